What follows belongs to an exercise in optimizing a design on an open flow for small area, a short achievable clock period and few clock cycles; a production flow would make more cautious choices. At most, simulation tests tie the RTL to the original design; equivalence was not proved. Order is by start time. A run may have started before the one above it ended, and the first run may already hold edits. The series may have gaps, and a smaller design here may also do less where the tests do not look. For runs 7 to 11, 13, 18 to 22 and 27, only the layout was checked, not whether the RTL still works. Power is estimated from default activity; no workload was simulated.

## flow/design.v

```verilog
package csr_nfa_pkg;
	typedef logic [8-1:0] symbol_t;
	typedef logic [24-1:0] state_idx_t;
	typedef logic [16-1:0] line_addr_t;
	typedef logic [128-1:0] mem_line_t;
	typedef logic [4-1:0] lane_mask_t;
	typedef enum logic [1:0] {scan_wait_char, scan_probe, scan_visit, scan_swap} scan_state_e;
	typedef enum logic [2:0] {fetch_idle, fetch_ptr_read, fetch_ptr_wait, fetch_ptr_second,
		fetch_edge_read, fetch_edge_wait} fetch_state_e;
	function automatic logic [32-1:0] lane_word(input mem_line_t line,
		input logic [1:0] lane);
		lane_word = line[128-1-lane*32 -: 32];
	endfunction
endpackage
`timescale 1ns/1ns
module active_scan
(
	input logic clk,
	input logic reset,
	input csr_nfa_pkg::state_idx_t num_states,
	input logic char_valid,
	input csr_nfa_pkg::symbol_t char_a,
	input csr_nfa_pkg::symbol_t char_b,
	output logic char_ready,
	output csr_nfa_pkg::symbol_t scan_char_a,
	output csr_nfa_pkg::symbol_t scan_char_b,
	output logic visit_valid,
	output csr_nfa_pkg::state_idx_t visit_state,
	output logic visit_a,
	output logic visit_b,
	input logic visit_ready,
	input logic visit_done,
	input logic [64-1:0] hit_a,
	input logic [64-1:0] hit_b
);
	localparam int MAP_W = 64;
	localparam int IDX_W = $clog2(64);
	csr_nfa_pkg::scan_state_e state_q;
	csr_nfa_pkg::state_idx_t idx;
	logic [MAP_W-1:0] current_a;
	logic [MAP_W-1:0] current_b;
	logic [MAP_W-1:0] next_a;
	logic [MAP_W-1:0] next_b;
	logic last_idx;
	logic idx_active;
	assign char_ready = (state_q == csr_nfa_pkg::scan_wait_char);
	assign last_idx = (idx == num_states - 1'b1);
	assign idx_active = current_a[idx[IDX_W-1:0]] | current_b[idx[IDX_W-1:0]];
	always_ff @(posedge clk)
	begin
		if (char_valid && char_ready)
		begin
			scan_char_a <= char_a;
			scan_char_b <= char_b;
		end
	end
	always_ff @(posedge clk)
	begin
		if (reset)
		begin
			state_q <= csr_nfa_pkg::scan_wait_char;
			idx <= '0;
			visit_valid <= 1'b0;
			visit_state <= '0;
			visit_a <= 1'b0;
			visit_b <= 1'b0;
			current_a <= MAP_W'(1);
			current_b <= MAP_W'(1);
			next_a <= '0;
			next_b <= '0;
		end
		else
		begin
			next_a <= next_a | hit_a;
			next_b <= next_b | hit_b;
			case (state_q)
				csr_nfa_pkg::scan_wait_char:
				begin
					if (char_valid)
					begin
						idx <= '0;
						state_q <= csr_nfa_pkg::scan_probe;
					end
				end
				csr_nfa_pkg::scan_probe:
				begin
					if (idx_active)
					begin
						visit_valid <= 1'b1;
						visit_state <= idx;
						visit_a <= current_a[idx[IDX_W-1:0]];
						visit_b <= current_b[idx[IDX_W-1:0]];
						state_q <= csr_nfa_pkg::scan_visit;
					end
					else if (last_idx)
						state_q <= csr_nfa_pkg::scan_swap;
					else
						idx <= idx + 1'b1;
				end
				csr_nfa_pkg::scan_visit:
				begin
					if (visit_ready)
						visit_valid <= 1'b0;
					if (visit_done)
					begin
						if (last_idx)
							state_q <= csr_nfa_pkg::scan_swap;
						else
						begin
							idx <= idx + 1'b1;
							state_q <= csr_nfa_pkg::scan_probe;
						end
					end
				end
				default:
				begin
					current_a <= next_a;
					current_b <= next_b;
					next_a <= '0;
					next_b <= '0;
					state_q <= csr_nfa_pkg::scan_wait_char;
				end
			endcase
		end
	end
endmodule
`timescale 1ns/1ns
module csr_fetch
(
	input logic clk,
	input logic reset,
	input csr_nfa_pkg::state_idx_t num_states,
	input logic visit_valid,
	input csr_nfa_pkg::state_idx_t visit_state,
	input logic visit_a,
	input logic visit_b,
	output logic visit_ready,
	output logic rd_en,
	output csr_nfa_pkg::line_addr_t rd_addr,
	input csr_nfa_pkg::mem_line_t rd_data,
	output logic item_valid,
	output csr_nfa_pkg::mem_line_t item_line,
	output csr_nfa_pkg::lane_mask_t item_mask,
	output logic item_a,
	output logic item_b,
	output logic item_last,
	output logic item_accepting
);
	localparam int WORD_ADDR_W = 16 + 2;
	csr_nfa_pkg::fetch_state_e state_q;
	csr_nfa_pkg::state_idx_t cur_k;
	logic cur_a;
	logic cur_b;
	logic crossed;
	logic [32-1:0] ptr_lo;
	logic [WORD_ADDR_W-1:0] word_addr;
	logic [WORD_ADDR_W-1:0] remain;
	logic [1:0] ptr_lane;
	logic [1:0] ptr_lane_next;
	logic [32-1:0] lo_word;
	logic [32-1:0] hi_word;
	logic [32-1:0] edge_count;
	logic ptr_done;
	logic acc_item;
	logic edge_item;
	logic [1:0] start_lane;
	logic [2:0] room;
	logic [2:0] take;
	logic line_last;
	csr_nfa_pkg::lane_mask_t mask;
	assign visit_ready = (state_q == csr_nfa_pkg::fetch_idle);
	assign ptr_lane = cur_k[1:0];
	assign ptr_lane_next = ptr_lane + 2'd1;
	assign lo_word = crossed ? ptr_lo : csr_nfa_pkg::lane_word(rd_data, ptr_lane);
	assign hi_word = crossed ? csr_nfa_pkg::lane_word(rd_data, 0)
		: csr_nfa_pkg::lane_word(rd_data, ptr_lane_next);
	assign ptr_done = crossed || (ptr_lane != 2'd3);
	assign edge_count = hi_word - lo_word;
	assign start_lane = word_addr[1:0];
	assign room = 3'd4 - {1'b0, start_lane};
	assign line_last = (remain <= WORD_ADDR_W'(room));
	assign take = line_last ? remain[2:0] : room;
	always_comb
	begin
		for (int l = 0; l < 4; l++)
			mask[l] = (l >= start_lane) && (l < start_lane + take);
	end
	always_comb
	begin
		rd_en = 1'b0;
		rd_addr = cur_k[16+1:2];
		case (state_q)
			csr_nfa_pkg::fetch_ptr_read:
				rd_en = 1'b1;
			csr_nfa_pkg::fetch_ptr_second:
			begin
				rd_en = 1'b1;
				rd_addr = cur_k[16+1:2] + 1'b1;
			end
			csr_nfa_pkg::fetch_edge_read:
			begin
				rd_en = 1'b1;
				rd_addr = word_addr[WORD_ADDR_W-1:2];
			end
			default:
				rd_en = 1'b0;
		endcase
	end
	assign acc_item = (state_q == csr_nfa_pkg::fetch_ptr_wait) && ptr_done && (edge_count == '0);
	assign edge_item = (state_q == csr_nfa_pkg::fetch_edge_wait);
	assign item_valid = acc_item || edge_item;
	assign item_line = rd_data;
	assign item_mask = edge_item ? mask : '0;
	assign item_a = cur_a;
	assign item_b = cur_b;
	assign item_last = acc_item || (edge_item && line_last);
	assign item_accepting = acc_item;
	always_ff @(posedge clk)
	begin
		if (reset)
		begin
			state_q <= csr_nfa_pkg::fetch_idle;
			crossed <= 1'b0;
		end
		else
		begin
			case (state_q)
				csr_nfa_pkg::fetch_idle:
				begin
					if (visit_valid)
					begin
						cur_k <= visit_state;
						cur_a <= visit_a;
						cur_b <= visit_b;
						crossed <= 1'b0;
						state_q <= csr_nfa_pkg::fetch_ptr_read;
					end
				end
				csr_nfa_pkg::fetch_ptr_read:
					state_q <= csr_nfa_pkg::fetch_ptr_wait;
				csr_nfa_pkg::fetch_ptr_wait:
				begin
					if (!ptr_done)
					begin
						ptr_lo <= csr_nfa_pkg::lane_word(rd_data, 3);
						crossed <= 1'b1;
						state_q <= csr_nfa_pkg::fetch_ptr_second;
					end
					else if (edge_count == '0)
						state_q <= csr_nfa_pkg::fetch_idle;
					else
					begin
						word_addr <= WORD_ADDR_W'(num_states) + WORD_ADDR_W'(lo_word) + 1'b1;
						remain <= edge_count[WORD_ADDR_W-1:0];
						state_q <= csr_nfa_pkg::fetch_edge_read;
					end
				end
				csr_nfa_pkg::fetch_ptr_second:
					state_q <= csr_nfa_pkg::fetch_ptr_wait;
				csr_nfa_pkg::fetch_edge_read:
					state_q <= csr_nfa_pkg::fetch_edge_wait;
				default:
				begin
					word_addr <= word_addr + WORD_ADDR_W'(take);
					remain <= remain - WORD_ADDR_W'(take);
					if (line_last)
						state_q <= csr_nfa_pkg::fetch_idle;
					else
						state_q <= csr_nfa_pkg::fetch_edge_read;
				end
			endcase
		end
	end
endmodule
`timescale 1ns/1ns
module lane_match
(
	input logic clk,
	input logic reset,
	input csr_nfa_pkg::symbol_t char_a,
	input csr_nfa_pkg::symbol_t char_b,
	input logic item_valid,
	input csr_nfa_pkg::mem_line_t item_line,
	input csr_nfa_pkg::lane_mask_t item_mask,
	input logic item_a,
	input logic item_b,
	input logic item_last,
	input logic item_accepting,
	output logic [64-1:0] hit_a,
	output logic [64-1:0] hit_b,
	output logic accept_a,
	output logic accept_b,
	output logic visit_done
);
	localparam int IDX_W = $clog2(64);
	logic [64-1:0] hit_a_d;
	logic [64-1:0] hit_b_d;
	always_comb
	begin
		logic [32-1:0] word;
		csr_nfa_pkg::symbol_t sym;
		csr_nfa_pkg::state_idx_t tgt;
		hit_a_d = '0;
		hit_b_d = '0;
		for (int l = 0; l < 4; l++)
		begin
			word = csr_nfa_pkg::lane_word(item_line, l);
			sym = word[32-1 -: 8];
			tgt = word[24-1:0];
			if (item_valid && item_mask[l] && (tgt < 64))
			begin
				if (item_a && (sym == char_a))
					hit_a_d[tgt[IDX_W-1:0]] = 1'b1;
				if (item_b && (sym == char_b))
					hit_b_d[tgt[IDX_W-1:0]] = 1'b1;
			end
		end
	end
	always_ff @(posedge clk)
	begin
		if (reset)
		begin
			hit_a <= '0;
			hit_b <= '0;
			accept_a <= 1'b0;
			accept_b <= 1'b0;
			visit_done <= 1'b0;
		end
		else
		begin
			hit_a <= hit_a_d;
			hit_b <= hit_b_d;
			accept_a <= item_valid && item_accepting && item_a;
			accept_b <= item_valid && item_accepting && item_b;
			visit_done <= item_valid && item_last;
		end
	end
endmodule
`timescale 1ns/1ns
module csr_nfa_top
(
	input logic clk,
	input logic reset,
	input csr_nfa_pkg::state_idx_t num_states,
	output logic char_ready,
	input logic char_valid,
	input csr_nfa_pkg::symbol_t char_a,
	input csr_nfa_pkg::symbol_t char_b,
	output logic rd_en,
	output csr_nfa_pkg::line_addr_t rd_addr,
	input csr_nfa_pkg::mem_line_t rd_data,
	output logic accept_a,
	output logic accept_b
);
	csr_nfa_pkg::symbol_t scan_char_a;
	csr_nfa_pkg::symbol_t scan_char_b;
	logic visit_valid;
	csr_nfa_pkg::state_idx_t visit_state;
	logic visit_a;
	logic visit_b;
	logic visit_ready;
	logic visit_done;
	logic [64-1:0] hit_a;
	logic [64-1:0] hit_b;
	logic item_valid;
	csr_nfa_pkg::mem_line_t item_line;
	csr_nfa_pkg::lane_mask_t item_mask;
	logic item_a;
	logic item_b;
	logic item_last;
	logic item_accepting;
	active_scan u_scan (.clk(clk), .reset(reset), .num_states(num_states),
		.char_valid(char_valid), .char_a(char_a), .char_b(char_b), .char_ready(char_ready),
		.scan_char_a(scan_char_a), .scan_char_b(scan_char_b),
		.visit_valid(visit_valid), .visit_state(visit_state), .visit_a(visit_a),
		.visit_b(visit_b), .visit_ready(visit_ready), .visit_done(visit_done),
		.hit_a(hit_a), .hit_b(hit_b));
	csr_fetch u_fetch (.clk(clk), .reset(reset), .num_states(num_states),
		.visit_valid(visit_valid), .visit_state(visit_state), .visit_a(visit_a),
		.visit_b(visit_b), .visit_ready(visit_ready),
		.rd_en(rd_en), .rd_addr(rd_addr), .rd_data(rd_data),
		.item_valid(item_valid), .item_line(item_line), .item_mask(item_mask),
		.item_a(item_a), .item_b(item_b), .item_last(item_last),
		.item_accepting(item_accepting));
	lane_match u_match (.clk(clk), .reset(reset), .char_a(scan_char_a), .char_b(scan_char_b),
		.item_valid(item_valid), .item_line(item_line), .item_mask(item_mask),
		.item_a(item_a), .item_b(item_b), .item_last(item_last),
		.item_accepting(item_accepting), .hit_a(hit_a), .hit_b(hit_b),
		.accept_a(accept_a), .accept_b(accept_b), .visit_done(visit_done));
endmodule
```

## flow/run.sh

```bash
#!/bin/bash
# synth_recipe.tcl (not shown) runs the flow's synth.tcl, then flattens the netlist and writes it again
# the make line also repeats each setting of config.mk as NAME=value (left out here)
make -C /OpenROAD-flow-scripts/flow DESIGN_CONFIG=/design/flow/config.mk WORK_HOME=/design/flow/orfs CLKGATE_MAP_FILE= SYNTH_SCRIPT=/design/flow/synth_recipe.tcl finish
```

## flow/config.mk

```make
export PLATFORM = sky130hd
export DESIGN_NAME = csr_nfa_top
export DESIGN_NICKNAME = csr_nfa_top
export VERILOG_FILES = /design/flow/design.v
export SDC_FILE = /design/flow/constraint.sdc
export NUM_CORES = 4
export LEC_CHECK = 0
export ABC_AREA = 1
export CAP_MARGIN = 20
export CELL_PAD_IN_SITES_DETAIL_PLACEMENT = 1
export CELL_PAD_IN_SITES_GLOBAL_PLACEMENT = 2
export CORE_MARGIN = 2
export CORE_UTILIZATION = 35
export SLEW_MARGIN = 20
```

## flow/constraint.sdc

```tcl
create_clock -name core_clock -period 10.0 [get_ports {clk}]
set_input_delay 2.0000 -clock core_clock [delete_from_list [all_inputs] [get_ports {clk}]]
set_output_delay 2.0000 -clock core_clock [all_outputs]
set_load 0.01 [all_outputs]
```

==> flow_summary_export.csv, run 1 <==
group,metric,value,unit
status,status,"complete, no violations",
detailed_routing,via_count,38267,
floorplan,core,0.100,sq mm
floorplan,row_count,116,
cts,cts-htree-levels,3,
cts,cts.sinks,542,
floorplan,start_util,35.2,%
synthesis,syn_nets,5751,
synthesis,synth_seq_cells,542,
synthesis,synth_cell_types,55,
detailed_routing,drc,0,
layout,drive_gt1_share,4.29,%
synthesis,synth_fa_ha_area_share,3.21,%
timing,setup-violations-final,0,
worst_setup_path,critPathSlowestCell,"ha_1",
floorplan,die_y,321,um
timing,post-route-period-util,59.9,%
floorplan,io_pins,191,
detailed_routing,wl,160,mm
power,p_switching,3.55,mW
timing,fin_crit,5.99,ns
layout,seq_area,0.0119,sq mm
timing,finClkSkew,0.0304,ns
grt,grt_pass1_wl,243,mm
power,switching_share,42.3,%
cts,clkTransAtPathRegs,0.06,ns
detailed_routing,detail-route-antenna-nets,0,
cts,cts_tree,"done",
cts,cts_resized,0,
detailed_routing,drt_first_iter_violations,2890,
placed_design,hpwlAfterDp,117,mm
power,vdd_drop_max,0.131,mV
worst_setup_path,cpPeakStageDelay,0.89,ns
flow_run,maxCapViolations,0,
power,p_per_area,209,mW/mm^2
power,leakage,16.4,nW
layout,multi_input_area,0.0202,sq mm
power,pwr-share-seq,30.9,%
power,power.total,8.40,mW
hold_path,hold_class,"flip-flop to flip-flop",
synthesis,yosysSeqAreaShare,33.8,%
cts,insertion_delay,0.67,ns
detailed_routing,via_per_inst,5.61,
grt,grt_max_degree,100,
worst_setup_path,end_kind,"flip-flop",
worst_setup_path,worstPathArrival,6.27,ns
detailed_routing,first_pass_iters,6,
synthesis,synthesis.area,0.0352,sq mm
cts,cts_hold_buf,0,
timing,timing.hold.ws,0.432,ns
synthesis,synth_warnings,3,
timing,slew_viol_final,0,
cts,cts-root-buf,"clkbuf_16",
layout,design_area,0.0402,sq mm
grt,antenna_found_initial,14,
layout,fillers,12965,
cts,post_cts_buffers,0,
timing,max_slew_margin,25.9,%
layout,final_util,40.2,%
timing,hold_viol_final,0,
worst_setup_path,start_kind,"flip-flop",
grt,grt_usage,30.8,%
worst_setup_path,path_max_fanout,43,
floorplan,fp.dieW,321,um
timing,tns,0,ns
synthesis,avgSynthCellArea,6.41,sq um
power,internal_power,4.85,mW
power,p_clk_share,30.3,%
synthesis,synth_xor_area_share,2.31,%
floorplan,die-area,0.103,sq mm
placed_design,dpl_cell_area,0.0379,sq mm
worst_setup_path,critical_path_class,"flip-flop to flip-flop",
synthesis,netlist_instances,5492,
timing,rsz0062_at_grt,"false",
placed_design,finalWeightedCongestion,0.886,
worst_setup_path,cp_data_required_time,10.28,ns
synthesis,synthMuxAreaShare,0.0284,%
grt,gr-total-overflow,0,
cts,clockBufferDepth,3,
synthesis,async_reset_ff_share,0,%
timing,worst_slew_pin_slew,1.10,ns
cts,cts_inserted_buffers,67,
synthesis,synth_comb_area_leader,"simple AND/OR/NAND/NOR gates",
timing,max_freq,167,MHz
layout,area_growth,14.2,%
power,comb_power_share,38.9,%
placed_design,port_buffers,190,
synthesis,synth_flop_cell,"dfxtp_1",
detailed_routing,avgRoutedWirePerCell,23.5,um
layout,final_nets,5728,
synthesis,synth_compound_area_share,12.1,%
grt,grt_pass1_vias,37891,
synthesis,synth_edf_count,104,
synthesis,synthSimpleGateAreaFrac,39.4,%
## final cells by class
class | count | share of cell area (%)
Inverter | 466 | 4.36
Timing Repair Buffer | 257 | 5.98
Clock inverter | 27 | 0.921
Sequential cell | 542 | 29.6
Multi-Input combinational cell | 4135 | 50.3
Antenna cell | 3 | 0.0187
Tap cell | 1298 | 4.04
Clock buffer | 92 | 4.76
## cells in the mapped netlist (9+ instances only)
cell / number / area, sq um
o22ai_1: 31 / 194
nand4_1: 353 / 2210
buf_2: 72 / 360
clkbuf_1: 227 / 852
o21ai_1: 10 / 50.1
o21bai_1: 11 / 82.6
inv_1: 456 / 1710
nor3_1: 76 / 380
edfxtp_1: 104 / 3120
a21oi_1: 241 / 1210
dfxtp_1: 438 / 8770
a221oi_1: 11 / 96.3
o211ai_1: 30 / 225
buf_1: 28 / 105
nor4_1: 28 / 175
o21ai_0: 392 / 1960
a211oi_1: 11 / 82.6
o221ai_1: 9 / 78.8
nand3_1: 528 / 2640
nor2_1: 1378 / 5170
xor2_1: 58 / 508
buf_4: 14 / 105
ha_1: 84 / 1050
nand3b_1: 14 / 105
xnor2_1: 35 / 307
nand2_1: 752 / 2820
## state kept, by name, summed over array words and instances, names as in the netlist, 2 cells and up
name                flops
u_scan.scan_char_a      8
u_fetch.word_addr      18
u_scan.idx             24
u_scan.visit_state     18
u_fetch.cur_k          18
u_fetch.state_q         3
u_scan.scan_char_b      8
u_scan.next_b          64
u_scan.state_q          2
u_scan.current_a       64
u_match.hit_b          64
u_scan.current_b       64
u_fetch.remain         18
u_match.hit_a          64
u_fetch.ptr_lo         32
u_scan.next_a          64
## through the flow
stage	worst slack, ns	cells
final	4.01	6820
after global routing	3.55	6818
after CTS	4.05	6817
after detailed placement	3.49	6698
after global placement	3.46	6698
after floorplan	4.74	5492
## power groups by stage
stage | logic, mW | registers (mW) | clock network [mW]
floorplan | 2.22 | 2.57 | 0
global placement | 3.22 | 2.63 | 0
detailed placement | 3.25 | 2.64 | 0
CTS | 3.26 | 2.59 | 2.60
global route | 3.64 | 2.61 | 2.68
finish | 3.27 | 2.59 | 2.54
## final timing paths
| kind | depth (start not counted) | slack, ns | endpoint | from |
|---|---|---|---|---|
| max reg2reg | 25 | 4.01 | u_fetch.word_addr[14] | u_fetch.cur_k[1] |
| max | 25 | 4.01 | u_fetch.word_addr[14] | u_fetch.cur_k[1] |
| min | 0 | 0.43 | u_fetch.cur_a | u_scan.visit_a |
| min reg2reg | 0 | 0.43 | u_fetch.cur_a | u_scan.visit_a |
## worst max-delay path: cells and delay by family, from the launching register on
kind / cells / cell delay (ns)
buffers and inverters: 6 / 1.72
adder cells (fa/ha/maj): 3 / 1.61
AND/OR/NAND/NOR: 10 / 1.07
AO/OA/AOI/OAI: 5 / 0.54
flip-flops: 1 / 0.38
XOR/XNOR: 1 / 0.20
## cell families (layout without fill, tap and decap cells)
group,after synthesis,after routing
simple gates,3171,3171
xor+xnor,93,93
fa+ha+maj,88,88
buf+inv,815,842
mux,1,1
compound gates,782,782
other cells,0,3
flops,542,542
## placed cells by master, fill, tap and decap left out, types with 52 or more instances in the layout
cell type / count
nor2_1: 1371
nand2_1: 749
nand3_1: 528
inv_1: 450
dfxtp_1: 436
o21ai_0: 390
nand4_1: 353
a21oi_1: 241
clkdlybuf4s50_1: 189
edfxtp_1: 104
ha_1: 83
nor3_1: 75
clkbuf_16: 70
buf_4: 67
xor2_1: 52
## layer usage
layer | global-route usage [%] | vias to the layer above | wire length (um)
met4 | 7.06 | 8 | 3520
li1 | - | 18292 | -
met2 | 48.3 | 1055 | 70800
met5 | 0 | - | 50
met1 | 43.6 | 18683 | 76000
met3 | 5.46 | 229 | 10000
Testbench counts, summed over its fixed seeds: cycles 554,462.
==> run 2: changes to the inputs <==
==> flow/design.v (replaced) <==
package csr_nfa_pkg;
	typedef logic [8-1:0] symbol_t;
	typedef logic [24-1:0] state_idx_t;
	typedef logic [16-1:0] line_addr_t;
	typedef logic [128-1:0] mem_line_t;
	typedef logic [4-1:0] lane_mask_t;
	typedef enum logic [1:0] {scan_wait_char, scan_probe, scan_visit, scan_swap} scan_state_e;
	typedef enum logic [2:0] {fetch_idle, fetch_ptr_read, fetch_ptr_wait, fetch_ptr_second,
		fetch_edge_read, fetch_edge_wait} fetch_state_e;
	function automatic logic [32-1:0] lane_word(input mem_line_t line,
		input logic [1:0] lane);
		lane_word = line[128-1-lane*32 -: 32];
	endfunction
endpackage
`timescale 1ns/1ns
module csr_nfa_top
(
	input logic clk,
	input logic reset,
	input csr_nfa_pkg::state_idx_t num_states,
	output logic char_ready,
	input logic char_valid,
	input csr_nfa_pkg::symbol_t char_a,
	input csr_nfa_pkg::symbol_t char_b,
	output logic rd_en,
	output csr_nfa_pkg::line_addr_t rd_addr,
	input csr_nfa_pkg::mem_line_t rd_data,
	output logic accept_a,
	output logic accept_b
);
	localparam int NS = 64;    
	localparam int NL = NS / 4 + 1;         
	localparam int PW = 18;                 
	function automatic logic [4:0] low17(input logic [NL-1:0] v);
		low17 = 5'd0;
		for (int i = NL - 1; i >= 0; i--)
			if (v[i])
				low17 = 5'(i);
	endfunction
	function automatic logic [NL-1:0] need_lines(input logic [NS-1:0] u);
		logic [NS+4:0] ext;
		ext = {4'b0, u, 1'b0};
		for (int g = 0; g < NL; g++)
			need_lines[g] = |ext[4*g +: 5];
	endfunction
	logic [6:0] n_q;
	logic [6:0] n1_q;
	logic [5:0] nm1_q;
	always_ff @(posedge clk)
		if (reset)
		begin
			n_q <= num_states[6:0];
			n1_q <= num_states[6:0] + 7'd1;
			nm1_q <= num_states[5:0] - 6'd1;
		end
	logic running;
	csr_nfa_pkg::symbol_t ca_q;
	csr_nfa_pkg::symbol_t cb_q;
	logic [NS-1:0] cur_a;
	logic [NS-1:0] cur_b;
	logic [NS-1:0] nxt_a;
	logic [NS-1:0] nxt_b;
	logic [NL-1:0] pend;
	logic [4:0] widx;
	logic pv;
	logic [3:0] pfa;
	logic [3:0] pfb;
	logic [PW-1:0] hp [5];
	logic [3:0] rem_a;
	logic [3:0] rem_b;
	logic [3:0] acc_pa;
	logic [3:0] acc_pb;
	logic busy;
	logic [15:0] s_line;
	logic [15:0] s_last;
	logic [1:0] s_fl;
	logic [1:0] s_ll;
	logic s_first;
	logic s_a;
	logic s_b;
	logic ev;
	logic [3:0] em;
	logic et_a;
	logic et_b;
	logic [3:0] lm_a;
	logic [3:0] lm_b;
	logic [5:0] lt [4];
	logic [6:0] cnt_a;
	logic [6:0] cnt_b;
	logic [3:0] rem;
	logic rem_single;
	logic ptr_go;
	logic e_go;
	logic s_is_last;
	logic seq_load;
	logic taken;
	assign rem = rem_a | rem_b;
	assign rem_single = (rem & (rem - 4'd1)) == 4'd0;
	assign ptr_go = (|pend) && !pv && ((rem == 4'd0) || (rem_single && !busy));
	assign e_go = busy && !ptr_go;
	assign s_is_last = (s_line == s_last);
	assign seq_load = (|rem) && (!busy || (s_is_last && e_go));
	assign taken = ptr_go && (running || char_valid);
	assign rd_en = ptr_go || busy;
	assign rd_addr = ptr_go ? {11'd0, widx} : s_line;
	assign char_ready = !running;
	logic [NS-1:0] hit_a;
	logic [NS-1:0] hit_b;
	always_comb
	begin
		hit_a = '0;
		hit_b = '0;
		for (int l = 0; l < 4; l++)
		begin
			if (lm_a[l])
				hit_a[lt[l]] = 1'b1;
			if (lm_b[l])
				hit_b[lt[l]] = 1'b1;
		end
	end
	logic [NS-1:0] new_a;
	logic [NS-1:0] new_b;
	logic quiet;
	assign new_a = nxt_a | hit_a;
	assign new_b = nxt_b | hit_b;
	assign quiet = running && (pend == '0) && !pv && (rem == 4'd0) && !busy && !ev
		&& (acc_pa == 4'd0) && (acc_pb == 4'd0) && (cnt_a <= 7'd1) && (cnt_b <= 7'd1);
	always_ff @(posedge clk)
	begin
		if (char_valid && !running)
		begin
			ca_q <= char_a;
			cb_q <= char_b;
		end
	end
	logic [NL-1:0] pend_step;
	logic [NL-1:0] pend_rest;
	assign pend_step = need_lines(new_a | new_b);
	assign pend_rest = pend & (pend - 1'b1);
	always_ff @(posedge clk)
	begin
		if (reset)
		begin
			running <= 1'b0;
			cur_a <= NS'(1);
			cur_b <= NS'(1);
			nxt_a <= '0;
			nxt_b <= '0;
			pend <= NL'(1);
			widx <= 5'd0;
		end
		else
		begin
			if (!running && char_valid)
				running <= 1'b1;
			if (quiet)
			begin
				running <= 1'b0;
				cur_a <= new_a;
				cur_b <= new_b;
				nxt_a <= '0;
				nxt_b <= '0;
				pend <= pend_step;
				widx <= low17(pend_step);
			end
			else
			begin
				nxt_a <= new_a;
				nxt_b <= new_b;
				if (taken)
				begin
					pend <= pend_rest;
					widx <= low17(pend_rest);
				end
			end
		end
	end
	logic [NS+3:0] ext_a;
	logic [NS+3:0] ext_b;
	assign ext_a = {3'b0, cur_a, 1'b0};
	assign ext_b = {3'b0, cur_b, 1'b0};
	logic [PW-1:0] lane_p [4];
	logic [3:0] p_eq;
	always_comb
	begin
		for (int l = 0; l < 4; l++)
			lane_p[l] = rd_data[128-1-32*l-14 -: PW];
		p_eq[0] = (hp[4] == lane_p[0]);
		for (int l = 1; l < 4; l++)
			p_eq[l] = (lane_p[l-1] == lane_p[l]);
	end
	logic [3:0] ld_oh;
	logic [PW-1:0] ld_lo;
	logic [PW-1:0] ld_hi;
	logic [PW-1:0] ld_start;
	logic [PW-1:0] ld_end;
	assign ld_oh = rem & (~rem + 4'd1);
	always_comb
	begin
		ld_lo = '0;
		ld_hi = '0;
		for (int i = 0; i < 4; i++)
			if (ld_oh[i])
			begin
				ld_lo = hp[i];
				ld_hi = hp[i+1];
			end
	end
	assign ld_start = ld_lo + PW'(n1_q);
	assign ld_end = ld_hi + PW'(n_q);
	always_ff @(posedge clk)
	begin
		if (reset)
		begin
			pv <= 1'b0;
			rem_a <= '0;
			rem_b <= '0;
			acc_pa <= '0;
			acc_pb <= '0;
			busy <= 1'b0;
		end
		else
		begin
			pv <= taken;
			if (taken)
			begin
				pfa <= ext_a[4*widx +: 4];
				pfb <= ext_b[4*widx +: 4];
			end
			acc_pa <= '0;
			acc_pb <= '0;
			if (pv)
			begin
				hp[0] <= hp[4];
				for (int l = 0; l < 4; l++)
					hp[l+1] <= lane_p[l];
				rem_a <= pfa & ~p_eq;
				rem_b <= pfb & ~p_eq;
				acc_pa <= pfa & p_eq;
				acc_pb <= pfb & p_eq;
			end
			else if (seq_load)
			begin
				rem_a <= rem_a & ~ld_oh;
				rem_b <= rem_b & ~ld_oh;
			end
			if (seq_load)
			begin
				busy <= 1'b1;
				s_line <= ld_start[PW-1:2];
				s_fl <= ld_start[1:0];
				s_last <= ld_end[PW-1:2];
				s_ll <= ld_end[1:0];
				s_first <= 1'b1;
				s_a <= |(rem_a & ld_oh);
				s_b <= |(rem_b & ld_oh);
			end
			else if (e_go)
			begin
				s_line <= s_line + 16'd1;
				s_first <= 1'b0;
				if (s_is_last)
					busy <= 1'b0;
			end
		end
	end
	always_ff @(posedge clk)
	begin
		if (reset)
			ev <= 1'b0;
		else
			ev <= e_go;
		for (int l = 0; l < 4; l++)
			em[l] <= (!s_first || (2'(l) >= s_fl)) && (!s_is_last || (2'(l) <= s_ll));
		et_a <= s_a;
		et_b <= s_b;
	end
	always_ff @(posedge clk)
	begin
		logic [32-1:0] w;
		logic ok;
		for (int l = 0; l < 4; l++)
		begin
			w = csr_nfa_pkg::lane_word(rd_data, 2'(l));
			ok = !reset && ev && em[l] && (w[23:6] == '0) && (w[5:0] <= nm1_q);
			lm_a[l] <= ok && et_a && (w[31:24] == ca_q);
			lm_b[l] <= ok && et_b && (w[31:24] == cb_q);
			lt[l] <= w[5:0];
		end
	end
	function automatic logic [2:0] pop4(input logic [3:0] v);
		pop4 = 3'(v[0]) + 3'(v[1]) + 3'(v[2]) + 3'(v[3]);
	endfunction
	always_ff @(posedge clk)
	begin
		if (reset)
		begin
			cnt_a <= '0;
			cnt_b <= '0;
			accept_a <= 1'b0;
			accept_b <= 1'b0;
		end
		else
		begin
			accept_a <= (cnt_a != '0);
			accept_b <= (cnt_b != '0);
			cnt_a <= cnt_a - 7'(cnt_a != '0) + 7'(pop4(acc_pa));
			cnt_b <= cnt_b - 7'(cnt_b != '0) + 7'(pop4(acc_pb));
		end
	end
endmodule
==> flow_summary_export.csv, run 2 <==
group,metric,value,unit
detailed_routing,first_pass_iters,6,
floorplan,row_count,108,
detailed_routing,wl,140,mm
worst_setup_path,reg2reg_to,"s_last[15]",
detailed_routing,drt_first_iter_violations,2404,
synthesis,synth.area.top_cells,"dfxtp_1 23%, edfxtp_1 17%, nand2_1 8.1%",
cts,post_cts_buffers,0,
placed_design,hpwlAfterDp,102,mm
timing,slew_viol_final,0,
timing,fin_crit,5.98,ns
timing,rsz0062_at_grt,"false",
worst_setup_path,worstPathArrival,3.98,ns
placed_design,port_buffers,173,
grt,grt_usage,30.9,%
timing,max_freq,167,MHz
detailed_routing,via_count,30104,
layout,area_growth,15.8,%
synthesis,yosysSeqAreaShare,39.7,%
placed_design,finalWeightedCongestion,0.892,
worst_setup_path,end_kind,"output port",
cts,clkTransAtPathRegs,0.06,ns
detailed_routing,drc,0,
floorplan,io_pins,191,
synthesis,synth_top_area_share,22.9,%
cts,cts.sinks,524,
synthesis,avgSynthCellArea,7.49,sq um
layout,final_common_cell,"nand2_1",
timing,setup-violations-final,0,
power,power.total,7.55,mW
grt,grt_pass1_wl,206,mm
synthesis,synth_warnings,4,
worst_setup_path,crit_chain,"nor2_2, nand2_1, nor2_2, nand2_1, nor2_2, nand2_1, inv_1, nand2_1, nor2_2, nand2_1, nor2_4, nand4_1, nor2_1, inv_2, nand2_2, nand2_1, o21ai_0, clkdlybuf4s50_1",
cts,insertion_delay,0.63,ns
worst_setup_path,ff2ff_setup_slack,4.89,ns
layout,final_nets,4483,
cts,cts-root-buf,"clkbuf_16",
layout,diodes,0,
grt,grt_max_degree,105,
synthesis,synth_seq_cells,524,
floorplan,die_y,300,um
detailed_routing,via_per_inst,5.56,
worst_setup_path,cp_top_family,"simple AND/OR/NAND/NOR gates",
power,vdd_drop_max,0.225,mV
synthesis,synth_cell_types,67,
layout,regMostFlops,"hp",
floorplan,fp.dieW,300,um
synthesis,synth_common_cells,"660 x nand2_1, 608 x inv_1, 508 x nor2_1",
timing,worst_slew_pin_slew,1.30,ns
grt,grt_pass1_vias,30401,
detailed_routing,detail-route-antenna-nets,0,
worst_setup_path,path_max_fanout,24,
synthesis,synth_flop_cell,"dfxtp_1",
floorplan,start_util,35.4,%
timing,post-route-period-util,59.8,%
synthesis,synth_edf_count,172,
worst_setup_path,cp_data_required_time,8.00,ns
worst_setup_path,crit_top_cell,"nand2_1",
synthesis,yosysMostFrequentCell,"nand2_1",
status,status,"complete, no violations",
synthesis,synthesis.area,0.0308,sq mm
cts,cts-htree-levels,3,
floorplan,die-area,0.0903,sq mm
synthesis,async_reset_ff_share,0,%
worst_setup_path,crit_end,"rd_addr[2]",
worst_setup_path,crit_buf_inv,3,
detailed_routing,avgRoutedWirePerCell,25.9,um
cts,cts_hold_buf,0,
timing,hold_viol_final,0,
cts,clockBufferDepth,3,
worst_setup_path,critical_path_class,"flip-flop to output port",
power,leakage,14.8,nW
worst_setup_path,start_kind,"flip-flop",
floorplan,core,0.0869,sq mm
timing,tns,0,ns
worst_setup_path,cpPeakStageDelay,0.62,ns
power,p_per_area,212,mW/mm^2
synthesis,syn_nets,4380,
cts,cts_tree,"done",
timing,max_slew_margin,12.7,%
layout,layoutNonFillerInstCount,5417,
worst_setup_path,cp.depth,18,
timing,finClkSkew,0.0370,ns
worst_setup_path,critPathSlowestCell,"clkdlybuf4s50_1",
cts,cts_resized,0,
hold_path,hold_class,"flip-flop to flip-flop",
flow_run,maxCapViolations,0,
worst_setup_path,cp-startpoint,"pend[0]",
layout,mostFrequentLayoutCells,"659 x nand2_1, 607 x inv_1, 505 x nor2_1",
layout,largest_reg_flops,90,
worst_setup_path,rr_worst_depth,24,
layout,drive_gt1_share,6.48,%
placed_design,dpl.cell_count,5297,
grt,gr-total-overflow,0,
synthesis,netlist_instances,4108,
cts,cts_inserted_buffers,67,
synthesis,synth.largest_area_cell,"dfxtp_1",
worst_setup_path,timing.rr.start,"rem_a[0]",
grt,antenna_found_initial,4,
==> run 2: cell types whose count changed after synthesis, moves of 73 or more <==
cell      delta
nand4_1    -216
nand2_1     -92
clkbuf_1   -118
dfxtp_1     -86
o21ai_0    -197
nand3_1    -309
a21oi_1     -73
nor2_1     -870
inv_1      +152
o211ai_1   +140
==> run 2: routing by layer <==
layer / up-vias / track usage (%) / wire [um]
li1: 14108 / - / -
met5: - / 0 / 13
met2: 911 / 49.4 / 62400
met3: 250 / 3.58 / 7290
met1: 14833 / 43.0 / 65400
met4: 2 / 10.6 / 5040
==> run 2: worst min-delay path by stage <==
stage	startpoint	end	slack, ns	cells past startpoint
after floorplan	s_a	et_a	0.32	0
after global placement	hp[4][9]	hp[0][9]	0.44	0
after detailed placement	hp[4][9]	hp[0][9]	0.45	0
after CTS	hp[4][9]	hp[0][9]	0.45	0
after global routing	cur_b[40]	cur_b[40]	0.49	2
final	cur_a[56]	cur_a[56]	0.46	2
==> run 2: logic make-up (layout without fill, tap and decap cells) <==
family	after synthesis	in the layout	share of synthesized area, %
flip-flops	524	524	39.7
AND/OR/NAND/NOR	1714	1714	24.8
AO/OA/AOI/OAI	809	809	16.9
adder cells (fa/ha/maj)	101	101	4.30
multiplexers	1	1	0.0366
XOR/XNOR	112	112	3.19
buffers and inverters	847	1001	11.0
==> run 2: tightest hold or removal path: cells and delay by family, from the launching register on <==
family	cells	cell delay (ns)
compound gates	1	0.05
buf+inv	1	0.06
flops	1	0.29
==> run 2: through the flow <==
stage | hold slack, ns | area, sq um | worst slack [ns] | utilization [%]
detailed placement | 0.451 | 33500 | 4.59 | 38.6
global route | 0.487 | 35600 | 3.56 | 41.0
global placement | 0.438 | 33500 | 4.63 | 38.6
CTS | 0.450 | 35600 | 3.91 | 41.0
finish | 0.459 | 35600 | 4.02 | 41.0
floorplan | 0.323 | 30800 | 4.41 | -
==> run 2: cell type report <==
type / count / area, sq um
Sequential cell: 524 / 12200
Multi-Input combinational cell: 2737 / 15200
Clock inverter: 19 / 141
Fill cell: 10688 / 51300
Tap cell: 1155 / 1450
Clock buffer: 101 / 1960
Timing Repair Buffer: 245 / 2270
Inverter: 636 / 2390
==> run 2: power by group <==
part | switching, mW | total, mW | internal [mW]
Clock | 1.01 | 2.37 | 1.36
Sequential | 0.193 | 2.71 | 2.51
Combinational | 1.67 | 2.47 | 0.805
Total | 2.87 | 7.55 | 4.68
Testbench counts for the RTL of run 2, summed over its fixed seeds: cycles 111,721.
==> run 3: changes to the inputs <==
==> flow/design.v (replaced) <==
package csr_nfa_pkg;
	typedef logic [8-1:0] symbol_t;
	typedef logic [24-1:0] state_idx_t;
	typedef logic [16-1:0] line_addr_t;
	typedef logic [128-1:0] mem_line_t;
	typedef logic [4-1:0] lane_mask_t;
	typedef enum logic [1:0] {scan_wait_char, scan_probe, scan_visit, scan_swap} scan_state_e;
	typedef enum logic [2:0] {fetch_idle, fetch_ptr_read, fetch_ptr_wait, fetch_ptr_second,
		fetch_edge_read, fetch_edge_wait} fetch_state_e;
	function automatic logic [32-1:0] lane_word(input mem_line_t line,
		input logic [1:0] lane);
		lane_word = line[128-1-lane*32 -: 32];
	endfunction
endpackage
`timescale 1ns/1ns
module csr_nfa_top
(
	input logic clk,
	input logic reset,
	input csr_nfa_pkg::state_idx_t num_states,
	output logic char_ready,
	input logic char_valid,
	input csr_nfa_pkg::symbol_t char_a,
	input csr_nfa_pkg::symbol_t char_b,
	output logic rd_en,
	output csr_nfa_pkg::line_addr_t rd_addr,
	input csr_nfa_pkg::mem_line_t rd_data,
	output logic accept_a,
	output logic accept_b
);
	localparam int NS = 64;    
	localparam int NL = NS / 4 + 1;         
	localparam int PW = 18;                 
	function automatic logic [NL-1:0] low_oh(input logic [NL-1:0] v);
		logic seen;
		seen = 1'b0;
		for (int i = 0; i < NL; i++)
		begin
			low_oh[i] = v[i] && !seen;
			seen = seen || v[i];
		end
	endfunction
	function automatic logic [4:0] enc17(input logic [NL-1:0] oh);
		enc17 = '0;
		for (int i = 0; i < NL; i++)
			if (oh[i])
				enc17 = enc17 | 5'(i);
	endfunction
	function automatic logic [NL-1:0] need_lines(input logic [NS-1:0] u);
		logic [NS+4:0] ext;
		ext = {4'b0, u, 1'b0};
		for (int g = 0; g < NL; g++)
			need_lines[g] = |ext[4*g +: 5];
	endfunction
	function automatic logic [3:0] line_flags(input logic [NS-1:0] u, input logic [NL-1:0] oh);
		logic [NS+3:0] ext;
		ext = {3'b0, u, 1'b0};
		line_flags = '0;
		for (int g = 0; g < NL; g++)
			line_flags = line_flags | (ext[4*g +: 4] & {4{oh[g]}});
	endfunction
	logic [6:0] n1_q;
	logic [5:0] nm1_q;
	always_ff @(posedge clk)
		if (reset)
		begin
			n1_q <= num_states[6:0] + 7'd1;
			nm1_q <= num_states[5:0] - 6'd1;
		end
	logic running;
	csr_nfa_pkg::symbol_t ca_q;
	csr_nfa_pkg::symbol_t cb_q;
	logic [NS-1:0] cur_a;
	logic [NS-1:0] cur_b;
	logic [NS-1:0] nxt_a;
	logic [NS-1:0] nxt_b;
	logic [NL-1:0] pend;
	logic ir_en;
	logic [15:0] ir_addr;
	logic ir_ptr;
	logic ir_edge;
	logic [3:0] ir_la;
	logic [3:0] ir_lb;
	logic dt_ptr;
	logic dt_edge;
	logic [3:0] dt_la;
	logic [3:0] dt_lb;
	logic [PW-1:0] hp [5];
	logic [PW-1:0] raw3;
	logic [3:0] rem_a;
	logic [3:0] rem_b;
	logic [3:0] acc_pa;
	logic [3:0] acc_pb;
	logic s_busy;
	logic [15:0] s_line;
	logic [15:0] s_last;
	logic [1:0] s_ll;
	logic s_a;
	logic s_b;
	logic [3:0] lm_a;
	logic [3:0] lm_b;
	logic [5:0] lt [4];
	logic [6:0] cnt_a;
	logic [6:0] cnt_b;
	assign rd_en = ir_en;
	assign rd_addr = ir_addr;
	assign char_ready = !running;
	logic [NS-1:0] hit_a;
	logic [NS-1:0] hit_b;
	always_comb
	begin
		logic [7:0] hi_oh [4];
		logic [7:0] lo_oh [4];
		for (int l = 0; l < 4; l++)
			for (int k = 0; k < 8; k++)
			begin
				hi_oh[l][k] = (lt[l][5:3] == 3'(k));
				lo_oh[l][k] = (lt[l][2:0] == 3'(k));
			end
		for (int j = 0; j < NS; j++)
		begin
			hit_a[j] = 1'b0;
			hit_b[j] = 1'b0;
			for (int l = 0; l < 4; l++)
			begin
				hit_a[j] = hit_a[j] | (lm_a[l] & hi_oh[l][j/8] & lo_oh[l][j%8]);
				hit_b[j] = hit_b[j] | (lm_b[l] & hi_oh[l][j/8] & lo_oh[l][j%8]);
			end
		end
	end
	logic [NS-1:0] new_a;
	logic [NS-1:0] new_b;
	logic quiet;
	assign new_a = nxt_a | hit_a;
	assign new_b = nxt_b | hit_b;
	assign quiet = running && (pend == '0) && !ir_ptr && !ir_edge && !dt_ptr && !dt_edge
		&& (rem_a == '0) && (rem_b == '0) && !s_busy
		&& (acc_pa == '0) && (acc_pb == '0) && (cnt_a <= 7'd1) && (cnt_b <= 7'd1);
	logic [NL-1:0] pend_step;
	logic [NL-1:0] pend_src;
	logic [NL-1:0] pend_oh;
	logic conf;
	assign pend_step = need_lines(new_a | new_b);
	assign pend_src = quiet ? pend_step : pend;
	assign pend_oh = low_oh(pend_src);
	assign conf = ir_ptr && (running || char_valid);
	logic [3:0] rem;
	logic [3:0] d_oh;
	logic [PW-1:0] d_s;
	logic [PW-1:0] d_e;
	logic [PW-1:0] d_lastw;
	logic d_single;
	logic [3:0] d_mask;
	logic d_a;
	logic d_b;
	assign rem = rem_a | rem_b;
	assign d_oh = rem & ~{rem[2:0] | {rem[1:0], 1'b0} | {rem[0], 2'b0}, 1'b0};
	always_comb
	begin
		d_s = '0;
		d_e = '0;
		for (int i = 0; i < 4; i++)
			if (d_oh[i])
			begin
				d_s = hp[i];
				d_e = hp[i+1];
			end
		d_lastw = d_e - 1'b1;
		d_single = (d_s[PW-1:2] == d_lastw[PW-1:2]);
		for (int l = 0; l < 4; l++)
			d_mask[l] = (2'(l) >= d_s[1:0]) && (!d_single || (2'(l) <= d_lastw[1:0]));
		d_a = |(rem_a & d_oh);
		d_b = |(rem_b & d_oh);
	end
	logic rem_single;
	logic s_is_last;
	logic hold_ok;
	logic ptr_issue;
	logic merge;
	logic [3:0] s_mask;
	assign rem_single = (d_oh == rem);
	assign s_is_last = (s_line == s_last);
	assign hold_ok = (rem == '0) || (rem_single && (!s_busy || s_is_last));
	assign ptr_issue = quiet ? (pend_step != '0)
		: ((pend != '0) && !dt_ptr && hold_ok
			&& (ir_ptr ? (!running && !char_valid) : running ? 1'b1 : 1'b1));
	assign merge = s_busy && s_is_last && (rem != '0) && (d_s[PW-1:2] == s_line);
	always_comb
		for (int l = 0; l < 4; l++)
			s_mask[l] = !s_is_last || (2'(l) <= s_ll);
	always_ff @(posedge clk)
	begin
		if (reset)
		begin
			ir_en <= 1'b1;
			ir_addr <= '0;
			ir_ptr <= 1'b1;
			ir_edge <= 1'b0;
			s_busy <= 1'b0;
			rem_a <= '0;
			rem_b <= '0;
		end
		else
		begin
			ir_en <= 1'b0;
			ir_ptr <= 1'b0;
			ir_edge <= 1'b0;
			if (ptr_issue)
			begin
				ir_en <= 1'b1;
				ir_ptr <= 1'b1;
				ir_addr <= {11'd0, enc17(pend_oh)};
			end
			else if (s_busy)
			begin
				ir_en <= 1'b1;
				ir_edge <= 1'b1;
				ir_addr <= s_line;
				ir_la <= (s_a ? s_mask : 4'd0) | ((merge && d_a) ? d_mask : 4'd0);
				ir_lb <= (s_b ? s_mask : 4'd0) | ((merge && d_b) ? d_mask : 4'd0);
				s_line <= s_line + 16'd1;
				if (s_is_last)
				begin
					s_busy <= merge && !d_single;
					s_last <= d_lastw[PW-1:2];
					s_ll <= d_lastw[1:0];
					s_a <= d_a;
					s_b <= d_b;
				end
			end
			else if (rem != '0)
			begin
				ir_en <= 1'b1;
				ir_edge <= 1'b1;
				ir_addr <= d_s[PW-1:2];
				ir_la <= d_a ? d_mask : 4'd0;
				ir_lb <= d_b ? d_mask : 4'd0;
				s_busy <= !d_single;
				s_line <= d_s[PW-1:2] + 16'd1;
				s_last <= d_lastw[PW-1:2];
				s_ll <= d_lastw[1:0];
				s_a <= d_a;
				s_b <= d_b;
			end
			if (dt_ptr)
			begin
				rem_a <= dt_la & ~p_eq;
				rem_b <= dt_lb & ~p_eq;
			end
			else if (!ptr_issue && ((s_busy && merge) || (!s_busy && rem != '0)))
			begin
				rem_a <= rem_a & ~d_oh;
				rem_b <= rem_b & ~d_oh;
			end
		end
	end
	logic [PW-1:0] lane_p [4];
	logic [3:0] p_eq;
	always_comb
	begin
		for (int l = 0; l < 4; l++)
			lane_p[l] = rd_data[128-1-32*l-14 -: PW];
		p_eq[0] = (raw3 == lane_p[0]);
		for (int l = 1; l < 4; l++)
			p_eq[l] = (lane_p[l-1] == lane_p[l]);
	end
	always_ff @(posedge clk)
	begin
		if (dt_ptr)
		begin
			hp[0] <= hp[4];
			for (int l = 0; l < 4; l++)
				hp[l+1] <= lane_p[l] + PW'(n1_q);
			raw3 <= lane_p[3];
		end
	end
	always_ff @(posedge clk)
	begin
		if (char_valid && !running)
		begin
			ca_q <= char_a;
			cb_q <= char_b;
		end
	end
	always_ff @(posedge clk)
	begin
		if (reset)
		begin
			running <= 1'b0;
			cur_a <= NS'(1);
			cur_b <= NS'(1);
			nxt_a <= '0;
			nxt_b <= '0;
			pend <= NL'(1);
			dt_ptr <= 1'b0;
			dt_edge <= 1'b0;
			acc_pa <= '0;
			acc_pb <= '0;
		end
		else
		begin
			if (!running && char_valid)
				running <= 1'b1;
			if (quiet)
			begin
				running <= 1'b0;
				cur_a <= new_a;
				cur_b <= new_b;
				nxt_a <= '0;
				nxt_b <= '0;
				pend <= pend_step;
			end
			else
			begin
				nxt_a <= new_a;
				nxt_b <= new_b;
				if (conf)
					pend <= pend & ~low_oh(pend);
			end
			dt_ptr <= conf;
			dt_edge <= ir_edge;
			acc_pa <= dt_ptr ? (dt_la & p_eq) : 4'd0;
			acc_pb <= dt_ptr ? (dt_lb & p_eq) : 4'd0;
		end
	end
	logic [NL-1:0] ir_oh;
	always_comb
		for (int g = 0; g < NL; g++)
			ir_oh[g] = (ir_addr[4:0] == 5'(g));
	always_ff @(posedge clk)
	begin
		if (ir_ptr)
		begin
			dt_la <= line_flags(cur_a, ir_oh);
			dt_lb <= line_flags(cur_b, ir_oh);
		end
		else
		begin
			dt_la <= ir_la;
			dt_lb <= ir_lb;
		end
	end
	always_ff @(posedge clk)
	begin
		logic [32-1:0] w;
		logic ok;
		for (int l = 0; l < 4; l++)
		begin
			w = csr_nfa_pkg::lane_word(rd_data, 2'(l));
			ok = !reset && dt_edge && (w[23:6] == '0) && (w[5:0] <= nm1_q);
			lm_a[l] <= ok && dt_la[l] && (w[31:24] == ca_q);
			lm_b[l] <= ok && dt_lb[l] && (w[31:24] == cb_q);
			lt[l] <= w[5:0];
		end
	end
	function automatic logic [2:0] pop4(input logic [3:0] v);
		pop4 = 3'(v[0]) + 3'(v[1]) + 3'(v[2]) + 3'(v[3]);
	endfunction
	always_ff @(posedge clk)
	begin
		if (reset)
		begin
			cnt_a <= '0;
			cnt_b <= '0;
			accept_a <= 1'b0;
			accept_b <= 1'b0;
		end
		else
		begin
			accept_a <= (cnt_a != '0);
			accept_b <= (cnt_b != '0);
			cnt_a <= cnt_a - 7'(cnt_a != '0) + 7'(pop4(acc_pa));
			cnt_b <= cnt_b - 7'(cnt_b != '0) + 7'(pop4(acc_pb));
		end
	end
endmodule
==> flow_summary_export.csv, run 3 <==
group,metric,value,unit
placed_design,port_buffers,173,
worst_setup_path,ff2ff_setup_slack,4.66,ns
timing,max_freq,187,MHz
floorplan,row_count,108,
floorplan,core,0.0870,sq mm
layout,layoutNonFillerInstCount,5519,
hold_path,hold-path-cell-count,2,
timing,finClkSkew,0.0288,ns
synthesis,netlist_instances,4154,
hold_path,hold_class,"flip-flop to flip-flop",
timing,post-route-period-util,53.4,%
grt,antenna_found_initial,8,
power,p_per_area,233,mW/mm^2
detailed_routing,detail-route-antenna-nets,0,
synthesis,synth_top_area_share,23.9,%
cts,cts_inserted_buffers,70,
placed_design,dpl.cell_count,5389,
floorplan,die-area,0.0905,sq mm
timing,setup-violations-final,0,
worst_setup_path,crit_top_cell,"nand4_1",
synthesis,synth.largest_area_cell,"dfxtp_1",
synthesis,synth_edf_count,180,
detailed_routing,via_count,29572,
worst_setup_path,critical_path_class,"flip-flop to flip-flop",
timing,timing.hold.ws,0.453,ns
worst_setup_path,timing.rr.start,"s_busy",
floorplan,fp.dieW,301,um
grt,grt_usage,29.8,%
layout,mostFrequentLayoutCells,"785 x nand2_1, 624 x nor2_1, 481 x inv_1",
placed_design,finalWeightedCongestion,0.948,
flow_run,maxCapViolations,0,
worst_setup_path,cp_data_required_time,10.24,ns
worst_setup_path,path_max_fanout,83,
detailed_routing,first_pass_iters,6,
grt,grt_max_degree,95,
cts,clkTransAtPathRegs,0.06,ns
synthesis,yosysMostFrequentCell,"nand2_1",
layout,final_util,41.6,%
floorplan,die_y,301,um
layout,final_nets,4580,
synthesis,synth.area.top_cells,"dfxtp_1 24%, edfxtp_1 18%, nand2_1 9.6%",
layout,regMostFlops,"hp",
cts,cts-htree-levels,3,
floorplan,io_pins,191,
hold_path,worstHoldStart,"ir_edge",
placed_design,hpwlAfterDp,103,mm
worst_setup_path,critPathSlowestCell,"inv_1",
synthesis,synth_flop_cell,"dfxtp_1",
timing,hold_viol_final,0,
status,status,"complete, no violations",
detailed_routing,drc,0,
floorplan,start_util,35.4,%
cts,cts_resized,0,
timing,tns,0,ns
hold_path,whs_endpoint,"dt_edge",
cts,clockBufferDepth,3,
power,vdd_drop_max,0.148,mV
detailed_routing,wl,136,mm
grt,gr-total-overflow,0,
layout,area_growth,17.3,%
timing,max_slew_margin,22.5,%
synthesis,synth_seq_cells,548,
synthesis,yosysSeqAreaShare,41.4,%
worst_setup_path,worstPathArrival,5.58,ns
synthesis,async_reset_ff_share,0,%
synthesis,synth_common_cells,"786 x nand2_1, 633 x nor2_1, 481 x inv_1",
worst_setup_path,cpPeakStageDelay,0.75,ns
synthesis,synthesis.area,0.0308,sq mm
grt,grt_pass1_vias,29569,
detailed_routing,avgRoutedWirePerCell,24.6,um
detailed_routing,via_per_inst,5.36,
synthesis,synth_cell_types,63,
worst_setup_path,end_kind,"flip-flop",
timing,fin_crit,5.34,ns
layout,largest_reg_flops,90,
timing,worst_slew_pin_slew,1.16,ns
worst_setup_path,reg2reg_to,"s_line[15]",
synthesis,avgSynthCellArea,7.42,sq um
worst_setup_path,start_kind,"flip-flop",
power,power.total,8.43,mW
layout,final_common_cell,"nand2_1",
worst_setup_path,crit_chain,"inv_1, nand4_1, nor4_1, nand4_1, nor2_4, buf_4, buf_4, nor2_1, nand4_1, nand2_2, nor2_1, nand2_1, inv_1",
worst_setup_path,cp-startpoint,"s_busy",
grt,grt_pass1_wl,198,mm
detailed_routing,drt_first_iter_violations,2225,
cts,cts.sinks,548,
synthesis,synth_warnings,6,
cts,cts_tree,"done",
timing,slew_viol_final,0,
cts,cts_hold_buf,0,
synthesis,syn_nets,4428,
cts,post_cts_buffers,0,
layout,drive_gt1_share,5.43,%
cts,cts-root-buf,"clkbuf_16",
timing,rsz0062_at_grt,"false",
worst_setup_path,rr_worst_depth,13,
cts,insertion_delay,0.64,ns
layout,fillers,10677,
power,leakage,15.2,nW
run 3: worst max path at each step:
stage,endpoint,slack [ns],cells past startpoint
6_report,s_line[15],4.66,13
5_1_grt,s_line[15],4.07,13
4_1_cts,s_line[15],4.60,13
3_5_place_dp,hp[3][16],4.30,12
3_3_place_gp,hp[3][16],4.31,12
2_1_floorplan,s_a,4.72,12
run 3: per-stage QoR:
step | instance area (sq um) | setup slack (ns)
after CTS | 36200 | 4.60
after global routing | 36200 | 4.07
after global placement | 33800 | 4.31
final | 36200 | 4.66
after detailed placement | 33800 | 4.30
after floorplan | 30800 | 4.72
run 3: area by class of cell:
type	instances	area, sq um	share of cell area (%)
diodes	1	2.50	0.00691
clock buffers	90	1930	5.33
clock inverters	39	443	1.22
inverters	502	1890	5.21
multi-input cells	2966	15600	43.2
flip-flops and latches	548	12800	35.3
well taps	1155	1450	3.99
repair buffers	218	2060	5.70
run 3: critical path: cells and delay by family, from the launching register on:
kind / cells / cell delay, ns
buffers and inverters: 4 / 2.59
flip-flops: 1 / 0.58
AND/OR/NAND/NOR: 9 / 1.75
run 3: logic make-up (layout without fill, tap and decap cells):
family	count (synthesis)	count (layout)	synth area share (%)
compound gates	825	825	15.3
simple gates	1873	1873	26.0
flops	548	548	41.4
buf+inv	640	849	8.03
fa+ha+maj	103	103	4.42
xor+xnor	163	163	4.79
mux	2	2	0.0649
other cells	0	1	0
run 3: report_power, final:
part / switching, mW / leakage (nW) / internal, mW / total, mW
combinational: 1.96 / 9.36 / 0.920 / 2.88
sequential: 0.225 / 4.68 / 2.68 / 2.91
clock: 1.09 / 1.16 / 1.56 / 2.65
run 3: routing by layer:
layer	vias up	GRT usage [%]	part of all wire, %
met5	-	0.794	0.071
met3	229	5.69	6.4
li1	14178	-	-
met2	857	46.3	44
met4	2	9.74	3.2
met1	14306	41.4	46
Testbench counts for the RTL of run 3, summed over its fixed seeds: cycles 112,731.
==> run 4: changes to the inputs <==
--- a/flow/config.mk
+++ b/flow/config.mk
@@ -5,10 +5,12 @@
 export SDC_FILE = /design/flow/constraint.sdc
 export NUM_CORES = 4
 export LEC_CHECK = 0
-export ABC_AREA = 1
+export ABC_AREA = 0
+export ABC_CLOCK_PERIOD_IN_PS = 3500
 export CAP_MARGIN = 20
 export CELL_PAD_IN_SITES_DETAIL_PLACEMENT = 1
 export CELL_PAD_IN_SITES_GLOBAL_PLACEMENT = 2
 export CORE_MARGIN = 2
-export CORE_UTILIZATION = 35
+export CORE_UTILIZATION = 50
+export SETUP_SLACK_MARGIN = 5
 export SLEW_MARGIN = 20
==> flow_summary_export.csv, run 4 <==
group,metric,value,unit
timing,finalWorstSetupSlack,5.10,ns
detailed_routing,avgRoutedWirePerCell,30.0,um
floorplan,io_pins,191,
cts,cts_inserted_buffers,61,
worst_setup_path,cp_data_required_time,10.32,ns
synthesis,synth_flop_cell,"dfxtp_1",
cts,clkTransAtPathRegs,0.07,ns
layout,mostFrequentLayoutCells,"385 x nor2_1, 363 x dfxtp_1, 263 x o22ai_1",
flow_run,maxCapViolations,0,
layout,area_growth,16.3,%
timing,tns,0,ns
detailed_routing,via_count,28255,
synthesis,yosysSeqAreaShare,42.8,%
worst_setup_path,start_kind,"flip-flop",
synthesis,synthesis.area,0.0298,sq mm
synthesis,netlist_instances,3248,
timing,post-route-period-util,49.0,%
cts,cts-htree-levels,2,
layout,drive_gt1_share,9.43,%
synthesis,synth.area.top_cells,"dfxtp_1 25%, edfxtp_1 18%, o22ai_1 5.5%",
timing,hold_viol_final,0,
floorplan,start_util,50.5,%
worst_setup_path,worstPathArrival,5.22,ns
synthesis,synth_seq_cells,548,
synthesis,yosysMostFrequentCell,"nor2_1",
synthesis,avgSynthCellArea,9.18,sq um
layout,fillers,6621,
worst_setup_path,cp-startpoint,"lt[3][4]",
detailed_routing,detail-route-antenna-nets,0,
synthesis,synth_top_area_share,24.7,%
grt,gr-total-overflow,0,
timing,max_freq,204,MHz
layout,design_area,0.0347,sq mm
placed_design,pre_cts_slack,4.50,ns
worst_setup_path,path_max_fanout,20,
floorplan,fp.dieW,248,um
layout,final_nets,3605,
cts,cts-root-buf,"clkbuf_16",
placed_design,port_buffers,173,
floorplan,die-area,0.0616,sq mm
layout,final_common_cell,"nor2_1",
timing,timing.hold.ws,0.440,ns
cts,cts.sinks,548,
worst_setup_path,timing.rr.start,"lt[3][4]",
timing,rsz0062_at_grt,"false",
placed_design,dpl_cell_area,0.0322,sq mm
hold_path,worstHoldStart,"hp[4][17]",
floorplan,row_count,89,
synthesis,async_reset_ff_share,0,%
detailed_routing,first_pass_iters,6,
status,status,"complete, no violations",
cts,clockBufferDepth,3,
timing,slew_viol_final,0,
placed_design,hpwlAfterDp,89.5,mm
synthesis,synth_common_cells,"386 x nor2_1, 368 x dfxtp_1, 263 x o22ai_1",
placed_design,finalWeightedCongestion,0.989,
synthesis,synth_edf_count,180,
power,vdd_drop_max,0.250,mV
cts,insertion_delay,0.66,ns
detailed_routing,wl,125,mm
layout,regMostFlops,"hp",
detailed_routing,drt_first_iter_violations,2986,
timing,fin_crit,4.90,ns
grt,grt_pass1_vias,28299,
layout,largest_reg_flops,90,
timing,worst_slew_pin_slew,1.24,ns
synthesis,synth_cell_types,97,
floorplan,core,0.0590,sq mm
worst_setup_path,critical_path_class,"flip-flop to flip-flop",
detailed_routing,drc,0,
timing,max_slew_margin,16.5,%
grt,antenna_found_initial,5,
synthesis,synth_warnings,6,
grt,grt_max_degree,104,
synthesis,synth.largest_area_cell,"dfxtp_1",
timing,setup-violations-final,0,
synthesis,syn_nets,3522,
grt,grt_pass1_wl,180,mm
grt,grt_usage,39.5,%
detailed_routing,via_per_inst,6.79,
hold_path,hold_class,"flip-flop to flip-flop",
worst_setup_path,end_kind,"flip-flop",
power,p_per_area,216,mW/mm^2
cts,cts_tree,"done",
floorplan,die_y,248,um
timing,finClkSkew,0.0318,ns
power,leakage,12.4,nW
-- run 4: changes by cell type in the layout (fill, tap and decap cells not counted), moves of 50 or more --
cell,before,now
a211oi_1,8,133
a21oi_1,301,62
buf_4,45,95
inv_1,481,106
nand2_1,785,111
nand3_1,177,72
nor2_1,624,385
nor3_1,70,155
o21ai_0,294,79
o22ai_1,64,263
xnor2_1,41,152
-- run 4: worst paths after layout --
check                    end  depth (start not counted)  slack, ns
setup / recovery  s_last[14]                         11       5.10
hold / removal     hp[0][17]                          0       0.44
setup reg to reg  s_last[14]                         11       5.10
hold reg to reg    hp[0][17]                          0       0.44
-- run 4: timing repair --
item,CTS,global route
gates resized for setup,13,27
setup buffers,6,0
gates cloned,1,0
hold buffers,0,0
pin swaps,1,0
setup endpoints to repair,54,90
-- run 4: final cells by class --
type	count	area (sq um)	area share [%]
multi-input cells	2340	15800	45.6
flip-flops and latches	548	12800	36.9
repair buffers	272	2520	7.26
clock buffers	78	1700	4.89
well taps	773	967	2.79
clock inverters	38	488	1.41
inverters	108	405	1.17
diodes	4	10.0	0.0289
-- run 4: where the power goes --
group          switching (mW)  internal [mW]  total (mW)  leakage, nW
Clock                    1.01           1.46        2.47         1.06
Combinational            1.38          0.876        2.26         6.63
Sequential              0.225           2.56        2.78         4.68
Total                    2.61           4.89        7.51         12.4
-- run 4: per-layer routing --
metal | vias up | global-route usage, % | part of all wire (%)
met5 | - | 0 | 0.020
met4 | 4 | 16.4 | 4.1
met3 | 318 | 12.9 | 12
met2 | 1566 | 59.5 | 44
met1 | 14109 | 52.0 | 41
li1 | 12258 | - | -
-- run 4: kinds of logic after synthesis --
logic type      share of synthesized area [%]
compound gates                           18.1
flops                                    42.8
fa+ha+maj                                4.58
buf+inv                                  4.85
simple gates                             20.2
mux                                     0.709
xor+xnor                                 8.70
-- run 4: metrics by stage --
step           total power, mW  utilization [%]  cells
4_1_cts                   7.46             58.5   4156
3_5_place_dp              4.99             54.6   4033
5_1_grt                   7.79             58.7   4157
3_3_place_gp              4.87             54.5   4033
6_report                  7.51             58.8   4161
2_1_floorplan             4.21                -   3248
-- run 4: critical path, stage by stage (launching register included) --
cell and delay, ns:
dfxtp_1 0.87, or4b_2 0.39, o22ai_1 0.13, nor3_1 0.63, nand2_1 0.13, nor3_1 0.68, nand4_1 0.25, o41ai_4 0.61
nand3_1 0.13, buf_4 0.25, a211oi_2 0.17, buf_4 0.30
==> run 5: changes to the inputs <==
--- a/flow/config.mk
+++ b/flow/config.mk
@@ -5,8 +5,7 @@
 export SDC_FILE = /design/flow/constraint.sdc
 export NUM_CORES = 4
 export LEC_CHECK = 0
-export ABC_AREA = 0
-export ABC_CLOCK_PERIOD_IN_PS = 3500
+export ABC_AREA = 1
 export CAP_MARGIN = 20
 export CELL_PAD_IN_SITES_DETAIL_PLACEMENT = 1
 export CELL_PAD_IN_SITES_GLOBAL_PLACEMENT = 2
==> flow_summary_export.csv, run 5 <==
group,metric,value,unit
synthesis,netlist_instances,4154,
synthesis,synth_edf_count,180,
synthesis,synth_cell_types,63,
floorplan,row_count,91,
synthesis,synth_flop_cell,"dfxtp_1",
synthesis,synth_seq_cells,548,
floorplan,io_pins,191,
floorplan,die_y,252,um
floorplan,start_util,50.3,%
synthesis,syn_nets,4428,
synthesis,yosysMostFrequentCell,"nand2_1",
synthesis,synth_top_area_share,23.9,%
synthesis,async_reset_ff_share,0,%
status,status,"aborted with a tool error",
synthesis,synth_common_cells,"786 x nand2_1, 633 x nor2_1, 481 x inv_1",
synthesis,synth_compound_area_share,15.3,%
synthesis,yosysSeqAreaShare,41.4,%
synthesis,synthesis.area,0.0308,sq mm
synthesis,synthMuxAreaShare,0.0649,%
synthesis,synth_comb_area_leader,"simple AND/OR/NAND/NOR gates",
synthesis,synth_fa_ha_area_share,4.42,%
synthesis,synth_warnings,6,
status,tool.error,"[ERROR GPL-0301] Utilization 100.180 % exceeds 100%.",
status,flow.stopped_at,"global placement (3_3_place_gp)",
synthesis,synth_xor_area_share,4.79,%
placed_design,port_buffers,173,
synthesis,avgSynthCellArea,7.42,sq um
floorplan,fp.dieW,252,um
synthesis,synth.area.top_cells,"dfxtp_1 24%, edfxtp_1 18%, nand2_1 9.6%",
synthesis,synthSimpleGateAreaFrac,26.0,%
synthesis,synth.largest_area_cell,"dfxtp_1",
==> run 5: cell families after synthesis <==
| family | after synthesis |
|---|---|
| AND/OR/NAND/NOR | 1873 |
| buffers and inverters | 640 |
| XOR/XNOR | 163 |
| multiplexers | 2 |
| AO/OA/AOI/OAI | 825 |
| adder cells (fa/ha/maj) | 103 |
| flip-flops | 548 |
==> run 6: changes to the inputs <==
--- a/flow/config.mk
+++ b/flow/config.mk
@@ -7,9 +7,9 @@
 export LEC_CHECK = 0
 export ABC_AREA = 1
 export CAP_MARGIN = 20
-export CELL_PAD_IN_SITES_DETAIL_PLACEMENT = 1
-export CELL_PAD_IN_SITES_GLOBAL_PLACEMENT = 2
+export CELL_PAD_IN_SITES_DETAIL_PLACEMENT = 0
+export CELL_PAD_IN_SITES_GLOBAL_PLACEMENT = 1
 export CORE_MARGIN = 2
-export CORE_UTILIZATION = 50
+export CORE_UTILIZATION = 45
 export SETUP_SLACK_MARGIN = 5
 export SLEW_MARGIN = 20
==> flow_summary_export.csv, run 6 <==
group,metric,value,unit
status,status,"complete, no violations",
placed_design,hpwlAfterDp,88.9,mm
worst_setup_path,cp_data_required_time,10.34,ns
timing,tns,0,ns
cts,insertion_delay,0.62,ns
hold_path,worstHoldStart,"hp[4][7]",
power,vdd_drop_max,0.142,mV
detailed_routing,wl,119,mm
synthesis,synth.largest_area_cell,"dfxtp_1",
cts,cts-htree-levels,3,
worst_setup_path,timing.rr.start,"lt[0][2]",
synthesis,synthSimpleGateAreaFrac,26.0,%
layout,layoutNonFillerInstCount,5213,
detailed_routing,via_count,29363,
synthesis,synth_comb_area_leader,"simple AND/OR/NAND/NOR gates",
synthesis,synthMuxAreaShare,0.0649,%
floorplan,start_util,45.7,%
cts,cts.sinks,548,
grt,grt_max_degree,251,
grt,antenna_found_initial,4,
synthesis,synth_edf_count,180,
synthesis,synth_xor_area_share,4.79,%
worst_setup_path,cpPeakStageDelay,0.71,ns
synthesis,synth.area.top_cells,"dfxtp_1 24%, edfxtp_1 18%, nand2_1 9.6%",
power,p_per_area,228,mW/mm^2
timing,hold_viol_final,0,
synthesis,synth_fa_ha_area_share,4.42,%
grt,gr-total-overflow,0,
synthesis,netlist_instances,4154,
synthesis,avgSynthCellArea,7.42,sq um
worst_setup_path,end_kind,"flip-flop",
worst_setup_path,critical_path_class,"primary input to flip-flop",
synthesis,synthesis.area,0.0308,sq mm
timing,setup-violations-final,0,
layout,fillers,6681,
synthesis,yosysMostFrequentCell,"nand2_1",
grt,grt_use_met2,49.3,%
placed_design,dpl.cell_count,5094,
detailed_routing,first_pass_iters,6,
layout,regMostFlops,"hp",
cts,post_cts_buffers,0,
layout,final_nets,4563,
cts,cts-root-buf,"clkbuf_16",
worst_setup_path,path_max_fanout,5,
timing,worst_slew_pin_slew,1.18,ns
synthesis,synth_warnings,6,
cts,cts_tree,"done",
floorplan,die_y,266,um
layout,mostFrequentLayoutCells,"785 x nand2_1, 626 x nor2_1, 480 x inv_1",
floorplan,row_count,95,
grt,grt_use_met1,48.2,%
grt,grt_usage,33.1,%
floorplan,io_pins,191,
floorplan,fp.dieW,266,um
cts,clkTransAtPathRegs,0.06,ns
grt,grt_pass1_wl,174,mm
synthesis,synth_top_area_share,23.9,%
timing,max_slew_margin,21.3,%
flow_run,maxCapViolations,0,
timing,slew_viol_final,0,
synthesis,synth_seq_cells,548,
worst_setup_path,start_kind,"primary input",
layout,final_common_cell,"nand2_1",
detailed_routing,via_per_inst,5.63,
layout,largest_reg_flops,90,
synthesis,async_reset_ff_share,0,%
worst_setup_path,cp-startpoint,"rd_data[64]",
cts,clockBufferDepth,3,
grt,met3_usage,7.42,%
layout,drive_gt1_share,4.98,%
synthesis,synth_compound_area_share,15.3,%
hold_path,hold-path-cell-count,0,
synthesis,synth_cell_types,63,
detailed_routing,detail-route-antenna-nets,0,
synthesis,syn_nets,4428,
layout,multi_input_area,0.0157,sq mm
synthesis,synth_common_cells,"786 x nand2_1, 633 x nor2_1, 481 x inv_1",
grt,top_usage_layer,"met2",
detailed_routing,drt_first_iter_violations,3151,
worst_setup_path,critPathSlowestCell,"clkdlybuf4s50_1",
worst_setup_path,rr_worst_depth,18,
detailed_routing,drc,0,
timing,fin_crit,4.77,ns
layout,area_growth,15.5,%
placed_design,finalWeightedCongestion,0.962,
worst_setup_path,crit_chain,"clkdlybuf4s50_1, ha_1, inv_1, fa_1, o21ai_0, a21oi_1, inv_1, a21oi_1, inv_1, nand2_1, a21oi_1, nand3_1, nor3_2, nand3_1, nor2_1, xor2_1",
worst_setup_path,worstPathArrival,5.12,ns
timing,max_freq,209,MHz
power,leakage,15.1,nW
synthesis,synth_flop_cell,"dfxtp_1",
grt,grt_pass1_vias,26958,
timing,rsz0062_at_grt,"false",
synthesis,yosysSeqAreaShare,41.4,%
floorplan,core,0.0675,sq mm
timing,post-route-period-util,47.7,%
timing,finClkSkew,0.0313,ns
layout,seq_area,0.0128,sq mm
hold_path,hold_class,"flip-flop to flip-flop",
detailed_routing,avgRoutedWirePerCell,22.8,um
placed_design,port_buffers,173,
floorplan,die-area,0.0706,sq mm
cts,cts_inserted_buffers,66,
==> run 6: routing by layer <==
layer  vias to the layer above  wire, um
met2                      1232     50100
met4                         0      3400
met5                         -         0
met3                       209     11500
met1                     13746     53900
li1                      14176         -
==> run 6: kinds of logic (layout without fill, tap and decap cells) <==
| logic type | count (synthesis) | after routing |
|---|---|---|
| simple gates | 1873 | 1873 |
| compound gates | 825 | 825 |
| buf+inv | 640 | 825 |
| flops | 548 | 548 |
| xor+xnor | 163 | 163 |
| fa+ha+maj | 103 | 103 |
| mux | 2 | 2 |
| other cells | 0 | 1 |
==> run 6: what timing repair did <==
item,CTS,global route
setup endpoints to repair,25,69
gates resized for setup,2,5
hold buffers,0,0
==> run 6: path summary, 6_finish.rpt <==
path         slack, ns          to
min reg2reg       0.44    hp[0][7]
max reg2reg       5.38  s_line[15]
min               0.44    hp[0][7]
max               5.23   hp[2][16]
==> run 6: stage by stage <==
stage | hold slack [ns] | util (%) | setup WS [ns] | power [mW] | area (sq um)
after floorplan | 0.411 | - | 5.72 | 4.76 | 30800
after global placement | 0.433 | 49.5 | 4.32 | 5.67 | 33400
after detailed placement | 0.437 | 49.5 | 4.33 | 5.68 | 33400
after CTS | 0.439 | 52.7 | 5.02 | 8.13 | 35600
after global routing | 0.454 | 52.7 | 5.01 | 8.61 | 35600
final | 0.440 | 52.7 | 5.23 | 8.12 | 35600
==> run 6: layout make-up <==
class / instances / share of cell area [%]
sequential: 548 / 35.9
inverter: 502 / 5.31
clock inverter: 24 / 0.780
antenna: 1 / 0.00703
timing repair buffer: 205 / 5.57
multi-input combinational: 2966 / 44.0
tap: 873 / 3.07
clock buffer: 94 / 5.37
==> run 6: critical path: cells and delay by family <==
kind / cells / cell delay, ns
buffers and inverters: 4 / 0.90
XOR/XNOR: 1 / 0.08
AND/OR/NAND/NOR: 5 / 0.73
AO/OA/AOI/OAI: 4 / 0.78
adder cells (fa/ha/maj): 2 / 0.64
==> run 6: power breakdown <==
group	internal (mW)	switching [mW]	leakage (nW)	total [mW]
combinational	0.905	1.86	9.32	2.77
clock	1.44	1.01	1.08	2.45
sequential	2.68	0.222	4.68	2.90
==> run 7: changes to the inputs <==
--- a/flow/design.v
+++ b/flow/design.v
@@ -46,6 +46,10 @@
 			if (oh[i])
 				enc17 = enc17 | 5'(i);
 	endfunction
+	function automatic logic [NL-1:0] dec17(input logic [4:0] g);
+		for (int i = 0; i < NL; i++)
+			dec17[i] = (g == 5'(i));
+	endfunction
 	function automatic logic [NL-1:0] need_lines(input logic [NS-1:0] u);
 		logic [NS+4:0] ext;
 		ext = {4'b0, u, 1'b0};
@@ -59,6 +63,11 @@
 		for (int g = 0; g < NL; g++)
 			line_flags = line_flags | (ext[4*g +: 4] & {4{oh[g]}});
 	endfunction
+	function automatic logic [2:0] count5(input logic [PW-1:0] lo, input logic [PW-1:0] hi);
+		logic [PW-1:0] d;
+		d = hi - lo;
+		count5 = (d > PW'(5)) ? 3'd5 : d[2:0];
+	endfunction
 	logic [6:0] n1_q;
 	logic [5:0] nm1_q;
 	always_ff @(posedge clk)
@@ -68,6 +77,7 @@
 			nm1_q <= num_states[5:0] - 6'd1;
 		end
 	logic running;
+	logic quiet;
 	csr_nfa_pkg::symbol_t ca_q;
 	csr_nfa_pkg::symbol_t cb_q;
 	logic [NS-1:0] cur_a;
@@ -78,15 +88,22 @@
 	logic ir_en;
 	logic [15:0] ir_addr;
 	logic ir_ptr;
+	logic ir_spec;
 	logic ir_edge;
 	logic [3:0] ir_la;
 	logic [3:0] ir_lb;
 	logic dt_ptr;
+	logic dt_spec;
 	logic dt_edge;
 	logic [3:0] dt_la;
 	logic [3:0] dt_lb;
+	logic [4:0] dt_g;
+	logic spec_held;
+	logic [4:0] spec_g;
 	logic [PW-1:0] hp [5];
 	logic [PW-1:0] raw3;
+	logic [2:0] hc [4];
+	logic [3:0] heq;
 	logic [3:0] rem_a;
 	logic [3:0] rem_b;
 	logic [3:0] acc_pa;
@@ -130,24 +147,53 @@
 	end
 	logic [NS-1:0] new_a;
 	logic [NS-1:0] new_b;
-	logic quiet;
+	logic [NL-1:0] need_new;
+	logic [NL-1:0] low_new;
 	assign new_a = nxt_a | hit_a;
 	assign new_b = nxt_b | hit_b;
-	assign quiet = running && (pend == '0) && !ir_ptr && !ir_edge && !dt_ptr && !dt_edge
-		&& (rem_a == '0) && (rem_b == '0) && !s_busy
-		&& (acc_pa == '0) && (acc_pb == '0) && (cnt_a <= 7'd1) && (cnt_b <= 7'd1);
-	logic [NL-1:0] pend_step;
-	logic [NL-1:0] pend_src;
-	logic [NL-1:0] pend_oh;
-	logic conf;
-	assign pend_step = need_lines(new_a | new_b);
-	assign pend_src = quiet ? pend_step : pend;
-	assign pend_oh = low_oh(pend_src);
-	assign conf = ir_ptr && (running || char_valid);
+	assign need_new = need_lines(new_a | new_b);
+	assign low_new = low_oh(need_new);
+	logic [PW-1:0] lane_p [4];
+	logic [3:0] p_eq;
+	logic [2:0] p_c [4];
+	always_comb
+	begin
+		for (int l = 0; l < 4; l++)
+			lane_p[l] = rd_data[128-1-32*l-14 -: PW];
+		p_eq[0] = (raw3 == lane_p[0]);
+		p_c[0] = count5(raw3, lane_p[0]);
+		for (int l = 1; l < 4; l++)
+		begin
+			p_eq[l] = (lane_p[l-1] == lane_p[l]);
+			p_c[l] = count5(lane_p[l-1], lane_p[l]);
+		end
+	end
+	logic spec_have;
+	logic [NL-1:0] spec_oh;
+	logic spec_ok;
+	logic [3:0] spec_eq;
+	logic [3:0] spec_fa;
+	logic [3:0] spec_fb;
+	assign spec_have = dt_spec || spec_held;
+	assign spec_oh = dec17(dt_spec ? dt_g : spec_g);
+	assign spec_ok = spec_have && ((low_new & spec_oh) != '0);
+	assign spec_eq = dt_spec ? p_eq : heq;
+	assign spec_fa = line_flags(new_a, spec_oh);
+	assign spec_fb = line_flags(new_b, spec_oh);
+	logic [NL-1:0] late_oh;
+	logic late_ok;
+	logic [3:0] late_fa;
+	logic [3:0] late_fb;
+	assign late_oh = dec17(dt_g);
+	assign late_ok = (late_oh & low_oh(pend)) != '0;
+	assign late_fa = line_flags(cur_a, late_oh);
+	assign late_fb = line_flags(cur_b, late_oh);
 	logic [3:0] rem;
 	logic [3:0] d_oh;
 	logic [PW-1:0] d_s;
 	logic [PW-1:0] d_e;
+	logic [2:0] d_c;
+	logic [3:0] d_end;
 	logic [PW-1:0] d_lastw;
 	logic d_single;
 	logic [3:0] d_mask;
@@ -159,35 +205,53 @@
 	begin
 		d_s = '0;
 		d_e = '0;
+		d_c = '0;
 		for (int i = 0; i < 4; i++)
 			if (d_oh[i])
 			begin
 				d_s = hp[i];
 				d_e = hp[i+1];
+				d_c = hc[i];
 			end
-		d_lastw = d_e - 1'b1;
-		d_single = (d_s[PW-1:2] == d_lastw[PW-1:2]);
+		d_end = {2'b0, d_s[1:0]} + {1'b0, d_c};
+		d_single = (d_end <= 4'd4);
 		for (int l = 0; l < 4; l++)
-			d_mask[l] = (2'(l) >= d_s[1:0]) && (!d_single || (2'(l) <= d_lastw[1:0]));
+			d_mask[l] = (4'(l) >= {2'b0, d_s[1:0]}) && (4'(l) < d_end);
+		d_lastw = d_e - 1'b1;
 		d_a = |(rem_a & d_oh);
 		d_b = |(rem_b & d_oh);
 	end
 	logic rem_single;
 	logic s_is_last;
 	logic hold_ok;
+	logic edge_ok;
 	logic ptr_issue;
+	logic spec_issue;
 	logic merge;
 	logic [3:0] s_mask;
+	logic [NL-1:0] ptr_oh;
+	logic [7:0] cnt_a_nx;
+	logic [7:0] cnt_b_nx;
+	logic quiet_next;
 	assign rem_single = (d_oh == rem);
 	assign s_is_last = (s_line == s_last);
 	assign hold_ok = (rem == '0) || (rem_single && (!s_busy || s_is_last));
-	assign ptr_issue = quiet ? (pend_step != '0)
-		: ((pend != '0) && !dt_ptr && hold_ok
-			&& (ir_ptr ? (!running && !char_valid) : running ? 1'b1 : 1'b1));
+	assign edge_ok = running || char_valid;
+	assign cnt_a_nx = 8'(cnt_a) - 8'(cnt_a != '0) + 8'(acc_pa[0]) + 8'(acc_pa[1]) + 8'(acc_pa[2]) + 8'(acc_pa[3]);
+	assign cnt_b_nx = 8'(cnt_b) - 8'(cnt_b != '0) + 8'(acc_pb[0]) + 8'(acc_pb[1]) + 8'(acc_pb[2]) + 8'(acc_pb[3]);
+	assign quiet_next = running && !quiet && (pend == '0) && !ir_ptr && !ir_edge && !dt_ptr
+		&& (rem == '0) && !s_busy && (cnt_a_nx <= 8'd1) && (cnt_b_nx <= 8'd1);
+	assign ptr_issue = quiet ? (!spec_have && !ir_spec && (need_new != '0))
+		: ((pend != '0) && !dt_ptr && !dt_spec && hold_ok && (!ir_ptr || (!running && !char_valid)));
+	assign spec_issue = running && !quiet && (pend == '0) && (rem == '0) && !s_busy
+		&& !ir_ptr && !dt_ptr && !ir_spec && !dt_spec && !spec_held && (need_new != '0);
+	assign ptr_oh = quiet ? low_new : low_oh(pend);
 	assign merge = s_busy && s_is_last && (rem != '0) && (d_s[PW-1:2] == s_line);
 	always_comb
 		for (int l = 0; l < 4; l++)
 			s_mask[l] = !s_is_last || (2'(l) <= s_ll);
+	logic edge_go;
+	assign edge_go = edge_ok && !quiet && !ptr_issue && (s_busy || rem != '0);
 	always_ff @(posedge clk)
 	begin
 		if (reset)
@@ -195,23 +259,29 @@
 			ir_en <= 1'b1;
 			ir_addr <= '0;
 			ir_ptr <= 1'b1;
+			ir_spec <= 1'b0;
 			ir_edge <= 1'b0;
 			s_busy <= 1'b0;
-			rem_a <= '0;
-			rem_b <= '0;
 		end
 		else
 		begin
 			ir_en <= 1'b0;
 			ir_ptr <= 1'b0;
+			ir_spec <= 1'b0;
 			ir_edge <= 1'b0;
 			if (ptr_issue)
 			begin
 				ir_en <= 1'b1;
 				ir_ptr <= 1'b1;
-				ir_addr <= {11'd0, enc17(pend_oh)};
+				ir_addr <= {11'd0, enc17(ptr_oh)};
 			end
-			else if (s_busy)
+			else if (spec_issue)
+			begin
+				ir_en <= 1'b1;
+				ir_spec <= 1'b1;
+				ir_addr <= {11'd0, enc17(low_new)};
+			end
+			else if (edge_go && s_busy)
 			begin
 				ir_en <= 1'b1;
 				ir_edge <= 1'b1;
@@ -228,7 +298,7 @@
 					s_b <= d_b;
 				end
 			end
-			else if (rem != '0)
+			else if (edge_go)
 			begin
 				ir_en <= 1'b1;
 				ir_edge <= 1'b1;
@@ -242,36 +312,76 @@
 				s_a <= d_a;
 				s_b <= d_b;
 			end
-			if (dt_ptr)
-			begin
-				rem_a <= dt_la & ~p_eq;
-				rem_b <= dt_lb & ~p_eq;
-			end
-			else if (!ptr_issue && ((s_busy && merge) || (!s_busy && rem != '0)))
-			begin
-				rem_a <= rem_a & ~d_oh;
-				rem_b <= rem_b & ~d_oh;
-			end
 		end
 	end
-	logic [PW-1:0] lane_p [4];
-	logic [3:0] p_eq;
-	always_comb
-	begin
-		for (int l = 0; l < 4; l++)
-			lane_p[l] = rd_data[128-1-32*l-14 -: PW];
-		p_eq[0] = (raw3 == lane_p[0]);
-		for (int l = 1; l < 4; l++)
-			p_eq[l] = (lane_p[l-1] == lane_p[l]);
-	end
 	always_ff @(posedge clk)
 	begin
-		if (dt_ptr)
+		if (dt_ptr || dt_spec)
 		begin
 			hp[0] <= hp[4];
 			for (int l = 0; l < 4; l++)
+			begin
 				hp[l+1] <= lane_p[l] + PW'(n1_q);
+				hc[l] <= p_c[l];
+			end
 			raw3 <= lane_p[3];
+			heq <= p_eq;
+		end
+	end
+	logic take;
+	assign take = running || char_valid;
+	always_ff @(posedge clk)
+	begin
+		if (reset)
+		begin
+			rem_a <= '0;
+			rem_b <= '0;
+			acc_pa <= '0;
+			acc_pb <= '0;
+			spec_held <= 1'b0;
+		end
+		else
+		begin
+			if (take)
+			begin
+				acc_pa <= '0;
+				acc_pb <= '0;
+			end
+			if (quiet)
+			begin
+				spec_held <= 1'b0;
+				rem_a <= spec_ok ? (spec_fa & ~spec_eq) : 4'd0;
+				rem_b <= spec_ok ? (spec_fb & ~spec_eq) : 4'd0;
+				acc_pa <= spec_ok ? (spec_fa & spec_eq) : 4'd0;
+				acc_pb <= spec_ok ? (spec_fb & spec_eq) : 4'd0;
+			end
+			else if (dt_ptr)
+			begin
+				rem_a <= dt_la & ~p_eq;
+				rem_b <= dt_lb & ~p_eq;
+				acc_pa <= dt_la & p_eq;
+				acc_pb <= dt_lb & p_eq;
+			end
+			else if (dt_spec && !running)
+			begin
+				rem_a <= late_ok ? (late_fa & ~p_eq) : 4'd0;
+				rem_b <= late_ok ? (late_fb & ~p_eq) : 4'd0;
+				acc_pa <= late_ok ? (late_fa & p_eq) : 4'd0;
+				acc_pb <= late_ok ? (late_fb & p_eq) : 4'd0;
+			end
+			else
+			begin
+				if (dt_spec)
+				begin
+					spec_held <= 1'b1;
+					spec_g <= dt_g;
+				end
+				if (edge_go && (s_busy ? merge : 1'b1))
+				begin
+					rem_a <= rem_a & ~d_oh;
+					rem_b <= rem_b & ~d_oh;
+				end
+			end
 		end
 	end
 	always_ff @(posedge clk)
@@ -287,18 +397,19 @@
 		if (reset)
 		begin
 			running <= 1'b0;
+			quiet <= 1'b0;
 			cur_a <= NS'(1);
 			cur_b <= NS'(1);
 			nxt_a <= '0;
 			nxt_b <= '0;
 			pend <= NL'(1);
 			dt_ptr <= 1'b0;
+			dt_spec <= 1'b0;
 			dt_edge <= 1'b0;
-			acc_pa <= '0;
-			acc_pb <= '0;
 		end
 		else
 		begin
+			quiet <= quiet_next;
 			if (!running && char_valid)
 				running <= 1'b1;
 			if (quiet)
@@ -308,31 +419,29 @@
 				cur_b <= new_b;
 				nxt_a <= '0;
 				nxt_b <= '0;
-				pend <= pend_step;
+				pend <= need_new & ~(spec_ok ? spec_oh : '0);
 			end
 			else
 			begin
 				nxt_a <= new_a;
 				nxt_b <= new_b;
-				if (conf)
+				if (ir_ptr && (running || char_valid))
 					pend <= pend & ~low_oh(pend);
+				else if (dt_spec && !running && late_ok)
+					pend <= pend & ~late_oh;
 			end
-			dt_ptr <= conf;
+			dt_ptr <= ir_ptr && (running || char_valid);
+			dt_spec <= ir_spec;
 			dt_edge <= ir_edge;
-			acc_pa <= dt_ptr ? (dt_la & p_eq) : 4'd0;
-			acc_pb <= dt_ptr ? (dt_lb & p_eq) : 4'd0;
 		end
 	end
-	logic [NL-1:0] ir_oh;
-	always_comb
-		for (int g = 0; g < NL; g++)
-			ir_oh[g] = (ir_addr[4:0] == 5'(g));
 	always_ff @(posedge clk)
 	begin
+		dt_g <= ir_addr[4:0];
 		if (ir_ptr)
 		begin
-			dt_la <= line_flags(cur_a, ir_oh);
-			dt_lb <= line_flags(cur_b, ir_oh);
+			dt_la <= line_flags(cur_a, dec17(ir_addr[4:0]));
+			dt_lb <= line_flags(cur_b, dec17(ir_addr[4:0]));
 		end
 		else
 		begin
@@ -353,9 +462,6 @@
 			lt[l] <= w[5:0];
 		end
 	end
-	function automatic logic [2:0] pop4(input logic [3:0] v);
-		pop4 = 3'(v[0]) + 3'(v[1]) + 3'(v[2]) + 3'(v[3]);
-	endfunction
 	always_ff @(posedge clk)
 	begin
 		if (reset)
@@ -367,10 +473,13 @@
 		end
 		else
 		begin
-			accept_a <= (cnt_a != '0);
-			accept_b <= (cnt_b != '0);
-			cnt_a <= cnt_a - 7'(cnt_a != '0) + 7'(pop4(acc_pa));
-			cnt_b <= cnt_b - 7'(cnt_b != '0) + 7'(pop4(acc_pb));
+			accept_a <= take && (cnt_a != '0);
+			accept_b <= take && (cnt_b != '0);
+			if (take)
+			begin
+				cnt_a <= cnt_a_nx[6:0];
+				cnt_b <= cnt_b_nx[6:0];
+			end
 		end
 	end
 endmodule
--- a/flow/config.mk
+++ b/flow/config.mk
@@ -5,7 +5,8 @@
 export SDC_FILE = /design/flow/constraint.sdc
 export NUM_CORES = 4
 export LEC_CHECK = 0
-export ABC_AREA = 1
+export ABC_AREA = 0
+export ABC_CLOCK_PERIOD_IN_PS = 3500
 export CAP_MARGIN = 20
 export CELL_PAD_IN_SITES_DETAIL_PLACEMENT = 0
 export CELL_PAD_IN_SITES_GLOBAL_PLACEMENT = 1
==> flow_summary_export.csv, run 7 <==
group,metric,value,unit
status,status,"complete, no violations",
power,switching_share,33.5,%
cts,cts_tree,"done",
power,p_per_area,176,mW/mm^2
worst_setup_path,worstPathArrival,5.40,ns
placed_design,dpl_cell_area,0.0385,sq mm
worst_setup_path,crit_chain,"nand4bb_1, o22ai_1, nor3_2, nand2_1, or4_1, or2_1, nor4_2, a2111oi_1, a21bo_1, a21oi_1, a21oi_1, a221oi_1",
worst_setup_path,cpPeakStageDelay,0.89,ns
detailed_routing,first_pass_iters,9,
synthesis,synth.area.top_cells,"dfxtp_1 21%, edfxtp_1 17%, o22ai_1 5.8%",
synthesis,syn_nets,4355,
layout,layoutNonFillerInstCount,5270,
timing,hold_viol_final,0,
timing,rsz0062_at_grt,"false",
worst_setup_path,critical_path_class,"flip-flop to flip-flop",
power,p_switching,2.42,mW
detailed_routing,drt_first_iter_violations,4729,
synthesis,synthSimpleGateAreaFrac,21.7,%
power,leakage,15.0,nW
layout,area_growth,16.5,%
detailed_routing,detail-route-antenna-nets,0,
floorplan,core,0.0776,sq mm
hold_path,hold_class,"flip-flop to flip-flop",
cts,cts-htree-levels,3,
timing,setup-violations-final,0,
grt,grt_pass1_wl,233,mm
floorplan,die-area,0.0808,sq mm
detailed_routing,avgRoutedWirePerCell,31.3,um
layout,mostFrequentLayoutCells,"484 x nor2_1, 367 x dfxtp_1, 328 x o22ai_1",
synthesis,yosysSeqAreaShare,38.3,%
synthesis,synth_top_area_share,21.3,%
hold_path,hold-path-cell-count,0,
hold_path,whs_endpoint,"hp[0][13]",
layout,final_common_cell,"nor2_1",
placed_design,finalWeightedCongestion,1.06,
synthesis,synth_warnings,8,
synthesis,yosysMostFrequentCell,"nor2_1",
power,pwr-share-seq,38.0,%
detailed_routing,via_per_inst,6.79,
synthesis,synth_fa_ha_area_share,6.37,%
worst_setup_path,timing.rr.start,"lt[2][3]",
worst_setup_path,cp_top_family,"simple AND/OR/NAND/NOR gates",
floorplan,io_pins,191,
power,p_clk_share,35.1,%
timing,timing.hold.ws,0.418,ns
synthesis,synth_common_cells,"492 x nor2_1, 377 x dfxtp_1, 328 x o22ai_1",
worst_setup_path,crit_top_cell,"a21oi_1",
synthesis,synth_seq_cells,577,
synthesis,synth.largest_area_cell,"dfxtp_1",
synthesis,synth_edf_count,200,
power,comb_power_share,26.9,%
worst_setup_path,rr_worst_depth,12,
grt,grt_max_degree,119,
flow_run,maxCapViolations,0,
timing,slew_viol_final,0,
synthesis,synth_comb_area_leader,"simple AND/OR/NAND/NOR gates",
floorplan,start_util,45.6,%
grt,gr-total-overflow,0,
cts,cts-root-buf,"clkbuf_16",
grt,grt_usage,39.3,%
layout,diodes,0,
floorplan,die_y,284,um
cts,clkTransAtPathRegs,0.06,ns
synthesis,synth_xor_area_share,5.97,%
timing,tns,0,ns
synthesis,synth_compound_area_share,20.6,%
synthesis,netlist_instances,4013,
synthesis,async_reset_ff_share,0,%
layout,final_nets,4522,
timing,worst_slew_pin_slew,1.15,ns
synthesis,synthMuxAreaShare,1.36,%
worst_setup_path,end_kind,"flip-flop",
placed_design,pre_cts_slack,2.57,ns
timing,finClkSkew,0.0452,ns
worst_setup_path,reg2reg_to,"ir_addr[3]",
timing,post-route-period-util,49.1,%
placed_design,port_buffers,173,
power,vdd_drop_max,0.103,mV
timing,max_freq,204,MHz
cts,cts_hold_buf,0,
cts,cts.sinks,577,
grt,antenna_found_initial,7,
placed_design,dpl.cell_count,5142,
layout,regMostFlops,"hp",
timing,fin_crit,4.91,ns
cts,clockBufferDepth,3,
timing,max_slew_margin,22.6,%
worst_setup_path,crit_buf_inv,0,
layout,drive_gt1_share,11.4,%
worst_setup_path,path_max_fanout,16,
floorplan,row_count,102,
placed_design,hpwlAfterDp,122,mm
power,internal_power,4.82,mW
grt,grt_pass1_vias,33242,
floorplan,fp.dieW,284,um
synthesis,synth_flop_cell,"dfxtp_1",
cts,cts_inserted_buffers,68,
layout,largest_reg_flops,90,
timing,finalWorstSetupSlack,5.10,ns
cts,insertion_delay,0.64,ns
worst_setup_path,cp_data_required_time,10.50,ns
hold_path,worstHoldStart,"hp[4][13]",
worst_setup_path,ff2ff_setup_slack,5.10,ns
detailed_routing,drc,0,
layout,design_area,0.0412,sq mm
synthesis,avgSynthCellArea,8.81,sq um
worst_setup_path,critPathSlowestCell,"or4_1",
synthesis,synthesis.area,0.0354,sq mm
detailed_routing,wl,165,mm
detailed_routing,via_count,35779,
synthesis,synth_cell_types,90,
worst_setup_path,start_kind,"flip-flop",
==> run 7: cell types whose count changed in the layout (fill, tap and decap cells not counted), moves of 115 or more <==
cell / before / now
a21oi_1: 301 / 111
o21ai_0: 293 / 106
nor2_1: 626 / 484
nand3_1: 177 / 62
inv_1: 480 / 198
a211oi_1: 8 / 137
nand2_1: 785 / 248
o22ai_1: 64 / 328
buf_4: 30 / 166
==> run 7: worst max path at each step <==
stage                 from    endpoint  slack (ns)  cells after the start
2_1_floorplan   char_valid  s_line[12]        5.01                     17
3_3_place_gp   rd_data[65]    hc[1][0]        2.56                     11
3_5_place_dp   rd_data[65]    hc[1][0]        2.57                     11
4_1_cts        rd_data[79]    hc[1][0]        4.98                     11
5_1_grt           lt[2][3]  ir_addr[3]        4.99                     12
6_report          lt[2][3]  ir_addr[3]        5.10                     12
==> run 7: repair_timing <==
action                     4_1_cts  5_1_grt
setup endpoints to repair      116       48
gates resized for setup         84       89
pin swaps                        9       18
cloned                           1        0
setup buffers                    2        5
==> run 7: logic make-up after synthesis <==
| group | count (synthesis) |
|---|---|
| and+or+nand+nor | 1466 |
| AOI/OAI and AO/OA | 1063 |
| DFF | 577 |
| buffers and inverters | 448 |
| xor gates and xnor gates | 241 |
| adders and majority gates | 171 |
| muxes | 47 |
==> run 7: routing by layer <==
metal  vias to the layer above  global-route usage [%]  wire, um
met1                     17200                    51.5     63400
li1                      15391                       -         -
met5                         -                       0       146
met4                        10                    20.5     10500
met3                       554                    11.0     21200
met2                      2624                    58.9     69600
==> run 7: metrics by stage <==
stage,total power [mW],utilization (%)
after CTS,7.18,52.7
after detailed placement,4.66,49.6
after global routing,7.51,53.1
after floorplan,3.96,-
final,7.24,53.1
after global placement,4.60,49.6
==> run 7: cell type report <==
cell class | count | area [sq um]
fillers | 7223 | 36400
inverters | 203 | 766
clock inverters | 26 | 299
flip-flops and latches | 577 | 13600
repair buffers | 341 | 3000
well taps | 1040 | 1300
repair inverters | 1 | 5.00
multi-input cells | 2988 | 20300
clock buffers | 94 | 1930
==> run 7: power by group through the flow <==
| stage | Sequential, mW | Clock (mW) | Combinational [mW] |
|---|---|---|---|
| finish | 2.75 | 2.54 | 1.95 |
| detailed placement | 2.80 | 0 | 1.86 |
| global route | 2.76 | 2.64 | 2.11 |
| global placement | 2.79 | 0 | 1.81 |
| CTS | 2.75 | 2.55 | 1.89 |
| floorplan | 2.73 | 0 | 1.23 |
==> run 8: changes to the inputs <==
--- a/flow/design.v
+++ b/flow/design.v
@@ -68,12 +68,16 @@
 		d = hi - lo;
 		count5 = (d > PW'(5)) ? 3'd5 : d[2:0];
 	endfunction
+	logic [6:0] n_q;
 	logic [6:0] n1_q;
+	logic [6:0] n5_q;
 	logic [5:0] nm1_q;
 	always_ff @(posedge clk)
 		if (reset)
 		begin
+			n_q <= num_states[6:0];
 			n1_q <= num_states[6:0] + 7'd1;
+			n5_q <= num_states[6:0] + 7'd5;
 			nm1_q <= num_states[5:0] - 6'd1;
 		end
 	logic running;
@@ -97,11 +101,8 @@
 	logic dt_edge;
 	logic [3:0] dt_la;
 	logic [3:0] dt_lb;
-	logic [4:0] dt_g;
 	logic spec_held;
-	logic [4:0] spec_g;
 	logic [PW-1:0] hp [5];
-	logic [PW-1:0] raw3;
 	logic [2:0] hc [4];
 	logic [3:0] heq;
 	logic [3:0] rem_a;
@@ -160,8 +161,8 @@
 	begin
 		for (int l = 0; l < 4; l++)
 			lane_p[l] = rd_data[128-1-32*l-14 -: PW];
-		p_eq[0] = (raw3 == lane_p[0]);
-		p_c[0] = count5(raw3, lane_p[0]);
+		p_eq[0] = (hp[4] == lane_p[0]);
+		p_c[0] = count5(hp[4], lane_p[0]);
 		for (int l = 1; l < 4; l++)
 		begin
 			p_eq[l] = (lane_p[l-1] == lane_p[l]);
@@ -169,28 +170,15 @@
 		end
 	end
 	logic spec_have;
-	logic [NL-1:0] spec_oh;
-	logic spec_ok;
 	logic [3:0] spec_eq;
-	logic [3:0] spec_fa;
-	logic [3:0] spec_fb;
 	assign spec_have = dt_spec || spec_held;
-	assign spec_oh = dec17(dt_spec ? dt_g : spec_g);
-	assign spec_ok = spec_have && ((low_new & spec_oh) != '0);
 	assign spec_eq = dt_spec ? p_eq : heq;
-	assign spec_fa = line_flags(new_a, spec_oh);
-	assign spec_fb = line_flags(new_b, spec_oh);
-	logic [NL-1:0] late_oh;
-	logic late_ok;
-	logic [3:0] late_fa;
-	logic [3:0] late_fb;
-	assign late_oh = dec17(dt_g);
-	assign late_ok = (late_oh & low_oh(pend)) != '0;
-	assign late_fa = line_flags(cur_a, late_oh);
-	assign late_fb = line_flags(cur_b, late_oh);
 	logic [3:0] rem;
 	logic [3:0] d_oh;
+	logic [PW-1:0] d_lo;
+	logic [PW-1:0] d_hi;
 	logic [PW-1:0] d_s;
+	logic [PW-1:0] d_s4;
 	logic [PW-1:0] d_e;
 	logic [2:0] d_c;
 	logic [3:0] d_end;
@@ -203,21 +191,23 @@
 	assign d_oh = rem & ~{rem[2:0] | {rem[1:0], 1'b0} | {rem[0], 2'b0}, 1'b0};
 	always_comb
 	begin
-		d_s = '0;
-		d_e = '0;
+		d_lo = '0;
+		d_hi = '0;
 		d_c = '0;
 		for (int i = 0; i < 4; i++)
 			if (d_oh[i])
 			begin
-				d_s = hp[i];
-				d_e = hp[i+1];
+				d_lo = hp[i];
+				d_hi = hp[i+1];
 				d_c = hc[i];
 			end
+		d_s = d_lo + PW'(n1_q);
+		d_s4 = d_lo + PW'(n5_q);
+		d_lastw = d_hi + PW'(n_q);
 		d_end = {2'b0, d_s[1:0]} + {1'b0, d_c};
 		d_single = (d_end <= 4'd4);
 		for (int l = 0; l < 4; l++)
 			d_mask[l] = (4'(l) >= {2'b0, d_s[1:0]}) && (4'(l) < d_end);
-		d_lastw = d_e - 1'b1;
 		d_a = |(rem_a & d_oh);
 		d_b = |(rem_b & d_oh);
 	end
@@ -244,7 +234,7 @@
 	assign ptr_issue = quiet ? (!spec_have && !ir_spec && (need_new != '0))
 		: ((pend != '0) && !dt_ptr && !dt_spec && hold_ok && (!ir_ptr || (!running && !char_valid)));
 	assign spec_issue = running && !quiet && (pend == '0) && (rem == '0) && !s_busy
-		&& !ir_ptr && !dt_ptr && !ir_spec && !dt_spec && !spec_held && (need_new != '0);
+		&& !ir_ptr && !dt_ptr && !ir_spec && !dt_spec && !spec_held && need_new[0];
 	assign ptr_oh = quiet ? low_new : low_oh(pend);
 	assign merge = s_busy && s_is_last && (rem != '0) && (d_s[PW-1:2] == s_line);
 	always_comb
@@ -279,7 +269,7 @@
 			begin
 				ir_en <= 1'b1;
 				ir_spec <= 1'b1;
-				ir_addr <= {11'd0, enc17(low_new)};
+				ir_addr <= '0;
 			end
 			else if (edge_go && s_busy)
 			begin
@@ -306,7 +296,7 @@
 				ir_la <= d_a ? d_mask : 4'd0;
 				ir_lb <= d_b ? d_mask : 4'd0;
 				s_busy <= !d_single;
-				s_line <= d_s[PW-1:2] + 16'd1;
+				s_line <= d_s4[PW-1:2];
 				s_last <= d_lastw[PW-1:2];
 				s_ll <= d_lastw[1:0];
 				s_a <= d_a;
@@ -321,10 +311,9 @@
 			hp[0] <= hp[4];
 			for (int l = 0; l < 4; l++)
 			begin
-				hp[l+1] <= lane_p[l] + PW'(n1_q);
+				hp[l+1] <= lane_p[l];
 				hc[l] <= p_c[l];
 			end
-			raw3 <= lane_p[3];
 			heq <= p_eq;
 		end
 	end
@@ -350,10 +339,10 @@
 			if (quiet)
 			begin
 				spec_held <= 1'b0;
-				rem_a <= spec_ok ? (spec_fa & ~spec_eq) : 4'd0;
-				rem_b <= spec_ok ? (spec_fb & ~spec_eq) : 4'd0;
-				acc_pa <= spec_ok ? (spec_fa & spec_eq) : 4'd0;
-				acc_pb <= spec_ok ? (spec_fb & spec_eq) : 4'd0;
+				rem_a <= spec_have ? ({new_a[2:0], 1'b0} & ~spec_eq) : 4'd0;
+				rem_b <= spec_have ? ({new_b[2:0], 1'b0} & ~spec_eq) : 4'd0;
+				acc_pa <= spec_have ? ({new_a[2:0], 1'b0} & spec_eq) : 4'd0;
+				acc_pb <= spec_have ? ({new_b[2:0], 1'b0} & spec_eq) : 4'd0;
 			end
 			else if (dt_ptr)
 			begin
@@ -364,18 +353,15 @@
 			end
 			else if (dt_spec && !running)
 			begin
-				rem_a <= late_ok ? (late_fa & ~p_eq) : 4'd0;
-				rem_b <= late_ok ? (late_fb & ~p_eq) : 4'd0;
-				acc_pa <= late_ok ? (late_fa & p_eq) : 4'd0;
-				acc_pb <= late_ok ? (late_fb & p_eq) : 4'd0;
+				rem_a <= pend[0] ? ({cur_a[2:0], 1'b0} & ~p_eq) : 4'd0;
+				rem_b <= pend[0] ? ({cur_b[2:0], 1'b0} & ~p_eq) : 4'd0;
+				acc_pa <= pend[0] ? ({cur_a[2:0], 1'b0} & p_eq) : 4'd0;
+				acc_pb <= pend[0] ? ({cur_b[2:0], 1'b0} & p_eq) : 4'd0;
 			end
 			else
 			begin
 				if (dt_spec)
-				begin
 					spec_held <= 1'b1;
-					spec_g <= dt_g;
-				end
 				if (edge_go && (s_busy ? merge : 1'b1))
 				begin
 					rem_a <= rem_a & ~d_oh;
@@ -419,7 +405,7 @@
 				cur_b <= new_b;
 				nxt_a <= '0;
 				nxt_b <= '0;
-				pend <= need_new & ~(spec_ok ? spec_oh : '0);
+				pend <= need_new & {{(NL-1){1'b1}}, !spec_have};
 			end
 			else
 			begin
@@ -427,8 +413,8 @@
 				nxt_b <= new_b;
 				if (ir_ptr && (running || char_valid))
 					pend <= pend & ~low_oh(pend);
-				else if (dt_spec && !running && late_ok)
-					pend <= pend & ~late_oh;
+				else if (dt_spec && !running)
+					pend <= pend & {{(NL-1){1'b1}}, 1'b0};
 			end
 			dt_ptr <= ir_ptr && (running || char_valid);
 			dt_spec <= ir_spec;
@@ -437,7 +423,6 @@
 	end
 	always_ff @(posedge clk)
 	begin
-		dt_g <= ir_addr[4:0];
 		if (ir_ptr)
 		begin
 			dt_la <= line_flags(cur_a, dec17(ir_addr[4:0]));
==> flow/flow/run.sh (new file) <==
#!/bin/bash
# The standard layout, with repair_timing aiming at a larger setup margin
set -euo pipefail
bash standard.sh SETUP_SLACK_MARGIN=6.5 finish > standard_run.log 2>&1
==> flow/standard.sh (new file) <==
#!/bin/bash
# synth_recipe.tcl (not shown) runs the flow's synth.tcl, then flattens the netlist and writes it again
# the make line also repeats each setting of config.mk as NAME=value (left out here)
make -C /OpenROAD-flow-scripts/flow DESIGN_CONFIG=/design/flow/config.mk WORK_HOME=/design/flow/orfs CLKGATE_MAP_FILE= SYNTH_SCRIPT=/design/flow/synth_recipe.tcl "${@:-finish}"
removed: flow/run.sh
==> flow_summary_export.csv, run 8 <==
group,metric,value,unit
synthesis,avgSynthCellArea,8.83,sq um
synthesis,synth.largest_area_cell,"dfxtp_1",
synthesis,synth_top_area_share,23.0,%
timing,worst_slew_pin_slew,1.24,ns
floorplan,start_util,45.3,%
synthesis,synth_warnings,8,
power,switching_share,35.0,%
grt,grt_pass1_wl,207,mm
layout,final_nets,4365,
detailed_routing,avgRoutedWirePerCell,28.9,um
floorplan,core,0.0714,sq mm
layout,largest_reg_flops,90,
timing,max_freq,217,MHz
power,pwr-share-seq,33.5,%
synthesis,synth.area.top_cells,"dfxtp_1 23%, edfxtp_1 18%, ha_1 5.6%",
cts,cts_inserted_buffers,67,
placed_design,hpwlAfterDp,97.2,mm
floorplan,io_pins,191,
synthesis,synth_edf_count,189,
synthesis,yosysMostFrequentCell,"nor2_1",
status,status,"complete, no violations",
cts,clkTransAtPathRegs,0.06,ns
timing,max_slew_margin,17.2,%
timing,rsz0062_at_grt,"true",
layout,final_util,60.7,%
detailed_routing,detail-route-antenna-nets,0,
synthesis,synth_cell_types,91,
detailed_routing,drt_first_iter_violations,3958,
power,comb_power_share,35.3,%
cts,cts_tree,"done",
layout,regMostFlops,"hp",
layout,mostFrequentLayoutCells,"459 x nor2_1, 327 x dfxtp_1, 283 x buf_4",
worst_setup_path,worstPathArrival,4.95,ns
synthesis,synth_seq_cells,561,
power,leakage,16.0,nW
power,p_clk_share,31.2,%
grt,grt_usage,37.6,%
cts,cts-htree-levels,3,
timing,post-route-period-util,46.0,%
flow_run,maxCapViolations,0,
detailed_routing,first_pass_iters,7,
worst_setup_path,cp_data_required_time,10.35,ns
placed_design,pre_cts_slack,3.97,ns
cts,clockBufferDepth,3,
worst_setup_path,end_kind,"flip-flop",
synthesis,syn_nets,3994,
floorplan,row_count,98,
power,internal_power,5.29,mW
detailed_routing,via_count,32898,
detailed_routing,wl,146,mm
detailed_routing,via_per_inst,6.53,
synthesis,async_reset_ff_share,0,%
worst_setup_path,critical_path_class,"primary input to flip-flop",
placed_design,port_buffers,173,
timing,tns,0,ns
grt,grt_max_degree,100,
power,p_switching,2.85,mW
layout,area_growth,33.9,%
synthesis,netlist_instances,3664,
cts,insertion_delay,0.62,ns
hold_path,worstHoldStart,"ir_addr[5]",
power,p_per_area,188,mW/mm^2
synthesis,synth_common_cells,"474 x nor2_1, 372 x dfxtp_1, 265 x o22ai_1",
detailed_routing,drc,0,
synthesis,synthesis.area,0.0323,sq mm
floorplan,fp.dieW,272,um
worst_setup_path,cp-startpoint,"rd_data[65]",
grt,antenna_found_initial,6,
worst_setup_path,path_max_fanout,4,
synthesis,synth_flop_cell,"dfxtp_1",
power,vdd_drop_max,0.162,mV
cts,cts-root-buf,"clkbuf_16",
timing,finClkSkew,0.0266,ns
timing,hold_viol_final,0,
layout,drive_gt1_share,27.0,%
timing,finalWorstSetupSlack,5.40,ns
timing,fin_crit,4.60,ns
synthesis,yosysSeqAreaShare,40.6,%
placed_design,finalWeightedCongestion,1.00,
grt,gr-total-overflow,0,
timing,setup-violations-final,0,
hold_path,hold_class,"flip-flop to flip-flop",
timing,slew_viol_final,0,
worst_setup_path,start_kind,"primary input",
cts,cts.sinks,561,
worst_setup_path,timing.rr.start,"rem_b[0]",
floorplan,die_y,272,um
floorplan,die-area,0.0740,sq mm
grt,grt_pass1_vias,31266,
layout,final_common_cell,"nor2_1",
-- run 8: changes by cell type in the layout (fill, tap and decap cells not counted), moves of 46 or more --
| cell | before | now |
|---|---|---|
| ha_4 | 4 | 50 |
| xnor2_1 | 142 | 92 |
| buf_4 | 166 | 283 |
| nor3_2 | 41 | 104 |
| nand2_1 | 248 | 156 |
| nor3_1 | 177 | 77 |
| buf_6 | 2 | 53 |
| clkdlybuf4s50_1 | 140 | 87 |
| ha_1 | 145 | 80 |
| o22ai_1 | 328 | 256 |
-- run 8: repair_timing --
action / CTS / global route
setup endpoints to repair: 235 / 198
hold buffers: 0 / 0
setup buffers: 222 / 95
gates cloned: 8 / 2
pin swaps: 174 / 158
resized for setup: 694 / 233
-- run 8: final timing paths --
check / slack (ns) / endpoint / depth (start not counted)
setup / recovery: 5.40 / hc[2][2] / 15
hold / removal: 0.46 / ir_addr[5] / 1
setup reg to reg: 5.45 / s_last[15] / 22
hold reg to reg: 0.46 / ir_addr[5] / 1
-- run 8: cells by family after synthesis --
kind of cell	share of synthesized area (%)
AND/OR/NAND/NOR	20.3
XOR/XNOR	5.70
flip-flops	40.6
buffers and inverters	5.45
AO/OA/AOI/OAI	20.9
multiplexers	0.572
adder cells (fa/ha/maj)	6.48
-- run 8: cell type report --
class,instances,area (sq um)
antenna,4,10.0
timing repair inverter,1,7.51
inverter,175,723
timing repair buffer,550,5230
tap,950,1190
multi-input combinational,2679,20600
sequential,561,13300
clock inverter,22,245
clock buffer,99,2020
fill,6067,28100
-- run 8: per-layer routing --
| layer | vias to the layer above | global-route usage, % | part of all wire [%] |
|---|---|---|---|
| met3 | 628 | 9.52 | 9.7 |
| met4 | 4 | 26.2 | 8.7 |
| met5 | - | 0.513 | 0.043 |
| met2 | 2059 | 58.9 | 44 |
| met1 | 15779 | 45.3 | 37 |
| li1 | 14428 | - | - |
-- run 8: metrics by stage --
stage	area (sq um)	total power, mW	std cells	hold WS [ns]
after global placement	35200	4.94	4587	0.442
after floorplan	33100	4.21	3664	0.424
after CTS	41700	7.91	4939	0.464
after global routing	43300	8.43	5037	0.483
after detailed placement	35200	5.00	4588	0.450
final	43300	8.13	5041	0.457
-- run 8: worst max-delay path: stages --
cell and delay [ns]:
buf_2 0.10, buf_6 0.14, inv_4 0.09, ha_4 0.20, nor2b_1 0.12, o21a_1 0.18, o21a_1 0.19, o21a_1 0.18
o21a_1 0.23, or2_4 0.26, a21oi_2 0.16, xnor2_2 0.10, a2111oi_4 0.29, nand4b_1 0.25, or3b_4 0.45
-- run 8: power groups by stage --
stage | sequential [mW] | combinational (mW) | clock [mW]
finish | 2.72 | 2.87 | 2.54
global placement | 2.76 | 2.18 | 0
CTS | 2.71 | 2.65 | 2.54
detailed placement | 2.76 | 2.24 | 0
floorplan | 2.66 | 1.55 | 0
global route | 2.73 | 3.07 | 2.63
==> run 9: changes to the inputs <==
--- a/flow/design.v
+++ b/flow/design.v
@@ -115,6 +115,8 @@
 	logic [1:0] s_ll;
 	logic s_a;
 	logic s_b;
+	logic [1:0] s_idx;
+	logic s_inhold;
 	logic [3:0] lm_a;
 	logic [3:0] lm_b;
 	logic [5:0] lt [4];
@@ -236,7 +238,21 @@
 	assign spec_issue = running && !quiet && (pend == '0) && (rem == '0) && !s_busy
 		&& !ir_ptr && !dt_ptr && !ir_spec && !dt_spec && !spec_held && need_new[0];
 	assign ptr_oh = quiet ? low_new : low_oh(pend);
-	assign merge = s_busy && s_is_last && (rem != '0) && (d_s[PW-1:2] == s_line);
+	logic gap_empty;
+	logic [1:0] d_idx;
+	always_comb
+	begin
+		gap_empty = 1'b1;
+		d_idx = '0;
+		for (int k = 0; k < 4; k++)
+		begin
+			if (d_oh[k])
+				d_idx = 2'(k);
+			if ((2'(k) > s_idx) && ((d_oh >> (k + 1)) != '0) && !heq[k])
+				gap_empty = 1'b0;
+		end
+	end
+	assign merge = s_busy && s_is_last && s_inhold && (rem != '0) && (s_ll != 2'd3) && gap_empty;
 	always_comb
 		for (int l = 0; l < 4; l++)
 			s_mask[l] = !s_is_last || (2'(l) <= s_ll);
@@ -281,6 +297,7 @@
 				s_line <= s_line + 16'd1;
 				if (s_is_last)
 				begin
+					s_idx <= d_idx;
 					s_busy <= merge && !d_single;
 					s_last <= d_lastw[PW-1:2];
 					s_ll <= d_lastw[1:0];
@@ -296,6 +313,7 @@
 				ir_la <= d_a ? d_mask : 4'd0;
 				ir_lb <= d_b ? d_mask : 4'd0;
 				s_busy <= !d_single;
+				s_idx <= d_idx;
 				s_line <= d_s4[PW-1:2];
 				s_last <= d_lastw[PW-1:2];
 				s_ll <= d_lastw[1:0];
@@ -306,6 +324,10 @@
 	end
 	always_ff @(posedge clk)
 	begin
+		if (dt_ptr || dt_spec || reset)
+			s_inhold <= 1'b0;
+		else if (edge_go && !s_busy)
+			s_inhold <= 1'b1;
 		if (dt_ptr || dt_spec)
 		begin
 			hp[0] <= hp[4];
==> flow/run.sh (new file) <==
#!/bin/bash
# synth_recipe.tcl (not shown) runs the flow's synth.tcl, then flattens the netlist and writes it again
# the make line also repeats each setting of config.mk as NAME=value (left out here)
make -C /OpenROAD-flow-scripts/flow DESIGN_CONFIG=/design/flow/config.mk WORK_HOME=/design/flow/orfs CLKGATE_MAP_FILE= SYNTH_SCRIPT=/design/flow/synth_recipe.tcl finish
==> flow/config.mk (replaced) <==
export PLATFORM = sky130hd
export DESIGN_NAME = csr_nfa_top
export DESIGN_NICKNAME = csr_nfa_top
export VERILOG_FILES = /design/flow/design.v
export SDC_FILE = /design/flow/constraint.sdc
export NUM_CORES = 4
export LEC_CHECK = 0
export ABC_AREA = 1
export CAP_MARGIN = 20
export CELL_PAD_IN_SITES_DETAIL_PLACEMENT = 0
export CELL_PAD_IN_SITES_GLOBAL_PLACEMENT = 1
export CORE_MARGIN = 2
export CORE_UTILIZATION = 45
export SLEW_MARGIN = 20
removed: flow/flow/run.sh
removed: flow/standard.sh
==> flow_summary_export.csv, run 9 <==
group,metric,value,unit
floorplan,core,0.0756,sq mm
detailed_routing,avgRoutedWirePerCell,24.1,um
synthesis,synth_seq_cells,564,
worst_setup_path,end_kind,"flip-flop",
power,p_switching,3.90,mW
synthesis,syn_nets,4957,
power,internal_power,5.71,mW
cts,clkTransAtPathRegs,0.06,ns
placed_design,port_buffers,173,
synthesis,synth.area.top_cells,"dfxtp_1 22%, edfxtp_1 17%, nor2_1 8.3%",
power,p_clk_share,28.2,%
floorplan,die-area,0.0782,sq mm
grt,grt_pass1_vias,31695,
synthesis,yosysMostFrequentCell,"nor2_1",
placed_design,finalWeightedCongestion,1.03,
synthesis,synth_top_area_share,21.8,%
grt,gr-total-overflow,0,
detailed_routing,drt_first_iter_violations,3364,
grt,grt_max_degree,88,
layout,largest_reg_flops,90,
power,p_per_area,244,mW/mm^2
timing,finClkSkew,0.0226,ns
worst_setup_path,ff2ff_setup_slack,5.12,ns
layout,fillers,7571,
power,pwr-share-seq,31.0,%
layout,final_nets,5101,
timing,worst_slew_pin_slew,1.17,ns
detailed_routing,detail-route-antenna-nets,0,
cts,cts-root-buf,"clkbuf_16",
layout,drive_gt1_share,6.28,%
cts,cts_resized,0,
hold_path,hold_class,"flip-flop to flip-flop",
timing,setup-violations-final,0,
layout,final_common_cell,"nor2_1",
detailed_routing,via_count,33375,
floorplan,die_y,280,um
timing,slew_viol_final,0,
synthesis,yosysSeqAreaShare,38.6,%
synthesis,synth.largest_area_cell,"dfxtp_1",
layout,mostFrequentLayoutCells,"750 x nor2_1, 640 x inv_1, 627 x nand2_1",
cts,cts.sinks,564,
floorplan,io_pins,191,
timing,max_freq,184,MHz
detailed_routing,drc,0,
detailed_routing,dr.max_layer_used,"met5",
timing,timing.hold.ws,0.459,ns
timing,fin_crit,5.44,ns
cts,cts_hold_buf,0,
synthesis,synth_cell_types,71,
grt,grt_pass1_wl,206,mm
detailed_routing,via_per_inst,5.75,
worst_setup_path,rr_worst_depth,19,
worst_setup_path,cp_data_required_time,10.57,ns
worst_setup_path,path_max_fanout,48,
worst_setup_path,worstPathArrival,6.01,ns
power,switching_share,40.5,%
floorplan,row_count,101,
worst_setup_path,critical_path_class,"primary input to flip-flop",
hold_path,hold-path-cell-count,0,
synthesis,synth_flop_cell,"dfxtp_1",
timing,hold_viol_final,0,
synthesis,synth_warnings,8,
worst_setup_path,crit_chain,"clkdlybuf4s50_1, nor2_2, nor2_1, inv_1, nand3_1, nand4_1, buf_4, inv_1, o21ai_0, nand2_1, o21ai_0, nor2_1, nor2_1",
worst_setup_path,start_kind,"primary input",
synthesis,avgSynthCellArea,7.39,sq um
synthesis,synthesis.area,0.0342,sq mm
synthesis,synth_edf_count,191,
layout,regMostFlops,"hp",
detailed_routing,first_pass_iters,8,
detailed_routing,wl,140,mm
worst_setup_path,timing.rr.start,"rem_a[0]",
hold_path,worstHoldStart,"hp[4][13]",
power,vdd_drop_max,0.180,mV
power,leakage,16.4,nW
grt,antenna_found_initial,2,
layout,area_growth,15.0,%
status,status,"complete, no violations",
worst_setup_path,crit_top_cell,"nor2_1",
grt,grt_usage,35.4,%
power,comb_power_share,40.7,%
placed_design,hpwlAfterDp,104,mm
synthesis,netlist_instances,4627,
worst_setup_path,reg2reg_to,"ir_lb[0]",
flow_run,maxCapViolations,0,
cts,cts_inserted_buffers,70,
worst_setup_path,critPathSlowestCell,"o21ai_0",
timing,post-route-period-util,54.4,%
synthesis,async_reset_ff_share,0,%
cts,post_cts_buffers,0,
detailed_routing,wl_met2,63.7,mm
detailed_routing,wl_met3,9.06,mm
floorplan,start_util,45.3,%
worst_setup_path,cpPeakStageDelay,0.76,ns
floorplan,fp.dieW,280,um
cts,cts-htree-levels,3,
timing,tns,0,ns
cts,insertion_delay,0.63,ns
timing,rsz0062_at_grt,"false",
detailed_routing,m1WireLength,56.0,mm
cts,cts_tree,"done",
cts,clockBufferDepth,3,
timing,max_slew_margin,21.8,%
hold_path,whs_endpoint,"hp[0][13]",
synthesis,synth_common_cells,"756 x nor2_1, 642 x inv_1, 629 x nand2_1",
==> run 9: changes by cell type in the layout (fill, tap and decap cells not counted), sizes merged, moves of 45 or more <==
cell	before	now
a211oi	139	21
a21oi	139	307
buf	391	37
clkdlybuf4s50	87	172
inv	178	680
nand2	175	640
nand3	46	332
nand4	66	111
nor2	474	789
nor3	194	69
o21ai	149	222
o22ai	265	164
xnor2	102	43
==> run 9: logic make-up (layout without fill, tap and decap cells) <==
kind of cell,after synthesis,after routing,synth area share [%]
compound gates,896,896,15.5
simple gates,2039,2039,26.6
xor+xnor,151,151,3.87
fa+ha+maj,159,159,6.10
buf+inv,818,1019,9.35
other cells,0,1,0
flops,564,564,38.6
==> run 9: power groups by stage <==
stage	Clock [mW]	Sequential [mW]	Combinational (mW)
after floorplan	0	2.92	2.68
after global placement	0	3.02	3.86
after detailed placement	0	3.02	3.88
after CTS	2.74	2.98	3.91
after global routing	2.83	3.01	4.37
final	2.72	2.98	3.91
==> run 9: layout make-up <==
| cell class | count | area, sq um | area share [%] |
|---|---|---|---|
| Multi-Input combinational cell | 3245 | 17900 | 45.5 |
| Sequential cell | 564 | 13200 | 33.5 |
| Inverter | 681 | 2580 | 6.55 |
| Timing Repair Buffer | 209 | 2000 | 5.08 |
| Clock buffer | 85 | 1880 | 4.78 |
| Tap cell | 978 | 1220 | 3.11 |
| Clock inverter | 44 | 543 | 1.38 |
| Antenna cell | 1 | 2.50 | 0.00636 |
==> run 9: worst max-delay path, delay by kind of cell <==
kind                   cells  cell delay [ns]
buffers and inverters      4             1.55
AOI/OAI and AO/OA          2             0.95
and+or+nand+nor            7             1.48
==> run 9: metal layers <==
metal  GRT usage, %  up-vias
met3           5.40      405
li1               -    15919
met5              0        -
met4           23.9        2
met2           57.7     1401
met1           43.4    15648
==> run 9: stage by stage <==
step                utilization, %  setup WS (ns)  power [mW]  cell area (sq um)  cells
floorplan                        -           5.10        5.60              34200   4627
global route                  52.1           4.29        10.2              39400   5807
finish                        52.1           4.56        9.61              39400   5807
CTS                           52.1           4.20        9.63              39300   5806
global placement              48.9           3.55        6.88              36900   5677
detailed placement            48.9           3.59        6.91              36900   5677
==> run 9: worst max path at each step <==
stage	slack (ns)	from	cells after the start	to
final	4.56	char_valid	13	ir_addr[4]
after global routing	4.29	char_valid	11	ir_addr[4]
after CTS	4.20	char_valid	11	ir_addr[4]
after detailed placement	3.59	char_valid	11	ir_addr[4]
after global placement	3.55	char_valid	11	ir_addr[4]
after floorplan	5.10	dt_spec	10	s_a
==> run 10: changes to the inputs <==
--- a/flow/design.v
+++ b/flow/design.v
@@ -63,11 +63,6 @@
 		for (int g = 0; g < NL; g++)
 			line_flags = line_flags | (ext[4*g +: 4] & {4{oh[g]}});
 	endfunction
-	function automatic logic [2:0] count5(input logic [PW-1:0] lo, input logic [PW-1:0] hi);
-		logic [PW-1:0] d;
-		d = hi - lo;
-		count5 = (d > PW'(5)) ? 3'd5 : d[2:0];
-	endfunction
 	logic [6:0] n_q;
 	logic [6:0] n1_q;
 	logic [6:0] n5_q;
@@ -103,7 +98,6 @@
 	logic [3:0] dt_lb;
 	logic spec_held;
 	logic [PW-1:0] hp [5];
-	logic [2:0] hc [4];
 	logic [3:0] heq;
 	logic [3:0] rem_a;
 	logic [3:0] rem_b;
@@ -158,18 +152,13 @@
 	assign low_new = low_oh(need_new);
 	logic [PW-1:0] lane_p [4];
 	logic [3:0] p_eq;
-	logic [2:0] p_c [4];
 	always_comb
 	begin
 		for (int l = 0; l < 4; l++)
 			lane_p[l] = rd_data[128-1-32*l-14 -: PW];
 		p_eq[0] = (hp[4] == lane_p[0]);
-		p_c[0] = count5(hp[4], lane_p[0]);
 		for (int l = 1; l < 4; l++)
-		begin
 			p_eq[l] = (lane_p[l-1] == lane_p[l]);
-			p_c[l] = count5(lane_p[l-1], lane_p[l]);
-		end
 	end
 	logic spec_have;
 	logic [3:0] spec_eq;
@@ -182,8 +171,6 @@
 	logic [PW-1:0] d_s;
 	logic [PW-1:0] d_s4;
 	logic [PW-1:0] d_e;
-	logic [2:0] d_c;
-	logic [3:0] d_end;
 	logic [PW-1:0] d_lastw;
 	logic d_single;
 	logic [3:0] d_mask;
@@ -195,21 +182,18 @@
 	begin
 		d_lo = '0;
 		d_hi = '0;
-		d_c = '0;
 		for (int i = 0; i < 4; i++)
 			if (d_oh[i])
 			begin
 				d_lo = hp[i];
 				d_hi = hp[i+1];
-				d_c = hc[i];
 			end
 		d_s = d_lo + PW'(n1_q);
 		d_s4 = d_lo + PW'(n5_q);
 		d_lastw = d_hi + PW'(n_q);
-		d_end = {2'b0, d_s[1:0]} + {1'b0, d_c};
-		d_single = (d_end <= 4'd4);
+		d_single = (d_s[PW-1:2] == d_lastw[PW-1:2]);
 		for (int l = 0; l < 4; l++)
-			d_mask[l] = (4'(l) >= {2'b0, d_s[1:0]}) && (4'(l) < d_end);
+			d_mask[l] = (2'(l) >= d_s[1:0]) && (!d_single || (2'(l) <= d_lastw[1:0]));
 		d_a = |(rem_a & d_oh);
 		d_b = |(rem_b & d_oh);
 	end
@@ -334,7 +318,6 @@
 			for (int l = 0; l < 4; l++)
 			begin
 				hp[l+1] <= lane_p[l];
-				hc[l] <= p_c[l];
 			end
 			heq <= p_eq;
 		end
--- a/flow/config.mk
+++ b/flow/config.mk
@@ -5,7 +5,7 @@
 export SDC_FILE = /design/flow/constraint.sdc
 export NUM_CORES = 4
 export LEC_CHECK = 0
-export ABC_AREA = 1
+export ABC_AREA = 0
 export CAP_MARGIN = 20
 export CELL_PAD_IN_SITES_DETAIL_PLACEMENT = 0
 export CELL_PAD_IN_SITES_GLOBAL_PLACEMENT = 1
==> flow_summary_export.csv, run 10 <==
group,metric,value,unit
synthesis,synth_cell_types,96,
detailed_routing,avgRoutedWirePerCell,27.7,um
cts,cts_resized,0,
timing,finClkSkew,0.0233,ns
floorplan,fp.dieW,257,um
hold_path,hold_class,"flip-flop to flip-flop",
synthesis,synthesis.area,0.0289,sq mm
power,vdd_drop_max,0.139,mV
synthesis,avgSynthCellArea,9.19,sq um
flow_run,maxCapViolations,0,
detailed_routing,drc,0,
detailed_routing,detail-route-antenna-nets,0,
status,status,"complete, no violations",
worst_setup_path,cpPeakStageDelay,0.73,ns
grt,grt_pass1_wl,166,mm
placed_design,hpwlAfterDp,82.9,mm
placed_design,port_buffers,173,
synthesis,synth_warnings,6,
detailed_routing,wl,115,mm
synthesis,yosysSeqAreaShare,44.4,%
layout,fillers,5777,
grt,grt_max_degree,111,
timing,worst_slew_pin_slew,1.20,ns
synthesis,synth_edf_count,179,
timing,hold_viol_final,0,
grt,gr-total-overflow,0,
layout,largest_reg_flops,90,
floorplan,die-area,0.0663,sq mm
worst_setup_path,worstPathArrival,6.20,ns
synthesis,synth.largest_area_cell,"dfxtp_1",
detailed_routing,via_count,26543,
floorplan,core,0.0633,sq mm
floorplan,die_y,257,um
layout,mostFrequentLayoutCells,"424 x nor2_1, 372 x dfxtp_1, 278 x o22ai_1",
layout,seq_area,0.0128,sq mm
detailed_routing,via_per_inst,6.40,
synthesis,synth_seq_cells,552,
worst_setup_path,cp_data_required_time,10.34,ns
layout,regMostFlops,"hp",
layout,diodes,0,
synthesis,netlist_instances,3146,
timing,max_freq,170,MHz
detailed_routing,first_pass_iters,8,
cts,clkTransAtPathRegs,0.06,ns
cts,clockBufferDepth,3,
cts,post_cts_buffers,0,
timing,post-route-period-util,58.7,%
placed_design,finalWeightedCongestion,0.939,
synthesis,synth_flop_cell,"dfxtp_1",
grt,grt_pass1_vias,25104,
worst_setup_path,start_kind,"flip-flop",
timing,tns,0,ns
timing,fin_crit,5.87,ns
worst_setup_path,path_max_fanout,16,
cts,cts.sinks,552,
power,leakage,11.8,nW
floorplan,io_pins,191,
timing,rsz0062_at_grt,"false",
timing,finalWorstSetupSlack,4.13,ns
layout,final_nets,3511,
layout,multi_input_area,0.0147,sq mm
timing,setup-violations-final,0,
worst_setup_path,critPathSlowestCell,"or4_4",
placed_design,pre_cts_slack,3.99,ns
cts,cts_hold_buf,0,
synthesis,syn_nets,3401,
power,p_per_area,212,mW/mm^2
grt,antenna_found_initial,1,
timing,slew_viol_final,0,
synthesis,synth.area.top_cells,"dfxtp_1 26%, edfxtp_1 19%, o22ai_1 6.0%",
grt,grt_usage,33.8,%
timing,timing.hold.ws,0.455,ns
cts,cts_tree,"done",
worst_setup_path,critical_path_class,"flip-flop to flip-flop",
cts,insertion_delay,0.61,ns
synthesis,async_reset_ff_share,0,%
cts,cts-htree-levels,3,
worst_setup_path,crit_chain,"or4_4, nor2_1, nand2_1, o22ai_1, nor2_1, ha_1, fa_1, a211oi_1, o21ai_0, a31o_2, nand4_1, xor2_1, xor2_1, nor4_1, and4bb_1, o2111a_2, o211ai_1",
detailed_routing,drt_first_iter_violations,3801,
layout,drive_gt1_share,8.81,%
worst_setup_path,end_kind,"flip-flop",
cts,cts-root-buf,"clkbuf_16",
floorplan,row_count,92,
timing,max_slew_margin,19.1,%
layout,area_growth,16.6,%
floorplan,start_util,45.7,%
cts,cts_inserted_buffers,66,
synthesis,synth_top_area_share,25.8,%
synthesis,yosysMostFrequentCell,"nor2_1",
synthesis,synth_common_cells,"426 x nor2_1, 373 x dfxtp_1, 278 x o22ai_1",
layout,final_common_cell,"nor2_1",
## run 10: routing by layer
layer	wire, um	global-route usage [%]	vias to the layer above	part of all wire (%)
li1	-	-	11980	-
met1	48300	46.3	12810	42
met2	48000	48.9	1492	42
met3	13800	11.2	259	12
met4	4840	13.3	2	4.2
met5	87	1.02	-	0.076
## run 10: cell type report
type	instances	share of cell area [%]
multi-input cells	2256	43.6
flip-flops and latches	552	38.1
repair buffers	278	7.46
clock buffers	95	5.93
well taps	846	3.14
inverters	102	1.14
clock inverters	21	0.642
## run 10: worst paths after layout
kind | endpoint | from | cells past startpoint | slack (ns)
setup reg to reg | ir_lb[3] | rem_b[1] | 17 | 4.13
setup / recovery | ir_lb[3] | rem_b[1] | 17 | 4.13
hold / removal | cnt_a[5] | cnt_a[5] | 2 | 0.46
hold reg to reg | cnt_a[5] | cnt_a[5] | 2 | 0.46
## run 10: cells by family after synthesis
family,share of synthesized area [%]
flops,44.4
fa+ha+maj,3.88
xor+xnor,7.48
mux,0.407
simple gates,19.8
buf+inv,5.02
compound gates,19.0
## run 10: per-stage QoR
stage               instances  area, sq um  util [%]  total power [mW]
detailed placement       4032        31500      49.7              4.67
floorplan                3146        28900         -              3.99
CTS                      4148        33700      53.2              7.13
finish                   4150        33700      53.3              7.13
global placement         4031        31500      49.7              4.62
global route             4150        33700      53.3              7.46
## run 10: critical path, delay by kind of cell, from the launching register on
family	cells	cell delay, ns
AOI/OAI and AO/OA	6	1.54
and+or+nand+nor	7	2.43
DFF	1	0.52
xor gates and xnor gates	2	0.43
adders and majority gates	2	0.68
## run 10: power by group
part	total, mW	switching (mW)	internal, mW
combinational	1.98	1.20	0.774
clock	2.47	0.981	1.49
sequential	2.68	0.178	2.50
total	7.13	2.36	4.77
==> run 11: changes to the inputs <==
--- a/flow/config.mk
+++ b/flow/config.mk
@@ -8,7 +8,8 @@
 export ABC_AREA = 0
 export CAP_MARGIN = 20
 export CELL_PAD_IN_SITES_DETAIL_PLACEMENT = 0
-export CELL_PAD_IN_SITES_GLOBAL_PLACEMENT = 1
+export CELL_PAD_IN_SITES_GLOBAL_PLACEMENT = 0
 export CORE_MARGIN = 2
-export CORE_UTILIZATION = 45
+export CORE_UTILIZATION = 55
+export SETUP_SLACK_MARGIN = 5
 export SLEW_MARGIN = 20
==> flow_summary_export.csv, run 11 <==
group,metric,value,unit
synthesis,avgSynthCellArea,9.19,sq um
worst_setup_path,critPathSlowestCell,"dfxtp_1",
worst_setup_path,crit_buf_inv,1,
floorplan,io_pins,191,
cts,cts-htree-levels,2,
grt,gr-total-overflow,0,
timing,hold_viol_final,0,
worst_setup_path,crit_end,"s_line[6]",
cts,cts_tree,"done",
worst_setup_path,critical_path_class,"flip-flop to flip-flop",
synthesis,yosysSeqAreaShare,44.4,%
cts,cts_hold_buf,0,
power,p_clk_share,32.8,%
synthesis,synth_seq_cells,552,
floorplan,fp.dieW,233,um
detailed_routing,via_per_inst,6.93,
layout,largest_reg_flops,90,
placed_design,hpwlAfterDp,77.3,mm
worst_setup_path,reg2reg_to,"s_line[6]",
placed_design,port_buffers,173,
power,comb_power_share,29.4,%
worst_setup_path,ff2ff_setup_slack,4.99,ns
worst_setup_path,crit_chain,"nand4b_2, o22ai_1, nor3_1, nand4_1, or4_1, and4bb_1, and4_1, a31oi_2, or3_4, nor2_4, buf_12",
layout,regMostFlops,"hp",
power,power.total,7.08,mW
timing,tns,0,ns
synthesis,synth_edf_count,179,
synthesis,netlist_instances,3146,
detailed_routing,via_count,27426,
layout,area_growth,15.7,%
cts,cts.sinks,552,
cts,cts_inserted_buffers,58,
floorplan,start_util,55.4,%
power,pwr-share-seq,37.8,%
cts,clkTransAtPathRegs,0.06,ns
power,p_per_area,212,mW/mm^2
timing,fin_crit,5.01,ns
worst_setup_path,cp.depth,11,
floorplan,row_count,84,
grt,antenna_found_initial,2,
synthesis,synth_cell_types,96,
layout,final_nets,3476,
worst_setup_path,cp_data_required_time,10.34,ns
timing,slew_viol_final,0,
worst_setup_path,worstPathArrival,5.35,ns
flow_run,maxCapViolations,0,
detailed_routing,avgRoutedWirePerCell,28.1,um
cts,insertion_delay,0.64,ns
grt,grt_max_degree,211,
worst_setup_path,timing.rr.start,"lt[3][4]",
synthesis,synthesis.area,0.0289,sq mm
grt,grt_pass1_vias,25546,
power,vdd_drop_max,0.132,mV
synthesis,syn_nets,3401,
synthesis,synth.area.top_cells,"dfxtp_1 26%, edfxtp_1 19%, o22ai_1 6.0%",
timing,setup-violations-final,0,
power,p_switching,2.40,mW
timing,finalWorstSetupSlack,4.99,ns
detailed_routing,wl,111,mm
worst_setup_path,cp-startpoint,"lt[3][4]",
worst_setup_path,rr_worst_depth,11,
synthesis,yosysMostFrequentCell,"nor2_1",
detailed_routing,drc,0,
layout,design_area,0.0334,sq mm
placed_design,finalWeightedCongestion,1.01,
cts,clockBufferDepth,3,
detailed_routing,detail-route-antenna-nets,0,
placed_design,dpl.cell_count,3814,
placed_design,pre_cts_slack,3.63,ns
timing,finClkSkew,0.0301,ns
detailed_routing,first_pass_iters,10,
worst_setup_path,start_kind,"flip-flop",
timing,worst_slew_pin_slew,1.15,ns
timing,post-route-period-util,50.1,%
power,switching_share,33.9,%
layout,drive_gt1_share,9.11,%
synthesis,synth_warnings,6,
timing,max_freq,200,MHz
power,internal_power,4.68,mW
hold_path,hold_class,"flip-flop to flip-flop",
layout,mostFrequentLayoutCells,"416 x nor2_1, 359 x dfxtp_1, 278 x o22ai_1",
synthesis,synth_common_cells,"426 x nor2_1, 373 x dfxtp_1, 278 x o22ai_1",
floorplan,die_y,233,um
synthesis,synth_flop_cell,"dfxtp_1",
cts,cts-root-buf,"clkbuf_16",
grt,grt_usage,39.9,%
layout,final_common_cell,"nor2_1",
worst_setup_path,end_kind,"flip-flop",
detailed_routing,drt_first_iter_violations,4588,
layout,fillers,4387,
layout,layoutNonFillerInstCount,3960,
placed_design,dpl_cell_area,0.0308,sq mm
floorplan,die-area,0.0544,sq mm
timing,max_slew_margin,23.3,%
synthesis,async_reset_ff_share,0,%
floorplan,core,0.0522,sq mm
worst_setup_path,path_max_fanout,16,
timing,rsz0062_at_grt,"false",
status,status,"complete, no violations",
synthesis,synth.largest_area_cell,"dfxtp_1",
worst_setup_path,cp_top_family,"simple AND/OR/NAND/NOR gates",
synthesis,synth_top_area_share,25.8,%
grt,grt_pass1_wl,161,mm
power,leakage,11.7,nW
worst_setup_path,cpPeakStageDelay,0.94,ns
[run 11: worst min-delay path by stage]
stage | from | to | slack, ns | depth (start not counted)
after detailed placement | cnt_a[5] | cnt_a[5] | 0.45 | 2
after global placement | ir_addr[5] | ir_addr[5] | 0.44 | 2
after global routing | cnt_a[5] | cnt_a[5] | 0.47 | 2
after CTS | cnt_a[5] | cnt_a[5] | 0.46 | 2
final | cnt_a[5] | cnt_a[5] | 0.46 | 2
after floorplan | dt_la[1] | lm_a[1] | 0.42 | 2
[run 11: per-layer routing]
layer  GRT usage [%]  part of all wire [%]  vias to the layer above
met5               0                 0.062                        -
met4            23.2                   7.0                        6
met3            11.9                    13                      486
met2            59.8                    43                     2014
met1            51.1                    38                    12983
li1                -                     -                    11937
[run 11: logic make-up (layout without fill, tap and decap cells)]
logic type	count (synthesis)	in the layout	share of synthesized area [%]
xor+xnor	247	247	7.48
compound gates	794	794	19.0
mux	11	11	0.407
flops	552	552	44.4
other cells	0	1	0
buf+inv	338	462	5.02
fa+ha+maj	85	85	3.88
simple gates	1119	1120	19.8
[run 11: tightest hold or removal path: cells and delay by family, from the launching register on]
| kind | cells | cell delay [ns] |
|---|---|---|
| flops | 1 | 0.31 |
| compound gates | 1 | 0.05 |
| simple gates | 1 | 0.05 |
[run 11: power by group through the flow]
stage / Combinational [mW] / Sequential, mW / Clock (mW)
after floorplan: 1.35 / 2.64 / 0
after global placement: 1.92 / 2.71 / 0
after detailed placement: 1.97 / 2.71 / 0
after CTS: 2.02 / 2.67 / 2.32
after global routing: 2.24 / 2.69 / 2.42
final: 2.08 / 2.68 / 2.33
[run 11: what timing repair did]
action,in CTS,in global routing
setup buffers,7,25
resized for setup,22,36
cloned,2,0
pin swaps,4,5
endpoints found under the setup margin,69,36
[run 11: cell type report]
| cell class | instances | area [sq um] | share of cell area (%) |
|---|---|---|---|
| antenna | 1 | 2.50 | 0.00748 |
| clock buffer | 89 | 1860 | 5.57 |
| clock inverter | 21 | 199 | 0.595 |
| inverter | 102 | 383 | 1.14 |
| multi-input combinational | 2257 | 14800 | 44.4 |
| sequential | 552 | 12900 | 38.5 |
| tap | 688 | 861 | 2.57 |
| timing repair buffer | 250 | 2430 | 7.26 |
[run 11: stage by stage]
step	hold WS [ns]	utilization (%)
detailed placement	0.453	59.0
CTS	0.461	63.3
global route	0.474	64.0
floorplan	0.424	-
global placement	0.442	59.0
finish	0.457	64.0
==> run 12: changes to the inputs <==
--- a/flow/design.v
+++ b/flow/design.v
@@ -217,11 +217,11 @@
 	assign cnt_b_nx = 8'(cnt_b) - 8'(cnt_b != '0) + 8'(acc_pb[0]) + 8'(acc_pb[1]) + 8'(acc_pb[2]) + 8'(acc_pb[3]);
 	assign quiet_next = running && !quiet && (pend == '0) && !ir_ptr && !ir_edge && !dt_ptr
 		&& (rem == '0) && !s_busy && (cnt_a_nx <= 8'd1) && (cnt_b_nx <= 8'd1);
-	assign ptr_issue = quiet ? (!spec_have && !ir_spec && (need_new != '0))
-		: ((pend != '0) && !dt_ptr && !dt_spec && hold_ok && (!ir_ptr || (!running && !char_valid)));
+	assign ptr_issue = !quiet && (pend != '0) && !dt_ptr && !dt_spec && hold_ok
+		&& (!ir_ptr || (!running && !char_valid));
 	assign spec_issue = running && !quiet && (pend == '0) && (rem == '0) && !s_busy
 		&& !ir_ptr && !dt_ptr && !ir_spec && !dt_spec && !spec_held && need_new[0];
-	assign ptr_oh = quiet ? low_new : low_oh(pend);
+	assign ptr_oh = low_oh(pend);
 	logic gap_empty;
 	logic [1:0] d_idx;
 	always_comb
--- a/flow/config.mk
+++ b/flow/config.mk
@@ -8,8 +8,8 @@
 export ABC_AREA = 0
 export CAP_MARGIN = 20
 export CELL_PAD_IN_SITES_DETAIL_PLACEMENT = 0
-export CELL_PAD_IN_SITES_GLOBAL_PLACEMENT = 0
+export CELL_PAD_IN_SITES_GLOBAL_PLACEMENT = 1
 export CORE_MARGIN = 2
-export CORE_UTILIZATION = 55
+export CORE_UTILIZATION = 45
 export SETUP_SLACK_MARGIN = 5
 export SLEW_MARGIN = 20
==> flow_summary_export.csv, run 12 <==
group,metric,value,unit
status,status,"complete, no violations",
worst_setup_path,reg2reg_to,"ir_lb[2]",
detailed_routing,wl,114,mm
synthesis,avgSynthCellArea,9.12,sq um
synthesis,async_reset_ff_share,0,%
synthesis,synth_common_cells,"405 x nor2_1, 373 x dfxtp_1, 279 x o22ai_1",
worst_setup_path,cp_data_required_time,10.49,ns
timing,max_slew_margin,16.6,%
synthesis,synth_edf_count,179,
placed_design,dpl.cell_count,3901,
power,vdd_drop_max,0.146,mV
timing,post-route-period-util,49.2,%
flow_run,maxCapViolations,0,
worst_setup_path,critical_path_class,"primary input to flip-flop",
worst_setup_path,timing.rr.start,"rem_a[0]",
floorplan,row_count,91,
layout,final_common_cell,"nor2_1",
floorplan,die-area,0.0640,sq mm
layout,largest_reg_flops,90,
grt,grt_pass1_wl,165,mm
synthesis,syn_nets,3314,
floorplan,die_y,253,um
cts,clockBufferDepth,3,
grt,grt_pass1_vias,24730,
layout,design_area,0.0325,sq mm
timing,tns,0,ns
power,power.total,6.81,mW
worst_setup_path,cpPeakStageDelay,0.47,ns
grt,grt_max_degree,146,
worst_setup_path,critPathSlowestCell,"nor4_1",
timing,worst_slew_pin_slew,1.24,ns
floorplan,core,0.0615,sq mm
timing,setup-violations-final,0,
worst_setup_path,path_max_fanout,32,
worst_setup_path,rr_worst_depth,11,
power,p_per_area,209,mW/mm^2
worst_setup_path,start_kind,"primary input",
synthesis,synthesis.area,0.0279,sq mm
layout,drive_gt1_share,6.80,%
cts,insertion_delay,0.67,ns
detailed_routing,detail-route-antenna-nets,0,
synthesis,netlist_instances,3059,
cts,clkTransAtPathRegs,0.06,ns
synthesis,synth_seq_cells,552,
synthesis,synth_cell_types,68,
timing,finClkSkew,0.0395,ns
timing,fin_crit,4.92,ns
worst_setup_path,ff2ff_setup_slack,5.15,ns
cts,cts_inserted_buffers,61,
detailed_routing,drt_first_iter_violations,3517,
timing,hold_viol_final,0,
detailed_routing,drc,0,
detailed_routing,via_per_inst,6.49,
grt,gr-total-overflow,0,
synthesis,synth_flop_cell,"dfxtp_1",
placed_design,dpl_cell_area,0.0304,sq mm
worst_setup_path,crit_buf_inv,1,
layout,area_growth,16.7,%
hold_path,worstHoldStart,"cnt_a[5]",
hold_path,hold_class,"flip-flop to flip-flop",
layout,regMostFlops,"hp",
detailed_routing,first_pass_iters,8,
cts,cts.sinks,552,
layout,mostFrequentLayoutCells,"402 x nor2_1, 371 x dfxtp_1, 279 x o22ai_1",
placed_design,finalWeightedCongestion,0.941,
synthesis,yosysMostFrequentCell,"nor2_1",
detailed_routing,via_count,26101,
synthesis,synth.largest_area_cell,"dfxtp_1",
synthesis,yosysSeqAreaShare,46.1,%
grt,grt_usage,35.0,%
hold_path,hold-path-cell-count,2,
timing,slew_viol_final,0,
cts,cts_hold_buf,0,
synthesis,synth_top_area_share,26.8,%
worst_setup_path,crit_chain,"clkdlybuf4s50_1, or2_2, and2_1, nor4_1, o21a_2, or3_4, mux2_2, o21ai_0, a221oi_1",
timing,rsz0062_at_grt,"false",
layout,final_nets,3438,
layout,layoutNonFillerInstCount,4024,
hold_path,whs_endpoint,"cnt_a[5]",
grt,antenna_found_initial,3,
detailed_routing,avgRoutedWirePerCell,28.4,um
worst_setup_path,cp_top_family,"simple AND/OR/NAND/NOR gates",
placed_design,hpwlAfterDp,82.5,mm
timing,timing.hold.ws,0.455,ns
floorplan,io_pins,191,
timing,max_freq,203,MHz
cts,cts-htree-levels,2,
floorplan,fp.dieW,253,um
synthesis,synth.area.top_cells,"dfxtp_1 27%, edfxtp_1 19%, o22ai_1 6.3%",
cts,cts_tree,"done",
worst_setup_path,worstPathArrival,5.41,ns
synthesis,synth_warnings,6,
floorplan,start_util,45.4,%
placed_design,port_buffers,173,
power,leakage,11.2,nW
worst_setup_path,end_kind,"flip-flop",
cts,cts-root-buf,"clkbuf_16",
==> run 12: worst reg2reg max path: cells and delay by family, from the launching register on <==
kind,cells,cell delay [ns]
compound gates,3,1.42
buf+inv,1,0.21
simple gates,5,2.24
xor+xnor,2,0.36
flops,1,0.36
==> run 12: timing repair <==
action	CTS	global route
resized for setup	20	15
endpoints found under the setup margin	51	34
hold endpoints to repair	0	0
setup buffers	2	3
pin swaps	2	2
gates cloned	1	1
==> run 12: how the worst max path moves through the flow <==
stage	start	endpoint	slack, ns	cells past startpoint
floorplan	rem_a[1]	ir_lb[2]	5.08	20
global placement	rem_a[1]	ir_lb[2]	3.65	17
detailed placement	rem_a[1]	ir_lb[1]	3.47	17
CTS	rem_a[3]	ir_lb[2]	5.00	18
global route	rem_a[0]	ir_lb[2]	5.00	21
finish	char_valid	ir_addr[0]	5.08	9
==> run 12: cell type report <==
cell class	instances	area (sq um)
sequential	552	12800
tap	790	988
antenna	1	2.50
inverter	109	414
timing repair buffer	238	2260
clock buffer	90	1800
clock inverter	23	183
fill	5713	28900
multi-input combinational	2221	14100
==> run 12: power by group <==
part           internal, mW  switching, mW
clock network          1.29          0.975
logic                 0.741           1.17
registers              2.49          0.153
==> run 12: per-layer routing <==
| metal | wire length (um) | part of all wire, % | vias to the layer above | track usage, % |
|---|---|---|---|---|
| li1 | - | - | 11697 | - |
| met1 | 48200 | 42 | 12649 | 48.3 |
| met2 | 49800 | 44 | 1457 | 53.7 |
| met3 | 12400 | 11 | 296 | 8.71 |
| met4 | 3980 | 3.5 | 2 | 11.7 |
| met5 | 8 | 0.0070 | - | 0 |
==> run 12: stage by stage <==
step,setup WS (ns),utilization [%]
2_1_floorplan,5.08,-
5_1_grt,5.00,52.9
3_3_place_gp,3.65,49.4
6_report,5.08,52.9
3_5_place_dp,3.47,49.4
4_1_cts,5.00,52.8
==> run 12: logic make-up (layout without fill, tap and decap cells) <==
group / Yosys count / after routing / synth area share (%)
flip-flops: 552 / 552 / 46.1
other: 0 / 1 / 0
buffers and inverters: 288 / 460 / 4.02
multiplexers: 11 / 11 / 0.417
AO/OA/AOI/OAI: 763 / 763 / 18.6
adder cells (fa/ha/maj): 85 / 85 / 4.02
AND/OR/NAND/NOR: 1111 / 1113 / 19.0
XOR/XNOR: 249 / 249 / 7.87
Testbench counts for the RTL of run 12, summed over its fixed seeds: cycles 104,565.
==> run 13: changes to the inputs <==
--- a/flow/design.v
+++ b/flow/design.v
@@ -77,6 +77,7 @@
 		end
 	logic running;
 	logic quiet;
+	logic quiet_d;
 	csr_nfa_pkg::symbol_t ca_q;
 	csr_nfa_pkg::symbol_t cb_q;
 	logic [NS-1:0] cur_a;
@@ -118,7 +119,7 @@
 	logic [6:0] cnt_b;
 	assign rd_en = ir_en;
 	assign rd_addr = ir_addr;
-	assign char_ready = !running;
+	assign char_ready = !running || quiet;
 	logic [NS-1:0] hit_a;
 	logic [NS-1:0] hit_b;
 	always_comb
@@ -212,13 +213,12 @@
 	assign rem_single = (d_oh == rem);
 	assign s_is_last = (s_line == s_last);
 	assign hold_ok = (rem == '0) || (rem_single && (!s_busy || s_is_last));
-	assign edge_ok = running || char_valid;
+	assign edge_ok = running;
 	assign cnt_a_nx = 8'(cnt_a) - 8'(cnt_a != '0) + 8'(acc_pa[0]) + 8'(acc_pa[1]) + 8'(acc_pa[2]) + 8'(acc_pa[3]);
 	assign cnt_b_nx = 8'(cnt_b) - 8'(cnt_b != '0) + 8'(acc_pb[0]) + 8'(acc_pb[1]) + 8'(acc_pb[2]) + 8'(acc_pb[3]);
 	assign quiet_next = running && !quiet && (pend == '0) && !ir_ptr && !ir_edge && !dt_ptr
-		&& (rem == '0) && !s_busy && (cnt_a_nx <= 8'd1) && (cnt_b_nx <= 8'd1);
-	assign ptr_issue = !quiet && (pend != '0) && !dt_ptr && !dt_spec && hold_ok
-		&& (!ir_ptr || (!running && !char_valid));
+		&& (rem == '0) && !s_busy && (cnt_a_nx == 8'd0) && (cnt_b_nx == 8'd0);
+	assign ptr_issue = !quiet && (pend != '0) && !dt_ptr && !dt_spec && hold_ok && !ir_ptr;
 	assign spec_issue = running && !quiet && (pend == '0) && (rem == '0) && !s_busy
 		&& !ir_ptr && !dt_ptr && !ir_spec && !dt_spec && !spec_held && need_new[0];
 	assign ptr_oh = low_oh(pend);
@@ -323,7 +323,7 @@
 		end
 	end
 	logic take;
-	assign take = running || char_valid;
+	assign take = running;
 	always_ff @(posedge clk)
 	begin
 		if (reset)
@@ -356,7 +356,7 @@
 				acc_pa <= dt_la & p_eq;
 				acc_pb <= dt_lb & p_eq;
 			end
-			else if (dt_spec && !running)
+			else if (dt_spec && quiet_d)
 			begin
 				rem_a <= pend[0] ? ({cur_a[2:0], 1'b0} & ~p_eq) : 4'd0;
 				rem_b <= pend[0] ? ({cur_b[2:0], 1'b0} & ~p_eq) : 4'd0;
@@ -377,7 +377,7 @@
 	end
 	always_ff @(posedge clk)
 	begin
-		if (char_valid && !running)
+		if (char_valid && char_ready)
 		begin
 			ca_q <= char_a;
 			cb_q <= char_b;
@@ -389,6 +389,7 @@
 		begin
 			running <= 1'b0;
 			quiet <= 1'b0;
+			quiet_d <= 1'b0;
 			cur_a <= NS'(1);
 			cur_b <= NS'(1);
 			nxt_a <= '0;
@@ -401,11 +402,12 @@
 		else
 		begin
 			quiet <= quiet_next;
+			quiet_d <= quiet;
 			if (!running && char_valid)
 				running <= 1'b1;
 			if (quiet)
 			begin
-				running <= 1'b0;
+				running <= char_valid;
 				cur_a <= new_a;
 				cur_b <= new_b;
 				nxt_a <= '0;
@@ -418,7 +420,7 @@
 				nxt_b <= new_b;
 				if (ir_ptr && (running || char_valid))
 					pend <= pend & ~low_oh(pend);
-				else if (dt_spec && !running)
+				else if (dt_spec && quiet_d)
 					pend <= pend & {{(NL-1){1'b1}}, 1'b0};
 			end
 			dt_ptr <= ir_ptr && (running || char_valid);
==> flow/flow/run.sh (new file) <==
#!/bin/bash
# The standard layout, with repair_timing aiming at a larger setup margin
set -euo pipefail
bash standard.sh SETUP_SLACK_MARGIN=6 finish > standard_run.log 2>&1
==> flow/standard.sh (new file) <==
#!/bin/bash
# synth_recipe.tcl (not shown) runs the flow's synth.tcl, then flattens the netlist and writes it again
# the make line also repeats each setting of config.mk as NAME=value (left out here)
make -C /OpenROAD-flow-scripts/flow DESIGN_CONFIG=/design/flow/config.mk WORK_HOME=/design/flow/orfs CLKGATE_MAP_FILE= SYNTH_SCRIPT=/design/flow/synth_recipe.tcl "${@:-finish}"
removed: flow/run.sh
==> flow_summary_export.csv, run 13 <==
group,metric,value,unit
status,status,"complete, no violations",
synthesis,synthesis.area,0.0281,sq mm
detailed_routing,detail-route-antenna-nets,0,
detailed_routing,via_per_inst,6.35,
synthesis,synth_flop_cell,"dfxtp_1",
floorplan,start_util,45.6,%
detailed_routing,drt_first_iter_violations,3877,
placed_design,dpl_cell_area,0.0308,sq mm
detailed_routing,wl,120,mm
synthesis,synth_common_cells,"374 x dfxtp_1, 354 x nand2_1, 309 x nor2_1",
cts,cts_hold_buf,0,
cts,clockBufferDepth,3,
synthesis,synth_warnings,6,
layout,design_area,0.0340,sq mm
placed_design,finalWeightedCongestion,0.970,
timing,max_slew_margin,21.7,%
grt,grt_pass1_vias,25161,
power,p_per_area,193,mW/mm^2
layout,final_nets,3598,
floorplan,die_y,254,um
synthesis,syn_nets,3412,
timing,slew_viol_final,0,
worst_setup_path,cp_data_required_time,10.38,ns
worst_setup_path,start_kind,"flip-flop",
cts,cts.sinks,553,
synthesis,yosysSeqAreaShare,45.7,%
placed_design,port_buffers,173,
flow_run,maxCapViolations,0,
synthesis,synth_top_area_share,26.6,%
power,vdd_drop_max,0.154,mV
worst_setup_path,worstPathArrival,4.77,ns
detailed_routing,avgRoutedWirePerCell,28.3,um
layout,largest_reg_flops,90,
synthesis,yosysMostFrequentCell,"dfxtp_1",
layout,regMostFlops,"hp",
cts,cts-htree-levels,2,
synthesis,synth_seq_cells,553,
grt,grt_usage,36.3,%
layout,area_growth,20.9,%
floorplan,row_count,91,
cts,clkTransAtPathRegs,0.06,ns
layout,final_common_cell,"dfxtp_1",
synthesis,async_reset_ff_share,0,%
grt,grt_pass1_wl,170,mm
worst_setup_path,end_kind,"flip-flop",
grt,gr-total-overflow,0,
timing,post-route-period-util,43.9,%
layout,mostFrequentLayoutCells,"362 x dfxtp_1, 349 x nand2_1, 293 x nor2_1",
timing,setup-violations-final,0,
cts,cts_tree,"done",
timing,finClkSkew,0.0330,ns
hold_path,hold_class,"flip-flop to flip-flop",
detailed_routing,first_pass_iters,7,
worst_setup_path,critical_path_class,"flip-flop to flip-flop",
synthesis,synth.largest_area_cell,"dfxtp_1",
layout,diodes,0,
power,leakage,12.2,nW
worst_setup_path,path_max_fanout,7,
power,power.total,6.55,mW
synthesis,synth.area.top_cells,"dfxtp_1 27%, edfxtp_1 19%, o21ai_0 4.8%",
detailed_routing,drc,0,
cts,insertion_delay,0.66,ns
placed_design,hpwlAfterDp,85.6,mm
placed_design,dpl.cell_count,4064,
synthesis,synth_edf_count,179,
floorplan,fp.dieW,254,um
cts,cts_inserted_buffers,61,
timing,fin_crit,4.39,ns
floorplan,die-area,0.0645,sq mm
timing,rsz0062_at_grt,"true",
synthesis,avgSynthCellArea,8.91,sq um
grt,grt_max_degree,119,
timing,hold_viol_final,0,
layout,drive_gt1_share,11.3,%
cts,cts-root-buf,"clkbuf_16",
timing,timing.hold.ws,0.452,ns
timing,max_freq,228,MHz
layout,fillers,5632,
grt,antenna_found_initial,5,
timing,worst_slew_pin_slew,1.17,ns
timing,tns,0,ns
synthesis,netlist_instances,3157,
layout,layoutNonFillerInstCount,4233,
synthesis,synth_cell_types,75,
floorplan,core,0.0617,sq mm
floorplan,io_pins,191,
detailed_routing,via_count,26886,
## run 13: worst max-delay path: stages, from the launching register on
cell      delay, ns
dfxtp_4        0.35
buf_12         0.12
or4_4          0.53
nor2_4         0.15
buf_6          0.14
nand2_8        0.08
o22ai_1        0.17
nor2_1         0.09
ha_1           0.42
nand2_1        0.10
o211ai_1       0.25
a21o_1         0.19
nand4_1        0.24
buf_4          0.28
nor3_2         0.12
xor2_1         0.29
xnor2_1        0.12
nor2_1         0.11
and4_4         0.28
a31oi_1        0.09
## run 13: cells by family (layout without fill, tap and decap cells)
kind of cell	Yosys count	count (layout)	share of synthesized area, %
multiplexers	18	18	0.641
AO/OA/AOI/OAI	793	793	18.0
XOR/XNOR	252	252	7.98
adder cells (fa/ha/maj)	84	84	3.95
buffers and inverters	268	503	3.78
AND/OR/NAND/NOR	1189	1193	19.9
flip-flops	553	553	45.7
## run 13: area by class of cell
cell class / count / area, sq um / area share [%]
clock buffers: 88 / 1880 / 5.52
multi-input cells: 2340 / 14800 / 43.5
repair buffers: 294 / 2780 / 8.19
well taps: 837 / 1050 / 3.08
inverters: 93 / 359 / 1.06
clock inverters: 28 / 241 / 0.711
flip-flops and latches: 553 / 12900 / 37.9
## run 13: where the power goes
group / internal (mW) / switching [mW] / total (mW)
Clock: 1.34 / 1.02 / 2.37
Combinational: 0.691 / 0.957 / 1.65
Sequential: 2.43 / 0.107 / 2.54
Total: 4.47 / 2.09 / 6.55
## run 13: through the flow
| stage | setup WS [ns] | util [%] |
|---|---|---|
| after floorplan | 5.72 | - |
| after global placement | 4.18 | 49.9 |
| after detailed placement | 4.03 | 49.9 |
| after CTS | 5.66 | 54.3 |
| after global routing | 5.46 | 55.1 |
| final | 5.61 | 55.1 |
## run 13: path summary, 6_finish.rpt
check / from / endpoint / slack, ns / cells after the start
worst max-delay path: rem_a[1] / ir_la[1] / 5.61 / 19
worst min-delay path: ir_addr[11] / ir_addr[11] / 0.45 / 2
worst max register to register: rem_a[1] / ir_la[1] / 5.61 / 19
worst min register to register: ir_addr[11] / ir_addr[11] / 0.45 / 2
## run 13: per-layer routing
layer,vias to the layer above,GRT usage [%],routed length [um]
met5,-,0,12
met4,2,10.9,3890
met3,257,10.5,15100
met2,1667,51.4,48800
met1,13049,52.8,51800
li1,11911,-,-
## run 13: repair_timing
action,CTS,global route
gates resized for setup,64,69
setup endpoints to repair,112,65
setup buffers,28,16
gates cloned,6,1
pin swaps,18,35
==> run 14: changes to the inputs <==
--- a/flow/design.v
+++ b/flow/design.v
@@ -63,16 +63,12 @@
 		for (int g = 0; g < NL; g++)
 			line_flags = line_flags | (ext[4*g +: 4] & {4{oh[g]}});
 	endfunction
-	logic [6:0] n_q;
 	logic [6:0] n1_q;
-	logic [6:0] n5_q;
 	logic [5:0] nm1_q;
 	always_ff @(posedge clk)
 		if (reset)
 		begin
-			n_q <= num_states[6:0];
 			n1_q <= num_states[6:0] + 7'd1;
-			n5_q <= num_states[6:0] + 7'd5;
 			nm1_q <= num_states[5:0] - 6'd1;
 		end
 	logic running;
@@ -99,12 +95,14 @@
 	logic [3:0] dt_lb;
 	logic spec_held;
 	logic [PW-1:0] hp [5];
+	logic [PW-1:0] raw3;
 	logic [3:0] heq;
 	logic [3:0] rem_a;
 	logic [3:0] rem_b;
 	logic [3:0] acc_pa;
 	logic [3:0] acc_pb;
 	logic s_busy;
+	logic ir_first;
 	logic [15:0] s_line;
 	logic [15:0] s_last;
 	logic [1:0] s_ll;
@@ -157,7 +155,7 @@
 	begin
 		for (int l = 0; l < 4; l++)
 			lane_p[l] = rd_data[128-1-32*l-14 -: PW];
-		p_eq[0] = (hp[4] == lane_p[0]);
+		p_eq[0] = (raw3 == lane_p[0]);
 		for (int l = 1; l < 4; l++)
 			p_eq[l] = (lane_p[l-1] == lane_p[l]);
 	end
@@ -173,7 +171,6 @@
 	logic [PW-1:0] d_s4;
 	logic [PW-1:0] d_e;
 	logic [PW-1:0] d_lastw;
-	logic d_single;
 	logic [3:0] d_mask;
 	logic d_a;
 	logic d_b;
@@ -189,12 +186,11 @@
 				d_lo = hp[i];
 				d_hi = hp[i+1];
 			end
-		d_s = d_lo + PW'(n1_q);
-		d_s4 = d_lo + PW'(n5_q);
-		d_lastw = d_hi + PW'(n_q);
-		d_single = (d_s[PW-1:2] == d_lastw[PW-1:2]);
+		d_s = d_lo;
+		d_s4 = {d_lo[PW-1:2] + 16'd1, d_lo[1:0]};
+		d_lastw = d_hi - 1'b1;
 		for (int l = 0; l < 4; l++)
-			d_mask[l] = (2'(l) >= d_s[1:0]) && (!d_single || (2'(l) <= d_lastw[1:0]));
+			d_mask[l] = (2'(l) >= d_s[1:0]);
 		d_a = |(rem_a & d_oh);
 		d_b = |(rem_b & d_oh);
 	end
@@ -210,16 +206,20 @@
 	logic [7:0] cnt_a_nx;
 	logic [7:0] cnt_b_nx;
 	logic quiet_next;
+	logic fl_last;
+	logic s_act;
+	assign fl_last = ir_first && (ir_addr == s_last);
+	assign s_act = s_busy && !fl_last;
 	assign rem_single = (d_oh == rem);
 	assign s_is_last = (s_line == s_last);
-	assign hold_ok = (rem == '0) || (rem_single && (!s_busy || s_is_last));
+	assign hold_ok = (rem == '0) || (rem_single && (!s_act || s_is_last));
 	assign edge_ok = running;
 	assign cnt_a_nx = 8'(cnt_a) - 8'(cnt_a != '0) + 8'(acc_pa[0]) + 8'(acc_pa[1]) + 8'(acc_pa[2]) + 8'(acc_pa[3]);
 	assign cnt_b_nx = 8'(cnt_b) - 8'(cnt_b != '0) + 8'(acc_pb[0]) + 8'(acc_pb[1]) + 8'(acc_pb[2]) + 8'(acc_pb[3]);
 	assign quiet_next = running && !quiet && (pend == '0) && !ir_ptr && !ir_edge && !dt_ptr
-		&& (rem == '0) && !s_busy && (cnt_a_nx == 8'd0) && (cnt_b_nx == 8'd0);
+		&& (rem == '0) && !s_act && (cnt_a_nx == 8'd0) && (cnt_b_nx == 8'd0);
 	assign ptr_issue = !quiet && (pend != '0) && !dt_ptr && !dt_spec && hold_ok && !ir_ptr;
-	assign spec_issue = running && !quiet && (pend == '0) && (rem == '0) && !s_busy
+	assign spec_issue = running && !quiet && (pend == '0) && (rem == '0) && !s_act
 		&& !ir_ptr && !dt_ptr && !ir_spec && !dt_spec && !spec_held && need_new[0];
 	assign ptr_oh = low_oh(pend);
 	logic gap_empty;
@@ -236,12 +236,12 @@
 				gap_empty = 1'b0;
 		end
 	end
-	assign merge = s_busy && s_is_last && s_inhold && (rem != '0) && (s_ll != 2'd3) && gap_empty;
+	assign merge = s_act && s_is_last && s_inhold && (rem != '0) && (s_ll != 2'd3) && gap_empty;
 	always_comb
 		for (int l = 0; l < 4; l++)
 			s_mask[l] = !s_is_last || (2'(l) <= s_ll);
 	logic edge_go;
-	assign edge_go = edge_ok && !quiet && !ptr_issue && (s_busy || rem != '0);
+	assign edge_go = edge_ok && !quiet && !ptr_issue && (s_act || rem != '0);
 	always_ff @(posedge clk)
 	begin
 		if (reset)
@@ -257,6 +257,9 @@
 		begin
 			ir_en <= 1'b0;
 			ir_ptr <= 1'b0;
+			ir_first <= 1'b0;
+			if (fl_last)
+				s_busy <= 1'b0;
 			ir_spec <= 1'b0;
 			ir_edge <= 1'b0;
 			if (ptr_issue)
@@ -271,7 +274,7 @@
 				ir_spec <= 1'b1;
 				ir_addr <= '0;
 			end
-			else if (edge_go && s_busy)
+			else if (edge_go && s_act)
 			begin
 				ir_en <= 1'b1;
 				ir_edge <= 1'b1;
@@ -282,7 +285,8 @@
 				if (s_is_last)
 				begin
 					s_idx <= d_idx;
-					s_busy <= merge && !d_single;
+					s_busy <= merge;
+					ir_first <= merge;
 					s_last <= d_lastw[PW-1:2];
 					s_ll <= d_lastw[1:0];
 					s_a <= d_a;
@@ -296,7 +300,8 @@
 				ir_addr <= d_s[PW-1:2];
 				ir_la <= d_a ? d_mask : 4'd0;
 				ir_lb <= d_b ? d_mask : 4'd0;
-				s_busy <= !d_single;
+				s_busy <= 1'b1;
+				ir_first <= 1'b1;
 				s_idx <= d_idx;
 				s_line <= d_s4[PW-1:2];
 				s_last <= d_lastw[PW-1:2];
@@ -310,14 +315,15 @@
 	begin
 		if (dt_ptr || dt_spec || reset)
 			s_inhold <= 1'b0;
-		else if (edge_go && !s_busy)
+		else if (edge_go && !s_act)
 			s_inhold <= 1'b1;
 		if (dt_ptr || dt_spec)
 		begin
 			hp[0] <= hp[4];
+			raw3 <= lane_p[3];
 			for (int l = 0; l < 4; l++)
 			begin
-				hp[l+1] <= lane_p[l];
+				hp[l+1] <= lane_p[l] + PW'(n1_q);
 			end
 			heq <= p_eq;
 		end
@@ -367,7 +373,7 @@
 			begin
 				if (dt_spec)
 					spec_held <= 1'b1;
-				if (edge_go && (s_busy ? merge : 1'b1))
+				if (edge_go && (s_act ? merge : 1'b1))
 				begin
 					rem_a <= rem_a & ~d_oh;
 					rem_b <= rem_b & ~d_oh;
@@ -428,6 +434,10 @@
 			dt_edge <= ir_edge;
 		end
 	end
+	logic [3:0] lane_cap;
+	always_comb
+		for (int l = 0; l < 4; l++)
+			lane_cap[l] = !fl_last || (2'(l) <= s_ll);
 	always_ff @(posedge clk)
 	begin
 		if (ir_ptr)
@@ -437,8 +447,8 @@
 		end
 		else
 		begin
-			dt_la <= ir_la;
-			dt_lb <= ir_lb;
+			dt_la <= ir_la & lane_cap;
+			dt_lb <= ir_lb & lane_cap;
 		end
 	end
 	always_ff @(posedge clk)
--- a/flow/config.mk
+++ b/flow/config.mk
@@ -6,10 +6,10 @@
 export NUM_CORES = 4
 export LEC_CHECK = 0
 export ABC_AREA = 0
-export CAP_MARGIN = 20
+export CAP_MARGIN = 35
 export CELL_PAD_IN_SITES_DETAIL_PLACEMENT = 0
 export CELL_PAD_IN_SITES_GLOBAL_PLACEMENT = 1
 export CORE_MARGIN = 2
 export CORE_UTILIZATION = 45
 export SETUP_SLACK_MARGIN = 5
-export SLEW_MARGIN = 20
+export SLEW_MARGIN = 35
==> flow_summary_export.csv, run 14 <==
group,metric,value,unit
status,status,"complete, no violations",
cts,cts-htree-levels,2,
worst_setup_path,cpPeakStageDelay,0.65,ns
worst_setup_path,cp_data_required_time,10.53,ns
power,p_switching,2.09,mW
floorplan,fp.dieW,257,um
worst_setup_path,worstPathArrival,4.47,ns
grt,top_usage_layer,"met1",
power,internal_power,4.55,mW
placed_design,pre_cts_slack,4.64,ns
timing,post-route-period-util,39.4,%
placed_design,dpl_cell_area,0.0314,sq mm
detailed_routing,avgRoutedWirePerCell,28.3,um
floorplan,die_y,257,um
flow_run,maxCapViolations,0,
detailed_routing,via_per_inst,6.46,
detailed_routing,drt_first_iter_violations,3902,
power,p_per_area,196,mW/mm^2
cts,cts.sinks,560,
grt,grt_use_met2,48.9,%
floorplan,core,0.0633,sq mm
detailed_routing,detail-route-antenna-nets,0,
timing,rsz0062_at_grt,"true",
layout,final_nets,3531,
synthesis,avgSynthCellArea,9.15,sq um
layout,mostFrequentLayoutCells,"366 x dfxtp_1, 269 x o22ai_1, 267 x nor2_1",
synthesis,synth.largest_area_cell,"dfxtp_1",
cts,cts_tree,"done",
cts,clockBufferDepth,3,
layout,design_area,0.0339,sq mm
worst_setup_path,critPathSlowestCell,"clkdlybuf4s50_1",
power,vdd_drop_max,0.158,mV
synthesis,synthesis.area,0.0289,sq mm
timing,hold_viol_final,0,
layout,fillers,5782,
worst_setup_path,critical_path_class,"primary input to flip-flop",
worst_setup_path,cp_top_family,"simple AND/OR/NAND/NOR gates",
detailed_routing,wl,118,mm
placed_design,dpl.cell_count,4037,
synthesis,synth_top_area_share,25.9,%
worst_setup_path,path_max_fanout,5,
power,leakage,12.3,nW
detailed_routing,via_count,26888,
detailed_routing,first_pass_iters,7,
synthesis,yosysSeqAreaShare,45.3,%
timing,slew_viol_final,0,
grt,antenna_found_initial,8,
worst_setup_path,crit_chain,"clkdlybuf4s50_1, xor2_1, nor4_1, nand3_1, nor4_4, nor2_1, a22o_1",
synthesis,netlist_instances,3156,
layout,largest_reg_flops,90,
power,switching_share,31.5,%
synthesis,yosysMostFrequentCell,"dfxtp_1",
timing,timing.hold.ws,0.454,ns
cts,insertion_delay,0.68,ns
synthesis,synth_cell_types,85,
layout,final_util,53.5,%
timing,worst_slew_pin_slew,0.999,ns
worst_setup_path,start_kind,"primary input",
hold_path,hold_class,"flip-flop to flip-flop",
timing,finClkSkew,0.0532,ns
cts,cts-root-buf,"clkbuf_16",
cts,cts_inserted_buffers,61,
layout,final_common_cell,"dfxtp_1",
floorplan,die-area,0.0662,sq mm
timing,setup-violations-final,0,
layout,layoutNonFillerInstCount,4162,
synthesis,synth_common_cells,"374 x dfxtp_1, 272 x nor2_1, 270 x o22ai_1",
power,comb_power_share,24.2,%
timing,tns,0,ns
floorplan,row_count,92,
placed_design,hpwlAfterDp,84.3,mm
detailed_routing,drc,0,
power,pwr-share-seq,40.1,%
synthesis,async_reset_ff_share,0,%
layout,area_growth,17.2,%
floorplan,io_pins,191,
grt,grt_pass1_wl,170,mm
worst_setup_path,end_kind,"flip-flop",
grt,gr-total-overflow,0,
placed_design,port_buffers,173,
timing,finalWorstSetupSlack,6.06,ns
timing,max_freq,254,MHz
placed_design,finalWeightedCongestion,0.973,
timing,max_slew_margin,32.8,%
layout,regMostFlops,"hp",
grt,grt_pass1_vias,25249,
synthesis,synth_edf_count,186,
floorplan,start_util,45.6,%
power,power.total,6.63,mW
synthesis,synth_seq_cells,560,
synthesis,syn_nets,3423,
worst_setup_path,crit_buf_inv,1,
layout,drive_gt1_share,8.90,%
grt,met3_usage,9.54,%
cts,clkTransAtPathRegs,0.06,ns
synthesis,synth.area.top_cells,"dfxtp_1 26%, edfxtp_1 19%, o22ai_1 5.8%",
timing,fin_crit,3.94,ns
power,p_clk_share,35.6,%
synthesis,synth_flop_cell,"dfxtp_1",
grt,grt_use_met1,50.6,%
grt,grt_max_degree,132,
grt,grt_usage,34.5,%
synthesis,synth_warnings,6,
[run 14: per-layer routing]
metal	share of wire, %	routed length, um
met1	44	51600
met2	41	48100
met3	12	14300
met4	3.1	3700
met5	0.086	101
[run 14: repair_timing]
item,CTS,global route
hold buffers,0,0
endpoints found under the setup margin,110,96
gates resized for setup,69,69
endpoints found under the hold margin,0,0
cloned,1,2
setup buffers,1,5
pin swaps,1,10
[run 14: cells by family (layout without fill, tap and decap cells)]
family                     Yosys count  in the layout  synth area share, %
DFF                                560            560                 45.3
xor gates and xnor gates           276            276                 8.37
other                                0              1                    0
muxes                               33             33                 1.21
adders and majority gates           97             97                 4.45
and+or+nand+nor                   1079           1082                 18.5
buffers and inverters              312            468                 4.40
AOI/OAI and AO/OA                  799            799                 17.8
[run 14: cell type report]
class	instances	area, sq um	area share (%)
flip-flops and latches	560	13100	38.6
inverters	113	427	1.26
repair buffers	241	2310	6.83
multi-input cells	2287	14900	44.0
well taps	846	1060	3.13
clock inverters	22	290	0.857
diodes	1	2.50	0.00739
clock buffers	92	1780	5.27
[run 14: path summary, 6_finish.rpt]
kind / from / to / slack, ns / depth (start not counted)
max: rd_data[101] / rem_a[0] / 6.06 / 7
min: cur_b[55] / cur_b[55] / 0.45 / 2
max reg2reg: lt[2][2] / s_b / 6.22 / 9
min reg2reg: cur_b[55] / cur_b[55] / 0.45 / 2
[run 14: power by group through the flow]
stage	sequential [mW]	clock, mW	combinational, mW
floorplan	2.63	0	1.09
global route	2.67	2.48	1.76
CTS	2.66	2.38	1.56
global placement	2.70	0	1.50
finish	2.66	2.36	1.61
detailed placement	2.70	0	1.55
[run 14: tightest hold or removal path, stage by stage, from the launching register on]
cell and delay (ns):
dfxtp_1 0.32, nand2_1 0.05, o21ai_0 0.05
Testbench counts for the RTL of run 14, summed over its fixed seeds: cycles 103,859.
==> run 15: changes to the inputs <==
==> flow/flow/run.sh (replaced) <==
#!/bin/bash
# The standard layout, with repair_timing aiming at a larger setup margin
set -euo pipefail
bash standard.sh SETUP_SLACK_MARGIN=6.6 finish > standard_run.log 2>&1
==> flow_summary_export.csv, run 15 <==
group,metric,value,unit
status,status,"complete, no violations",
cts,insertion_delay,0.66,ns
worst_setup_path,path_max_fanout,4,
worst_setup_path,rr_worst_depth,14,
detailed_routing,via_count,27469,
timing,worst_slew_pin_slew,1.12,ns
hold_path,hold_class,"flip-flop to flip-flop",
cts,cts_inserted_buffers,60,
timing,tns,0,ns
cts,clkTransAtPathRegs,0.06,ns
placed_design,hpwlAfterDp,84.4,mm
timing,max_slew_margin,25.1,%
timing,max_freq,282,MHz
layout,mostFrequentLayoutCells,"343 x dfxtp_1, 267 x o22ai_1, 260 x nor2_1",
power,power.total,7.04,mW
power,vdd_drop_max,0.199,mV
placed_design,pre_cts_slack,4.88,ns
timing,hold_viol_final,0,
worst_setup_path,critical_path_class,"primary input to flip-flop",
synthesis,synth.largest_area_cell,"dfxtp_1",
layout,area_growth,23.3,%
synthesis,synth_top_area_share,25.9,%
power,p_per_area,197,mW/mm^2
layout,design_area,0.0356,sq mm
grt,grt_pass1_vias,25993,
detailed_routing,detail-route-antenna-nets,0,
synthesis,yosysMostFrequentCell,"dfxtp_1",
worst_setup_path,start_kind,"primary input",
synthesis,synth_cell_types,85,
timing,finClkSkew,0.0380,ns
cts,cts-root-buf,"clkbuf_16",
detailed_routing,first_pass_iters,6,
worst_setup_path,end_kind,"flip-flop",
synthesis,synthesis.area,0.0289,sq mm
floorplan,fp.dieW,257,um
timing,finalWorstSetupSlack,6.45,ns
timing,setup-violations-final,0,
layout,fillers,5668,
synthesis,syn_nets,3423,
floorplan,die-area,0.0662,sq mm
synthesis,synth_warnings,6,
cts,cts_hold_buf,0,
synthesis,synth_flop_cell,"dfxtp_1",
worst_setup_path,cpPeakStageDelay,0.34,ns
worst_setup_path,cp_data_required_time,10.38,ns
worst_setup_path,worstPathArrival,3.93,ns
hold_path,hold-path-cell-count,0,
hold_path,worstHoldStart,"hp[4][14]",
detailed_routing,via_per_inst,6.47,
placed_design,dpl_cell_area,0.0317,sq mm
synthesis,avgSynthCellArea,9.15,sq um
hold_path,whs_endpoint,"hp[0][14]",
worst_setup_path,ff2ff_setup_slack,6.62,ns
cts,clockBufferDepth,3,
layout,regMostFlops,"hp",
timing,slew_viol_final,0,
detailed_routing,drt_first_iter_violations,4352,
timing,fin_crit,3.55,ns
layout,drive_gt1_share,17.7,%
floorplan,start_util,45.6,%
worst_setup_path,critPathSlowestCell,"fa_2",
synthesis,async_reset_ff_share,0,%
floorplan,core,0.0633,sq mm
timing,timing.hold.ws,0.447,ns
cts,cts-htree-levels,2,
flow_run,maxCapViolations,0,
placed_design,port_buffers,173,
layout,largest_reg_flops,90,
worst_setup_path,reg2reg_to,"quiet",
layout,final_nets,3611,
detailed_routing,drc,0,
synthesis,yosysSeqAreaShare,45.3,%
detailed_routing,wl,122,mm
synthesis,synth_edf_count,186,
timing,post-route-period-util,35.5,%
grt,grt_max_degree,132,
timing,rsz0062_at_grt,"true",
cts,cts_tree,"done",
synthesis,netlist_instances,3156,
cts,cts.sinks,560,
grt,gr-total-overflow,0,
grt,antenna_found_initial,5,
layout,final_common_cell,"dfxtp_1",
worst_setup_path,timing.rr.start,"cnt_b[1]",
synthesis,synth.area.top_cells,"dfxtp_1 26%, edfxtp_1 19%, o22ai_1 5.8%",
grt,grt_pass1_wl,174,mm
floorplan,row_count,92,
synthesis,synth_seq_cells,560,
floorplan,io_pins,191,
floorplan,die_y,257,um
worst_setup_path,crit_chain,"buf_12, ha_4, inv_2, fa_2, nor2b_1, o21ai_1, a21boi_1, o21a_1, o21ai_2, a21oi_2, buf_4, nand3_4, xnor2_4",
detailed_routing,avgRoutedWirePerCell,28.8,um
grt,grt_usage,35.4,%
placed_design,finalWeightedCongestion,0.969,
synthesis,synth_common_cells,"374 x dfxtp_1, 272 x nor2_1, 270 x o22ai_1",
power,leakage,13.0,nW
-- run 15: stage by stage --
stage                     cells  utilization [%]
after floorplan            3156                -
after global placement     4028             50.0
after detailed placement   4029             50.1
after CTS                  4216             55.4
after global routing       4242             56.3
final                      4243             56.3
-- run 15: cell families (layout without fill, tap and decap cells) --
family,count (synthesis),after routing,synth area share (%)
adder cells (fa/ha/maj),97,97,4.45
buffers and inverters,312,545,4.40
flip-flops,560,560,45.3
multiplexers,33,33,1.21
other,0,1,0
AO/OA/AOI/OAI,799,799,17.8
XOR/XNOR,276,276,8.37
AND/OR/NAND/NOR,1079,1086,18.5
-- run 15: critical path: cells and delay by family --
family	cells	cell delay, ns
adders and majority gates	2	0.47
buffers and inverters	3	0.28
and+or+nand+nor	2	0.22
xor gates and xnor gates	1	0.19
AOI/OAI and AO/OA	5	0.77
-- run 15: worst max path at each step --
stage | from | end | slack [ns] | cells after the start
floorplan | rd_data[96] | hp[1][16] | 6.22 | 11
global placement | rd_data[1] | hp[4][16] | 4.92 | 11
detailed placement | rd_data[1] | hp[4][16] | 4.88 | 11
CTS | rd_data[0] | hp[4][12] | 6.50 | 12
global route | rd_data[0] | hp[4][14] | 6.39 | 13
finish | rd_data[0] | hp[4][14] | 6.45 | 13
-- run 15: timing repair --
item,CTS,global route
gates cloned,8,3
resized for setup,372,179
pin swaps,60,66
endpoints found under the hold margin,0,0
setup buffers,65,20
setup endpoints to repair,310,164
-- run 15: power by group --
group	internal (mW)	switching [mW]	total, mW
combinational	0.808	1.12	1.93
clock	1.43	1.01	2.44
sequential	2.52	0.142	2.67
total	4.76	2.27	7.04
-- run 15: metal layers --
layer	part of all wire (%)	GRT usage, %	vias to the layer above
met3	12	9.82	360
met1	42	50.6	13249
met2	41	50.8	1801
li1	-	-	12055
met5	0.026	0	-
met4	4.1	13.0	4
-- run 15: final cells by class --
| class | count | area (sq um) | share of cell area [%] |
|---|---|---|---|
| timing repair inverter | 1 | 7.51 | 0.0211 |
| sequential | 560 | 13100 | 36.9 |
| antenna | 1 | 2.50 | 0.00702 |
| tap | 846 | 1060 | 2.97 |
| clock buffer | 76 | 1690 | 4.73 |
| multi-input combinational | 2291 | 16000 | 44.8 |
| inverter | 113 | 428 | 1.20 |
| timing repair buffer | 317 | 2860 | 8.04 |
| clock inverter | 38 | 480 | 1.35 |
==> run 16: changes to the inputs <==
==> flow/flow/run.sh (replaced) <==
#!/bin/bash
# The standard layout, with repair_timing aiming at a larger setup margin
set -euo pipefail
bash standard.sh SETUP_SLACK_MARGIN=6 finish > standard_run.log 2>&1
--- a/flow/config.mk
+++ b/flow/config.mk
@@ -11,5 +11,7 @@
 export CELL_PAD_IN_SITES_GLOBAL_PLACEMENT = 1
 export CORE_MARGIN = 2
 export CORE_UTILIZATION = 45
+export CTS_CLUSTER_DIAMETER = 80
+export CTS_CLUSTER_SIZE = 22
 export SETUP_SLACK_MARGIN = 5
 export SLEW_MARGIN = 35
==> flow_summary_export.csv, run 16 <==
group,metric,value,unit
status,status,"complete, no violations",
synthesis,avgSynthCellArea,9.15,sq um
worst_setup_path,worstPathArrival,1.95,ns
worst_setup_path,cp_data_required_time,8.00,ns
power,leakage,12.0,nW
timing,max_freq,253,MHz
floorplan,start_util,45.6,%
layout,final_nets,3509,
layout,design_area,0.0331,sq mm
detailed_routing,via_per_inst,6.48,
detailed_routing,avgRoutedWirePerCell,28.5,um
worst_setup_path,start_kind,"flip-flop",
floorplan,die_y,257,um
detailed_routing,drt_first_iter_violations,3938,
cts,cts-htree-levels,2,
synthesis,synth_common_cells,"374 x dfxtp_1, 272 x nor2_1, 270 x o22ai_1",
floorplan,core,0.0633,sq mm
layout,mostFrequentLayoutCells,"367 x dfxtp_1, 270 x o22ai_1, 267 x nor2_1",
timing,hold_viol_final,0,
timing,slew_viol_final,0,
cts,cts_hold_buf,0,
synthesis,synth.largest_area_cell,"dfxtp_1",
cts,cts-root-buf,"clkbuf_16",
grt,antenna_found_initial,8,
detailed_routing,detail-route-antenna-nets,0,
timing,fin_crit,3.95,ns
cts,clkTransAtPathRegs,0.09,ns
synthesis,synth.area.top_cells,"dfxtp_1 26%, edfxtp_1 19%, o22ai_1 5.8%",
worst_setup_path,path_max_fanout,11,
grt,grt_use_met2,48.8,%
grt,gr-total-overflow,0,
synthesis,yosysMostFrequentCell,"dfxtp_1",
layout,largest_reg_flops,90,
floorplan,io_pins,191,
synthesis,synth_top_area_share,25.9,%
timing,tns,0,ns
detailed_routing,drc,0,
timing,finClkSkew,0.0369,ns
placed_design,dpl_cell_area,0.0314,sq mm
cts,cts.sinks,560,
layout,final_common_cell,"dfxtp_1",
grt,grt_use_met1,50.3,%
worst_setup_path,critical_path_class,"flip-flop to output port",
worst_setup_path,rr_worst_depth,8,
cts,cts_inserted_buffers,37,
layout,multi_input_area,0.0149,sq mm
layout,seq_area,0.0131,sq mm
timing,max_slew_margin,34.0,%
grt,met3_usage,9.36,%
flow_run,maxCapViolations,0,
hold_path,hold_class,"flip-flop to flip-flop",
grt,grt_pass1_wl,169,mm
grt,grt_max_degree,132,
timing,post-route-period-util,39.5,%
layout,fillers,5841,
floorplan,row_count,92,
detailed_routing,via_count,26637,
floorplan,die-area,0.0662,sq mm
timing,rsz0062_at_grt,"true",
grt,top_usage_layer,"met1",
power,vdd_drop_max,0.162,mV
synthesis,synth_flop_cell,"dfxtp_1",
worst_setup_path,ff2ff_setup_slack,6.14,ns
placed_design,port_buffers,173,
hold_path,hold-path-cell-count,0,
power,p_per_area,180,mW/mm^2
synthesis,synth_edf_count,186,
layout,regMostFlops,"hp",
grt,grt_usage,34.3,%
layout,area_growth,14.4,%
synthesis,netlist_instances,3156,
timing,setup-violations-final,0,
power,power.total,5.97,mW
layout,drive_gt1_share,7.87,%
cts,cts_tree,"done",
cts,clockBufferDepth,3,
synthesis,yosysSeqAreaShare,45.3,%
grt,grt_pass1_vias,25033,
timing,worst_slew_pin_slew,0.987,ns
synthesis,async_reset_ff_share,0,%
synthesis,synth_seq_cells,560,
detailed_routing,wl,117,mm
synthesis,syn_nets,3423,
placed_design,hpwlAfterDp,84.3,mm
synthesis,synth_cell_types,85,
placed_design,finalWeightedCongestion,0.973,
cts,insertion_delay,0.61,ns
synthesis,synth_warnings,6,
floorplan,fp.dieW,257,um
synthesis,synthesis.area,0.0289,sq mm
worst_setup_path,end_kind,"output port",
layout,final_util,52.2,%
detailed_routing,first_pass_iters,9,
[run 16: metrics by stage]
step           hold WS (ns)  instances  worst slack, ns
3_5_place_dp          0.443       4037             4.64
2_1_floorplan         0.421       3156             6.00
6_report              0.450       4113             6.05
4_1_cts               0.452       4102             6.00
3_3_place_gp          0.435       4036             4.65
5_1_grt               0.456       4112             5.94
[run 16: cell type report]
type / count / share of cell area, %
Sequential cell: 560 / 39.6
Multi-Input combinational cell: 2285 / 45.0
Tap cell: 846 / 3.20
Inverter: 113 / 1.29
Clock buffer: 45 / 3.11
Clock inverter: 17 / 0.644
Timing Repair Buffer: 245 / 7.17
Antenna cell: 2 / 0.0151
[run 16: kinds of logic (layout without fill, tap and decap cells)]
kind of cell,after synthesis,after routing,share of synthesized area [%]
and+or+nand+nor,1079,1080,18.5
AOI/OAI and AO/OA,799,799,17.8
DFF,560,560,45.3
buffers and inverters,312,420,4.40
xor gates and xnor gates,276,276,8.37
adders and majority gates,97,97,4.45
muxes,33,33,1.21
other,0,2,0
[run 16: where the power goes]
group	internal [mW]	switching, mW	total (mW)
clock network	0.804	0.898	1.70
registers	2.52	0.142	2.66
logic	0.643	0.962	1.61
[run 16: repair_timing]
item	CTS	global route
resized for setup	67	75
cloned	1	1
pin swaps	4	12
setup buffers	2	7
endpoints found under the setup margin	148	108
[run 16: layer usage]
layer,share of wire (%),up-vias,routed length [um]
li1,-,11772,-
met1,44,12989,51200
met2,41,1605,47900
met3,12,267,14200
met4,3.2,4,3790
met5,0.042,-,49
[run 16: path summary, 6_finish.rpt]
path / startpoint / to
worst max-delay path: running / char_ready
worst min-delay path: hp[4][12] / hp[0][12]
worst max register to register: lt[3][4] / s_last[0]
worst min register to register: hp[4][12] / hp[0][12]
[run 16: critical path, stage by stage, from the launching register on]
cell and delay (ns):
dfxtp_4 0.36, buf_12 0.15, nor2b_4 0.14, inv_2 0.15
clkdlybuf4s50_1 0.56
==> run 17: changes to the inputs <==
--- a/flow/config.mk
+++ b/flow/config.mk
@@ -11,7 +11,6 @@
 export CELL_PAD_IN_SITES_GLOBAL_PLACEMENT = 1
 export CORE_MARGIN = 2
 export CORE_UTILIZATION = 45
-export CTS_CLUSTER_DIAMETER = 80
-export CTS_CLUSTER_SIZE = 22
 export SETUP_SLACK_MARGIN = 5
 export SLEW_MARGIN = 35
+export TNS_END_PERCENT = 10
==> flow_summary_export.csv, run 17 <==
group,metric,value,unit
detailed_routing,wl,119,mm
synthesis,synth_flop_cell,"dfxtp_1",
detailed_routing,drt_first_iter_violations,3554,
cts,cts-root-buf,"clkbuf_16",
grt,grt_pass1_wl,171,mm
power,leakage,12.1,nW
synthesis,yosysMostFrequentCell,"dfxtp_1",
synthesis,yosysSeqAreaShare,45.3,%
floorplan,core,0.0633,sq mm
floorplan,start_util,45.6,%
synthesis,synth_warnings,6,
worst_setup_path,timing.rr.start,"lt[2][4]",
worst_setup_path,reg2reg_to,"s_last[8]",
worst_setup_path,ff2ff_setup_slack,5.94,ns
synthesis,synth_seq_cells,560,
timing,tns,0,ns
synthesis,netlist_instances,3156,
timing,finClkSkew,0.0390,ns
detailed_routing,drc,0,
cts,cts_hold_buf,0,
layout,design_area,0.0338,sq mm
synthesis,synth_common_cells,"374 x dfxtp_1, 272 x nor2_1, 270 x o22ai_1",
timing,worst_slew_pin_slew,1.01,ns
layout,regMostFlops,"hp",
layout,mostFrequentLayoutCells,"369 x dfxtp_1, 269 x o22ai_1, 266 x nor2_1",
layout,layoutNonFillerInstCount,4163,
timing,timing.hold.ws,0.452,ns
timing,slew_viol_final,0,
worst_setup_path,cpPeakStageDelay,0.60,ns
placed_design,dpl.cell_count,4034,
cts,cts.sinks,560,
timing,post-route-period-util,41.5,%
layout,final_nets,3534,
worst_setup_path,critical_path_class,"primary input to flip-flop",
grt,gr-total-overflow,0,
power,p_per_area,199,mW/mm^2
timing,finalWorstSetupSlack,5.85,ns
layout,multi_input_area,0.0148,sq mm
timing,rsz0062_at_grt,"true",
placed_design,finalWeightedCongestion,0.976,
grt,grt_max_degree,132,
layout,final_common_cell,"dfxtp_1",
worst_setup_path,worstPathArrival,4.45,ns
layout,largest_reg_flops,90,
placed_design,pre_cts_slack,4.80,ns
hold_path,worstHoldStart,"hp[4][15]",
timing,hold_viol_final,0,
worst_setup_path,path_max_fanout,5,
hold_path,hold_class,"flip-flop to flip-flop",
layout,drive_gt1_share,8.17,%
synthesis,syn_nets,3423,
timing,setup-violations-final,0,
synthesis,synthesis.area,0.0289,sq mm
cts,insertion_delay,0.63,ns
synthesis,synth_top_area_share,25.9,%
detailed_routing,avgRoutedWirePerCell,28.6,um
synthesis,synth_edf_count,186,
flow_run,maxCapViolations,0,
cts,cts-htree-levels,3,
placed_design,dpl_cell_area,0.0313,sq mm
synthesis,synth.largest_area_cell,"dfxtp_1",
grt,grt_pass1_vias,25505,
status,status,"complete, no violations",
cts,cts_tree,"done",
hold_path,whs_endpoint,"hp[0][15]",
worst_setup_path,start_kind,"primary input",
worst_setup_path,rr_worst_depth,8,
grt,antenna_found_initial,6,
cts,clockBufferDepth,3,
floorplan,fp.dieW,257,um
layout,area_growth,17.0,%
layout,seq_area,0.0131,sq mm
detailed_routing,via_count,26874,
floorplan,die_y,257,um
floorplan,die-area,0.0662,sq mm
floorplan,row_count,92,
detailed_routing,first_pass_iters,8,
detailed_routing,detail-route-antenna-nets,0,
placed_design,port_buffers,173,
hold_path,hold-path-cell-count,0,
placed_design,hpwlAfterDp,84.9,mm
worst_setup_path,end_kind,"flip-flop",
synthesis,synth_cell_types,85,
layout,fillers,5836,
synthesis,async_reset_ff_share,0,%
power,vdd_drop_max,0.161,mV
worst_setup_path,cp_data_required_time,10.30,ns
synthesis,avgSynthCellArea,9.15,sq um
worst_setup_path,critPathSlowestCell,"clkdlybuf4s50_1",
cts,cts_inserted_buffers,67,
timing,max_freq,241,MHz
synthesis,synth.area.top_cells,"dfxtp_1 26%, edfxtp_1 19%, o22ai_1 5.8%",
grt,grt_usage,34.9,%
worst_setup_path,crit_chain,"clkdlybuf4s50_1, ha_1, inv_1, o21ai_0, a21oi_1, o21bai_1, a21oi_2, buf_4, xnor2_1",
timing,max_slew_margin,32.3,%
cts,clkTransAtPathRegs,0.06,ns
floorplan,io_pins,191,
detailed_routing,via_per_inst,6.46,
timing,fin_crit,4.15,ns
-- run 17: cell count changes in the layout (fill, tap and decap cells not counted), sizes merged, moves of 8 or more --
cell | before | now
dlymetal6s2s | 27 | 6
clkdlybuf4s50 | 131 | 156
clkinv | 2 | 16
inv | 124 | 113
buf | 75 | 67
clkbuf | 53 | 96
-- run 17: cell families after synthesis --
family	synth area share, %
flip-flops	45.3
adder cells (fa/ha/maj)	4.45
buffers and inverters	4.40
AO/OA/AOI/OAI	17.8
AND/OR/NAND/NOR	18.5
XOR/XNOR	8.37
multiplexers	1.21
-- run 17: critical path: cells and delay by family --
kind | cells | cell delay (ns)
AO/OA/AOI/OAI | 4 | 0.63
XOR/XNOR | 1 | 0.56
adder cells (fa/ha/maj) | 1 | 0.43
buffers and inverters | 3 | 0.80
-- run 17: how the worst max path moves through the flow --
stage,startpoint,endpoint,cells past startpoint
floorplan,rd_data[96],hp[1][16],11
finish,rd_data[3],hp[4][7],9
global route,rd_data[3],hp[4][17],9
global placement,rd_data[1],hp[4][13],10
detailed placement,rd_data[32],hp[3][12],12
CTS,lt[2][2],s_ll[1],9
-- run 17: layout make-up --
class                           instances  area share, %
Multi-Input combinational cell       2286           43.8
Sequential cell                       560           38.7
Timing Repair Buffer                  239           6.73
Clock buffer                           95           5.79
Tap cell                              846           3.13
Inverter                              113           1.26
Clock inverter                         23          0.636
Antenna cell                            1        0.00740
-- run 17: metal layers --
metal / global-route usage [%] / wire, um
met1: 50.1 / 51900
met2: 49.0 / 48200
met3: 10.8 / 14400
met4: 12.3 / 4430
met5: 1.68 / 209
-- run 17: stage by stage --
| stage | power [mW] | utilization, % |
|---|---|---|
| 2_1_floorplan | 3.72 | - |
| 3_3_place_gp | 4.20 | 49.4 |
| 3_5_place_dp | 4.24 | 49.5 |
| 4_1_cts | 6.69 | 53.1 |
| 5_1_grt | 7.01 | 53.4 |
| 6_report | 6.73 | 53.4 |
-- run 17: repair_timing --
action                                  in CTS  in global routing
endpoints found under the setup margin     161                176
pin swaps                                    3                  5
gates resized for setup                     41                 37
cloned                                       1                  1
setup buffers                                3                  4
-- run 17: power breakdown --
part,switching [mW],leakage (nW),internal (mW)
registers,0.149,4.77,2.52
logic,0.963,6.32,0.641
clock network,0.999,1.06,1.46
total,2.11,12.1,4.62
==> run 18: changes to the inputs <==
--- a/flow/design.v
+++ b/flow/design.v
@@ -46,6 +46,13 @@
 			if (oh[i])
 				enc17 = enc17 | 5'(i);
 	endfunction
+	function automatic logic [PW-1:0] add_base(input logic [PW-1:0] p, input logic [6:0] b);
+		logic [7:0] lo;
+		logic [PW-8:0] hi1;
+		lo = {1'b0, p[6:0]} + {1'b0, b};
+		hi1 = p[PW-1:7] + 1'b1;
+		add_base = {lo[7] ? hi1 : p[PW-1:7], lo[6:0]};
+	endfunction
 	function automatic logic [NL-1:0] dec17(input logic [4:0] g);
 		for (int i = 0; i < NL; i++)
 			dec17[i] = (g == 5'(i));
@@ -117,7 +124,8 @@
 	logic [6:0] cnt_b;
 	assign rd_en = ir_en;
 	assign rd_addr = ir_addr;
-	assign char_ready = !running || quiet;
+	logic ready_q;
+	assign char_ready = ready_q;
 	logic [NS-1:0] hit_a;
 	logic [NS-1:0] hit_b;
 	always_comb
@@ -323,7 +331,7 @@
 			raw3 <= lane_p[3];
 			for (int l = 0; l < 4; l++)
 			begin
-				hp[l+1] <= lane_p[l] + PW'(n1_q);
+				hp[l+1] <= add_base(lane_p[l], n1_q);
 			end
 			heq <= p_eq;
 		end
@@ -396,6 +404,7 @@
 			running <= 1'b0;
 			quiet <= 1'b0;
 			quiet_d <= 1'b0;
+			ready_q <= 1'b1;
 			cur_a <= NS'(1);
 			cur_b <= NS'(1);
 			nxt_a <= '0;
@@ -409,6 +418,7 @@
 		begin
 			quiet <= quiet_next;
 			quiet_d <= quiet;
+			ready_q <= quiet_next || (quiet ? !char_valid : (!running && !char_valid));
 			if (!running && char_valid)
 				running <= 1'b1;
 			if (quiet)
==> flow/flow/run.sh (replaced) <==
#!/bin/bash
# The standard layout, with repair_timing aiming at a larger setup margin
set -euo pipefail
bash standard.sh SETUP_SLACK_MARGIN=7 finish > standard_run.log 2>&1
--- a/flow/config.mk
+++ b/flow/config.mk
@@ -11,6 +11,7 @@
 export CELL_PAD_IN_SITES_GLOBAL_PLACEMENT = 1
 export CORE_MARGIN = 2
 export CORE_UTILIZATION = 45
+export CTS_CLUSTER_DIAMETER = 80
+export CTS_CLUSTER_SIZE = 22
 export SETUP_SLACK_MARGIN = 5
 export SLEW_MARGIN = 35
-export TNS_END_PERCENT = 10
==> flow_summary_export.csv, run 18 <==
group,metric,value,unit
status,status,"complete, no violations",
timing,post-route-period-util,38.7,%
timing,fin_crit,3.87,ns
timing,finalWorstSetupSlack,6.13,ns
power,leakage,13.6,nW
grt,grt_usage,35.1,%
power,p_per_area,164,mW/mm^2
flow_run,maxCapViolations,0,
timing,worst_slew_pin_slew,0.984,ns
synthesis,synth.area.top_cells,"dfxtp_1 26%, edfxtp_1 19%, xor2_1 4.4%",
layout,final_common_cell,"dfxtp_1",
floorplan,row_count,93,
synthesis,synth_compound_area_share,17.6,%
timing,max_freq,259,MHz
placed_design,hpwlAfterDp,85.3,mm
worst_setup_path,critical_path_class,"flip-flop to flip-flop",
grt,grt_pass1_vias,25879,
placed_design,port_buffers,173,
synthesis,synth.largest_area_cell,"dfxtp_1",
cts,cts-root-buf,"clkbuf_16",
worst_setup_path,cp-startpoint,"cnt_a[6]",
grt,antenna_found_initial,3,
cts,cts.sinks,561,
cts,clockBufferDepth,3,
timing,rsz0062_at_grt,"true",
worst_setup_path,end_kind,"flip-flop",
detailed_routing,first_pass_iters,8,
grt,gr-total-overflow,0,
synthesis,synth_warnings,6,
worst_setup_path,crit_end,"quiet",
worst_setup_path,worstPathArrival,4.40,ns
worst_setup_path,timing.rr.start,"cnt_a[6]",
detailed_routing,drc,0,
synthesis,syn_nets,3484,
synthesis,async_reset_ff_share,0,%
worst_setup_path,start_kind,"flip-flop",
synthesis,synth_edf_count,186,
detailed_routing,avgRoutedWirePerCell,28.1,um
synthesis,synth_top_area_share,25.7,%
layout,regMostFlops,"hp",
detailed_routing,via_count,27762,
layout,mostFrequentLayoutCells,"328 x dfxtp_1, 290 x nor2_1, 238 x nand2_1",
detailed_routing,wl,123,mm
detailed_routing,drt_first_iter_violations,3328,
placed_design,finalWeightedCongestion,0.959,
synthesis,synth_fa_ha_area_share,4.57,%
synthesis,synthSimpleGateAreaFrac,19.2,%
detailed_routing,via_per_inst,6.34,
hold_path,hold_class,"flip-flop to flip-flop",
floorplan,io_pins,191,
floorplan,die_y,259,um
worst_setup_path,rr_worst_depth,16,
synthesis,synth_seq_cells,561,
power,vdd_drop_max,0.119,mV
layout,design_area,0.0377,sq mm
power,power.total,6.18,mW
worst_setup_path,ff2ff_setup_slack,6.13,ns
synthesis,synth_comb_area_leader,"simple AND/OR/NAND/NOR gates",
worst_setup_path,reg2reg_to,"quiet",
synthesis,synthesis.area,0.0292,sq mm
floorplan,fp.dieW,259,um
timing,finClkSkew,0.0358,ns
worst_setup_path,path_max_fanout,2,
detailed_routing,detail-route-antenna-nets,0,
layout,final_nets,3768,
worst_setup_path,cp_data_required_time,10.53,ns
synthesis,avgSynthCellArea,9.10,sq um
placed_design,pre_cts_slack,4.81,ns
grt,grt_max_degree,127,
floorplan,core,0.0643,sq mm
cts,cts-htree-levels,2,
floorplan,die-area,0.0670,sq mm
layout,diodes,0,
synthesis,synth_xor_area_share,8.54,%
layout,final_util,58.6,%
cts,cts_inserted_buffers,38,
synthesis,synthMuxAreaShare,1.36,%
timing,setup-violations-final,0,
timing,slew_viol_final,0,
layout,drive_gt1_share,24.2,%
layout,largest_reg_flops,90,
floorplan,start_util,45.4,%
synthesis,yosysMostFrequentCell,"dfxtp_1",
cts,clkTransAtPathRegs,0.09,ns
layout,area_growth,28.9,%
grt,grt_pass1_wl,174,mm
synthesis,netlist_instances,3213,
timing,max_slew_margin,34.2,%
synthesis,synth_cell_types,73,
timing,hold_viol_final,0,
cts,insertion_delay,0.62,ns
hold_path,hold-path-cell-count,0,
timing,tns,0,ns
cts,cts_tree,"done",
placed_design,dpl_cell_area,0.0326,sq mm
cts,cts_hold_buf,0,
synthesis,synth_common_cells,"375 x dfxtp_1, 318 x nor2_1, 265 x nand2_1",
synthesis,yosysSeqAreaShare,44.8,%
synthesis,synth_flop_cell,"dfxtp_1",
run 18: cell count changes after synthesis, moves of 29 or more:
cell      delta
buf_2       -36
o21ai_0     -29
a22o_1      +87
clkbuf_1    +36
o22ai_1     -96
nor2_1      +46
run 18: area by class of cell:
| class | count | area (sq um) |
|---|---|---|
| timing repair inverter | 1 | 7.51 |
| clock inverter | 23 | 285 |
| timing repair buffer | 430 | 4340 |
| fill | 5555 | 26700 |
| inverter | 103 | 405 |
| multi-input combinational | 2362 | 17400 |
| clock buffer | 44 | 1020 |
| tap | 855 | 1070 |
| sequential | 561 | 13200 |
run 18: logic make-up (layout without fill, tap and decap cells):
family	after synthesis	after routing
fa+ha+maj	101	101
compound gates	764	764
xor+xnor	285	285
buf+inv	298	601
mux	39	39
flops	561	561
simple gates	1165	1173
run 18: metal layers:
metal / track usage, % / vias to the layer above / part of all wire (%)
met5: 0 / - / 0
met4: 10.1 / 0 / 2.9
met3: 10.8 / 215 / 12
met2: 51.2 / 1463 / 42
met1: 49.9 / 13733 / 43
li1: - / 12351 / -
run 18: how the worst min path moves through the flow:
stage / from / endpoint / slack [ns]
final: hp[4][3] / hp[0][3] / 0.45
after global routing: hp[4][1] / hp[0][1] / 0.46
after CTS: hp[4][1] / hp[0][1] / 0.46
after detailed placement: hp[4][1] / hp[0][1] / 0.44
after global placement: hp[4][10] / hp[0][10] / 0.43
after floorplan: hp[4][10] / hp[0][10] / 0.42
run 18: power breakdown:
group / total (mW) / switching (mW) / leakage (nW) / internal [mW]
Clock: 1.74 / 0.921 / 0.634 / 0.822
Combinational: 1.84 / 0.982 / 8.19 / 0.855
Sequential: 2.60 / 0.114 / 4.80 / 2.49
run 18: what timing repair did:
item                       CTS  global route
resized for setup          763           240
cloned                      14             4
setup buffers               96            65
setup endpoints to repair  457           335
pin swaps                  153           128
run 18: worst max-delay path, cell delays in order, from the launching register on:
cell	delay (ns)
dfxtp_4	0.36
nor3_4	0.21
nand3_4	0.11
ha_4	0.22
fa_1	0.50
fa_2	0.21
inv_2	0.04
fa_2	0.36
nand2_2	0.07
nand2_2	0.06
a21oi_4	0.15
xnor2_2	0.07
or4_1	0.53
or4_4	0.42
nor4_2	0.14
nand4_1	0.20
nor2_1	0.14
run 18: metrics by stage:
stage	hold WS, ns	std cells
finish	0.455	4379
global route	0.459	4379
CTS	0.456	4310
detailed placement	0.435	4133
global placement	0.432	4131
floorplan	0.421	3213
==> run 19: changes to the inputs <==
==> flow/flow/run.sh (replaced) <==
#!/bin/bash
# The standard layout, with repair_timing aiming at a larger setup margin
set -euo pipefail
bash standard.sh SETUP_SLACK_MARGIN=6.6 finish > standard_run.log 2>&1
==> flow_summary_export.csv, run 19 <==
group,metric,value,unit
status,status,"complete, no violations",
worst_setup_path,critical_path_class,"flip-flop to flip-flop",
placed_design,pre_cts_slack,4.93,ns
worst_setup_path,cp-startpoint,"cnt_a[1]",
synthesis,synthesis.area,0.0292,sq mm
synthesis,synth_common_cells,"375 x dfxtp_1, 318 x nor2_1, 265 x nand2_1",
worst_setup_path,start_kind,"flip-flop",
cts,cts-root-buf,"clkbuf_16",
layout,drive_gt1_share,15.4,%
layout,largest_reg_flops,90,
synthesis,netlist_instances,3213,
power,p_switching,1.97,mW
detailed_routing,via_per_inst,6.40,
floorplan,row_count,93,
power,switching_share,32.6,%
synthesis,synth_edf_count,186,
synthesis,synth.largest_area_cell,"dfxtp_1",
worst_setup_path,timing.rr.start,"cnt_a[1]",
floorplan,die-area,0.0670,sq mm
timing,timing.hold.ws,0.455,ns
layout,layoutNonFillerInstCount,4280,
synthesis,synth.area.top_cells,"dfxtp_1 26%, edfxtp_1 19%, xor2_1 4.4%",
worst_setup_path,worstPathArrival,4.48,ns
placed_design,hpwlAfterDp,85.7,mm
flow_run,maxCapViolations,0,
detailed_routing,drt_first_iter_violations,3329,
synthesis,synth_flop_cell,"dfxtp_1",
synthesis,yosysSeqAreaShare,44.8,%
cts,cts_hold_buf,0,
cts,cts_inserted_buffers,38,
cts,cts.sinks,561,
power,pwr-share-seq,43.3,%
timing,max_freq,252,MHz
floorplan,start_util,45.4,%
timing,setup-violations-final,0,
timing,fin_crit,3.97,ns
timing,tns,0,ns
synthesis,synth_warnings,6,
worst_setup_path,end_kind,"flip-flop",
detailed_routing,detail-route-antenna-nets,0,
placed_design,dpl.cell_count,4114,
power,comb_power_share,27.6,%
synthesis,syn_nets,3484,
grt,gr-total-overflow,0,
placed_design,finalWeightedCongestion,0.979,
timing,slew_viol_final,0,
timing,finClkSkew,0.0395,ns
worst_setup_path,reg2reg_to,"quiet",
worst_setup_path,crit_end,"quiet",
synthesis,synth_cell_types,73,
layout,regMostFlops,"hp",
timing,max_slew_margin,27.8,%
worst_setup_path,ff2ff_setup_slack,6.03,ns
floorplan,core,0.0643,sq mm
synthesis,synth_top_area_share,25.7,%
timing,worst_slew_pin_slew,1.08,ns
timing,finalWorstSetupSlack,6.03,ns
grt,grt_pass1_wl,172,mm
power,power.total,6.04,mW
hold_path,hold_class,"flip-flop to flip-flop",
placed_design,port_buffers,173,
layout,area_growth,20.2,%
cts,cts_tree,"done",
grt,grt_pass1_vias,25576,
detailed_routing,drc,0,
grt,grt_max_degree,74,
detailed_routing,first_pass_iters,8,
synthesis,synth_seq_cells,561,
worst_setup_path,rr_worst_depth,15,
floorplan,io_pins,191,
power,p_clk_share,29.1,%
layout,mostFrequentLayoutCells,"346 x dfxtp_1, 305 x nor2_1, 255 x nand2_1",
layout,final_nets,3666,
power,leakage,12.6,nW
detailed_routing,via_count,27379,
power,p_per_area,172,mW/mm^2
worst_setup_path,cp_data_required_time,10.51,ns
grt,antenna_found_initial,7,
cts,clockBufferDepth,3,
synthesis,yosysMostFrequentCell,"dfxtp_1",
detailed_routing,wl,120,mm
grt,grt_usage,34.7,%
layout,final_common_cell,"dfxtp_1",
cts,clkTransAtPathRegs,0.08,ns
floorplan,fp.dieW,259,um
power,internal_power,4.07,mW
timing,rsz0062_at_grt,"true",
worst_setup_path,path_max_fanout,2,
synthesis,avgSynthCellArea,9.10,sq um
floorplan,die_y,259,um
cts,insertion_delay,0.61,ns
synthesis,async_reset_ff_share,0,%
detailed_routing,avgRoutedWirePerCell,28.1,um
timing,post-route-period-util,39.7,%
timing,hold_viol_final,0,
cts,cts-htree-levels,2,
power,vdd_drop_max,0.163,mV
## run 19: cell counts after synthesis
No cell type changed its count.
## run 19: kinds of logic after synthesis
kind of cell | count (synthesis) | synth area share (%)
AOI/OAI and AO/OA | 764 | 17.6
xor gates and xnor gates | 285 | 8.54
adders and majority gates | 101 | 4.57
buffers and inverters | 298 | 3.90
DFF | 561 | 44.8
muxes | 39 | 1.36
and+or+nand+nor | 1165 | 19.2
## run 19: metrics by stage
stage	util (%)	area, sq um
2_1_floorplan	-	29700
3_3_place_gp	50.1	32200
3_5_place_dp	50.1	32300
4_1_cts	53.5	34400
5_1_grt	54.6	35100
6_report	54.6	35100
## run 19: layer usage
layer  vias to the layer above  share of wire, %  GRT usage [%]
li1                      12141                 -              -
met1                     13373                43           50.5
met2                      1575                41           49.5
met3                       282                11           8.56
met4                         8               4.2           13.1
met5                         -             0.050              0
## run 19: timing repair
| item | in CTS | in global routing |
|---|---|---|
| pin swaps | 61 | 36 |
| setup endpoints to repair | 342 | 257 |
| resized for setup | 406 | 118 |
| gates cloned | 8 | 2 |
| setup buffers | 56 | 30 |
## run 19: final cells by class
type | instances | area (sq um)
clock buffer | 46 | 1050
sequential | 561 | 13100
tap | 855 | 1070
timing repair buffer | 329 | 2890
timing repair inverter | 2 | 12.5
inverter | 103 | 399
antenna | 2 | 5.00
clock inverter | 22 | 264
multi-input combinational | 2360 | 16300
fill | 5834 | 29200
## run 19: worst min path at each step
stage | slack (ns) | depth (start not counted) | from | to
final | 0.46 | 0 | hp[4][10] | hp[0][10]
after global routing | 0.46 | 0 | hp[4][1] | hp[0][1]
after CTS | 0.45 | 0 | hp[4][10] | hp[0][10]
after detailed placement | 0.44 | 0 | hp[4][1] | hp[0][1]
after global placement | 0.43 | 0 | hp[4][10] | hp[0][10]
after floorplan | 0.42 | 2 | dt_la[0] | lm_a[0]
## run 19: worst max-delay path, cell delays in order (launching register included)
cell	delay, ns
dfxtp_4	0.35
nor3_4	0.21
nand3_4	0.10
ha_4	0.25
fa_1	0.50
fa_2	0.21
inv_2	0.04
fa_2	0.37
buf_4	0.15
buf_4	0.13
xor2_2	0.15
or4_1	0.50
or4_4	0.44
nor4_4	0.14
nand4_1	0.22
nor2_1	0.15
## run 19: power groups by stage
stage	logic, mW	clock network (mW)	registers, mW
2_1_floorplan	0.997	0	2.59
3_3_place_gp	1.36	0	2.66
3_5_place_dp	1.41	0	2.66
4_1_cts	1.56	1.78	2.61
5_1_grt	1.82	1.87	2.63
6_report	1.67	1.76	2.62
==> run 20: changes to the inputs <==
--- a/flow/design.v
+++ b/flow/design.v
@@ -225,8 +225,12 @@
 	assign cnt_a_nx = 8'(cnt_a) - 8'(cnt_a != '0) + 8'(acc_pa[0]) + 8'(acc_pa[1]) + 8'(acc_pa[2]) + 8'(acc_pa[3]);
 	assign cnt_b_nx = 8'(cnt_b) - 8'(cnt_b != '0) + 8'(acc_pb[0]) + 8'(acc_pb[1]) + 8'(acc_pb[2]) + 8'(acc_pb[3]);
 	assign quiet_next = running && !quiet && (pend == '0) && !ir_ptr && !ir_edge && !dt_ptr
-		&& (rem == '0) && !s_act && (cnt_a_nx == 8'd0) && (cnt_b_nx == 8'd0);
-	assign ptr_issue = !quiet && (pend != '0) && !dt_ptr && !dt_spec && hold_ok && !ir_ptr;
+		&& (rem == '0) && !s_act && (cnt_a <= 7'd1) && (acc_pa == '0) && (cnt_b <= 7'd1) && (acc_pb == '0);
+	logic [3:0] rem_next;
+	logic early_ok;
+	assign rem_next = (dt_la | dt_lb) & ~p_eq;
+	assign early_ok = (rem == '0) && ((rem_next & (rem_next - 4'd1)) == '0) && ((rem_next == '0) || !s_act || s_is_last);
+	assign ptr_issue = !quiet && (pend != '0) && !dt_spec && !ir_ptr && (dt_ptr ? early_ok : hold_ok);
 	assign spec_issue = running && !quiet && (pend == '0) && (rem == '0) && !s_act
 		&& !ir_ptr && !dt_ptr && !ir_spec && !dt_spec && !spec_held && need_new[0];
 	assign ptr_oh = low_oh(pend);
==> flow_summary_export.csv, run 20 <==
group,metric,value,unit
power,switching_share,35.8,%
placed_design,hpwlAfterDp,84.7,mm
power,p_switching,2.43,mW
detailed_routing,via_count,27357,
timing,fin_crit,4.93,ns
grt,grt_use_met2,50.1,%
placed_design,port_buffers,173,
layout,largest_reg_flops,90,
cts,cts-root-buf,"clkbuf_16",
detailed_routing,drt_first_iter_violations,3379,
layout,final_nets,3699,
cts,cts.sinks,561,
cts,cts_hold_buf,0,
synthesis,synth_compound_area_share,17.9,%
flow_run,maxCapViolations,0,
floorplan,start_util,45.6,%
power,vdd_drop_max,0.122,mV
worst_setup_path,path_max_fanout,5,
placed_design,dpl_cell_area,0.0325,sq mm
timing,finClkSkew,0.0432,ns
floorplan,die-area,0.0675,sq mm
synthesis,synth_cell_types,82,
synthesis,synth_xor_area_share,8.63,%
worst_setup_path,start_kind,"primary input",
detailed_routing,wl,119,mm
detailed_routing,first_pass_iters,6,
synthesis,synth.area.top_cells,"dfxtp_1 25%, edfxtp_1 19%, xnor2_1 4.7%",
power,leakage,13.4,nW
synthesis,synth_common_cells,"375 x dfxtp_1, 301 x nor2_1, 291 x nand2_1",
detailed_routing,via_per_inst,6.35,
floorplan,die_y,260,um
power,internal_power,4.35,mW
synthesis,synthSimpleGateAreaFrac,19.1,%
worst_setup_path,worstPathArrival,5.27,ns
power,p_clk_share,25.2,%
cts,cts_inserted_buffers,38,
timing,finalWorstSetupSlack,5.07,ns
synthesis,yosysSeqAreaShare,44.5,%
synthesis,synth_fa_ha_area_share,4.79,%
floorplan,io_pins,191,
grt,antenna_found_initial,10,
synthesis,synthMuxAreaShare,1.39,%
timing,max_freq,203,MHz
layout,design_area,0.0362,sq mm
synthesis,synth_edf_count,186,
timing,worst_slew_pin_slew,1.01,ns
synthesis,async_reset_ff_share,0,%
timing,hold_viol_final,0,
cts,clkTransAtPathRegs,0.10,ns
layout,drive_gt1_share,18.3,%
synthesis,synth_comb_area_leader,"simple AND/OR/NAND/NOR gates",
synthesis,synth_warnings,6,
placed_design,finalWeightedCongestion,1.02,
placed_design,pre_cts_slack,2.47,ns
power,comb_power_share,33.7,%
power,pwr-share-seq,41.0,%
worst_setup_path,cp_data_required_time,10.34,ns
detailed_routing,detail-route-antenna-nets,0,
timing,post-route-period-util,49.3,%
synthesis,yosysMostFrequentCell,"dfxtp_1",
worst_setup_path,critical_path_class,"primary input to flip-flop",
synthesis,synth_flop_cell,"dfxtp_1",
timing,setup-violations-final,0,
timing,slew_viol_final,0,
hold_path,hold_class,"flip-flop to flip-flop",
layout,regMostFlops,"hp",
cts,cts_tree,"done",
layout,area_growth,23.1,%
timing,max_slew_margin,32.2,%
detailed_routing,drc,0,
synthesis,avgSynthCellArea,9.17,sq um
synthesis,synthesis.area,0.0294,sq mm
synthesis,synth_seq_cells,561,
grt,grt_max_degree,96,
grt,top_usage_layer,"met2",
cts,clockBufferDepth,3,
grt,met3_usage,8.60,%
synthesis,synth_top_area_share,25.5,%
grt,grt_pass1_wl,171,mm
detailed_routing,avgRoutedWirePerCell,27.5,um
floorplan,fp.dieW,260,um
cts,insertion_delay,0.61,ns
synthesis,netlist_instances,3212,
floorplan,row_count,93,
floorplan,core,0.0646,sq mm
grt,gr-total-overflow,0,
power,p_per_area,187,mW/mm^2
layout,final_common_cell,"dfxtp_1",
grt,grt_use_met1,49.2,%
layout,fillers,5704,
timing,tns,0,ns
synthesis,synth.largest_area_cell,"dfxtp_1",
status,status,"complete, no violations",
layout,mostFrequentLayoutCells,"354 x dfxtp_1, 285 x nor2_1, 279 x nand2_1",
timing,rsz0062_at_grt,"true",
grt,grt_pass1_vias,25901,
cts,cts-htree-levels,2,
worst_setup_path,end_kind,"flip-flop",
grt,grt_usage,34.1,%
synthesis,syn_nets,3489,
[run 20: cell count changes after synthesis, sizes merged, moves of 12 or more]
| cell | delta |
|---|---|
| a22oi | -54 |
| a21oi | +33 |
| nand2 | +27 |
| o21ai | -25 |
| xnor2 | +19 |
| clkbuf | -17 |
| nor2 | -17 |
| a22o | +16 |
| a222oi | +15 |
| nor2b | -15 |
| xor2 | -14 |
| and2 | +12 |
[run 20: through the flow]
step | cells | util [%] | power, mW | hold slack, ns
finish | 4305 | 56.1 | 6.79 | 0.437
global route | 4302 | 56.1 | 7.08 | 0.459
CTS | 4262 | 54.2 | 6.64 | 0.449
detailed placement | 4121 | 50.2 | 4.75 | 0.435
global placement | 4120 | 50.2 | 4.71 | 0.433
floorplan | 3212 | - | 4.06 | 0.420
[run 20: worst paths after layout]
kind | startpoint | endpoint | slack [ns] | depth (start not counted)
worst max-delay path | rd_data[34] | s_line[12] | 5.07 | 19
worst min-delay path | cur_a[6] | dt_la[3] | 0.44 | 2
worst max register to register | pend[0] | ir_la[3] | 5.46 | 20
worst min register to register | cur_a[6] | dt_la[3] | 0.44 | 2
[run 20: cell families (layout without fill, tap and decap cells)]
kind of cell	Yosys count	count (layout)
AND/OR/NAND/NOR	1162	1170
AO/OA/AOI/OAI	767	767
flip-flops	561	561
XOR/XNOR	290	290
buffers and inverters	285	512
adder cells (fa/ha/maj)	107	107
multiplexers	40	40
other	0	3
[run 20: cell type report]
class / instances / area, sq um / share of cell area, %
Multi-Input combinational cell: 2374 / 17100 / 47.2
Sequential cell: 561 / 13100 / 36.2
Timing Repair Buffer: 350 / 3300 / 9.10
Tap cell: 855 / 1070 / 2.95
Clock buffer: 44 / 1040 / 2.86
Inverter: 97 / 372 / 1.03
Clock inverter: 21 / 238 / 0.656
Antenna cell: 3 / 7.51 / 0.0207
[run 20: worst max-delay path, cell delays in order]
cell and delay [ns]:
buf_4 0.16, xor2_4 0.17, nor4_4 0.27, nand3_2 0.16
o32ai_4 0.27, buf_12 0.16, o221ai_2 0.09, a2111o_2 0.55
nand2_8 0.11, mux2i_2 0.08, inv_1 0.12, ha_4 0.17
nand2_4 0.06, nor2_4 0.13, nand2_2 0.09, nor2_4 0.16
nand2_2 0.09, xnor2_2 0.15, mux2_4 0.26
[run 20: what timing repair did]
item                       4_1_cts  5_1_grt
pin swaps                       86       99
cloned                          13        1
setup endpoints to repair      381      340
gates resized for setup        463      277
setup buffers                   63       38
[run 20: layer usage]
| layer | vias to the layer above | part of all wire, % |
|---|---|---|
| met5 | - | 0.078 |
| met4 | 16 | 3.1 |
| met2 | 1585 | 42 |
| met3 | 239 | 12 |
| met1 | 13282 | 43 |
| li1 | 12235 | - |
[run 20: power by group through the flow]
stage,clock (mW),combinational [mW],sequential (mW)
global route,1.80,2.47,2.80
global placement,0,1.88,2.83
detailed placement,0,1.92,2.83
floorplan,0,1.34,2.72
finish,1.71,2.29,2.78
CTS,1.73,2.14,2.77
==> run 21: changes to the inputs <==
--- a/flow/design.v
+++ b/flow/design.v
@@ -229,8 +229,10 @@
 	logic [3:0] rem_next;
 	logic early_ok;
 	assign rem_next = (dt_la | dt_lb) & ~p_eq;
-	assign early_ok = (rem == '0) && ((rem_next & (rem_next - 4'd1)) == '0) && ((rem_next == '0) || !s_act || s_is_last);
-	assign ptr_issue = !quiet && (pend != '0) && !dt_spec && !ir_ptr && (dt_ptr ? early_ok : hold_ok);
+	logic ptr_norm;
+	assign early_ok = (rem == '0) && !s_act && ((rem_next & (rem_next - 4'd1)) == '0);
+	assign ptr_norm = !quiet && (pend != '0) && !dt_spec && !ir_ptr && !dt_ptr && hold_ok;
+	assign ptr_issue = ptr_norm || (!quiet && (pend != '0) && !ir_ptr && dt_ptr && early_ok);
 	assign spec_issue = running && !quiet && (pend == '0) && (rem == '0) && !s_act
 		&& !ir_ptr && !dt_ptr && !ir_spec && !dt_spec && !spec_held && need_new[0];
 	assign ptr_oh = low_oh(pend);
@@ -253,7 +255,7 @@
 		for (int l = 0; l < 4; l++)
 			s_mask[l] = !s_is_last || (2'(l) <= s_ll);
 	logic edge_go;
-	assign edge_go = edge_ok && !quiet && !ptr_issue && (s_act || rem != '0);
+	assign edge_go = edge_ok && !quiet && !ptr_norm && (s_act || rem != '0);
 	always_ff @(posedge clk)
 	begin
 		if (reset)
==> flow_summary_export.csv, run 21 <==
group,metric,value,unit
status,status,"complete, no violations",
synthesis,synth_seq_cells,561,
detailed_routing,first_pass_iters,9,
floorplan,start_util,45.7,%
power,vdd_drop_max,0.118,mV
power,internal_power,4.10,mW
power,power.total,6.21,mW
grt,antenna_found_initial,3,
grt,grt_max_degree,120,
floorplan,row_count,93,
floorplan,die-area,0.0678,sq mm
power,p_per_area,173,mW/mm^2
detailed_routing,detail-route-antenna-nets,0,
power,p_switching,2.11,mW
synthesis,synth.area.top_cells,"dfxtp_1 25%, edfxtp_1 19%, xnor2_1 4.7%",
detailed_routing,drt_first_iter_violations,2999,
layout,mostFrequentLayoutCells,"352 x dfxtp_1, 275 x nor2_1, 262 x nand2_1",
synthesis,synth_common_cells,"375 x dfxtp_1, 282 x nor2_1, 271 x nand2_1",
worst_setup_path,path_max_fanout,6,
synthesis,syn_nets,3490,
placed_design,hpwlAfterDp,86.4,mm
timing,max_freq,261,MHz
cts,cts-htree-levels,2,
cts,cts.sinks,561,
cts,clkTransAtPathRegs,0.09,ns
floorplan,io_pins,191,
timing,hold_viol_final,0,
layout,drive_gt1_share,17.9,%
detailed_routing,via_count,27145,
synthesis,yosysMostFrequentCell,"dfxtp_1",
layout,area_growth,21.3,%
placed_design,port_buffers,173,
synthesis,synthesis.area,0.0296,sq mm
synthesis,netlist_instances,3213,
synthesis,synth_cell_types,87,
hold_path,worstHoldStart,"hp[4][12]",
worst_setup_path,worstPathArrival,4.33,ns
cts,cts_tree,"done",
worst_setup_path,timing.rr.start,"lt[1][2]",
worst_setup_path,start_kind,"primary input",
timing,finClkSkew,0.0437,ns
hold_path,hold-path-cell-count,0,
timing,fin_crit,3.83,ns
detailed_routing,via_per_inst,6.33,
synthesis,yosysSeqAreaShare,44.3,%
layout,largest_reg_flops,90,
timing,setup-violations-final,0,
power,leakage,13.2,nW
placed_design,dpl_cell_area,0.0328,sq mm
grt,grt_pass1_vias,25569,
timing,rsz0062_at_grt,"true",
flow_run,maxCapViolations,0,
timing,max_slew_margin,29.1,%
cts,cts_hold_buf,0,
detailed_routing,avgRoutedWirePerCell,27.5,um
floorplan,core,0.0647,sq mm
timing,timing.hold.ws,0.445,ns
power,comb_power_share,30.1,%
power,switching_share,34.0,%
timing,worst_slew_pin_slew,1.06,ns
synthesis,avgSynthCellArea,9.20,sq um
power,p_clk_share,26.8,%
detailed_routing,wl,118,mm
synthesis,synth.largest_area_cell,"dfxtp_1",
grt,gr-total-overflow,0,
floorplan,fp.dieW,260,um
placed_design,finalWeightedCongestion,0.992,
synthesis,async_reset_ff_share,0,%
worst_setup_path,end_kind,"flip-flop",
synthesis,synth_top_area_share,25.4,%
timing,slew_viol_final,0,
cts,clockBufferDepth,3,
cts,cts_inserted_buffers,36,
layout,regMostFlops,"hp",
timing,post-route-period-util,38.3,%
hold_path,whs_endpoint,"hp[0][12]",
cts,insertion_delay,0.63,ns
layout,final_common_cell,"dfxtp_1",
power,pwr-share-seq,43.1,%
synthesis,synth_warnings,6,
worst_setup_path,critical_path_class,"primary input to flip-flop",
worst_setup_path,reg2reg_to,"ir_en",
grt,grt_usage,33.7,%
cts,cts-root-buf,"clkbuf_16",
detailed_routing,drc,0,
hold_path,hold_class,"flip-flop to flip-flop",
synthesis,synth_flop_cell,"dfxtp_1",
timing,tns,0,ns
worst_setup_path,cp_data_required_time,10.49,ns
worst_setup_path,rr_worst_depth,9,
floorplan,die_y,260,um
worst_setup_path,ff2ff_setup_slack,6.51,ns
synthesis,synth_edf_count,186,
layout,design_area,0.0359,sq mm
layout,final_nets,3689,
grt,grt_pass1_wl,169,mm
==> run 21: cell types whose count changed after synthesis, moves of 13 or more <==
cell and delta:
and2_1 -13, a22o_1 -13, nor3_1 +20, nor2_1 -19, o21a_1 +14, xor2_1 -13, a21oi_1 -26, nand2_1 -20
inv_1 +35
==> run 21: worst max-delay path by stage <==
stage | cells past startpoint | from | slack [ns] | endpoint
after global placement | 9 | rd_data[65] | 4.04 | ir_addr[3]
final | 10 | rd_data[101] | 6.17 | ir_addr[3]
after global routing | 10 | rd_data[107] | 6.16 | ir_addr[1]
after floorplan | 9 | rd_data[111] | 5.92 | ir_addr[1]
after detailed placement | 10 | rd_data[65] | 4.27 | ir_addr[8]
after CTS | 10 | rd_data[111] | 6.11 | ir_addr[3]
==> run 21: metal layers <==
layer	vias up	routed length (um)	track usage [%]
li1	12234	-	-
met1	13280	51800	49.3
met3	194	13200	8.84
met4	2	3310	9.63
met2	1435	49500	48.8
met5	-	11	0
==> run 21: per-stage QoR <==
stage	cells	util (%)	worst slack [ns]
floorplan	3213	-	5.92
global placement	4134	50.5	4.04
detailed placement	4138	50.7	4.27
CTS	4266	54.2	6.11
global route	4288	55.4	6.16
finish	4290	55.4	6.17
==> run 21: what timing repair did <==
item	4_1_cts	5_1_grt
gates resized for setup	437	227
setup buffers	62	22
setup endpoints to repair	266	254
gates cloned	7	0
pin swaps	91	73
==> run 21: cell families after synthesis <==
| family | count (synthesis) | share of synthesized area [%] |
|---|---|---|
| multiplexers | 38 | 1.31 |
| flip-flops | 561 | 44.3 |
| AND/OR/NAND/NOR | 1124 | 18.5 |
| adder cells (fa/ha/maj) | 106 | 4.74 |
| XOR/XNOR | 279 | 8.26 |
| AO/OA/AOI/OAI | 782 | 18.6 |
| buffers and inverters | 323 | 4.35 |
==> run 21: power by group through the flow <==
| stage | Combinational, mW | Sequential [mW] | Clock, mW |
|---|---|---|---|
| finish | 1.87 | 2.68 | 1.66 |
| global route | 2.02 | 2.69 | 1.76 |
| CTS | 1.77 | 2.67 | 1.68 |
| detailed placement | 1.61 | 2.73 | 0 |
| global placement | 1.57 | 2.72 | 0 |
| floorplan | 1.15 | 2.65 | 0 |
==> run 21: final cells by class <==
cell class                      count  area [sq um]
Fill cell                        5797         28800
Multi-Input combinational cell   2335         16800
Sequential cell                   561         13100
Timing Repair Buffer              344          3110
Tap cell                          855          1070
Clock buffer                       41           961
Inverter                          133           508
Clock inverter                     18           245
Timing Repair inverter              1          7.51
Antenna cell                        2          5.00
==> run 21: critical path, stage by stage <==
cell and delay, ns:
buf_4 0.16, xor2_1 0.17, nor4_1 0.23, nand3_1 0.20, o32a_4 0.40, nor3_4 0.31, nor2_2 0.08, a221oi_4 0.32
buf_12 0.17, mux2_4 0.29
==> run 22: changes to the inputs <==
--- a/flow/design.v
+++ b/flow/design.v
@@ -226,13 +226,7 @@
 	assign cnt_b_nx = 8'(cnt_b) - 8'(cnt_b != '0) + 8'(acc_pb[0]) + 8'(acc_pb[1]) + 8'(acc_pb[2]) + 8'(acc_pb[3]);
 	assign quiet_next = running && !quiet && (pend == '0) && !ir_ptr && !ir_edge && !dt_ptr
 		&& (rem == '0) && !s_act && (cnt_a <= 7'd1) && (acc_pa == '0) && (cnt_b <= 7'd1) && (acc_pb == '0);
-	logic [3:0] rem_next;
-	logic early_ok;
-	assign rem_next = (dt_la | dt_lb) & ~p_eq;
-	logic ptr_norm;
-	assign early_ok = (rem == '0) && !s_act && ((rem_next & (rem_next - 4'd1)) == '0);
-	assign ptr_norm = !quiet && (pend != '0) && !dt_spec && !ir_ptr && !dt_ptr && hold_ok;
-	assign ptr_issue = ptr_norm || (!quiet && (pend != '0) && !ir_ptr && dt_ptr && early_ok);
+	assign ptr_issue = !quiet && (pend != '0) && !dt_ptr && !dt_spec && hold_ok && !ir_ptr;
 	assign spec_issue = running && !quiet && (pend == '0) && (rem == '0) && !s_act
 		&& !ir_ptr && !dt_ptr && !ir_spec && !dt_spec && !spec_held && need_new[0];
 	assign ptr_oh = low_oh(pend);
@@ -255,7 +249,7 @@
 		for (int l = 0; l < 4; l++)
 			s_mask[l] = !s_is_last || (2'(l) <= s_ll);
 	logic edge_go;
-	assign edge_go = edge_ok && !quiet && !ptr_norm && (s_act || rem != '0);
+	assign edge_go = edge_ok && !quiet && !ptr_issue && (s_act || rem != '0);
 	always_ff @(posedge clk)
 	begin
 		if (reset)
==> flow_summary_export.csv, run 22 <==
group,metric,value,unit
synthesis,synth_xor_area_share,8.50,%
layout,largest_reg_flops,90,
timing,timing.hold.ws,0.456,ns
detailed_routing,wl,120,mm
power,leakage,12.8,nW
grt,grt_max_degree,128,
detailed_routing,first_pass_iters,9,
placed_design,pre_cts_slack,4.92,ns
layout,final_common_cell,"dfxtp_1",
grt,grt_usage,34.9,%
detailed_routing,drt_first_iter_violations,3547,
layout,regMostFlops,"hp",
synthesis,syn_nets,3485,
timing,setup-violations-final,0,
synthesis,synth_edf_count,186,
placed_design,port_buffers,173,
synthesis,synth_top_area_share,25.6,%
synthesis,synth_cell_types,89,
placed_design,finalWeightedCongestion,0.976,
floorplan,row_count,93,
detailed_routing,avgRoutedWirePerCell,28.3,um
layout,final_nets,3647,
synthesis,async_reset_ff_share,0,%
synthesis,synth_common_cells,"375 x dfxtp_1, 266 x nor2_1, 265 x nand2_1",
layout,area_growth,19.5,%
status,status,"complete, no violations",
worst_setup_path,cp-startpoint,"rd_data[65]",
layout,drive_gt1_share,15.9,%
hold_path,worstHoldStart,"hp[4][8]",
floorplan,fp.dieW,259,um
timing,finalWorstSetupSlack,6.47,ns
detailed_routing,detail-route-antenna-nets,0,
grt,antenna_found_initial,6,
timing,max_slew_margin,26.3,%
power,vdd_drop_max,0.209,mV
worst_setup_path,cp_data_required_time,10.32,ns
cts,clkTransAtPathRegs,0.09,ns
worst_setup_path,crit_buf_inv,1,
hold_path,hold_class,"flip-flop to flip-flop",
worst_setup_path,path_max_fanout,6,
synthesis,synthMuxAreaShare,1.22,%
cts,cts_tree,"done",
worst_setup_path,cp_top_family,"simple AND/OR/NAND/NOR gates",
worst_setup_path,cpPeakStageDelay,0.34,ns
grt,gr-total-overflow,0,
flow_run,maxCapViolations,0,
synthesis,avgSynthCellArea,9.14,sq um
timing,post-route-period-util,35.3,%
floorplan,io_pins,191,
detailed_routing,via_per_inst,6.42,
timing,worst_slew_pin_slew,1.10,ns
timing,fin_crit,3.53,ns
floorplan,core,0.0645,sq mm
worst_setup_path,critical_path_class,"primary input to flip-flop",
worst_setup_path,end_kind,"flip-flop",
synthesis,synth_comb_area_leader,"simple AND/OR/NAND/NOR gates",
grt,grt_pass1_vias,25872,
synthesis,synth.largest_area_cell,"dfxtp_1",
synthesis,yosysSeqAreaShare,44.6,%
floorplan,die-area,0.0672,sq mm
floorplan,start_util,45.5,%
timing,hold_viol_final,0,
timing,tns,0,ns
timing,rsz0062_at_grt,"true",
detailed_routing,via_count,27279,
detailed_routing,drc,0,
timing,slew_viol_final,0,
synthesis,synth_compound_area_share,17.7,%
layout,final_util,54.3,%
synthesis,synth_seq_cells,561,
worst_setup_path,crit_chain,"buf_12, ha_4, a21o_1, a21oi_2, o21bai_2, a2111oi_4, nor3_4, and4_4, nand4_1, xnor2_1",
worst_setup_path,timing.rr.start,"cnt_b[4]",
synthesis,yosysMostFrequentCell,"dfxtp_1",
synthesis,synth_flop_cell,"dfxtp_1",
cts,cts-root-buf,"clkbuf_16",
layout,mostFrequentLayoutCells,"347 x dfxtp_1, 257 x nand2_1, 256 x nor2_1",
worst_setup_path,worstPathArrival,3.85,ns
timing,finClkSkew,0.0292,ns
synthesis,synth_fa_ha_area_share,4.81,%
power,p_per_area,179,mW/mm^2
worst_setup_path,start_kind,"primary input",
synthesis,netlist_instances,3208,
cts,cts_hold_buf,0,
grt,grt_pass1_wl,174,mm
placed_design,hpwlAfterDp,87.6,mm
synthesis,synth_warnings,6,
synthesis,synthSimpleGateAreaFrac,18.9,%
cts,cts_inserted_buffers,35,
cts,cts-htree-levels,2,
cts,cts.sinks,561,
cts,clockBufferDepth,3,
floorplan,die_y,259,um
synthesis,synth.area.top_cells,"dfxtp_1 26%, edfxtp_1 19%, o22ai_1 5.0%",
timing,max_freq,283,MHz
cts,insertion_delay,0.59,ns
synthesis,synthesis.area,0.0293,sq mm
worst_setup_path,critPathSlowestCell,"nor3_4",
[run 22: report_power, final]
part	internal (mW)	switching (mW)
combinational	0.859	1.12
clock	0.771	0.855
sequential	2.54	0.143
[run 22: cells by family (layout without fill, tap and decap cells)]
kind of cell             after synthesis  in the layout
buffers and inverters                314            496
XOR/XNOR                             283            283
other                                  0              1
multiplexers                          35             35
flip-flops                           561            561
AND/OR/NAND/NOR                     1134           1136
adder cells (fa/ha/maj)              107            107
AO/OA/AOI/OAI                        774            774
[run 22: final cells by class]
class	count	area (sq um)
fillers	5860	29400
multi-input cells	2335	16400
clock inverters	15	190
clock buffers	44	962
diodes	1	2.50
inverters	108	410
repair buffers	329	2900
well taps	855	1070
flip-flops and latches	561	13200
[run 22: timing repair]
item	4_1_cts	5_1_grt
gates cloned	4	0
setup buffers	56	26
pin swaps	77	55
endpoints found under the setup margin	363	253
gates resized for setup	448	102
[run 22: worst paths after layout]
path / to / slack [ns] / cells after the start
worst max-delay path: hp[2][16] / 6.47 / 10
worst min-delay path: hp[0][8] / 0.46 / 0
worst max register to register: cnt_b[6] / 6.54 / 17
worst min register to register: hp[0][8] / 0.46 / 0
[run 22: stage by stage]
stage / cell area, sq um / power (mW) / cells
floorplan: 29700 / 3.82 / 3208
global placement: 32100 / 4.33 / 4099
detailed placement: 32200 / 4.37 / 4101
CTS: 34500 / 6.18 / 4220
global route: 35000 / 6.56 / 4247
finish: 35000 / 6.28 / 4248
[run 22: worst register-to-register path, cell delays in order, from the launching register on]
cell and delay (ns):
dfxtp_2 0.33, inv_2 0.07, ha_4 0.14, nand2_4 0.05, nor3_4 0.20, nand2_2 0.10, ha_4 0.24, fa_1 0.50
inv_2 0.04, fa_2 0.36, fa_2 0.37, a21o_1 0.17, a21o_1 0.17, a21o_1 0.17, a21oi_2 0.15, xnor2_1 0.08
mux2i_1 0.13, nor2_1 0.05
[run 22: layer usage]
| metal | global-route usage (%) | part of all wire [%] | vias up |
|---|---|---|---|
| li1 | - | - | 12141 |
| met1 | 50.3 | 44 | 13398 |
| met2 | 50.2 | 41 | 1522 |
| met3 | 11.0 | 12 | 210 |
| met4 | 9.04 | 2.7 | 8 |
| met5 | 0 | 0.041 | - |
==> run 23: changes to the inputs <==
--- a/flow/design.v
+++ b/flow/design.v
@@ -226,7 +226,13 @@
 	assign cnt_b_nx = 8'(cnt_b) - 8'(cnt_b != '0) + 8'(acc_pb[0]) + 8'(acc_pb[1]) + 8'(acc_pb[2]) + 8'(acc_pb[3]);
 	assign quiet_next = running && !quiet && (pend == '0) && !ir_ptr && !ir_edge && !dt_ptr
 		&& (rem == '0) && !s_act && (cnt_a <= 7'd1) && (acc_pa == '0) && (cnt_b <= 7'd1) && (acc_pb == '0);
-	assign ptr_issue = !quiet && (pend != '0) && !dt_ptr && !dt_spec && hold_ok && !ir_ptr;
+	logic [3:0] act_next;
+	logic ptr_norm;
+	logic early_ok;
+	assign act_next = dt_la | dt_lb;
+	assign early_ok = dt_ptr && (rem == '0) && (!s_act || s_is_last) && ((act_next & (act_next - 4'd1)) == '0);
+	assign ptr_norm = !dt_ptr && !dt_spec && hold_ok;
+	assign ptr_issue = !quiet && (pend != '0) && !ir_ptr && (ptr_norm || early_ok);
 	assign spec_issue = running && !quiet && (pend == '0) && (rem == '0) && !s_act
 		&& !ir_ptr && !dt_ptr && !ir_spec && !dt_spec && !spec_held && need_new[0];
 	assign ptr_oh = low_oh(pend);
==> flow/flow/run.sh (replaced) <==
#!/bin/bash
# The standard layout, with repair_timing aiming at a larger setup margin
# and plain buffers (instead of the default delay-cell buffers) on the ports
set -euo pipefail
bash standard.sh SETUP_SLACK_MARGIN=6.6 "BUFFER_PORTS_ARGS=-buffer_cell sky130_fd_sc_hd__buf_4" finish > standard_run.log 2>&1
==> flow_summary_export.csv, run 23 <==
group,metric,value,unit
cts,cts_hold_buf,0,
grt,antenna_found_initial,7,
layout,final_nets,3675,
worst_setup_path,crit_chain,"buf_12, buf_4, ha_4, nor2b_1, o21a_1, o21a_1, o21a_1, o21a_1, o22ai_1, nand4_1, buf_4, nor3_1",
layout,drive_gt1_share,19.1,%
detailed_routing,first_pass_iters,6,
synthesis,syn_nets,3477,
power,vdd_drop_max,0.147,mV
power,p_switching,2.60,mW
synthesis,yosysSeqAreaShare,44.4,%
layout,mostFrequentLayoutCells,"346 x dfxtp_1, 319 x buf_4, 300 x nor2_1",
synthesis,synth_flop_cell,"dfxtp_1",
cts,cts_tree,"done",
layout,largest_reg_flops,90,
placed_design,port_buffers,173,
timing,timing.hold.ws,0.458,ns
worst_setup_path,cp_top_family,"compound AO/OA/AOI/OAI gates",
cts,cts-htree-levels,2,
synthesis,synth_xor_area_share,8.47,%
power,p_per_area,202,mW/mm^2
timing,setup-violations-final,0,
power,power.total,7.04,mW
synthesis,synth_top_area_share,25.5,%
layout,regMostFlops,"hp",
worst_setup_path,path_max_fanout,3,
cts,clockBufferDepth,3,
worst_setup_path,end_kind,"flip-flop",
worst_setup_path,cp_data_required_time,10.52,ns
timing,max_freq,285,MHz
timing,slew_viol_final,0,
worst_setup_path,critPathSlowestCell,"o22ai_1",
synthesis,netlist_instances,3200,
grt,grt_pass1_wl,170,mm
timing,fin_crit,3.51,ns
timing,finalWorstSetupSlack,6.49,ns
synthesis,synth_compound_area_share,18.3,%
timing,finClkSkew,0.0312,ns
floorplan,die_y,260,um
placed_design,hpwlAfterDp,85.4,mm
worst_setup_path,start_kind,"primary input",
layout,final_common_cell,"dfxtp_1",
worst_setup_path,crit_top_cell,"o21a_1",
timing,max_slew_margin,20.4,%
timing,tns,0,ns
timing,hold_viol_final,0,
synthesis,async_reset_ff_share,0,%
synthesis,synth_fa_ha_area_share,4.79,%
detailed_routing,via_count,27262,
floorplan,io_pins,191,
timing,rsz0062_at_grt,"true",
cts,cts_inserted_buffers,38,
synthesis,synth.area.top_cells,"dfxtp_1 25%, edfxtp_1 19%, xor2_1 4.8%",
grt,grt_usage,34.1,%
timing,post-route-period-util,35.1,%
synthesis,synth_warnings,6,
synthesis,synth.largest_area_cell,"dfxtp_1",
synthesis,synthesis.area,0.0295,sq mm
synthesis,synthSimpleGateAreaFrac,18.9,%
detailed_routing,via_per_inst,6.37,
cts,insertion_delay,0.61,ns
floorplan,fp.dieW,260,um
placed_design,pre_cts_slack,5.49,ns
layout,design_area,0.0349,sq mm
power,p_clk_share,24.2,%
synthesis,avgSynthCellArea,9.21,sq um
synthesis,synth_comb_area_leader,"simple AND/OR/NAND/NOR gates",
detailed_routing,avgRoutedWirePerCell,27.7,um
power,comb_power_share,34.9,%
floorplan,core,0.0646,sq mm
synthesis,synthMuxAreaShare,1.20,%
layout,area_growth,18.5,%
cts,clkTransAtPathRegs,0.09,ns
synthesis,synth_seq_cells,561,
grt,gr-total-overflow,0,
detailed_routing,drc,0,
grt,grt_pass1_vias,25382,
power,internal_power,4.44,mW
synthesis,synth_edf_count,186,
worst_setup_path,critical_path_class,"primary input to flip-flop",
worst_setup_path,crit_buf_inv,3,
detailed_routing,detail-route-antenna-nets,0,
synthesis,synth_cell_types,94,
worst_setup_path,cpPeakStageDelay,0.31,ns
power,switching_share,37.0,%
synthesis,yosysMostFrequentCell,"dfxtp_1",
worst_setup_path,worstPathArrival,4.03,ns
floorplan,die-area,0.0676,sq mm
flow_run,maxCapViolations,0,
floorplan,row_count,93,
synthesis,synth_common_cells,"375 x dfxtp_1, 312 x nor2_1, 246 x nand2_1",
detailed_routing,drt_first_iter_violations,3450,
placed_design,finalWeightedCongestion,1.00,
power,pwr-share-seq,40.9,%
hold_path,hold_class,"flip-flop to flip-flop",
power,leakage,12.9,nW
grt,grt_max_degree,130,
floorplan,start_util,45.6,%
cts,cts.sinks,561,
detailed_routing,wl,118,mm
cts,cts-root-buf,"clkbuf_16",
placed_design,dpl_cell_area,0.0322,sq mm
timing,worst_slew_pin_slew,1.18,ns
status,status,"complete, no violations",
[run 23: worst reg2reg max path, cell delays in order (launching register included)]
cell and delay (ns):
dfxtp_2 0.34, inv_2 0.08, ha_4 0.14, nand2_4 0.05, nor3_4 0.14, nand2_1 0.08, ha_1 0.31, fa_1 0.50
inv_2 0.04, fa_2 0.36, fa_2 0.35, a21o_1 0.17, a21o_1 0.17, a21o_1 0.20, a21oi_2 0.16, xnor2_1 0.08
mux2i_1 0.13, nor2_1 0.05
[run 23: worst paths after layout]
path	start	end	slack [ns]	cells past startpoint
max	rd_data[97]	lm_a[0]	6.49	12
max reg2reg	cnt_b[4]	cnt_b[6]	6.53	17
min reg2reg	hp[4][17]	hp[0][17]	0.46	0
min	hp[4][17]	hp[0][17]	0.46	0
[run 23: power groups by stage]
stage	Clock (mW)	Combinational [mW]	Sequential (mW)
2_1_floorplan	0	1.54	2.78
3_3_place_gp	0	2.08	2.91
3_5_place_dp	0	2.13	2.91
4_1_cts	1.72	2.34	2.87
5_1_grt	1.80	2.66	2.90
6_report	1.70	2.46	2.88
[run 23: logic make-up after synthesis]
| logic type | after synthesis |
|---|---|
| xor+xnor | 285 |
| fa+ha+maj | 107 |
| compound gates | 794 |
| simple gates | 1136 |
| mux | 34 |
| buf+inv | 283 |
| flops | 561 |
[run 23: stage by stage]
stage	utilization (%)	cells
6_report	54.1	4279
5_1_grt	54.1	4278
3_5_place_dp	49.9	4121
3_3_place_gp	49.7	4118
4_1_cts	53.3	4248
2_1_floorplan	-	3200
[run 23: cell type report]
cell class              count  area, sq um
diodes                      1         2.50
clock buffers              44         1050
clock inverters            21          204
fillers                  5868        29700
inverters                  88          342
multi-input cells        2361        16300
flip-flops and latches    561        13100
well taps                 855         1070
repair buffers            347         2830
repair inverters            1         7.51
[run 23: metal layers]
layer / global-route usage (%) / routed length [um]
met5: 1.64 / 184
met4: 8.29 / 3360
met3: 8.12 / 13700
met2: 49.0 / 49400
met1: 50.9 / 51800
[run 23: timing repair]
item / CTS / global route
pin swaps: 64 / 45
setup endpoints to repair: 211 / 173
gates cloned: 7 / 1
gates resized for setup: 102 / 42
setup buffers: 55 / 29
Testbench counts for the RTL of run 23, summed over its fixed seeds: cycles 100,107.
==> run 24: changes to the inputs <==
==> flow/flow/run.sh (replaced) <==
#!/bin/bash
# The standard layout, with repair_timing aiming at a larger setup margin
set -euo pipefail
bash standard.sh SETUP_SLACK_MARGIN=6.6 finish > standard_run.log 2>&1
==> flow_summary_export.csv, run 24 <==
group,metric,value,unit
grt,grt_usage,34.2,%
placed_design,dpl_cell_area,0.0328,sq mm
placed_design,finalWeightedCongestion,0.977,
worst_setup_path,timing.rr.start,"rem_b[1]",
worst_setup_path,rr_worst_depth,14,
worst_setup_path,critical_path_class,"primary input to flip-flop",
timing,max_slew_margin,32.9,%
layout,area_growth,21.4,%
placed_design,hpwlAfterDp,85.2,mm
worst_setup_path,ff2ff_setup_slack,6.57,ns
synthesis,synthesis.area,0.0295,sq mm
layout,mostFrequentLayoutCells,"338 x dfxtp_1, 301 x nor2_1, 236 x nand2_1",
floorplan,core,0.0646,sq mm
timing,worst_slew_pin_slew,0.998,ns
status,status,"complete, no violations",
grt,grt_pass1_vias,25570,
timing,finalWorstSetupSlack,6.49,ns
cts,clockBufferDepth,3,
layout,largest_reg_flops,90,
power,switching_share,36.6,%
timing,post-route-period-util,35.1,%
layout,final_nets,3717,
detailed_routing,first_pass_iters,6,
synthesis,synth_seq_cells,561,
worst_setup_path,start_kind,"primary input",
worst_setup_path,end_kind,"flip-flop",
layout,final_common_cell,"dfxtp_1",
timing,rsz0062_at_grt,"true",
timing,max_freq,285,MHz
floorplan,start_util,45.6,%
hold_path,hold-path-cell-count,0,
cts,cts-root-buf,"clkbuf_16",
detailed_routing,avgRoutedWirePerCell,27.5,um
cts,clkTransAtPathRegs,0.09,ns
detailed_routing,detail-route-antenna-nets,0,
synthesis,synth_flop_cell,"dfxtp_1",
floorplan,fp.dieW,260,um
hold_path,whs_endpoint,"hp[0][5]",
grt,gr-total-overflow,0,
hold_path,hold_class,"flip-flop to flip-flop",
power,internal_power,4.53,mW
cts,cts_inserted_buffers,37,
power,p_switching,2.61,mW
power,comb_power_share,36.4,%
synthesis,synth_common_cells,"375 x dfxtp_1, 312 x nor2_1, 246 x nand2_1",
layout,design_area,0.0358,sq mm
timing,fin_crit,3.51,ns
timing,hold_viol_final,0,
power,p_per_area,200,mW/mm^2
floorplan,row_count,93,
timing,slew_viol_final,0,
synthesis,avgSynthCellArea,9.21,sq um
synthesis,synth_edf_count,186,
synthesis,synth_top_area_share,25.5,%
power,p_clk_share,23.5,%
layout,layoutNonFillerInstCount,4321,
power,pwr-share-seq,40.1,%
worst_setup_path,worstPathArrival,3.85,ns
flow_run,maxCapViolations,0,
detailed_routing,wl,119,mm
synthesis,synth.area.top_cells,"dfxtp_1 25%, edfxtp_1 19%, xor2_1 4.8%",
power,vdd_drop_max,0.112,mV
placed_design,pre_cts_slack,5.02,ns
worst_setup_path,path_max_fanout,4,
grt,grt_max_degree,130,
synthesis,netlist_instances,3200,
detailed_routing,via_count,27188,
synthesis,synth.largest_area_cell,"dfxtp_1",
placed_design,port_buffers,173,
placed_design,dpl.cell_count,4134,
detailed_routing,via_per_inst,6.29,
worst_setup_path,cp_data_required_time,10.34,ns
synthesis,yosysMostFrequentCell,"dfxtp_1",
detailed_routing,drt_first_iter_violations,3150,
floorplan,die-area,0.0676,sq mm
layout,drive_gt1_share,17.8,%
synthesis,yosysSeqAreaShare,44.4,%
timing,tns,0,ns
synthesis,synth_warnings,6,
timing,setup-violations-final,0,
cts,insertion_delay,0.61,ns
synthesis,async_reset_ff_share,0,%
cts,cts_tree,"done",
grt,antenna_found_initial,2,
hold_path,worstHoldStart,"hp[4][5]",
floorplan,die_y,260,um
power,leakage,13.2,nW
timing,finClkSkew,0.0386,ns
synthesis,synth_cell_types,94,
cts,cts-htree-levels,2,
timing,timing.hold.ws,0.453,ns
cts,cts.sinks,561,
worst_setup_path,reg2reg_to,"s_line[12]",
floorplan,io_pins,191,
synthesis,syn_nets,3477,
grt,grt_pass1_wl,171,mm
layout,regMostFlops,"hp",
detailed_routing,drc,0,
[run 24: worst max-delay path by stage]
| stage | start | to |
|---|---|---|
| 6_report | rd_data[97] | hp[1][15] |
| 3_3_place_gp | rd_data[97] | hp[1][17] |
| 4_1_cts | cnt_b[4] | cnt_b[6] |
| 2_1_floorplan | dt_ptr | s_line[14] |
| 5_1_grt | cnt_a[2] | cnt_a[6] |
| 3_5_place_dp | rd_data[97] | hp[1][17] |
[run 24: kinds of logic after synthesis]
group / count (synthesis) / share of synthesized area [%]
AO/OA/AOI/OAI: 794 / 18.3
AND/OR/NAND/NOR: 1136 / 18.9
multiplexers: 34 / 1.20
XOR/XNOR: 285 / 8.47
buffers and inverters: 283 / 3.86
adder cells (fa/ha/maj): 107 / 4.79
flip-flops: 561 / 44.4
[run 24: final cells by class]
cell class / count / area (sq um)
fillers: 5831 / 28800
multi-input cells: 2359 / 16500
flip-flops and latches: 561 / 13200
repair buffers: 393 / 3490
well taps: 855 / 1070
clock buffers: 42 / 997
inverters: 88 / 343
clock inverters: 22 / 220
diodes: 1 / 2.50
[run 24: worst max-delay path, stage by stage]
cell	delay [ns]
buf_12	0.11
ha_4	0.20
a21o_1	0.18
a21oi_2	0.16
nor2b_1	0.07
o21a_1	0.19
o41a_1	0.38
nand4_1	0.21
buf_6	0.15
nor3_2	0.04
xor2_1	0.15
[run 24: routing by layer]
metal	up-vias	GRT usage, %	routed length, um
met3	210	8.99	13500
met4	4	9.16	3120
met5	-	0	27
li1	12281	-	-
met1	13277	50.5	52400
met2	1416	49.1	49900
[run 24: power groups by stage]
stage               logic (mW)  registers (mW)  clock network (mW)
floorplan                 1.54            2.78                   0
global placement          2.11            2.90                   0
detailed placement        2.16            2.91                   0
CTS                       2.44            2.85                1.69
global route              2.83            2.88                1.77
finish                    2.60            2.86                1.68
[run 24: per-stage QoR]
stage,utilization [%],power (mW)
CTS,54.4,6.98
global route,55.4,7.48
floorplan,-,4.32
detailed placement,50.8,5.06
global placement,50.5,5.01
finish,55.4,7.14
[run 24: repair_timing]
action	in CTS	in global routing
hold endpoints to repair	0	0
pin swaps	73	51
setup buffers	87	29
gates resized for setup	417	106
endpoints found under the setup margin	424	209
cloned	4	2
hold buffers	0	0
==> run 25: changes to the inputs <==
==> flow/flow/run.sh (replaced) <==
#!/bin/bash
# The standard layout, with repair_timing aiming at a larger setup margin
# and plain buffers (instead of the default delay-cell buffers) on the ports
set -euo pipefail
bash standard.sh SETUP_SLACK_MARGIN=6.9 "BUFFER_PORTS_ARGS=-buffer_cell sky130_fd_sc_hd__buf_4" finish > standard_run.log 2>&1
==> flow_summary_export.csv, run 25 <==
group,metric,value,unit
status,status,"complete, no violations",
worst_setup_path,end_kind,"flip-flop",
detailed_routing,avgRoutedWirePerCell,27.7,um
floorplan,die-area,0.0676,sq mm
worst_setup_path,critPathSlowestCell,"o41a_1",
synthesis,synth_compound_area_share,18.3,%
timing,finClkSkew,0.0285,ns
timing,timing.hold.ws,0.457,ns
worst_setup_path,cp_data_required_time,10.40,ns
timing,post-route-period-util,35.0,%
cts,insertion_delay,0.62,ns
layout,drive_gt1_share,25.1,%
floorplan,core,0.0646,sq mm
layout,layoutNonFillerInstCount,4352,
synthesis,avgSynthCellArea,9.21,sq um
placed_design,finalWeightedCongestion,0.969,
grt,grt_usage,34.7,%
layout,fillers,5651,
placed_design,port_buffers,173,
synthesis,yosysSeqAreaShare,44.4,%
layout,mostFrequentLayoutCells,"324 x buf_4, 322 x dfxtp_1, 293 x nor2_1",
worst_setup_path,rr_worst_depth,13,
worst_setup_path,path_max_fanout,5,
timing,max_slew_margin,23.2,%
timing,tns,0,ns
worst_setup_path,cpPeakStageDelay,0.43,ns
worst_setup_path,crit_end,"hp[1][16]",
placed_design,hpwlAfterDp,86.1,mm
grt,grt_pass1_wl,173,mm
worst_setup_path,crit_chain,"buf_12, ha_4, a21o_1, a21oi_2, nor2b_1, o21a_1, o41a_1, nand4_1, nor3_2, xor2_1",
detailed_routing,detail-route-antenna-nets,0,
synthesis,synthMuxAreaShare,1.20,%
floorplan,row_count,93,
power,vdd_drop_max,0.138,mV
synthesis,synth_fa_ha_area_share,4.79,%
layout,final_nets,3748,
placed_design,dpl_cell_area,0.0324,sq mm
detailed_routing,wl,121,mm
grt,antenna_found_initial,3,
synthesis,syn_nets,3477,
worst_setup_path,worstPathArrival,3.90,ns
layout,area_growth,25.8,%
power,leakage,13.8,nW
timing,setup-violations-final,0,
synthesis,synthSimpleGateAreaFrac,18.9,%
detailed_routing,drt_first_iter_violations,3263,
timing,rsz0062_at_grt,"true",
worst_setup_path,reg2reg_to,"s_line[12]",
synthesis,synth_comb_area_leader,"simple AND/OR/NAND/NOR gates",
synthesis,synth_xor_area_share,8.47,%
synthesis,netlist_instances,3200,
synthesis,synth_warnings,6,
timing,max_freq,286,MHz
floorplan,fp.dieW,260,um
synthesis,synth_top_area_share,25.5,%
grt,grt_max_degree,66,
timing,worst_slew_pin_slew,1.14,ns
worst_setup_path,crit_buf_inv,1,
layout,regMostFlops,"hp",
cts,cts-root-buf,"clkbuf_16",
synthesis,synth.largest_area_cell,"dfxtp_1",
synthesis,synth_edf_count,186,
synthesis,synth_cell_types,94,
hold_path,hold_class,"flip-flop to flip-flop",
cts,cts-htree-levels,2,
detailed_routing,via_count,27656,
cts,cts.sinks,561,
synthesis,synth_flop_cell,"dfxtp_1",
timing,hold_viol_final,0,
layout,final_common_cell,"buf_4",
synthesis,synth_seq_cells,561,
layout,design_area,0.0371,sq mm
timing,slew_viol_final,0,
cts,clockBufferDepth,3,
synthesis,synth.area.top_cells,"dfxtp_1 25%, edfxtp_1 19%, xor2_1 4.8%",
layout,largest_reg_flops,90,
detailed_routing,drc,0,
worst_setup_path,ff2ff_setup_slack,6.51,ns
timing,fin_crit,3.50,ns
detailed_routing,first_pass_iters,6,
synthesis,synthesis.area,0.0295,sq mm
worst_setup_path,start_kind,"primary input",
synthesis,yosysMostFrequentCell,"dfxtp_1",
worst_setup_path,critical_path_class,"primary input to flip-flop",
cts,cts_hold_buf,0,
floorplan,start_util,45.6,%
grt,grt_pass1_vias,25950,
worst_setup_path,cp.depth,10,
worst_setup_path,timing.rr.start,"s_last[10]",
floorplan,die_y,260,um
flow_run,maxCapViolations,0,
synthesis,async_reset_ff_share,0,%
floorplan,io_pins,191,
worst_setup_path,cp-startpoint,"rd_data[97]",
cts,clkTransAtPathRegs,0.08,ns
detailed_routing,via_per_inst,6.35,
power,p_per_area,198,mW/mm^2
placed_design,dpl.cell_count,4125,
cts,cts_tree,"done",
worst_setup_path,cp_top_family,"compound AO/OA/AOI/OAI gates",
grt,gr-total-overflow,0,
cts,cts_inserted_buffers,37,
synthesis,synth_common_cells,"375 x dfxtp_1, 312 x nor2_1, 246 x nand2_1",
[run 25: cell type report]
type / instances / area (sq um) / area share [%]
Sequential cell: 561 / 13200 / 35.6
Antenna cell: 1 / 2.50 / 0.00675
Multi-Input combinational cell: 2360 / 17400 / 46.9
Inverter: 88 / 347 / 0.935
Clock buffer: 47 / 985 / 2.66
Tap cell: 855 / 1070 / 2.88
Timing Repair Buffer: 423 / 3880 / 10.5
Clock inverter: 17 / 183 / 0.493
[run 25: worst min-delay path by stage]
stage / from / to / slack, ns / cells past startpoint
after floorplan: cur_a[42] / cur_a[42] / 0.42 / 2
after global placement: hp[4][13] / hp[0][13] / 0.43 / 0
after detailed placement: hp[4][5] / hp[0][5] / 0.44 / 0
after CTS: hp[4][13] / hp[0][13] / 0.46 / 0
after global routing: hp[4][11] / hp[0][11] / 0.47 / 0
final: hp[4][11] / hp[0][11] / 0.46 / 0
[run 25: metal layers]
layer / vias to the layer above / GRT usage [%] / wire length (um)
li1: 12327 / - / -
met5: - / 1.57 / 145
met3: 259 / 10.8 / 14600
met4: 2 / 10.4 / 3780
met2: 1476 / 48.3 / 49700
met1: 13592 / 50.7 / 52500
[run 25: stage by stage]
stage,util (%),worst slack (ns),total power [mW]
after global routing,57.4,6.38,7.70
after CTS,55.2,6.50,7.05
after floorplan,-,5.63,4.35
after detailed placement,50.2,5.09,5.07
final,57.4,6.50,7.35
after global placement,50.0,5.15,5.01
[run 25: kinds of logic (layout without fill, tap and decap cells)]
logic type	count (synthesis)	after routing
XOR/XNOR	285	285
flip-flops	561	561
other	0	1
AO/OA/AOI/OAI	794	794
adder cells (fa/ha/maj)	107	107
AND/OR/NAND/NOR	1136	1140
buffers and inverters	283	575
multiplexers	34	34
[run 25: power breakdown]
| group | internal, mW | switching, mW |
|---|---|---|
| clock | 0.732 | 0.897 |
| sequential | 2.63 | 0.242 |
| combinational | 1.28 | 1.58 |
| total | 4.64 | 2.71 |
[run 25: worst register-to-register path: cells and delay by family, from the launching register on]
family	cells	cell delay, ns
adder cells (fa/ha/maj)	1	0.18
flip-flops	1	0.43
AO/OA/AOI/OAI	3	0.70
AND/OR/NAND/NOR	5	1.29
multiplexers	1	0.17
buffers and inverters	1	0.13
XOR/XNOR	2	0.35
[run 25: timing repair]
action	in CTS	in global routing
gates resized for setup	269	185
gates cloned	7	1
pin swaps	137	125
setup buffers	102	52
endpoints found under the setup margin	387	372
hold endpoints to repair	0	0
==> run 26: changes to the inputs <==
--- a/flow/design.v
+++ b/flow/design.v
@@ -467,6 +467,16 @@
 			dt_lb <= ir_lb & lane_cap;
 		end
 	end
+	logic [7:0] thr_hi;
+	logic [7:0] eq_hi;
+	logic [7:0] thr_lo;
+	always_comb
+		for (int k = 0; k < 8; k++)
+		begin
+			thr_hi[k] = (3'(k) < nm1_q[5:3]);
+			eq_hi[k] = (3'(k) == nm1_q[5:3]);
+			thr_lo[k] = (3'(k) <= nm1_q[2:0]);
+		end
 	always_ff @(posedge clk)
 	begin
 		logic [32-1:0] w;
@@ -474,7 +484,8 @@
 		for (int l = 0; l < 4; l++)
 		begin
 			w = csr_nfa_pkg::lane_word(rd_data, 2'(l));
-			ok = !reset && dt_edge && (w[23:6] == '0) && (w[5:0] <= nm1_q);
+			ok = !reset && dt_edge && (w[23:6] == '0)
+				&& (thr_hi[w[5:3]] || (eq_hi[w[5:3]] && thr_lo[w[2:0]]));
 			lm_a[l] <= ok && dt_la[l] && (w[31:24] == ca_q);
 			lm_b[l] <= ok && dt_lb[l] && (w[31:24] == cb_q);
 			lt[l] <= w[5:0];
==> flow/flow/run.sh (replaced) <==
#!/bin/bash
# The standard layout, with repair_timing aiming at a larger setup margin
# and plain buffers (instead of the default delay-cell buffers) on the ports
set -euo pipefail
bash standard.sh SETUP_SLACK_MARGIN=6.6 "BUFFER_PORTS_ARGS=-buffer_cell sky130_fd_sc_hd__buf_4" finish > standard_run.log 2>&1
==> flow_summary_export.csv, run 26 <==
group,metric,value,unit
synthesis,async_reset_ff_share,0,%
power,vdd_drop_max,0.139,mV
layout,multi_input_area,0.0157,sq mm
power,p_per_area,189,mW/mm^2
synthesis,synthSimpleGateAreaFrac,18.3,%
floorplan,die-area,0.0666,sq mm
layout,final_nets,3587,
grt,grt_pass1_wl,169,mm
synthesis,synth.largest_area_cell,"dfxtp_1",
cts,clkTransAtPathRegs,0.09,ns
synthesis,synth_compound_area_share,18.6,%
cts,insertion_delay,0.62,ns
synthesis,synth_xor_area_share,8.45,%
timing,slew_viol_final,0,
layout,seq_area,0.0131,sq mm
status,status,"complete, no violations",
synthesis,synth.area.top_cells,"dfxtp_1 26%, edfxtp_1 19%, xor2_1 5.0%",
layout,area_growth,17.8,%
synthesis,yosysMostFrequentCell,"dfxtp_1",
detailed_routing,first_pass_iters,8,
floorplan,fp.dieW,258,um
cts,cts_tree,"done",
timing,max_slew_margin,30.5,%
synthesis,synth_edf_count,186,
cts,cts-htree-levels,2,
synthesis,synth_comb_area_leader,"compound AO/OA/AOI/OAI gates",
timing,tns,0,ns
timing,finClkSkew,0.0370,ns
timing,setup-violations-final,0,
synthesis,netlist_instances,3154,
timing,post-route-period-util,34.3,%
floorplan,io_pins,191,
layout,drive_gt1_share,18.5,%
timing,fin_crit,3.43,ns
flow_run,maxCapViolations,0,
cts,cts_inserted_buffers,37,
grt,gr-total-overflow,0,
timing,hold_viol_final,0,
layout,final_common_cell,"dfxtp_1",
power,leakage,12.6,nW
detailed_routing,via_count,26846,
synthesis,synth_warnings,6,
cts,cts-root-buf,"clkbuf_16",
layout,regMostFlops,"hp",
layout,fillers,5928,
cts,clockBufferDepth,3,
worst_setup_path,cp_data_required_time,10.48,ns
worst_setup_path,critical_path_class,"flip-flop to flip-flop",
synthesis,synth_flop_cell,"dfxtp_1",
synthesis,synthMuxAreaShare,1.29,%
synthesis,synthesis.area,0.0290,sq mm
layout,mostFrequentLayoutCells,"357 x dfxtp_1, 300 x buf_4, 274 x nor2_1",
synthesis,synth_top_area_share,25.9,%
floorplan,die_y,258,um
layout,largest_reg_flops,90,
grt,grt_max_degree,128,
synthesis,avgSynthCellArea,9.21,sq um
detailed_routing,drt_first_iter_violations,3404,
floorplan,core,0.0641,sq mm
synthesis,yosysSeqAreaShare,45.1,%
worst_setup_path,start_kind,"flip-flop",
synthesis,synth_fa_ha_area_share,4.10,%
timing,max_freq,292,MHz
placed_design,hpwlAfterDp,85.0,mm
synthesis,synth_common_cells,"375 x dfxtp_1, 296 x nor2_1, 230 x nand2_1",
layout,final_util,53.4,%
timing,worst_slew_pin_slew,1.03,ns
worst_setup_path,worstPathArrival,3.91,ns
detailed_routing,drc,0,
placed_design,port_buffers,173,
worst_setup_path,end_kind,"flip-flop",
detailed_routing,wl,117,mm
synthesis,synth_seq_cells,561,
grt,antenna_found_initial,6,
placed_design,finalWeightedCongestion,0.967,
detailed_routing,avgRoutedWirePerCell,27.8,um
synthesis,synth_cell_types,90,
detailed_routing,detail-route-antenna-nets,0,
grt,grt_usage,34.2,%
timing,timing.hold.ws,0.455,ns
synthesis,syn_nets,3407,
floorplan,row_count,93,
worst_setup_path,path_max_fanout,16,
grt,grt_pass1_vias,25103,
detailed_routing,via_per_inst,6.37,
floorplan,start_util,45.3,%
cts,cts.sinks,561,
hold_path,hold_class,"flip-flop to flip-flop",
timing,rsz0062_at_grt,"true",
run 26: cell types whose count changed after synthesis, moves of 20 or more:
| cell | delta |
|---|---|
| o21a_1 | -31 |
| ha_1 | -24 |
| o21ai_0 | +20 |
| inv_1 | +33 |
| o21ai_1 | -23 |
| a221oi_1 | -21 |
run 26: kinds of logic after synthesis:
family	after synthesis
AND/OR/NAND/NOR	1088
AO/OA/AOI/OAI	793
flip-flops	561
buffers and inverters	305
XOR/XNOR	280
adder cells (fa/ha/maj)	91
multiplexers	36
run 26: routing by layer:
layer / vias to the layer above / share of wire [%] / GRT usage [%]
met2: 1473 / 42 / 49.6
met4: 4 / 3.2 / 11.1
met1: 13177 / 43 / 49.7
li1: 11986 / - / -
met5: - / 0.023 / 0
met3: 206 / 11 / 8.40
run 26: worst paths after layout:
kind	start	end	cells after the start	slack, ns
worst max-delay path	lt[3][1]	pend[3]	6	6.57
worst min-delay path	hp[4][4]	hp[0][4]	0	0.45
worst max register to register	lt[3][1]	pend[3]	6	6.57
worst min register to register	hp[4][4]	hp[0][4]	0	0.45
run 26: repair_timing:
action | 4_1_cts | 5_1_grt
hold buffers | 0 | 0
endpoints found under the setup margin | 220 | 214
pin swaps | 38 | 43
gates resized for setup | 63 | 70
gates cloned | 6 | 2
setup buffers | 25 | 22
run 26: cell type report:
| class | instances | share of cell area [%] |
|---|---|---|
| sequential | 561 | 38.4 |
| multi-input combinational | 2293 | 46.0 |
| clock buffer | 42 | 2.79 |
| tap | 855 | 3.13 |
| timing repair buffer | 322 | 7.63 |
| clock inverter | 22 | 0.706 |
| antenna | 3 | 0.0219 |
| inverter | 119 | 1.33 |
run 26: metrics by stage:
stage	setup slack [ns]	power, mW	area, sq um	std cells
final	6.57	6.46	34200	4217
after global placement	5.41	4.57	31800	4092
after CTS	6.46	6.37	33600	4190
after global routing	6.44	6.75	34200	4214
after floorplan	6.25	4.00	29500	3154
after detailed placement	5.43	4.63	31900	4095
run 26: report_power, final:
| part | switching [mW] | leakage, nW | internal (mW) |
|---|---|---|---|
| clock | 0.904 | 0.581 | 0.752 |
| combinational | 1.18 | 7.24 | 0.830 |
| sequential | 0.227 | 4.79 | 2.57 |
run 26: critical path, cell delays in order (launching register included):
cell     delay, ns
dfxtp_1       0.76
nor2_2        0.36
a22o_1        0.29
nor3_1        0.82
nand4_1       0.33
nor4_1        0.57
o21ai_0       0.16
Testbench counts for the RTL of run 26, summed over its fixed seeds: cycles 100,107.
==> run 27: changes to the inputs <==
--- a/flow/design.v
+++ b/flow/design.v
@@ -46,13 +46,6 @@
 			if (oh[i])
 				enc17 = enc17 | 5'(i);
 	endfunction
-	function automatic logic [PW-1:0] add_base(input logic [PW-1:0] p, input logic [6:0] b);
-		logic [7:0] lo;
-		logic [PW-8:0] hi1;
-		lo = {1'b0, p[6:0]} + {1'b0, b};
-		hi1 = p[PW-1:7] + 1'b1;
-		add_base = {lo[7] ? hi1 : p[PW-1:7], lo[6:0]};
-	endfunction
 	function automatic logic [NL-1:0] dec17(input logic [4:0] g);
 		for (int i = 0; i < NL; i++)
 			dec17[i] = (g == 5'(i));
@@ -70,12 +63,16 @@
 		for (int g = 0; g < NL; g++)
 			line_flags = line_flags | (ext[4*g +: 4] & {4{oh[g]}});
 	endfunction
+	logic [6:0] n_q;
 	logic [6:0] n1_q;
+	logic [6:0] n5_q;
 	logic [5:0] nm1_q;
 	always_ff @(posedge clk)
 		if (reset)
 		begin
+			n_q <= num_states[6:0];
 			n1_q <= num_states[6:0] + 7'd1;
+			n5_q <= num_states[6:0] + 7'd5;
 			nm1_q <= num_states[5:0] - 6'd1;
 		end
 	logic running;
@@ -102,7 +99,6 @@
 	logic [3:0] dt_lb;
 	logic spec_held;
 	logic [PW-1:0] hp [5];
-	logic [PW-1:0] raw3;
 	logic [3:0] heq;
 	logic [3:0] rem_a;
 	logic [3:0] rem_b;
@@ -163,7 +159,7 @@
 	begin
 		for (int l = 0; l < 4; l++)
 			lane_p[l] = rd_data[128-1-32*l-14 -: PW];
-		p_eq[0] = (raw3 == lane_p[0]);
+		p_eq[0] = (hp[4] == lane_p[0]);
 		for (int l = 1; l < 4; l++)
 			p_eq[l] = (lane_p[l-1] == lane_p[l]);
 	end
@@ -194,9 +190,9 @@
 				d_lo = hp[i];
 				d_hi = hp[i+1];
 			end
-		d_s = d_lo;
-		d_s4 = {d_lo[PW-1:2] + 16'd1, d_lo[1:0]};
-		d_lastw = d_hi - 1'b1;
+		d_s = d_lo + PW'(n1_q);
+		d_s4 = d_lo + PW'(n5_q);
+		d_lastw = d_hi + PW'(n_q);
 		for (int l = 0; l < 4; l++)
 			d_mask[l] = (2'(l) >= d_s[1:0]);
 		d_a = |(rem_a & d_oh);
@@ -334,10 +330,9 @@
 		if (dt_ptr || dt_spec)
 		begin
 			hp[0] <= hp[4];
-			raw3 <= lane_p[3];
 			for (int l = 0; l < 4; l++)
 			begin
-				hp[l+1] <= add_base(lane_p[l], n1_q);
+				hp[l+1] <= lane_p[l];
 			end
 			heq <= p_eq;
 		end
==> flow/flow/run.sh (replaced) <==
#!/bin/bash
# The standard layout, with repair_timing aiming at a larger setup margin
# and plain buffers (instead of the default delay-cell buffers) on the ports
set -euo pipefail
bash standard.sh SETUP_SLACK_MARGIN=6.6 "BUFFER_PORTS_ARGS=-buffer_cell sky130_fd_sc_hd__buf_2" finish > standard_run.log 2>&1
==> flow_summary_export.csv, run 27 <==
group,metric,value,unit
detailed_routing,via_count,26233,
layout,regMostFlops,"hp",
hold_path,hold_class,"flip-flop to flip-flop",
floorplan,die-area,0.0642,sq mm
timing,max_slew_margin,30.5,%
layout,mostFrequentLayoutCells,"358 x dfxtp_1, 281 x nor2_1, 273 x nand2_1",
worst_setup_path,critPathSlowestCell,"or4_4",
grt,gr-total-overflow,0,
synthesis,syn_nets,3300,
synthesis,netlist_instances,3063,
cts,clockBufferDepth,3,
placed_design,port_buffers,173,
worst_setup_path,critical_path_class,"flip-flop to flip-flop",
synthesis,synth_top_area_share,26.8,%
status,status,"complete, no violations",
synthesis,synth.largest_area_cell,"dfxtp_1",
synthesis,synth_common_cells,"375 x dfxtp_1, 299 x nor2_1, 279 x nand2_1",
detailed_routing,drc,0,
power,vdd_drop_max,0.147,mV
worst_setup_path,crit_chain,"or4_4, or3_4, buf_12, o22ai_4, a21oi_2, ha_2, inv_2, fa_2, nor2b_2, o31a_1, o311a_4, o2111ai_4, nor3_2, xor2_1, mux2i_1, o22ai_1",
placed_design,finalWeightedCongestion,0.965,
cts,cts_tree,"done",
floorplan,row_count,91,
grt,antenna_found_initial,3,
detailed_routing,wl,117,mm
synthesis,yosysSeqAreaShare,46.1,%
grt,grt_max_degree,109,
worst_setup_path,end_kind,"flip-flop",
timing,finClkSkew,0.0220,ns
layout,diodes,0,
grt,grt_pass1_vias,24629,
detailed_routing,detail-route-antenna-nets,0,
synthesis,synth_comb_area_leader,"simple AND/OR/NAND/NOR gates",
detailed_routing,via_per_inst,6.30,
synthesis,synth_flop_cell,"dfxtp_1",
floorplan,core,0.0616,sq mm
synthesis,synth_xor_area_share,7.72,%
cts,cts-htree-levels,2,
detailed_routing,first_pass_iters,8,
detailed_routing,drt_first_iter_violations,3352,
layout,final_util,54.6,%
synthesis,synth.area.top_cells,"dfxtp_1 27%, edfxtp_1 19%, xor2_1 5.3%",
floorplan,fp.dieW,253,um
layout,largest_reg_flops,90,
cts,cts.sinks,555,
synthesis,yosysMostFrequentCell,"dfxtp_1",
power,leakage,12.6,nW
worst_setup_path,cp_top_family,"compound AO/OA/AOI/OAI gates",
layout,final_common_cell,"dfxtp_1",
power,p_per_area,250,mW/mm^2
worst_setup_path,path_max_fanout,7,
synthesis,synth_edf_count,180,
cts,clkTransAtPathRegs,0.09,ns
floorplan,start_util,45.5,%
flow_run,maxCapViolations,0,
timing,setup-violations-final,0,
placed_design,dpl_cell_area,0.0302,sq mm
cts,insertion_delay,0.61,ns
timing,tns,0,ns
detailed_routing,avgRoutedWirePerCell,28.0,um
timing,hold_viol_final,0,
synthesis,synth_fa_ha_area_share,3.88,%
floorplan,die_y,253,um
timing,timing.hold.ws,0.463,ns
timing,max_freq,256,MHz
worst_setup_path,start_kind,"flip-flop",
layout,area_growth,20.1,%
grt,grt_pass1_wl,166,mm
floorplan,io_pins,191,
timing,post-route-period-util,39.1,%
layout,fillers,5559,
placed_design,hpwlAfterDp,84.2,mm
cts,cts-root-buf,"clkbuf_16",
synthesis,synth_compound_area_share,18.6,%
cts,cts_hold_buf,0,
power,power.total,8.41,mW
synthesis,synth_cell_types,84,
synthesis,synthesis.area,0.0280,sq mm
worst_setup_path,cpPeakStageDelay,0.54,ns
worst_setup_path,worstPathArrival,4.38,ns
synthesis,async_reset_ff_share,0,%
layout,final_nets,3537,
worst_setup_path,cp_data_required_time,10.47,ns
timing,slew_viol_final,0,
synthesis,synthSimpleGateAreaFrac,19.3,%
timing,rsz0062_at_grt,"true",
grt,grt_usage,35.5,%
layout,design_area,0.0336,sq mm
timing,worst_slew_pin_slew,1.03,ns
synthesis,avgSynthCellArea,9.14,sq um
synthesis,synth_warnings,6,
timing,fin_crit,3.91,ns
layout,drive_gt1_share,20.7,%
worst_setup_path,crit_buf_inv,2,
synthesis,synth_seq_cells,555,
synthesis,synthMuxAreaShare,0.715,%
cts,cts_inserted_buffers,39,
[run 27: tightest hold or removal path: stages, from the launching register on]
cell     delay, ns
dfxtp_1       0.34
nand2_1       0.04
o21ai_0       0.05
[run 27: timing repair]
item / 4_1_cts / 5_1_grt
setup buffers: 76 / 34
endpoints found under the setup margin: 350 / 226
gates cloned: 3 / 1
resized for setup: 176 / 83
pin swaps: 79 / 80
[run 27: layer usage]
metal	track usage [%]	vias to the layer above	part of all wire, %
met5	1.54	-	0.11
met4	9.32	2	2.6
met3	9.64	180	11
met2	52.7	1363	43
met1	50.5	12912	43
li1	-	11776	-
[run 27: stage by stage]
stage                     instances  worst slack, ns
after global routing           4164             6.02
after detailed placement       3981             4.97
after global placement         3980             4.99
final                          4164             6.09
after CTS                      4128             6.05
after floorplan                3063             6.06
[run 27: cells by family after synthesis]
family,Yosys count
xor+xnor,247
compound gates,771
buf+inv,266
fa+ha+maj,86
simple gates,1118
mux,20
flops,555
[run 27: power by group]
| group | leakage, nW | internal, mW | switching, mW |
|---|---|---|---|
| logic | 7.17 | 1.63 | 2.14 |
| registers | 4.73 | 2.61 | 0.257 |
| clock network | 0.661 | 0.867 | 0.912 |
| total | 12.6 | 5.10 | 3.30 |
[run 27: area by class of cell]
cell class / instances / area, sq um / share of cell area, %
multi-input cells: 2244 / 15200 / 45.2
clock inverters: 17 / 219 / 0.651
clock buffers: 51 / 1140 / 3.38
inverters: 89 / 348 / 1.03
repair buffers: 371 / 2750 / 8.18
flip-flops and latches: 555 / 12900 / 38.5
well taps: 837 / 1050 / 3.11
[run 27: worst paths after layout]
check	start	to	slack (ns)	cells past startpoint
setup / recovery	rem_a[0]	ir_addr[14]	6.09	16
hold reg to reg	cur_a[9]	cur_a[9]	0.46	2
setup reg to reg	rem_a[0]	ir_addr[14]	6.09	16
hold / removal	cur_a[9]	cur_a[9]	0.46	2
==> run 28: changes to the inputs <==
--- a/flow/design.v
+++ b/flow/design.v
@@ -46,6 +46,13 @@
 			if (oh[i])
 				enc17 = enc17 | 5'(i);
 	endfunction
+	function automatic logic [PW-1:0] add_base(input logic [PW-1:0] p, input logic [6:0] b);
+		logic [7:0] lo;
+		logic [PW-8:0] hi1;
+		lo = {1'b0, p[6:0]} + {1'b0, b};
+		hi1 = p[PW-1:7] + 1'b1;
+		add_base = {lo[7] ? hi1 : p[PW-1:7], lo[6:0]};
+	endfunction
 	function automatic logic [NL-1:0] dec17(input logic [4:0] g);
 		for (int i = 0; i < NL; i++)
 			dec17[i] = (g == 5'(i));
@@ -63,16 +70,12 @@
 		for (int g = 0; g < NL; g++)
 			line_flags = line_flags | (ext[4*g +: 4] & {4{oh[g]}});
 	endfunction
-	logic [6:0] n_q;
 	logic [6:0] n1_q;
-	logic [6:0] n5_q;
 	logic [5:0] nm1_q;
 	always_ff @(posedge clk)
 		if (reset)
 		begin
-			n_q <= num_states[6:0];
 			n1_q <= num_states[6:0] + 7'd1;
-			n5_q <= num_states[6:0] + 7'd5;
 			nm1_q <= num_states[5:0] - 6'd1;
 		end
 	logic running;
@@ -99,6 +102,7 @@
 	logic [3:0] dt_lb;
 	logic spec_held;
 	logic [PW-1:0] hp [5];
+	logic [PW-1:0] raw3;
 	logic [3:0] heq;
 	logic [3:0] rem_a;
 	logic [3:0] rem_b;
@@ -159,7 +163,7 @@
 	begin
 		for (int l = 0; l < 4; l++)
 			lane_p[l] = rd_data[128-1-32*l-14 -: PW];
-		p_eq[0] = (hp[4] == lane_p[0]);
+		p_eq[0] = (raw3 == lane_p[0]);
 		for (int l = 1; l < 4; l++)
 			p_eq[l] = (lane_p[l-1] == lane_p[l]);
 	end
@@ -190,9 +194,9 @@
 				d_lo = hp[i];
 				d_hi = hp[i+1];
 			end
-		d_s = d_lo + PW'(n1_q);
-		d_s4 = d_lo + PW'(n5_q);
-		d_lastw = d_hi + PW'(n_q);
+		d_s = d_lo;
+		d_s4 = {d_lo[PW-1:2] + 16'd1, d_lo[1:0]};
+		d_lastw = d_hi - 1'b1;
 		for (int l = 0; l < 4; l++)
 			d_mask[l] = (2'(l) >= d_s[1:0]);
 		d_a = |(rem_a & d_oh);
@@ -330,9 +334,10 @@
 		if (dt_ptr || dt_spec)
 		begin
 			hp[0] <= hp[4];
+			raw3 <= lane_p[3];
 			for (int l = 0; l < 4; l++)
 			begin
-				hp[l+1] <= lane_p[l];
+				hp[l+1] <= add_base(lane_p[l], n1_q);
 			end
 			heq <= p_eq;
 		end
--- a/flow/config.mk
+++ b/flow/config.mk
@@ -10,7 +10,7 @@
 export CELL_PAD_IN_SITES_DETAIL_PLACEMENT = 0
 export CELL_PAD_IN_SITES_GLOBAL_PLACEMENT = 1
 export CORE_MARGIN = 2
-export CORE_UTILIZATION = 45
+export CORE_UTILIZATION = 52
 export CTS_CLUSTER_DIAMETER = 80
 export CTS_CLUSTER_SIZE = 22
 export SETUP_SLACK_MARGIN = 5
==> flow_summary_export.csv, run 28 <==
group,metric,value,unit
timing,tns,0,ns
worst_setup_path,cpPeakStageDelay,0.70,ns
power,vdd_drop_max,0.148,mV
layout,final_util,60.9,%
detailed_routing,first_pass_iters,8,
layout,mostFrequentLayoutCells,"357 x dfxtp_1, 281 x nor2_1, 223 x nand2_1",
synthesis,yosysSeqAreaShare,45.1,%
timing,rsz0062_at_grt,"true",
hold_path,hold_class,"flip-flop to flip-flop",
layout,regMostFlops,"hp",
synthesis,synth_top_area_share,25.9,%
cts,cts-root-buf,"clkbuf_16",
detailed_routing,drt_first_iter_violations,3516,
hold_path,hold-path-cell-count,0,
timing,fin_crit,3.47,ns
synthesis,synth_compound_area_share,18.6,%
timing,setup-violations-final,0,
synthesis,synthSimpleGateAreaFrac,18.3,%
floorplan,row_count,86,
synthesis,synth_cell_types,90,
detailed_routing,drc,0,
synthesis,synth_comb_area_leader,"compound AO/OA/AOI/OAI gates",
layout,fillers,4734,
power,leakage,12.5,nW
cts,cts-htree-levels,2,
floorplan,fp.dieW,240,um
placed_design,hpwlAfterDp,80.4,mm
placed_design,pre_cts_slack,5.46,ns
detailed_routing,wl,113,mm
status,status,"complete, no violations",
floorplan,die-area,0.0577,sq mm
timing,post-route-period-util,34.7,%
cts,clkTransAtPathRegs,0.09,ns
synthesis,syn_nets,3407,
synthesis,netlist_instances,3154,
synthesis,synth_fa_ha_area_share,4.10,%
floorplan,io_pins,191,
floorplan,start_util,52.6,%
worst_setup_path,worstPathArrival,3.95,ns
layout,seq_area,0.0131,sq mm
detailed_routing,wl_met3,15.3,mm
timing,slew_viol_final,0,
layout,multi_input_area,0.0159,sq mm
grt,grt_usage,38.0,%
grt,grt_pass1_wl,161,mm
timing,finalWorstSetupSlack,6.53,ns
synthesis,synth.largest_area_cell,"dfxtp_1",
power,p_per_area,191,mW/mm^2
layout,area_growth,15.8,%
grt,grt_max_degree,78,
timing,worst_slew_pin_slew,1.07,ns
detailed_routing,wl_met2,46.0,mm
placed_design,finalWeightedCongestion,0.987,
timing,max_slew_margin,27.8,%
grt,antenna_found_initial,1,
timing,hold_viol_final,0,
worst_setup_path,start_kind,"flip-flop",
cts,cts_tree,"done",
timing,finClkSkew,0.0381,ns
detailed_routing,dr.max_layer_used,"met5",
worst_setup_path,critical_path_class,"flip-flop to flip-flop",
synthesis,synth_edf_count,186,
timing,timing.hold.ws,0.460,ns
floorplan,die_y,240,um
layout,drive_gt1_share,18.1,%
worst_setup_path,crit_chain,"nand2b_1, nor2_1, a22o_1, nor3_1, nand2_1, nor4_2, o32ai_1",
layout,largest_reg_flops,90,
synthesis,synthMuxAreaShare,1.29,%
layout,final_nets,3565,
cts,cts_inserted_buffers,36,
grt,gr-total-overflow,0,
synthesis,synth_seq_cells,561,
synthesis,synth_flop_cell,"dfxtp_1",
detailed_routing,via_count,27097,
synthesis,async_reset_ff_share,0,%
flow_run,maxCapViolations,0,
layout,final_common_cell,"dfxtp_1",
worst_setup_path,path_max_fanout,9,
worst_setup_path,critPathSlowestCell,"nor4_2",
timing,max_freq,288,MHz
floorplan,core,0.0552,sq mm
cts,insertion_delay,0.62,ns
synthesis,synth_common_cells,"375 x dfxtp_1, 296 x nor2_1, 230 x nand2_1",
synthesis,avgSynthCellArea,9.21,sq um
worst_setup_path,end_kind,"flip-flop",
detailed_routing,via_per_inst,6.63,
detailed_routing,m1WireLength,46.7,mm
worst_setup_path,rr_worst_depth,7,
cts,cts.sinks,561,
grt,grt_pass1_vias,24908,
detailed_routing,detail-route-antenna-nets,0,
synthesis,yosysMostFrequentCell,"dfxtp_1",
synthesis,synthesis.area,0.0290,sq mm
cts,clockBufferDepth,3,
detailed_routing,avgRoutedWirePerCell,27.6,um
synthesis,synth_xor_area_share,8.45,%
synthesis,synth.area.top_cells,"dfxtp_1 26%, edfxtp_1 19%, xor2_1 5.0%",
placed_design,port_buffers,173,
worst_setup_path,cp_data_required_time,10.47,ns
synthesis,synth_warnings,6,
power,power.total,6.42,mW
## run 28: through the flow
step | instance area, sq um | std cells
2_1_floorplan | 29500 | 3154
3_3_place_gp | 31100 | 3965
3_5_place_dp | 31100 | 3965
4_1_cts | 32800 | 4057
5_1_grt | 33600 | 4082
6_report | 33600 | 4085
## run 28: cell families (layout without fill, tap and decap cells)
family / Yosys count / in the layout
compound gates: 793 / 795
xor+xnor: 280 / 280
fa+ha+maj: 91 / 91
buf+inv: 305 / 479
flops: 561 / 561
mux: 36 / 36
other cells: 0 / 3
simple gates: 1088 / 1092
## run 28: timing repair
item	CTS	global route
setup buffers	27	20
cloned	5	4
pin swaps	29	54
hold buffers	0	0
setup endpoints to repair	222	152
endpoints found under the hold margin	0	0
resized for setup	69	116
## run 28: final timing paths
kind	from	to	slack, ns
worst min register to register	hp[4][14]	hp[0][14]	0.46
worst max register to register	lt[3][3]	pend[5]	6.53
worst min-delay path	hp[4][14]	hp[0][14]	0.46
worst max-delay path	lt[3][3]	pend[5]	6.53
## run 28: cell type report
class                   count  area share, %
multi-input cells        2294           47.2
flip-flops and latches    561           39.0
repair buffers            300           5.99
clock buffers              44           3.02
well taps                 748           2.78
inverters                 119           1.35
clock inverters            16          0.555
diodes                      3         0.0223
## run 28: critical path, delay by kind of cell, from the launching register on
kind            cells  cell delay [ns]
simple gates        5             2.26
flops               1             0.64
compound gates      2             0.46
## run 28: layer usage
layer  up-vias  GRT usage, %
met1     13107          54.5
met5         -          1.39
met3       290          11.9
li1      11942             -
met4         2          13.0
met2      1756          53.6
## run 28: power by group
part / total [mW] / leakage (nW) / switching [mW] / internal, mW
clock network: 1.66 / 0.586 / 0.873 / 0.788
registers: 2.78 / 4.78 / 0.216 / 2.57
logic: 1.98 / 7.09 / 1.17 / 0.802
total: 6.42 / 12.5 / 2.26 / 4.16
Testbench counts for the RTL of run 28, summed over its fixed seeds: cycles 100,107.
==> run 29: changes to the inputs <==
--- a/flow/config.mk
+++ b/flow/config.mk
@@ -10,7 +10,7 @@
 export CELL_PAD_IN_SITES_DETAIL_PLACEMENT = 0
 export CELL_PAD_IN_SITES_GLOBAL_PLACEMENT = 1
 export CORE_MARGIN = 2
-export CORE_UTILIZATION = 52
+export CORE_UTILIZATION = 45
 export CTS_CLUSTER_DIAMETER = 80
 export CTS_CLUSTER_SIZE = 22
 export SETUP_SLACK_MARGIN = 5
==> flow_summary_export.csv, run 29 <==
group,metric,value,unit
timing,finClkSkew,0.0373,ns
synthesis,synth_cell_types,90,
worst_setup_path,start_kind,"flip-flop",
power,vdd_drop_max,0.118,mV
worst_setup_path,rr_worst_depth,17,
timing,hold_viol_final,0,
layout,final_util,52.6,%
detailed_routing,detail-route-antenna-nets,0,
worst_setup_path,timing.rr.start,"cnt_b[3]",
worst_setup_path,end_kind,"flip-flop",
timing,max_freq,283,MHz
hold_path,worstHoldStart,"cur_b[31]",
worst_setup_path,worstPathArrival,4.00,ns
power,p_per_area,194,mW/mm^2
cts,cts.sinks,561,
cts,clockBufferDepth,3,
cts,clkTransAtPathRegs,0.08,ns
layout,mostFrequentLayoutCells,"352 x dfxtp_1, 278 x nor2_1, 224 x nand2_1",
layout,fillers,5978,
grt,grt_pass1_wl,168,mm
synthesis,avgSynthCellArea,9.21,sq um
synthesis,netlist_instances,3154,
detailed_routing,wl,117,mm
synthesis,syn_nets,3407,
synthesis,synth_seq_cells,561,
synthesis,synth_common_cells,"375 x dfxtp_1, 296 x nor2_1, 230 x nand2_1",
synthesis,synth.largest_area_cell,"dfxtp_1",
layout,diodes,0,
placed_design,port_buffers,173,
timing,max_slew_margin,29.8,%
hold_path,whs_endpoint,"cur_b[31]",
cts,cts_inserted_buffers,37,
timing,tns,0,ns
floorplan,die-area,0.0666,sq mm
layout,drive_gt1_share,18.3,%
grt,gr-total-overflow,0,
worst_setup_path,cpPeakStageDelay,0.50,ns
layout,final_nets,3567,
hold_path,hold_class,"flip-flop to flip-flop",
synthesis,synth_flop_cell,"dfxtp_1",
grt,grt_usage,34.0,%
layout,final_common_cell,"dfxtp_1",
detailed_routing,via_per_inst,6.40,
detailed_routing,drc,0,
placed_design,hpwlAfterDp,84.7,mm
synthesis,yosysMostFrequentCell,"dfxtp_1",
synthesis,yosysSeqAreaShare,45.1,%
grt,grt_max_degree,112,
timing,setup-violations-final,0,
layout,largest_reg_flops,90,
hold_path,hold-path-cell-count,2,
synthesis,synth_edf_count,186,
synthesis,synthesis.area,0.0290,sq mm
layout,regMostFlops,"hp",
worst_setup_path,crit_chain,"inv_2, ha_4, nand2_4, nor3_4, nand2_1, ha_1, fa_1, inv_2, fa_2, fa_2, a21o_1, a21oi_2, o21bai_1, a21oi_2, xnor2_1, mux2i_1, nor2_1",
floorplan,io_pins,191,
floorplan,start_util,45.3,%
power,leakage,12.5,nW
floorplan,die_y,258,um
grt,grt_pass1_vias,24543,
placed_design,finalWeightedCongestion,0.971,
cts,cts_tree,"done",
cts,cts-root-buf,"clkbuf_16",
timing,rsz0062_at_grt,"true",
floorplan,row_count,93,
timing,worst_slew_pin_slew,1.04,ns
cts,cts_hold_buf,0,
detailed_routing,avgRoutedWirePerCell,28.0,um
synthesis,synth_top_area_share,25.9,%
cts,insertion_delay,0.61,ns
flow_run,maxCapViolations,0,
layout,area_growth,16.1,%
worst_setup_path,cp_data_required_time,10.46,ns
worst_setup_path,critPathSlowestCell,"fa_1",
synthesis,synth_warnings,6,
worst_setup_path,path_max_fanout,3,
synthesis,synth.area.top_cells,"dfxtp_1 26%, edfxtp_1 19%, xor2_1 5.0%",
timing,post-route-period-util,35.4,%
timing,slew_viol_final,0,
detailed_routing,via_count,26846,
worst_setup_path,ff2ff_setup_slack,6.46,ns
detailed_routing,first_pass_iters,12,
status,status,"complete, no violations",
floorplan,fp.dieW,258,um
worst_setup_path,critical_path_class,"flip-flop to flip-flop",
cts,cts-htree-levels,2,
floorplan,core,0.0641,sq mm
worst_setup_path,reg2reg_to,"cnt_b[6]",
worst_setup_path,cp-startpoint,"cnt_b[3]",
grt,antenna_found_initial,3,
detailed_routing,drt_first_iter_violations,3417,
synthesis,async_reset_ff_share,0,%
timing,fin_crit,3.54,ns
==> run 29: worst max-delay path, delay by kind of cell (launching register included) <==
kind / cells / cell delay [ns]
AOI/OAI and AO/OA: 4 / 0.64
xor gates and xnor gates: 1 / 0.07
adders and majority gates: 5 / 1.72
buffers and inverters: 2 / 0.13
DFF: 1 / 0.34
muxes: 1 / 0.13
and+or+nand+nor: 4 / 0.37
==> run 29: metrics by stage <==
step	cell area (sq um)	hold slack [ns]	worst slack, ns	cells	total power [mW]
after floorplan	29500	0.421	6.25	3154	4.00
after global placement	31200	0.433	5.37	4071	4.56
after detailed placement	31300	0.442	5.40	4071	4.61
after CTS	33100	0.464	6.46	4171	6.41
after global routing	33700	0.470	6.27	4195	6.84
final	33700	0.460	6.46	4195	6.55
==> run 29: repair_timing <==
action | in CTS | in global routing
gates resized for setup | 76 | 114
cloned | 7 | 1
setup buffers | 28 | 22
endpoints found under the setup margin | 360 | 237
pin swaps | 37 | 53
==> run 29: area by class of cell <==
class                      count  area, sq um  share of cell area [%]
tap                          855         1070                    3.17
clock inverter                21          240                   0.713
sequential                   561        13100                    39.0
inverter                     119          452                    1.34
multi-input combinational   2293        15700                    46.6
clock buffer                  44         1010                    3.01
timing repair buffer         302         2080                    6.18
==> run 29: report_power, final <==
part	switching, mW	total (mW)	internal, mW
sequential	0.227	2.80	2.57
combinational	1.20	2.04	0.838
clock	0.908	1.72	0.811
total	2.34	6.55	4.22
==> run 29: how the worst max path moves through the flow <==
stage / to / slack [ns] / cells after the start
global placement: s_line[6] / 5.37 / 11
finish: cnt_b[6] / 6.46 / 17
CTS: cnt_b[6] / 6.46 / 17
floorplan: hp[4][15] / 6.25 / 10
detailed placement: s_line[12] / 5.40 / 11
global route: cnt_b[6] / 6.27 / 17
==> run 29: layer usage <==
metal	GRT usage, %	share of wire, %
met5	0	0.011
met2	49.8	43
met4	9.07	2.8
met3	7.00	11
met1	50.7	44
==> run 29: kinds of logic (layout without fill, tap and decap cells) <==
kind of cell    Yosys count  in the layout  share of synthesized area [%]
buf+inv                 305            486                           4.14
mux                      36             36                           1.29
simple gates           1088           1092                           18.3
fa+ha+maj                91             91                           4.10
compound gates          793            794                           18.6
xor+xnor                280            280                           8.45
flops                   561            561                           45.1
==> run 30: changes to the inputs <==
==> flow/flow/run.sh (replaced) <==
#!/bin/bash
# The standard layout, with repair_timing aiming at a larger setup margin
# and plain buffers (instead of the default delay-cell buffers) on the ports
set -euo pipefail
bash standard.sh SETUP_SLACK_MARGIN=6.3 "BUFFER_PORTS_ARGS=-buffer_cell sky130_fd_sc_hd__buf_2" finish > standard_run.log 2>&1
==> flow_summary_export.csv, run 30 <==
group,metric,value,unit
grt,grt_usage,33.9,%
placed_design,pre_cts_slack,5.35,ns
worst_setup_path,worstPathArrival,3.99,ns
worst_setup_path,start_kind,"primary input",
synthesis,avgSynthCellArea,9.21,sq um
timing,fin_crit,3.66,ns
timing,slew_viol_final,0,
timing,worst_slew_pin_slew,1.05,ns
timing,max_slew_margin,29.7,%
grt,grt_pass1_vias,24812,
placed_design,dpl_cell_area,0.0311,sq mm
cts,cts-root-buf,"clkbuf_16",
cts,insertion_delay,0.61,ns
worst_setup_path,critical_path_class,"primary input to flip-flop",
detailed_routing,drc,0,
synthesis,synth.area.top_cells,"dfxtp_1 26%, edfxtp_1 19%, xor2_1 5.0%",
grt,grt_pass1_wl,167,mm
timing,max_freq,273,MHz
synthesis,synth_cell_types,90,
detailed_routing,drt_first_iter_violations,3266,
synthesis,synth.largest_area_cell,"dfxtp_1",
cts,cts.sinks,561,
timing,finClkSkew,0.0390,ns
timing,hold_viol_final,0,
synthesis,synth_flop_cell,"dfxtp_1",
floorplan,start_util,45.3,%
timing,post-route-period-util,36.6,%
power,p_per_area,192,mW/mm^2
worst_setup_path,path_max_fanout,10,
cts,cts-htree-levels,2,
layout,final_common_cell,"dfxtp_1",
timing,rsz0062_at_grt,"true",
worst_setup_path,end_kind,"flip-flop",
layout,drive_gt1_share,14.9,%
layout,final_util,51.1,%
floorplan,fp.dieW,258,um
detailed_routing,first_pass_iters,8,
status,status,"complete, no violations",
synthesis,syn_nets,3407,
layout,final_nets,3530,
layout,area_growth,12.8,%
layout,design_area,0.0328,sq mm
synthesis,synthesis.area,0.0290,sq mm
cts,cts_inserted_buffers,37,
placed_design,hpwlAfterDp,84.3,mm
layout,seq_area,0.0131,sq mm
placed_design,port_buffers,173,
grt,antenna_found_initial,4,
synthesis,synth_warnings,6,
grt,gr-total-overflow,0,
floorplan,die-area,0.0666,sq mm
floorplan,die_y,258,um
synthesis,yosysMostFrequentCell,"dfxtp_1",
layout,multi_input_area,0.0154,sq mm
flow_run,maxCapViolations,0,
detailed_routing,via_count,26279,
synthesis,synth_seq_cells,561,
floorplan,io_pins,191,
detailed_routing,detail-route-antenna-nets,0,
power,vdd_drop_max,0.129,mV
placed_design,finalWeightedCongestion,0.947,
timing,finalWorstSetupSlack,6.34,ns
layout,largest_reg_flops,90,
hold_path,hold_class,"flip-flop to flip-flop",
detailed_routing,via_per_inst,6.32,
detailed_routing,wl,116,mm
cts,clockBufferDepth,3,
worst_setup_path,cp_data_required_time,10.33,ns
grt,grt_max_degree,127,
power,leakage,12.1,nW
cts,clkTransAtPathRegs,0.08,ns
layout,fillers,5990,
cts,cts_tree,"done",
timing,setup-violations-final,0,
timing,tns,0,ns
synthesis,yosysSeqAreaShare,45.1,%
synthesis,netlist_instances,3154,
synthesis,async_reset_ff_share,0,%
synthesis,synth_edf_count,186,
synthesis,synth_common_cells,"375 x dfxtp_1, 296 x nor2_1, 230 x nand2_1",
floorplan,row_count,93,
layout,regMostFlops,"hp",
layout,mostFrequentLayoutCells,"363 x dfxtp_1, 290 x nor2_1, 227 x nand2_1",
detailed_routing,avgRoutedWirePerCell,28.0,um
floorplan,core,0.0641,sq mm
synthesis,synth_top_area_share,25.9,%
## run 30: cell counts after synthesis
No cell type changed its count.
## run 30: where the power goes
group | internal (mW) | switching (mW) | leakage (nW) | total, mW
clock network | 0.788 | 0.873 | 0.591 | 1.66
registers | 2.57 | 0.212 | 4.78 | 2.78
logic | 0.724 | 1.12 | 6.72 | 1.85
total | 4.08 | 2.21 | 12.1 | 6.29
## run 30: area by class of cell
cell class	instances	share of cell area, %
clock buffers	44	3.16
diodes	2	0.0153
clock inverters	18	0.519
well taps	855	3.27
repair buffers	265	4.77
multi-input cells	2293	46.9
inverters	119	1.38
flip-flops and latches	561	40.0
## run 30: repair_timing
action,CTS,global route
pin swaps,5,13
endpoints found under the setup margin,179,137
setup buffers,3,11
hold buffers,0,0
cloned,4,1
gates resized for setup,23,36
## run 30: logic make-up after synthesis
group,after synthesis,share of synthesized area [%]
and+or+nand+nor,1088,18.3
adders and majority gates,91,4.10
xor gates and xnor gates,280,8.45
DFF,561,45.1
buffers and inverters,305,4.14
AOI/OAI and AO/OA,793,18.6
muxes,36,1.29
## run 30: layer usage
| metal | global-route usage (%) | wire length (um) |
|---|---|---|
| met1 | 48.1 | 50500 |
| met2 | 49.5 | 48900 |
| met3 | 10.8 | 13500 |
| met4 | 9.67 | 3320 |
| met5 | 0 | 170 |
## run 30: path summary, 6_finish.rpt
path	depth (start not counted)	to	slack, ns	startpoint
max reg2reg	10	s_line[6]	6.47	rem_b[0]
min reg2reg	0	hp[0][9]	0.46	hp[4][9]
max	10	hp[4][12]	6.34	rd_data[1]
min	0	hp[0][9]	0.46	hp[4][9]
## run 30: worst max-delay path, cell delays in order
cell and delay, ns:
buf_2 0.18, ha_4 0.22, a21o_1 0.16, a21oi_2 0.16, o21bai_1 0.11, a21oi_2 0.19
o21bai_2 0.11, a21oi_4 0.29, nor3b_1 0.12, xor2_1 0.44
## run 30: per-stage QoR
stage / cells / hold WS [ns] / power (mW)
4_1_cts: 4142 / 0.463 / 6.25
2_1_floorplan: 3154 / 0.421 / 3.98
5_1_grt: 4155 / 0.471 / 6.59
3_5_place_dp: 4073 / 0.443 / 4.56
3_3_place_gp: 4073 / 0.431 / 4.52
6_report: 4157 / 0.460 / 6.29
==> run 31: changes to the inputs <==
==> flow/flow/run.sh (replaced) <==
#!/bin/bash
# The standard layout, with repair_timing aiming at a larger setup margin
# and plain buffers (instead of the default delay-cell buffers) on the ports
set -euo pipefail
bash standard.sh SETUP_SLACK_MARGIN=6.9 "BUFFER_PORTS_ARGS=-buffer_cell sky130_fd_sc_hd__buf_2" finish > standard_run.log 2>&1
==> flow_summary_export.csv, run 31 <==
group,metric,value,unit
placed_design,pre_cts_slack,5.40,ns
grt,grt_max_degree,126,
synthesis,synthesis.area,0.0290,sq mm
power,leakage,13.7,nW
worst_setup_path,worstPathArrival,3.85,ns
detailed_routing,drt_first_iter_violations,3351,
synthesis,synth.area.top_cells,"dfxtp_1 26%, edfxtp_1 19%, xor2_1 5.0%",
cts,cts.sinks,561,
detailed_routing,drc,0,
power,power.total,6.98,mW
timing,max_freq,292,MHz
status,status,"complete, no violations",
detailed_routing,first_pass_iters,6,
synthesis,synth.largest_area_cell,"dfxtp_1",
timing,hold_viol_final,0,
worst_setup_path,cpPeakStageDelay,0.27,ns
floorplan,die-area,0.0666,sq mm
timing,slew_viol_final,0,
synthesis,avgSynthCellArea,9.21,sq um
layout,largest_reg_flops,90,
layout,drive_gt1_share,25.8,%
placed_design,finalWeightedCongestion,0.958,
cts,insertion_delay,0.60,ns
grt,antenna_found_initial,5,
flow_run,maxCapViolations,0,
detailed_routing,dr.max_layer_used,"met5",
cts,cts_hold_buf,0,
timing,post-route-period-util,34.3,%
synthesis,synth_edf_count,186,
cts,clkTransAtPathRegs,0.09,ns
synthesis,syn_nets,3407,
layout,fillers,5624,
worst_setup_path,end_kind,"flip-flop",
placed_design,port_buffers,173,
floorplan,start_util,45.3,%
cts,cts-htree-levels,2,
grt,gr-total-overflow,0,
timing,tns,0,ns
synthesis,synth_common_cells,"375 x dfxtp_1, 296 x nor2_1, 230 x nand2_1",
detailed_routing,m1WireLength,51.9,mm
synthesis,async_reset_ff_share,0,%
timing,setup-violations-final,0,
power,vdd_drop_max,0.138,mV
worst_setup_path,critPathSlowestCell,"nor4bb_4",
floorplan,io_pins,191,
synthesis,netlist_instances,3154,
layout,final_common_cell,"dfxtp_1",
floorplan,core,0.0641,sq mm
timing,max_slew_margin,29.3,%
layout,final_util,57.0,%
floorplan,die_y,258,um
detailed_routing,avgRoutedWirePerCell,27.7,um
cts,cts_tree,"done",
timing,rsz0062_at_grt,"true",
timing,finalWorstSetupSlack,6.57,ns
power,p_per_area,191,mW/mm^2
layout,area_growth,25.8,%
cts,clockBufferDepth,3,
synthesis,synth_top_area_share,25.9,%
worst_setup_path,start_kind,"primary input",
synthesis,synth_flop_cell,"dfxtp_1",
worst_setup_path,crit_chain,"buf_12, ha_4, a21o_1, a21oi_2, o21bai_1, a21oi_2, o21bai_2, a21oi_4, buf_12, buf_6, nor4bb_4, xor2_1",
placed_design,hpwlAfterDp,84.6,mm
layout,final_nets,3702,
detailed_routing,via_per_inst,6.29,
layout,mostFrequentLayoutCells,"329 x dfxtp_1, 276 x nor2_1, 222 x nand2_1",
worst_setup_path,cp_data_required_time,10.42,ns
detailed_routing,wl_met3,13.1,mm
synthesis,yosysMostFrequentCell,"dfxtp_1",
floorplan,row_count,93,
worst_setup_path,path_max_fanout,5,
floorplan,fp.dieW,258,um
layout,regMostFlops,"hp",
cts,cts-root-buf,"clkbuf_16",
synthesis,synth_warnings,6,
layout,design_area,0.0365,sq mm
synthesis,synth_cell_types,90,
detailed_routing,wl,120,mm
cts,cts_inserted_buffers,38,
timing,fin_crit,3.43,ns
detailed_routing,via_count,27243,
placed_design,dpl_cell_area,0.0315,sq mm
detailed_routing,detail-route-antenna-nets,0,
grt,grt_pass1_vias,25505,
grt,grt_pass1_wl,171,mm
grt,grt_usage,34.6,%
hold_path,hold_class,"flip-flop to flip-flop",
synthesis,synth_seq_cells,561,
timing,finClkSkew,0.0248,ns
timing,worst_slew_pin_slew,1.05,ns
synthesis,yosysSeqAreaShare,45.1,%
detailed_routing,wl_met2,51.6,mm
worst_setup_path,critical_path_class,"primary input to flip-flop",
## run 31: changes by cell type in the layout (fill, tap and decap cells not counted), moves of 26 or more
| cell | before | now |
|---|---|---|
| buf_12 | 0 | 26 |
| dfxtp_1 | 363 | 329 |
| dfxtp_2 | 11 | 39 |
| buf_6 | 2 | 61 |
| buf_4 | 89 | 206 |
| buf_2 | 174 | 118 |
## run 31: per-stage QoR
step / hold slack (ns) / std cells
global placement: 0.434 / 4074
finish: 0.458 / 4332
detailed placement: 0.443 / 4076
global route: 0.474 / 4331
CTS: 0.464 / 4271
floorplan: 0.421 / 3154
## run 31: final timing paths
| check | slack (ns) | cells after the start | endpoint | from |
|---|---|---|---|---|
| setup / recovery | 6.57 | 12 | hp[4][17] | rd_data[1] |
| setup reg to reg | 6.61 | 17 | cnt_a[6] | cnt_a[4] |
| hold / removal | 0.46 | 0 | hp[0][6] | hp[4][6] |
| hold reg to reg | 0.46 | 0 | hp[0][6] | hp[4][6] |
## run 31: cells by family (layout without fill, tap and decap cells)
kind of cell    Yosys count  in the layout  share of synthesized area [%]
simple gates           1088           1093                           18.3
compound gates          793            794                           18.6
flops                   561            561                           45.1
buf+inv                 305            621                           4.14
xor+xnor                280            280                           8.45
fa+ha+maj                91             91                           4.10
mux                      36             36                           1.29
other cells               0              1                              0
## run 31: per-layer routing
layer,vias up,GRT usage [%]
met5,-,0
met4,2,9.41
met3,204,9.24
met2,1409,51.3
met1,13405,49.8
li1,12223,-
## run 31: power breakdown
| part | internal (mW) | switching [mW] | leakage [nW] |
|---|---|---|---|
| sequential | 2.57 | 0.194 | 4.79 |
| combinational | 1.11 | 1.35 | 8.30 |
| clock | 0.841 | 0.911 | 0.649 |
## run 31: final cells by class
class	instances	area, sq um	share of cell area, %
Multi-Input combinational cell	2294	16700	45.8
Sequential cell	561	13200	36.0
Timing Repair Buffer	433	3760	10.3
Clock buffer	49	1140	3.12
Tap cell	855	1070	2.93
Inverter	119	467	1.28
Clock inverter	18	168	0.459
Timing Repair inverter	2	12.5	0.0342
Antenna cell	1	2.50	0.00685
## run 31: timing repair
action	in CTS	in global routing
setup buffers	118	56
cloned	10	4
endpoints found under the setup margin	369	376
gates resized for setup	324	182
pin swaps	101	113
## run 31: critical path: cells and delay by family
| family | cells | cell delay [ns] |
|---|---|---|
| adder cells (fa/ha/maj) | 1 | 0.25 |
| AO/OA/AOI/OAI | 6 | 0.72 |
| AND/OR/NAND/NOR | 1 | 0.27 |
| XOR/XNOR | 1 | 0.23 |
| buffers and inverters | 3 | 0.36 |
==> run 32: changes to the inputs <==
==> flow/flow/run.sh (replaced) <==
#!/bin/bash
# The standard layout, with repair_timing aiming at a larger setup margin
# and plain buffers (instead of the default delay-cell buffers) on the ports
set -euo pipefail
bash standard.sh SETUP_SLACK_MARGIN=6.6 "BUFFER_PORTS_ARGS=-buffer_cell sky130_fd_sc_hd__buf_2" finish > standard_run.log 2>&1
--- a/flow/config.mk
+++ b/flow/config.mk
@@ -12,6 +12,6 @@
 export CORE_MARGIN = 2
 export CORE_UTILIZATION = 45
 export CTS_CLUSTER_DIAMETER = 80
-export CTS_CLUSTER_SIZE = 22
+export CTS_CLUSTER_SIZE = 28
 export SETUP_SLACK_MARGIN = 5
 export SLEW_MARGIN = 35
==> flow_summary_export.csv, run 32 <==
group,metric,value,unit
status,status,"complete, no violations",
floorplan,fp.dieW,258,um
synthesis,synth_top_area_share,25.9,%
worst_setup_path,cp_data_required_time,10.46,ns
synthesis,synth_edf_count,186,
timing,hold_viol_final,0,
detailed_routing,wl,118,mm
floorplan,start_util,45.3,%
placed_design,pre_cts_slack,5.40,ns
placed_design,port_buffers,173,
cts,clkTransAtPathRegs,0.11,ns
layout,final_common_cell,"dfxtp_1",
floorplan,die_y,258,um
cts,cts_tree,"done",
timing,max_freq,282,MHz
worst_setup_path,cpPeakStageDelay,0.50,ns
worst_setup_path,critical_path_class,"flip-flop to flip-flop",
cts,cts.sinks,561,
worst_setup_path,timing.rr.start,"cnt_b[3]",
synthesis,synthesis.area,0.0290,sq mm
power,leakage,12.5,nW
grt,antenna_found_initial,6,
timing,rsz0062_at_grt,"true",
synthesis,synth_common_cells,"375 x dfxtp_1, 296 x nor2_1, 230 x nand2_1",
grt,grt_max_degree,112,
synthesis,syn_nets,3407,
synthesis,async_reset_ff_share,0,%
grt,grt_pass1_vias,24520,
detailed_routing,via_count,26833,
timing,setup-violations-final,0,
synthesis,yosysMostFrequentCell,"dfxtp_1",
synthesis,synth_seq_cells,561,
cts,cts_inserted_buffers,37,
synthesis,avgSynthCellArea,9.21,sq um
placed_design,hpwlAfterDp,84.7,mm
timing,post-route-period-util,35.4,%
cts,clockBufferDepth,3,
timing,fin_crit,3.54,ns
worst_setup_path,rr_worst_depth,17,
floorplan,row_count,93,
worst_setup_path,critPathSlowestCell,"fa_1",
synthesis,synth_cell_types,90,
layout,regMostFlops,"hp",
timing,max_slew_margin,25.4,%
worst_setup_path,cp-startpoint,"cnt_b[3]",
cts,cts-root-buf,"clkbuf_16",
timing,slew_viol_final,0,
detailed_routing,first_pass_iters,7,
synthesis,netlist_instances,3154,
grt,grt_pass1_wl,167,mm
synthesis,synth.largest_area_cell,"dfxtp_1",
timing,finClkSkew,0.0251,ns
cts,cts-htree-levels,2,
layout,largest_reg_flops,90,
worst_setup_path,path_max_fanout,3,
grt,grt_usage,34.0,%
floorplan,die-area,0.0666,sq mm
worst_setup_path,crit_end,"cnt_b[6]",
detailed_routing,detail-route-antenna-nets,0,
flow_run,maxCapViolations,0,
power,p_per_area,197,mW/mm^2
worst_setup_path,worstPathArrival,4.00,ns
floorplan,io_pins,191,
synthesis,synth_warnings,6,
detailed_routing,via_per_inst,6.38,
worst_setup_path,ff2ff_setup_slack,6.46,ns
power,power.total,6.65,mW
worst_setup_path,reg2reg_to,"cnt_b[6]",
cts,cts_hold_buf,0,
synthesis,yosysSeqAreaShare,45.1,%
synthesis,synth_flop_cell,"dfxtp_1",
detailed_routing,drt_first_iter_violations,3438,
synthesis,synth.area.top_cells,"dfxtp_1 26%, edfxtp_1 19%, xor2_1 5.0%",
worst_setup_path,end_kind,"flip-flop",
timing,finalWorstSetupSlack,6.46,ns
floorplan,core,0.0641,sq mm
layout,mostFrequentLayoutCells,"352 x dfxtp_1, 278 x nor2_1, 224 x nand2_1",
detailed_routing,avgRoutedWirePerCell,28.0,um
worst_setup_path,crit_chain,"inv_2, ha_4, nand2_4, nor3_4, nand2_1, ha_1, fa_1, inv_2, fa_2, fa_2, a21o_1, a21oi_2, o21bai_1, a21oi_2, xnor2_1, mux2i_1, nor2_1",
layout,drive_gt1_share,18.5,%
layout,area_growth,16.6,%
cts,insertion_delay,0.60,ns
layout,final_nets,3570,
worst_setup_path,start_kind,"flip-flop",
placed_design,finalWeightedCongestion,0.971,
hold_path,hold_class,"flip-flop to flip-flop",
timing,tns,0,ns
timing,worst_slew_pin_slew,1.11,ns
detailed_routing,drc,0,
grt,gr-total-overflow,0,
power,vdd_drop_max,0.117,mV
==> run 32: stage by stage <==
step	instances	utilization [%]	instance area, sq um	hold WS [ns]
2_1_floorplan	3154	-	29500	0.421
4_1_cts	4171	51.6	33100	0.464
3_3_place_gp	4071	48.6	31200	0.433
5_1_grt	4201	52.8	33800	0.468
3_5_place_dp	4071	48.8	31300	0.442
6_report	4203	52.8	33800	0.466
==> run 32: routing by layer <==
layer | share of wire (%) | GRT usage (%) | vias up
met3 | 11 | 8.40 | 211
met4 | 3.2 | 10.6 | 4
met5 | 0.022 | 0 | -
met2 | 42 | 49.0 | 1444
met1 | 44 | 49.6 | 13210
li1 | - | - | 11964
==> run 32: layout make-up <==
cell class                      count  area, sq um
Multi-Input combinational cell   2293        15700
Clock buffer                       41          993
Antenna cell                        2         5.00
Tap cell                          855         1070
Clock inverter                     27          378
Fill cell                        5968        30300
Inverter                          119          452
Timing Repair Buffer              305         2100
Sequential cell                   561        13100
==> run 32: critical path: cells and delay by family (launching register included) <==
family                     cells  cell delay (ns)
buffers and inverters          2             0.13
and+or+nand+nor                4             0.37
AOI/OAI and AO/OA              4             0.64
DFF                            1             0.34
xor gates and xnor gates       1             0.07
adders and majority gates      5             1.72
muxes                          1             0.13
==> run 32: worst min path at each step <==
stage / startpoint / endpoint / depth (start not counted) / slack (ns)
3_3_place_gp: cur_a[12] / cur_a[12] / 2 / 0.43
5_1_grt: hp[4][4] / hp[0][4] / 0 / 0.47
6_report: cur_a[18] / cur_a[18] / 2 / 0.47
3_5_place_dp: cur_a[10] / cur_a[10] / 2 / 0.44
4_1_cts: hp[4][4] / hp[0][4] / 0 / 0.46
2_1_floorplan: cur_b[60] / cur_b[60] / 2 / 0.42
==> run 32: logic make-up after synthesis <==
kind of cell             synth area share (%)
adder cells (fa/ha/maj)                  4.10
multiplexers                             1.29
buffers and inverters                    4.14
AO/OA/AOI/OAI                            18.6
AND/OR/NAND/NOR                          18.3
XOR/XNOR                                 8.45
flip-flops                               45.1
==> run 32: what timing repair did <==
action                     CTS  global route
cloned                       5             3
setup endpoints to repair  358           201
pin swaps                   26            59
setup buffers               27            26
resized for setup           67           124
==> run 32: report_power, final <==
part / switching (mW) / internal, mW / total, mW
sequential: 0.228 / 2.57 / 2.80
clock: 0.956 / 0.853 / 1.81
combinational: 1.21 / 0.841 / 2.05
==> run 33: changes to the inputs <==
--- a/flow/config.mk
+++ b/flow/config.mk
@@ -8,10 +8,10 @@
 export ABC_AREA = 0
 export CAP_MARGIN = 35
 export CELL_PAD_IN_SITES_DETAIL_PLACEMENT = 0
-export CELL_PAD_IN_SITES_GLOBAL_PLACEMENT = 1
+export CELL_PAD_IN_SITES_GLOBAL_PLACEMENT = 0
 export CORE_MARGIN = 2
 export CORE_UTILIZATION = 45
 export CTS_CLUSTER_DIAMETER = 80
-export CTS_CLUSTER_SIZE = 28
+export CTS_CLUSTER_SIZE = 22
 export SETUP_SLACK_MARGIN = 5
 export SLEW_MARGIN = 35
==> flow_summary_export.csv, run 33 <==
group,metric,value,unit
synthesis,synth.largest_area_cell,"dfxtp_1",
status,status,"complete, no violations",
layout,final_common_cell,"dfxtp_1",
detailed_routing,drt_first_iter_violations,3586,
cts,cts_inserted_buffers,36,
floorplan,start_util,45.3,%
timing,finClkSkew,0.0190,ns
placed_design,hpwlAfterDp,82.3,mm
layout,drive_gt1_share,18.0,%
cts,insertion_delay,0.59,ns
layout,area_growth,15.7,%
detailed_routing,via_count,26922,
synthesis,yosysMostFrequentCell,"dfxtp_1",
synthesis,async_reset_ff_share,0,%
grt,antenna_found_initial,10,
floorplan,io_pins,191,
grt,grt_pass1_vias,25220,
worst_setup_path,worstPathArrival,4.09,ns
synthesis,synth_top_area_share,25.9,%
synthesis,synth_common_cells,"375 x dfxtp_1, 296 x nor2_1, 230 x nand2_1",
floorplan,fp.dieW,258,um
synthesis,synth_warnings,6,
layout,mostFrequentLayoutCells,"354 x dfxtp_1, 279 x nor2_1, 223 x nand2_1",
detailed_routing,detail-route-antenna-nets,0,
placed_design,port_buffers,173,
detailed_routing,drc,0,
floorplan,row_count,93,
detailed_routing,via_per_inst,6.42,
cts,cts_tree,"done",
synthesis,syn_nets,3407,
timing,timing.hold.ws,0.460,ns
layout,regMostFlops,"hp",
layout,final_nets,3565,
synthesis,avgSynthCellArea,9.21,sq um
placed_design,dpl.cell_count,4051,
power,leakage,12.4,nW
synthesis,synth_flop_cell,"dfxtp_1",
power,p_per_area,191,mW/mm^2
timing,rsz0062_at_grt,"true",
cts,cts-root-buf,"clkbuf_16",
synthesis,yosysSeqAreaShare,45.1,%
synthesis,synthesis.area,0.0290,sq mm
grt,grt_max_degree,96,
worst_setup_path,cpPeakStageDelay,0.86,ns
grt,grt_usage,33.0,%
floorplan,core,0.0641,sq mm
worst_setup_path,path_max_fanout,10,
timing,max_slew_margin,25.9,%
cts,cts-htree-levels,2,
detailed_routing,wl,113,mm
timing,worst_slew_pin_slew,1.10,ns
cts,clockBufferDepth,3,
timing,tns,0,ns
timing,slew_viol_final,0,
synthesis,netlist_instances,3154,
detailed_routing,first_pass_iters,6,
worst_setup_path,crit_chain,"nand3_1, buf_4, o22ai_1, nor3_1, nand2_1, nor4_2, o21ai_0",
cts,cts_hold_buf,0,
synthesis,synth_seq_cells,561,
flow_run,maxCapViolations,0,
worst_setup_path,end_kind,"flip-flop",
timing,hold_viol_final,0,
worst_setup_path,start_kind,"flip-flop",
synthesis,synth_edf_count,186,
layout,final_util,52.4,%
synthesis,synth.area.top_cells,"dfxtp_1 26%, edfxtp_1 19%, xor2_1 5.0%",
cts,clkTransAtPathRegs,0.09,ns
layout,fillers,5847,
worst_setup_path,critical_path_class,"flip-flop to flip-flop",
worst_setup_path,critPathSlowestCell,"nor3_1",
layout,largest_reg_flops,90,
power,vdd_drop_max,0.153,mV
grt,gr-total-overflow,0,
timing,max_freq,274,MHz
grt,grt_pass1_wl,165,mm
detailed_routing,avgRoutedWirePerCell,27.0,um
timing,post-route-period-util,36.5,%
worst_setup_path,cp_data_required_time,10.45,ns
cts,cts.sinks,561,
floorplan,die_y,258,um
timing,setup-violations-final,0,
hold_path,hold_class,"flip-flop to flip-flop",
floorplan,die-area,0.0666,sq mm
synthesis,synth_cell_types,90,
layout,layoutNonFillerInstCount,4191,
placed_design,finalWeightedCongestion,1.02,
timing,fin_crit,3.65,ns
run 33: area by class of cell:
class	instances	area, sq um	area share (%)
multi-input cells	2296	15800	47.0
flip-flops and latches	561	13100	39.1
repair buffers	298	2010	5.99
well taps	855	1070	3.18
clock buffers	45	1010	3.00
inverters	119	455	1.36
clock inverters	14	139	0.413
diodes	3	7.51	0.0224
run 33: cells by family (layout without fill, tap and decap cells):
kind of cell    after synthesis  count (layout)  synth area share (%)
xor+xnor                    280             280                  8.45
mux                          36              36                  1.29
other cells                   0               3                     0
simple gates               1088            1094                  18.3
buf+inv                     305             476                  4.14
compound gates              793             795                  18.6
fa+ha+maj                    91              91                  4.10
flops                       561             561                  45.1
run 33: per-layer routing:
layer | track usage (%) | wire length (um)
met3 | 7.84 | 13500
met2 | 48.3 | 47800
met4 | 13.5 | 4860
met1 | 46.7 | 46900
met5 | 0.214 | 76
run 33: power by group:
group	total, mW	switching (mW)	internal, mW
registers	2.78	0.210	2.57
clock network	1.61	0.867	0.740
logic	2.04	1.21	0.833
total	6.43	2.29	4.14
run 33: critical path, delay by kind of cell (launching register included):
family                 cells  cell delay (ns)
buffers and inverters      1             0.38
AOI/OAI and AO/OA          2             0.28
and+or+nand+nor            4             2.47
DFF                        1             0.37
run 33: final timing paths:
check | startpoint | end | slack, ns | cells past startpoint
worst min-delay path | hp[4][4] | hp[0][4] | 0.46 | 0
worst max register to register | lt[1][0] | pend[4] | 6.35 | 7
worst max-delay path | lt[1][0] | pend[4] | 6.35 | 7
worst min register to register | hp[4][4] | hp[0][4] | 0.46 | 0
run 33: through the flow:
step / instance area (sq um) / total power, mW / worst slack [ns]
2_1_floorplan: 29500 / 4.00 / 6.25
3_5_place_dp: 31100 / 4.59 / 5.31
4_1_cts: 32900 / 6.28 / 6.48
3_3_place_gp: 31000 / 4.54 / 5.33
5_1_grt: 33600 / 6.71 / 6.44
6_report: 33600 / 6.43 / 6.35
run 33: timing repair:
action / CTS / global route
setup buffers: 40 / 28
gates cloned: 7 / 3
pin swaps: 33 / 52
endpoints found under the setup margin: 298 / 280
resized for setup: 68 / 114

[separate check: timing with driven ports]
No port has a modelled driver above. Below, the same layouts with a new extraction and two added sets of constraints. Step 1, drivers: a clkbuf_16 drives clk and a buf_2 each remaining input, both assumed. Step 2 times the ports against the registers' clock, not the clock port: input delays grow and output delays shrink by t, the midpoint of the rising clock arrivals with the driver on. a / b / c = ideal ports / drivers / drivers and shift; a / b = the first two.
| run | shift t [ns] | setup slack, ns | hold WS [ns] | latest minus earliest clock arrival (ns) |
|---|---|---|---|---|
| run 1 | 0.729 | 4.012 / 4.012 / 3.379 | 0.432 / 0.432 / 0.432 | 0.032 / 0.032 |
| run 2 | 0.696 | 4.020 / 3.941 / 4.637 | 0.459 / 0.459 / 0.459 | 0.037 / 0.037 |
| run 3 | 0.697 | 4.663 / 4.663 / 4.295 | 0.453 / 0.453 / 0.453 | 0.029 / 0.029 |
| run 4 | 0.706 | 5.101 / 5.101 / 4.594 | 0.440 / 0.440 / 0.440 | 0.036 / 0.037 |
| run 6 | 0.677 | 5.227 / 5.253 / 4.576 | 0.440 / 0.440 / 0.440 | 0.036 / 0.036 |
| run 7 | 0.676 | 5.095 / 5.095 / 4.488 | 0.418 / 0.418 / 0.418 | 0.061 / 0.061 |
| run 8 | 0.674 | 5.398 / 5.445 / 4.771 | 0.457 / 0.457 / 0.457 | 0.027 / 0.028 |
| run 9 | 0.686 | 4.563 / 4.611 / 3.925 | 0.459 / 0.459 / 0.459 | 0.023 / 0.024 |
| run 10 | 0.659 | 4.134 / 4.134 / 3.922 | 0.455 / 0.455 / 0.455 | 0.025 / 0.025 |
| run 11 | 0.685 | 4.994 / 4.994 / 4.488 | 0.457 / 0.457 / 0.457 | 0.031 / 0.031 |
| run 12 | 0.719 | 5.077 / 5.120 / 4.401 | 0.455 / 0.455 / 0.455 | 0.040 / 0.040 |
| run 13 | 0.712 | 5.608 / 5.608 / 5.460 | 0.452 / 0.452 / 0.452 | 0.034 / 0.034 |
| run 14 | 0.718 | 6.056 / 6.053 / 5.383 | 0.454 / 0.454 / 0.454 | 0.055 / 0.055 |
| run 15 | 0.703 | 6.452 / 6.448 / 5.745 | 0.447 / 0.447 / 0.447 | 0.038 / 0.038 |
| run 16 | 0.653 | 6.049 / 5.982 / 5.462 | 0.450 / 0.450 / 0.450 | 0.047 / 0.047 |
| run 17 | 0.680 | 5.853 / 5.899 / 5.219 | 0.452 / 0.452 / 0.452 | 0.039 / 0.040 |
| run 18 | 0.667 | 6.134 / 6.134 / 5.822 | 0.455 / 0.455 / 0.455 | 0.047 / 0.046 |
| run 19 | 0.656 | 6.028 / 6.028 / 5.773 | 0.455 / 0.455 / 0.455 | 0.044 / 0.044 |
| run 20 | 0.660 | 5.075 / 5.089 / 4.429 | 0.437 / 0.437 / 0.437 | 0.049 / 0.048 |
| run 21 | 0.671 | 6.165 / 6.190 / 5.529 | 0.445 / 0.445 / 0.445 | 0.045 / 0.046 |
| run 22 | 0.643 | 6.469 / 6.476 / 5.834 | 0.456 / 0.456 / 0.456 | 0.030 / 0.029 |
| run 23 | 0.662 | 6.491 / 6.511 / 5.849 | 0.458 / 0.458 / 0.458 | 0.036 / 0.036 |
| run 24 | 0.659 | 6.493 / 6.513 / 5.854 | 0.453 / 0.453 / 0.453 | 0.039 / 0.039 |
| run 25 | 0.669 | 6.498 / 6.509 / 5.851 | 0.457 / 0.457 / 0.457 | 0.031 / 0.031 |
| run 26 | 0.661 | 6.573 / 6.573 / 5.977 | 0.455 / 0.455 / 0.455 | 0.047 / 0.047 |
| run 27 | 0.661 | 6.091 / 6.091 / 5.772 | 0.463 / 0.463 / 0.463 | 0.023 / 0.022 |
| run 28 | 0.665 | 6.526 / 6.526 / 5.935 | 0.460 / 0.460 / 0.460 | 0.043 / 0.043 |
| run 29 | 0.651 | 6.461 / 6.461 / 6.003 | 0.460 / 0.460 / 0.460 | 0.044 / 0.045 |
| run 30 | 0.663 | 6.337 / 6.386 / 5.723 | 0.460 / 0.460 / 0.460 | 0.040 / 0.041 |
| run 31 | 0.657 | 6.574 / 6.591 / 5.934 | 0.458 / 0.458 / 0.458 | 0.026 / 0.025 |
| run 32 | 0.655 | 6.458 / 6.458 / 5.971 | 0.466 / 0.466 / 0.466 | 0.036 / 0.036 |
| run 33 | 0.651 | 6.353 / 6.353 / 5.937 | 0.460 / 0.460 / 0.460 | 0.020 / 0.021 |
After both steps every run listed still meets setup and hold. The setup slack of run 15, which loses most, moves by -0.004 ns with the drivers and by -0.707 ns with both steps.
